Context: an optimization exercise on an open-source flow, tuned for a short achievable clock period and few clock cycles per item. The choices shown serve that exercise and are no tape-out recipe. Only simulation tests tie the RTL to the original design; equivalence was not proved. Order is by start time. A run may have started before the one above it ended, and the first run may already hold edits. Some runs may be left out. An edit can pass the tests and still lose a function that they never use. Power and IR drop assume default switching activity.

==> run.sh <==
#!/bin/bash
# synth_recipe.tcl (not shown) runs the flow's synth.tcl, then flattens the netlist and writes it again
# the make line also repeats each setting of config.mk as NAME=value (left out here)
make -C /OpenROAD-flow-scripts/flow DESIGN_CONFIG=/design/flow/config.mk WORK_HOME=/design/flow/orfs CLKGATE_MAP_FILE= SYNTH_SCRIPT=/design/flow/synth_recipe.tcl finish
==> config.mk <==
export PLATFORM = sky130hd
export DESIGN_NAME = rv_core
export DESIGN_NICKNAME = rv_core
export VERILOG_FILES = /design/flow/design.v
export SDC_FILE = /design/flow/constraint.sdc
export NUM_CORES = 4
export LEC_CHECK = 0
export CAP_MARGIN = 20
export CORE_MARGIN = 2
export CORE_UTILIZATION = 40
export SLEW_MARGIN = 20
==> constraint.sdc <==
create_clock -name core_clock -period 7.5 [get_ports {clk}]
set_input_delay 1.5000 -clock core_clock [delete_from_list [all_inputs] [get_ports {clk}]]
set_output_delay 1.5000 -clock core_clock [all_outputs]
set_load 0.01 [all_outputs]
==> design.v <==
package core_pkg;
  localparam int XLEN = 32;
  localparam logic [XLEN-1:0] RESET_PC = '0;
  localparam logic [6:0] OPC_OP     = 7'b0110011;
  localparam logic [6:0] OPC_OP_IMM = 7'b0010011;
  localparam logic [6:0] OPC_LUI    = 7'b0110111;
  localparam logic [6:0] OPC_AUIPC  = 7'b0010111;
  localparam logic [6:0] OPC_LOAD   = 7'b0000011;
  localparam logic [6:0] OPC_STORE  = 7'b0100011;
  typedef enum logic [3:0] {
    ALU_ADD,
    ALU_SUB,
    ALU_AND,
    ALU_OR,
    ALU_XOR,
    ALU_SLT,
    ALU_SLTU,
    ALU_SLL,
    ALU_SRL,
    ALU_SRA,
    ALU_PASS_B
  } alu_op_t;
  typedef logic [1:0] mem_width_t;
  localparam mem_width_t MEM_BYTE = 2'b00;
  localparam mem_width_t MEM_HALF = 2'b01;
  localparam mem_width_t MEM_WORD = 2'b10;
  typedef enum logic {
    WB_ALU,
    WB_MEM
  } wb_sel_t;
  typedef struct packed {
    logic [XLEN-1:0] pc;
    logic [31:0]     instr;
    logic            valid;
  } if_id_t;
  typedef struct packed {
    logic [XLEN-1:0] op_a;
    logic [XLEN-1:0] op_b;
    logic [XLEN-1:0] store_data;  
    logic [4:0]      rs1;
    logic [4:0]      rs2;
    logic            use_rs1;
    logic            use_rs2;
    alu_op_t         alu_op;
    logic [4:0]      rd;
    logic            reg_write;
    logic            mem_write;
    logic            mem_read;
    mem_width_t      mem_width;
    logic            mem_sign;
    wb_sel_t         wb_sel;
  } id_ex_t;
  typedef struct packed {
    logic [XLEN-1:0] result;
    logic [XLEN-1:0] store_data;
    logic [4:0]      rd;
    logic            reg_write;
    logic            mem_write;
    logic            mem_read;
    mem_width_t      mem_width;
    logic            mem_sign;
    wb_sel_t         wb_sel;
  } ex_mem_t;
  typedef struct packed {
    logic [XLEN-1:0] data;
    logic [4:0]      rd;
    logic            reg_write;
  } mem_wb_t;
  localparam if_id_t  IF_ID_BUBBLE  = '0;
  localparam id_ex_t  ID_EX_BUBBLE  = '0;
  localparam ex_mem_t EX_MEM_BUBBLE = '0;
  localparam mem_wb_t MEM_WB_BUBBLE = '0;
endpackage
`timescale 1ns/1ps
module rv_core (
  input  logic        clk,
  input  logic        reset_i,
  output logic [31:0] imem_addr_o,
  input  logic [31:0] imem_data_i,
  output logic [31:0] dmem_addr_o,
  output logic [31:0] dmem_wdata_o,
  output logic [3:0]  dmem_wstrb_o,
  output logic        dmem_we_o,
  input  logic [31:0] dmem_rdata_i,
  input  logic        dmem_stall_i,
  output logic        wb_valid_o,
  output logic [4:0]  wb_addr_o,
  output logic [31:0] wb_data_o
);
  localparam logic [6:0] OPC_OP     = 7'b0110011;
  localparam logic [6:0] OPC_OP_IMM = 7'b0010011;
  localparam logic [6:0] OPC_LUI    = 7'b0110111;
  localparam logic [6:0] OPC_AUIPC  = 7'b0010111;
  localparam logic [6:0] OPC_LOAD   = 7'b0000011;
  localparam logic [6:0] OPC_STORE  = 7'b0100011;
  logic [31:2] pc_q;
  logic        d_valid;
  logic [31:0] d_instr;
  logic [31:2] d_pc;
  logic [31:0] x_a, x_b, x_sd;
  logic        x_fa_m, x_fa_w, x_fb_m, x_fb_w, x_fs_m, x_fs_w;
  logic        x_add, x_sub, x_and, x_or, x_xor, x_slt, x_sltu, x_sll, x_srl, x_sra;
  logic [4:0]  x_rd;
  logic        x_rw, x_load, x_store;
  logic [1:0]  x_width;
  logic        x_sign;
  logic [31:0] m_result, m_wdata;
  logic [3:0]  m_wstrb;
  logic [4:0]  m_rd;
  logic        m_rw, m_load, m_store, m_mem;
  logic [1:0]  m_width;
  logic        m_sign;
  logic        w_valid;
  logic [4:0]  w_rd;
  logic [31:0] w_data;
  logic [31:0] regs [1:31];
  logic hold;      
  logic lu;        
  assign hold = dmem_stall_i & m_mem;
  assign imem_addr_o = {pc_q, 2'b00};
  always_ff @(posedge clk) begin
    if (reset_i) begin
      pc_q    <= '0;
      d_valid <= 1'b0;
    end else if (!(hold | lu)) begin
      pc_q    <= pc_q + 30'd1;
      d_valid <= 1'b1;
    end
  end
  always_ff @(posedge clk) begin
    if (!(hold | lu)) begin
      d_instr <= imem_data_i;
      d_pc    <= pc_q;
    end
  end
  logic [6:0]  opc;
  logic [2:0]  f3;
  logic [4:0]  rs1, rs2, rd;
  logic        is_op, is_opi, is_lui, is_auipc, is_load, is_store;
  logic        use1, use2, rw;
  logic [31:0] imm_i, imm_s, imm_u;
  logic [31:0] rf1, rf2;
  logic [31:0] da, db;
  logic        alt, sra_bit;
  assign opc      = d_instr[6:0];
  assign rd       = d_instr[11:7];
  assign f3       = d_instr[14:12];
  assign rs1      = d_instr[19:15];
  assign rs2      = d_instr[24:20];
  assign imm_i    = {{20{d_instr[31]}}, d_instr[31:20]};
  assign imm_s    = {{20{d_instr[31]}}, d_instr[31:25], d_instr[11:7]};
  assign imm_u    = {d_instr[31:12], 12'b0};
  assign is_op    = d_valid && opc == OPC_OP;
  assign is_opi   = d_valid && opc == OPC_OP_IMM;
  assign is_lui   = d_valid && opc == OPC_LUI;
  assign is_auipc = d_valid && opc == OPC_AUIPC;
  assign is_load  = d_valid && opc == OPC_LOAD;
  assign is_store = d_valid && opc == OPC_STORE;
  assign use1 = (is_op | is_opi | is_load | is_store) && rs1 != 5'd0;
  assign use2 = (is_op | is_store) && rs2 != 5'd0;
  assign rw   = (is_op | is_opi | is_lui | is_auipc | is_load) && rd != 5'd0;
  always_comb begin
    if (rs1 == 5'd0) rf1 = '0;
    else if (w_valid && w_rd == rs1) rf1 = w_data;
    else rf1 = regs[rs1];
    if (rs2 == 5'd0) rf2 = '0;
    else if (w_valid && w_rd == rs2) rf2 = w_data;
    else rf2 = regs[rs2];
  end
  always_ff @(posedge clk) begin
    if (w_valid) regs[w_rd] <= w_data;
  end
  assign lu = x_load && x_rw &&
              ((use1 && rs1 == x_rd) || (use2 && rs2 == x_rd));
  always_comb begin
    if (is_lui) da = '0;
    else if (is_auipc) da = {d_pc, 2'b00};
    else da = rf1;
    if (is_op) db = rf2;
    else if (is_lui | is_auipc) db = imm_u;
    else if (is_store) db = imm_s;
    else db = imm_i;
  end
  assign alt     = d_instr[30];
  assign sra_bit = d_instr[30];
  always_ff @(posedge clk) begin
    if (reset_i) begin
      x_rw    <= 1'b0;
      x_load  <= 1'b0;
      x_store <= 1'b0;
    end else if (!hold) begin
      x_rw    <= rw & ~lu;
      x_load  <= is_load & ~lu;
      x_store <= is_store & ~lu;
    end
  end
  always_ff @(posedge clk) begin
    if (!hold) begin
      x_a     <= da;
      x_b     <= db;
      x_sd    <= rf2;
      x_rd    <= rd;
      x_width <= f3[1:0];
      x_sign  <= ~f3[2];
      x_fa_m  <= use1 && x_rw && x_rd == rs1;
      x_fa_w  <= use1 && !(x_rw && x_rd == rs1) && m_rw && m_rd == rs1;
      x_fb_m  <= is_op && use2 && x_rw && x_rd == rs2;
      x_fb_w  <= is_op && use2 && !(x_rw && x_rd == rs2) && m_rw && m_rd == rs2;
      x_fs_m  <= use2 && x_rw && x_rd == rs2;
      x_fs_w  <= use2 && !(x_rw && x_rd == rs2) && m_rw && m_rd == rs2;
      x_add   <= ((is_op | is_opi) && f3 == 3'b000 && !(is_op && alt)) ||
                 is_lui || is_auipc || is_load || is_store;
      x_sub   <= is_op && f3 == 3'b000 && alt;
      x_sll   <= (is_op | is_opi) && f3 == 3'b001;
      x_slt   <= (is_op | is_opi) && f3 == 3'b010;
      x_sltu  <= (is_op | is_opi) && f3 == 3'b011;
      x_xor   <= (is_op | is_opi) && f3 == 3'b100;
      x_srl   <= (is_op | is_opi) && f3 == 3'b101 && !sra_bit;
      x_sra   <= (is_op | is_opi) && f3 == 3'b101 && sra_bit;
      x_or    <= (is_op | is_opi) && f3 == 3'b110;
      x_and   <= (is_op | is_opi) && f3 == 3'b111;
    end
  end
  logic [31:0] a, b, sd, res, wd;
  logic [3:0]  strb;
  logic [4:0]  sh;
  always_comb begin
    a  = x_fa_m ? m_result : x_fa_w ? w_data : x_a;
    b  = x_fb_m ? m_result : x_fb_w ? w_data : x_b;
    sd = x_fs_m ? m_result : x_fs_w ? w_data : x_sd;
  end
  assign sh = b[4:0];
  always_comb begin
    res = '0;
    if (x_add)  res = res | (a + b);
    if (x_sub)  res = res | (a - b);
    if (x_and)  res = res | (a & b);
    if (x_or)   res = res | (a | b);
    if (x_xor)  res = res | (a ^ b);
    if (x_slt)  res = res | {31'd0, $signed(a) < $signed(b)};
    if (x_sltu) res = res | {31'd0, a < b};
    if (x_sll)  res = res | (a << sh);
    if (x_srl)  res = res | (a >> sh);
    if (x_sra)  res = res | $unsigned($signed(a) >>> sh);
  end
  always_comb begin
    case (x_width)
      2'b00:   wd = {4{sd[7:0]}};
      2'b01:   wd = {2{sd[15:0]}};
      default: wd = sd;
    endcase
    case (x_width)
      2'b00:   strb = 4'b0001 << res[1:0];
      2'b01:   strb = res[1] ? 4'b1100 : 4'b0011;
      default: strb = 4'b1111;
    endcase
    if (!x_store) strb = 4'b0000;
  end
  always_ff @(posedge clk) begin
    if (reset_i) begin
      m_rw    <= 1'b0;
      m_load  <= 1'b0;
      m_store <= 1'b0;
      m_mem   <= 1'b0;
      m_wstrb <= 4'b0000;
    end else if (!hold) begin
      m_rw    <= x_rw;
      m_load  <= x_load;
      m_store <= x_store;
      m_mem   <= x_load | x_store;
      m_wstrb <= strb;
    end
  end
  always_ff @(posedge clk) begin
    if (!hold) begin
      m_result <= res;
      m_wdata  <= wd;
      m_rd     <= x_rd;
      m_width  <= x_width;
      m_sign   <= x_sign;
    end
  end
  logic [31:0] lane, ld;
  assign dmem_addr_o  = {m_result[31:2], 2'b00};
  assign dmem_we_o    = m_store;
  assign dmem_wdata_o = m_wdata;
  assign dmem_wstrb_o = m_wstrb;
  assign lane = dmem_rdata_i >> {m_result[1:0], 3'b000};
  always_comb begin
    case (m_width)
      2'b00:   ld = {{24{m_sign & lane[7]}}, lane[7:0]};
      2'b01:   ld = {{16{m_sign & lane[15]}}, lane[15:0]};
      default: ld = dmem_rdata_i;
    endcase
  end
  always_ff @(posedge clk) begin
    if (reset_i) w_valid <= 1'b0;
    else         w_valid <= m_rw & ~hold;
  end
  always_ff @(posedge clk) begin
    if (!hold) begin
      w_rd   <= m_rd;
      w_data <= m_load ? ld : m_result;
    end
  end
  assign wb_valid_o = w_valid;
  assign wb_addr_o  = w_rd;
  assign wb_data_o  = w_data;
endmodule
==> impl_results.html, run 1 <==
<table>
<tr><th>Metric</th><th>Value</th></tr>
<tr><th colspan="2">Outcome</th></tr>
<tr><td>Result of the run</td><td>complete, no violations</td></tr>
<tr><th colspan="2">Final layout</th></tr>
<tr><td>Layout overhead on the synthesized area</td><td>13.04%</td></tr>
<tr><td># nets final</td><td>5185</td></tr>
<tr><td>Post-route core utilization</td><td>45.61%</td></tr>
<tr><td>Post-route insts no fill</td><td>7475</td></tr>
<tr><td>Ratio of cells with drive above 1 in the final layout</td><td>about a fifth</td></tr>
<tr><th colspan="2">Worst setup path</th></tr>
<tr><td>Endpoint type of the worst setup path</td><td>flip-flop</td></tr>
<tr><td>List of cells traversed by the critical path</td><td>buf_4, mux2i_1, o21a_1, ha_1, inv_1, nor4_1, o211ai_1, a211oi_1, o211ai_1, mux2i_1, nor4_1, o211ai_1</td></tr>
<tr><td>R2R depth</td><td>12</td></tr>
<tr><td>Worst Path Buf+Inv</td><td>2</td></tr>
<tr><td>Kind of cell adding the most delay to the critical path</td><td>compound AO/OA/AOI/OAI gates</td></tr>
<tr><td>Crit path top cell by count</td><td>sky130_fd_sc_hd__o211ai_1</td></tr>
<tr><td>Largest fanout on the critical path</td><td>17</td></tr>
<tr><td>Number of stages on the worst setup path</td><td>12</td></tr>
<tr><td>Worst endpoint data arrival time</td><td>6.19 ns</td></tr>
<tr><td>Worst setup path class</td><td>flip-flop to flip-flop</td></tr>
<tr><td>Crit-path max cell delay</td><td>roughly 0.97 ns</td></tr>
<tr><td>Worst Path Required</td><td>8.03 ns</td></tr>
<tr><td>Type of element launching the critical path</td><td>flip-flop</td></tr>
<tr><td>Max stage delay cell, worst path</td><td>sky130_fd_sc_hd__edfxtp_1</td></tr>
<tr><th colspan="2">Global routing</th></tr>
<tr><td>Maximum number of pins on one net before global-route repair</td><td>between 100 and 150</td></tr>
<tr><td>GRT Total Usage</td><td>28.65%</td></tr>
<tr><td>Remaining global-route overflow</td><td>0</td></tr>
<tr><td>Via count of the first global-routing pass</td><td>46.55k</td></tr>
<tr><td>Global-route wire length before repair</td><td>366000 um</td></tr>
<tr><td>Number of antenna violations at the first check in global routing</td><td>10</td></tr>
<tr><th colspan="2">Floorplan</th></tr>
<tr><td>Starting density of the core</td><td>40.35%</td></tr>
<tr><td>Chip Height</td><td>425.9 um</td></tr>
<tr><td>Die X</td><td>425.9 um</td></tr>
<tr><td>Area of the die</td><td>181400 um2</td></tr>
<tr><td>Placeable core area</td><td>176500 um2</td></tr>
<tr><td>Std cell rows</td><td>roughly 150</td></tr>
<tr><td>Number of placed I/O pins</td><td>slightly above 200</td></tr>
<tr><th colspan="2">Clock network</th></tr>
<tr><td>Number of sinks on the clock net</td><td>about 1.3k</td></tr>
<tr><td>Clock latency at the later pin of the worst-skew pair</td><td>roughly 0.8 ns</td></tr>
<tr><td>Clock-pin slew on the worst setup and hold paths</td><td>about 0.060 ns</td></tr>
<tr><td>Deepest clock path buffer count</td><td>3</td></tr>
<tr><td>Cts hold-fix bufs</td><td>0</td></tr>
<tr><td>Buffer type at the clock tree root</td><td>sky130_fd_sc_hd__clkbuf_16</td></tr>
<tr><td>Number of buffers created by CTS</td><td>about 150</td></tr>
<tr><td>CTS resizes</td><td>0</td></tr>
<tr><td>CTS tree</td><td>done</td></tr>
<tr><td>Post-CTS Setup Inserts</td><td>0</td></tr>
<tr><td>Level count of the clock H-tree</td><td>4</td></tr>
<tr><th colspan="2">STA</th></tr>
<tr><td>Number of failing hold endpoints at the final stage</td><td>0</td></tr>
<tr><td>Post-route fraction of the period consumed by the critical path</td><td>75.37%</td></tr>
<tr><td>Setup repair after global routing missed its margin</td><td>no</td></tr>
<tr><td>Max Clock Freq</td><td>176.9 MHz</td></tr>
<tr><td>Fin crit period</td><td>around 5.7 ns</td></tr>
<tr><td>Final setup violation count</td><td>0</td></tr>
<tr><td>Final count of pins violating max slew</td><td>0</td></tr>
<tr><td>Tightest slew margin relative to the limit</td><td>25.01%</td></tr>
<tr><td>Worst Tran Pin Value</td><td>~1.1 ns</td></tr>
<tr><td>Setup TNS Final</td><td>0 ns</td></tr>
<tr><td>Clock Skew</td><td>0.04573 ns</td></tr>
<tr><th colspan="2">Synthesis</th></tr>
<tr><td>Ys Warns</td><td>1</td></tr>
<tr><td>Most used flip-flop cell after synthesis</td><td>sky130_fd_sc_hd__edfxtp_1</td></tr>
<tr><td>Number of distinct library cells after synthesis</td><td>96</td></tr>
<tr><td>Number of synthesized flops with an enable pin</td><td>1283</td></tr>
<tr><td>Share of synthesized area occupied by flip-flops and latches</td><td>55.59%</td></tr>
<tr><td>Synth cell count leaders</td><td>sky130_fd_sc_hd__edfxtp_1, sky130_fd_sc_hd__mux4_2, sky130_fd_sc_hd__mux2i_1, sky130_fd_sc_hd__nand2_1, sky130_fd_sc_hd__nor2_1</td></tr>
<tr><td>Total of flip-flops plus latches after synthesis</td><td>1336</td></tr>
<tr><td>Yosys top cell area share</td><td>54.10%</td></tr>
<tr><td>Cell type contributing the most total cell area after synthesis</td><td>sky130_fd_sc_hd__edfxtp_1</td></tr>
<tr><td>Netlist Area Pre-Place</td><td>71210 um2</td></tr>
<tr><td>Synth area leaders</td><td>sky130_fd_sc_hd__edfxtp_1, sky130_fd_sc_hd__mux4_2, sky130_fd_sc_hd__mux2i_1</td></tr>
<tr><td>Library cell with the highest instance count after synthesis</td><td>sky130_fd_sc_hd__edfxtp_1</td></tr>
<tr><td>Gate Count Post-Synth</td><td>4943</td></tr>
<tr><td>Avg Cell Area, Syn</td><td>14.41 um2</td></tr>
<tr><td>Fraction of registers with async set or reset after synthesis</td><td>0%</td></tr>
<tr><th colspan="2">Hold path</th></tr>
<tr><td>Instance count along the most critical hold path</td><td>0</td></tr>
<tr><td>Worst Hold Class</td><td>flip-flop to flip-flop</td></tr>
<tr><th colspan="2">Detailed routing</th></tr>
<tr><td>Detailed Route WL</td><td>between 200000 and 300000 um</td></tr>
<tr><td>Number of remaining DRC errors</td><td>0</td></tr>
<tr><td>Vias after detailed routing</td><td>~48k</td></tr>
<tr><td>DRC marker count from the first detailed-route iteration</td><td>7116</td></tr>
<tr><td>DRT antenna net count</td><td>0</td></tr>
<tr><td>Initial DRT Pass Iterations</td><td>6</td></tr>
<tr><td>Routed wire length per instance</td><td>35.16 um</td></tr>
<tr><td>Via-to-Cell Ratio</td><td>6.462</td></tr>
<tr><th colspan="2">Place</th></tr>
<tr><td>Detail Placement HPWL</td><td>173300 um</td></tr>
<tr><td>Number of port buffers</td><td>201</td></tr>
<tr><td>Number of cells after detailed placement</td><td>about 7k</td></tr>
<tr><td>Global placer's final weighted congestion</td><td>0.9822</td></tr>
<tr><th colspan="2">Power</th></tr>
<tr><td>Leakage power</td><td>27.25 nW</td></tr>
<tr><td>Total power divided by cell area</td><td>225.1 nW/um2</td></tr>
<tr><td>Post-layout total power</td><td>18.12 mW</td></tr>
<tr><td>Max VDD drop</td><td>229.4 uV</td></tr>
<tr><th colspan="2">Run</th></tr>
<tr><td>Maximum Capacitance Violations</td><td>0</td></tr>
</table>
-- state kept, by name, summed over array words and instances (netlist names), 2 cells and up, named ones only --
name	count
d_instr	32
d_pc	30
m_rd	5
m_result	32
m_wdata	32
m_width	2
m_wstrb	4
pc_q	30
regs	992
w_data	32
w_rd	5
x_a	32
x_b	32
x_rd	5
x_sd	32
x_width	2
-- through the flow --
| step | hold WS, ns | setup slack (ns) | cell area (um2) |
|---|---|---|---|
| 2_1_floorplan | 0.4003 | 0.6724 | 71230 |
| 3_3_place_gp | 0.4472 | 2.210 | 75750 |
| 3_5_place_dp | 0.4343 | 2.155 | 75770 |
| 4_1_cts | 0.4491 | 2.090 | 80470 |
| 5_1_grt | 0.4668 | 1.706 | 80500 |
| 6_report | 0.4609 | 1.847 | 80500 |
-- worst paths after layout --
kind	start	to	slack [ns]
worst max register to register	x_fb_w	m_result[25]	1.85
worst min-delay path	x_sign	m_sign	0.46
worst max-delay path	x_fb_w	m_result[25]	1.85
worst min register to register	x_sign	m_sign	0.46
-- cell type report --
class / instances / area, um2
fill: 15509 / 96000
sequential: 1336 / 39620
multi-input combinational: 3050 / 29470
clock buffer: 191 / 3928
timing repair buffer: 342 / 3236
tap: 2340 / 2928
clock inverter: 75 / 773.2
inverter: 140 / 541.8
antenna: 1 / 2.502
-- kinds of logic (layout without fill, tap and decap cells) --
| logic type | count (synthesis) | after routing | share of synthesized area (%) |
|---|---|---|---|
| buf+inv | 560 | 748 | 3.421 |
| fa+ha+maj | 100 | 100 | 1.778 |
| mux | 991 | 991 | 23.98 |
| other cells | 1 | 5 | 0.005266 |
| simple gates | 959 | 959 | 5.876 |
| xor+xnor | 95 | 95 | 1.168 |
| flops | 1336 | 1336 | 55.59 |
| compound gates | 901 | 901 | 8.176 |
-- metal layers --
| layer | share of wire (%) | vias up | wire length (um) | track usage (%) |
|---|---|---|---|---|
| met5 | 0.018 | - | 47 | 0 |
| met4 | 5.5 | 8 | 14530 | 13.46 |
| met3 | 9.5 | 602 | 24980 | 5.635 |
| met2 | 46 | 2861 | 120700 | 44.52 |
| met1 | 39 | 25055 | 102600 | 38.80 |
| li1 | - | 19776 | - | - |
-- layout by cell type (no fill, tap or decap), drive strengths merged, types with 17 or more instances in the layout --
| cell | n |
|---|---|
| a211oi | 111 |
| a21o | 20 |
| a21oi | 282 |
| buf | 142 |
| clkbuf | 191 |
| clkdlybuf4s50 | 200 |
| clkinv | 58 |
| dfxtp | 53 |
| edfxtp | 1283 |
| ha | 98 |
| inv | 142 |
| mux2 | 29 |
| mux2i | 393 |
| mux4 | 569 |
| nand2 | 372 |
| nand2b | 18 |
| nand3 | 43 |
| nand4 | 28 |
| nor2 | 348 |
| nor3 | 36 |
| nor4 | 20 |
| o211ai | 48 |
| o21a | 64 |
| o21ai | 188 |
| o221ai | 19 |
| or3 | 17 |
| xnor2 | 48 |
| xor2 | 47 |
-- report_power, final --
group | internal (mW) | switching, mW
sequential | 8.27 | 0.179
combinational | 0.966 | 1.53
clock | 4.07 | 3.11
total | 13.3 | 4.82
Testbench counts, summed over its fixed seeds: cycles 12,094, instrs 11,200.
==> run 2, diff against run 1 <==
--- a/config.mk
+++ b/config.mk
@@ -6,6 +6,9 @@
 export NUM_CORES = 4
 export LEC_CHECK = 0
+export ABC_CLOCK_PERIOD_IN_PS = 2500
 export CAP_MARGIN = 20
 export CORE_MARGIN = 2
 export CORE_UTILIZATION = 40
+export SETUP_SLACK_MARGIN = 4.5
 export SLEW_MARGIN = 20
+export TNS_END_PERCENT = 100
==> impl_results.html, run 2 <==
<table>
<tr><th>Metric</th><th>Value</th></tr>
<tr><th colspan="2">Synthesis</th></tr>
<tr><td>Synth area leaders</td><td>sky130_fd_sc_hd__edfxtp_1, sky130_fd_sc_hd__mux4_2, sky130_fd_sc_hd__mux2i_1</td></tr>
<tr><td>Cell type contributing the most total cell area after synthesis</td><td>sky130_fd_sc_hd__edfxtp_1</td></tr>
<tr><td>Share of synthesized area occupied by flip-flops and latches</td><td>55.59%</td></tr>
<tr><td>Netlist Area Pre-Place</td><td>71210 um2</td></tr>
<tr><td>Yosys top cell area share</td><td>a little over half</td></tr>
<tr><td>Avg Cell Area, Syn</td><td>14.41 um2</td></tr>
<tr><td>Number of synthesized flops with an enable pin</td><td>between 1k and 1.5k</td></tr>
<tr><td>Number of distinct library cells after synthesis</td><td>96</td></tr>
<tr><td>Ys Warns</td><td>1</td></tr>
<tr><td>Library cell with the highest instance count after synthesis</td><td>sky130_fd_sc_hd__edfxtp_1</td></tr>
<tr><td>Total of flip-flops plus latches after synthesis</td><td>1336</td></tr>
<tr><td>Gate Count Post-Synth</td><td>4943</td></tr>
<tr><td>Synth cell count leaders</td><td>sky130_fd_sc_hd__edfxtp_1, sky130_fd_sc_hd__mux4_2, sky130_fd_sc_hd__mux2i_1, sky130_fd_sc_hd__nand2_1, sky130_fd_sc_hd__nor2_1</td></tr>
<tr><td>Fraction of registers with async set or reset after synthesis</td><td>0%</td></tr>
<tr><td>Most used flip-flop cell after synthesis</td><td>sky130_fd_sc_hd__edfxtp_1</td></tr>
<tr><th colspan="2">Place</th></tr>
<tr><td>Detail Placement HPWL</td><td>178400 um</td></tr>
<tr><td>Global placer's final weighted congestion</td><td>1.024</td></tr>
<tr><td>Placed instance area</td><td>between 70000 and 80000 um2</td></tr>
<tr><td>Number of port buffers</td><td>201</td></tr>
<tr><td>Number of cells after detailed placement</td><td>7213</td></tr>
<tr><td>Worst-case setup slack after placement</td><td>2.137 ns</td></tr>
<tr><th colspan="2">Final layout</th></tr>
<tr><td>Post-route insts no fill</td><td>~8.0k</td></tr>
<tr><td>Highest-count cells in the layout ignoring fill and taps</td><td>sky130_fd_sc_hd__edfxtp_1, sky130_fd_sc_hd__mux4_2, sky130_fd_sc_hd__buf_4, sky130_fd_sc_hd__nand2_1, sky130_fd_sc_hd__mux2i_1</td></tr>
<tr><td>Register with the highest flop count</td><td>regs</td></tr>
<tr><td>Number of flip-flops in the largest register</td><td>992</td></tr>
<tr><td>Layout overhead on the synthesized area</td><td>27.50%</td></tr>
<tr><td># nets final</td><td>5732</td></tr>
<tr><td>Post-route core utilization</td><td>51.44%</td></tr>
<tr><td>Final design instance area without fill</td><td>90790 um2</td></tr>
<tr><td>Leading cell type in the layout, fill and taps excluded</td><td>sky130_fd_sc_hd__edfxtp_1</td></tr>
<tr><td>Ratio of cells with drive above 1 in the final layout</td><td>36.09%</td></tr>
<tr><th colspan="2">Power</th></tr>
<tr><td>Leakage power</td><td>~32 nW</td></tr>
<tr><td>Post-layout total power</td><td>19.16 mW</td></tr>
<tr><td>Total power divided by cell area</td><td>211.0 nW/um2</td></tr>
<tr><td>Max VDD drop</td><td>around 190 uV</td></tr>
<tr><th colspan="2">Worst setup path</th></tr>
<tr><td>Startpoint of the most critical setup path</td><td>x_fb_w</td></tr>
<tr><td>List of cells traversed by the critical path</td><td>buf_4, bufbuf_16, mux2i_1, o21a_1, ha_1, a21oi_1, or3_1, a21oi_1, or4_1, a41oi_1, o2111ai_2, buf_4, and2_1, o211ai_1</td></tr>
<tr><td>Reg-to-reg startpoint</td><td>x_fb_w</td></tr>
<tr><td>Worst endpoint data arrival time</td><td>4.90 ns</td></tr>
<tr><td>Type of element launching the critical path</td><td>flip-flop</td></tr>
<tr><td>Endpoint type of the worst setup path</td><td>flip-flop</td></tr>
<tr><td>Crit-path max cell delay</td><td>0.53 ns</td></tr>
<tr><td>Worst setup path class</td><td>flip-flop to flip-flop</td></tr>
<tr><td>Worst Path Required</td><td>just over 8 ns</td></tr>
<tr><td>Max stage delay cell, worst path</td><td>sky130_fd_sc_hd__or4_1</td></tr>
<tr><td>Largest fanout on the critical path</td><td>11</td></tr>
<tr><th colspan="2">Detailed routing</th></tr>
<tr><td>Vias after detailed routing</td><td>52.95k</td></tr>
<tr><td>Initial DRT Pass Iterations</td><td>6</td></tr>
<tr><td>Routed length on met3</td><td>41570 um</td></tr>
<tr><td>Routed wire length per instance</td><td>about 37 um</td></tr>
<tr><td>DRT antenna net count</td><td>0</td></tr>
<tr><td>Amount of wire on met2 after detailed routing</td><td>131900 um</td></tr>
<tr><td>Detailed Route WL</td><td>around 300000 um</td></tr>
<tr><td>Top metal layer carrying routed signals</td><td>met5</td></tr>
<tr><td>DRC marker count from the first detailed-route iteration</td><td>8687</td></tr>
<tr><td>Number of remaining DRC errors</td><td>0</td></tr>
<tr><td>Via-to-Cell Ratio</td><td>approximately 6.6</td></tr>
<tr><td>Met1 Routed Length</td><td>around 110000 um</td></tr>
<tr><th colspan="2">STA</th></tr>
<tr><td>Worst Tran Pin Value</td><td>1.037 ns</td></tr>
<tr><td>Worst path setup slack after routing</td><td>around 3.3 ns</td></tr>
<tr><td>Final count of pins violating max slew</td><td>0</td></tr>
<tr><td>Tightest slew margin relative to the limit</td><td>30.81%</td></tr>
<tr><td>Clock Skew</td><td>0.08003 ns</td></tr>
<tr><td>Number of failing hold endpoints at the final stage</td><td>0</td></tr>
<tr><td>Fin crit period</td><td>4.195 ns</td></tr>
<tr><td>Max Clock Freq</td><td>238.4 MHz</td></tr>
<tr><td>Setup repair after global routing missed its margin</td><td>yes</td></tr>
<tr><td>Worst hold slack</td><td>approximately 0.44 ns</td></tr>
<tr><td>Post-route fraction of the period consumed by the critical path</td><td>55.93%</td></tr>
<tr><td>Final setup violation count</td><td>0</td></tr>
<tr><td>Setup TNS Final</td><td>0 ns</td></tr>
<tr><th colspan="2">Floorplan</th></tr>
<tr><td>Number of placed I/O pins</td><td>206</td></tr>
<tr><td>Die X</td><td>425.9 um</td></tr>
<tr><td>Std cell rows</td><td>154</td></tr>
<tr><td>Area of the die</td><td>181400 um2</td></tr>
<tr><td>Chip Height</td><td>425.9 um</td></tr>
<tr><td>Placeable core area</td><td>176500 um2</td></tr>
<tr><td>Starting density of the core</td><td>approximately 40%</td></tr>
<tr><th colspan="2">Global routing</th></tr>
<tr><td>GRT Total Usage</td><td>32.18%</td></tr>
<tr><td>Via count of the first global-routing pass</td><td>49.98k</td></tr>
<tr><td>Remaining global-route overflow</td><td>0</td></tr>
<tr><td>Global-route wire length before repair</td><td>405300 um</td></tr>
<tr><td>Number of antenna violations at the first check in global routing</td><td>25</td></tr>
<tr><td>Maximum number of pins on one net before global-route repair</td><td>75</td></tr>
<tr><th colspan="2">Outcome</th></tr>
<tr><td>Result of the run</td><td>complete, no violations</td></tr>
<tr><th colspan="2">Clock network</th></tr>
<tr><td>Number of sinks on the clock net</td><td>1336</td></tr>
<tr><td>Deepest clock path buffer count</td><td>3</td></tr>
<tr><td>Level count of the clock H-tree</td><td>4</td></tr>
<tr><td>Clock-pin slew on the worst setup and hold paths</td><td>0.06 ns</td></tr>
<tr><td>CTS tree</td><td>done</td></tr>
<tr><td>Number of buffers created by CTS</td><td>between 100 and 150</td></tr>
<tr><td>Buffer type at the clock tree root</td><td>sky130_fd_sc_hd__clkbuf_16</td></tr>
<tr><td>Clock latency at the later pin of the worst-skew pair</td><td>0.85 ns</td></tr>
<tr><th colspan="2">Run</th></tr>
<tr><td>Maximum Capacitance Violations</td><td>0</td></tr>
<tr><th colspan="2">Hold path</th></tr>
<tr><td>HP Start</td><td>x_sign</td></tr>
<tr><td>Worst Hold Class</td><td>flip-flop to flip-flop</td></tr>
</table>
[run 2: cell counts after synthesis]
Identical to the previous run, type by type.
[run 2: layout make-up]
class                           instances  area (um2)
Antenna cell                           13       32.53
Clock buffer                          191        3936
Clock inverter                         81       888.4
Fill cell                           14499       85710
Inverter                              140       653.1
Multi-Input combinational cell       3054       32020
Sequential cell                      1336       39700
Tap cell                             2340        2928
Timing Repair Buffer                  876       10540
Timing Repair inverter                  8       95.09
[run 2: repair_timing]
action,in CTS,in global routing
cloned,58,25
hold buffers,0,0
pin swaps,93,103
setup buffers,327,130
gates resized for setup,1162,227
setup endpoints to repair,1013,278
[run 2: path summary, 6_finish.rpt]
check	slack, ns	endpoint	cells past startpoint
min reg2reg	0.44	m_sign	0
max	3.30	m_wstrb[2]	14
min	0.44	m_sign	0
max reg2reg	3.30	m_wstrb[2]	14
[run 2: power breakdown]
part	leakage (nW)	total (mW)	switching [mW]	internal, mW
logic	16.6	3.47	1.97	1.50
registers	12.9	8.40	0.134	8.26
clock network	2.30	7.30	3.31	3.99
total	31.8	19.2	5.41	13.7
[run 2: layer usage]
layer / GRT usage, % / vias up
li1: - / 20895
met5: 0 / -
met3: 10.64 / 879
met1: 41.86 / 27188
met4: 16.91 / 30
met2: 47.89 / 3957
[run 2: cells by family after synthesis]
logic type               Yosys count  share of synthesized area (%)
adder cells (fa/ha/maj)          100                          1.778
AO/OA/AOI/OAI                    901                          8.176
XOR/XNOR                          95                          1.168
other                              1                       0.005266
flip-flops                      1336                          55.59
multiplexers                     991                          23.98
buffers and inverters            560                          3.421
AND/OR/NAND/NOR                  959                          5.876
[run 2: critical path, delay by kind of cell (launching register included)]
family          cells  cell delay (ns)
mux                 1             0.18
buf+inv             3             0.66
compound gates      6             1.49
simple gates        3             0.79
fa+ha+maj           1             0.46
flops               1             0.47
==> run 3, diff against run 2 <==
==> design.v (replaced) <==
package core_pkg;
  localparam int XLEN = 32;
  localparam logic [XLEN-1:0] RESET_PC = '0;
  localparam logic [6:0] OPC_OP     = 7'b0110011;
  localparam logic [6:0] OPC_OP_IMM = 7'b0010011;
  localparam logic [6:0] OPC_LUI    = 7'b0110111;
  localparam logic [6:0] OPC_AUIPC  = 7'b0010111;
  localparam logic [6:0] OPC_LOAD   = 7'b0000011;
  localparam logic [6:0] OPC_STORE  = 7'b0100011;
  typedef enum logic [3:0] {
    ALU_ADD,
    ALU_SUB,
    ALU_AND,
    ALU_OR,
    ALU_XOR,
    ALU_SLT,
    ALU_SLTU,
    ALU_SLL,
    ALU_SRL,
    ALU_SRA,
    ALU_PASS_B
  } alu_op_t;
  typedef logic [1:0] mem_width_t;
  localparam mem_width_t MEM_BYTE = 2'b00;
  localparam mem_width_t MEM_HALF = 2'b01;
  localparam mem_width_t MEM_WORD = 2'b10;
  typedef enum logic {
    WB_ALU,
    WB_MEM
  } wb_sel_t;
  typedef struct packed {
    logic [XLEN-1:0] pc;
    logic [31:0]     instr;
    logic            valid;
  } if_id_t;
  typedef struct packed {
    logic [XLEN-1:0] op_a;
    logic [XLEN-1:0] op_b;
    logic [XLEN-1:0] store_data;  
    logic [4:0]      rs1;
    logic [4:0]      rs2;
    logic            use_rs1;
    logic            use_rs2;
    alu_op_t         alu_op;
    logic [4:0]      rd;
    logic            reg_write;
    logic            mem_write;
    logic            mem_read;
    mem_width_t      mem_width;
    logic            mem_sign;
    wb_sel_t         wb_sel;
  } id_ex_t;
  typedef struct packed {
    logic [XLEN-1:0] result;
    logic [XLEN-1:0] store_data;
    logic [4:0]      rd;
    logic            reg_write;
    logic            mem_write;
    logic            mem_read;
    mem_width_t      mem_width;
    logic            mem_sign;
    wb_sel_t         wb_sel;
  } ex_mem_t;
  typedef struct packed {
    logic [XLEN-1:0] data;
    logic [4:0]      rd;
    logic            reg_write;
  } mem_wb_t;
  localparam if_id_t  IF_ID_BUBBLE  = '0;
  localparam id_ex_t  ID_EX_BUBBLE  = '0;
  localparam ex_mem_t EX_MEM_BUBBLE = '0;
  localparam mem_wb_t MEM_WB_BUBBLE = '0;
endpackage
`timescale 1ns/1ps
module rv_core (
  input  logic        clk,
  input  logic        reset_i,
  output logic [31:0] imem_addr_o,
  input  logic [31:0] imem_data_i,
  output logic [31:0] dmem_addr_o,
  output logic [31:0] dmem_wdata_o,
  output logic [3:0]  dmem_wstrb_o,
  output logic        dmem_we_o,
  input  logic [31:0] dmem_rdata_i,
  input  logic        dmem_stall_i,
  output logic        wb_valid_o,
  output logic [4:0]  wb_addr_o,
  output logic [31:0] wb_data_o
);
  localparam logic [6:0] OPC_OP     = 7'b0110011;
  localparam logic [6:0] OPC_OP_IMM = 7'b0010011;
  localparam logic [6:0] OPC_LUI    = 7'b0110111;
  localparam logic [6:0] OPC_AUIPC  = 7'b0010111;
  localparam logic [6:0] OPC_LOAD   = 7'b0000011;
  localparam logic [6:0] OPC_STORE  = 7'b0100011;
  logic [31:2] pc_q;
  logic        d1_valid;
  logic [31:0] d1_instr;
  logic [31:2] d1_pc;
  logic [31:0] d2_rf1, d2_rf2, d2_imm;
  logic [31:2] d2_pc;
  logic [4:0]  d2_rs1, d2_rs2, d2_rd;
  logic        d2_use1, d2_use2, d2_rw, d2_load, d2_store, d2_op, d2_lui, d2_auipc;
  logic [1:0]  d2_width;
  logic        d2_sign;
  logic        d2_add, d2_sub, d2_and, d2_or, d2_xor, d2_slt, d2_sltu, d2_sll, d2_srl, d2_sra;
  logic [31:0] x_a, x_b, x_wdata;
  logic [31:2] x_addr;
  logic [1:0]  x_off;
  logic [3:0]  x_strb;
  logic        x_fa, x_fb, x_fs;
  logic        x_add, x_sub, x_and, x_or, x_xor, x_slt, x_sltu, x_sll, x_srl, x_sra;
  logic [4:0]  x_rd;
  logic        x_rw, x_load, x_store, x_mem;
  logic [1:0]  x_width;
  logic        x_sign;
  logic [31:0] m_result;
  logic [4:0]  m_rd;
  logic        m_fw;    
  logic        m_ret;   
  logic [31:0] regs [1:31];
  logic hold;   
  logic agi;    
  logic front;  
  assign hold  = dmem_stall_i & x_mem;
  assign front = hold | agi;
  assign imem_addr_o = {pc_q, 2'b00};
  always_ff @(posedge clk) begin
    if (reset_i) begin
      pc_q     <= '0;
      d1_valid <= 1'b0;
    end else if (!front) begin
      pc_q     <= pc_q + 30'd1;
      d1_valid <= 1'b1;
    end
  end
  always_ff @(posedge clk) begin
    if (!front) begin
      d1_instr <= imem_data_i;
      d1_pc    <= pc_q;
    end
  end
  logic [6:0]  opc;
  logic [2:0]  f3;
  logic [4:0]  rs1, rs2, rd;
  logic        is_op, is_opi, is_alu, is_lui, is_auipc, is_load, is_store;
  logic        use1, use2, rw;
  logic [31:0] imm;
  logic [31:0] rf1, rf2;
  assign opc = d1_instr[6:0];
  assign rd  = d1_instr[11:7];
  assign f3  = d1_instr[14:12];
  assign rs1 = d1_instr[19:15];
  assign rs2 = d1_instr[24:20];
  assign is_op    = d1_valid && opc == OPC_OP;
  assign is_opi   = d1_valid && opc == OPC_OP_IMM;
  assign is_alu   = is_op | is_opi;
  assign is_lui   = d1_valid && opc == OPC_LUI;
  assign is_auipc = d1_valid && opc == OPC_AUIPC;
  assign is_load  = d1_valid && opc == OPC_LOAD;
  assign is_store = d1_valid && opc == OPC_STORE;
  assign use1 = (is_alu | is_load | is_store) && rs1 != 5'd0;
  assign use2 = (is_op | is_store) && rs2 != 5'd0;
  assign rw   = (is_alu | is_lui | is_auipc | is_load) && rd != 5'd0;
  always_comb begin
    if (is_lui | is_auipc) imm = {d1_instr[31:12], 12'b0};
    else if (is_store)     imm = {{20{d1_instr[31]}}, d1_instr[31:25], d1_instr[11:7]};
    else                   imm = {{20{d1_instr[31]}}, d1_instr[31:20]};
  end
  always_comb begin
    if (rs1 == 5'd0) rf1 = '0;
    else if (m_fw && m_rd == rs1) rf1 = m_result;
    else rf1 = regs[rs1];
    if (rs2 == 5'd0) rf2 = '0;
    else if (m_fw && m_rd == rs2) rf2 = m_result;
    else rf2 = regs[rs2];
  end
  always_ff @(posedge clk) begin
    if (m_ret) regs[m_rd] <= m_result;
  end
  logic [31:0] fix1, fix2, base, agu, wd;
  logic [3:0]  strb;
  always_comb begin
    fix1 = (d2_use1 && m_fw && m_rd == d2_rs1) ? m_result : d2_rf1;
    fix2 = (d2_use2 && m_fw && m_rd == d2_rs2) ? m_result : d2_rf2;
    if (d2_lui)        base = '0;
    else if (d2_auipc) base = {d2_pc, 2'b00};
    else               base = fix1;
    agu = fix1 + d2_imm;
  end
  assign agi = (d2_load | d2_store) && d2_use1 && x_rw && x_rd == d2_rs1;
  always_comb begin
    case (d2_width)
      2'b00:   wd = {4{fix2[7:0]}};
      2'b01:   wd = {2{fix2[15:0]}};
      default: wd = fix2;
    endcase
    case (d2_width)
      2'b00:   strb = 4'b0001 << agu[1:0];
      2'b01:   strb = agu[1] ? 4'b1100 : 4'b0011;
      default: strb = 4'b1111;
    endcase
  end
  always_ff @(posedge clk) begin
    if (reset_i) begin
      d2_rw    <= 1'b0;
      d2_load  <= 1'b0;
      d2_store <= 1'b0;
      d2_use1  <= 1'b0;
      d2_use2  <= 1'b0;
    end else if (!front) begin
      d2_rw    <= rw;
      d2_load  <= is_load;
      d2_store <= is_store;
      d2_use1  <= use1;
      d2_use2  <= use2;
    end
  end
  always_ff @(posedge clk) begin
    if (!front) begin
      d2_rf1   <= rf1;
      d2_rf2   <= rf2;
      d2_imm   <= imm;
      d2_pc    <= d1_pc;
      d2_rs1   <= rs1;
      d2_rs2   <= rs2;
      d2_rd    <= rd;
      d2_op    <= is_op;
      d2_lui   <= is_lui;
      d2_auipc <= is_auipc;
      d2_width <= f3[1:0];
      d2_sign  <= ~f3[2];
      d2_add   <= (is_alu && f3 == 3'b000 && !(is_op && d1_instr[30])) ||
                  is_lui || is_auipc;
      d2_sub   <= is_op && f3 == 3'b000 && d1_instr[30];
      d2_sll   <= is_alu && f3 == 3'b001;
      d2_slt   <= is_alu && f3 == 3'b010;
      d2_sltu  <= is_alu && f3 == 3'b011;
      d2_xor   <= is_alu && f3 == 3'b100;
      d2_srl   <= is_alu && f3 == 3'b101 && !d1_instr[30];
      d2_sra   <= is_alu && f3 == 3'b101 && d1_instr[30];
      d2_or    <= is_alu && f3 == 3'b110;
      d2_and   <= is_alu && f3 == 3'b111;
    end else begin
      d2_rf1   <= fix1;
      d2_rf2   <= fix2;
    end
  end
  always_ff @(posedge clk) begin
    if (reset_i) begin
      x_rw    <= 1'b0;
      x_load  <= 1'b0;
      x_store <= 1'b0;
      x_mem   <= 1'b0;
    end else if (!hold) begin
      x_rw    <= d2_rw & ~agi;
      x_load  <= d2_load & ~agi;
      x_store <= d2_store & ~agi;
      x_mem   <= (d2_load | d2_store) & ~agi;
    end
  end
  always_ff @(posedge clk) begin
    if (!hold) begin
      x_a     <= base;
      x_b     <= d2_op ? fix2 : d2_imm;
      x_wdata <= wd;
      x_addr  <= agu[31:2];
      x_off   <= agu[1:0];
      x_strb  <= d2_store ? strb : 4'b0000;
      x_rd    <= d2_rd;
      x_width <= d2_width;
      x_sign  <= d2_sign;
      x_fa    <= d2_use1 && x_rw && x_rd == d2_rs1;
      x_fb    <= d2_op && d2_use2 && x_rw && x_rd == d2_rs2;
      x_fs    <= d2_store && d2_use2 && x_rw && x_rd == d2_rs2;
      x_add   <= d2_add;
      x_sub   <= d2_sub;
      x_and   <= d2_and;
      x_or    <= d2_or;
      x_xor   <= d2_xor;
      x_slt   <= d2_slt;
      x_sltu  <= d2_sltu;
      x_sll   <= d2_sll;
      x_srl   <= d2_srl;
      x_sra   <= d2_sra;
    end
  end
  logic [31:0] a, b, res, lane, ld;
  logic [4:0]  sh;
  assign a  = x_fa ? m_result : x_a;
  assign b  = x_fb ? m_result : x_b;
  assign sh = b[4:0];
  assign lane = dmem_rdata_i >> {x_off, 3'b000};
  always_comb begin
    case (x_width)
      2'b00:   ld = {{24{x_sign & lane[7]}}, lane[7:0]};
      2'b01:   ld = {{16{x_sign & lane[15]}}, lane[15:0]};
      default: ld = dmem_rdata_i;
    endcase
  end
  always_comb begin
    res = '0;
    if (x_add)  res = res | (a + b);
    if (x_sub)  res = res | (a - b);
    if (x_and)  res = res | (a & b);
    if (x_or)   res = res | (a | b);
    if (x_xor)  res = res | (a ^ b);
    if (x_slt)  res = res | {31'd0, $signed(a) < $signed(b)};
    if (x_sltu) res = res | {31'd0, a < b};
    if (x_sll)  res = res | (a << sh);
    if (x_srl)  res = res | (a >> sh);
    if (x_sra)  res = res | $unsigned($signed(a) >>> sh);
    if (x_load) res = res | ld;
  end
  assign dmem_addr_o  = {x_addr, 2'b00};
  assign dmem_we_o    = x_store;
  assign dmem_wstrb_o = x_strb;
  always_comb begin
    if (x_fs) begin
      case (x_width)
        2'b00:   dmem_wdata_o = {4{m_result[7:0]}};
        2'b01:   dmem_wdata_o = {2{m_result[15:0]}};
        default: dmem_wdata_o = m_result;
      endcase
    end else begin
      dmem_wdata_o = x_wdata;
    end
  end
  always_ff @(posedge clk) begin
    if (reset_i) begin
      m_fw  <= 1'b0;
      m_ret <= 1'b0;
    end else begin
      m_ret <= x_rw & ~hold;
      if (!hold) m_fw <= x_rw;
    end
  end
  always_ff @(posedge clk) begin
    if (!hold) begin
      m_result <= res;
      m_rd     <= x_rd;
    end
  end
  assign wb_valid_o = m_ret;
  assign wb_addr_o  = m_rd;
  assign wb_data_o  = m_result;
endmodule
==> impl_results.html, run 3 <==
<table>
<tr><th>Metric</th><th>Value</th></tr>
<tr><th colspan="2">Clock network</th></tr>
<tr><td>Number of sinks on the clock net</td><td>1453</td></tr>
<tr><td>Number of buffers created by CTS</td><td>160</td></tr>
<tr><td>Deepest clock path buffer count</td><td>3</td></tr>
<tr><td>Clock-pin slew on the worst setup and hold paths</td><td>approximately 0.070 ns</td></tr>
<tr><td>Level count of the clock H-tree</td><td>4</td></tr>
<tr><td>Buffer type at the clock tree root</td><td>sky130_fd_sc_hd__clkbuf_16</td></tr>
<tr><td>Clock latency at the later pin of the worst-skew pair</td><td>0.85 ns</td></tr>
<tr><td>CTS tree</td><td>done</td></tr>
<tr><th colspan="2">Worst setup path</th></tr>
<tr><td>Type of element launching the critical path</td><td>flip-flop</td></tr>
<tr><td>Worst Path Required</td><td>~8.0 ns</td></tr>
<tr><td>Endpoint type of the worst setup path</td><td>flip-flop</td></tr>
<tr><td>Worst setup path class</td><td>flip-flop to flip-flop</td></tr>
<tr><td>R2r setup slk</td><td>around 3.5 ns</td></tr>
<tr><td>Reg-to-reg startpoint</td><td>m_result[0]</td></tr>
<tr><td>Startpoint of the most critical setup path</td><td>m_result[0]</td></tr>
<tr><td>Largest fanout on the critical path</td><td>3</td></tr>
<tr><td>Worst endpoint data arrival time</td><td>4.53 ns</td></tr>
<tr><th colspan="2">Synthesis</th></tr>
<tr><td>Number of distinct library cells after synthesis</td><td>96</td></tr>
<tr><td>Total of flip-flops plus latches after synthesis</td><td>1453</td></tr>
<tr><td>Library cell with the highest instance count after synthesis</td><td>sky130_fd_sc_hd__edfxtp_1</td></tr>
<tr><td>Synth area leaders</td><td>sky130_fd_sc_hd__edfxtp_1, sky130_fd_sc_hd__mux4_2, sky130_fd_sc_hd__mux2i_1</td></tr>
<tr><td>Ys Warns</td><td>1</td></tr>
<tr><td>Avg Cell Area, Syn</td><td>14.26 um2</td></tr>
<tr><td>Gate Count Post-Synth</td><td>5272</td></tr>
<tr><td>Number of synthesized flops with an enable pin</td><td>1337</td></tr>
<tr><td>Cell type contributing the most total cell area after synthesis</td><td>sky130_fd_sc_hd__edfxtp_1</td></tr>
<tr><td>Synth cell count leaders</td><td>sky130_fd_sc_hd__edfxtp_1, sky130_fd_sc_hd__mux4_2, sky130_fd_sc_hd__nor2_1, sky130_fd_sc_hd__a21oi_1, sky130_fd_sc_hd__mux2i_1</td></tr>
<tr><td>Yosys top cell area share</td><td>53.40%</td></tr>
<tr><td>Share of synthesized area occupied by flip-flops and latches</td><td>56.49%</td></tr>
<tr><td>Most used flip-flop cell after synthesis</td><td>sky130_fd_sc_hd__edfxtp_1</td></tr>
<tr><td>Netlist Area Pre-Place</td><td>75180 um2</td></tr>
<tr><td>Fraction of registers with async set or reset after synthesis</td><td>0%</td></tr>
<tr><th colspan="2">Global routing</th></tr>
<tr><td>Global-route wire length before repair</td><td>420200 um</td></tr>
<tr><td>Remaining global-route overflow</td><td>0</td></tr>
<tr><td>Number of antenna violations at the first check in global routing</td><td>20</td></tr>
<tr><td>Maximum number of pins on one net before global-route repair</td><td>158</td></tr>
<tr><td>Via count of the first global-routing pass</td><td>roughly 53k</td></tr>
<tr><td>GRT Total Usage</td><td>31.33%</td></tr>
<tr><th colspan="2">Power</th></tr>
<tr><td>Switch share</td><td>slightly below 30%</td></tr>
<tr><td>Total power divided by cell area</td><td>approximately 230 nW/um2</td></tr>
<tr><td>NetSw</td><td>6.500 mW</td></tr>
<tr><td>Total internal power</td><td>15.73 mW</td></tr>
<tr><td>Clock share of power</td><td>35.8%</td></tr>
<tr><td>Max VDD drop</td><td>234.3 uV</td></tr>
<tr><td>Leakage power</td><td>34.66 nW</td></tr>
<tr><td>Part of the power in registers</td><td>42.5%</td></tr>
<tr><td>Share of power burned in combinational logic</td><td>a little over a fifth</td></tr>
<tr><th colspan="2">Run</th></tr>
<tr><td>Maximum Capacitance Violations</td><td>0</td></tr>
<tr><th colspan="2">Hold path</th></tr>
<tr><td>HP Start</td><td>d1_pc[13]</td></tr>
<tr><td>Worst Hold Class</td><td>flip-flop to flip-flop</td></tr>
<tr><th colspan="2">Final layout</th></tr>
<tr><td>Number of flip-flops in the largest register</td><td>992</td></tr>
<tr><td>Leading cell type in the layout, fill and taps excluded</td><td>sky130_fd_sc_hd__edfxtp_1</td></tr>
<tr><td># nets final</td><td>6103</td></tr>
<tr><td>Register with the highest flop count</td><td>regs</td></tr>
<tr><td>Ratio of cells with drive above 1 in the final layout</td><td>36.94%</td></tr>
<tr><td>Highest-count cells in the layout ignoring fill and taps</td><td>sky130_fd_sc_hd__edfxtp_1, sky130_fd_sc_hd__mux4_2, sky130_fd_sc_hd__nor2_1, sky130_fd_sc_hd__buf_4, sky130_fd_sc_hd__a21oi_1</td></tr>
<tr><td>Fill cells</td><td>approximately 15k</td></tr>
<tr><td>Register area</td><td>~43000 um2</td></tr>
<tr><td>Multi-input logic area</td><td>34590 um2</td></tr>
<tr><td>Layout overhead on the synthesized area</td><td>28.85%</td></tr>
<tr><th colspan="2">Detailed routing</th></tr>
<tr><td>Detailed Route WL</td><td>310100 um</td></tr>
<tr><td>DRC marker count from the first detailed-route iteration</td><td>around 8.2k</td></tr>
<tr><td>Via-to-Cell Ratio</td><td>between 6 and 7</td></tr>
<tr><td>Routed wire length per instance</td><td>36.30 um</td></tr>
<tr><td>DRT antenna net count</td><td>0</td></tr>
<tr><td>Number of remaining DRC errors</td><td>0</td></tr>
<tr><td>Vias after detailed routing</td><td>55.49k</td></tr>
<tr><td>Initial DRT Pass Iterations</td><td>7</td></tr>
<tr><th colspan="2">Floorplan</th></tr>
<tr><td>Number of placed I/O pins</td><td>a little over 200</td></tr>
<tr><td>Die X</td><td>437.5 um</td></tr>
<tr><td>Placeable core area</td><td>187200 um2</td></tr>
<tr><td>Chip Height</td><td>437.5 um</td></tr>
<tr><td>Starting density of the core</td><td>roughly two fifths</td></tr>
<tr><td>Std cell rows</td><td>about 160</td></tr>
<tr><td>Area of the die</td><td>191400 um2</td></tr>
<tr><th colspan="2">STA</th></tr>
<tr><td>Worst Tran Pin Value</td><td>1.319 ns</td></tr>
<tr><td>Setup repair after global routing missed its margin</td><td>yes</td></tr>
<tr><td>Max Clock Freq</td><td>248.2 MHz</td></tr>
<tr><td>Number of failing hold endpoints at the final stage</td><td>0</td></tr>
<tr><td>Final count of pins violating max slew</td><td>0</td></tr>
<tr><td>Worst hold slack</td><td>0.4047 ns</td></tr>
<tr><td>Setup TNS Final</td><td>0 ns</td></tr>
<tr><td>Post-route fraction of the period consumed by the critical path</td><td>53.71%</td></tr>
<tr><td>Final setup violation count</td><td>0</td></tr>
<tr><td>Tightest slew margin relative to the limit</td><td>between 10% and 20%</td></tr>
<tr><td>Clock Skew</td><td>0.06656 ns</td></tr>
<tr><td>Fin crit period</td><td>4.028 ns</td></tr>
<tr><th colspan="2">Place</th></tr>
<tr><td>Detail Placement HPWL</td><td>178200 um</td></tr>
<tr><td>Number of port buffers</td><td>201</td></tr>
<tr><td>Global placer's final weighted congestion</td><td>1.010</td></tr>
<tr><th colspan="2">Outcome</th></tr>
<tr><td>Result of the run</td><td>complete, no violations</td></tr>
</table>
==> run 3: area by class of cell <==
class | instances | share of cell area [%]
Timing Repair inverter | 5 | 0.04133
Clock buffer | 200 | 4.392
Inverter | 172 | 0.7375
Tap cell | 2495 | 3.223
Clock inverter | 97 | 1.038
Antenna cell | 9 | 0.02325
Timing Repair Buffer | 853 | 10.88
Sequential cell | 1453 | 43.95
Multi-Input combinational cell | 3259 | 35.71
==> run 3: power groups by stage <==
stage                     clock (mW)  combinational (mW)  sequential (mW)
final                           7.96                4.82             9.45
after global routing            8.33                4.98             9.45
after CTS                       8.01                4.39             9.43
after detailed placement           0                3.35             9.65
after global placement             0                3.34             9.64
after floorplan                    0                1.98             9.60
==> run 3: final timing paths <==
check | to | cells after the start
worst max-delay path | m_result[0] | 14
worst min-delay path | d2_pc[13] | 0
worst min register to register | d2_pc[13] | 0
worst max register to register | m_result[0] | 14
==> run 3: metal layers <==
layer / wire length (um) / track usage (%) / vias to the layer above
met5: 152 / 0 / -
met4: 21060 / 17.76 / 18
li1: - / - / 22234
met3: 34740 / 7.110 / 754
met2: 138200 / 47.08 / 3785
met1: 116000 / 41.98 / 28696
==> run 3: repair_timing <==
action                     in CTS  in global routing
setup buffers                 306                122
pin swaps                     127                117
resized for setup            1302                297
cloned                         72                 12
setup endpoints to repair     672                251
hold buffers                    0                  0
==> run 3: kinds of logic after synthesis <==
family | Yosys count | share of synthesized area (%)
flops | 1453 | 56.49
compound gates | 1068 | 9.027
mux | 983 | 22.36
simple gates | 980 | 5.610
buf+inv | 563 | 3.200
fa+ha+maj | 132 | 2.227
xor+xnor | 92 | 1.072
other cells | 1 | 0.004988
==> run 3: worst max-delay path, stage by stage, from the launching register on <==
cell and delay [ns]:
sky130_fd_sc_hd__edfxtp_1 0.56, sky130_fd_sc_hd__buf_6 0.21, sky130_fd_sc_hd__mux2i_4 0.24, sky130_fd_sc_hd__inv_8 0.07, sky130_fd_sc_hd__ha_4 0.17, sky130_fd_sc_hd__fa_2 0.37, sky130_fd_sc_hd__o21bai_4 0.17, sky130_fd_sc_hd__o2111ai_4 0.16
sky130_fd_sc_hd__a211oi_4 0.42, sky130_fd_sc_hd__o21bai_4 0.13, sky130_fd_sc_hd__a21oi_4 0.24, sky130_fd_sc_hd__nor3_4 0.07, sky130_fd_sc_hd__a211o_1 0.37, sky130_fd_sc_hd__a2111oi_4 0.35, sky130_fd_sc_hd__o221ai_1 0.16
==> run 3: metrics by stage <==
step / setup WS (ns) / instance area [um2] / utilization (%) / power (mW) / instances
6_report: 3.472 / 96870 / 51.75 / 22.23 / 8543
5_1_grt: 3.328 / 96850 / 51.73 / 22.76 / 8535
2_1_floorplan: 2.497 / 76070 / - / 11.58 / 5275
4_1_cts: 3.523 / 94200 / 50.32 / 21.84 / 8400
3_5_place_dp: 2.592 / 80730 / 43.12 / 12.99 / 7725
3_3_place_gp: 2.601 / 80630 / 43.07 / 12.99 / 7720
Testbench counts for the RTL of run 3, summed over its fixed seeds: cycles 11,802, instrs 11,200.
==> run 4, diff against run 3 <==
--- a/design.v
+++ b/design.v
@@ -94,4 +94,7 @@
   localparam logic [6:0] OPC_LOAD   = 7'b0000011;
   localparam logic [6:0] OPC_STORE  = 7'b0100011;
+  function automatic logic [31:0] rev32(input logic [31:0] v);
+    for (int i = 0; i < 32; i++) rev32[i] = v[31-i];
+  endfunction
   logic [31:2] pc_q;
   logic        d1_valid;
@@ -101,14 +104,16 @@
   logic [31:2] d2_pc;
   logic [4:0]  d2_rs1, d2_rs2, d2_rd;
+  logic        d2_m1, d2_m2;    
   logic        d2_use1, d2_use2, d2_rw, d2_load, d2_store, d2_op, d2_lui, d2_auipc;
   logic [1:0]  d2_width;
   logic        d2_sign;
-  logic        d2_add, d2_sub, d2_and, d2_or, d2_xor, d2_slt, d2_sltu, d2_sll, d2_srl, d2_sra;
-  logic [31:0] x_a, x_b, x_wdata;
+  logic        d2_addsub, d2_sub, d2_and, d2_or, d2_xor, d2_slt, d2_sltu;
+  logic        d2_sll, d2_srl, d2_sra;
+  logic [31:0] x_a, x_ash, x_b, x_bx, x_wdata;
   logic [31:2] x_addr;
   logic [1:0]  x_off;
   logic [3:0]  x_strb;
   logic        x_fa, x_fb, x_fs;
-  logic        x_add, x_sub, x_and, x_or, x_xor, x_slt, x_sltu, x_sll, x_srl, x_sra;
+  logic        x_addsub, x_sub, x_and, x_or, x_xor, x_slt, x_sltu, x_sll, x_sr, x_sra;
   logic [4:0]  x_rd;
   logic        x_rw, x_load, x_store, x_mem;
@@ -117,6 +122,8 @@
   logic [31:0] m_result;
   logic [4:0]  m_rd;
-  logic        m_fw;    
-  logic        m_ret;   
+  logic        m_v;
+  logic [31:0] w_data;
+  logic [4:0]  w_rd;
+  logic        w_v;
   logic [31:0] regs [1:31];
   logic hold;   
@@ -170,22 +177,28 @@
   always_comb begin
     if (rs1 == 5'd0) rf1 = '0;
-    else if (m_fw && m_rd == rs1) rf1 = m_result;
+    else if (m_v && m_rd == rs1) rf1 = m_result;
+    else if (w_v && w_rd == rs1) rf1 = w_data;
     else rf1 = regs[rs1];
     if (rs2 == 5'd0) rf2 = '0;
-    else if (m_fw && m_rd == rs2) rf2 = m_result;
+    else if (m_v && m_rd == rs2) rf2 = m_result;
+    else if (w_v && w_rd == rs2) rf2 = w_data;
     else rf2 = regs[rs2];
   end
   always_ff @(posedge clk) begin
-    if (m_ret) regs[m_rd] <= m_result;
+    if (w_v) regs[w_rd] <= w_data;
   end
-  logic [31:0] fix1, fix2, base, agu, wd;
+  logic [31:0] fix1, fix2, base, bsel, agu, wd;
   logic [3:0]  strb;
+  logic        m1_next, m2_next;
+  assign m1_next = !hold && x_rw && x_rd == (front ? d2_rs1 : rs1) && (front ? d2_use1 : use1);
+  assign m2_next = !hold && x_rw && x_rd == (front ? d2_rs2 : rs2) && (front ? d2_use2 : use2);
   always_comb begin
-    fix1 = (d2_use1 && m_fw && m_rd == d2_rs1) ? m_result : d2_rf1;
-    fix2 = (d2_use2 && m_fw && m_rd == d2_rs2) ? m_result : d2_rf2;
+    fix1 = d2_m1 ? m_result : d2_rf1;
+    fix2 = d2_m2 ? m_result : d2_rf2;
     if (d2_lui)        base = '0;
     else if (d2_auipc) base = {d2_pc, 2'b00};
     else               base = fix1;
-    agu = fix1 + d2_imm;
+    bsel = d2_op ? fix2 : d2_imm;
+    agu  = fix1 + d2_imm;
   end
   assign agi = (d2_load | d2_store) && d2_use1 && x_rw && x_rd == d2_rs1;
@@ -218,77 +231,51 @@
   end
   always_ff @(posedge clk) begin
+    d2_m1 <= m1_next;
+    d2_m2 <= m2_next;
     if (!front) begin
-      d2_rf1   <= rf1;
-      d2_rf2   <= rf2;
-      d2_imm   <= imm;
-      d2_pc    <= d1_pc;
-      d2_rs1   <= rs1;
-      d2_rs2   <= rs2;
-      d2_rd    <= rd;
-      d2_op    <= is_op;
-      d2_lui   <= is_lui;
-      d2_auipc <= is_auipc;
-      d2_width <= f3[1:0];
-      d2_sign  <= ~f3[2];
-      d2_add   <= (is_alu && f3 == 3'b000 && !(is_op && d1_instr[30])) ||
-                  is_lui || is_auipc;
-      d2_sub   <= is_op && f3 == 3'b000 && d1_instr[30];
-      d2_sll   <= is_alu && f3 == 3'b001;
-      d2_slt   <= is_alu && f3 == 3'b010;
-      d2_sltu  <= is_alu && f3 == 3'b011;
-      d2_xor   <= is_alu && f3 == 3'b100;
-      d2_srl   <= is_alu && f3 == 3'b101 && !d1_instr[30];
-      d2_sra   <= is_alu && f3 == 3'b101 && d1_instr[30];
-      d2_or    <= is_alu && f3 == 3'b110;
-      d2_and   <= is_alu && f3 == 3'b111;
+      d2_rf1    <= rf1;
+      d2_rf2    <= rf2;
+      d2_imm    <= imm;
+      d2_pc     <= d1_pc;
+      d2_rs1    <= rs1;
+      d2_rs2    <= rs2;
+      d2_rd     <= rd;
+      d2_op     <= is_op;
+      d2_lui    <= is_lui;
+      d2_auipc  <= is_auipc;
+      d2_width  <= f3[1:0];
+      d2_sign   <= ~f3[2];
+      d2_addsub <= (is_alu && f3 == 3'b000) || is_lui || is_auipc;
+      d2_sub    <= (is_op && f3 == 3'b000 && d1_instr[30]) ||
+                   (is_alu && (f3 == 3'b010 || f3 == 3'b011));
+      d2_sll    <= is_alu && f3 == 3'b001;
+      d2_slt    <= is_alu && f3 == 3'b010;
+      d2_sltu   <= is_alu && f3 == 3'b011;
+      d2_xor    <= is_alu && f3 == 3'b100;
+      d2_srl    <= is_alu && f3 == 3'b101 && !d1_instr[30];
+      d2_sra    <= is_alu && f3 == 3'b101 && d1_instr[30];
+      d2_or     <= is_alu && f3 == 3'b110;
+      d2_and    <= is_alu && f3 == 3'b111;
     end else begin
-      d2_rf1   <= fix1;
-      d2_rf2   <= fix2;
+      d2_rf1    <= fix1;
+      d2_rf2    <= fix2;
     end
   end
-  always_ff @(posedge clk) begin
-    if (reset_i) begin
-      x_rw    <= 1'b0;
-      x_load  <= 1'b0;
-      x_store <= 1'b0;
-      x_mem   <= 1'b0;
-    end else if (!hold) begin
-      x_rw    <= d2_rw & ~agi;
-      x_load  <= d2_load & ~agi;
-      x_store <= d2_store & ~agi;
-      x_mem   <= (d2_load | d2_store) & ~agi;
-    end
-  end
-  always_ff @(posedge clk) begin
-    if (!hold) begin
-      x_a     <= base;
-      x_b     <= d2_op ? fix2 : d2_imm;
-      x_wdata <= wd;
-      x_addr  <= agu[31:2];
-      x_off   <= agu[1:0];
-      x_strb  <= d2_store ? strb : 4'b0000;
-      x_rd    <= d2_rd;
-      x_width <= d2_width;
-      x_sign  <= d2_sign;
-      x_fa    <= d2_use1 && x_rw && x_rd == d2_rs1;
-      x_fb    <= d2_op && d2_use2 && x_rw && x_rd == d2_rs2;
-      x_fs    <= d2_store && d2_use2 && x_rw && x_rd == d2_rs2;
-      x_add   <= d2_add;
-      x_sub   <= d2_sub;
-      x_and   <= d2_and;
-      x_or    <= d2_or;
-      x_xor   <= d2_xor;
-      x_slt   <= d2_slt;
-      x_sltu  <= d2_sltu;
-      x_sll   <= d2_sll;
-      x_srl   <= d2_srl;
-      x_sra   <= d2_sra;
-    end
-  end
-  logic [31:0] a, b, res, lane, ld;
+  logic [31:0] a, ash, b, bx, sr, res, lane, ld;
+  logic [32:0] sum;
+  logic        lt_s, lt_u, fill;
   logic [4:0]  sh;
-  assign a  = x_fa ? m_result : x_a;
-  assign b  = x_fb ? m_result : x_b;
-  assign sh = b[4:0];
+  always_comb begin
+    a   = x_fa ? m_result : x_a;
+    ash = x_fa ? (x_sll ? rev32(m_result) : m_result) : x_ash;
+    b   = x_fb ? m_result : x_b;
+    bx  = x_fb ? (x_sub ? ~m_result : m_result) : x_bx;
+  end
+  assign sum  = {1'b0, a} + {1'b0, bx} + {32'd0, x_sub};
+  assign lt_u = ~sum[32];
+  assign lt_s = (a[31] ^ b[31]) ? a[31] : sum[31];
+  assign sh   = b[4:0];
+  assign fill = x_sra & ash[31];
+  assign sr   = 32'($signed({fill, ash}) >>> sh);
   assign lane = dmem_rdata_i >> {x_off, 3'b000};
   always_comb begin
@@ -299,18 +286,12 @@
     endcase
   end
-  always_comb begin
-    res = '0;
-    if (x_add)  res = res | (a + b);
-    if (x_sub)  res = res | (a - b);
-    if (x_and)  res = res | (a & b);
-    if (x_or)   res = res | (a | b);
-    if (x_xor)  res = res | (a ^ b);
-    if (x_slt)  res = res | {31'd0, $signed(a) < $signed(b)};
-    if (x_sltu) res = res | {31'd0, a < b};
-    if (x_sll)  res = res | (a << sh);
-    if (x_srl)  res = res | (a >> sh);
-    if (x_sra)  res = res | $unsigned($signed(a) >>> sh);
-    if (x_load) res = res | ld;
-  end
+  assign res = ({32{x_addsub}} & sum[31:0])
+             | ({32{x_and}}    & (a & b))
+             | ({32{x_or}}     & (a | b))
+             | ({32{x_xor}}    & (a ^ b))
+             | {31'd0, (x_slt & lt_s) | (x_sltu & lt_u)}
+             | ({32{x_sll}}    & rev32(sr))
+             | ({32{x_sr}}     & sr)
+             | ({32{x_load}}   & ld);
   assign dmem_addr_o  = {x_addr, 2'b00};
   assign dmem_we_o    = x_store;
@@ -329,19 +310,74 @@
   always_ff @(posedge clk) begin
     if (reset_i) begin
-      m_fw  <= 1'b0;
-      m_ret <= 1'b0;
+      x_rw    <= 1'b0;
+      x_load  <= 1'b0;
+      x_store <= 1'b0;
+      x_mem   <= 1'b0;
+    end else if (!hold) begin
+      x_rw    <= d2_rw & ~agi;
+      x_load  <= d2_load & ~agi;
+      x_store <= d2_store & ~agi;
+      x_mem   <= (d2_load | d2_store) & ~agi;
+    end
+  end
+  always_ff @(posedge clk) begin
+    if (hold) begin
+      x_a     <= a;
+      x_ash   <= ash;
+      x_b     <= b;
+      x_bx    <= bx;
+      x_wdata <= dmem_wdata_o;
+      x_fa    <= 1'b0;
+      x_fb    <= 1'b0;
+      x_fs    <= 1'b0;
     end else begin
-      m_ret <= x_rw & ~hold;
-      if (!hold) m_fw <= x_rw;
+      x_a     <= base;
+      x_ash   <= d2_sll ? rev32(base) : base;
+      x_b     <= bsel;
+      x_bx    <= d2_sub ? ~bsel : bsel;
+      x_wdata <= wd;
+      x_fa    <= d2_use1 && x_rw && x_rd == d2_rs1;
+      x_fb    <= d2_op && d2_use2 && x_rw && x_rd == d2_rs2;
+      x_fs    <= d2_store && d2_use2 && x_rw && x_rd == d2_rs2;
     end
   end
   always_ff @(posedge clk) begin
     if (!hold) begin
-      m_result <= res;
-      m_rd     <= x_rd;
+      x_addr   <= agu[31:2];
+      x_off    <= agu[1:0];
+      x_strb   <= d2_store ? strb : 4'b0000;
+      x_rd     <= d2_rd;
+      x_width  <= d2_width;
+      x_sign   <= d2_sign;
+      x_addsub <= d2_addsub;
+      x_sub    <= d2_sub;
+      x_and    <= d2_and;
+      x_or     <= d2_or;
+      x_xor    <= d2_xor;
+      x_slt    <= d2_slt;
+      x_sltu   <= d2_sltu;
+      x_sll    <= d2_sll;
+      x_sr     <= d2_srl | d2_sra;
+      x_sra    <= d2_sra;
     end
   end
-  assign wb_valid_o = m_ret;
+  always_ff @(posedge clk) begin
+    if (reset_i) m_v <= 1'b0;
+    else         m_v <= x_rw & ~hold;
+  end
+  always_ff @(posedge clk) begin
+    m_result <= res;
+    m_rd     <= x_rd;
+  end
+  assign wb_valid_o = m_v;
   assign wb_addr_o  = m_rd;
   assign wb_data_o  = m_result;
+  always_ff @(posedge clk) begin
+    if (reset_i) w_v <= 1'b0;
+    else         w_v <= m_v;
+  end
+  always_ff @(posedge clk) begin
+    w_data <= m_result;
+    w_rd   <= m_rd;
+  end
 endmodule
==> impl_results.html, run 4 <==
<table>
<tr><th>Metric</th><th>Value</th></tr>
<tr><th colspan="2">Clock network</th></tr>
<tr><td>Level count of the clock H-tree</td><td>4</td></tr>
<tr><td>Clock latency at the later pin of the worst-skew pair</td><td>0.85 ns</td></tr>
<tr><td>CTS tree</td><td>done</td></tr>
<tr><td>Deepest clock path buffer count</td><td>3</td></tr>
<tr><td>Buffer type at the clock tree root</td><td>sky130_fd_sc_hd__clkbuf_16</td></tr>
<tr><td>Number of buffers created by CTS</td><td>170</td></tr>
<tr><td>Cts hold-fix bufs</td><td>0</td></tr>
<tr><td>Number of sinks on the clock net</td><td>~1.6k</td></tr>
<tr><td>Clock-pin slew on the worst setup and hold paths</td><td>0.06 ns</td></tr>
<tr><th colspan="2">Detailed routing</th></tr>
<tr><td>DRT antenna net count</td><td>0</td></tr>
<tr><td>Via-to-Cell Ratio</td><td>just over 6</td></tr>
<tr><td>Number of remaining DRC errors</td><td>0</td></tr>
<tr><td>Routed wire length per instance</td><td>around 33 um</td></tr>
<tr><td>Initial DRT Pass Iterations</td><td>6</td></tr>
<tr><td>DRC marker count from the first detailed-route iteration</td><td>between 6k and 7k</td></tr>
<tr><td>Detailed Route WL</td><td>just under 300000 um</td></tr>
<tr><td>Vias after detailed routing</td><td>between 50k and 60k</td></tr>
<tr><th colspan="2">Synthesis</th></tr>
<tr><td>Yosys top cell area share</td><td>45.90%</td></tr>
<tr><td>Gate Count Post-Synth</td><td>about 5.7k</td></tr>
<tr><td>Cell type contributing the most total cell area after synthesis</td><td>sky130_fd_sc_hd__edfxtp_1</td></tr>
<tr><td>Avg Cell Area, Syn</td><td>13.74 um2</td></tr>
<tr><td>Synth area leaders</td><td>sky130_fd_sc_hd__edfxtp_1, sky130_fd_sc_hd__mux4_2, sky130_fd_sc_hd__dfxtp_1</td></tr>
<tr><td>Library cell with the highest instance count after synthesis</td><td>sky130_fd_sc_hd__edfxtp_1</td></tr>
<tr><td>Share of synthesized area occupied by flip-flops and latches</td><td>55.28%</td></tr>
<tr><td>Most used flip-flop cell after synthesis</td><td>sky130_fd_sc_hd__edfxtp_1</td></tr>
<tr><td>Netlist Area Pre-Place</td><td>77910 um2</td></tr>
<tr><td>Fraction of registers with async set or reset after synthesis</td><td>0%</td></tr>
<tr><td>Ys Warns</td><td>1</td></tr>
<tr><td>Number of distinct library cells after synthesis</td><td>81</td></tr>
<tr><td>Number of synthesized flops with an enable pin</td><td>roughly 1.2k</td></tr>
<tr><td>Total of flip-flops plus latches after synthesis</td><td>1556</td></tr>
<tr><td>Synth cell count leaders</td><td>sky130_fd_sc_hd__edfxtp_1, sky130_fd_sc_hd__mux4_2, sky130_fd_sc_hd__nor2_1, sky130_fd_sc_hd__dfxtp_1, sky130_fd_sc_hd__nand2_1</td></tr>
<tr><th colspan="2">STA</th></tr>
<tr><td>Final count of pins violating max slew</td><td>0</td></tr>
<tr><td>Setup TNS Final</td><td>0 ns</td></tr>
<tr><td>Number of failing hold endpoints at the final stage</td><td>0</td></tr>
<tr><td>Post-route fraction of the period consumed by the critical path</td><td>50.92%</td></tr>
<tr><td>Worst Tran Pin Value</td><td>between 1 and 1.5 ns</td></tr>
<tr><td>Final setup violation count</td><td>0</td></tr>
<tr><td>Setup repair after global routing missed its margin</td><td>yes</td></tr>
<tr><td>Tightest slew margin relative to the limit</td><td>22.52%</td></tr>
<tr><td>Worst hold slack</td><td>about 0.41 ns</td></tr>
<tr><td>Clock Skew</td><td>0.03895 ns</td></tr>
<tr><td>Worst path setup slack after routing</td><td>between 3 and 4 ns</td></tr>
<tr><td>Max Clock Freq</td><td>261.9 MHz</td></tr>
<tr><td>Fin crit period</td><td>3.819 ns</td></tr>
<tr><th colspan="2">Final layout</th></tr>
<tr><td>Fill cells</td><td>roughly 16k</td></tr>
<tr><td>Ratio of cells with drive above 1 in the final layout</td><td>around a third</td></tr>
<tr><td># nets final</td><td>6352</td></tr>
<tr><td>Final design instance area without fill</td><td>96820 um2</td></tr>
<tr><td>Register area</td><td>43310 um2</td></tr>
<tr><td>Multi-input logic area</td><td>approximately 36000 um2</td></tr>
<tr><td>Number of flip-flops in the largest register</td><td>992</td></tr>
<tr><td>Register with the highest flop count</td><td>regs</td></tr>
<tr><td>Highest-count cells in the layout ignoring fill and taps</td><td>sky130_fd_sc_hd__edfxtp_1, sky130_fd_sc_hd__mux4_2, sky130_fd_sc_hd__nor2_1, sky130_fd_sc_hd__nand2_1, sky130_fd_sc_hd__buf_4</td></tr>
<tr><td>Leading cell type in the layout, fill and taps excluded</td><td>sky130_fd_sc_hd__edfxtp_1</td></tr>
<tr><td>Layout overhead on the synthesized area</td><td>24.26%</td></tr>
<tr><th colspan="2">Floorplan</th></tr>
<tr><td>Placeable core area</td><td>about 190000 um2</td></tr>
<tr><td>Area of the die</td><td>198300 um2</td></tr>
<tr><td>Number of placed I/O pins</td><td>206</td></tr>
<tr><td>Std cell rows</td><td>161</td></tr>
<tr><td>Starting density of the core</td><td>40.37%</td></tr>
<tr><td>Die X</td><td>445.3 um</td></tr>
<tr><td>Chip Height</td><td>~450 um</td></tr>
<tr><th colspan="2">Place</th></tr>
<tr><td>Number of port buffers</td><td>201</td></tr>
<tr><td>Detail Placement HPWL</td><td>~170000 um</td></tr>
<tr><td>Placed instance area</td><td>around 83000 um2</td></tr>
<tr><td>Worst-case setup slack after placement</td><td>2.878 ns</td></tr>
<tr><td>Global placer's final weighted congestion</td><td>just under 1</td></tr>
<tr><th colspan="2">Worst setup path</th></tr>
<tr><td>Endpoint type of the worst setup path</td><td>output port</td></tr>
<tr><td>Type of element launching the critical path</td><td>flip-flop</td></tr>
<tr><td>Crit-path max cell delay</td><td>0.43 ns</td></tr>
<tr><td>Worst Path Required</td><td>6.00 ns</td></tr>
<tr><td>Worst endpoint data arrival time</td><td>2.32 ns</td></tr>
<tr><td>Worst setup path class</td><td>flip-flop to output port</td></tr>
<tr><td>Max stage delay cell, worst path</td><td>sky130_fd_sc_hd__edfxtp_1</td></tr>
<tr><td>List of cells traversed by the critical path</td><td>buf_6, nor2_4, buf_4, mux2i_1, a21oi_2, buf_2</td></tr>
<tr><td>Largest fanout on the critical path</td><td>3</td></tr>
<tr><th colspan="2">Outcome</th></tr>
<tr><td>Result of the run</td><td>complete, no violations</td></tr>
<tr><th colspan="2">Global routing</th></tr>
<tr><td>Global-route wire length before repair</td><td>401000 um</td></tr>
<tr><td>Remaining global-route overflow</td><td>0</td></tr>
<tr><td>GRT Total Usage</td><td>28.58%</td></tr>
<tr><td>Via count of the first global-routing pass</td><td>approximately 52k</td></tr>
<tr><td>Maximum number of pins on one net before global-route repair</td><td>161</td></tr>
<tr><td>Number of antenna violations at the first check in global routing</td><td>16</td></tr>
<tr><th colspan="2">Run</th></tr>
<tr><td>Maximum Capacitance Violations</td><td>0</td></tr>
<tr><th colspan="2">Power</th></tr>
<tr><td>Total power divided by cell area</td><td>221.7 nW/um2</td></tr>
<tr><td>Leakage power</td><td>33.50 nW</td></tr>
<tr><td>Max VDD drop</td><td>214.1 uV</td></tr>
<tr><th colspan="2">Hold path</th></tr>
<tr><td>Worst Hold Class</td><td>flip-flop to flip-flop</td></tr>
</table>
run 4: logic make-up (layout without fill, tap and decap cells):
kind of cell | Yosys count | in the layout | share of synthesized area [%]
compound gates | 1002 | 1002 | 7.851
xor+xnor | 171 | 171 | 1.922
fa+ha+maj | 130 | 130 | 2.117
buf+inv | 535 | 1158 | 2.775
flops | 1556 | 1556 | 55.28
mux | 1081 | 1081 | 23.49
other cells | 1 | 13 | 0.004813
simple gates | 1193 | 1195 | 6.558
run 4: through the flow:
step                power, mW  instances  utilization, %
detailed placement      12.57       8098           43.04
finish                  21.46       8832           50.17
CTS                     21.17       8700           48.62
global route            22.05       8824           50.16
floorplan               11.46       5672               -
global placement        12.56       8096           43.03
run 4: final timing paths:
| path | start | end | slack (ns) | cells after the start |
|---|---|---|---|---|
| hold / removal | d2_rd[4] | x_rd[4] | 0.41 | 0 |
| setup / recovery | x_width[0] | dmem_wdata_o[9] | 3.68 | 6 |
| setup reg to reg | x_sub | m_result[30] | 3.88 | 14 |
| hold reg to reg | d2_rd[4] | x_rd[4] | 0.41 | 0 |
run 4: layout make-up:
type / instances / area share [%]
inverters: 97 / 0.3942
flip-flops and latches: 1556 / 44.73
clock buffers: 224 / 4.779
repair inverters: 1 / 0.005169
well taps: 2526 / 3.264
multi-input cells: 3583 / 37.00
diodes: 9 / 0.02326
repair buffers: 746 / 8.941
clock inverters: 90 / 0.8568
run 4: power by group:
part / internal [mW] / leakage (nW) / switching (mW)
combinational: 1.53 / 16.9 / 1.87
sequential: 9.47 / 14.0 / 0.243
clock: 4.74 / 2.67 / 3.61
total: 15.7 / 33.5 / 5.72
run 4: worst max-delay path: cells and delay by family, from the launching register on:
family	cells	cell delay (ns)
simple gates	1	0.18
mux	1	0.09
buf+inv	3	0.50
compound gates	1	0.29
flops	1	0.43
run 4: what timing repair did:
action | 4_1_cts | 5_1_grt
gates resized for setup | 1082 | 364
pin swaps | 73 | 105
cloned | 33 | 12
endpoints found under the setup margin | 532 | 573
setup buffers | 255 | 111
hold endpoints to repair | 0 | 0
run 4: routing by layer:
metal  global-route usage, %  part of all wire (%)  vias up
li1                        -                     -    22970
met1                   35.08                    36    28183
met2                   47.00                    49     2945
met3                   5.257                   7.9      754
met4                   17.32                   7.1        4
met5                       0                0.0092        -
Testbench counts for the RTL of run 4, summed over its fixed seeds: cycles 11,802, instrs 11,200.
==> run 5, diff against run 4 <==
--- a/design.v
+++ b/design.v
@@ -97,12 +97,18 @@
     for (int i = 0; i < 32; i++) rev32[i] = v[31-i];
   endfunction
-  logic [31:2] pc_q;
+  function automatic logic [31:0] lanes(input logic [1:0] width, input logic [31:0] v);
+    case (width)
+      2'b00:   lanes = {4{v[7:0]}};
+      2'b01:   lanes = {2{v[15:0]}};
+      default: lanes = v;
+    endcase
+  endfunction
+  logic [31:2] pc_q, pc_k;
   logic        d1_valid;
   logic [31:0] d1_instr;
   logic [31:2] d1_pc;
-  logic [31:0] d2_rf1, d2_rf2, d2_imm;
+  logic [31:0] d2_rf1, d2_rf2, d2_rf1_k, d2_rf2_k, d2_imm;
   logic [31:2] d2_pc;
   logic [4:0]  d2_rs1, d2_rs2, d2_rd;
-  logic        d2_m1, d2_m2;    
   logic        d2_use1, d2_use2, d2_rw, d2_load, d2_store, d2_op, d2_lui, d2_auipc;
   logic [1:0]  d2_width;
@@ -111,11 +117,12 @@
   logic        d2_sll, d2_srl, d2_sra;
   logic [31:0] x_a, x_ash, x_b, x_bx, x_wdata;
-  logic [31:2] x_addr;
+  logic [31:0] x_a_k, x_ash_k, x_b_k, x_bx_k, x_wdata_k;
+  logic [31:2] x_addr, x_addr_k;
+  logic [3:0]  x_strb, x_strb_k;
+  logic        x_store, x_store_k;
   logic [1:0]  x_off;
-  logic [3:0]  x_strb;
-  logic        x_fa, x_fb, x_fs;
   logic        x_addsub, x_sub, x_and, x_or, x_xor, x_slt, x_sltu, x_sll, x_sr, x_sra;
   logic [4:0]  x_rd;
-  logic        x_rw, x_load, x_store, x_mem;
+  logic        x_rw, x_load, x_mem;
   logic [1:0]  x_width;
   logic        x_sign;
@@ -127,4 +134,5 @@
   logic        w_v;
   logic [31:0] regs [1:31];
+  logic [31:0] res;   
   logic hold;   
   logic agi;    
@@ -136,8 +144,12 @@
     if (reset_i) begin
       pc_q     <= '0;
+      pc_k     <= '0;
       d1_valid <= 1'b0;
-    end else if (!front) begin
-      pc_q     <= pc_q + 30'd1;
-      d1_valid <= 1'b1;
+    end else begin
+      pc_q <= front ? pc_k : pc_k + 30'd1;
+      if (!front) begin
+        pc_k     <= pc_k + 30'd1;
+        d1_valid <= 1'b1;
+      end
     end
   end
@@ -145,5 +157,5 @@
     if (!front) begin
       d1_instr <= imem_data_i;
-      d1_pc    <= pc_q;
+      d1_pc    <= pc_k;
     end
   end
@@ -188,30 +200,19 @@
     if (w_v) regs[w_rd] <= w_data;
   end
-  logic [31:0] fix1, fix2, base, bsel, agu, wd;
-  logic [3:0]  strb;
-  logic        m1_next, m2_next;
-  assign m1_next = !hold && x_rw && x_rd == (front ? d2_rs1 : rs1) && (front ? d2_use1 : use1);
-  assign m2_next = !hold && x_rw && x_rd == (front ? d2_rs2 : rs2) && (front ? d2_use2 : use2);
-  always_comb begin
-    fix1 = d2_m1 ? m_result : d2_rf1;
-    fix2 = d2_m2 ? m_result : d2_rf2;
-    if (d2_lui)        base = '0;
-    else if (d2_auipc) base = {d2_pc, 2'b00};
-    else               base = fix1;
-    bsel = d2_op ? fix2 : d2_imm;
-    agu  = fix1 + d2_imm;
-  end
-  assign agi = (d2_load | d2_store) && d2_use1 && x_rw && x_rd == d2_rs1;
-  always_comb begin
-    case (d2_width)
-      2'b00:   wd = {4{fix2[7:0]}};
-      2'b01:   wd = {2{fix2[15:0]}};
-      default: wd = fix2;
-    endcase
-    case (d2_width)
-      2'b00:   strb = 4'b0001 << agu[1:0];
-      2'b01:   strb = agu[1] ? 4'b1100 : 4'b0011;
-      default: strb = 4'b1111;
-    endcase
+  logic        x_hits1, x_hits2, fwd1, fwd2, keep1, keep2;
+  logic [31:0] d2_in1, d2_in2;
+  assign x_hits1 = x_rw && x_rd == (front ? d2_rs1 : rs1) && (front ? d2_use1 : use1);
+  assign x_hits2 = x_rw && x_rd == (front ? d2_rs2 : rs2) && (front ? d2_use2 : use2);
+  assign fwd1    = !hold && x_hits1;
+  assign fwd2    = !hold && x_hits2;
+  assign keep1   = front && !fwd1;
+  assign keep2   = front && !fwd2;
+  assign d2_in1  = fwd1 ? res : rf1;
+  assign d2_in2  = fwd2 ? res : rf2;
+  always_ff @(posedge clk) begin
+    d2_rf1 <= keep1 ? d2_rf1_k : d2_in1;
+    d2_rf2 <= keep2 ? d2_rf2_k : d2_in2;
+    if (!keep1) d2_rf1_k <= d2_in1;
+    if (!keep2) d2_rf2_k <= d2_in2;
   end
   always_ff @(posedge clk) begin
@@ -231,9 +232,5 @@
   end
   always_ff @(posedge clk) begin
-    d2_m1 <= m1_next;
-    d2_m2 <= m2_next;
     if (!front) begin
-      d2_rf1    <= rf1;
-      d2_rf2    <= rf2;
       d2_imm    <= imm;
       d2_pc     <= d1_pc;
@@ -257,94 +254,78 @@
       d2_or     <= is_alu && f3 == 3'b110;
       d2_and    <= is_alu && f3 == 3'b111;
-    end else begin
-      d2_rf1    <= fix1;
-      d2_rf2    <= fix2;
     end
   end
-  logic [31:0] a, ash, b, bx, sr, res, lane, ld;
-  logic [32:0] sum;
-  logic        lt_s, lt_u, fill;
-  logic [4:0]  sh;
-  always_comb begin
-    a   = x_fa ? m_result : x_a;
-    ash = x_fa ? (x_sll ? rev32(m_result) : m_result) : x_ash;
-    b   = x_fb ? m_result : x_b;
-    bx  = x_fb ? (x_sub ? ~m_result : m_result) : x_bx;
-  end
-  assign sum  = {1'b0, a} + {1'b0, bx} + {32'd0, x_sub};
-  assign lt_u = ~sum[32];
-  assign lt_s = (a[31] ^ b[31]) ? a[31] : sum[31];
-  assign sh   = b[4:0];
-  assign fill = x_sra & ash[31];
-  assign sr   = 32'($signed({fill, ash}) >>> sh);
-  assign lane = dmem_rdata_i >> {x_off, 3'b000};
+  assign agi = (d2_load | d2_store) && d2_use1 && x_rw && x_rd == d2_rs1;
+  logic        fa, fb, fs;
+  logic [31:0] base, bsel, agu;
+  logic [31:0] n_a, n_ash, n_b, n_bx, n_wdata;
+  logic [3:0]  n_strb;
+  assign fa = d2_use1 && x_rw && x_rd == d2_rs1;
+  assign fb = d2_op && d2_use2 && x_rw && x_rd == d2_rs2;
+  assign fs = d2_store && d2_use2 && x_rw && x_rd == d2_rs2;
   always_comb begin
-    case (x_width)
-      2'b00:   ld = {{24{x_sign & lane[7]}}, lane[7:0]};
-      2'b01:   ld = {{16{x_sign & lane[15]}}, lane[15:0]};
-      default: ld = dmem_rdata_i;
+    if (d2_lui)        base = '0;
+    else if (d2_auipc) base = {d2_pc, 2'b00};
+    else               base = d2_rf1;
+    bsel = d2_op ? d2_rf2 : d2_imm;
+    agu  = d2_rf1 + d2_imm;
+    if (fa)          n_a = res;
+    else             n_a = base;
+    if (fa)          n_ash = d2_sll ? rev32(res) : res;
+    else             n_ash = d2_sll ? rev32(base) : base;
+    if (fb)          n_b = res;
+    else             n_b = bsel;
+    if (fb)          n_bx = d2_sub ? ~res : res;
+    else             n_bx = d2_sub ? ~bsel : bsel;
+    if (fs)          n_wdata = lanes(d2_width, res);
+    else             n_wdata = lanes(d2_width, d2_rf2);
+    case (d2_width)
+      2'b00:   n_strb = 4'b0001 << agu[1:0];
+      2'b01:   n_strb = agu[1] ? 4'b1100 : 4'b0011;
+      default: n_strb = 4'b1111;
     endcase
+    if (!d2_store) n_strb = 4'b0000;
   end
-  assign res = ({32{x_addsub}} & sum[31:0])
-             | ({32{x_and}}    & (a & b))
-             | ({32{x_or}}     & (a | b))
-             | ({32{x_xor}}    & (a ^ b))
-             | {31'd0, (x_slt & lt_s) | (x_sltu & lt_u)}
-             | ({32{x_sll}}    & rev32(sr))
-             | ({32{x_sr}}     & sr)
-             | ({32{x_load}}   & ld);
-  assign dmem_addr_o  = {x_addr, 2'b00};
-  assign dmem_we_o    = x_store;
-  assign dmem_wstrb_o = x_strb;
-  always_comb begin
-    if (x_fs) begin
-      case (x_width)
-        2'b00:   dmem_wdata_o = {4{m_result[7:0]}};
-        2'b01:   dmem_wdata_o = {2{m_result[15:0]}};
-        default: dmem_wdata_o = m_result;
-      endcase
-    end else begin
-      dmem_wdata_o = x_wdata;
+  always_ff @(posedge clk) begin
+    x_a     <= hold ? x_a_k     : n_a;
+    x_ash   <= hold ? x_ash_k   : n_ash;
+    x_b     <= hold ? x_b_k     : n_b;
+    x_bx    <= hold ? x_bx_k    : n_bx;
+    x_wdata <= hold ? x_wdata_k : n_wdata;
+    x_addr  <= hold ? x_addr_k  : agu[31:2];
+    x_strb  <= hold ? x_strb_k  : n_strb;
+    if (!hold) begin
+      x_a_k     <= n_a;
+      x_ash_k   <= n_ash;
+      x_b_k     <= n_b;
+      x_bx_k    <= n_bx;
+      x_wdata_k <= n_wdata;
+      x_addr_k  <= agu[31:2];
+      x_strb_k  <= n_strb;
     end
   end
   always_ff @(posedge clk) begin
     if (reset_i) begin
-      x_rw    <= 1'b0;
-      x_load  <= 1'b0;
-      x_store <= 1'b0;
-      x_mem   <= 1'b0;
-    end else if (!hold) begin
-      x_rw    <= d2_rw & ~agi;
-      x_load  <= d2_load & ~agi;
-      x_store <= d2_store & ~agi;
-      x_mem   <= (d2_load | d2_store) & ~agi;
+      x_store   <= 1'b0;
+      x_store_k <= 1'b0;
+    end else begin
+      x_store <= hold ? x_store_k : d2_store & ~agi;
+      if (!hold) x_store_k <= d2_store & ~agi;
     end
   end
   always_ff @(posedge clk) begin
-    if (hold) begin
-      x_a     <= a;
-      x_ash   <= ash;
-      x_b     <= b;
-      x_bx    <= bx;
-      x_wdata <= dmem_wdata_o;
-      x_fa    <= 1'b0;
-      x_fb    <= 1'b0;
-      x_fs    <= 1'b0;
-    end else begin
-      x_a     <= base;
-      x_ash   <= d2_sll ? rev32(base) : base;
-      x_b     <= bsel;
-      x_bx    <= d2_sub ? ~bsel : bsel;
-      x_wdata <= wd;
-      x_fa    <= d2_use1 && x_rw && x_rd == d2_rs1;
-      x_fb    <= d2_op && d2_use2 && x_rw && x_rd == d2_rs2;
-      x_fs    <= d2_store && d2_use2 && x_rw && x_rd == d2_rs2;
+    if (reset_i) begin
+      x_rw   <= 1'b0;
+      x_load <= 1'b0;
+      x_mem  <= 1'b0;
+    end else if (!hold) begin
+      x_rw   <= d2_rw & ~agi;
+      x_load <= d2_load & ~agi;
+      x_mem  <= (d2_load | d2_store) & ~agi;
     end
   end
   always_ff @(posedge clk) begin
     if (!hold) begin
-      x_addr   <= agu[31:2];
       x_off    <= agu[1:0];
-      x_strb   <= d2_store ? strb : 4'b0000;
       x_rd     <= d2_rd;
       x_width  <= d2_width;
@@ -362,4 +343,32 @@
     end
   end
+  logic [31:0] sr, lane, ld;
+  logic [32:0] sum;
+  logic        lt_s, lt_u, fill;
+  assign sum  = {1'b0, x_a} + {1'b0, x_bx} + {32'd0, x_sub};
+  assign lt_u = ~sum[32];
+  assign lt_s = (x_a[31] ^ x_b[31]) ? x_a[31] : sum[31];
+  assign fill = x_sra & x_ash[31];
+  assign sr   = 32'($signed({fill, x_ash}) >>> x_b[4:0]);
+  assign lane = dmem_rdata_i >> {x_off, 3'b000};
+  always_comb begin
+    case (x_width)
+      2'b00:   ld = {{24{x_sign & lane[7]}}, lane[7:0]};
+      2'b01:   ld = {{16{x_sign & lane[15]}}, lane[15:0]};
+      default: ld = dmem_rdata_i;
+    endcase
+  end
+  assign res = ({32{x_addsub}} & sum[31:0])
+             | ({32{x_and}}    & (x_a & x_b))
+             | ({32{x_or}}     & (x_a | x_b))
+             | ({32{x_xor}}    & (x_a ^ x_b))
+             | {31'd0, (x_slt & lt_s) | (x_sltu & lt_u)}
+             | ({32{x_sll}}    & rev32(sr))
+             | ({32{x_sr}}     & sr)
+             | ({32{x_load}}   & ld);
+  assign dmem_addr_o  = {x_addr, 2'b00};
+  assign dmem_we_o    = x_store;
+  assign dmem_wstrb_o = x_strb;
+  assign dmem_wdata_o = x_wdata;
   always_ff @(posedge clk) begin
     if (reset_i) m_v <= 1'b0;
==> impl_results.html, run 5 <==
<table>
<tr><th>Metric</th><th>Value</th></tr>
<tr><th colspan="2">Outcome</th></tr>
<tr><td>Result of the run</td><td>complete, no violations</td></tr>
<tr><th colspan="2">Synthesis</th></tr>
<tr><td>Post-synthesis mux area share</td><td>21.99%</td></tr>
<tr><td>Most used flip-flop cell after synthesis</td><td>sky130_fd_sc_hd__edfxtp_1</td></tr>
<tr><td>Post-synthesis share of cell area spent on and, or, nand and nor gates</td><td>5.625%</td></tr>
<tr><td>Post-synthesis share of cell area spent on full adders, half adders and majority gates</td><td>2.151%</td></tr>
<tr><td>Post-synthesis share of cell area spent on xor and xnor gates</td><td>between 1.5 and 2%</td></tr>
<tr><td>Synth cell count leaders</td><td>sky130_fd_sc_hd__edfxtp_1, sky130_fd_sc_hd__mux4_2, sky130_fd_sc_hd__nor2_1, sky130_fd_sc_hd__nand2_1, sky130_fd_sc_hd__a21oi_1</td></tr>
<tr><td>Number of synthesized flops with an enable pin</td><td>1415</td></tr>
<tr><td>Cell type contributing the most total cell area after synthesis</td><td>sky130_fd_sc_hd__edfxtp_1</td></tr>
<tr><td>Total of flip-flops plus latches after synthesis</td><td>around 1.6k</td></tr>
<tr><td>Fraction of registers with async set or reset after synthesis</td><td>0%</td></tr>
<tr><td>Number of distinct library cells after synthesis</td><td>slightly above 90</td></tr>
<tr><td>Gate Count Post-Synth</td><td>about 5.1k</td></tr>
<tr><td>Yosys top cell area share</td><td>a little under three fifths</td></tr>
<tr><td>Ys Warns</td><td>1</td></tr>
<tr><td>Compound-gate portion of the synthesized area</td><td>7.024%</td></tr>
<tr><td>Synth area leaders</td><td>sky130_fd_sc_hd__edfxtp_1, sky130_fd_sc_hd__mux4_2, sky130_fd_sc_hd__dfxtp_1</td></tr>
<tr><td>Library cell with the highest instance count after synthesis</td><td>sky130_fd_sc_hd__edfxtp_1</td></tr>
<tr><td>Main combinational cell family by area after synthesis</td><td>multiplexers</td></tr>
<tr><td>Netlist Area Pre-Place</td><td>roughly 77000 um2</td></tr>
<tr><td>Share of synthesized area occupied by flip-flops and latches</td><td>58.97%</td></tr>
<tr><td>Avg Cell Area, Syn</td><td>between 15 and 20 um2</td></tr>
<tr><th colspan="2">Detailed routing</th></tr>
<tr><td>DRT antenna net count</td><td>0</td></tr>
<tr><td>Vias after detailed routing</td><td>about 53k</td></tr>
<tr><td>Routed length on met3</td><td>between 20000 and 25000 um</td></tr>
<tr><td>Via-to-Cell Ratio</td><td>between 6 and 7</td></tr>
<tr><td>Routed wire length per instance</td><td>between 30 and 40 um</td></tr>
<tr><td>Top metal layer carrying routed signals</td><td>met5</td></tr>
<tr><td>Detailed Route WL</td><td>288400 um</td></tr>
<tr><td>DRC marker count from the first detailed-route iteration</td><td>6949</td></tr>
<tr><td>Number of remaining DRC errors</td><td>0</td></tr>
<tr><td>Initial DRT Pass Iterations</td><td>8</td></tr>
<tr><td>Met1 Routed Length</td><td>between 100000 and 150000 um</td></tr>
<tr><td>Amount of wire on met2 after detailed routing</td><td>between 100000 and 150000 um</td></tr>
<tr><th colspan="2">STA</th></tr>
<tr><td>Final setup violation count</td><td>0</td></tr>
<tr><td>Clock Skew</td><td>0.04118 ns</td></tr>
<tr><td>Worst Tran Pin Value</td><td>1.158 ns</td></tr>
<tr><td>Final count of pins violating max slew</td><td>0</td></tr>
<tr><td>Post-route fraction of the period consumed by the critical path</td><td>48.56%</td></tr>
<tr><td>Tightest slew margin relative to the limit</td><td>roughly 23%</td></tr>
<tr><td>Setup TNS Final</td><td>0 ns</td></tr>
<tr><td>Fin crit period</td><td>3.642 ns</td></tr>
<tr><td>Number of failing hold endpoints at the final stage</td><td>0</td></tr>
<tr><td>Setup repair after global routing missed its margin</td><td>yes</td></tr>
<tr><td>Worst hold slack</td><td>0.3907 ns</td></tr>
<tr><td>Max Clock Freq</td><td>about 270 MHz</td></tr>
<tr><th colspan="2">Global routing</th></tr>
<tr><td>GRT Total Usage</td><td>28.75%</td></tr>
<tr><td>Maximum number of pins on one net before global-route repair</td><td>about 160</td></tr>
<tr><td>Global-route wire length before repair</td><td>396800 um</td></tr>
<tr><td>Via count of the first global-routing pass</td><td>51.19k</td></tr>
<tr><td>Number of antenna violations at the first check in global routing</td><td>6</td></tr>
<tr><td>Remaining global-route overflow</td><td>0</td></tr>
<tr><th colspan="2">Clock network</th></tr>
<tr><td>Deepest clock path buffer count</td><td>3</td></tr>
<tr><td>Buffer type at the clock tree root</td><td>sky130_fd_sc_hd__clkbuf_16</td></tr>
<tr><td>Number of buffers created by CTS</td><td>~160</td></tr>
<tr><td>CTS tree</td><td>done</td></tr>
<tr><td>Number of sinks on the clock net</td><td>1551</td></tr>
<tr><td>Clock-pin slew on the worst setup and hold paths</td><td>0.06 ns</td></tr>
<tr><td>Cts hold-fix bufs</td><td>0</td></tr>
<tr><td>Clock latency at the later pin of the worst-skew pair</td><td>around 0.84 ns</td></tr>
<tr><td>Level count of the clock H-tree</td><td>4</td></tr>
<tr><th colspan="2">Floorplan</th></tr>
<tr><td>Std cell rows</td><td>160</td></tr>
<tr><td>Chip Height</td><td>441.8 um</td></tr>
<tr><td>Placeable core area</td><td>approximately 190000 um2</td></tr>
<tr><td>Starting density of the core</td><td>between 40% and 50%</td></tr>
<tr><td>Number of placed I/O pins</td><td>206</td></tr>
<tr><td>Area of the die</td><td>195200 um2</td></tr>
<tr><td>Die X</td><td>441.8 um</td></tr>
<tr><th colspan="2">Power</th></tr>
<tr><td>Switch share</td><td>26.88%</td></tr>
<tr><td>Clock share of power</td><td>37.6%</td></tr>
<tr><td>Share of power burned in combinational logic</td><td>15.8%</td></tr>
<tr><td>NetSw</td><td>5.840 mW</td></tr>
<tr><td>Part of the power in registers</td><td>~47%</td></tr>
<tr><td>Leakage power</td><td>34.49 nW</td></tr>
<tr><td>Total power divided by cell area</td><td>225.3 nW/um2</td></tr>
<tr><td>Max VDD drop</td><td>198.0 uV</td></tr>
<tr><td>Total internal power</td><td>15.89 mW</td></tr>
<tr><th colspan="2">Final layout</th></tr>
<tr><td>Leading cell type in the layout, fill and taps excluded</td><td>sky130_fd_sc_hd__edfxtp_1</td></tr>
<tr><td>Ratio of cells with drive above 1 in the final layout</td><td>39.24%</td></tr>
<tr><td>Register with the highest flop count</td><td>regs</td></tr>
<tr><td>Highest-count cells in the layout ignoring fill and taps</td><td>sky130_fd_sc_hd__edfxtp_1, sky130_fd_sc_hd__mux4_2, sky130_fd_sc_hd__buf_4, sky130_fd_sc_hd__nor2_1, sky130_fd_sc_hd__nand2_1</td></tr>
<tr><td>Fill cells</td><td>15.49k</td></tr>
<tr><td>Layout overhead on the synthesized area</td><td>25.78%</td></tr>
<tr><td>Final design instance area without fill</td><td>96440 um2</td></tr>
<tr><td>Number of flip-flops in the largest register</td><td>992</td></tr>
<tr><td># nets final</td><td>around 5.9k</td></tr>
<tr><td>Post-route insts no fill</td><td>8337</td></tr>
<tr><th colspan="2">Place</th></tr>
<tr><td>Global placer's final weighted congestion</td><td>~0.95</td></tr>
<tr><td>Number of cells after detailed placement</td><td>7542</td></tr>
<tr><td>Number of port buffers</td><td>201</td></tr>
<tr><td>Placed instance area</td><td>82050 um2</td></tr>
<tr><td>Detail Placement HPWL</td><td>between 150000 and 200000 um</td></tr>
<tr><th colspan="2">Worst setup path</th></tr>
<tr><td>Worst endpoint data arrival time</td><td>4.31 ns</td></tr>
<tr><td>Type of element launching the critical path</td><td>flip-flop</td></tr>
<tr><td>Largest fanout on the critical path</td><td>7</td></tr>
<tr><td>Endpoint type of the worst setup path</td><td>flip-flop</td></tr>
<tr><td>Worst setup path class</td><td>flip-flop to flip-flop</td></tr>
<tr><td>Worst Path Required</td><td>between 8 and 9 ns</td></tr>
<tr><th colspan="2">Run</th></tr>
<tr><td>Maximum Capacitance Violations</td><td>0</td></tr>
<tr><th colspan="2">Hold path</th></tr>
<tr><td>Worst Hold Class</td><td>flip-flop to flip-flop</td></tr>
</table>
[run 5: cell types whose count changed after synthesis, sizes merged, moves of 66 or more]
cell	delta
dfxtp	-229
mux2	-108
o21ai	-66
clkbuf	-72
nor2	-206
mux2i	-120
edfxtp	+224
[run 5: repair_timing]
action | CTS | global route
endpoints found under the setup margin | 688 | 434
setup buffers | 311 | 117
gates resized for setup | 1296 | 298
gates cloned | 54 | 9
pin swaps | 140 | 142
[run 5: metal layers]
metal	track usage [%]	up-vias
li1	-	21418
met1	35.01	27301
met2	47.47	3140
met3	4.869	786
met4	18.60	6
met5	0	-
[run 5: cell families (layout without fill, tap and decap cells)]
family | after synthesis | count (layout)
AO/OA/AOI/OAI | 870 | 870
XOR/XNOR | 138 | 138
adder cells (fa/ha/maj) | 130 | 130
buffers and inverters | 508 | 1250
flip-flops | 1551 | 1551
multiplexers | 897 | 897
other | 1 | 5
AND/OR/NAND/NOR | 969 | 985
[run 5: area by class of cell]
cell class	instances	area [um2]	area share [%]
Multi-Input combinational cell	3024	33170	34.40
Inverter	157	649.4	0.6733
Clock buffer	215	4479	4.645
Timing Repair inverter	4	35.03	0.03633
Tap cell	2511	3142	3.258
Clock inverter	88	889.6	0.9224
Sequential cell	1551	45450	47.13
Antenna cell	1	2.502	0.002595
Timing Repair Buffer	786	8620	8.938
[run 5: power groups by stage]
stage	Clock (mW)	Combinational, mW	Sequential (mW)
detailed placement	0	2.58	10.3
global placement	0	2.57	10.3
global route	8.57	3.60	10.1
finish	8.16	3.44	10.1
floorplan	0	1.67	10.1
CTS	8.22	3.18	10.1
[run 5: final timing paths]
kind	endpoint	startpoint	depth (start not counted)	slack, ns
setup reg to reg	x_wdata[0]	x_a[13]	12	3.86
hold reg to reg	w_data[6]	m_result[6]	0	0.39
setup / recovery	x_wdata[0]	x_a[13]	12	3.86
hold / removal	w_data[6]	m_result[6]	0	0.39
[run 5: worst max-delay path, stage by stage, from the launching register on]
cell and delay, ns:
sky130_fd_sc_hd__edfxtp_1 0.50, sky130_fd_sc_hd__ha_2 0.49, sky130_fd_sc_hd__a21oi_4 0.11, sky130_fd_sc_hd__o21ai_0 0.30, sky130_fd_sc_hd__a21o_1 0.34, sky130_fd_sc_hd__nor3b_4 0.10
sky130_fd_sc_hd__a211o_1 0.36, sky130_fd_sc_hd__buf_6 0.14, sky130_fd_sc_hd__and3_4 0.19, sky130_fd_sc_hd__o31ai_4 0.53, sky130_fd_sc_hd__buf_4 0.23, sky130_fd_sc_hd__nor2_4 0.05
sky130_fd_sc_hd__a21oi_2 0.16
[run 5: per-stage QoR]
step | utilization (%) | total power [mW] | setup WS (ns)
after floorplan | - | 11.72 | 3.081
after global placement | 43.09 | 12.91 | 1.373
after detailed placement | 43.10 | 12.92 | 1.552
after CTS | 49.47 | 21.51 | 3.883
after global routing | 50.65 | 22.29 | 3.813
final | 50.66 | 21.73 | 3.858
Testbench counts for the RTL of run 5, summed over its fixed seeds: cycles 11,802, instrs 11,200.
==> run 6, diff against run 5 <==
--- a/config.mk
+++ b/config.mk
@@ -6,9 +6,9 @@
 export NUM_CORES = 4
 export LEC_CHECK = 0
-export ABC_CLOCK_PERIOD_IN_PS = 2500
+export ABC_CLOCK_PERIOD_IN_PS = 2000
 export CAP_MARGIN = 20
 export CORE_MARGIN = 2
-export CORE_UTILIZATION = 40
-export SETUP_SLACK_MARGIN = 4.5
+export CORE_UTILIZATION = 55
+export SETUP_SLACK_MARGIN = 5
 export SLEW_MARGIN = 20
 export TNS_END_PERCENT = 100
==> impl_results.html, run 6 <==
<table>
<tr><th>Metric</th><th>Value</th></tr>
<tr><th colspan="2">Outcome</th></tr>
<tr><td>Result of the run</td><td>complete, no violations</td></tr>
<tr><th colspan="2">STA</th></tr>
<tr><td>Worst Tran Pin Value</td><td>roughly 1.2 ns</td></tr>
<tr><td>Final setup violation count</td><td>0</td></tr>
<tr><td>Clock Skew</td><td>0.05875 ns</td></tr>
<tr><td>Max Clock Freq</td><td>272.2 MHz</td></tr>
<tr><td>Post-route fraction of the period consumed by the critical path</td><td>48.98%</td></tr>
<tr><td>Final count of pins violating max slew</td><td>0</td></tr>
<tr><td>Tightest slew margin relative to the limit</td><td>between 20% and 30%</td></tr>
<tr><td>Fin crit period</td><td>~3.7 ns</td></tr>
<tr><td>Number of failing hold endpoints at the final stage</td><td>0</td></tr>
<tr><td>Setup TNS Final</td><td>0 ns</td></tr>
<tr><td>Setup repair after global routing missed its margin</td><td>yes</td></tr>
<tr><th colspan="2">Place</th></tr>
<tr><td>Placed instance area</td><td>81320 um2</td></tr>
<tr><td>Global placer's final weighted congestion</td><td>1.006</td></tr>
<tr><td>Number of port buffers</td><td>201</td></tr>
<tr><td>Detail Placement HPWL</td><td>161900 um</td></tr>
<tr><td>Number of cells after detailed placement</td><td>6920</td></tr>
<tr><th colspan="2">Clock network</th></tr>
<tr><td>Deepest clock path buffer count</td><td>3</td></tr>
<tr><td>Buffer type at the clock tree root</td><td>sky130_fd_sc_hd__clkbuf_16</td></tr>
<tr><td>Clock-pin slew on the worst setup and hold paths</td><td>0.06 ns</td></tr>
<tr><td>Level count of the clock H-tree</td><td>4</td></tr>
<tr><td>Number of buffers created by CTS</td><td>165</td></tr>
<tr><td>Number of sinks on the clock net</td><td>1551</td></tr>
<tr><td>Clock latency at the later pin of the worst-skew pair</td><td>0.85 ns</td></tr>
<tr><td>Cts hold-fix bufs</td><td>0</td></tr>
<tr><td>CTS tree</td><td>done</td></tr>
<tr><th colspan="2">Worst setup path</th></tr>
<tr><td>Worst Path Buf+Inv</td><td>2</td></tr>
<tr><td>Type of element launching the critical path</td><td>flip-flop</td></tr>
<tr><td>Max stage delay cell, worst path</td><td>sky130_fd_sc_hd__edfxtp_1</td></tr>
<tr><td>Largest fanout on the critical path</td><td>4</td></tr>
<tr><td>Worst setup path class</td><td>flip-flop to flip-flop</td></tr>
<tr><td>Kind of cell adding the most delay to the critical path</td><td>compound AO/OA/AOI/OAI gates</td></tr>
<tr><td>Crit path top cell by count</td><td>sky130_fd_sc_hd__a21o_1</td></tr>
<tr><td>Crit-path max cell delay</td><td>0.50 ns</td></tr>
<tr><td>List of cells traversed by the critical path</td><td>ha_4, a21o_1, a21o_1, a211oi_2, a211oi_4, nor3b_4, a211o_1, a21oi_4, o31ai_4, buf_4, buf_6, nor2_4, o32ai_4</td></tr>
<tr><td>Worst endpoint data arrival time</td><td>4.29 ns</td></tr>
<tr><td>Worst Path Required</td><td>8.12 ns</td></tr>
<tr><td>Endpoint type of the worst setup path</td><td>flip-flop</td></tr>
<tr><th colspan="2">Power</th></tr>
<tr><td>Max VDD drop</td><td>246.9 uV</td></tr>
<tr><td>Total power divided by cell area</td><td>between 200 and 250 nW/um2</td></tr>
<tr><td>Leakage power</td><td>roughly 35 nW</td></tr>
<tr><td>Post-layout total power</td><td>21.78 mW</td></tr>
<tr><th colspan="2">Global routing</th></tr>
<tr><td>Number of antenna violations at the first check in global routing</td><td>16</td></tr>
<tr><td>Global-route wire length before repair</td><td>392900 um</td></tr>
<tr><td>Remaining global-route overflow</td><td>0</td></tr>
<tr><td>GRT Total Usage</td><td>between 30% and 40%</td></tr>
<tr><td>Via count of the first global-routing pass</td><td>~52k</td></tr>
<tr><td>Maximum number of pins on one net before global-route repair</td><td>71</td></tr>
<tr><th colspan="2">Synthesis</th></tr>
<tr><td>Library cell with the highest instance count after synthesis</td><td>sky130_fd_sc_hd__edfxtp_1</td></tr>
<tr><td>Gate Count Post-Synth</td><td>just over 5k</td></tr>
<tr><td>Total of flip-flops plus latches after synthesis</td><td>1551</td></tr>
<tr><td>Number of synthesized flops with an enable pin</td><td>1415</td></tr>
<tr><td>Synth area leaders</td><td>sky130_fd_sc_hd__edfxtp_1, sky130_fd_sc_hd__mux4_2, sky130_fd_sc_hd__dfxtp_1</td></tr>
<tr><td>Fraction of registers with async set or reset after synthesis</td><td>0%</td></tr>
<tr><td>Cell type contributing the most total cell area after synthesis</td><td>sky130_fd_sc_hd__edfxtp_1</td></tr>
<tr><td>Share of synthesized area occupied by flip-flops and latches</td><td>58.97%</td></tr>
<tr><td>Most used flip-flop cell after synthesis</td><td>sky130_fd_sc_hd__edfxtp_1</td></tr>
<tr><td>Netlist Area Pre-Place</td><td>76670 um2</td></tr>
<tr><td>Avg Cell Area, Syn</td><td>approximately 15 um2</td></tr>
<tr><td>Number of distinct library cells after synthesis</td><td>92</td></tr>
<tr><td>Yosys top cell area share</td><td>55.42%</td></tr>
<tr><td>Synth cell count leaders</td><td>sky130_fd_sc_hd__edfxtp_1, sky130_fd_sc_hd__mux4_2, sky130_fd_sc_hd__nor2_1, sky130_fd_sc_hd__nand2_1, sky130_fd_sc_hd__a21oi_1</td></tr>
<tr><td>Ys Warns</td><td>1</td></tr>
<tr><th colspan="2">Final layout</th></tr>
<tr><td>Ratio of cells with drive above 1 in the final layout</td><td>around two fifths</td></tr>
<tr><td>Highest-count cells in the layout ignoring fill and taps</td><td>sky130_fd_sc_hd__edfxtp_1, sky130_fd_sc_hd__mux4_2, sky130_fd_sc_hd__buf_4, sky130_fd_sc_hd__nor2_1, sky130_fd_sc_hd__nand2_1</td></tr>
<tr><td>Register with the highest flop count</td><td>regs</td></tr>
<tr><td>Leading cell type in the layout, fill and taps excluded</td><td>sky130_fd_sc_hd__edfxtp_1</td></tr>
<tr><td>Number of flip-flops in the largest register</td><td>992</td></tr>
<tr><td>Fill cells</td><td>9190</td></tr>
<tr><td>Final design instance area without fill</td><td>96830 um2</td></tr>
<tr><td>Post-route insts no fill</td><td>7768</td></tr>
<tr><td>Layout overhead on the synthesized area</td><td>26.30%</td></tr>
<tr><td># nets final</td><td>5947</td></tr>
<tr><th colspan="2">Floorplan</th></tr>
<tr><td>Starting density of the core</td><td>55.15%</td></tr>
<tr><td>Die X</td><td>377.4 um</td></tr>
<tr><td>Std cell rows</td><td>137</td></tr>
<tr><td>Placeable core area</td><td>139000 um2</td></tr>
<tr><td>Number of placed I/O pins</td><td>between 200 and 250</td></tr>
<tr><td>Area of the die</td><td>142400 um2</td></tr>
<tr><td>Chip Height</td><td>377.4 um</td></tr>
<tr><th colspan="2">Detailed routing</th></tr>
<tr><td>Number of remaining DRC errors</td><td>0</td></tr>
<tr><td>Detailed Route WL</td><td>285200 um</td></tr>
<tr><td>Vias after detailed routing</td><td>53.68k</td></tr>
<tr><td>Via-to-Cell Ratio</td><td>6.911</td></tr>
<tr><td>Routed wire length per instance</td><td>36.71 um</td></tr>
<tr><td>DRC marker count from the first detailed-route iteration</td><td>~7.8k</td></tr>
<tr><td>Initial DRT Pass Iterations</td><td>6</td></tr>
<tr><td>DRT antenna net count</td><td>0</td></tr>
<tr><th colspan="2">Run</th></tr>
<tr><td>Maximum Capacitance Violations</td><td>0</td></tr>
<tr><th colspan="2">Hold path</th></tr>
<tr><td>Worst Hold Class</td><td>flip-flop to flip-flop</td></tr>
</table>
## run 6: cell types whose count changed in the layout (fill, tap and decap cells not counted), sizes merged
cell | previous run | this run
or3 | 38 | 37
dlygate4sd2 | 0 | 5
bufbuf | 9 | 13
nand2 | 321 | 322
clkinvlp | 10 | 5
dlymetal6s2s | 1 | 0
clkdlybuf4s50 | 59 | 55
clkdlybuf4s15 | 54 | 0
buf | 654 | 769
diode | 1 | 2
clkbuf | 224 | 223
inv | 168 | 166
clkinv | 61 | 67
and3 | 32 | 34
## run 6: per-layer routing
| layer | track usage (%) | share of wire, % |
|---|---|---|
| met5 | 0 | 0.032 |
| met4 | 24.19 | 7.5 |
| met3 | 8.454 | 11 |
| met2 | 61.69 | 46 |
| met1 | 51.98 | 35 |
## run 6: cells by family after synthesis
group,share of synthesized area [%]
other,0.004891
AOI/OAI and AO/OA,7.024
and+or+nand+nor,5.625
adders and majority gates,2.151
DFF,58.97
buffers and inverters,2.660
muxes,21.99
xor gates and xnor gates,1.576
## run 6: cell type report
class | count | area [um2] | area share, %
multi-input combinational | 3026 | 33760 | 34.86
inverter | 157 | 675.6 | 0.6977
clock inverter | 87 | 903.4 | 0.9329
timing repair inverter | 4 | 46.29 | 0.04781
clock buffer | 220 | 4457 | 4.602
sequential | 1551 | 45500 | 46.99
tap | 1876 | 2347 | 2.424
timing repair buffer | 845 | 9140 | 9.439
antenna | 2 | 5.005 | 0.005168
## run 6: path summary, 6_finish.rpt
kind | startpoint | to | slack (ns) | cells past startpoint
worst max-delay path | x_a[10] | x_wdata[16] | 3.83 | 13
worst min register to register | d1_pc[19] | d2_pc[19] | 0.42 | 0
worst min-delay path | d1_pc[19] | d2_pc[19] | 0.42 | 0
worst max register to register | x_a[10] | x_wdata[16] | 3.83 | 13
## run 6: stage by stage
stage	utilization, %	hold WS (ns)	setup WS, ns
after detailed placement	58.50	0.4045	1.746
after CTS	68.19	0.4182	3.917
after global routing	69.65	0.4219	3.738
final	69.66	0.4162	3.827
after floorplan	-	0.4003	3.081
after global placement	58.49	0.4013	1.808
## run 6: timing repair
item                                    4_1_cts  5_1_grt
gates resized for setup                    1620      289
setup buffers                               395       89
endpoints found under the setup margin     1508      831
gates cloned                                 52        3
pin swaps                                   210      158
## run 6: report_power, final
part	total, mW	leakage [nW]	switching, mW	internal, mW
Combinational	3.59	17.6	1.93	1.66
Sequential	10.0	15.0	0.368	9.67
Clock	8.15	2.61	3.58	4.57
==> run 7, diff against run 6 <==
--- a/design.v
+++ b/design.v
@@ -104,11 +104,20 @@
     endcase
   endfunction
-  logic [31:2] pc_q, pc_k;
+  function automatic logic [3:0] strobes(input logic [1:0] width, input logic [1:0] off);
+    case (width)
+      2'b00:   strobes = 4'b0001 << off;
+      2'b01:   strobes = off[1] ? 4'b1100 : 4'b0011;
+      default: strobes = 4'b1111;
+    endcase
+  endfunction
+  logic [31:2] pc_q;      
+  logic [31:2] d1_pcn;    
   logic        d1_valid;
   logic [31:0] d1_instr;
   logic [31:2] d1_pc;
-  logic [31:0] d2_rf1, d2_rf2, d2_rf1_k, d2_rf2_k, d2_imm;
+  logic [31:0] d2_rf1, d2_rf2, d2_imm;
   logic [31:2] d2_pc;
   logic [4:0]  d2_rs1, d2_rs2, d2_rd;
+  logic        d2_m1, d2_m2;    
   logic        d2_use1, d2_use2, d2_rw, d2_load, d2_store, d2_op, d2_lui, d2_auipc;
   logic [1:0]  d2_width;
@@ -116,13 +125,14 @@
   logic        d2_addsub, d2_sub, d2_and, d2_or, d2_xor, d2_slt, d2_sltu;
   logic        d2_sll, d2_srl, d2_sra;
-  logic [31:0] x_a, x_ash, x_b, x_bx, x_wdata;
-  logic [31:0] x_a_k, x_ash_k, x_b_k, x_bx_k, x_wdata_k;
-  logic [31:2] x_addr, x_addr_k;
-  logic [3:0]  x_strb, x_strb_k;
-  logic        x_store, x_store_k;
+  logic [31:0] x_a, x_ash, x_b, x_bx;           
+  logic [31:0] x_base, x_imm, x_sd;             
+  logic [31:0] x_wdata;
+  logic [31:2] x_addr;
+  logic [3:0]  x_strb;
+  logic        x_store, x_load;
   logic [1:0]  x_off;
   logic        x_addsub, x_sub, x_and, x_or, x_xor, x_slt, x_sltu, x_sll, x_sr, x_sra;
   logic [4:0]  x_rd;
-  logic        x_rw, x_load, x_mem;
+  logic        x_rw;
   logic [1:0]  x_width;
   logic        x_sign;
@@ -138,5 +148,5 @@
   logic agi;    
   logic front;  
-  assign hold  = dmem_stall_i & x_mem;
+  assign hold  = dmem_stall_i & (x_load | x_store);
   assign front = hold | agi;
   assign imem_addr_o = {pc_q, 2'b00};
@@ -144,12 +154,8 @@
     if (reset_i) begin
       pc_q     <= '0;
-      pc_k     <= '0;
       d1_valid <= 1'b0;
     end else begin
-      pc_q <= front ? pc_k : pc_k + 30'd1;
-      if (!front) begin
-        pc_k     <= pc_k + 30'd1;
-        d1_valid <= 1'b1;
-      end
+      pc_q <= front ? d1_pcn : pc_q + 30'd1;
+      if (!front) d1_valid <= 1'b1;
     end
   end
@@ -157,5 +163,6 @@
     if (!front) begin
       d1_instr <= imem_data_i;
-      d1_pc    <= pc_k;
+      d1_pc    <= pc_q;
+      d1_pcn   <= pc_q + 30'd1;
     end
   end
@@ -200,20 +207,18 @@
     if (w_v) regs[w_rd] <= w_data;
   end
-  logic        x_hits1, x_hits2, fwd1, fwd2, keep1, keep2;
-  logic [31:0] d2_in1, d2_in2;
-  assign x_hits1 = x_rw && x_rd == (front ? d2_rs1 : rs1) && (front ? d2_use1 : use1);
-  assign x_hits2 = x_rw && x_rd == (front ? d2_rs2 : rs2) && (front ? d2_use2 : use2);
-  assign fwd1    = !hold && x_hits1;
-  assign fwd2    = !hold && x_hits2;
-  assign keep1   = front && !fwd1;
-  assign keep2   = front && !fwd2;
-  assign d2_in1  = fwd1 ? res : rf1;
-  assign d2_in2  = fwd2 ? res : rf2;
-  always_ff @(posedge clk) begin
-    d2_rf1 <= keep1 ? d2_rf1_k : d2_in1;
-    d2_rf2 <= keep2 ? d2_rf2_k : d2_in2;
-    if (!keep1) d2_rf1_k <= d2_in1;
-    if (!keep2) d2_rf2_k <= d2_in2;
+  logic [31:0] fix1, fix2, base, bsel, agu;
+  logic        m1_next, m2_next;
+  assign m1_next = !hold && x_rw && x_rd == (front ? d2_rs1 : rs1) && (front ? d2_use1 : use1);
+  assign m2_next = !hold && x_rw && x_rd == (front ? d2_rs2 : rs2) && (front ? d2_use2 : use2);
+  always_comb begin
+    fix1 = d2_m1 ? m_result : d2_rf1;
+    fix2 = d2_m2 ? m_result : d2_rf2;
+    if (d2_lui)        base = '0;
+    else if (d2_auipc) base = {d2_pc, 2'b00};
+    else               base = fix1;
+    bsel = d2_op ? fix2 : d2_imm;
+    agu  = fix1 + d2_imm;
   end
+  assign agi = (d2_load | d2_store) && d2_use1 && x_rw && x_rd == d2_rs1;
   always_ff @(posedge clk) begin
     if (reset_i) begin
@@ -232,5 +237,9 @@
   end
   always_ff @(posedge clk) begin
+    d2_m1 <= m1_next;
+    d2_m2 <= m2_next;
     if (!front) begin
+      d2_rf1    <= rf1;
+      d2_rf2    <= rf2;
       d2_imm    <= imm;
       d2_pc     <= d1_pc;
@@ -254,91 +263,69 @@
       d2_or     <= is_alu && f3 == 3'b110;
       d2_and    <= is_alu && f3 == 3'b111;
+    end else begin
+      d2_rf1    <= fix1;
+      d2_rf2    <= fix2;
     end
   end
-  assign agi = (d2_load | d2_store) && d2_use1 && x_rw && x_rd == d2_rs1;
   logic        fa, fb, fs;
-  logic [31:0] base, bsel, agu;
-  logic [31:0] n_a, n_ash, n_b, n_bx, n_wdata;
-  logic [3:0]  n_strb;
+  logic [31:0] sd;
   assign fa = d2_use1 && x_rw && x_rd == d2_rs1;
   assign fb = d2_op && d2_use2 && x_rw && x_rd == d2_rs2;
   assign fs = d2_store && d2_use2 && x_rw && x_rd == d2_rs2;
-  always_comb begin
-    if (d2_lui)        base = '0;
-    else if (d2_auipc) base = {d2_pc, 2'b00};
-    else               base = d2_rf1;
-    bsel = d2_op ? d2_rf2 : d2_imm;
-    agu  = d2_rf1 + d2_imm;
-    if (fa)          n_a = res;
-    else             n_a = base;
-    if (fa)          n_ash = d2_sll ? rev32(res) : res;
-    else             n_ash = d2_sll ? rev32(base) : base;
-    if (fb)          n_b = res;
-    else             n_b = bsel;
-    if (fb)          n_bx = d2_sub ? ~res : res;
-    else             n_bx = d2_sub ? ~bsel : bsel;
-    if (fs)          n_wdata = lanes(d2_width, res);
-    else             n_wdata = lanes(d2_width, d2_rf2);
-    case (d2_width)
-      2'b00:   n_strb = 4'b0001 << agu[1:0];
-      2'b01:   n_strb = agu[1] ? 4'b1100 : 4'b0011;
-      default: n_strb = 4'b1111;
-    endcase
-    if (!d2_store) n_strb = 4'b0000;
-  end
+  assign sd = fs ? res : fix2;
   always_ff @(posedge clk) begin
-    x_a     <= hold ? x_a_k     : n_a;
-    x_ash   <= hold ? x_ash_k   : n_ash;
-    x_b     <= hold ? x_b_k     : n_b;
-    x_bx    <= hold ? x_bx_k    : n_bx;
-    x_wdata <= hold ? x_wdata_k : n_wdata;
-    x_addr  <= hold ? x_addr_k  : agu[31:2];
-    x_strb  <= hold ? x_strb_k  : n_strb;
-    if (!hold) begin
-      x_a_k     <= n_a;
-      x_ash_k   <= n_ash;
-      x_b_k     <= n_b;
-      x_bx_k    <= n_bx;
-      x_wdata_k <= n_wdata;
-      x_addr_k  <= agu[31:2];
-      x_strb_k  <= n_strb;
-    end
-  end
-  always_ff @(posedge clk) begin
-    if (reset_i) begin
-      x_store   <= 1'b0;
-      x_store_k <= 1'b0;
+    x_a   <= fa ? res : base;
+    x_ash <= fa ? (d2_sll ? rev32(res) : res) : (d2_sll ? rev32(base) : base);
+    x_b   <= fb ? res : bsel;
+    x_bx  <= fb ? (d2_sub ? ~res : res) : (d2_sub ? ~bsel : bsel);
+  end
+  always_ff @(posedge clk) begin
+    x_addsub <= !hold && d2_addsub;
+    x_sub    <= !hold && d2_sub;
+    x_and    <= !hold && d2_and;
+    x_or     <= !hold && d2_or;
+    x_xor    <= !hold && d2_xor;
+    x_slt    <= !hold && d2_slt;
+    x_sltu   <= !hold && d2_sltu;
+    x_sll    <= !hold && d2_sll;
+    x_sr     <= !hold && (d2_srl | d2_sra);
+    x_sra    <= !hold && d2_sra;
+  end
+  logic [31:0] addr_k;
+  assign addr_k = x_base + x_imm;
+  always_ff @(posedge clk) begin
+    if (hold) begin
+      x_addr  <= addr_k[31:2];
+      x_wdata <= lanes(x_width, x_sd);
+      x_strb  <= x_load ? 4'b0000 : strobes(x_width, x_off);
     end else begin
-      x_store <= hold ? x_store_k : d2_store & ~agi;
-      if (!hold) x_store_k <= d2_store & ~agi;
+      x_addr  <= agu[31:2];
+      x_wdata <= lanes(d2_width, sd);
+      x_strb  <= d2_store ? strobes(d2_width, agu[1:0]) : 4'b0000;
     end
   end
   always_ff @(posedge clk) begin
     if (reset_i) begin
-      x_rw   <= 1'b0;
-      x_load <= 1'b0;
-      x_mem  <= 1'b0;
-    end else if (!hold) begin
-      x_rw   <= d2_rw & ~agi;
-      x_load <= d2_load & ~agi;
-      x_mem  <= (d2_load | d2_store) & ~agi;
+      x_store <= 1'b0;
+      x_load  <= 1'b0;
+      x_rw    <= 1'b0;
+    end else if (hold) begin
+      x_store <= !x_load;
+      x_load  <= !x_store;
+    end else begin
+      x_store <= d2_store & ~agi;
+      x_load  <= d2_load & ~agi;
+      x_rw    <= d2_rw & ~agi;
     end
   end
   always_ff @(posedge clk) begin
     if (!hold) begin
-      x_off    <= agu[1:0];
-      x_rd     <= d2_rd;
-      x_width  <= d2_width;
-      x_sign   <= d2_sign;
-      x_addsub <= d2_addsub;
-      x_sub    <= d2_sub;
-      x_and    <= d2_and;
-      x_or     <= d2_or;
-      x_xor    <= d2_xor;
-      x_slt    <= d2_slt;
-      x_sltu   <= d2_sltu;
-      x_sll    <= d2_sll;
-      x_sr     <= d2_srl | d2_sra;
-      x_sra    <= d2_sra;
+      x_base  <= fix1;
+      x_imm   <= d2_imm;
+      x_sd    <= sd;
+      x_off   <= agu[1:0];
+      x_rd    <= d2_rd;
+      x_width <= d2_width;
+      x_sign  <= d2_sign;
     end
   end
--- a/config.mk
+++ b/config.mk
@@ -6,9 +6,9 @@
 export NUM_CORES = 4
 export LEC_CHECK = 0
-export ABC_CLOCK_PERIOD_IN_PS = 2000
+export ABC_CLOCK_PERIOD_IN_PS = 2500
 export CAP_MARGIN = 20
 export CORE_MARGIN = 2
-export CORE_UTILIZATION = 55
-export SETUP_SLACK_MARGIN = 5
+export CORE_UTILIZATION = 40
+export SETUP_SLACK_MARGIN = 4.5
 export SLEW_MARGIN = 20
 export TNS_END_PERCENT = 100
==> impl_results.html, run 7 <==
<table>
<tr><th>Metric</th><th>Value</th></tr>
<tr><th colspan="2">Outcome</th></tr>
<tr><td>Result of the run</td><td>complete, no violations</td></tr>
<tr><th colspan="2">Synthesis</th></tr>
<tr><td>Fraction of registers with async set or reset after synthesis</td><td>0%</td></tr>
<tr><td>Synth cell count leaders</td><td>sky130_fd_sc_hd__edfxtp_1, sky130_fd_sc_hd__mux4_2, sky130_fd_sc_hd__dfxtp_1, sky130_fd_sc_hd__nand2_1, sky130_fd_sc_hd__nor2_1</td></tr>
<tr><td>Synth area leaders</td><td>sky130_fd_sc_hd__edfxtp_1, sky130_fd_sc_hd__mux4_2, sky130_fd_sc_hd__dfxtp_1</td></tr>
<tr><td>Netlist Area Pre-Place</td><td>~80000 um2</td></tr>
<tr><td>Cell type contributing the most total cell area after synthesis</td><td>sky130_fd_sc_hd__edfxtp_1</td></tr>
<tr><td>Library cell with the highest instance count after synthesis</td><td>sky130_fd_sc_hd__edfxtp_1</td></tr>
<tr><td>Ys Warns</td><td>1</td></tr>
<tr><td>Number of distinct library cells after synthesis</td><td>93</td></tr>
<tr><td>Most used flip-flop cell after synthesis</td><td>sky130_fd_sc_hd__edfxtp_1</td></tr>
<tr><td>Total of flip-flops plus latches after synthesis</td><td>1678</td></tr>
<tr><td>Gate Count Post-Synth</td><td>5539</td></tr>
<tr><td>Yosys top cell area share</td><td>between 40% and 50%</td></tr>
<tr><td>Number of synthesized flops with an enable pin</td><td>roughly 1.2k</td></tr>
<tr><td>Share of synthesized area occupied by flip-flops and latches</td><td>57.34%</td></tr>
<tr><td>Avg Cell Area, Syn</td><td>14.49 um2</td></tr>
<tr><th colspan="2">STA</th></tr>
<tr><td>Worst path setup slack after routing</td><td>3.749 ns</td></tr>
<tr><td>Clock Skew</td><td>a little over 0.06 ns</td></tr>
<tr><td>Worst hold slack</td><td>between 0.4 and 0.5 ns</td></tr>
<tr><td>Post-route fraction of the period consumed by the critical path</td><td>between 50% and 60%</td></tr>
<tr><td>Number of failing hold endpoints at the final stage</td><td>0</td></tr>
<tr><td>Setup TNS Final</td><td>0 ns</td></tr>
<tr><td>Fin crit period</td><td>3.751 ns</td></tr>
<tr><td>Final count of pins violating max slew</td><td>0</td></tr>
<tr><td>Tightest slew margin relative to the limit</td><td>21.73%</td></tr>
<tr><td>Worst Tran Pin Value</td><td>approximately 1.1 ns</td></tr>
<tr><td>Final setup violation count</td><td>0</td></tr>
<tr><td>Max Clock Freq</td><td>266.6 MHz</td></tr>
<tr><td>Setup repair after global routing missed its margin</td><td>yes</td></tr>
<tr><th colspan="2">Clock network</th></tr>
<tr><td>Number of sinks on the clock net</td><td>1678</td></tr>
<tr><td>Clock latency at the later pin of the worst-skew pair</td><td>approximately 0.85 ns</td></tr>
<tr><td>Clock-pin slew on the worst setup and hold paths</td><td>0.06 ns</td></tr>
<tr><td>CTS tree</td><td>done</td></tr>
<tr><td>Level count of the clock H-tree</td><td>4</td></tr>
<tr><td>Number of buffers created by CTS</td><td>180</td></tr>
<tr><td>Deepest clock path buffer count</td><td>3</td></tr>
<tr><td>Cts hold-fix bufs</td><td>0</td></tr>
<tr><td>Buffer type at the clock tree root</td><td>sky130_fd_sc_hd__clkbuf_16</td></tr>
<tr><th colspan="2">Place</th></tr>
<tr><td>Detail Placement HPWL</td><td>179200 um</td></tr>
<tr><td>Global placer's final weighted congestion</td><td>0.9626</td></tr>
<tr><td>Worst-case setup slack after placement</td><td>around 2.4 ns</td></tr>
<tr><td>Placed instance area</td><td>85810 um2</td></tr>
<tr><td>Number of port buffers</td><td>201</td></tr>
<tr><th colspan="2">Run</th></tr>
<tr><td>Maximum Capacitance Violations</td><td>0</td></tr>
<tr><th colspan="2">Final layout</th></tr>
<tr><td>Highest-count cells in the layout ignoring fill and taps</td><td>sky130_fd_sc_hd__edfxtp_1, sky130_fd_sc_hd__mux4_2, sky130_fd_sc_hd__nand2_1, sky130_fd_sc_hd__dfxtp_1, sky130_fd_sc_hd__buf_4</td></tr>
<tr><td>Leading cell type in the layout, fill and taps excluded</td><td>sky130_fd_sc_hd__edfxtp_1</td></tr>
<tr><td>Layout overhead on the synthesized area</td><td>24.34%</td></tr>
<tr><td>Register with the highest flop count</td><td>regs</td></tr>
<tr><td>Number of flip-flops in the largest register</td><td>992</td></tr>
<tr><td>Fill cells</td><td>16.58k</td></tr>
<tr><td>Ratio of cells with drive above 1 in the final layout</td><td>between 30% and 40%</td></tr>
<tr><td>Final design instance area without fill</td><td>99820 um2</td></tr>
<tr><td># nets final</td><td>6294</td></tr>
<tr><th colspan="2">Global routing</th></tr>
<tr><td>Via count of the first global-routing pass</td><td>around 54k</td></tr>
<tr><td>Global-route wire length before repair</td><td>406500 um</td></tr>
<tr><td>Number of antenna violations at the first check in global routing</td><td>5</td></tr>
<tr><td>Maximum number of pins on one net before global-route repair</td><td>81</td></tr>
<tr><td>GRT Total Usage</td><td>between 20 and 30%</td></tr>
<tr><td>Remaining global-route overflow</td><td>0</td></tr>
<tr><th colspan="2">Detailed routing</th></tr>
<tr><td>Routed wire length per instance</td><td>33.09 um</td></tr>
<tr><td>DRC marker count from the first detailed-route iteration</td><td>8507</td></tr>
<tr><td>DRT antenna net count</td><td>0</td></tr>
<tr><td>Vias after detailed routing</td><td>between 50k and 60k</td></tr>
<tr><td>Number of remaining DRC errors</td><td>0</td></tr>
<tr><td>Detailed Route WL</td><td>approximately 290000 um</td></tr>
<tr><td>Via-to-Cell Ratio</td><td>6.255</td></tr>
<tr><td>Initial DRT Pass Iterations</td><td>6</td></tr>
<tr><th colspan="2">Power</th></tr>
<tr><td>Share of power burned in combinational logic</td><td>15.1%</td></tr>
<tr><td>Total power divided by cell area</td><td>229.9 nW/um2</td></tr>
<tr><td>Part of the power in registers</td><td>45.8%</td></tr>
<tr><td>Total internal power</td><td>16.77 mW</td></tr>
<tr><td>Post-layout total power</td><td>between 20 and 25 mW</td></tr>
<tr><td>Max VDD drop</td><td>~220 uV</td></tr>
<tr><td>Clock share of power</td><td>39.2%</td></tr>
<tr><td>NetSw</td><td>6.172 mW</td></tr>
<tr><td>Leakage power</td><td>~35 nW</td></tr>
<tr><td>Switch share</td><td>26.90%</td></tr>
<tr><th colspan="2">Worst setup path</th></tr>
<tr><td>Endpoint type of the worst setup path</td><td>flip-flop</td></tr>
<tr><td>Reg-to-reg startpoint</td><td>x_a[0]</td></tr>
<tr><td>Largest fanout on the critical path</td><td>5</td></tr>
<tr><td>Type of element launching the critical path</td><td>flip-flop</td></tr>
<tr><td>Worst endpoint data arrival time</td><td>4.44 ns</td></tr>
<tr><td>Startpoint of the most critical setup path</td><td>x_a[0]</td></tr>
<tr><td>Worst Path Required</td><td>8.19 ns</td></tr>
<tr><td>Worst setup path class</td><td>flip-flop to flip-flop</td></tr>
<tr><th colspan="2">Floorplan</th></tr>
<tr><td>Starting density of the core</td><td>40.21%</td></tr>
<tr><td>Die X</td><td>452.0 um</td></tr>
<tr><td>Placeable core area</td><td>around 200000 um2</td></tr>
<tr><td>Number of placed I/O pins</td><td>206</td></tr>
<tr><td>Area of the die</td><td>204300 um2</td></tr>
<tr><td>Std cell rows</td><td>164</td></tr>
<tr><td>Chip Height</td><td>452.0 um</td></tr>
<tr><th colspan="2">Hold path</th></tr>
<tr><td>Worst Hold Class</td><td>flip-flop to flip-flop</td></tr>
<tr><td>HP Start</td><td>m_rd[3]</td></tr>
</table>
-- run 7: repair_timing --
action / 4_1_cts / 5_1_grt
setup endpoints to repair: 1076 / 413
gates cloned: 29 / 8
setup buffers: 267 / 87
pin swaps: 144 / 113
gates resized for setup: 1223 / 199
-- run 7: final timing paths --
path                                 end  slack, ns  cells after the start
worst max register to register  x_bx[18]       3.75                     15
worst min register to register   w_rd[3]       0.41                      0
worst min-delay path             w_rd[3]       0.41                      0
worst max-delay path            x_bx[18]       3.75                     15
-- run 7: area by class of cell --
| type | instances | area, um2 | area share, % |
|---|---|---|---|
| multi-input combinational | 3329 | 35760 | 35.82 |
| inverter | 164 | 668.1 | 0.6693 |
| sequential | 1678 | 46350 | 46.43 |
| clock inverter | 101 | 1154 | 1.156 |
| timing repair buffer | 711 | 7720 | 7.734 |
| antenna | 6 | 15.01 | 0.01504 |
| clock buffer | 233 | 4805 | 4.813 |
| tap | 2656 | 3323 | 3.329 |
| timing repair inverter | 3 | 28.78 | 0.02883 |
-- run 7: worst max-delay path, stage by stage, from the launching register on --
cell and delay, ns:
sky130_fd_sc_hd__dfxtp_2 0.33, sky130_fd_sc_hd__fa_2 0.47, sky130_fd_sc_hd__fa_2 0.41, sky130_fd_sc_hd__a211oi_2 0.26, sky130_fd_sc_hd__nor3_2 0.08, sky130_fd_sc_hd__o211ai_1 0.20
sky130_fd_sc_hd__buf_4 0.16, sky130_fd_sc_hd__a21oi_4 0.08, sky130_fd_sc_hd__o211ai_1 0.28, sky130_fd_sc_hd__buf_4 0.19, sky130_fd_sc_hd__o32ai_4 0.09, sky130_fd_sc_hd__a2111oi_4 0.31
sky130_fd_sc_hd__buf_4 0.21, sky130_fd_sc_hd__mux2i_1 0.08, sky130_fd_sc_hd__mux2_4 0.32, sky130_fd_sc_hd__xnor2_1 0.12
-- run 7: cell families (layout without fill, tap and decap cells) --
family | after synthesis | in the layout | synth area share (%)
AO/OA/AOI/OAI | 1000 | 1001 | 7.869
XOR/XNOR | 158 | 158 | 1.733
adder cells (fa/ha/maj) | 160 | 160 | 2.522
buffers and inverters | 541 | 1212 | 2.640
flip-flops | 1678 | 1678 | 57.34
multiplexers | 1000 | 1000 | 22.40
other | 1 | 10 | 0.004671
AND/OR/NAND/NOR | 1001 | 1006 | 5.489
-- run 7: through the flow --
step | instances | util, %
floorplan | 5542 | -
global placement | 8148 | 42.98
detailed placement | 8148 | 42.98
CTS | 8778 | 49.11
global route | 8876 | 49.99
finish | 8881 | 50.00
-- run 7: power groups by stage --
stage / combinational [mW] / clock [mW] / sequential, mW
2_1_floorplan: 1.74 / 0 / 10.6
3_3_place_gp: 2.70 / 0 / 10.7
3_5_place_dp: 2.71 / 0 / 10.7
4_1_cts: 3.22 / 9.08 / 10.5
5_1_grt: 3.62 / 9.43 / 10.5
6_report: 3.46 / 8.98 / 10.5
-- run 7: layer usage --
metal | GRT usage [%] | wire [um] | up-vias
met5 | 0 | 13 | -
met4 | 15.48 | 19080 | 2
met3 | 4.779 | 28180 | 717
met2 | 42.84 | 133100 | 3436
met1 | 37.99 | 113500 | 28562
li1 | - | - | 22837
Testbench counts for the RTL of run 7, summed over its fixed seeds: cycles 11,802, instrs 11,200.
==> run 8, diff against run 7 <==
--- a/config.mk
+++ b/config.mk
@@ -10,4 +10,6 @@
 export CORE_MARGIN = 2
 export CORE_UTILIZATION = 40
+export CTS_CLUSTER_DIAMETER = 80
+export CTS_CLUSTER_SIZE = 30
 export SETUP_SLACK_MARGIN = 4.5
 export SLEW_MARGIN = 20
==> impl_results.html, run 8 <==
<table>
<tr><th>Metric</th><th>Value</th></tr>
<tr><th colspan="2">Synthesis</th></tr>
<tr><td>Number of distinct library cells after synthesis</td><td>93</td></tr>
<tr><td>Most used flip-flop cell after synthesis</td><td>sky130_fd_sc_hd__edfxtp_1</td></tr>
<tr><td>Ys Warns</td><td>1</td></tr>
<tr><td>Number of synthesized flops with an enable pin</td><td>1243</td></tr>
<tr><td>Main combinational cell family by area after synthesis</td><td>multiplexers</td></tr>
<tr><td>Yosys top cell area share</td><td>46.49%</td></tr>
<tr><td>Synth cell count leaders</td><td>sky130_fd_sc_hd__edfxtp_1, sky130_fd_sc_hd__mux4_2, sky130_fd_sc_hd__dfxtp_1, sky130_fd_sc_hd__nand2_1, sky130_fd_sc_hd__nor2_1</td></tr>
<tr><td>Post-synthesis share of cell area spent on full adders, half adders and majority gates</td><td>2.522%</td></tr>
<tr><td>Post-synthesis share of cell area spent on xor and xnor gates</td><td>1.733%</td></tr>
<tr><td>Netlist Area Pre-Place</td><td>80280 um2</td></tr>
<tr><td>Avg Cell Area, Syn</td><td>about 14 um2</td></tr>
<tr><td>Total of flip-flops plus latches after synthesis</td><td>~1.7k</td></tr>
<tr><td>Compound-gate portion of the synthesized area</td><td>7.869%</td></tr>
<tr><td>Gate Count Post-Synth</td><td>5539</td></tr>
<tr><td>Fraction of registers with async set or reset after synthesis</td><td>0%</td></tr>
<tr><td>Library cell with the highest instance count after synthesis</td><td>sky130_fd_sc_hd__edfxtp_1</td></tr>
<tr><td>Post-synthesis mux area share</td><td>between 20 and 25%</td></tr>
<tr><td>Post-synthesis share of cell area spent on and, or, nand and nor gates</td><td>5.489%</td></tr>
<tr><td>Synth area leaders</td><td>sky130_fd_sc_hd__edfxtp_1, sky130_fd_sc_hd__mux4_2, sky130_fd_sc_hd__dfxtp_1</td></tr>
<tr><td>Cell type contributing the most total cell area after synthesis</td><td>sky130_fd_sc_hd__edfxtp_1</td></tr>
<tr><td>Share of synthesized area occupied by flip-flops and latches</td><td>57.34%</td></tr>
<tr><th colspan="2">Power</th></tr>
<tr><td>Max VDD drop</td><td>220.0 uV</td></tr>
<tr><td>Part of the power in registers</td><td>50.2%</td></tr>
<tr><td>Leakage power</td><td>33.96 nW</td></tr>
<tr><td>Total internal power</td><td>~15 mW</td></tr>
<tr><td>Switch share</td><td>between 20 and 30%</td></tr>
<tr><td>Clock share of power</td><td>33.0%</td></tr>
<tr><td>NetSw</td><td>6.009 mW</td></tr>
<tr><td>Total power divided by cell area</td><td>212.8 nW/um2</td></tr>
<tr><td>Share of power burned in combinational logic</td><td>16.8%</td></tr>
<tr><th colspan="2">STA</th></tr>
<tr><td>Post-route fraction of the period consumed by the critical path</td><td>50.56%</td></tr>
<tr><td>Final setup violation count</td><td>0</td></tr>
<tr><td>Max Clock Freq</td><td>263.7 MHz</td></tr>
<tr><td>Setup TNS Final</td><td>0 ns</td></tr>
<tr><td>Setup repair after global routing missed its margin</td><td>yes</td></tr>
<tr><td>Worst path setup slack after routing</td><td>3.708 ns</td></tr>
<tr><td>Tightest slew margin relative to the limit</td><td>around 13%</td></tr>
<tr><td>Final count of pins violating max slew</td><td>0</td></tr>
<tr><td>Clock Skew</td><td>between 0.06 and 0.07 ns</td></tr>
<tr><td>Worst Tran Pin Value</td><td>1.271 ns</td></tr>
<tr><td>Number of failing hold endpoints at the final stage</td><td>0</td></tr>
<tr><td>Fin crit period</td><td>3.792 ns</td></tr>
<tr><th colspan="2">Final layout</th></tr>
<tr><td># nets final</td><td>6231</td></tr>
<tr><td>Leading cell type in the layout, fill and taps excluded</td><td>sky130_fd_sc_hd__edfxtp_1</td></tr>
<tr><td>Final design instance area without fill</td><td>98050 um2</td></tr>
<tr><td>Highest-count cells in the layout ignoring fill and taps</td><td>sky130_fd_sc_hd__edfxtp_1, sky130_fd_sc_hd__mux4_2, sky130_fd_sc_hd__nand2_1, sky130_fd_sc_hd__dfxtp_1, sky130_fd_sc_hd__buf_4</td></tr>
<tr><td>Post-route insts no fill</td><td>about 9k</td></tr>
<tr><td>Layout overhead on the synthesized area</td><td>22.13%</td></tr>
<tr><td>Ratio of cells with drive above 1 in the final layout</td><td>34.48%</td></tr>
<tr><td>Number of flip-flops in the largest register</td><td>992</td></tr>
<tr><td>Register with the highest flop count</td><td>regs</td></tr>
<tr><th colspan="2">Worst setup path</th></tr>
<tr><td>Crit path top cell by count</td><td>sky130_fd_sc_hd__buf_4</td></tr>
<tr><td>Kind of cell adding the most delay to the critical path</td><td>compound AO/OA/AOI/OAI gates</td></tr>
<tr><td>List of cells traversed by the critical path</td><td>fa_2, fa_2, a211oi_2, nor3_2, o211ai_1, buf_4, buf_4, buf_4, buf_6, nand2_4, xnor2_4, o2111ai_4, o211ai_1, o21ai_2, xnor2_1</td></tr>
<tr><td>Type of element launching the critical path</td><td>flip-flop</td></tr>
<tr><td>Worst setup path class</td><td>flip-flop to flip-flop</td></tr>
<tr><td>Crit-path max cell delay</td><td>0.48 ns</td></tr>
<tr><td>Max stage delay cell, worst path</td><td>sky130_fd_sc_hd__fa_2</td></tr>
<tr><td>Endpoint type of the worst setup path</td><td>flip-flop</td></tr>
<tr><td>Worst Path Required</td><td>8.16 ns</td></tr>
<tr><td>Largest fanout on the critical path</td><td>3</td></tr>
<tr><td>Worst Path Buf+Inv</td><td>4</td></tr>
<tr><td>Worst endpoint data arrival time</td><td>4.45 ns</td></tr>
<tr><th colspan="2">Floorplan</th></tr>
<tr><td>Std cell rows</td><td>164</td></tr>
<tr><td>Number of placed I/O pins</td><td>between 200 and 250</td></tr>
<tr><td>Starting density of the core</td><td>40.21%</td></tr>
<tr><td>Chip Height</td><td>about 450 um</td></tr>
<tr><td>Placeable core area</td><td>~200000 um2</td></tr>
<tr><td>Die X</td><td>452.0 um</td></tr>
<tr><td>Area of the die</td><td>204300 um2</td></tr>
<tr><th colspan="2">Place</th></tr>
<tr><td>Placed instance area</td><td>~86000 um2</td></tr>
<tr><td>Worst-case setup slack after placement</td><td>2.420 ns</td></tr>
<tr><td>Detail Placement HPWL</td><td>179200 um</td></tr>
<tr><td>Global placer's final weighted congestion</td><td>between 0.9 and 1</td></tr>
<tr><td>Number of port buffers</td><td>~200</td></tr>
<tr><td>Number of cells after detailed placement</td><td>8148</td></tr>
<tr><th colspan="2">Clock network</th></tr>
<tr><td>Buffer type at the clock tree root</td><td>sky130_fd_sc_hd__clkbuf_16</td></tr>
<tr><td>Level count of the clock H-tree</td><td>3</td></tr>
<tr><td>Clock-pin slew on the worst setup and hold paths</td><td>0.11 ns</td></tr>
<tr><td>Deepest clock path buffer count</td><td>3</td></tr>
<tr><td>Cts hold-fix bufs</td><td>0</td></tr>
<tr><td>Number of sinks on the clock net</td><td>between 1.5k and 2k</td></tr>
<tr><td>Clock latency at the later pin of the worst-skew pair</td><td>0.83 ns</td></tr>
<tr><td>CTS tree</td><td>done</td></tr>
<tr><td>Number of buffers created by CTS</td><td>102</td></tr>
<tr><th colspan="2">Global routing</th></tr>
<tr><td>Global-route wire length before repair</td><td>between 400000 and 500000 um</td></tr>
<tr><td>Maximum number of pins on one net before global-route repair</td><td>100</td></tr>
<tr><td>GRT Total Usage</td><td>~28%</td></tr>
<tr><td>Number of antenna violations at the first check in global routing</td><td>4</td></tr>
<tr><td>Via count of the first global-routing pass</td><td>52.79k</td></tr>
<tr><td>Remaining global-route overflow</td><td>0</td></tr>
<tr><th colspan="2">Run</th></tr>
<tr><td>Maximum Capacitance Violations</td><td>0</td></tr>
<tr><th colspan="2">Detailed routing</th></tr>
<tr><td>Number of remaining DRC errors</td><td>0</td></tr>
<tr><td>Detailed Route WL</td><td>292500 um</td></tr>
<tr><td>Met1 Routed Length</td><td>between 100000 and 150000 um</td></tr>
<tr><td>Initial DRT Pass Iterations</td><td>6</td></tr>
<tr><td>Top metal layer carrying routed signals</td><td>met5</td></tr>
<tr><td>Routed length on met3</td><td>~27000 um</td></tr>
<tr><td>Via-to-Cell Ratio</td><td>6.281</td></tr>
<tr><td>Amount of wire on met2 after detailed routing</td><td>132600 um</td></tr>
<tr><td>Routed wire length per instance</td><td>33.43 um</td></tr>
<tr><td>Vias after detailed routing</td><td>approximately 55k</td></tr>
<tr><td>DRC marker count from the first detailed-route iteration</td><td>8400</td></tr>
<tr><td>DRT antenna net count</td><td>0</td></tr>
<tr><th colspan="2">Outcome</th></tr>
<tr><td>Result of the run</td><td>complete, no violations</td></tr>
<tr><th colspan="2">Hold path</th></tr>
<tr><td>Worst Hold Class</td><td>flip-flop to flip-flop</td></tr>
</table>
run 8: cell counts after synthesis:
Identical to the previous run, type by type.
run 8: repair_timing:
action,in CTS,in global routing
pin swaps,168,132
setup buffers,282,85
gates cloned,29,10
gates resized for setup,1139,254
endpoints found under the setup margin,1165,388
run 8: routing by layer:
metal  vias to the layer above  GRT usage, %
met5                         -             0
met2                      3319         42.87
met4                         2         15.05
li1                      22651             -
met3                       652         4.338
met1                     28338         37.80
run 8: power by group through the flow:
| stage | Combinational [mW] | Sequential (mW) | Clock [mW] |
|---|---|---|---|
| after CTS | 3.24 | 10.5 | 6.95 |
| final | 3.51 | 10.5 | 6.88 |
| after global placement | 2.70 | 10.7 | 0 |
| after floorplan | 1.74 | 10.6 | 0 |
| after detailed placement | 2.71 | 10.7 | 0 |
| after global routing | 3.67 | 10.5 | 7.26 |
run 8: cells by family (layout without fill, tap and decap cells):
group | after synthesis | in the layout
buffers and inverters | 541 | 1083
and+or+nand+nor | 1001 | 1007
muxes | 1000 | 1000
DFF | 1678 | 1678
AOI/OAI and AO/OA | 1000 | 1001
xor gates and xnor gates | 158 | 158
adders and majority gates | 160 | 160
other | 1 | 7
run 8: cell type report:
class / instances / area (um2)
antenna: 3 / 7.507
clock buffer: 108 / 2618
clock inverter: 83 / 1379
fill: 16738 / 101600
inverter: 164 / 678.2
multi-input combinational: 3330 / 35820
sequential: 1678 / 46350
tap: 2656 / 3323
timing repair buffer: 725 / 7853
timing repair inverter: 3 / 28.78
run 8: worst paths after layout:
check             slack, ns        to  startpoint  depth (start not counted)
setup / recovery       3.71  x_bx[12]      x_a[0]                         15
hold / removal         0.42   w_rd[2]     m_rd[2]                          0
setup reg to reg       3.71  x_bx[12]      x_a[0]                         15
hold reg to reg        0.42   w_rd[2]     m_rd[2]                          0
run 8: per-stage QoR:
step	hold slack [ns]	power (mW)	util, %
finish	0.4216	20.87	49.11
global placement	0.4014	13.43	42.98
detailed placement	0.4045	13.44	42.98
global route	0.4299	21.43	49.11
CTS	0.4157	20.65	48.14
floorplan	0.4003	12.32	-
run 8: worst reg2reg max path: stages (launching register included):
cell and delay (ns):
sky130_fd_sc_hd__dfxtp_2 0.35, sky130_fd_sc_hd__fa_2 0.48, sky130_fd_sc_hd__fa_2 0.41, sky130_fd_sc_hd__a211oi_2 0.26, sky130_fd_sc_hd__nor3_2 0.08, sky130_fd_sc_hd__o211ai_1 0.22, sky130_fd_sc_hd__buf_4 0.17, sky130_fd_sc_hd__buf_4 0.10
sky130_fd_sc_hd__buf_4 0.10, sky130_fd_sc_hd__buf_6 0.09, sky130_fd_sc_hd__nand2_4 0.07, sky130_fd_sc_hd__xnor2_4 0.24, sky130_fd_sc_hd__o2111ai_4 0.26, sky130_fd_sc_hd__o211ai_1 0.44, sky130_fd_sc_hd__o21ai_2 0.19, sky130_fd_sc_hd__xnor2_1 0.17
==> run 9, diff against run 8 <==
--- a/design.v
+++ b/design.v
@@ -145,9 +145,15 @@
   logic [31:0] regs [1:31];
   logic [31:0] res;   
-  logic hold;   
-  logic agi;    
-  logic front;  
-  assign hold  = dmem_stall_i & (x_load | x_store);
-  assign front = hold | agi;
+  logic pkeep;    
+  logic hold;     
+  logic pbusy;    
+  logic agi;      
+  logic memwait;  
+  logic front;    
+  assign pkeep   = dmem_stall_i & (x_load | x_store);
+  assign hold    = dmem_stall_i & x_load;
+  assign pbusy   = dmem_stall_i & x_store;
+  assign memwait = pbusy & (d2_load | d2_store);
+  assign front   = hold | agi | memwait;
   assign imem_addr_o = {pc_q, 2'b00};
   always_ff @(posedge clk) begin
@@ -295,5 +301,5 @@
   assign addr_k = x_base + x_imm;
   always_ff @(posedge clk) begin
-    if (hold) begin
+    if (pkeep) begin
       x_addr  <= addr_k[31:2];
       x_wdata <= lanes(x_width, x_sd);
@@ -310,8 +316,9 @@
       x_load  <= 1'b0;
       x_rw    <= 1'b0;
-    end else if (hold) begin
-      x_store <= !x_load;
-      x_load  <= !x_store;
-    end else begin
+    end else if (pbusy) begin
+      x_store <= 1'b1;
+      x_load  <= 1'b0;
+      x_rw    <= d2_rw & ~agi & ~memwait;
+    end else if (!hold) begin
       x_store <= d2_store & ~agi;
       x_load  <= d2_load & ~agi;
@@ -320,19 +327,23 @@
   end
   always_ff @(posedge clk) begin
-    if (!hold) begin
+    if (!pkeep) begin
       x_base  <= fix1;
       x_imm   <= d2_imm;
       x_sd    <= sd;
       x_off   <= agu[1:0];
-      x_rd    <= d2_rd;
       x_width <= d2_width;
       x_sign  <= d2_sign;
     end
+    if (!hold) begin
+      x_rd    <= d2_rd;
+    end
   end
   logic [31:0] sr, lane, ld;
-  logic [32:0] sum;
+  logic [33:0] sumc;
+  logic [31:0] sum;
   logic        lt_s, lt_u, fill;
-  assign sum  = {1'b0, x_a} + {1'b0, x_bx} + {32'd0, x_sub};
-  assign lt_u = ~sum[32];
+  assign sumc = {1'b0, x_a, 1'b1} + {1'b0, x_bx, x_sub};
+  assign sum  = sumc[32:1];
+  assign lt_u = ~sumc[33];
   assign lt_s = (x_a[31] ^ x_b[31]) ? x_a[31] : sum[31];
   assign fill = x_sra & x_ash[31];
@@ -346,5 +357,5 @@
     endcase
   end
-  assign res = ({32{x_addsub}} & sum[31:0])
+  assign res = ({32{x_addsub}} & sum)
              | ({32{x_and}}    & (x_a & x_b))
              | ({32{x_or}}     & (x_a | x_b))
--- a/config.mk
+++ b/config.mk
@@ -10,6 +10,4 @@
 export CORE_MARGIN = 2
 export CORE_UTILIZATION = 40
-export CTS_CLUSTER_DIAMETER = 80
-export CTS_CLUSTER_SIZE = 30
 export SETUP_SLACK_MARGIN = 4.5
 export SLEW_MARGIN = 20
==> impl_results.html, run 9 <==
<table>
<tr><th>Metric</th><th>Value</th></tr>
<tr><th colspan="2">Final layout</th></tr>
<tr><td>Highest-count cells in the layout ignoring fill and taps</td><td>sky130_fd_sc_hd__edfxtp_1, sky130_fd_sc_hd__mux4_2, sky130_fd_sc_hd__dfxtp_1, sky130_fd_sc_hd__buf_4, sky130_fd_sc_hd__nand2_1</td></tr>
<tr><td>Register with the highest flop count</td><td>regs</td></tr>
<tr><td>Ratio of cells with drive above 1 in the final layout</td><td>around a third</td></tr>
<tr><td>Leading cell type in the layout, fill and taps excluded</td><td>sky130_fd_sc_hd__edfxtp_1</td></tr>
<tr><td>Layout overhead on the synthesized area</td><td>23.36%</td></tr>
<tr><td>Number of flip-flops in the largest register</td><td>992</td></tr>
<tr><td>Post-route insts no fill</td><td>8850</td></tr>
<tr><td># nets final</td><td>between 6k and 7k</td></tr>
<tr><td>Post-route core utilization</td><td>49.59%</td></tr>
<tr><th colspan="2">STA</th></tr>
<tr><td>Final setup violation count</td><td>0</td></tr>
<tr><td>Setup repair after global routing missed its margin</td><td>yes</td></tr>
<tr><td>Post-route fraction of the period consumed by the critical path</td><td>48.93%</td></tr>
<tr><td>Max Clock Freq</td><td>272.5 MHz</td></tr>
<tr><td>Final count of pins violating max slew</td><td>0</td></tr>
<tr><td>Setup TNS Final</td><td>0 ns</td></tr>
<tr><td>Fin crit period</td><td>3.670 ns</td></tr>
<tr><td>Tightest slew margin relative to the limit</td><td>approximately 15%</td></tr>
<tr><td>Clock Skew</td><td>0.04010 ns</td></tr>
<tr><td>Number of failing hold endpoints at the final stage</td><td>0</td></tr>
<tr><td>Worst Tran Pin Value</td><td>1.266 ns</td></tr>
<tr><th colspan="2">Detailed routing</th></tr>
<tr><td>Vias after detailed routing</td><td>56.22k</td></tr>
<tr><td>Met1 Routed Length</td><td>116100 um</td></tr>
<tr><td>Top metal layer carrying routed signals</td><td>met5</td></tr>
<tr><td>Routed length on met3</td><td>30360 um</td></tr>
<tr><td>Via-to-Cell Ratio</td><td>6.353</td></tr>
<tr><td>Detailed Route WL</td><td>305100 um</td></tr>
<tr><td>DRT antenna net count</td><td>0</td></tr>
<tr><td>Initial DRT Pass Iterations</td><td>8</td></tr>
<tr><td>Amount of wire on met2 after detailed routing</td><td>137000 um</td></tr>
<tr><td>Routed wire length per instance</td><td>34.48 um</td></tr>
<tr><td>Number of remaining DRC errors</td><td>0</td></tr>
<tr><td>DRC marker count from the first detailed-route iteration</td><td>between 7k and 8k</td></tr>
<tr><th colspan="2">Worst setup path</th></tr>
<tr><td>Worst Path Required</td><td>8.20 ns</td></tr>
<tr><td>Worst setup path class</td><td>flip-flop to flip-flop</td></tr>
<tr><td>Endpoint type of the worst setup path</td><td>flip-flop</td></tr>
<tr><td>Type of element launching the critical path</td><td>flip-flop</td></tr>
<tr><td>Reg-to-reg startpoint</td><td>d2_m1</td></tr>
<tr><td>Largest fanout on the critical path</td><td>6</td></tr>
<tr><td>Endpoint of the worst register-to-register path</td><td>x_addr[30]</td></tr>
<tr><td>R2R depth</td><td>13</td></tr>
<tr><td>R2r setup slk</td><td>3.83 ns</td></tr>
<tr><td>Worst endpoint data arrival time</td><td>between 4 and 5 ns</td></tr>
<tr><th colspan="2">Synthesis</th></tr>
<tr><td>Yosys top cell area share</td><td>between 40% and 50%</td></tr>
<tr><td>Netlist Area Pre-Place</td><td>approximately 80000 um2</td></tr>
<tr><td>Synth cell count leaders</td><td>sky130_fd_sc_hd__edfxtp_1, sky130_fd_sc_hd__mux4_2, sky130_fd_sc_hd__dfxtp_1, sky130_fd_sc_hd__nor2_1, sky130_fd_sc_hd__a21oi_1</td></tr>
<tr><td>Most used flip-flop cell after synthesis</td><td>sky130_fd_sc_hd__edfxtp_1</td></tr>
<tr><td>Number of distinct library cells after synthesis</td><td>86</td></tr>
<tr><td>Number of synthesized flops with an enable pin</td><td>1243</td></tr>
<tr><td>Share of synthesized area occupied by flip-flops and latches</td><td>a little under three fifths</td></tr>
<tr><td>Library cell with the highest instance count after synthesis</td><td>sky130_fd_sc_hd__edfxtp_1</td></tr>
<tr><td>Fraction of registers with async set or reset after synthesis</td><td>0%</td></tr>
<tr><td>Gate Count Post-Synth</td><td>5526</td></tr>
<tr><td>Avg Cell Area, Syn</td><td>14.52 um2</td></tr>
<tr><td>Total of flip-flops plus latches after synthesis</td><td>1678</td></tr>
<tr><td>Cell type contributing the most total cell area after synthesis</td><td>sky130_fd_sc_hd__edfxtp_1</td></tr>
<tr><td>Ys Warns</td><td>1</td></tr>
<tr><td>Synth area leaders</td><td>sky130_fd_sc_hd__edfxtp_1, sky130_fd_sc_hd__mux4_2, sky130_fd_sc_hd__dfxtp_1</td></tr>
<tr><th colspan="2">Power</th></tr>
<tr><td>Total internal power</td><td>16.73 mW</td></tr>
<tr><td>Clock share of power</td><td>between 30% and 40%</td></tr>
<tr><td>Leakage power</td><td>about 34 nW</td></tr>
<tr><td>Share of power burned in combinational logic</td><td>about 14%</td></tr>
<tr><td>Total power divided by cell area</td><td>229.0 nW/um2</td></tr>
<tr><td>NetSw</td><td>~6 mW</td></tr>
<tr><td>Part of the power in registers</td><td>46.1%</td></tr>
<tr><td>Max VDD drop</td><td>around 260 uV</td></tr>
<tr><td>Switch share</td><td>26.20%</td></tr>
<tr><th colspan="2">Floorplan</th></tr>
<tr><td>Number of placed I/O pins</td><td>206</td></tr>
<tr><td>Std cell rows</td><td>164</td></tr>
<tr><td>Chip Height</td><td>around 450 um</td></tr>
<tr><td>Placeable core area</td><td>199700 um2</td></tr>
<tr><td>Die X</td><td>approximately 450 um</td></tr>
<tr><td>Starting density of the core</td><td>40.20%</td></tr>
<tr><td>Area of the die</td><td>204300 um2</td></tr>
<tr><th colspan="2">Clock network</th></tr>
<tr><td>Cts hold-fix bufs</td><td>0</td></tr>
<tr><td>Number of sinks on the clock net</td><td>1678</td></tr>
<tr><td>Clock-pin slew on the worst setup and hold paths</td><td>0.06 ns</td></tr>
<tr><td>Level count of the clock H-tree</td><td>4</td></tr>
<tr><td>Buffer type at the clock tree root</td><td>sky130_fd_sc_hd__clkbuf_16</td></tr>
<tr><td>Deepest clock path buffer count</td><td>3</td></tr>
<tr><td>Clock latency at the later pin of the worst-skew pair</td><td>0.85 ns</td></tr>
<tr><td>CTS tree</td><td>done</td></tr>
<tr><td>Number of buffers created by CTS</td><td>180</td></tr>
<tr><th colspan="2">Outcome</th></tr>
<tr><td>Result of the run</td><td>complete, no violations</td></tr>
<tr><th colspan="2">Place</th></tr>
<tr><td>Global placer's final weighted congestion</td><td>0.9693</td></tr>
<tr><td>Number of port buffers</td><td>201</td></tr>
<tr><td>Detail Placement HPWL</td><td>182600 um</td></tr>
<tr><td>Number of cells after detailed placement</td><td>8150</td></tr>
<tr><th colspan="2">Hold path</th></tr>
<tr><td>Worst min-delay path endpoint</td><td>x_rd[4]</td></tr>
<tr><td>HP Start</td><td>d2_rd[4]</td></tr>
<tr><td>Instance count along the most critical hold path</td><td>0</td></tr>
<tr><td>Worst Hold Class</td><td>flip-flop to flip-flop</td></tr>
<tr><th colspan="2">Global routing</th></tr>
<tr><td>GRT Total Usage</td><td>around 29%</td></tr>
<tr><td>Maximum number of pins on one net before global-route repair</td><td>92</td></tr>
<tr><td>Number of antenna violations at the first check in global routing</td><td>8</td></tr>
<tr><td>Remaining global-route overflow</td><td>0</td></tr>
<tr><td>Global-route wire length before repair</td><td>approximately 410000 um</td></tr>
<tr><td>Via count of the first global-routing pass</td><td>between 50k and 60k</td></tr>
<tr><th colspan="2">Run</th></tr>
<tr><td>Maximum Capacitance Violations</td><td>0</td></tr>
</table>
[run 9: repair_timing]
| item | CTS | global route |
|---|---|---|
| hold endpoints to repair | 0 | 0 |
| endpoints found under the setup margin | 699 | 662 |
| resized for setup | 1186 | 248 |
| setup buffers | 224 | 96 |
| pin swaps | 116 | 117 |
| gates cloned | 25 | 14 |
[run 9: worst max path at each step]
stage | start | end | slack, ns | depth (start not counted)
after detailed placement | dmem_stall_i | d2_width[0] | 2.47 | 6
after CTS | d2_m1 | x_addr[16] | 3.83 | 14
after floorplan | dmem_rdata_i[31] | x_wdata[30] | 3.91 | 10
final | d2_m1 | x_addr[30] | 3.83 | 13
after global placement | dmem_stall_i | pc_q[3] | 2.51 | 8
after global routing | d2_m1 | x_addr[30] | 3.76 | 13
[run 9: cell families after synthesis]
group	Yosys count	share of synthesized area [%]
xor+xnor	161	1.757
buf+inv	537	2.608
simple gates	953	5.388
mux	973	21.95
flops	1678	57.35
fa+ha+maj	160	2.513
other cells	1	0.004672
compound gates	1063	8.423
[run 9: metal layers]
| metal | global-route usage [%] | vias to the layer above |
|---|---|---|
| li1 | - | 22880 |
| met1 | 38.20 | 29057 |
| met2 | 44.08 | 3524 |
| met3 | 5.566 | 757 |
| met4 | 16.74 | 2 |
| met5 | 0 | - |
[run 9: area by class of cell]
class                      count  area [um2]
fill                       16763      100600
sequential                  1678       46370
multi-input combinational   3322       35520
timing repair buffer         682        7102
clock buffer                 229        4822
tap                         2656        3323
clock inverter               106        1136
inverter                     167       685.7
timing repair inverter         4       38.79
antenna                        6       15.01
[run 9: worst max-delay path: stages (launching register included)]
cell	delay, ns
sky130_fd_sc_hd__dfxtp_4	0.46
sky130_fd_sc_hd__mux2i_4	0.30
sky130_fd_sc_hd__inv_2	0.09
sky130_fd_sc_hd__ha_4	0.18
sky130_fd_sc_hd__fa_2	0.39
sky130_fd_sc_hd__a211oi_4	0.29
sky130_fd_sc_hd__o211ai_1	0.13
sky130_fd_sc_hd__a221o_1	0.37
sky130_fd_sc_hd__a221o_1	0.38
sky130_fd_sc_hd__a22oi_2	0.27
sky130_fd_sc_hd__a31oi_4	0.13
sky130_fd_sc_hd__a211o_1	0.30
sky130_fd_sc_hd__xnor2_1	0.14
sky130_fd_sc_hd__mux2i_1	0.08
[run 9: power groups by stage]
| stage | sequential (mW) | combinational, mW | clock (mW) |
|---|---|---|---|
| finish | 10.5 | 3.17 | 9.04 |
| global route | 10.5 | 3.32 | 9.47 |
| CTS | 10.4 | 2.92 | 9.12 |
| detailed placement | 10.7 | 2.53 | 0 |
| global placement | 10.7 | 2.52 | 0 |
| floorplan | 10.5 | 1.61 | 0 |
[run 9: through the flow]
stage               hold WS [ns]  total power, mW  cell area, um2  setup WS [ns]
floorplan                 0.4003            12.12           80580          3.906
global placement          0.4032            13.18           85810          2.506
detailed placement        0.4054            13.20           85810          2.469
CTS                       0.4155            22.48           96850          3.826
global route              0.4207            23.25           99000          3.758
finish                    0.4114            22.67           99010          3.830
Testbench counts for the RTL of run 9, summed over its fixed seeds: cycles 11,705, instrs 11,200.
==> run 10, diff against run 9 <==
--- a/config.mk
+++ b/config.mk
@@ -6,5 +6,5 @@
 export NUM_CORES = 4
 export LEC_CHECK = 0
-export ABC_CLOCK_PERIOD_IN_PS = 2500
+export ABC_CLOCK_PERIOD_IN_PS = 800
 export CAP_MARGIN = 20
 export CORE_MARGIN = 2
==> impl_results.html, run 10 <==
<table>
<tr><th>Metric</th><th>Value</th></tr>
<tr><th colspan="2">Worst setup path</th></tr>
<tr><td>Reg-to-reg startpoint</td><td>d2_m1</td></tr>
<tr><td>Worst Path Required</td><td>8.20 ns</td></tr>
<tr><td>Crit-path max cell delay</td><td>0.46 ns</td></tr>
<tr><td>R2r setup slk</td><td>3.83 ns</td></tr>
<tr><td>Endpoint type of the worst setup path</td><td>flip-flop</td></tr>
<tr><td>Worst Path Buf+Inv</td><td>1</td></tr>
<tr><td>Crit path top cell by count</td><td>sky130_fd_sc_hd__a221o_1</td></tr>
<tr><td>List of cells traversed by the critical path</td><td>mux2i_4, inv_2, ha_4, fa_2, a211oi_4, o211ai_1, a221o_1, a221o_1, a22oi_2, a31oi_4, a211o_1, xnor2_1, mux2i_1</td></tr>
<tr><td>Worst endpoint data arrival time</td><td>4.37 ns</td></tr>
<tr><td>Worst setup path class</td><td>flip-flop to flip-flop</td></tr>
<tr><td>R2R depth</td><td>13</td></tr>
<tr><td>Type of element launching the critical path</td><td>flip-flop</td></tr>
<tr><td>Endpoint of the worst register-to-register path</td><td>x_addr[30]</td></tr>
<tr><td>Largest fanout on the critical path</td><td>6</td></tr>
<tr><td>Max stage delay cell, worst path</td><td>sky130_fd_sc_hd__dfxtp_4</td></tr>
<tr><td>Kind of cell adding the most delay to the critical path</td><td>compound AO/OA/AOI/OAI gates</td></tr>
<tr><th colspan="2">Global routing</th></tr>
<tr><td>Number of antenna violations at the first check in global routing</td><td>8</td></tr>
<tr><td>Remaining global-route overflow</td><td>0</td></tr>
<tr><td>Global-route wire length before repair</td><td>roughly 410000 um</td></tr>
<tr><td>Maximum number of pins on one net before global-route repair</td><td>92</td></tr>
<tr><td>Via count of the first global-routing pass</td><td>53.54k</td></tr>
<tr><td>GRT Total Usage</td><td>28.75%</td></tr>
<tr><th colspan="2">Final layout</th></tr>
<tr><td>Number of flip-flops in the largest register</td><td>about 990</td></tr>
<tr><td>Layout overhead on the synthesized area</td><td>23.36%</td></tr>
<tr><td># nets final</td><td>6262</td></tr>
<tr><td>Ratio of cells with drive above 1 in the final layout</td><td>around a third</td></tr>
<tr><td>Leading cell type in the layout, fill and taps excluded</td><td>sky130_fd_sc_hd__edfxtp_1</td></tr>
<tr><td>Fill cells</td><td>between 15k and 20k</td></tr>
<tr><td>Register with the highest flop count</td><td>regs</td></tr>
<tr><td>Highest-count cells in the layout ignoring fill and taps</td><td>sky130_fd_sc_hd__edfxtp_1, sky130_fd_sc_hd__mux4_2, sky130_fd_sc_hd__dfxtp_1, sky130_fd_sc_hd__buf_4, sky130_fd_sc_hd__nand2_1</td></tr>
<tr><th colspan="2">Hold path</th></tr>
<tr><td>Worst min-delay path endpoint</td><td>x_rd[4]</td></tr>
<tr><td>HP Start</td><td>d2_rd[4]</td></tr>
<tr><td>Instance count along the most critical hold path</td><td>0</td></tr>
<tr><td>Worst Hold Class</td><td>flip-flop to flip-flop</td></tr>
<tr><th colspan="2">Power</th></tr>
<tr><td>NetSw</td><td>5.940 mW</td></tr>
<tr><td>Switch share</td><td>between 20% and 30%</td></tr>
<tr><td>Part of the power in registers</td><td>approximately 46%</td></tr>
<tr><td>Leakage power</td><td>33.96 nW</td></tr>
<tr><td>Post-layout total power</td><td>approximately 23 mW</td></tr>
<tr><td>Total internal power</td><td>between 15 and 20 mW</td></tr>
<tr><td>Clock share of power</td><td>39.9%</td></tr>
<tr><td>Total power divided by cell area</td><td>229.0 nW/um2</td></tr>
<tr><td>Max VDD drop</td><td>~260 uV</td></tr>
<tr><td>Share of power burned in combinational logic</td><td>14.0%</td></tr>
<tr><th colspan="2">Clock network</th></tr>
<tr><td>Clock latency at the later pin of the worst-skew pair</td><td>0.85 ns</td></tr>
<tr><td>CTS tree</td><td>done</td></tr>
<tr><td>Level count of the clock H-tree</td><td>4</td></tr>
<tr><td>Buffer type at the clock tree root</td><td>sky130_fd_sc_hd__clkbuf_16</td></tr>
<tr><td>Clock-pin slew on the worst setup and hold paths</td><td>0.06 ns</td></tr>
<tr><td>Number of sinks on the clock net</td><td>~1.7k</td></tr>
<tr><td>Deepest clock path buffer count</td><td>3</td></tr>
<tr><td>Number of buffers created by CTS</td><td>180</td></tr>
<tr><th colspan="2">STA</th></tr>
<tr><td>Setup repair after global routing missed its margin</td><td>yes</td></tr>
<tr><td>Max Clock Freq</td><td>272.5 MHz</td></tr>
<tr><td>Post-route fraction of the period consumed by the critical path</td><td>48.93%</td></tr>
<tr><td>Tightest slew margin relative to the limit</td><td>14.73%</td></tr>
<tr><td>Final setup violation count</td><td>0</td></tr>
<tr><td>Fin crit period</td><td>3.670 ns</td></tr>
<tr><td>Final count of pins violating max slew</td><td>0</td></tr>
<tr><td>Worst Tran Pin Value</td><td>1.266 ns</td></tr>
<tr><td>Clock Skew</td><td>0.04010 ns</td></tr>
<tr><td>Number of failing hold endpoints at the final stage</td><td>0</td></tr>
<tr><td>Worst hold slack</td><td>0.4114 ns</td></tr>
<tr><td>Setup TNS Final</td><td>0 ns</td></tr>
<tr><th colspan="2">Detailed routing</th></tr>
<tr><td>Number of remaining DRC errors</td><td>0</td></tr>
<tr><td>Amount of wire on met2 after detailed routing</td><td>137000 um</td></tr>
<tr><td>Top metal layer carrying routed signals</td><td>met5</td></tr>
<tr><td>Met1 Routed Length</td><td>116100 um</td></tr>
<tr><td>Detailed Route WL</td><td>305100 um</td></tr>
<tr><td>Initial DRT Pass Iterations</td><td>8</td></tr>
<tr><td>DRT antenna net count</td><td>0</td></tr>
<tr><td>Vias after detailed routing</td><td>between 50k and 60k</td></tr>
<tr><td>DRC marker count from the first detailed-route iteration</td><td>7406</td></tr>
<tr><td>Routed wire length per instance</td><td>34.48 um</td></tr>
<tr><td>Via-to-Cell Ratio</td><td>6.353</td></tr>
<tr><td>Routed length on met3</td><td>30360 um</td></tr>
<tr><th colspan="2">Place</th></tr>
<tr><td>Detail Placement HPWL</td><td>182600 um</td></tr>
<tr><td>Number of port buffers</td><td>201</td></tr>
<tr><td>Global placer's final weighted congestion</td><td>0.9693</td></tr>
<tr><th colspan="2">Outcome</th></tr>
<tr><td>Result of the run</td><td>complete, no violations</td></tr>
<tr><th colspan="2">Synthesis</th></tr>
<tr><td>Ys Warns</td><td>1</td></tr>
<tr><td>Synth area leaders</td><td>sky130_fd_sc_hd__edfxtp_1, sky130_fd_sc_hd__mux4_2, sky130_fd_sc_hd__dfxtp_1</td></tr>
<tr><td>Number of distinct library cells after synthesis</td><td>86</td></tr>
<tr><td>Most used flip-flop cell after synthesis</td><td>sky130_fd_sc_hd__edfxtp_1</td></tr>
<tr><td>Gate Count Post-Synth</td><td>5526</td></tr>
<tr><td>Total of flip-flops plus latches after synthesis</td><td>1678</td></tr>
<tr><td>Avg Cell Area, Syn</td><td>14.52 um2</td></tr>
<tr><td>Netlist Area Pre-Place</td><td>roughly 80000 um2</td></tr>
<tr><td>Cell type contributing the most total cell area after synthesis</td><td>sky130_fd_sc_hd__edfxtp_1</td></tr>
<tr><td>Library cell with the highest instance count after synthesis</td><td>sky130_fd_sc_hd__edfxtp_1</td></tr>
<tr><td>Share of synthesized area occupied by flip-flops and latches</td><td>57.35%</td></tr>
<tr><td>Synth cell count leaders</td><td>sky130_fd_sc_hd__edfxtp_1, sky130_fd_sc_hd__mux4_2, sky130_fd_sc_hd__dfxtp_1, sky130_fd_sc_hd__nor2_1, sky130_fd_sc_hd__a21oi_1</td></tr>
<tr><td>Yosys top cell area share</td><td>46.50%</td></tr>
<tr><td>Number of synthesized flops with an enable pin</td><td>1243</td></tr>
<tr><td>Fraction of registers with async set or reset after synthesis</td><td>0%</td></tr>
<tr><th colspan="2">Floorplan</th></tr>
<tr><td>Chip Height</td><td>451.9 um</td></tr>
<tr><td>Area of the die</td><td>204300 um2</td></tr>
<tr><td>Starting density of the core</td><td>about two fifths</td></tr>
<tr><td>Std cell rows</td><td>164</td></tr>
<tr><td>Number of placed I/O pins</td><td>206</td></tr>
<tr><td>Die X</td><td>about 450 um</td></tr>
<tr><td>Placeable core area</td><td>between 150000 and 200000 um2</td></tr>
<tr><th colspan="2">Run</th></tr>
<tr><td>Maximum Capacitance Violations</td><td>0</td></tr>
</table>
==> run 10: cell counts after synthesis <==
Identical to the previous run, type by type.
==> run 10: per-stage QoR <==
step,cell area [um2],util [%],setup WS [ns],std cells
after CTS,96850,48.51,3.826,8734
after global placement,85810,42.98,2.506,8150
after global routing,99000,49.59,3.758,8846
after detailed placement,85810,42.98,2.469,8150
final,99010,49.59,3.830,8850
after floorplan,80580,-,3.906,5529
==> run 10: cell type report <==
type | count | area, um2 | area share [%]
Sequential cell | 1678 | 46370 | 46.83
Multi-Input combinational cell | 3322 | 35520 | 35.88
Timing Repair Buffer | 682 | 7102 | 7.173
Clock buffer | 229 | 4822 | 4.870
Tap cell | 2656 | 3323 | 3.356
Clock inverter | 106 | 1136 | 1.147
Inverter | 167 | 685.7 | 0.6925
Timing Repair inverter | 4 | 38.79 | 0.03917
Antenna cell | 6 | 15.01 | 0.01516
==> run 10: kinds of logic after synthesis <==
group / count (synthesis) / share of synthesized area, %
compound gates: 1063 / 8.423
other cells: 1 / 0.004672
buf+inv: 537 / 2.608
fa+ha+maj: 160 / 2.513
mux: 973 / 21.95
flops: 1678 / 57.35
xor+xnor: 161 / 1.757
simple gates: 953 / 5.388
==> run 10: power by group through the flow <==
stage / clock network [mW] / registers [mW] / logic, mW
after global placement: 0 / 10.7 / 2.52
after detailed placement: 0 / 10.7 / 2.53
final: 9.04 / 10.5 / 3.17
after global routing: 9.47 / 10.5 / 3.32
after floorplan: 0 / 10.5 / 1.61
after CTS: 9.12 / 10.4 / 2.92
==> run 10: worst max path at each step <==
stage / from / end / slack, ns / cells past startpoint
after CTS: d2_m1 / x_addr[16] / 3.83 / 14
after global routing: d2_m1 / x_addr[30] / 3.76 / 13
after floorplan: dmem_rdata_i[31] / x_wdata[30] / 3.91 / 10
after global placement: dmem_stall_i / pc_q[3] / 2.51 / 8
final: d2_m1 / x_addr[30] / 3.83 / 13
after detailed placement: dmem_stall_i / d2_width[0] / 2.47 / 6
==> run 10: timing repair <==
action | in CTS | in global routing
endpoints found under the setup margin | 699 | 662
hold buffers | 0 | 0
setup buffers | 224 | 96
pin swaps | 116 | 117
gates resized for setup | 1186 | 248
gates cloned | 25 | 14
==> run 10: layer usage <==
metal | track usage [%] | vias to the layer above
li1 | - | 22880
met1 | 38.20 | 29057
met2 | 44.08 | 3524
met3 | 5.566 | 757
met4 | 16.74 | 2
met5 | 0 | -
==> run 11, diff against run 10 <==
--- a/design.v
+++ b/design.v
@@ -104,4 +104,21 @@
     endcase
   endfunction
+  function automatic logic [31:0] agu12(input logic [31:0] b, input logic [11:0] off);
+    logic [12:0] lo;
+    logic [19:0] hi;
+    lo = {1'b0, b[11:0]} + {1'b0, off};
+    case ({lo[12], off[11]})
+      2'b10:   hi = b[31:12] + 20'd1;
+      2'b01:   hi = b[31:12] - 20'd1;
+      default: hi = b[31:12];
+    endcase
+    agu12 = {hi, lo[11:0]};
+  endfunction
+  function automatic logic [3:0] onehot4(input logic [1:0] v);
+    onehot4 = 4'b0001 << v;
+  endfunction
+  function automatic logic [7:0] onehot8(input logic [2:0] v);
+    onehot8 = 8'b0000_0001 << v;
+  endfunction
   function automatic logic [3:0] strobes(input logic [1:0] width, input logic [1:0] off);
     case (width)
@@ -126,4 +143,6 @@
   logic        d2_sll, d2_srl, d2_sra;
   logic [31:0] x_a, x_ash, x_b, x_bx;           
+  logic [3:0]  x_sh1;                           
+  logic [7:0]  x_sh4;                           
   logic [31:0] x_base, x_imm, x_sd;             
   logic [31:0] x_wdata;
@@ -224,5 +243,5 @@
     else               base = fix1;
     bsel = d2_op ? fix2 : d2_imm;
-    agu  = fix1 + d2_imm;
+    agu  = d2_m1 ? agu12(m_result, d2_imm[11:0]) : agu12(d2_rf1, d2_imm[11:0]);
   end
   assign agi = (d2_load | d2_store) && d2_use1 && x_rw && x_rd == d2_rs1;
@@ -285,4 +304,6 @@
     x_b   <= fb ? res : bsel;
     x_bx  <= fb ? (d2_sub ? ~res : res) : (d2_sub ? ~bsel : bsel);
+    x_sh1 <= fb ? onehot4(res[1:0]) : onehot4(bsel[1:0]);
+    x_sh4 <= fb ? onehot8(res[4:2]) : onehot8(bsel[4:2]);
   end
   always_ff @(posedge clk) begin
@@ -299,5 +320,5 @@
   end
   logic [31:0] addr_k;
-  assign addr_k = x_base + x_imm;
+  assign addr_k = agu12(x_base, x_imm[11:0]);
   always_ff @(posedge clk) begin
     if (pkeep) begin
@@ -347,6 +368,19 @@
   assign lt_u = ~sumc[33];
   assign lt_s = (x_a[31] ^ x_b[31]) ? x_a[31] : sum[31];
+  logic [34:0] sx;
+  logic [31:0] s1;
   assign fill = x_sra & x_ash[31];
-  assign sr   = 32'($signed({fill, x_ash}) >>> x_b[4:0]);
+  assign sx   = {{3{fill}}, x_ash};
+  always_comb begin
+    for (int i = 0; i < 32; i++) begin
+      s1[i] = (x_sh1[0] & sx[i]) | (x_sh1[1] & sx[i+1]) | (x_sh1[2] & sx[i+2]) | (x_sh1[3] & sx[i+3]);
+    end
+    for (int i = 0; i < 32; i++) begin
+      sr[i] = 1'b0;
+      for (int k = 0; k < 8; k++) begin
+        sr[i] = sr[i] | (x_sh4[k] & ((i + 4*k < 32) ? s1[(i + 4*k) % 32] : fill));
+      end
+    end
+  end
   assign lane = dmem_rdata_i >> {x_off, 3'b000};
   always_comb begin
--- a/config.mk
+++ b/config.mk
@@ -6,5 +6,5 @@
 export NUM_CORES = 4
 export LEC_CHECK = 0
-export ABC_CLOCK_PERIOD_IN_PS = 800
+export ABC_CLOCK_PERIOD_IN_PS = 2500
 export CAP_MARGIN = 20
 export CORE_MARGIN = 2
==> impl_results.html, run 11 <==
<table>
<tr><th>Metric</th><th>Value</th></tr>
<tr><th colspan="2">Clock network</th></tr>
<tr><td>Buffer type at the clock tree root</td><td>sky130_fd_sc_hd__clkbuf_16</td></tr>
<tr><td>Number of sinks on the clock net</td><td>1670</td></tr>
<tr><td>Number of buffers created by CTS</td><td>179</td></tr>
<tr><td>Clock-pin slew on the worst setup and hold paths</td><td>0.06 ns</td></tr>
<tr><td>Deepest clock path buffer count</td><td>3</td></tr>
<tr><td>Cts hold-fix bufs</td><td>0</td></tr>
<tr><td>CTS tree</td><td>done</td></tr>
<tr><td>Clock latency at the later pin of the worst-skew pair</td><td>~0.9 ns</td></tr>
<tr><td>Level count of the clock H-tree</td><td>4</td></tr>
<tr><th colspan="2">Synthesis</th></tr>
<tr><td>Library cell with the highest instance count after synthesis</td><td>sky130_fd_sc_hd__edfxtp_1</td></tr>
<tr><td>Cell type contributing the most total cell area after synthesis</td><td>sky130_fd_sc_hd__edfxtp_1</td></tr>
<tr><td>Gate Count Post-Synth</td><td>5868</td></tr>
<tr><td>Share of synthesized area occupied by flip-flops and latches</td><td>56.36%</td></tr>
<tr><td>Total of flip-flops plus latches after synthesis</td><td>1670</td></tr>
<tr><td>Post-synthesis share of cell area spent on full adders, half adders and majority gates</td><td>3.066%</td></tr>
<tr><td>Synth cell count leaders</td><td>sky130_fd_sc_hd__edfxtp_1, sky130_fd_sc_hd__mux4_2, sky130_fd_sc_hd__dfxtp_1, sky130_fd_sc_hd__nor2_1, sky130_fd_sc_hd__nand2_1</td></tr>
<tr><td>Fraction of registers with async set or reset after synthesis</td><td>0%</td></tr>
<tr><td>Synth area leaders</td><td>sky130_fd_sc_hd__edfxtp_1, sky130_fd_sc_hd__mux4_2, sky130_fd_sc_hd__dfxtp_1</td></tr>
<tr><td>Most used flip-flop cell after synthesis</td><td>sky130_fd_sc_hd__edfxtp_1</td></tr>
<tr><td>Avg Cell Area, Syn</td><td>13.81 um2</td></tr>
<tr><td>Compound-gate portion of the synthesized area</td><td>between 9 and 10%</td></tr>
<tr><td>Yosys top cell area share</td><td>45.32%</td></tr>
<tr><td>Post-synthesis share of cell area spent on and, or, nand and nor gates</td><td>roughly 6.2%</td></tr>
<tr><td>Post-synthesis mux area share</td><td>20.18%</td></tr>
<tr><td>Post-synthesis share of cell area spent on xor and xnor gates</td><td>1.978%</td></tr>
<tr><td>Ys Warns</td><td>1</td></tr>
<tr><td>Main combinational cell family by area after synthesis</td><td>multiplexers</td></tr>
<tr><td>Number of distinct library cells after synthesis</td><td>91</td></tr>
<tr><td>Number of synthesized flops with an enable pin</td><td>1223</td></tr>
<tr><td>Netlist Area Pre-Place</td><td>81040 um2</td></tr>
<tr><th colspan="2">Final layout</th></tr>
<tr><td>Leading cell type in the layout, fill and taps excluded</td><td>sky130_fd_sc_hd__edfxtp_1</td></tr>
<tr><td>Layout overhead on the synthesized area</td><td>24.47%</td></tr>
<tr><td>Number of flip-flops in the largest register</td><td>roughly 990</td></tr>
<tr><td>Ratio of cells with drive above 1 in the final layout</td><td>between 30% and 40%</td></tr>
<tr><td># nets final</td><td>6665</td></tr>
<tr><td>Highest-count cells in the layout ignoring fill and taps</td><td>sky130_fd_sc_hd__edfxtp_1, sky130_fd_sc_hd__mux4_2, sky130_fd_sc_hd__nand2_1, sky130_fd_sc_hd__buf_4, sky130_fd_sc_hd__nor2_1</td></tr>
<tr><td>Register with the highest flop count</td><td>regs</td></tr>
<tr><th colspan="2">Global routing</th></tr>
<tr><td>Via count of the first global-routing pass</td><td>about 55k</td></tr>
<tr><td>GRT Total Usage</td><td>28.44%</td></tr>
<tr><td>Global-route wire length before repair</td><td>417000 um</td></tr>
<tr><td>Maximum number of pins on one net before global-route repair</td><td>about 100</td></tr>
<tr><td>Number of antenna violations at the first check in global routing</td><td>22</td></tr>
<tr><td>Remaining global-route overflow</td><td>0</td></tr>
<tr><th colspan="2">Floorplan</th></tr>
<tr><td>Area of the die</td><td>206200 um2</td></tr>
<tr><td>Starting density of the core</td><td>around two fifths</td></tr>
<tr><td>Std cell rows</td><td>165</td></tr>
<tr><td>Chip Height</td><td>between 400 and 500 um</td></tr>
<tr><td>Placeable core area</td><td>201700 um2</td></tr>
<tr><td>Number of placed I/O pins</td><td>approximately 210</td></tr>
<tr><td>Die X</td><td>~450 um</td></tr>
<tr><th colspan="2">STA</th></tr>
<tr><td>Final setup violation count</td><td>0</td></tr>
<tr><td>Setup TNS Final</td><td>0 ns</td></tr>
<tr><td>Post-route fraction of the period consumed by the critical path</td><td>66.47%</td></tr>
<tr><td>Setup repair after global routing missed its margin</td><td>yes</td></tr>
<tr><td>Worst path setup slack after routing</td><td>2.515 ns</td></tr>
<tr><td>Number of failing hold endpoints at the final stage</td><td>0</td></tr>
<tr><td>Final count of pins violating max slew</td><td>0</td></tr>
<tr><td>Fin crit period</td><td>about 5 ns</td></tr>
<tr><td>Clock Skew</td><td>between 0.07 and 0.08 ns</td></tr>
<tr><td>Max Clock Freq</td><td>200.6 MHz</td></tr>
<tr><td>Tightest slew margin relative to the limit</td><td>17.16%</td></tr>
<tr><td>Worst Tran Pin Value</td><td>1.234 ns</td></tr>
<tr><th colspan="2">Power</th></tr>
<tr><td>Share of power burned in combinational logic</td><td>14.6%</td></tr>
<tr><td>Max VDD drop</td><td>259.4 uV</td></tr>
<tr><td>Leakage power</td><td>37.93 nW</td></tr>
<tr><td>Total internal power</td><td>roughly 17 mW</td></tr>
<tr><td>Part of the power in registers</td><td>45.1%</td></tr>
<tr><td>NetSw</td><td>6.100 mW</td></tr>
<tr><td>Clock share of power</td><td>40.3%</td></tr>
<tr><td>Switch share</td><td>26.62%</td></tr>
<tr><td>Total power divided by cell area</td><td>between 200 and 250 nW/um2</td></tr>
<tr><th colspan="2">Detailed routing</th></tr>
<tr><td>Routed wire length per instance</td><td>32.74 um</td></tr>
<tr><td>Initial DRT Pass Iterations</td><td>8</td></tr>
<tr><td>DRT antenna net count</td><td>0</td></tr>
<tr><td>DRC marker count from the first detailed-route iteration</td><td>~7.8k</td></tr>
<tr><td>Via-to-Cell Ratio</td><td>6.253</td></tr>
<tr><td>Vias after detailed routing</td><td>57.81k</td></tr>
<tr><td>Detailed Route WL</td><td>about 300000 um</td></tr>
<tr><td>Number of remaining DRC errors</td><td>0</td></tr>
<tr><th colspan="2">Worst setup path</th></tr>
<tr><td>Max stage delay cell, worst path</td><td>sky130_fd_sc_hd__edfxtp_1</td></tr>
<tr><td>Worst setup path class</td><td>flip-flop to flip-flop</td></tr>
<tr><td>Type of element launching the critical path</td><td>flip-flop</td></tr>
<tr><td>Endpoint type of the worst setup path</td><td>flip-flop</td></tr>
<tr><td>Largest fanout on the critical path</td><td>5</td></tr>
<tr><td>Worst Path Required</td><td>a little over 8 ns</td></tr>
<tr><td>Worst endpoint data arrival time</td><td>5.80 ns</td></tr>
<tr><td>Crit-path max cell delay</td><td>0.43 ns</td></tr>
<tr><th colspan="2">Place</th></tr>
<tr><td>Detail Placement HPWL</td><td>176100 um</td></tr>
<tr><td>Worst-case setup slack after placement</td><td>about 2.1 ns</td></tr>
<tr><td>Global placer's final weighted congestion</td><td>0.9585</td></tr>
<tr><td>Number of port buffers</td><td>201</td></tr>
<tr><th colspan="2">Run</th></tr>
<tr><td>Maximum Capacitance Violations</td><td>0</td></tr>
<tr><th colspan="2">Hold path</th></tr>
<tr><td>Worst Hold Class</td><td>flip-flop to flip-flop</td></tr>
<tr><th colspan="2">Outcome</th></tr>
<tr><td>Result of the run</td><td>complete, no violations</td></tr>
</table>
## run 11: stage by stage
step / hold WS [ns] / power, mW / utilization, % / instances / cell area [um2]
after floorplan: 0.3922 / 12.17 / - / 5871 / 81770
after global placement: 0.3945 / 13.17 / 43.01 / 8461 / 86760
after detailed placement: 0.4027 / 13.19 / 43.01 / 8461 / 86760
after CTS: 0.3869 / 22.71 / 48.91 / 9102 / 98660
after global routing: 0.4091 / 23.54 / 50.00 / 9236 / 100800
final: 0.4059 / 22.91 / 50.01 / 9246 / 100900
## run 11: worst max-delay path: cells and delay by family (launching register included)
kind	cells	cell delay, ns
adder cells (fa/ha/maj)	4	0.76
AO/OA/AOI/OAI	15	2.51
flip-flops	1	0.43
XOR/XNOR	1	0.12
buffers and inverters	5	0.54
AND/OR/NAND/NOR	6	0.61
## run 11: repair_timing
action | CTS | global route
endpoints found under the setup margin | 924 | 455
cloned | 19 | 13
setup buffers | 284 | 116
resized for setup | 1109 | 246
pin swaps | 215 | 160
## run 11: path summary, 6_finish.rpt
kind / slack, ns / from / endpoint / cells past startpoint
worst max-delay path: 2.51 / d2_imm[0] / x_addr[29] / 31
worst max register to register: 2.51 / d2_imm[0] / x_addr[29] / 31
worst min register to register: 0.41 / d2_rd[4] / x_rd[4] / 0
worst min-delay path: 0.41 / d2_rd[4] / x_rd[4] / 0
## run 11: power groups by stage
stage | logic, mW | clock network, mW | registers (mW)
final | 3.34 | 9.23 | 10.3
after global routing | 3.51 | 9.67 | 10.4
after global placement | 2.60 | 0 | 10.6
after floorplan | 1.72 | 0 | 10.4
after detailed placement | 2.61 | 0 | 10.6
after CTS | 3.06 | 9.31 | 10.3
## run 11: per-layer routing
metal	global-route usage (%)	vias up	wire, um
met2	44.99	3532	140800
met1	35.85	29446	110000
met3	5.711	838	29310
li1	-	23979	-
met5	0	-	101
met4	17.91	16	22550
## run 11: final cells by class
cell class | instances | area (um2)
fill | 16717 | 100800
timing repair inverter | 3 | 43.79
multi-input combinational | 3606 | 36770
clock buffer | 222 | 4721
inverter | 199 | 802.0
antenna | 14 | 35.03
clock inverter | 116 | 1410
sequential | 1670 | 45970
tap | 2672 | 3343
timing repair buffer | 744 | 7781
## run 11: kinds of logic after synthesis
group                      after synthesis
adders and majority gates              195
AOI/OAI and AO/OA                     1180
buffers and inverters                  599
muxes                                  907
DFF                                   1670
xor gates and xnor gates               183
and+or+nand+nor                       1133
other                                    1
Testbench counts for the RTL of run 11, summed over its fixed seeds: cycles 11,705, instrs 11,200.
==> run 12, diff against run 11 <==
--- a/config.mk
+++ b/config.mk
@@ -6,9 +6,9 @@
 export NUM_CORES = 4
 export LEC_CHECK = 0
-export ABC_CLOCK_PERIOD_IN_PS = 2500
 export CAP_MARGIN = 20
 export CORE_MARGIN = 2
-export CORE_UTILIZATION = 40
-export SETUP_SLACK_MARGIN = 4.5
+export CORE_UTILIZATION = 50
+export PLACE_DENSITY = 0.65
+export SETUP_SLACK_MARGIN = 4.0
 export SLEW_MARGIN = 20
 export TNS_END_PERCENT = 100
==> impl_results.html, run 12 <==
<table>
<tr><th>Metric</th><th>Value</th></tr>
<tr><th colspan="2">Place</th></tr>
<tr><td>Number of port buffers</td><td>201</td></tr>
<tr><td>Global placer's final weighted congestion</td><td>0.9868</td></tr>
<tr><td>Worst-case setup slack after placement</td><td>2.165 ns</td></tr>
<tr><td>Detail Placement HPWL</td><td>179100 um</td></tr>
<tr><th colspan="2">STA</th></tr>
<tr><td>Worst hold slack</td><td>0.4107 ns</td></tr>
<tr><td>Max Clock Freq</td><td>between 150 and 200 MHz</td></tr>
<tr><td>Worst path setup slack after routing</td><td>2.483 ns</td></tr>
<tr><td>Number of failing hold endpoints at the final stage</td><td>0</td></tr>
<tr><td>Clock Skew</td><td>0.04315 ns</td></tr>
<tr><td>Worst Tran Pin Value</td><td>1.192 ns</td></tr>
<tr><td>Final count of pins violating max slew</td><td>0</td></tr>
<tr><td>Setup repair after global routing missed its margin</td><td>yes</td></tr>
<tr><td>Fin crit period</td><td>around 5.0 ns</td></tr>
<tr><td>Setup TNS Final</td><td>0 ns</td></tr>
<tr><td>Tightest slew margin relative to the limit</td><td>18.24%</td></tr>
<tr><td>Final setup violation count</td><td>0</td></tr>
<tr><td>Post-route fraction of the period consumed by the critical path</td><td>66.90%</td></tr>
<tr><th colspan="2">Detailed routing</th></tr>
<tr><td>Vias after detailed routing</td><td>55.92k</td></tr>
<tr><td>Top metal layer carrying routed signals</td><td>met5</td></tr>
<tr><td>Routed wire length per instance</td><td>33.44 um</td></tr>
<tr><td>Initial DRT Pass Iterations</td><td>7</td></tr>
<tr><td>Number of remaining DRC errors</td><td>0</td></tr>
<tr><td>Amount of wire on met2 after detailed routing</td><td>128200 um</td></tr>
<tr><td>Via-to-Cell Ratio</td><td>~6.6</td></tr>
<tr><td>Routed length on met3</td><td>29370 um</td></tr>
<tr><td>Detailed Route WL</td><td>282600 um</td></tr>
<tr><td>Met1 Routed Length</td><td>107200 um</td></tr>
<tr><td>DRT antenna net count</td><td>0</td></tr>
<tr><td>DRC marker count from the first detailed-route iteration</td><td>7464</td></tr>
<tr><th colspan="2">Clock network</th></tr>
<tr><td>Level count of the clock H-tree</td><td>4</td></tr>
<tr><td>Deepest clock path buffer count</td><td>3</td></tr>
<tr><td>Buffer type at the clock tree root</td><td>sky130_fd_sc_hd__clkbuf_16</td></tr>
<tr><td>Number of sinks on the clock net</td><td>1670</td></tr>
<tr><td>Cts hold-fix bufs</td><td>0</td></tr>
<tr><td>Clock latency at the later pin of the worst-skew pair</td><td>0.84 ns</td></tr>
<tr><td>Number of buffers created by CTS</td><td>176</td></tr>
<tr><td>Clock-pin slew on the worst setup and hold paths</td><td>~0.060 ns</td></tr>
<tr><td>CTS tree</td><td>done</td></tr>
<tr><th colspan="2">Global routing</th></tr>
<tr><td>GRT Total Usage</td><td>about a third</td></tr>
<tr><td>Remaining global-route overflow</td><td>0</td></tr>
<tr><td>Maximum number of pins on one net before global-route repair</td><td>around 150</td></tr>
<tr><td>Global-route wire length before repair</td><td>394500 um</td></tr>
<tr><td>Number of antenna violations at the first check in global routing</td><td>18</td></tr>
<tr><td>Via count of the first global-routing pass</td><td>53.42k</td></tr>
<tr><th colspan="2">Synthesis</th></tr>
<tr><td>Share of synthesized area occupied by flip-flops and latches</td><td>a little under three fifths</td></tr>
<tr><td>Number of synthesized flops with an enable pin</td><td>1223</td></tr>
<tr><td>Yosys top cell area share</td><td>45.32%</td></tr>
<tr><td>Cell type contributing the most total cell area after synthesis</td><td>sky130_fd_sc_hd__edfxtp_1</td></tr>
<tr><td>Number of distinct library cells after synthesis</td><td>91</td></tr>
<tr><td>Most used flip-flop cell after synthesis</td><td>sky130_fd_sc_hd__edfxtp_1</td></tr>
<tr><td>Synth area leaders</td><td>sky130_fd_sc_hd__edfxtp_1, sky130_fd_sc_hd__mux4_2, sky130_fd_sc_hd__dfxtp_1</td></tr>
<tr><td>Synth cell count leaders</td><td>sky130_fd_sc_hd__edfxtp_1, sky130_fd_sc_hd__mux4_2, sky130_fd_sc_hd__dfxtp_1, sky130_fd_sc_hd__nor2_1, sky130_fd_sc_hd__nand2_1</td></tr>
<tr><td>Fraction of registers with async set or reset after synthesis</td><td>0%</td></tr>
<tr><td>Library cell with the highest instance count after synthesis</td><td>sky130_fd_sc_hd__edfxtp_1</td></tr>
<tr><td>Gate Count Post-Synth</td><td>between 5k and 6k</td></tr>
<tr><td>Total of flip-flops plus latches after synthesis</td><td>roughly 1.7k</td></tr>
<tr><td>Avg Cell Area, Syn</td><td>13.81 um2</td></tr>
<tr><td>Netlist Area Pre-Place</td><td>around 81000 um2</td></tr>
<tr><td>Ys Warns</td><td>1</td></tr>
<tr><th colspan="2">Hold path</th></tr>
<tr><td>Worst Hold Class</td><td>flip-flop to flip-flop</td></tr>
<tr><td>HP Start</td><td>d1_pc[30]</td></tr>
<tr><th colspan="2">Worst setup path</th></tr>
<tr><td>Startpoint of the most critical setup path</td><td>d2_imm[0]</td></tr>
<tr><td>Crit path top cell by count</td><td>sky130_fd_sc_hd__o21ai_1</td></tr>
<tr><td>Largest fanout on the critical path</td><td>3</td></tr>
<tr><td>Crit-path max cell delay</td><td>0.40 ns</td></tr>
<tr><td>Endpoint type of the worst setup path</td><td>flip-flop</td></tr>
<tr><td>Worst Path Required</td><td>around 8.2 ns</td></tr>
<tr><td>Type of element launching the critical path</td><td>flip-flop</td></tr>
<tr><td>Reg-to-reg startpoint</td><td>d2_imm[0]</td></tr>
<tr><td>Max stage delay cell, worst path</td><td>sky130_fd_sc_hd__fa_2</td></tr>
<tr><td>Worst setup path class</td><td>flip-flop to flip-flop</td></tr>
<tr><td>Worst endpoint data arrival time</td><td>5.70 ns</td></tr>
<tr><th colspan="2">Final layout</th></tr>
<tr><td>Register with the highest flop count</td><td>regs</td></tr>
<tr><td>Post-route core utilization</td><td>roughly three fifths</td></tr>
<tr><td>Highest-count cells in the layout ignoring fill and taps</td><td>sky130_fd_sc_hd__edfxtp_1, sky130_fd_sc_hd__mux4_2, sky130_fd_sc_hd__nand2_1, sky130_fd_sc_hd__dfxtp_1, sky130_fd_sc_hd__nor2_1</td></tr>
<tr><td># nets final</td><td>6394</td></tr>
<tr><td>Layout overhead on the synthesized area</td><td>16.94%</td></tr>
<tr><td>Number of flip-flops in the largest register</td><td>992</td></tr>
<tr><td>Ratio of cells with drive above 1 in the final layout</td><td>24.49%</td></tr>
<tr><td>Leading cell type in the layout, fill and taps excluded</td><td>sky130_fd_sc_hd__edfxtp_1</td></tr>
<tr><th colspan="2">Floorplan</th></tr>
<tr><td>Chip Height</td><td>roughly 410 um</td></tr>
<tr><td>Placeable core area</td><td>160800 um2</td></tr>
<tr><td>Number of placed I/O pins</td><td>206</td></tr>
<tr><td>Std cell rows</td><td>147</td></tr>
<tr><td>Area of the die</td><td>around 170000 um2</td></tr>
<tr><td>Starting density of the core</td><td>between 50% and 60%</td></tr>
<tr><td>Die X</td><td>406.6 um</td></tr>
<tr><th colspan="2">Power</th></tr>
<tr><td>Post-layout total power</td><td>roughly 22 mW</td></tr>
<tr><td>Max VDD drop</td><td>around 260 uV</td></tr>
<tr><td>Leakage power</td><td>approximately 35 nW</td></tr>
<tr><td>Total power divided by cell area</td><td>approximately 230 nW/um2</td></tr>
<tr><th colspan="2">Run</th></tr>
<tr><td>Maximum Capacitance Violations</td><td>0</td></tr>
<tr><th colspan="2">Outcome</th></tr>
<tr><td>Result of the run</td><td>complete, no violations</td></tr>
</table>
run 12: cell type report:
cell class / instances / area [um2]
Inverter: 199 / 779.5
Sequential cell: 1670 / 45800
Fill cell: 12444 / 65980
Multi-Input combinational cell: 3605 / 34840
Clock buffer: 229 / 4843
Tap cell: 2160 / 2703
Clock inverter: 101 / 989.7
Timing Repair Buffer: 480 / 4792
Antenna cell: 6 / 15.01
run 12: report_power, final:
part           switching, mW  leakage [nW]  total (mW)  internal, mW
clock                   3.82          2.85        8.82          5.00
sequential             0.284          16.5        10.4          10.1
combinational           1.71          16.1        3.02          1.31
total                   5.81          35.5        22.2          16.4
run 12: cell families after synthesis:
family / share of synthesized area (%)
DFF: 56.36
AOI/OAI and AO/OA: 9.288
and+or+nand+nor: 6.208
muxes: 20.18
buffers and inverters: 2.920
adders and majority gates: 3.066
xor gates and xnor gates: 1.978
other: 0.004627
run 12: worst paths after layout:
path / endpoint / cells after the start / slack [ns]
max: x_addr[31] / 28 / 2.48
min: d2_pc[30] / 0 / 0.41
max reg2reg: x_addr[31] / 28 / 2.48
min reg2reg: d2_pc[30] / 0 / 0.41
run 12: metal layers:
layer  track usage [%]  vias to the layer above
li1                  -                    23413
met1             45.07                    28500
met2             51.16                     3337
met3             8.030                      655
met4             18.74                       14
met5                 0                        -
run 12: through the flow:
step	cells	instance area [um2]
floorplan	5871	81470
global placement	7963	85950
CTS	8404	93710
global route	8444	94750
finish	8450	94770
detailed placement	7963	85950
run 12: what timing repair did:
action,in CTS,in global routing
gates resized for setup,251,166
setup buffers,107,36
setup endpoints to repair,452,237
pin swaps,92,71
cloned,4,3
run 12: worst max-delay path, delay by kind of cell, from the launching register on:
family,cells,cell delay [ns]
multiplexers,1,0.24
adder cells (fa/ha/maj),4,1.12
flip-flops,1,0.37
XOR/XNOR,1,0.09
AO/OA/AOI/OAI,16,2.43
AND/OR/NAND/NOR,4,0.44
buffers and inverters,2,0.18
==> run 13, diff against run 12 <==
--- a/design.v
+++ b/design.v
@@ -104,14 +104,20 @@
     endcase
   endfunction
-  function automatic logic [31:0] agu12(input logic [31:0] b, input logic [11:0] off);
-    logic [12:0] lo;
-    logic [19:0] hi;
-    lo = {1'b0, b[11:0]} + {1'b0, off};
-    case ({lo[12], off[11]})
-      2'b10:   hi = b[31:12] + 20'd1;
-      2'b01:   hi = b[31:12] - 20'd1;
-      default: hi = b[31:12];
-    endcase
-    agu12 = {hi, lo[11:0]};
+  function automatic logic [31:0] ks_add(input logic [31:0] a, input logic [31:0] b);
+    logic [31:0] p, g, pp, gg, hp;
+    hp = a ^ b;
+    g  = a & b;
+    p  = a | b;
+    for (int l = 1; l < 32; l = l * 2) begin
+      pp = p;
+      gg = g;
+      for (int j = l; j < 32; j++) begin
+        gg[j] = g[j] | (p[j] & g[j - l]);
+        pp[j] = p[j] & p[j - l];
+      end
+      p = pp;
+      g = gg;
+    end
+    ks_add = hp ^ {g[30:0], 1'b0};
   endfunction
   function automatic logic [3:0] onehot4(input logic [1:0] v);
@@ -243,5 +249,5 @@
     else               base = fix1;
     bsel = d2_op ? fix2 : d2_imm;
-    agu  = d2_m1 ? agu12(m_result, d2_imm[11:0]) : agu12(d2_rf1, d2_imm[11:0]);
+    agu  = d2_m1 ? ks_add(m_result, d2_imm) : ks_add(d2_rf1, d2_imm);
   end
   assign agi = (d2_load | d2_store) && d2_use1 && x_rw && x_rd == d2_rs1;
@@ -320,5 +326,5 @@
   end
   logic [31:0] addr_k;
-  assign addr_k = agu12(x_base, x_imm[11:0]);
+  assign addr_k = x_base + x_imm;
   always_ff @(posedge clk) begin
     if (pkeep) begin
--- a/config.mk
+++ b/config.mk
@@ -6,9 +6,9 @@
 export NUM_CORES = 4
 export LEC_CHECK = 0
+export ABC_CLOCK_PERIOD_IN_PS = 2500
 export CAP_MARGIN = 20
 export CORE_MARGIN = 2
-export CORE_UTILIZATION = 50
-export PLACE_DENSITY = 0.65
-export SETUP_SLACK_MARGIN = 4.0
+export CORE_UTILIZATION = 40
+export SETUP_SLACK_MARGIN = 4.5
 export SLEW_MARGIN = 20
 export TNS_END_PERCENT = 100
==> impl_results.html, run 13 <==
<table>
<tr><th>Metric</th><th>Value</th></tr>
<tr><th colspan="2">Outcome</th></tr>
<tr><td>Result of the run</td><td>complete, no violations</td></tr>
<tr><th colspan="2">Floorplan</th></tr>
<tr><td>Placeable core area</td><td>205000 um2</td></tr>
<tr><td>Starting density of the core</td><td>40.34%</td></tr>
<tr><td>Number of placed I/O pins</td><td>206</td></tr>
<tr><td>Std cell rows</td><td>approximately 170</td></tr>
<tr><td>Chip Height</td><td>458.7 um</td></tr>
<tr><td>Area of the die</td><td>approximately 210000 um2</td></tr>
<tr><td>Die X</td><td>458.7 um</td></tr>
<tr><th colspan="2">STA</th></tr>
<tr><td>Number of failing hold endpoints at the final stage</td><td>0</td></tr>
<tr><td>Final count of pins violating max slew</td><td>0</td></tr>
<tr><td>Fin crit period</td><td>3.622 ns</td></tr>
<tr><td>Worst Tran Pin Value</td><td>1.343 ns</td></tr>
<tr><td>Clock Skew</td><td>between 0.05 and 0.06 ns</td></tr>
<tr><td>Post-route fraction of the period consumed by the critical path</td><td>48.29%</td></tr>
<tr><td>Setup TNS Final</td><td>0 ns</td></tr>
<tr><td>Final setup violation count</td><td>0</td></tr>
<tr><td>Worst hold slack</td><td>about 0.42 ns</td></tr>
<tr><td>Setup repair after global routing missed its margin</td><td>yes</td></tr>
<tr><td>Worst path setup slack after routing</td><td>about 3.9 ns</td></tr>
<tr><td>Tightest slew margin relative to the limit</td><td>~7.9%</td></tr>
<tr><td>Max Clock Freq</td><td>276.1 MHz</td></tr>
<tr><th colspan="2">Synthesis</th></tr>
<tr><td>Share of synthesized area occupied by flip-flops and latches</td><td>55.96%</td></tr>
<tr><td>Gate Count Post-Synth</td><td>approximately 6.0k</td></tr>
<tr><td>Avg Cell Area, Syn</td><td>13.75 um2</td></tr>
<tr><td>Total of flip-flops plus latches after synthesis</td><td>1690</td></tr>
<tr><td>Ys Warns</td><td>1</td></tr>
<tr><td>Netlist Area Pre-Place</td><td>82690 um2</td></tr>
<tr><td>Cell type contributing the most total cell area after synthesis</td><td>sky130_fd_sc_hd__edfxtp_1</td></tr>
<tr><td>Synth area leaders</td><td>sky130_fd_sc_hd__edfxtp_1, sky130_fd_sc_hd__mux4_2, sky130_fd_sc_hd__dfxtp_1</td></tr>
<tr><td>Synth cell count leaders</td><td>sky130_fd_sc_hd__edfxtp_1, sky130_fd_sc_hd__mux4_2, sky130_fd_sc_hd__dfxtp_1, sky130_fd_sc_hd__a21oi_1, sky130_fd_sc_hd__nor2_1</td></tr>
<tr><td>Most used flip-flop cell after synthesis</td><td>sky130_fd_sc_hd__edfxtp_1</td></tr>
<tr><td>Fraction of registers with async set or reset after synthesis</td><td>0%</td></tr>
<tr><td>Library cell with the highest instance count after synthesis</td><td>sky130_fd_sc_hd__edfxtp_1</td></tr>
<tr><td>Yosys top cell area share</td><td>45.14%</td></tr>
<tr><td>Number of distinct library cells after synthesis</td><td>97</td></tr>
<tr><td>Number of synthesized flops with an enable pin</td><td>1243</td></tr>
<tr><th colspan="2">Place</th></tr>
<tr><td>Placed instance area</td><td>88300 um2</td></tr>
<tr><td>Number of cells after detailed placement</td><td>8653</td></tr>
<tr><td>Worst-case setup slack after placement</td><td>2.333 ns</td></tr>
<tr><td>Detail Placement HPWL</td><td>between 150000 and 200000 um</td></tr>
<tr><td>Global placer's final weighted congestion</td><td>1.005</td></tr>
<tr><td>Number of port buffers</td><td>201</td></tr>
<tr><th colspan="2">Clock network</th></tr>
<tr><td>Deepest clock path buffer count</td><td>3</td></tr>
<tr><td>Buffer type at the clock tree root</td><td>sky130_fd_sc_hd__clkbuf_16</td></tr>
<tr><td>Clock-pin slew on the worst setup and hold paths</td><td>0.06 ns</td></tr>
<tr><td>Number of sinks on the clock net</td><td>1690</td></tr>
<tr><td>Number of buffers created by CTS</td><td>178</td></tr>
<tr><td>CTS tree</td><td>done</td></tr>
<tr><td>Cts hold-fix bufs</td><td>0</td></tr>
<tr><td>Clock latency at the later pin of the worst-skew pair</td><td>0.88 ns</td></tr>
<tr><td>Level count of the clock H-tree</td><td>4</td></tr>
<tr><th colspan="2">Power</th></tr>
<tr><td>Post-layout total power</td><td>~23 mW</td></tr>
<tr><td>Leakage power</td><td>38.28 nW</td></tr>
<tr><td>Max VDD drop</td><td>230.2 uV</td></tr>
<tr><td>Total power divided by cell area</td><td>225.2 nW/um2</td></tr>
<tr><th colspan="2">Final layout</th></tr>
<tr><td>Layout overhead on the synthesized area</td><td>22.99%</td></tr>
<tr><td>Post-route core utilization</td><td>49.61%</td></tr>
<tr><td>Number of flip-flops in the largest register</td><td>~1000</td></tr>
<tr><td>Register with the highest flop count</td><td>regs</td></tr>
<tr><td>Leading cell type in the layout, fill and taps excluded</td><td>sky130_fd_sc_hd__edfxtp_1</td></tr>
<tr><td>Multi-input logic area</td><td>approximately 38000 um2</td></tr>
<tr><td>Fill cells</td><td>17.21k</td></tr>
<tr><td>Highest-count cells in the layout ignoring fill and taps</td><td>sky130_fd_sc_hd__edfxtp_1, sky130_fd_sc_hd__mux4_2, sky130_fd_sc_hd__nor2_1, sky130_fd_sc_hd__nand2_1, sky130_fd_sc_hd__buf_4</td></tr>
<tr><td># nets final</td><td>around 6.8k</td></tr>
<tr><td>Register area</td><td>46650 um2</td></tr>
<tr><td>Ratio of cells with drive above 1 in the final layout</td><td>32.09%</td></tr>
<tr><td>Final design instance area without fill</td><td>slightly above 100000 um2</td></tr>
<tr><td>Post-route insts no fill</td><td>9344</td></tr>
<tr><th colspan="2">Detailed routing</th></tr>
<tr><td>DRT antenna net count</td><td>0</td></tr>
<tr><td>Detailed Route WL</td><td>305900 um</td></tr>
<tr><td>Initial DRT Pass Iterations</td><td>6</td></tr>
<tr><td>Vias after detailed routing</td><td>~58k</td></tr>
<tr><td>Number of remaining DRC errors</td><td>0</td></tr>
<tr><td>Via-to-Cell Ratio</td><td>6.238</td></tr>
<tr><td>Routed wire length per instance</td><td>between 30 and 40 um</td></tr>
<tr><td>DRC marker count from the first detailed-route iteration</td><td>approximately 7.2k</td></tr>
<tr><th colspan="2">Worst setup path</th></tr>
<tr><td>Endpoint type of the worst setup path</td><td>flip-flop</td></tr>
<tr><td>Worst Path Required</td><td>just over 8 ns</td></tr>
<tr><td>Endpoint of the worst register-to-register path</td><td>x_addr[24]</td></tr>
<tr><td>Type of element launching the critical path</td><td>flip-flop</td></tr>
<tr><td>Crit-path max cell delay</td><td>0.51 ns</td></tr>
<tr><td>R2R depth</td><td>15</td></tr>
<tr><td>Max stage delay cell, worst path</td><td>sky130_fd_sc_hd__edfxtp_1</td></tr>
<tr><td>Worst endpoint data arrival time</td><td>4.38 ns</td></tr>
<tr><td>Worst setup path class</td><td>flip-flop to flip-flop</td></tr>
<tr><td>Reg-to-reg startpoint</td><td>d2_imm[6]</td></tr>
<tr><td>R2r setup slk</td><td>3.88 ns</td></tr>
<tr><td>List of cells traversed by the critical path</td><td>buf_6, ha_4, nor2b_1, or4_4, o21a_4, a211oi_4, buf_12, o311ai_4, a211o_1, buf_4, buf_6, a211o_1, a31oi_1, nor2_1, o221ai_1</td></tr>
<tr><td>Largest fanout on the critical path</td><td>4</td></tr>
<tr><th colspan="2">Global routing</th></tr>
<tr><td>Maximum number of pins on one net before global-route repair</td><td>97</td></tr>
<tr><td>Remaining global-route overflow</td><td>0</td></tr>
<tr><td>Global-route wire length before repair</td><td>approximately 420000 um</td></tr>
<tr><td>Via count of the first global-routing pass</td><td>56.17k</td></tr>
<tr><td>GRT Total Usage</td><td>between 20 and 30%</td></tr>
<tr><td>Number of antenna violations at the first check in global routing</td><td>12</td></tr>
<tr><th colspan="2">Hold path</th></tr>
<tr><td>Worst min-delay path endpoint</td><td>d2_pc[17]</td></tr>
<tr><td>Instance count along the most critical hold path</td><td>0</td></tr>
<tr><td>HP Start</td><td>d1_pc[17]</td></tr>
<tr><td>Worst Hold Class</td><td>flip-flop to flip-flop</td></tr>
<tr><th colspan="2">Run</th></tr>
<tr><td>Maximum Capacitance Violations</td><td>0</td></tr>
</table>
==> run 13: cell count changes after synthesis, sizes merged, moves of 32 or more <==
cell,previous run,this run
ha,189,249
a21oi,355,394
xnor2,86,118
o21ai,263,219
inv,198,303
nand2,392,355
==> run 13: cell type report <==
class                      count  share of cell area, %
multi-input combinational   3651                  36.92
timing repair buffer         667                  6.659
clock buffer                 235                  4.799
inverter                     305                  1.195
clock inverter                99                  1.196
sequential                  1690                  45.87
antenna                        6                0.01476
tap                         2688                  3.307
timing repair inverter         3                0.04306
==> run 13: cells by family (layout without fill, tap and decap cells) <==
logic type / count (synthesis) / count (layout) / synth area share (%)
DFF: 1690 / 1690 / 55.96
xor gates and xnor gates: 205 / 205 / 2.171
adders and majority gates: 252 / 252 / 3.840
AOI/OAI and AO/OA: 1208 / 1209 / 9.449
muxes: 883 / 883 / 19.48
buffers and inverters: 677 / 1309 / 3.147
and+or+nand+nor: 1096 / 1098 / 5.952
other: 1 / 10 / 0.004535
==> run 13: layer usage <==
layer / global-route usage (%) / vias to the layer above / share of wire [%]
li1: - / 24303 / -
met1: 37.20 / 29976 / 39
met2: 44.25 / 3276 / 46
met3: 5.311 / 720 / 9.3
met4: 14.57 / 10 / 6.1
met5: 0 / - / 0.022
==> run 13: worst max-delay path by stage <==
stage,from,end,cells past startpoint
2_1_floorplan,dmem_rdata_i[24],x_wdata[16],10
5_1_grt,d2_imm[5],x_addr[29],14
4_1_cts,d2_imm[0],x_addr[30],13
3_5_place_dp,dmem_stall_i,pc_q[19],8
6_report,d2_imm[6],x_addr[24],15
3_3_place_gp,dmem_stall_i,pc_q[19],8
==> run 13: what timing repair did <==
item,4_1_cts,5_1_grt
resized for setup,1055,296
pin swaps,166,158
setup buffers,225,97
setup endpoints to repair,1191,258
gates cloned,18,10
==> run 13: power by group <==
group | switching [mW] | total (mW) | leakage, nW | internal (mW)
Clock | 3.98 | 9.25 | 2.97 | 5.27
Sequential | 0.322 | 10.5 | 16.9 | 10.2
Combinational | 1.78 | 3.13 | 18.4 | 1.35
Total | 6.09 | 22.9 | 38.3 | 16.8
==> run 13: critical path, delay by kind of cell (launching register included) <==
family | cells | cell delay [ns]
simple gates | 3 | 0.63
fa+ha+maj | 1 | 0.16
buf+inv | 4 | 0.62
flops | 1 | 0.51
compound gates | 7 | 1.58
Testbench counts for the RTL of run 13, summed over its fixed seeds: cycles 11,705, instrs 11,200.
==> run 14, diff against run 13 <==
--- a/config.mk
+++ b/config.mk
@@ -6,9 +6,8 @@
 export NUM_CORES = 4
 export LEC_CHECK = 0
-export ABC_CLOCK_PERIOD_IN_PS = 2500
 export CAP_MARGIN = 20
 export CORE_MARGIN = 2
 export CORE_UTILIZATION = 40
-export SETUP_SLACK_MARGIN = 4.5
+export SETUP_SLACK_MARGIN = 3.9
 export SLEW_MARGIN = 20
 export TNS_END_PERCENT = 100
==> impl_results.html, run 14 <==
<table>
<tr><th>Metric</th><th>Value</th></tr>
<tr><th colspan="2">Final layout</th></tr>
<tr><td>Number of flip-flops in the largest register</td><td>a little under 1k</td></tr>
<tr><td>Highest-count cells in the layout ignoring fill and taps</td><td>sky130_fd_sc_hd__edfxtp_1, sky130_fd_sc_hd__mux4_2, sky130_fd_sc_hd__dfxtp_1, sky130_fd_sc_hd__a21oi_1, sky130_fd_sc_hd__nor2_1</td></tr>
<tr><td>Register with the highest flop count</td><td>regs</td></tr>
<tr><td># nets final</td><td>6522</td></tr>
<tr><td>Register area</td><td>46390 um2</td></tr>
<tr><td>Layout overhead on the synthesized area</td><td>15.11%</td></tr>
<tr><td>Multi-input logic area</td><td>between 30000 and 40000 um2</td></tr>
<tr><td>Leading cell type in the layout, fill and taps excluded</td><td>sky130_fd_sc_hd__edfxtp_1</td></tr>
<tr><td>Final design instance area without fill</td><td>95190 um2</td></tr>
<tr><td>Ratio of cells with drive above 1 in the final layout</td><td>between 20% and 30%</td></tr>
<tr><td>Fill cells</td><td>17.81k</td></tr>
<tr><th colspan="2">Floorplan</th></tr>
<tr><td>Area of the die</td><td>210400 um2</td></tr>
<tr><td>Placeable core area</td><td>205000 um2</td></tr>
<tr><td>Number of placed I/O pins</td><td>206</td></tr>
<tr><td>Chip Height</td><td>458.7 um</td></tr>
<tr><td>Starting density of the core</td><td>about two fifths</td></tr>
<tr><td>Die X</td><td>~460 um</td></tr>
<tr><td>Std cell rows</td><td>roughly 170</td></tr>
<tr><th colspan="2">Synthesis</th></tr>
<tr><td>Gate Count Post-Synth</td><td>6012</td></tr>
<tr><td>Synth area leaders</td><td>sky130_fd_sc_hd__edfxtp_1, sky130_fd_sc_hd__mux4_2, sky130_fd_sc_hd__dfxtp_1</td></tr>
<tr><td>Synth cell count leaders</td><td>sky130_fd_sc_hd__edfxtp_1, sky130_fd_sc_hd__mux4_2, sky130_fd_sc_hd__dfxtp_1, sky130_fd_sc_hd__a21oi_1, sky130_fd_sc_hd__nor2_1</td></tr>
<tr><td>Library cell with the highest instance count after synthesis</td><td>sky130_fd_sc_hd__edfxtp_1</td></tr>
<tr><td>Yosys top cell area share</td><td>between 40% and 50%</td></tr>
<tr><td>Share of synthesized area occupied by flip-flops and latches</td><td>a little under three fifths</td></tr>
<tr><td>Netlist Area Pre-Place</td><td>82690 um2</td></tr>
<tr><td>Cell type contributing the most total cell area after synthesis</td><td>sky130_fd_sc_hd__edfxtp_1</td></tr>
<tr><td>Fraction of registers with async set or reset after synthesis</td><td>0%</td></tr>
<tr><td>Number of synthesized flops with an enable pin</td><td>1243</td></tr>
<tr><td>Number of distinct library cells after synthesis</td><td>97</td></tr>
<tr><td>Total of flip-flops plus latches after synthesis</td><td>1690</td></tr>
<tr><td>Avg Cell Area, Syn</td><td>13.75 um2</td></tr>
<tr><td>Ys Warns</td><td>1</td></tr>
<tr><td>Most used flip-flop cell after synthesis</td><td>sky130_fd_sc_hd__edfxtp_1</td></tr>
<tr><th colspan="2">Clock network</th></tr>
<tr><td>Number of sinks on the clock net</td><td>1690</td></tr>
<tr><td>Number of buffers created by CTS</td><td>between 150 and 200</td></tr>
<tr><td>Buffer type at the clock tree root</td><td>sky130_fd_sc_hd__clkbuf_16</td></tr>
<tr><td>CTS tree</td><td>done</td></tr>
<tr><td>Clock latency at the later pin of the worst-skew pair</td><td>0.85 ns</td></tr>
<tr><td>Clock-pin slew on the worst setup and hold paths</td><td>about 0.060 ns</td></tr>
<tr><td>Level count of the clock H-tree</td><td>4</td></tr>
<tr><td>Cts hold-fix bufs</td><td>0</td></tr>
<tr><td>Deepest clock path buffer count</td><td>3</td></tr>
<tr><th colspan="2">Run</th></tr>
<tr><td>Maximum Capacitance Violations</td><td>0</td></tr>
<tr><th colspan="2">Worst setup path</th></tr>
<tr><td>Worst Path Required</td><td>8.21 ns</td></tr>
<tr><td>R2r setup slk</td><td>between 3 and 4 ns</td></tr>
<tr><td>R2R depth</td><td>11</td></tr>
<tr><td>Endpoint of the worst register-to-register path</td><td>x_ash[20]</td></tr>
<tr><td>Endpoint type of the worst setup path</td><td>flip-flop</td></tr>
<tr><td>Largest fanout on the critical path</td><td>3</td></tr>
<tr><td>Worst endpoint data arrival time</td><td>4.40 ns</td></tr>
<tr><td>Reg-to-reg startpoint</td><td>x_sh1[2]</td></tr>
<tr><td>Worst setup path class</td><td>input port to flip-flop</td></tr>
<tr><td>Type of element launching the critical path</td><td>input port</td></tr>
<tr><th colspan="2">Global routing</th></tr>
<tr><td>Via count of the first global-routing pass</td><td>54.50k</td></tr>
<tr><td>Number of antenna violations at the first check in global routing</td><td>12</td></tr>
<tr><td>Maximum number of pins on one net before global-route repair</td><td>115</td></tr>
<tr><td>GRT Total Usage</td><td>27.05%</td></tr>
<tr><td>Global-route wire length before repair</td><td>407100 um</td></tr>
<tr><td>Remaining global-route overflow</td><td>0</td></tr>
<tr><th colspan="2">Place</th></tr>
<tr><td>Number of port buffers</td><td>201</td></tr>
<tr><td>Global placer's final weighted congestion</td><td>0.9898</td></tr>
<tr><td>Detail Placement HPWL</td><td>roughly 190000 um</td></tr>
<tr><td>Placed instance area</td><td>just under 90000 um2</td></tr>
<tr><th colspan="2">Hold path</th></tr>
<tr><td>Worst Hold Class</td><td>flip-flop to flip-flop</td></tr>
<tr><td>HP Start</td><td>d1_pc[7]</td></tr>
<tr><td>Instance count along the most critical hold path</td><td>0</td></tr>
<tr><td>Worst min-delay path endpoint</td><td>d2_pc[7]</td></tr>
<tr><th colspan="2">STA</th></tr>
<tr><td>Number of failing hold endpoints at the final stage</td><td>0</td></tr>
<tr><td>Setup TNS Final</td><td>0 ns</td></tr>
<tr><td>Max Clock Freq</td><td>270.9 MHz</td></tr>
<tr><td>Final count of pins violating max slew</td><td>0</td></tr>
<tr><td>Worst Tran Pin Value</td><td>1.232 ns</td></tr>
<tr><td>Setup repair after global routing missed its margin</td><td>yes</td></tr>
<tr><td>Tightest slew margin relative to the limit</td><td>15.51%</td></tr>
<tr><td>Fin crit period</td><td>3.692 ns</td></tr>
<tr><td>Clock Skew</td><td>0.03923 ns</td></tr>
<tr><td>Post-route fraction of the period consumed by the critical path</td><td>49.22%</td></tr>
<tr><td>Final setup violation count</td><td>0</td></tr>
<tr><th colspan="2">Power</th></tr>
<tr><td>Leakage power</td><td>35.47 nW</td></tr>
<tr><td>Max VDD drop</td><td>214.5 uV</td></tr>
<tr><td>Total power divided by cell area</td><td>approximately 230 nW/um2</td></tr>
<tr><td>Post-layout total power</td><td>21.92 mW</td></tr>
<tr><th colspan="2">Detailed routing</th></tr>
<tr><td>DRC marker count from the first detailed-route iteration</td><td>7622</td></tr>
<tr><td>DRT antenna net count</td><td>0</td></tr>
<tr><td>Via-to-Cell Ratio</td><td>6.195</td></tr>
<tr><td>Routed wire length per instance</td><td>32.22 um</td></tr>
<tr><td>Detailed Route WL</td><td>291400 um</td></tr>
<tr><td>Initial DRT Pass Iterations</td><td>7</td></tr>
<tr><td>Number of remaining DRC errors</td><td>0</td></tr>
<tr><td>Vias after detailed routing</td><td>56.03k</td></tr>
<tr><th colspan="2">Outcome</th></tr>
<tr><td>Result of the run</td><td>complete, no violations</td></tr>
</table>
[run 14: worst max-delay path by stage]
stage / end / start / slack [ns] / depth (start not counted)
CTS: d2_rf1[3] / flip-flop / 3.76 / 7
floorplan: d1_instr[0] / dmem_stall_i / 3.91 / 8
global route: x_ash[9] / dmem_rdata_i[31] / 3.82 / 11
global placement: x_wdata[30] / dmem_rdata_i[30] / 2.51 / 11
detailed placement: x_wdata[30] / dmem_rdata_i[30] / 2.53 / 11
finish: x_bx[5] / dmem_rdata_i[29] / 3.81 / 10
[run 14: per-layer routing]
metal	track usage, %	share of wire, %	vias up
met5	0	0.0093	-
met4	13.37	5.6	4
met3	4.618	8.7	657
met2	43.44	47	2986
met1	35.52	39	28664
li1	-	-	23720
[run 14: cell type report]
type	count	share of cell area [%]
tap	2688	3.533
multi-input combinational	3649	36.57
antenna	4	0.01052
timing repair buffer	379	3.883
sequential	1690	48.73
clock inverter	92	0.9043
clock buffer	237	5.104
timing repair inverter	1	0.005258
inverter	305	1.259
[run 14: metrics by stage]
stage,std cells,setup slack [ns],utilization [%],hold slack [ns]
finish,9045,3.808,46.43,0.4191
floorplan,6015,3.914,-,0.3462
global route,9044,3.819,46.43,0.4261
detailed placement,8650,2.527,42.90,0.4045
CTS,9014,3.759,46.08,0.4187
global placement,8650,2.508,42.90,0.4024
[run 14: timing repair]
action	CTS	global route
setup buffers	34	23
cloned	1	3
gates resized for setup	126	89
pin swaps	28	37
endpoints found under the setup margin	330	118
[run 14: cell families after synthesis]
family          after synthesis  share of synthesized area, %
compound gates             1208                         9.449
xor+xnor                    205                         2.171
fa+ha+maj                   252                         3.840
buf+inv                     677                         3.147
flops                      1690                         55.96
mux                         883                         19.48
other cells                   1                      0.004535
simple gates               1096                         5.952
[run 14: worst max-delay path: stages]
cell and delay, ns:
sky130_fd_sc_hd__clkdlybuf4s50_1 0.58, sky130_fd_sc_hd__mux2i_1 0.21, sky130_fd_sc_hd__a21oi_1 0.09, sky130_fd_sc_hd__o221ai_1 0.45
sky130_fd_sc_hd__nand3_1 0.13, sky130_fd_sc_hd__a221oi_1 0.51, sky130_fd_sc_hd__inv_1 0.25, sky130_fd_sc_hd__o211ai_1 0.21
sky130_fd_sc_hd__o21ai_1 0.13, sky130_fd_sc_hd__xnor2_1 0.31
[run 14: power by group]
part	internal, mW	total (mW)	switching (mW)
registers	10.2	10.5	0.320
clock network	4.97	8.80	3.83
logic	1.09	2.60	1.51
total	16.3	21.9	5.66
==> run 15, diff against run 14 <==
--- a/design.v
+++ b/design.v
@@ -142,5 +142,4 @@
   logic [31:2] d2_pc;
   logic [4:0]  d2_rs1, d2_rs2, d2_rd;
-  logic        d2_m1, d2_m2;    
   logic        d2_use1, d2_use2, d2_rw, d2_load, d2_store, d2_op, d2_lui, d2_auipc;
   logic [1:0]  d2_width;
@@ -239,15 +238,15 @@
   end
   logic [31:0] fix1, fix2, base, bsel, agu;
-  logic        m1_next, m2_next;
-  assign m1_next = !hold && x_rw && x_rd == (front ? d2_rs1 : rs1) && (front ? d2_use1 : use1);
-  assign m2_next = !hold && x_rw && x_rd == (front ? d2_rs2 : rs2) && (front ? d2_use2 : use2);
+  logic        fwd1, fwd2;
+  assign fwd1 = !hold && x_rw && x_rd == (front ? d2_rs1 : rs1) && (front ? d2_use1 : use1);
+  assign fwd2 = !hold && x_rw && x_rd == (front ? d2_rs2 : rs2) && (front ? d2_use2 : use2);
   always_comb begin
-    fix1 = d2_m1 ? m_result : d2_rf1;
-    fix2 = d2_m2 ? m_result : d2_rf2;
+    fix1 = d2_rf1;
+    fix2 = d2_rf2;
     if (d2_lui)        base = '0;
     else if (d2_auipc) base = {d2_pc, 2'b00};
     else               base = fix1;
     bsel = d2_op ? fix2 : d2_imm;
-    agu  = d2_m1 ? ks_add(m_result, d2_imm) : ks_add(d2_rf1, d2_imm);
+    agu  = ks_add(fix1, d2_imm);
   end
   assign agi = (d2_load | d2_store) && d2_use1 && x_rw && x_rd == d2_rs1;
@@ -268,9 +267,7 @@
   end
   always_ff @(posedge clk) begin
-    d2_m1 <= m1_next;
-    d2_m2 <= m2_next;
+    d2_rf1 <= fwd1 ? res : (front ? d2_rf1 : rf1);
+    d2_rf2 <= fwd2 ? res : (front ? d2_rf2 : rf2);
     if (!front) begin
-      d2_rf1    <= rf1;
-      d2_rf2    <= rf2;
       d2_imm    <= imm;
       d2_pc     <= d1_pc;
@@ -294,7 +291,4 @@
       d2_or     <= is_alu && f3 == 3'b110;
       d2_and    <= is_alu && f3 == 3'b111;
-    end else begin
-      d2_rf1    <= fix1;
-      d2_rf2    <= fix2;
     end
   end
--- a/config.mk
+++ b/config.mk
@@ -6,8 +6,9 @@
 export NUM_CORES = 4
 export LEC_CHECK = 0
+export ABC_CLOCK_PERIOD_IN_PS = 2500
 export CAP_MARGIN = 20
 export CORE_MARGIN = 2
 export CORE_UTILIZATION = 40
-export SETUP_SLACK_MARGIN = 3.9
+export SETUP_SLACK_MARGIN = 4.5
 export SLEW_MARGIN = 20
 export TNS_END_PERCENT = 100
==> impl_results.html, run 15 <==
<table>
<tr><th>Metric</th><th>Value</th></tr>
<tr><th colspan="2">Synthesis</th></tr>
<tr><td>Synth area leaders</td><td>sky130_fd_sc_hd__edfxtp_1, sky130_fd_sc_hd__mux4_2, sky130_fd_sc_hd__dfxtp_1</td></tr>
<tr><td>Netlist Area Pre-Place</td><td>80880 um2</td></tr>
<tr><td>Synth cell count leaders</td><td>sky130_fd_sc_hd__edfxtp_1, sky130_fd_sc_hd__mux4_2, sky130_fd_sc_hd__dfxtp_1, sky130_fd_sc_hd__nand2_1, sky130_fd_sc_hd__nor2_1</td></tr>
<tr><td>Fraction of registers with async set or reset after synthesis</td><td>0%</td></tr>
<tr><td>Share of synthesized area occupied by flip-flops and latches</td><td>~58%</td></tr>
<tr><td>Most used flip-flop cell after synthesis</td><td>sky130_fd_sc_hd__edfxtp_1</td></tr>
<tr><td>Ys Warns</td><td>1</td></tr>
<tr><td>Cell type contributing the most total cell area after synthesis</td><td>sky130_fd_sc_hd__edfxtp_1</td></tr>
<tr><td>Number of distinct library cells after synthesis</td><td>between 80 and 90</td></tr>
<tr><td>Total of flip-flops plus latches after synthesis</td><td>~1.7k</td></tr>
<tr><td>Number of synthesized flops with an enable pin</td><td>1307</td></tr>
<tr><td>Gate Count Post-Synth</td><td>5711</td></tr>
<tr><td>Library cell with the highest instance count after synthesis</td><td>sky130_fd_sc_hd__edfxtp_1</td></tr>
<tr><td>Avg Cell Area, Syn</td><td>14.16 um2</td></tr>
<tr><td>Yosys top cell area share</td><td>48.53%</td></tr>
<tr><th colspan="2">Worst setup path</th></tr>
<tr><td>R2R depth</td><td>13</td></tr>
<tr><td>Worst Path Required</td><td>a little over 8 ns</td></tr>
<tr><td>Worst setup path class</td><td>flip-flop to flip-flop</td></tr>
<tr><td>Worst endpoint data arrival time</td><td>4.03 ns</td></tr>
<tr><td>Endpoint type of the worst setup path</td><td>flip-flop</td></tr>
<tr><td>Reg-to-reg startpoint</td><td>x_rd[2]</td></tr>
<tr><td>Type of element launching the critical path</td><td>flip-flop</td></tr>
<tr><td>Largest fanout on the critical path</td><td>13</td></tr>
<tr><td>Startpoint of the most critical setup path</td><td>x_rd[2]</td></tr>
<tr><th colspan="2">STA</th></tr>
<tr><td>Clock Skew</td><td>0.07311 ns</td></tr>
<tr><td>Number of failing hold endpoints at the final stage</td><td>0</td></tr>
<tr><td>Setup repair after global routing missed its margin</td><td>yes</td></tr>
<tr><td>Worst path setup slack after routing</td><td>~4.1 ns</td></tr>
<tr><td>Post-route fraction of the period consumed by the critical path</td><td>45.48%</td></tr>
<tr><td>Final setup violation count</td><td>0</td></tr>
<tr><td>Worst Tran Pin Value</td><td>about 1.3 ns</td></tr>
<tr><td>Max Clock Freq</td><td>just under 300 MHz</td></tr>
<tr><td>Fin crit period</td><td>3.411 ns</td></tr>
<tr><td>Setup TNS Final</td><td>0 ns</td></tr>
<tr><td>Final count of pins violating max slew</td><td>0</td></tr>
<tr><td>Tightest slew margin relative to the limit</td><td>15.24%</td></tr>
<tr><th colspan="2">Floorplan</th></tr>
<tr><td>Placeable core area</td><td>201500 um2</td></tr>
<tr><td>Std cell rows</td><td>165</td></tr>
<tr><td>Die X</td><td>453.7 um</td></tr>
<tr><td>Starting density of the core</td><td>40.14%</td></tr>
<tr><td>Number of placed I/O pins</td><td>slightly above 200</td></tr>
<tr><td>Area of the die</td><td>205800 um2</td></tr>
<tr><td>Chip Height</td><td>around 450 um</td></tr>
<tr><th colspan="2">Final layout</th></tr>
<tr><td>Leading cell type in the layout, fill and taps excluded</td><td>sky130_fd_sc_hd__edfxtp_1</td></tr>
<tr><td>Number of flip-flops in the largest register</td><td>992</td></tr>
<tr><td>Register with the highest flop count</td><td>regs</td></tr>
<tr><td># nets final</td><td>around 6.5k</td></tr>
<tr><td>Highest-count cells in the layout ignoring fill and taps</td><td>sky130_fd_sc_hd__edfxtp_1, sky130_fd_sc_hd__mux4_2, sky130_fd_sc_hd__nand2_1, sky130_fd_sc_hd__buf_4, sky130_fd_sc_hd__nor2_1</td></tr>
<tr><td>Layout overhead on the synthesized area</td><td>22.65%</td></tr>
<tr><td>Ratio of cells with drive above 1 in the final layout</td><td>33.11%</td></tr>
<tr><td>Final design instance area without fill</td><td>just under 100000 um2</td></tr>
<tr><th colspan="2">Clock network</th></tr>
<tr><td>CTS tree</td><td>done</td></tr>
<tr><td>Number of sinks on the clock net</td><td>approximately 1.7k</td></tr>
<tr><td>Deepest clock path buffer count</td><td>3</td></tr>
<tr><td>Level count of the clock H-tree</td><td>4</td></tr>
<tr><td>Number of buffers created by CTS</td><td>between 150 and 200</td></tr>
<tr><td>Clock-pin slew on the worst setup and hold paths</td><td>about 0.06 ns</td></tr>
<tr><td>Clock latency at the later pin of the worst-skew pair</td><td>0.88 ns</td></tr>
<tr><td>Buffer type at the clock tree root</td><td>sky130_fd_sc_hd__clkbuf_16</td></tr>
<tr><th colspan="2">Detailed routing</th></tr>
<tr><td>Via-to-Cell Ratio</td><td>6.109</td></tr>
<tr><td>Vias after detailed routing</td><td>between 50k and 60k</td></tr>
<tr><td>Number of remaining DRC errors</td><td>0</td></tr>
<tr><td>DRT antenna net count</td><td>0</td></tr>
<tr><td>Initial DRT Pass Iterations</td><td>6</td></tr>
<tr><td>Amount of wire on met2 after detailed routing</td><td>136200 um</td></tr>
<tr><td>Routed wire length per instance</td><td>32.08 um</td></tr>
<tr><td>Detailed Route WL</td><td>approximately 290000 um</td></tr>
<tr><td>DRC marker count from the first detailed-route iteration</td><td>7138</td></tr>
<tr><td>Routed length on met3</td><td>25850 um</td></tr>
<tr><td>Met1 Routed Length</td><td>around 110000 um</td></tr>
<tr><td>Top metal layer carrying routed signals</td><td>met5</td></tr>
<tr><th colspan="2">Outcome</th></tr>
<tr><td>Result of the run</td><td>complete, no violations</td></tr>
<tr><th colspan="2">Place</th></tr>
<tr><td>Worst-case setup slack after placement</td><td>1.946 ns</td></tr>
<tr><td>Number of port buffers</td><td>201</td></tr>
<tr><td>Placed instance area</td><td>~86000 um2</td></tr>
<tr><td>Detail Placement HPWL</td><td>176800 um</td></tr>
<tr><td>Global placer's final weighted congestion</td><td>a little under 1</td></tr>
<tr><th colspan="2">Run</th></tr>
<tr><td>Maximum Capacitance Violations</td><td>0</td></tr>
<tr><th colspan="2">Global routing</th></tr>
<tr><td>Via count of the first global-routing pass</td><td>53.50k</td></tr>
<tr><td>Remaining global-route overflow</td><td>0</td></tr>
<tr><td>Global-route wire length before repair</td><td>~400000 um</td></tr>
<tr><td>Number of antenna violations at the first check in global routing</td><td>10</td></tr>
<tr><td>GRT Total Usage</td><td>27.70%</td></tr>
<tr><td>Maximum number of pins on one net before global-route repair</td><td>92</td></tr>
<tr><th colspan="2">Power</th></tr>
<tr><td>Leakage power</td><td>34.59 nW</td></tr>
<tr><td>Post-layout total power</td><td>22.47 mW</td></tr>
<tr><td>Total power divided by cell area</td><td>226.5 nW/um2</td></tr>
<tr><td>Max VDD drop</td><td>258.7 uV</td></tr>
<tr><th colspan="2">Hold path</th></tr>
<tr><td>Instance count along the most critical hold path</td><td>0</td></tr>
<tr><td>Worst Hold Class</td><td>flip-flop to flip-flop</td></tr>
<tr><td>HP Start</td><td>m_result[30]</td></tr>
</table>
[run 15: worst max-delay path, cell delays in order, from the launching register on]
cell and delay [ns]:
sky130_fd_sc_hd__edfxtp_1 0.44, sky130_fd_sc_hd__xor2_1 0.19, sky130_fd_sc_hd__nor4_4 0.37, sky130_fd_sc_hd__nand4_4 0.17, sky130_fd_sc_hd__o21ai_4 0.21, sky130_fd_sc_hd__buf_12 0.16
sky130_fd_sc_hd__inv_16 0.05, sky130_fd_sc_hd__mux2_2 0.29, sky130_fd_sc_hd__xor2_1 0.17, sky130_fd_sc_hd__nor4_4 0.40, sky130_fd_sc_hd__nand3_4 0.17, sky130_fd_sc_hd__bufbuf_16 0.34
sky130_fd_sc_hd__nand3_1 0.08, sky130_fd_sc_hd__o21ai_1 0.10
[run 15: cell type report]
cell class / count / area, um2
timing repair buffer: 655 / 6649
antenna: 4 / 10.01
multi-input combinational: 3422 / 35030
clock inverter: 82 / 833.3
tap: 2672 / 3343
sequential: 1688 / 47260
inverter: 245 / 979.7
clock buffer: 256 / 5069
fill: 17037 / 102300
timing repair inverter: 3 / 22.52
[run 15: layer usage]
layer  up-vias  GRT usage [%]
li1      23185              -
met1     28334          35.57
met2      2976          44.15
met3       645          5.528
met4         2          15.18
met5         -              0
[run 15: repair_timing]
item                                    4_1_cts  5_1_grt
gates cloned                                 30        3
endpoints found under the setup margin      841      381
pin swaps                                   161      154
hold buffers                                  0        0
resized for setup                          1056      286
setup buffers                               257       86
[run 15: kinds of logic after synthesis]
family	after synthesis	synth area share (%)
muxes	831	19.26
buffers and inverters	616	2.973
xor gates and xnor gates	169	1.830
adders and majority gates	190	2.958
AOI/OAI and AO/OA	1063	8.297
and+or+nand+nor	1153	6.723
other	1	0.004637
DFF	1688	57.96
[run 15: through the flow]
| stage | hold slack, ns | utilization (%) | instances |
|---|---|---|---|
| global route | 0.3897 | 49.23 | 9025 |
| detailed placement | 0.3776 | 42.80 | 8308 |
| CTS | 0.3895 | 48.27 | 8933 |
| finish | 0.3836 | 49.23 | 9027 |
| global placement | 0.3779 | 42.79 | 8307 |
| floorplan | 0.4003 | - | 5714 |
[run 15: report_power, final]
group	internal, mW	switching, mW
clock network	5.00	3.93
logic	1.31	1.61
registers	10.3	0.358
[run 15: final timing paths]
kind,to,slack (ns)
min,w_data[30],0.38
max,d2_rf1[11],4.09
min reg2reg,w_data[30],0.38
max reg2reg,d2_rf1[11],4.09
Testbench counts for the RTL of run 15, summed over its fixed seeds: cycles 11,705, instrs 11,200.
==> run 16, diff against run 15 <==
--- a/design.v
+++ b/design.v
@@ -94,7 +94,4 @@
   localparam logic [6:0] OPC_LOAD   = 7'b0000011;
   localparam logic [6:0] OPC_STORE  = 7'b0100011;
-  function automatic logic [31:0] rev32(input logic [31:0] v);
-    for (int i = 0; i < 32; i++) rev32[i] = v[31-i];
-  endfunction
   function automatic logic [31:0] lanes(input logic [1:0] width, input logic [31:0] v);
     case (width)
@@ -147,5 +144,5 @@
   logic        d2_addsub, d2_sub, d2_and, d2_or, d2_xor, d2_slt, d2_sltu;
   logic        d2_sll, d2_srl, d2_sra;
-  logic [31:0] x_a, x_ash, x_b, x_bx;           
+  logic [31:0] x_a, x_b, x_bx;                  
   logic [3:0]  x_sh1;                           
   logic [7:0]  x_sh4;                           
@@ -301,5 +298,4 @@
   always_ff @(posedge clk) begin
     x_a   <= fa ? res : base;
-    x_ash <= fa ? (d2_sll ? rev32(res) : res) : (d2_sll ? rev32(base) : base);
     x_b   <= fb ? res : bsel;
     x_bx  <= fb ? (d2_sub ? ~res : res) : (d2_sub ? ~bsel : bsel);
@@ -360,5 +356,5 @@
     end
   end
-  logic [31:0] sr, lane, ld;
+  logic [31:0] sr, sl, lane, ld;
   logic [33:0] sumc;
   logic [31:0] sum;
@@ -369,15 +365,21 @@
   assign lt_s = (x_a[31] ^ x_b[31]) ? x_a[31] : sum[31];
   logic [34:0] sx;
-  logic [31:0] s1;
-  assign fill = x_sra & x_ash[31];
-  assign sx   = {{3{fill}}, x_ash};
+  logic [31:0] s1, l1;
+  assign fill = x_sra & x_a[31];
+  assign sx   = {{3{fill}}, x_a};
   always_comb begin
     for (int i = 0; i < 32; i++) begin
       s1[i] = (x_sh1[0] & sx[i]) | (x_sh1[1] & sx[i+1]) | (x_sh1[2] & sx[i+2]) | (x_sh1[3] & sx[i+3]);
+      l1[i] = (x_sh1[0] & x_a[i]);
+      for (int k = 1; k < 4; k++) begin
+        if (i >= k) l1[i] = l1[i] | (x_sh1[k] & x_a[i-k]);
+      end
     end
     for (int i = 0; i < 32; i++) begin
       sr[i] = 1'b0;
+      sl[i] = 1'b0;
       for (int k = 0; k < 8; k++) begin
         sr[i] = sr[i] | (x_sh4[k] & ((i + 4*k < 32) ? s1[(i + 4*k) % 32] : fill));
+        if (i >= 4*k) sl[i] = sl[i] | (x_sh4[k] & l1[i - 4*k]);
       end
     end
@@ -396,5 +398,5 @@
              | ({32{x_xor}}    & (x_a ^ x_b))
              | {31'd0, (x_slt & lt_s) | (x_sltu & lt_u)}
-             | ({32{x_sll}}    & rev32(sr))
+             | ({32{x_sll}}    & sl)
              | ({32{x_sr}}     & sr)
              | ({32{x_load}}   & ld);
==> impl_results.html, run 16 <==
<table>
<tr><th>Metric</th><th>Value</th></tr>
<tr><th colspan="2">Final layout</th></tr>
<tr><td>Layout overhead on the synthesized area</td><td>22.90%</td></tr>
<tr><td>Ratio of cells with drive above 1 in the final layout</td><td>32.77%</td></tr>
<tr><td>Register area</td><td>roughly 47000 um2</td></tr>
<tr><td># nets final</td><td>6560</td></tr>
<tr><td>Number of flip-flops in the largest register</td><td>992</td></tr>
<tr><td>Highest-count cells in the layout ignoring fill and taps</td><td>sky130_fd_sc_hd__edfxtp_1, sky130_fd_sc_hd__mux4_2, sky130_fd_sc_hd__nand2_1, sky130_fd_sc_hd__buf_4, sky130_fd_sc_hd__nor2_1</td></tr>
<tr><td>Leading cell type in the layout, fill and taps excluded</td><td>sky130_fd_sc_hd__edfxtp_1</td></tr>
<tr><td>Multi-input logic area</td><td>around 35000 um2</td></tr>
<tr><td>Register with the highest flop count</td><td>regs</td></tr>
<tr><td>Fill cells</td><td>16.87k</td></tr>
<tr><td>Final design instance area without fill</td><td>between 90000 and 100000 um2</td></tr>
<tr><th colspan="2">Global routing</th></tr>
<tr><td>Number of antenna violations at the first check in global routing</td><td>19</td></tr>
<tr><td>Remaining global-route overflow</td><td>0</td></tr>
<tr><td>GRT Total Usage</td><td>28.11%</td></tr>
<tr><td>Global-route wire length before repair</td><td>410200 um</td></tr>
<tr><td>Via count of the first global-routing pass</td><td>54.21k</td></tr>
<tr><td>Maximum number of pins on one net before global-route repair</td><td>104</td></tr>
<tr><th colspan="2">Floorplan</th></tr>
<tr><td>Die X</td><td>453.3 um</td></tr>
<tr><td>Std cell rows</td><td>164</td></tr>
<tr><td>Area of the die</td><td>just over 200000 um2</td></tr>
<tr><td>Placeable core area</td><td>approximately 200000 um2</td></tr>
<tr><td>Number of placed I/O pins</td><td>roughly 210</td></tr>
<tr><td>Starting density of the core</td><td>40.32%</td></tr>
<tr><td>Chip Height</td><td>approximately 450 um</td></tr>
<tr><th colspan="2">Clock network</th></tr>
<tr><td>Level count of the clock H-tree</td><td>4</td></tr>
<tr><td>Number of buffers created by CTS</td><td>179</td></tr>
<tr><td>Clock-pin slew on the worst setup and hold paths</td><td>0.06 ns</td></tr>
<tr><td>Cts hold-fix bufs</td><td>0</td></tr>
<tr><td>Deepest clock path buffer count</td><td>3</td></tr>
<tr><td>Buffer type at the clock tree root</td><td>sky130_fd_sc_hd__clkbuf_16</td></tr>
<tr><td>Number of sinks on the clock net</td><td>1656</td></tr>
<tr><td>CTS tree</td><td>done</td></tr>
<tr><td>Clock latency at the later pin of the worst-skew pair</td><td>0.87 ns</td></tr>
<tr><th colspan="2">Worst setup path</th></tr>
<tr><td>List of cells traversed by the critical path</td><td>xor2_1, nor4_1, and3_4, buf_4, a21oi_1, o21ai_0, nand3_2, o21ai_1</td></tr>
<tr><td>Type of element launching the critical path</td><td>flip-flop</td></tr>
<tr><td>Worst endpoint data arrival time</td><td>4.32 ns</td></tr>
<tr><td>Max stage delay cell, worst path</td><td>sky130_fd_sc_hd__o21ai_0</td></tr>
<tr><td>Worst Path Required</td><td>8.19 ns</td></tr>
<tr><td>Startpoint of the most critical setup path</td><td>d1_instr[17]</td></tr>
<tr><td>Crit-path max cell delay</td><td>0.68 ns</td></tr>
<tr><td>Worst setup path class</td><td>flip-flop to flip-flop</td></tr>
<tr><td>Largest fanout on the critical path</td><td>37</td></tr>
<tr><td>Endpoint type of the worst setup path</td><td>flip-flop</td></tr>
<tr><td>Reg-to-reg startpoint</td><td>d1_instr[17]</td></tr>
<tr><th colspan="2">Power</th></tr>
<tr><td>Total internal power</td><td>approximately 17 mW</td></tr>
<tr><td>Share of power burned in combinational logic</td><td>approximately 14%</td></tr>
<tr><td>Switch share</td><td>26.47%</td></tr>
<tr><td>Clock share of power</td><td>roughly two fifths</td></tr>
<tr><td>Part of the power in registers</td><td>46.4%</td></tr>
<tr><td>Leakage power</td><td>34.78 nW</td></tr>
<tr><td>Total power divided by cell area</td><td>226.2 nW/um2</td></tr>
<tr><td>NetSw</td><td>slightly below 6 mW</td></tr>
<tr><td>Post-layout total power</td><td>22.45 mW</td></tr>
<tr><td>Max VDD drop</td><td>250.4 uV</td></tr>
<tr><th colspan="2">Synthesis</th></tr>
<tr><td>Yosys top cell area share</td><td>48.60%</td></tr>
<tr><td>Number of distinct library cells after synthesis</td><td>96</td></tr>
<tr><td>Library cell with the highest instance count after synthesis</td><td>sky130_fd_sc_hd__edfxtp_1</td></tr>
<tr><td>Ys Warns</td><td>1</td></tr>
<tr><td>Synth cell count leaders</td><td>sky130_fd_sc_hd__edfxtp_1, sky130_fd_sc_hd__mux4_2, sky130_fd_sc_hd__nand2_1, sky130_fd_sc_hd__dfxtp_1, sky130_fd_sc_hd__nor2_1</td></tr>
<tr><td>Total of flip-flops plus latches after synthesis</td><td>1656</td></tr>
<tr><td>Synth area leaders</td><td>sky130_fd_sc_hd__edfxtp_1, sky130_fd_sc_hd__mux4_2, sky130_fd_sc_hd__dfxtp_1</td></tr>
<tr><td>Most used flip-flop cell after synthesis</td><td>sky130_fd_sc_hd__edfxtp_1</td></tr>
<tr><td>Avg Cell Area, Syn</td><td>13.88 um2</td></tr>
<tr><td>Share of synthesized area occupied by flip-flops and latches</td><td>57.26%</td></tr>
<tr><td>Netlist Area Pre-Place</td><td>just over 80000 um2</td></tr>
<tr><td>Cell type contributing the most total cell area after synthesis</td><td>sky130_fd_sc_hd__edfxtp_1</td></tr>
<tr><td>Gate Count Post-Synth</td><td>just under 6k</td></tr>
<tr><td>Number of synthesized flops with an enable pin</td><td>roughly 1.3k</td></tr>
<tr><td>Fraction of registers with async set or reset after synthesis</td><td>0%</td></tr>
<tr><th colspan="2">Detailed routing</th></tr>
<tr><td>Vias after detailed routing</td><td>between 50k and 60k</td></tr>
<tr><td>Routed wire length per instance</td><td>32.61 um</td></tr>
<tr><td>DRC marker count from the first detailed-route iteration</td><td>7282</td></tr>
<tr><td>Initial DRT Pass Iterations</td><td>6</td></tr>
<tr><td>Via-to-Cell Ratio</td><td>6.163</td></tr>
<tr><td>Number of remaining DRC errors</td><td>0</td></tr>
<tr><td>Detailed Route WL</td><td>297400 um</td></tr>
<tr><td>DRT antenna net count</td><td>0</td></tr>
<tr><th colspan="2">STA</th></tr>
<tr><td>Setup repair after global routing missed its margin</td><td>yes</td></tr>
<tr><td>Fin crit period</td><td>3.625 ns</td></tr>
<tr><td>Number of failing hold endpoints at the final stage</td><td>0</td></tr>
<tr><td>Worst path setup slack after routing</td><td>about 3.9 ns</td></tr>
<tr><td>Tightest slew margin relative to the limit</td><td>21.00%</td></tr>
<tr><td>Clock Skew</td><td>0.07098 ns</td></tr>
<tr><td>Final count of pins violating max slew</td><td>0</td></tr>
<tr><td>Post-route fraction of the period consumed by the critical path</td><td>between 40% and 50%</td></tr>
<tr><td>Worst hold slack</td><td>0.3764 ns</td></tr>
<tr><td>Final setup violation count</td><td>0</td></tr>
<tr><td>Max Clock Freq</td><td>275.8 MHz</td></tr>
<tr><td>Worst Tran Pin Value</td><td>1.185 ns</td></tr>
<tr><td>Setup TNS Final</td><td>0 ns</td></tr>
<tr><th colspan="2">Run</th></tr>
<tr><td>Maximum Capacitance Violations</td><td>0</td></tr>
<tr><th colspan="2">Place</th></tr>
<tr><td>Global placer's final weighted congestion</td><td>0.9828</td></tr>
<tr><td>Number of port buffers</td><td>201</td></tr>
<tr><td>Worst-case setup slack after placement</td><td>2.077 ns</td></tr>
<tr><td>Placed instance area</td><td>86260 um2</td></tr>
<tr><td>Detail Placement HPWL</td><td>179400 um</td></tr>
<tr><th colspan="2">Hold path</th></tr>
<tr><td>Worst Hold Class</td><td>flip-flop to flip-flop</td></tr>
<tr><td>HP Start</td><td>m_result[25]</td></tr>
<tr><th colspan="2">Outcome</th></tr>
<tr><td>Result of the run</td><td>complete, no violations</td></tr>
</table>
run 16: per-stage QoR:
stage,std cells,utilization [%]
global route,9117,49.55
CTS,8999,48.33
finish,9121,49.55
global placement,8395,43.07
detailed placement,8395,43.07
floorplan,5822,-
run 16: metal layers:
| metal | part of all wire [%] | global-route usage, % |
|---|---|---|
| met1 | 37 | 35.23 |
| met2 | 47 | 45.26 |
| met3 | 8.0 | 5.143 |
| met4 | 7.1 | 17.30 |
| met5 | 0.020 | 0 |
run 16: layout make-up:
| class | instances | area share, % |
|---|---|---|
| clock inverter | 88 | 1.009 |
| multi-input combinational | 3559 | 35.73 |
| inverter | 220 | 0.8901 |
| tap | 2656 | 3.349 |
| clock buffer | 248 | 4.907 |
| timing repair buffer | 686 | 7.090 |
| antenna | 7 | 0.01765 |
| sequential | 1656 | 47.00 |
| timing repair inverter | 1 | 0.01135 |
run 16: kinds of logic after synthesis:
family	after synthesis	share of synthesized area, %
buffers and inverters	617	3.017
DFF	1656	57.26
adders and majority gates	190	2.963
xor gates and xnor gates	173	1.876
and+or+nand+nor	1280	7.297
AOI/OAI and AO/OA	1085	8.454
other	1	0.004644
muxes	817	19.13
run 16: timing repair:
action	in CTS	in global routing
resized for setup	1042	306
cloned	28	11
setup buffers	240	104
setup endpoints to repair	772	346
pin swaps	168	153
run 16: power groups by stage:
stage / sequential (mW) / combinational, mW / clock, mW
6_report: 10.4 / 3.11 / 8.92
4_1_cts: 10.4 / 2.81 / 9.03
3_3_place_gp: 10.7 / 2.44 / 0
2_1_floorplan: 10.4 / 1.61 / 0
5_1_grt: 10.4 / 3.28 / 9.39
3_5_place_dp: 10.7 / 2.44 / 0
run 16: path summary, 6_finish.rpt:
path,slack [ns],endpoint,depth (start not counted)
worst max-delay path,3.87,d2_rf1[18],8
worst min-delay path,0.38,w_data[25],0
worst max register to register,3.87,d2_rf1[18],8
worst min register to register,0.38,w_data[25],0
run 16: worst max-delay path, delay by kind of cell (launching register included):
kind	cells	cell delay, ns
AND/OR/NAND/NOR	3	1.05
XOR/XNOR	1	0.24
buffers and inverters	1	0.54
flip-flops	1	0.57
AO/OA/AOI/OAI	3	1.05
Testbench counts for the RTL of run 16, summed over its fixed seeds: cycles 11,705, instrs 11,200.
==> run 17, diff against run 16 <==
--- a/design.v
+++ b/design.v
@@ -94,4 +94,7 @@
   localparam logic [6:0] OPC_LOAD   = 7'b0000011;
   localparam logic [6:0] OPC_STORE  = 7'b0100011;
+  function automatic logic [31:0] rev32(input logic [31:0] v);
+    for (int i = 0; i < 32; i++) rev32[i] = v[31-i];
+  endfunction
   function automatic logic [31:0] lanes(input logic [1:0] width, input logic [31:0] v);
     case (width)
@@ -144,5 +147,5 @@
   logic        d2_addsub, d2_sub, d2_and, d2_or, d2_xor, d2_slt, d2_sltu;
   logic        d2_sll, d2_srl, d2_sra;
-  logic [31:0] x_a, x_b, x_bx;                  
+  logic [31:0] x_a, x_ash, x_b, x_bx;           
   logic [3:0]  x_sh1;                           
   logic [7:0]  x_sh4;                           
@@ -298,4 +301,5 @@
   always_ff @(posedge clk) begin
     x_a   <= fa ? res : base;
+    x_ash <= fa ? (d2_sll ? rev32(res) : res) : (d2_sll ? rev32(base) : base);
     x_b   <= fb ? res : bsel;
     x_bx  <= fb ? (d2_sub ? ~res : res) : (d2_sub ? ~bsel : bsel);
@@ -356,5 +360,5 @@
     end
   end
-  logic [31:0] sr, sl, lane, ld;
+  logic [31:0] sr, lane, ld;
   logic [33:0] sumc;
   logic [31:0] sum;
@@ -365,21 +369,15 @@
   assign lt_s = (x_a[31] ^ x_b[31]) ? x_a[31] : sum[31];
   logic [34:0] sx;
-  logic [31:0] s1, l1;
-  assign fill = x_sra & x_a[31];
-  assign sx   = {{3{fill}}, x_a};
+  logic [31:0] s1;
+  assign fill = x_sra & x_ash[31];
+  assign sx   = {{3{fill}}, x_ash};
   always_comb begin
     for (int i = 0; i < 32; i++) begin
       s1[i] = (x_sh1[0] & sx[i]) | (x_sh1[1] & sx[i+1]) | (x_sh1[2] & sx[i+2]) | (x_sh1[3] & sx[i+3]);
-      l1[i] = (x_sh1[0] & x_a[i]);
-      for (int k = 1; k < 4; k++) begin
-        if (i >= k) l1[i] = l1[i] | (x_sh1[k] & x_a[i-k]);
-      end
     end
     for (int i = 0; i < 32; i++) begin
       sr[i] = 1'b0;
-      sl[i] = 1'b0;
       for (int k = 0; k < 8; k++) begin
         sr[i] = sr[i] | (x_sh4[k] & ((i + 4*k < 32) ? s1[(i + 4*k) % 32] : fill));
-        if (i >= 4*k) sl[i] = sl[i] | (x_sh4[k] & l1[i - 4*k]);
       end
     end
@@ -398,5 +396,5 @@
              | ({32{x_xor}}    & (x_a ^ x_b))
              | {31'd0, (x_slt & lt_s) | (x_sltu & lt_u)}
-             | ({32{x_sll}}    & sl)
+             | ({32{x_sll}}    & rev32(sr))
              | ({32{x_sr}}     & sr)
              | ({32{x_load}}   & ld);
--- a/config.mk
+++ b/config.mk
@@ -9,5 +9,5 @@
 export CAP_MARGIN = 20
 export CORE_MARGIN = 2
-export CORE_UTILIZATION = 40
+export CORE_UTILIZATION = 60
 export SETUP_SLACK_MARGIN = 4.5
 export SLEW_MARGIN = 20
==> impl_results.html, run 17 <==
<table>
<tr><th>Metric</th><th>Value</th></tr>
<tr><th colspan="2">Floorplan</th></tr>
<tr><td>Starting density of the core</td><td>60.53%</td></tr>
<tr><td>Placeable core area</td><td>133600 um2</td></tr>
<tr><td>Number of placed I/O pins</td><td>between 200 and 250</td></tr>
<tr><td>Die X</td><td>around 370 um</td></tr>
<tr><td>Area of the die</td><td>137700 um2</td></tr>
<tr><td>Chip Height</td><td>371.1 um</td></tr>
<tr><td>Std cell rows</td><td>approximately 130</td></tr>
<tr><th colspan="2">STA</th></tr>
<tr><td>Fin crit period</td><td>~3.6 ns</td></tr>
<tr><td>Final setup violation count</td><td>0</td></tr>
<tr><td>Setup repair after global routing missed its margin</td><td>yes</td></tr>
<tr><td>Post-route fraction of the period consumed by the critical path</td><td>a little under half</td></tr>
<tr><td>Worst Tran Pin Value</td><td>1.315 ns</td></tr>
<tr><td>Setup TNS Final</td><td>0 ns</td></tr>
<tr><td>Tightest slew margin relative to the limit</td><td>roughly an eighth</td></tr>
<tr><td>Clock Skew</td><td>0.04088 ns</td></tr>
<tr><td>Number of failing hold endpoints at the final stage</td><td>0</td></tr>
<tr><td>Final count of pins violating max slew</td><td>0</td></tr>
<tr><td>Max Clock Freq</td><td>280.2 MHz</td></tr>
<tr><th colspan="2">Worst setup path</th></tr>
<tr><td>Crit-path max cell delay</td><td>between 0.4 and 0.5 ns</td></tr>
<tr><td>Worst Path Required</td><td>8.14 ns</td></tr>
<tr><td>Endpoint of the worst register-to-register path</td><td>d2_rf1[16]</td></tr>
<tr><td>Type of element launching the critical path</td><td>flip-flop</td></tr>
<tr><td>Largest fanout on the critical path</td><td>10</td></tr>
<tr><td>Worst Path Buf+Inv</td><td>6</td></tr>
<tr><td>Endpoint type of the worst setup path</td><td>flip-flop</td></tr>
<tr><td>Reg-to-reg startpoint</td><td>x_rd[4]</td></tr>
<tr><td>Max stage delay cell, worst path</td><td>sky130_fd_sc_hd__edfxtp_1</td></tr>
<tr><td>Worst setup endpoint</td><td>d2_rf1[16]</td></tr>
<tr><td>Worst setup path class</td><td>flip-flop to flip-flop</td></tr>
<tr><td>Crit path top cell by count</td><td>sky130_fd_sc_hd__buf_12</td></tr>
<tr><td>R2r setup slk</td><td>just under 4 ns</td></tr>
<tr><td>Number of stages on the worst setup path</td><td>14</td></tr>
<tr><td>R2R depth</td><td>14</td></tr>
<tr><td>Kind of cell adding the most delay to the critical path</td><td>buffers and inverters</td></tr>
<tr><td>Worst endpoint data arrival time</td><td>~4.2 ns</td></tr>
<tr><td>Startpoint of the most critical setup path</td><td>x_rd[4]</td></tr>
<tr><td>List of cells traversed by the critical path</td><td>xor2_2, nor4_4, nand4_4, o21ai_4, buf_6, buf_12, buf_4, a21oi_1, nor2_2, nand3_4, buf_12, buf_12, buf_16, o21ai_1</td></tr>
<tr><th colspan="2">Outcome</th></tr>
<tr><td>Result of the run</td><td>complete, no violations</td></tr>
<tr><th colspan="2">Global routing</th></tr>
<tr><td>Number of antenna violations at the first check in global routing</td><td>16</td></tr>
<tr><td>Maximum number of pins on one net before global-route repair</td><td>93</td></tr>
<tr><td>Via count of the first global-routing pass</td><td>53.70k</td></tr>
<tr><td>Remaining global-route overflow</td><td>0</td></tr>
<tr><td>Global-route wire length before repair</td><td>391800 um</td></tr>
<tr><td>GRT Total Usage</td><td>40.57%</td></tr>
<tr><th colspan="2">Power</th></tr>
<tr><td>Total power divided by cell area</td><td>roughly 230 nW/um2</td></tr>
<tr><td>NetSw</td><td>5.794 mW</td></tr>
<tr><td>Total internal power</td><td>approximately 17 mW</td></tr>
<tr><td>Leakage power</td><td>34.83 nW</td></tr>
<tr><td>Clock share of power</td><td>around two fifths</td></tr>
<tr><td>Max VDD drop</td><td>258.9 uV</td></tr>
<tr><td>Share of power burned in combinational logic</td><td>13.2%</td></tr>
<tr><td>Post-layout total power</td><td>between 20 and 25 mW</td></tr>
<tr><td>Part of the power in registers</td><td>47.1%</td></tr>
<tr><td>Switch share</td><td>25.76%</td></tr>
<tr><th colspan="2">Clock network</th></tr>
<tr><td>Clock latency at the later pin of the worst-skew pair</td><td>0.83 ns</td></tr>
<tr><td>Clock-pin slew on the worst setup and hold paths</td><td>around 0.070 ns</td></tr>
<tr><td>Number of sinks on the clock net</td><td>1688</td></tr>
<tr><td>Level count of the clock H-tree</td><td>4</td></tr>
<tr><td>CTS tree</td><td>done</td></tr>
<tr><td>Deepest clock path buffer count</td><td>3</td></tr>
<tr><td>Number of buffers created by CTS</td><td>174</td></tr>
<tr><td>Buffer type at the clock tree root</td><td>sky130_fd_sc_hd__clkbuf_16</td></tr>
<tr><th colspan="2">Detailed routing</th></tr>
<tr><td>Initial DRT Pass Iterations</td><td>7</td></tr>
<tr><td>DRC marker count from the first detailed-route iteration</td><td>8773</td></tr>
<tr><td>Vias after detailed routing</td><td>between 50k and 60k</td></tr>
<tr><td>Detailed Route WL</td><td>284700 um</td></tr>
<tr><td>Number of remaining DRC errors</td><td>0</td></tr>
<tr><td>Via-to-Cell Ratio</td><td>7.023</td></tr>
<tr><td>Routed wire length per instance</td><td>35.15 um</td></tr>
<tr><td>DRT antenna net count</td><td>0</td></tr>
<tr><th colspan="2">Place</th></tr>
<tr><td>Detail Placement HPWL</td><td>166700 um</td></tr>
<tr><td>Number of cells after detailed placement</td><td>between 7k and 8k</td></tr>
<tr><td>Global placer's final weighted congestion</td><td>1.016</td></tr>
<tr><td>Number of port buffers</td><td>201</td></tr>
<tr><th colspan="2">Final layout</th></tr>
<tr><td>Layout overhead on the synthesized area</td><td>22.25%</td></tr>
<tr><td>Ratio of cells with drive above 1 in the final layout</td><td>between 30% and 40%</td></tr>
<tr><td>Leading cell type in the layout, fill and taps excluded</td><td>sky130_fd_sc_hd__edfxtp_1</td></tr>
<tr><td>Multi-input logic area</td><td>35620 um2</td></tr>
<tr><td>Number of flip-flops in the largest register</td><td>992</td></tr>
<tr><td>Register with the highest flop count</td><td>regs</td></tr>
<tr><td>Post-route insts no fill</td><td>8101</td></tr>
<tr><td># nets final</td><td>about 6.4k</td></tr>
<tr><td>Highest-count cells in the layout ignoring fill and taps</td><td>sky130_fd_sc_hd__edfxtp_1, sky130_fd_sc_hd__mux4_2, sky130_fd_sc_hd__nand2_1, sky130_fd_sc_hd__nor2_1</td></tr>
<tr><td>Register area</td><td>47160 um2</td></tr>
<tr><td>Fill cells</td><td>8288</td></tr>
<tr><th colspan="2">Synthesis</th></tr>
<tr><td>Gate Count Post-Synth</td><td>5711</td></tr>
<tr><td>Number of distinct library cells after synthesis</td><td>87</td></tr>
<tr><td>Ys Warns</td><td>1</td></tr>
<tr><td>Netlist Area Pre-Place</td><td>80880 um2</td></tr>
<tr><td>Avg Cell Area, Syn</td><td>between 10 and 15 um2</td></tr>
<tr><td>Number of synthesized flops with an enable pin</td><td>1307</td></tr>
<tr><td>Cell type contributing the most total cell area after synthesis</td><td>sky130_fd_sc_hd__edfxtp_1</td></tr>
<tr><td>Yosys top cell area share</td><td>48.53%</td></tr>
<tr><td>Total of flip-flops plus latches after synthesis</td><td>1688</td></tr>
<tr><td>Library cell with the highest instance count after synthesis</td><td>sky130_fd_sc_hd__edfxtp_1</td></tr>
<tr><td>Fraction of registers with async set or reset after synthesis</td><td>0%</td></tr>
<tr><td>Share of synthesized area occupied by flip-flops and latches</td><td>57.96%</td></tr>
<tr><td>Synth area leaders</td><td>sky130_fd_sc_hd__edfxtp_1, sky130_fd_sc_hd__mux4_2, sky130_fd_sc_hd__dfxtp_1</td></tr>
<tr><td>Synth cell count leaders</td><td>sky130_fd_sc_hd__edfxtp_1, sky130_fd_sc_hd__mux4_2, sky130_fd_sc_hd__dfxtp_1, sky130_fd_sc_hd__nand2_1, sky130_fd_sc_hd__nor2_1</td></tr>
<tr><td>Most used flip-flop cell after synthesis</td><td>sky130_fd_sc_hd__edfxtp_1</td></tr>
<tr><th colspan="2">Hold path</th></tr>
<tr><td>Instance count along the most critical hold path</td><td>0</td></tr>
<tr><td>Worst Hold Class</td><td>flip-flop to flip-flop</td></tr>
<tr><th colspan="2">Run</th></tr>
<tr><td>Maximum Capacitance Violations</td><td>0</td></tr>
</table>
-- run 17: cell types whose count changed in the layout (fill, tap and decap cells not counted), moves of 23 or more --
| cell | previous run | this run |
|---|---|---|
| sky130_fd_sc_hd__a21oi_1 | 268 | 221 |
| sky130_fd_sc_hd__a21oi_4 | 14 | 37 |
| sky130_fd_sc_hd__buf_2 | 45 | 15 |
| sky130_fd_sc_hd__buf_4 | 341 | 268 |
| sky130_fd_sc_hd__dfxtp_1 | 199 | 268 |
| sky130_fd_sc_hd__dfxtp_4 | 88 | 56 |
| sky130_fd_sc_hd__dlygate4sd2_1 | 37 | 78 |
| sky130_fd_sc_hd__nand2_1 | 461 | 330 |
| sky130_fd_sc_hd__nand4_1 | 83 | 30 |
| sky130_fd_sc_hd__nor3_1 | 26 | 49 |
| sky130_fd_sc_hd__o21ai_1 | 66 | 42 |
-- run 17: how the worst min path moves through the flow --
stage                  from    endpoint  slack (ns)
3_5_place_dp      d1_pc[25]   d2_pc[25]        0.41
5_1_grt        m_result[14]  w_data[14]        0.42
4_1_cts           d1_pc[22]   d2_pc[22]        0.41
2_1_floorplan     d1_pc[10]   d2_pc[10]        0.40
3_3_place_gp      d1_pc[27]   d2_pc[27]        0.40
6_report          d1_pc[22]   d2_pc[22]        0.41
-- run 17: routing by layer --
layer  vias to the layer above  global-route usage, %  share of wire (%)
met1                     28528                  52.66                 34
met5                         -                      0              0.034
met4                        14                  24.66                7.6
met2                      4183                  62.74                 46
met3                      1007                  9.353                 12
li1                      23165                      -                  -
-- run 17: cell families (layout without fill, tap and decap cells) --
family                   Yosys count  count (layout)  share of synthesized area (%)
AO/OA/AOI/OAI                   1063            1063                          8.297
buffers and inverters            616            1220                          2.973
AND/OR/NAND/NOR                 1153            1164                          6.723
adder cells (fa/ha/maj)          190             190                          2.958
XOR/XNOR                         169             169                          1.830
flip-flops                      1688            1688                          57.96
other                              1               8                       0.004637
multiplexers                     831             831                          19.26
-- run 17: repair_timing --
action / 4_1_cts / 5_1_grt
pin swaps: 145 / 180
gates cloned: 29 / 9
setup buffers: 208 / 106
gates resized for setup: 877 / 394
hold buffers: 0 / 0
endpoints found under the setup margin: 685 / 322
-- run 17: final cells by class --
class	instances	share of cell area, %
Inverter	245	1.050
Clock inverter	93	1.103
Antenna cell	4	0.01012
Sequential cell	1688	47.69
Clock buffer	233	4.843
Multi-Input combinational cell	3421	36.03
Tap cell	1768	2.237
Timing Repair Buffer	645	7.004
Timing Repair inverter	4	0.03164
-- run 17: stage by stage --
stage	worst slack, ns	cell area [um2]	utilization, %	hold slack [ns]
2_1_floorplan	3.727	81300	-	0.4003
3_3_place_gp	2.021	85170	63.74	0.4018
3_5_place_dp	1.988	85180	63.74	0.4056
4_1_cts	4.088	96070	71.90	0.4087
5_1_grt	3.874	98870	73.99	0.4176
6_report	3.932	98870	73.99	0.4101
-- run 17: worst register-to-register path, stage by stage (launching register included) --
cell and delay [ns]:
sky130_fd_sc_hd__edfxtp_1 0.45, sky130_fd_sc_hd__xor2_2 0.19, sky130_fd_sc_hd__nor4_4 0.38, sky130_fd_sc_hd__nand4_4 0.17
sky130_fd_sc_hd__o21ai_4 0.20, sky130_fd_sc_hd__buf_6 0.13, sky130_fd_sc_hd__buf_12 0.12, sky130_fd_sc_hd__buf_4 0.39
sky130_fd_sc_hd__a21oi_1 0.19, sky130_fd_sc_hd__nor2_2 0.29, sky130_fd_sc_hd__nand3_4 0.18, sky130_fd_sc_hd__buf_12 0.20
sky130_fd_sc_hd__buf_12 0.14, sky130_fd_sc_hd__buf_16 0.14, sky130_fd_sc_hd__o21ai_1 0.24
-- run 17: power groups by stage --
stage / combinational (mW) / sequential (mW) / clock, mW
CTS: 2.66 / 10.6 / 8.95
finish: 2.97 / 10.6 / 8.93
global route: 3.12 / 10.6 / 9.32
floorplan: 1.53 / 10.6 / 0
detailed placement: 2.29 / 10.8 / 0
global placement: 2.28 / 10.8 / 0
Testbench counts for the RTL of run 17, summed over its fixed seeds: cycles 11,705, instrs 11,200.
==> run 18, diff against run 17 <==
--- a/design.v
+++ b/design.v
@@ -237,8 +237,26 @@
     if (w_v) regs[w_rd] <= w_data;
   end
+  logic [4:0] in_rs1, in_rs2;
+  logic [6:0] in_opc;
+  logic       in_use1, in_use2;
+  logic       h1a, h1b, h2a, h2b;
+  assign in_opc  = imem_data_i[6:0];
+  assign in_rs1  = imem_data_i[19:15];
+  assign in_rs2  = imem_data_i[24:20];
+  assign in_use1 = (in_opc == OPC_OP || in_opc == OPC_OP_IMM || in_opc == OPC_LOAD ||
+                    in_opc == OPC_STORE) && in_rs1 != 5'd0;
+  assign in_use2 = (in_opc == OPC_OP || in_opc == OPC_STORE) && in_rs2 != 5'd0;
+  always_ff @(posedge clk) begin
+    if (!hold) begin
+      h1a <= in_use1 && in_rs1 == d2_rd;
+      h1b <= in_use2 && in_rs2 == d2_rd;
+      h2a <= use1 && rs1 == d2_rd;
+      h2b <= use2 && rs2 == d2_rd;
+    end
+  end
   logic [31:0] fix1, fix2, base, bsel, agu;
   logic        fwd1, fwd2;
-  assign fwd1 = !hold && x_rw && x_rd == (front ? d2_rs1 : rs1) && (front ? d2_use1 : use1);
-  assign fwd2 = !hold && x_rw && x_rd == (front ? d2_rs2 : rs2) && (front ? d2_use2 : use2);
+  assign fwd1 = !hold && x_rw && (front ? h2a : h1a);
+  assign fwd2 = !hold && x_rw && (front ? h2b : h1b);
   always_comb begin
     fix1 = d2_rf1;
@@ -250,5 +268,5 @@
     agu  = ks_add(fix1, d2_imm);
   end
-  assign agi = (d2_load | d2_store) && d2_use1 && x_rw && x_rd == d2_rs1;
+  assign agi = (d2_load | d2_store) && x_rw && h2a;
   always_ff @(posedge clk) begin
     if (reset_i) begin
@@ -295,7 +313,7 @@
   logic        fa, fb, fs;
   logic [31:0] sd;
-  assign fa = d2_use1 && x_rw && x_rd == d2_rs1;
-  assign fb = d2_op && d2_use2 && x_rw && x_rd == d2_rs2;
-  assign fs = d2_store && d2_use2 && x_rw && x_rd == d2_rs2;
+  assign fa = x_rw && h2a;
+  assign fb = d2_op && x_rw && h2b;
+  assign fs = d2_store && x_rw && h2b;
   assign sd = fs ? res : fix2;
   always_ff @(posedge clk) begin
--- a/config.mk
+++ b/config.mk
@@ -9,5 +9,5 @@
 export CAP_MARGIN = 20
 export CORE_MARGIN = 2
-export CORE_UTILIZATION = 60
+export CORE_UTILIZATION = 40
 export SETUP_SLACK_MARGIN = 4.5
 export SLEW_MARGIN = 20
==> impl_results.html, run 18 <==
<table>
<tr><th>Metric</th><th>Value</th></tr>
<tr><th colspan="2">Clock network</th></tr>
<tr><td>Buffer type at the clock tree root</td><td>sky130_fd_sc_hd__clkbuf_16</td></tr>
<tr><td>Cts hold-fix bufs</td><td>0</td></tr>
<tr><td>Number of buffers created by CTS</td><td>181</td></tr>
<tr><td>Level count of the clock H-tree</td><td>4</td></tr>
<tr><td>Number of sinks on the clock net</td><td>1680</td></tr>
<tr><td>Deepest clock path buffer count</td><td>3</td></tr>
<tr><td>CTS tree</td><td>done</td></tr>
<tr><td>Clock-pin slew on the worst setup and hold paths</td><td>0.06 ns</td></tr>
<tr><td>Clock latency at the later pin of the worst-skew pair</td><td>~0.86 ns</td></tr>
<tr><th colspan="2">STA</th></tr>
<tr><td>Setup repair after global routing missed its margin</td><td>yes</td></tr>
<tr><td>Tightest slew margin relative to the limit</td><td>16.42%</td></tr>
<tr><td>Clock Skew</td><td>0.05873 ns</td></tr>
<tr><td>Setup TNS Final</td><td>0 ns</td></tr>
<tr><td>Number of failing hold endpoints at the final stage</td><td>0</td></tr>
<tr><td>Fin crit period</td><td>3.376 ns</td></tr>
<tr><td>Final setup violation count</td><td>0</td></tr>
<tr><td>Post-route fraction of the period consumed by the critical path</td><td>approximately 45%</td></tr>
<tr><td>Final count of pins violating max slew</td><td>0</td></tr>
<tr><td>Max Clock Freq</td><td>296.2 MHz</td></tr>
<tr><td>Worst Tran Pin Value</td><td>1.254 ns</td></tr>
<tr><th colspan="2">Synthesis</th></tr>
<tr><td>Most used flip-flop cell after synthesis</td><td>sky130_fd_sc_hd__edfxtp_1</td></tr>
<tr><td>Synth area leaders</td><td>sky130_fd_sc_hd__edfxtp_1, sky130_fd_sc_hd__mux4_2, sky130_fd_sc_hd__dfxtp_1</td></tr>
<tr><td>Library cell with the highest instance count after synthesis</td><td>sky130_fd_sc_hd__edfxtp_1</td></tr>
<tr><td>Yosys top cell area share</td><td>49.28%</td></tr>
<tr><td>Cell type contributing the most total cell area after synthesis</td><td>sky130_fd_sc_hd__edfxtp_1</td></tr>
<tr><td>Synth cell count leaders</td><td>sky130_fd_sc_hd__edfxtp_1, sky130_fd_sc_hd__mux4_2, sky130_fd_sc_hd__nand2_1, sky130_fd_sc_hd__dfxtp_1, sky130_fd_sc_hd__nor2_1</td></tr>
<tr><td>Avg Cell Area, Syn</td><td>approximately 14 um2</td></tr>
<tr><td>Number of synthesized flops with an enable pin</td><td>1311</td></tr>
<tr><td>Total of flip-flops plus latches after synthesis</td><td>1680</td></tr>
<tr><td>Share of synthesized area occupied by flip-flops and latches</td><td>58.52%</td></tr>
<tr><td>Number of distinct library cells after synthesis</td><td>93</td></tr>
<tr><td>Netlist Area Pre-Place</td><td>79890 um2</td></tr>
<tr><td>Ys Warns</td><td>1</td></tr>
<tr><td>Gate Count Post-Synth</td><td>between 5k and 6k</td></tr>
<tr><td>Fraction of registers with async set or reset after synthesis</td><td>0%</td></tr>
<tr><th colspan="2">Floorplan</th></tr>
<tr><td>Area of the die</td><td>roughly 200000 um2</td></tr>
<tr><td>Number of placed I/O pins</td><td>~200</td></tr>
<tr><td>Placeable core area</td><td>about 200000 um2</td></tr>
<tr><td>Chip Height</td><td>450.9 um</td></tr>
<tr><td>Std cell rows</td><td>around 160</td></tr>
<tr><td>Starting density of the core</td><td>40.14%</td></tr>
<tr><td>Die X</td><td>450.9 um</td></tr>
<tr><th colspan="2">Place</th></tr>
<tr><td>Number of cells after detailed placement</td><td>8185</td></tr>
<tr><td>Global placer's final weighted congestion</td><td>0.9843</td></tr>
<tr><td>Number of port buffers</td><td>about 200</td></tr>
<tr><td>Detail Placement HPWL</td><td>approximately 180000 um</td></tr>
<tr><th colspan="2">Detailed routing</th></tr>
<tr><td>DRT antenna net count</td><td>0</td></tr>
<tr><td>Detailed Route WL</td><td>298700 um</td></tr>
<tr><td>Amount of wire on met2 after detailed routing</td><td>137900 um</td></tr>
<tr><td>Vias after detailed routing</td><td>55.38k</td></tr>
<tr><td>Routed wire length per instance</td><td>33.47 um</td></tr>
<tr><td>Initial DRT Pass Iterations</td><td>6</td></tr>
<tr><td>Routed length on met3</td><td>27260 um</td></tr>
<tr><td>Via-to-Cell Ratio</td><td>6.207</td></tr>
<tr><td>Number of remaining DRC errors</td><td>0</td></tr>
<tr><td>Top metal layer carrying routed signals</td><td>met5</td></tr>
<tr><td>DRC marker count from the first detailed-route iteration</td><td>7707</td></tr>
<tr><td>Met1 Routed Length</td><td>about 110000 um</td></tr>
<tr><th colspan="2">Final layout</th></tr>
<tr><td>Highest-count cells in the layout ignoring fill and taps</td><td>sky130_fd_sc_hd__edfxtp_1, sky130_fd_sc_hd__mux4_2, sky130_fd_sc_hd__nand2_1, sky130_fd_sc_hd__buf_4, sky130_fd_sc_hd__nor2_1</td></tr>
<tr><td># nets final</td><td>6360</td></tr>
<tr><td>Leading cell type in the layout, fill and taps excluded</td><td>sky130_fd_sc_hd__edfxtp_1</td></tr>
<tr><td>Fill cells</td><td>approximately 17k</td></tr>
<tr><td>Number of flip-flops in the largest register</td><td>just under 1k</td></tr>
<tr><td>Layout overhead on the synthesized area</td><td>23.44%</td></tr>
<tr><td>Post-route insts no fill</td><td>a little under 9k</td></tr>
<tr><td>Ratio of cells with drive above 1 in the final layout</td><td>33.30%</td></tr>
<tr><td>Post-route core utilization</td><td>49.55%</td></tr>
<tr><td>Register with the highest flop count</td><td>regs</td></tr>
<tr><th colspan="2">Hold path</th></tr>
<tr><td>HP Start</td><td>x_rd[0]</td></tr>
<tr><td>Worst Hold Class</td><td>flip-flop to flip-flop</td></tr>
<tr><th colspan="2">Worst setup path</th></tr>
<tr><td>Worst setup path class</td><td>flip-flop to flip-flop</td></tr>
<tr><td>Startpoint of the most critical setup path</td><td>d2_rf1[0]</td></tr>
<tr><td>Largest fanout on the critical path</td><td>3</td></tr>
<tr><td>Type of element launching the critical path</td><td>flip-flop</td></tr>
<tr><td>Worst Path Required</td><td>8.27 ns</td></tr>
<tr><td>Endpoint type of the worst setup path</td><td>flip-flop</td></tr>
<tr><td>Worst endpoint data arrival time</td><td>4.14 ns</td></tr>
<tr><td>Reg-to-reg startpoint</td><td>d2_rf1[0]</td></tr>
<tr><th colspan="2">Outcome</th></tr>
<tr><td>Result of the run</td><td>complete, no violations</td></tr>
<tr><th colspan="2">Power</th></tr>
<tr><td>Total power divided by cell area</td><td>228.6 nW/um2</td></tr>
<tr><td>Max VDD drop</td><td>261.8 uV</td></tr>
<tr><td>Leakage power</td><td>36.04 nW</td></tr>
<tr><th colspan="2">Global routing</th></tr>
<tr><td>Remaining global-route overflow</td><td>0</td></tr>
<tr><td>Number of antenna violations at the first check in global routing</td><td>21</td></tr>
<tr><td>Global-route wire length before repair</td><td>404800 um</td></tr>
<tr><td>Via count of the first global-routing pass</td><td>53.48k</td></tr>
<tr><td>GRT Total Usage</td><td>28.10%</td></tr>
<tr><td>Maximum number of pins on one net before global-route repair</td><td>78</td></tr>
<tr><th colspan="2">Run</th></tr>
<tr><td>Maximum Capacitance Violations</td><td>0</td></tr>
</table>
-- run 18: cell count changes after synthesis, sizes merged, moves of 19 or more --
cell	before	now
inv	244	225
o22ai	17	77
nor3	54	25
buf	140	121
o21ai	300	228
a21o	70	50
nand3	128	63
a211oi	31	84
nand2	362	400
-- run 18: per-stage QoR --
stage               hold WS [ns]  cell area, um2  total power, mW  setup slack, ns
global route              0.3727           98600            23.11            4.048
floorplan                 0.3233           80410            12.01            4.064
detailed placement        0.3371           85510            13.05            2.805
global placement          0.3327           85490            13.04            2.859
CTS                       0.3562           95730            22.30            4.000
finish                    0.3546           98620            22.54            4.124
-- run 18: timing repair --
action,4_1_cts,5_1_grt
gates cloned,13,24
pin swaps,94,131
setup buffers,228,126
endpoints found under the setup margin,721,299
resized for setup,972,284
-- run 18: critical path: stages (launching register included) --
cell	delay, ns
sky130_fd_sc_hd__edfxtp_1	0.49
sky130_fd_sc_hd__ha_4	0.23
sky130_fd_sc_hd__fa_2	0.42
sky130_fd_sc_hd__nand2b_4	0.10
sky130_fd_sc_hd__a211oi_4	0.08
sky130_fd_sc_hd__a2111oi_4	0.41
sky130_fd_sc_hd__or4b_4	0.22
sky130_fd_sc_hd__nand2_4	0.06
sky130_fd_sc_hd__o41a_1	0.45
sky130_fd_sc_hd__a31oi_4	0.30
sky130_fd_sc_hd__a2111oi_4	0.12
sky130_fd_sc_hd__o21a_1	0.21
sky130_fd_sc_hd__o31ai_1	0.18
-- run 18: layer usage --
metal,vias to the layer above,GRT usage (%)
met4,20,20.80
met2,3393,44.13
met3,857,5.717
li1,22851,-
met1,28257,34.40
met5,-,0
-- run 18: layout make-up --
cell class	instances	area, um2	share of cell area [%]
clock buffer	252	5075	5.146
antenna	7	17.52	0.01776
clock inverter	87	900.9	0.9135
tap	2656	3323	3.370
multi-input combinational	3322	34140	34.62
timing repair inverter	1	5.005	0.005075
inverter	225	875.8	0.8881
sequential	1680	47190	47.85
timing repair buffer	692	7088	7.187
-- run 18: path summary, 6_finish.rpt --
check,end,slack [ns],depth (start not counted)
worst min register to register,m_rd[0],0.35,0
worst min-delay path,m_rd[0],0.35,0
worst max-delay path,x_addr[30],4.12,12
worst max register to register,x_addr[30],4.12,12
-- run 18: cell families after synthesis --
family,after synthesis,share of synthesized area [%]
flip-flops,1680,58.52
AO/OA/AOI/OAI,1076,8.640
AND/OR/NAND/NOR,1066,5.928
multiplexers,808,19.19
buffers and inverters,590,2.855
adder cells (fa/ha/maj),190,2.994
XOR/XNOR,170,1.864
other,1,0.004694
-- run 18: power breakdown --
group | internal [mW] | switching [mW]
registers | 10.2 | 0.369
clock network | 5.17 | 3.87
logic | 1.30 | 1.62
Testbench counts for the RTL of run 18, summed over its fixed seeds: cycles 11,705, instrs 11,200.
==> run 19, diff against run 18 <==
--- a/design.v
+++ b/design.v
@@ -168,4 +168,7 @@
   logic        w_v;
   logic [31:0] regs [1:31];
+  logic        z1, z2;      
+  logic        mh1, mh2;    
+  logic        wh1, wh2;    
   logic [31:0] res;   
   logic pkeep;    
@@ -225,11 +228,11 @@
   end
   always_comb begin
-    if (rs1 == 5'd0) rf1 = '0;
-    else if (m_v && m_rd == rs1) rf1 = m_result;
-    else if (w_v && w_rd == rs1) rf1 = w_data;
+    if (z1) rf1 = '0;
+    else if (mh1) rf1 = m_result;
+    else if (wh1) rf1 = w_data;
     else rf1 = regs[rs1];
-    if (rs2 == 5'd0) rf2 = '0;
-    else if (m_v && m_rd == rs2) rf2 = m_result;
-    else if (w_v && w_rd == rs2) rf2 = w_data;
+    if (z2) rf2 = '0;
+    else if (mh2) rf2 = m_result;
+    else if (wh2) rf2 = w_data;
     else rf2 = regs[rs2];
   end
@@ -248,4 +251,12 @@
   assign in_use2 = (in_opc == OPC_OP || in_opc == OPC_STORE) && in_rs2 != 5'd0;
   always_ff @(posedge clk) begin
+    z1  <= front ? rs1 == 5'd0 : in_rs1 == 5'd0;
+    z2  <= front ? rs2 == 5'd0 : in_rs2 == 5'd0;
+    mh1 <= !hold && x_rw && (front ? x_rd == rs1 : x_rd == in_rs1);
+    mh2 <= !hold && x_rw && (front ? x_rd == rs2 : x_rd == in_rs2);
+    wh1 <= m_v && (front ? m_rd == rs1 : m_rd == in_rs1);
+    wh2 <= m_v && (front ? m_rd == rs2 : m_rd == in_rs2);
+  end
+  always_ff @(posedge clk) begin
     if (!hold) begin
       h1a <= in_use1 && in_rs1 == d2_rd;
==> impl_results.html, run 19 <==
<table>
<tr><th>Metric</th><th>Value</th></tr>
<tr><th colspan="2">Outcome</th></tr>
<tr><td>Result of the run</td><td>complete, no violations</td></tr>
<tr><th colspan="2">STA</th></tr>
<tr><td>Max Clock Freq</td><td>between 200 and 300 MHz</td></tr>
<tr><td>Post-route fraction of the period consumed by the critical path</td><td>44.89%</td></tr>
<tr><td>Fin crit period</td><td>3.367 ns</td></tr>
<tr><td>Setup repair after global routing missed its margin</td><td>yes</td></tr>
<tr><td>Number of failing hold endpoints at the final stage</td><td>0</td></tr>
<tr><td>Clock Skew</td><td>0.06202 ns</td></tr>
<tr><td>Final setup violation count</td><td>0</td></tr>
<tr><td>Tightest slew margin relative to the limit</td><td>23.31%</td></tr>
<tr><td>Final count of pins violating max slew</td><td>0</td></tr>
<tr><td>Worst Tran Pin Value</td><td>between 1 and 1.5 ns</td></tr>
<tr><td>Worst hold slack</td><td>0.3954 ns</td></tr>
<tr><td>Setup TNS Final</td><td>0 ns</td></tr>
<tr><td>Worst path setup slack after routing</td><td>approximately 4.1 ns</td></tr>
<tr><th colspan="2">Detailed routing</th></tr>
<tr><td>Initial DRT Pass Iterations</td><td>9</td></tr>
<tr><td>Via-to-Cell Ratio</td><td>roughly 6.1</td></tr>
<tr><td>DRC marker count from the first detailed-route iteration</td><td>7553</td></tr>
<tr><td>Routed wire length per instance</td><td>32.16 um</td></tr>
<tr><td>DRT antenna net count</td><td>0</td></tr>
<tr><td>Number of remaining DRC errors</td><td>0</td></tr>
<tr><td>Detailed Route WL</td><td>289900 um</td></tr>
<tr><td>Vias after detailed routing</td><td>55.28k</td></tr>
<tr><th colspan="2">Synthesis</th></tr>
<tr><td>Avg Cell Area, Syn</td><td>between 10 and 15 um2</td></tr>
<tr><td>Ys Warns</td><td>1</td></tr>
<tr><td>Most used flip-flop cell after synthesis</td><td>sky130_fd_sc_hd__edfxtp_1</td></tr>
<tr><td>Library cell with the highest instance count after synthesis</td><td>sky130_fd_sc_hd__edfxtp_1</td></tr>
<tr><td>Synth cell count leaders</td><td>sky130_fd_sc_hd__edfxtp_1, sky130_fd_sc_hd__mux4_2, sky130_fd_sc_hd__nor2_1, sky130_fd_sc_hd__a21oi_1, sky130_fd_sc_hd__dfxtp_1</td></tr>
<tr><td>Main combinational cell family by area after synthesis</td><td>multiplexers</td></tr>
<tr><td>Cell type contributing the most total cell area after synthesis</td><td>sky130_fd_sc_hd__edfxtp_1</td></tr>
<tr><td>Number of synthesized flops with an enable pin</td><td>1311</td></tr>
<tr><td>Post-synthesis mux area share</td><td>19.34%</td></tr>
<tr><td>Post-synthesis share of cell area spent on full adders, half adders and majority gates</td><td>2.970%</td></tr>
<tr><td>Share of synthesized area occupied by flip-flops and latches</td><td>58.20%</td></tr>
<tr><td>Yosys top cell area share</td><td>48.88%</td></tr>
<tr><td>Gate Count Post-Synth</td><td>5662</td></tr>
<tr><td>Number of distinct library cells after synthesis</td><td>97</td></tr>
<tr><td>Netlist Area Pre-Place</td><td>80540 um2</td></tr>
<tr><td>Post-synthesis share of cell area spent on xor and xnor gates</td><td>1.914%</td></tr>
<tr><td>Total of flip-flops plus latches after synthesis</td><td>about 1.7k</td></tr>
<tr><td>Fraction of registers with async set or reset after synthesis</td><td>0%</td></tr>
<tr><td>Compound-gate portion of the synthesized area</td><td>roughly 8.6%</td></tr>
<tr><td>Synth area leaders</td><td>sky130_fd_sc_hd__edfxtp_1, sky130_fd_sc_hd__mux4_2, sky130_fd_sc_hd__dfxtp_1</td></tr>
<tr><td>Post-synthesis share of cell area spent on and, or, nand and nor gates</td><td>6.026%</td></tr>
<tr><th colspan="2">Worst setup path</th></tr>
<tr><td>Crit-path max cell delay</td><td>0.42 ns</td></tr>
<tr><td>Endpoint type of the worst setup path</td><td>flip-flop</td></tr>
<tr><td>Largest fanout on the critical path</td><td>5</td></tr>
<tr><td>Max stage delay cell, worst path</td><td>sky130_fd_sc_hd__a211o_4</td></tr>
<tr><td>Worst setup path class</td><td>flip-flop to flip-flop</td></tr>
<tr><td>Type of element launching the critical path</td><td>flip-flop</td></tr>
<tr><td>Worst endpoint data arrival time</td><td>4.13 ns</td></tr>
<tr><td>Worst Path Required</td><td>~8.3 ns</td></tr>
<tr><td>Worst Path Buf+Inv</td><td>2</td></tr>
<tr><td>List of cells traversed by the critical path</td><td>fa_2, a21o_1, a311o_1, a21oi_2, o31ai_4, a211o_4, buf_6, a211o_1, o31ai_4, a211oi_4, buf_12, o22a_1, mux2i_1</td></tr>
<tr><td>Crit path top cell by count</td><td>sky130_fd_sc_hd__o31ai_4</td></tr>
<tr><td>Kind of cell adding the most delay to the critical path</td><td>compound AO/OA/AOI/OAI gates</td></tr>
<tr><th colspan="2">Global routing</th></tr>
<tr><td>GRT Total Usage</td><td>27.32%</td></tr>
<tr><td>Maximum number of pins on one net before global-route repair</td><td>just under 90</td></tr>
<tr><td>Via count of the first global-routing pass</td><td>53.46k</td></tr>
<tr><td>Number of antenna violations at the first check in global routing</td><td>8</td></tr>
<tr><td>Global-route wire length before repair</td><td>398800 um</td></tr>
<tr><td>Remaining global-route overflow</td><td>0</td></tr>
<tr><th colspan="2">Clock network</th></tr>
<tr><td>Number of sinks on the clock net</td><td>1686</td></tr>
<tr><td>Clock-pin slew on the worst setup and hold paths</td><td>0.06 ns</td></tr>
<tr><td>CTS tree</td><td>done</td></tr>
<tr><td>Deepest clock path buffer count</td><td>3</td></tr>
<tr><td>Buffer type at the clock tree root</td><td>sky130_fd_sc_hd__clkbuf_16</td></tr>
<tr><td>Clock latency at the later pin of the worst-skew pair</td><td>~0.85 ns</td></tr>
<tr><td>Number of buffers created by CTS</td><td>181</td></tr>
<tr><td>Level count of the clock H-tree</td><td>4</td></tr>
<tr><th colspan="2">Run</th></tr>
<tr><td>Maximum Capacitance Violations</td><td>0</td></tr>
<tr><th colspan="2">Floorplan</th></tr>
<tr><td>Chip Height</td><td>452.7 um</td></tr>
<tr><td>Number of placed I/O pins</td><td>about 210</td></tr>
<tr><td>Std cell rows</td><td>164</td></tr>
<tr><td>Area of the die</td><td>205000 um2</td></tr>
<tr><td>Starting density of the core</td><td>40.30%</td></tr>
<tr><td>Die X</td><td>452.7 um</td></tr>
<tr><td>Placeable core area</td><td>about 200000 um2</td></tr>
<tr><th colspan="2">Place</th></tr>
<tr><td>Global placer's final weighted congestion</td><td>0.9906</td></tr>
<tr><td>Placed instance area</td><td>86060 um2</td></tr>
<tr><td>Worst-case setup slack after placement</td><td>2.481 ns</td></tr>
<tr><td>Number of cells after detailed placement</td><td>8266</td></tr>
<tr><td>Detail Placement HPWL</td><td>approximately 180000 um</td></tr>
<tr><td>Number of port buffers</td><td>201</td></tr>
<tr><th colspan="2">Power</th></tr>
<tr><td>Post-layout total power</td><td>approximately 23 mW</td></tr>
<tr><td>Leakage power</td><td>~37 nW</td></tr>
<tr><td>Max VDD drop</td><td>around 250 uV</td></tr>
<tr><td>Total power divided by cell area</td><td>~230 nW/um2</td></tr>
<tr><th colspan="2">Final layout</th></tr>
<tr><td>Ratio of cells with drive above 1 in the final layout</td><td>34.34%</td></tr>
<tr><td>Layout overhead on the synthesized area</td><td>24.43%</td></tr>
<tr><td>Highest-count cells in the layout ignoring fill and taps</td><td>sky130_fd_sc_hd__edfxtp_1, sky130_fd_sc_hd__mux4_2, sky130_fd_sc_hd__nor2_1, sky130_fd_sc_hd__buf_4, sky130_fd_sc_hd__nand2_1</td></tr>
<tr><td># nets final</td><td>roughly 6.5k</td></tr>
<tr><td>Register with the highest flop count</td><td>regs</td></tr>
<tr><td>Number of flip-flops in the largest register</td><td>992</td></tr>
<tr><td>Post-route core utilization</td><td>50.15%</td></tr>
<tr><td>Leading cell type in the layout, fill and taps excluded</td><td>sky130_fd_sc_hd__edfxtp_1</td></tr>
<tr><td>Final design instance area without fill</td><td>approximately 100000 um2</td></tr>
<tr><td>Post-route insts no fill</td><td>9014</td></tr>
<tr><th colspan="2">Hold path</th></tr>
<tr><td>Worst Hold Class</td><td>flip-flop to flip-flop</td></tr>
</table>
-- run 19: where the power goes --
part,leakage [nW],internal (mW),switching (mW)
Combinational,17.4,1.39,1.66
Sequential,16.4,10.2,0.328
Clock,2.97,5.26,3.93
-- run 19: final timing paths --
kind | slack (ns) | start | to | cells past startpoint
worst max register to register | 4.13 | x_sub | x_ash[0] | 13
worst max-delay path | 4.13 | x_sub | x_ash[0] | 13
worst min register to register | 0.40 | m_result[1] | w_data[1] | 0
worst min-delay path | 0.40 | m_result[1] | w_data[1] | 0
-- run 19: kinds of logic (layout without fill, tap and decap cells) --
group                      Yosys count  after routing
and+or+nand+nor                   1080           1084
xor gates and xnor gates           176            176
AOI/OAI and AO/OA                 1090           1091
buffers and inverters              609           1288
adders and majority gates          190            190
muxes                              830            830
DFF                               1686           1686
other                                1             13
-- run 19: final cells by class --
type	instances	area, um2
Antenna cell	9	22.52
Clock buffer	234	4913
Clock inverter	104	1195
Fill cell	16713	99640
Inverter	251	979.7
Multi-Input combinational cell	3375	34730
Sequential cell	1686	47240
Tap cell	2656	3323
Timing Repair Buffer	696	7795
Timing Repair inverter	3	22.52
-- run 19: repair_timing --
item,in CTS,in global routing
hold buffers,0,0
endpoints found under the setup margin,688,345
setup buffers,223,108
pin swaps,137,87
gates cloned,36,32
gates resized for setup,1065,302
-- run 19: metal layers --
layer,wire [um],global-route usage (%)
met4,19070,14.96
met5,17,0
met1,110000,35.45
met3,25310,4.970
met2,135500,43.50
Testbench counts for the RTL of run 19, summed over its fixed seeds: cycles 11,705, instrs 11,200.
==> run 20, diff against run 19 <==
--- a/design.v
+++ b/design.v
@@ -105,8 +105,11 @@
   endfunction
   function automatic logic [31:0] ks_add(input logic [31:0] a, input logic [31:0] b);
-    logic [31:0] p, g, pp, gg, hp;
-    hp = a ^ b;
-    g  = a & b;
-    p  = a | b;
+    ks_add = ks_pg(a & b, a | b, a ^ b);
+  endfunction
+  function automatic logic [31:0] ks_pg(input logic [31:0] g0, input logic [31:0] p0,
+                                        input logic [31:0] hp);
+    logic [31:0] p, g, pp, gg;
+    g  = g0;
+    p  = p0;
     for (int l = 1; l < 32; l = l * 2) begin
       pp = p;
@@ -119,5 +122,5 @@
       g = gg;
     end
-    ks_add = hp ^ {g[30:0], 1'b0};
+    ks_pg = hp ^ {g[30:0], 1'b0};
   endfunction
   function automatic logic [3:0] onehot4(input logic [1:0] v);
@@ -140,4 +143,5 @@
   logic [31:2] d1_pc;
   logic [31:0] d2_rf1, d2_rf2, d2_imm;
+  logic [31:0] d2_ag, d2_ap, d2_ah;   
   logic [31:2] d2_pc;
   logic [4:0]  d2_rs1, d2_rs2, d2_rd;
@@ -165,8 +169,7 @@
   logic        m_v;
   logic [31:0] w_data;
-  logic [4:0]  w_rd;
-  logic        w_v;
+  logic [31:1] w_we;    
   logic [31:0] regs [1:31];
-  logic        z1, z2;      
+  logic [31:1] rsel1, rsel2;  
   logic        mh1, mh2;    
   logic        wh1, wh2;    
@@ -227,16 +230,23 @@
     else                   imm = {{20{d1_instr[31]}}, d1_instr[31:20]};
   end
+  logic [31:0] rd1, rd2;
   always_comb begin
-    if (z1) rf1 = '0;
-    else if (mh1) rf1 = m_result;
+    rd1 = '0;
+    rd2 = '0;
+    for (int k = 1; k < 32; k++) begin
+      rd1 = rd1 | ({32{rsel1[k]}} & regs[k]);
+      rd2 = rd2 | ({32{rsel2[k]}} & regs[k]);
+    end
+    if (mh1) rf1 = m_result;
     else if (wh1) rf1 = w_data;
-    else rf1 = regs[rs1];
-    if (z2) rf2 = '0;
-    else if (mh2) rf2 = m_result;
+    else rf1 = rd1;
+    if (mh2) rf2 = m_result;
     else if (wh2) rf2 = w_data;
-    else rf2 = regs[rs2];
+    else rf2 = rd2;
   end
   always_ff @(posedge clk) begin
-    if (w_v) regs[w_rd] <= w_data;
+    for (int k = 1; k < 32; k++) begin
+      if (w_we[k]) regs[k] <= w_data;
+    end
   end
   logic [4:0] in_rs1, in_rs2;
@@ -251,6 +261,8 @@
   assign in_use2 = (in_opc == OPC_OP || in_opc == OPC_STORE) && in_rs2 != 5'd0;
   always_ff @(posedge clk) begin
-    z1  <= front ? rs1 == 5'd0 : in_rs1 == 5'd0;
-    z2  <= front ? rs2 == 5'd0 : in_rs2 == 5'd0;
+    for (int k = 1; k < 32; k++) begin
+      rsel1[k] <= front ? rs1 == 5'(k) : in_rs1 == 5'(k);
+      rsel2[k] <= front ? rs2 == 5'(k) : in_rs2 == 5'(k);
+    end
     mh1 <= !hold && x_rw && (front ? x_rd == rs1 : x_rd == in_rs1);
     mh2 <= !hold && x_rw && (front ? x_rd == rs2 : x_rd == in_rs2);
@@ -267,7 +279,10 @@
   end
   logic [31:0] fix1, fix2, base, bsel, agu;
+  logic [31:0] n_base, n_imm;
   logic        fwd1, fwd2;
   assign fwd1 = !hold && x_rw && (front ? h2a : h1a);
   assign fwd2 = !hold && x_rw && (front ? h2b : h1b);
+  assign n_base = fwd1 ? res : (front ? d2_rf1 : rf1);
+  assign n_imm  = front ? d2_imm : imm;
   always_comb begin
     fix1 = d2_rf1;
@@ -277,5 +292,5 @@
     else               base = fix1;
     bsel = d2_op ? fix2 : d2_imm;
-    agu  = ks_add(fix1, d2_imm);
+    agu  = ks_pg(d2_ag, d2_ap, d2_ah);
   end
   assign agi = (d2_load | d2_store) && x_rw && h2a;
@@ -296,5 +311,8 @@
   end
   always_ff @(posedge clk) begin
-    d2_rf1 <= fwd1 ? res : (front ? d2_rf1 : rf1);
+    d2_rf1 <= n_base;
+    d2_ag  <= n_base & n_imm;
+    d2_ap  <= n_base | n_imm;
+    d2_ah  <= n_base ^ n_imm;
     d2_rf2 <= fwd2 ? res : (front ? d2_rf2 : rf2);
     if (!front) begin
@@ -444,10 +462,6 @@
   assign wb_data_o  = m_result;
   always_ff @(posedge clk) begin
-    if (reset_i) w_v <= 1'b0;
-    else         w_v <= m_v;
-  end
-  always_ff @(posedge clk) begin
     w_data <= m_result;
-    w_rd   <= m_rd;
+    for (int k = 1; k < 32; k++) w_we[k] <= m_v && m_rd == 5'(k);
   end
 endmodule
==> impl_results.html, run 20 <==
<table>
<tr><th>Metric</th><th>Value</th></tr>
<tr><th colspan="2">STA</th></tr>
<tr><td>Clock Skew</td><td>0.04833 ns</td></tr>
<tr><td>Setup TNS Final</td><td>0 ns</td></tr>
<tr><td>Final count of pins violating max slew</td><td>0</td></tr>
<tr><td>Final setup violation count</td><td>0</td></tr>
<tr><td>Tightest slew margin relative to the limit</td><td>12.69%</td></tr>
<tr><td>Fin crit period</td><td>3.318 ns</td></tr>
<tr><td>Setup repair after global routing missed its margin</td><td>yes</td></tr>
<tr><td>Post-route fraction of the period consumed by the critical path</td><td>44.24%</td></tr>
<tr><td>Max Clock Freq</td><td>301.4 MHz</td></tr>
<tr><td>Worst Tran Pin Value</td><td>1.306 ns</td></tr>
<tr><td>Number of failing hold endpoints at the final stage</td><td>0</td></tr>
<tr><th colspan="2">Synthesis</th></tr>
<tr><td>Library cell with the highest instance count after synthesis</td><td>sky130_fd_sc_hd__edfxtp_1</td></tr>
<tr><td>Post-synthesis share of cell area spent on xor and xnor gates</td><td>1.857%</td></tr>
<tr><td>Number of distinct library cells after synthesis</td><td>94</td></tr>
<tr><td>Cell type contributing the most total cell area after synthesis</td><td>sky130_fd_sc_hd__edfxtp_1</td></tr>
<tr><td>Fraction of registers with async set or reset after synthesis</td><td>0%</td></tr>
<tr><td>Total of flip-flops plus latches after synthesis</td><td>1854</td></tr>
<tr><td>Post-synthesis share of cell area spent on and, or, nand and nor gates</td><td>7.259%</td></tr>
<tr><td>Gate Count Post-Synth</td><td>6224</td></tr>
<tr><td>Number of synthesized flops with an enable pin</td><td>between 1k and 1.5k</td></tr>
<tr><td>Synth area leaders</td><td>sky130_fd_sc_hd__edfxtp_1, sky130_fd_sc_hd__dfxtp_1, sky130_fd_sc_hd__a22oi_1</td></tr>
<tr><td>Compound-gate portion of the synthesized area</td><td>19.93%</td></tr>
<tr><td>Yosys top cell area share</td><td>47.82%</td></tr>
<tr><td>Share of synthesized area occupied by flip-flops and latches</td><td>63.34%</td></tr>
<tr><td>Ys Warns</td><td>2</td></tr>
<tr><td>Synth cell count leaders</td><td>sky130_fd_sc_hd__edfxtp_1, sky130_fd_sc_hd__dfxtp_1, sky130_fd_sc_hd__a22oi_1, sky130_fd_sc_hd__nand2_1, sky130_fd_sc_hd__a221oi_1</td></tr>
<tr><td>Avg Cell Area, Syn</td><td>12.58 um2</td></tr>
<tr><td>Post-synthesis share of cell area spent on full adders, half adders and majority gates</td><td>2.758%</td></tr>
<tr><td>Netlist Area Pre-Place</td><td>78310 um2</td></tr>
<tr><td>Main combinational cell family by area after synthesis</td><td>compound AO/OA/AOI/OAI gates</td></tr>
<tr><td>Post-synthesis mux area share</td><td>1.972%</td></tr>
<tr><td>Most used flip-flop cell after synthesis</td><td>sky130_fd_sc_hd__edfxtp_1</td></tr>
<tr><th colspan="2">Detailed routing</th></tr>
<tr><td>Detailed Route WL</td><td>~360000 um</td></tr>
<tr><td>Routed wire length per instance</td><td>38.87 um</td></tr>
<tr><td>Vias after detailed routing</td><td>approximately 65k</td></tr>
<tr><td>Number of remaining DRC errors</td><td>0</td></tr>
<tr><td>Initial DRT Pass Iterations</td><td>9</td></tr>
<tr><td>DRC marker count from the first detailed-route iteration</td><td>12.81k</td></tr>
<tr><td>Via-to-Cell Ratio</td><td>just under 7</td></tr>
<tr><td>DRT antenna net count</td><td>0</td></tr>
<tr><th colspan="2">Global routing</th></tr>
<tr><td>Global-route wire length before repair</td><td>~490000 um</td></tr>
<tr><td>Global-route track usage on met2</td><td>between 50% and 60%</td></tr>
<tr><td>Maximum number of pins on one net before global-route repair</td><td>72</td></tr>
<tr><td>Via count of the first global-routing pass</td><td>approximately 61k</td></tr>
<tr><td>Remaining global-route overflow</td><td>0</td></tr>
<tr><td>GR peak layer</td><td>met2</td></tr>
<tr><td>Number of antenna violations at the first check in global routing</td><td>21</td></tr>
<tr><td>Met1 Usage GRT</td><td>43.12%</td></tr>
<tr><td>Met3 layer usage reported by global route</td><td>14.92%</td></tr>
<tr><td>GRT Total Usage</td><td>35.39%</td></tr>
<tr><th colspan="2">Place</th></tr>
<tr><td>Placed instance area</td><td>84010 um2</td></tr>
<tr><td>Global placer's final weighted congestion</td><td>0.9651</td></tr>
<tr><td>Number of port buffers</td><td>201</td></tr>
<tr><td>Detail Placement HPWL</td><td>212800 um</td></tr>
<tr><th colspan="2">Final layout</th></tr>
<tr><td>Ratio of cells with drive above 1 in the final layout</td><td>22.36%</td></tr>
<tr><td>Highest-count cells in the layout ignoring fill and taps</td><td>sky130_fd_sc_hd__edfxtp_1, sky130_fd_sc_hd__a22oi_1, sky130_fd_sc_hd__dfxtp_1, sky130_fd_sc_hd__nand2_1, sky130_fd_sc_hd__a221oi_1</td></tr>
<tr><td>Layout overhead on the synthesized area</td><td>22.39%</td></tr>
<tr><td>Register area</td><td>50040 um2</td></tr>
<tr><td>Register with the highest flop count</td><td>regs</td></tr>
<tr><td>Fill cells</td><td>16.79k</td></tr>
<tr><td>Number of flip-flops in the largest register</td><td>992</td></tr>
<tr><td>Final design instance area without fill</td><td>between 90000 and 100000 um2</td></tr>
<tr><td>Multi-input logic area</td><td>29920 um2</td></tr>
<tr><td>Leading cell type in the layout, fill and taps excluded</td><td>sky130_fd_sc_hd__edfxtp_1</td></tr>
<tr><td>Post-route core utilization</td><td>49.20%</td></tr>
<tr><td># nets final</td><td>6826</td></tr>
<tr><th colspan="2">Worst setup path</th></tr>
<tr><td>Worst Path Required</td><td>around 8.1 ns</td></tr>
<tr><td>Type of element launching the critical path</td><td>flip-flop</td></tr>
<tr><td>Worst setup path class</td><td>flip-flop to flip-flop</td></tr>
<tr><td>Largest fanout on the critical path</td><td>21</td></tr>
<tr><td>Worst endpoint data arrival time</td><td>3.92 ns</td></tr>
<tr><td>Endpoint type of the worst setup path</td><td>flip-flop</td></tr>
<tr><th colspan="2">Power</th></tr>
<tr><td>Leakage power</td><td>34.91 nW</td></tr>
<tr><td>Total power divided by cell area</td><td>254.7 nW/um2</td></tr>
<tr><td>Post-layout total power</td><td>24.41 mW</td></tr>
<tr><td>Max VDD drop</td><td>227.2 uV</td></tr>
<tr><th colspan="2">Clock network</th></tr>
<tr><td>Number of buffers created by CTS</td><td>191</td></tr>
<tr><td>CTS tree</td><td>done</td></tr>
<tr><td>Level count of the clock H-tree</td><td>4</td></tr>
<tr><td>Buffer type at the clock tree root</td><td>sky130_fd_sc_hd__clkbuf_16</td></tr>
<tr><td>Deepest clock path buffer count</td><td>3</td></tr>
<tr><td>Clock latency at the later pin of the worst-skew pair</td><td>0.87 ns</td></tr>
<tr><td>Cts hold-fix bufs</td><td>0</td></tr>
<tr><td>Clock-pin slew on the worst setup and hold paths</td><td>0.06 ns</td></tr>
<tr><td>Number of sinks on the clock net</td><td>1854</td></tr>
<tr><th colspan="2">Floorplan</th></tr>
<tr><td>Chip Height</td><td>446.5 um</td></tr>
<tr><td>Std cell rows</td><td>162</td></tr>
<tr><td>Number of placed I/O pins</td><td>206</td></tr>
<tr><td>Die X</td><td>~450 um</td></tr>
<tr><td>Area of the die</td><td>199300 um2</td></tr>
<tr><td>Starting density of the core</td><td>about 40%</td></tr>
<tr><td>Placeable core area</td><td>194800 um2</td></tr>
<tr><th colspan="2">Run</th></tr>
<tr><td>Maximum Capacitance Violations</td><td>0</td></tr>
<tr><th colspan="2">Hold path</th></tr>
<tr><td>Worst Hold Class</td><td>flip-flop to flip-flop</td></tr>
<tr><th colspan="2">Outcome</th></tr>
<tr><td>Result of the run</td><td>complete, no violations</td></tr>
</table>
[run 20: cell types whose count changed after synthesis, sizes merged, moves of 63 or more]
cell and change:
clkbuf +112, edfxtp -64, a22o +323, inv -71
nor2 -121, a21oi -78, o22ai -63, mux4 -578
dfxtp +232, a22oi +314, nand2 +70, mux2i -120
a221oi +323, nand4 +119
[run 20: repair_timing]
action / CTS / global route
setup endpoints to repair: 925 / 384
pin swaps: 106 / 95
setup buffers: 143 / 53
gates resized for setup: 898 / 326
cloned: 8 / 0
endpoints found under the hold margin: 0 / 0
[run 20: final timing paths]
kind / start / end / slack [ns] / cells past startpoint
worst min-delay path: m_result[27] / w_data[27] / 0.41 / 0
worst max-delay path: rsel2[3] / d2_rf2[29] / 4.18 / 8
worst min register to register: m_result[27] / w_data[27] / 0.41 / 0
worst max register to register: rsel2[3] / d2_rf2[29] / 4.18 / 8
[run 20: metal layers]
metal  wire, um  share of wire [%]
met5        542               0.15
met4      32160                8.8
met3      56000                 15
met2     150200                 41
met1     126000                 35
[run 20: cell type report]
class | instances | area share [%]
antenna | 12 | 0.03133
inverter | 179 | 0.7468
timing repair inverter | 1 | 0.009139
clock inverter | 78 | 0.7376
clock buffer | 281 | 5.880
multi-input combinational | 3791 | 31.22
timing repair buffer | 569 | 5.734
sequential | 1854 | 52.21
tap | 2624 | 3.426
[run 20: kinds of logic (layout without fill, tap and decap cells)]
| kind of cell | Yosys count | count (layout) |
|---|---|---|
| AOI/OAI and AO/OA | 2091 | 2094 |
| xor gates and xnor gates | 166 | 166 |
| adders and majority gates | 172 | 172 |
| buffers and inverters | 588 | 1108 |
| DFF | 1854 | 1854 |
| muxes | 148 | 148 |
| other | 1 | 16 |
| and+or+nand+nor | 1204 | 1207 |
[run 20: worst max-delay path: stages (launching register included)]
cell	delay [ns]
sky130_fd_sc_hd__dfxtp_2	0.51
sky130_fd_sc_hd__buf_4	0.44
sky130_fd_sc_hd__a22o_1	0.29
sky130_fd_sc_hd__a221oi_1	0.22
sky130_fd_sc_hd__nand4_1	0.14
sky130_fd_sc_hd__o32ai_1	1.06
sky130_fd_sc_hd__nor2_1	0.10
sky130_fd_sc_hd__a21oi_1	0.21
sky130_fd_sc_hd__o21ai_2	0.07
[run 20: stage by stage]
| step | hold slack, ns | setup slack [ns] | std cells |
|---|---|---|---|
| 2_1_floorplan | 0.4003 | 3.882 | 6227 |
| 3_3_place_gp | 0.4038 | 2.361 | 8812 |
| 3_5_place_dp | 0.4052 | 2.330 | 8812 |
| 4_1_cts | 0.4146 | 4.285 | 9322 |
| 5_1_grt | 0.4110 | 4.180 | 9378 |
| 6_report | 0.4093 | 4.182 | 9389 |
[run 20: power by group]
| part | internal [mW] | switching, mW | total (mW) |
|---|---|---|---|
| clock network | 5.47 | 4.20 | 9.67 |
| registers | 11.3 | 0.509 | 11.8 |
| logic | 1.20 | 1.78 | 2.98 |
| total | 17.9 | 6.49 | 24.4 |
Testbench counts for the RTL of run 20, summed over its fixed seeds: cycles 11,705, instrs 11,200.
==> run 21, diff against run 20 <==
--- a/config.mk
+++ b/config.mk
@@ -9,5 +9,5 @@
 export CAP_MARGIN = 20
 export CORE_MARGIN = 2
-export CORE_UTILIZATION = 40
+export CORE_UTILIZATION = 33
 export SETUP_SLACK_MARGIN = 4.5
 export SLEW_MARGIN = 20
==> impl_results.html, run 21 <==
<table>
<tr><th>Metric</th><th>Value</th></tr>
<tr><th colspan="2">Power</th></tr>
<tr><td>Leakage power</td><td>35.00 nW</td></tr>
<tr><td>Total power divided by cell area</td><td>254.2 nW/um2</td></tr>
<tr><td>Post-layout total power</td><td>24.65 mW</td></tr>
<tr><td>Max VDD drop</td><td>263.8 uV</td></tr>
<tr><th colspan="2">Place</th></tr>
<tr><td>Worst-case setup slack after placement</td><td>2.282 ns</td></tr>
<tr><td>Global placer's final weighted congestion</td><td>0.9514</td></tr>
<tr><td>Detail Placement HPWL</td><td>215200 um</td></tr>
<tr><td>Number of port buffers</td><td>201</td></tr>
<tr><th colspan="2">Synthesis</th></tr>
<tr><td>Number of distinct library cells after synthesis</td><td>94</td></tr>
<tr><td>Cell type contributing the most total cell area after synthesis</td><td>sky130_fd_sc_hd__edfxtp_1</td></tr>
<tr><td>Synth area leaders</td><td>sky130_fd_sc_hd__edfxtp_1, sky130_fd_sc_hd__dfxtp_1, sky130_fd_sc_hd__a22oi_1</td></tr>
<tr><td>Ys Warns</td><td>2</td></tr>
<tr><td>Avg Cell Area, Syn</td><td>12.58 um2</td></tr>
<tr><td>Gate Count Post-Synth</td><td>6224</td></tr>
<tr><td>Share of synthesized area occupied by flip-flops and latches</td><td>between 60% and 70%</td></tr>
<tr><td>Library cell with the highest instance count after synthesis</td><td>sky130_fd_sc_hd__edfxtp_1</td></tr>
<tr><td>Netlist Area Pre-Place</td><td>~78000 um2</td></tr>
<tr><td>Yosys top cell area share</td><td>47.82%</td></tr>
<tr><td>Fraction of registers with async set or reset after synthesis</td><td>0%</td></tr>
<tr><td>Most used flip-flop cell after synthesis</td><td>sky130_fd_sc_hd__edfxtp_1</td></tr>
<tr><td>Number of synthesized flops with an enable pin</td><td>roughly 1.2k</td></tr>
<tr><td>Synth cell count leaders</td><td>sky130_fd_sc_hd__edfxtp_1, sky130_fd_sc_hd__dfxtp_1, sky130_fd_sc_hd__a22oi_1, sky130_fd_sc_hd__nand2_1, sky130_fd_sc_hd__a221oi_1</td></tr>
<tr><td>Total of flip-flops plus latches after synthesis</td><td>1854</td></tr>
<tr><th colspan="2">STA</th></tr>
<tr><td>Final setup violation count</td><td>0</td></tr>
<tr><td>Setup repair after global routing missed its margin</td><td>yes</td></tr>
<tr><td>Clock Skew</td><td>0.06053 ns</td></tr>
<tr><td>Final count of pins violating max slew</td><td>0</td></tr>
<tr><td>Tightest slew margin relative to the limit</td><td>approximately a fifth</td></tr>
<tr><td>Fin crit period</td><td>~3.2 ns</td></tr>
<tr><td>Max Clock Freq</td><td>317.4 MHz</td></tr>
<tr><td>Worst Tran Pin Value</td><td>1.203 ns</td></tr>
<tr><td>Number of failing hold endpoints at the final stage</td><td>0</td></tr>
<tr><td>Setup TNS Final</td><td>0 ns</td></tr>
<tr><td>Post-route fraction of the period consumed by the critical path</td><td>42.01%</td></tr>
<tr><td>Worst path setup slack after routing</td><td>between 4 and 5 ns</td></tr>
<tr><th colspan="2">Final layout</th></tr>
<tr><td>Number of flip-flops in the largest register</td><td>a little under 1k</td></tr>
<tr><td>Ratio of cells with drive above 1 in the final layout</td><td>22.15%</td></tr>
<tr><td>Register with the highest flop count</td><td>regs</td></tr>
<tr><td>Highest-count cells in the layout ignoring fill and taps</td><td>sky130_fd_sc_hd__edfxtp_1, sky130_fd_sc_hd__a22oi_1, sky130_fd_sc_hd__dfxtp_1, sky130_fd_sc_hd__nand2_1, sky130_fd_sc_hd__a221oi_1</td></tr>
<tr><td>Layout overhead on the synthesized area</td><td>23.87%</td></tr>
<tr><td>Leading cell type in the layout, fill and taps excluded</td><td>sky130_fd_sc_hd__edfxtp_1</td></tr>
<tr><td># nets final</td><td>6822</td></tr>
<tr><th colspan="2">Global routing</th></tr>
<tr><td>Maximum number of pins on one net before global-route repair</td><td>105</td></tr>
<tr><td>Global-route wire length before repair</td><td>493300 um</td></tr>
<tr><td>Number of antenna violations at the first check in global routing</td><td>25</td></tr>
<tr><td>Via count of the first global-routing pass</td><td>60.46k</td></tr>
<tr><td>Remaining global-route overflow</td><td>0</td></tr>
<tr><td>GRT Total Usage</td><td>29.00%</td></tr>
<tr><th colspan="2">Worst setup path</th></tr>
<tr><td>Worst setup path class</td><td>flip-flop to flip-flop</td></tr>
<tr><td>Largest fanout on the critical path</td><td>5</td></tr>
<tr><td>Worst endpoint data arrival time</td><td>3.86 ns</td></tr>
<tr><td>Endpoint type of the worst setup path</td><td>flip-flop</td></tr>
<tr><td>Worst Path Required</td><td>8.21 ns</td></tr>
<tr><td>Type of element launching the critical path</td><td>flip-flop</td></tr>
<tr><th colspan="2">Clock network</th></tr>
<tr><td>Level count of the clock H-tree</td><td>4</td></tr>
<tr><td>Deepest clock path buffer count</td><td>3</td></tr>
<tr><td>Clock-pin slew on the worst setup and hold paths</td><td>approximately 0.070 ns</td></tr>
<tr><td>Number of buffers created by CTS</td><td>190</td></tr>
<tr><td>CTS tree</td><td>done</td></tr>
<tr><td>Buffer type at the clock tree root</td><td>sky130_fd_sc_hd__clkbuf_16</td></tr>
<tr><td>Clock latency at the later pin of the worst-skew pair</td><td>0.88 ns</td></tr>
<tr><td>Number of sinks on the clock net</td><td>1854</td></tr>
<tr><th colspan="2">Detailed routing</th></tr>
<tr><td>Initial DRT Pass Iterations</td><td>12</td></tr>
<tr><td>Vias after detailed routing</td><td>65.41k</td></tr>
<tr><td>Number of remaining DRC errors</td><td>0</td></tr>
<tr><td>Via-to-Cell Ratio</td><td>6.593</td></tr>
<tr><td>DRT antenna net count</td><td>0</td></tr>
<tr><td>Detailed Route WL</td><td>368700 um</td></tr>
<tr><td>DRC marker count from the first detailed-route iteration</td><td>12.43k</td></tr>
<tr><td>Routed wire length per instance</td><td>37.17 um</td></tr>
<tr><th colspan="2">Floorplan</th></tr>
<tr><td>Placeable core area</td><td>235600 um2</td></tr>
<tr><td>Die X</td><td>slightly below 500 um</td></tr>
<tr><td>Number of placed I/O pins</td><td>a little over 200</td></tr>
<tr><td>Area of the die</td><td>241200 um2</td></tr>
<tr><td>Chip Height</td><td>491.1 um</td></tr>
<tr><td>Starting density of the core</td><td>33.23%</td></tr>
<tr><td>Std cell rows</td><td>between 150 and 200</td></tr>
<tr><th colspan="2">Hold path</th></tr>
<tr><td>Worst Hold Class</td><td>flip-flop to flip-flop</td></tr>
<tr><th colspan="2">Run</th></tr>
<tr><td>Maximum Capacitance Violations</td><td>0</td></tr>
<tr><th colspan="2">Outcome</th></tr>
<tr><td>Result of the run</td><td>complete, no violations</td></tr>
</table>
-- run 21: cell counts after synthesis --
Identical to the previous run, type by type.
-- run 21: where the power goes --
group	internal [mW]	switching, mW	total, mW
Combinational	1.22	1.75	2.97
Sequential	11.2	0.555	11.8
Clock	5.66	4.24	9.89
Total	18.1	6.54	24.7
-- run 21: final timing paths --
kind                    start        end  slack (ns)  depth (start not counted)
setup / recovery       x_a[0]   x_bx[28]        4.35                         13
hold / removal    m_result[2]  w_data[2]        0.41                          0
setup reg to reg       x_a[0]   x_bx[28]        4.35                         13
hold reg to reg   m_result[2]  w_data[2]        0.41                          0
-- run 21: cell families after synthesis --
family	count (synthesis)	share of synthesized area (%)
adder cells (fa/ha/maj)	172	2.758
other	1	0.004789
AND/OR/NAND/NOR	1204	7.259
buffers and inverters	588	2.884
XOR/XNOR	166	1.857
AO/OA/AOI/OAI	2091	19.93
flip-flops	1854	63.34
multiplexers	148	1.972
-- run 21: per-layer routing --
layer,routed length [um],up-vias,GRT usage (%),share of wire (%)
li1,-,25321,-,-
met1,126000,31943,35.25,34
met2,150100,6372,40.95,41
met3,60400,1758,12.98,16
met4,31630,20,19.46,8.6
met5,557,-,1.488,0.15
-- run 21: final cells by class --
cell class                 instances  area [um2]
inverter                         179       752.0
clock buffer                     256        5394
multi-input combinational       3791       29920
timing repair buffer             566        5709
antenna                           21       52.55
timing repair inverter             1       11.26
tap                             3150        3941
fill                           21712      138600
clock inverter                   103        1076
sequential                      1854       50140
-- run 21: repair_timing --
item	in CTS	in global routing
endpoints found under the setup margin	895	305
cloned	5	6
pin swaps	95	124
hold buffers	0	0
setup buffers	149	63
gates resized for setup	898	331
-- run 21: stage by stage --
stage | instance area (um2) | hold WS (ns) | std cells | util [%]
after global routing | 96950 | 0.4099 | 9903 | 41.15
after CTS | 94670 | 0.4058 | 9830 | 40.18
after floorplan | 78980 | 0.4003 | 6227 | -
after global placement | 84600 | 0.3921 | 9317 | 35.90
final | 97000 | 0.4122 | 9921 | 41.17
after detailed placement | 84650 | 0.3911 | 9317 | 35.92
-- run 21: critical path, cell delays in order, from the launching register on --
cell	delay [ns]
sky130_fd_sc_hd__dfxtp_4	0.42
sky130_fd_sc_hd__ha_4	0.22
sky130_fd_sc_hd__a211oi_2	0.22
sky130_fd_sc_hd__o21bai_2	0.12
sky130_fd_sc_hd__a211o_4	0.41
sky130_fd_sc_hd__a211o_1	0.31
sky130_fd_sc_hd__o211ai_1	0.10
sky130_fd_sc_hd__buf_4	0.17
sky130_fd_sc_hd__mux2i_4	0.24
sky130_fd_sc_hd__nand3_4	0.21
sky130_fd_sc_hd__buf_4	0.22
sky130_fd_sc_hd__nor2_4	0.07
sky130_fd_sc_hd__a21oi_2	0.08
sky130_fd_sc_hd__xor2_1	0.20
==> run 22, diff against run 21 <==
--- a/config.mk
+++ b/config.mk
@@ -10,5 +10,5 @@
 export CORE_MARGIN = 2
 export CORE_UTILIZATION = 33
-export SETUP_SLACK_MARGIN = 4.5
+export SETUP_SLACK_MARGIN = 5.0
 export SLEW_MARGIN = 20
 export TNS_END_PERCENT = 100
==> impl_results.html, run 22 <==
<table>
<tr><th>Metric</th><th>Value</th></tr>
<tr><th colspan="2">Outcome</th></tr>
<tr><td>Result of the run</td><td>complete, no violations</td></tr>
<tr><th colspan="2">STA</th></tr>
<tr><td>Max Clock Freq</td><td>just over 300 MHz</td></tr>
<tr><td>Number of failing hold endpoints at the final stage</td><td>0</td></tr>
<tr><td>Worst Tran Pin Value</td><td>1.260 ns</td></tr>
<tr><td>Final setup violation count</td><td>0</td></tr>
<tr><td>Fin crit period</td><td>3.222 ns</td></tr>
<tr><td>Tightest slew margin relative to the limit</td><td>16.01%</td></tr>
<tr><td>Clock Skew</td><td>roughly 0.086 ns</td></tr>
<tr><td>Final count of pins violating max slew</td><td>0</td></tr>
<tr><td>Worst path setup slack after routing</td><td>4.278 ns</td></tr>
<tr><td>Setup repair after global routing missed its margin</td><td>yes</td></tr>
<tr><td>Post-route fraction of the period consumed by the critical path</td><td>between 40% and 50%</td></tr>
<tr><td>Setup TNS Final</td><td>0 ns</td></tr>
<tr><th colspan="2">Run</th></tr>
<tr><td>Maximum Capacitance Violations</td><td>0</td></tr>
<tr><th colspan="2">Final layout</th></tr>
<tr><td>Layout overhead on the synthesized area</td><td>33.00%</td></tr>
<tr><td>Register with the highest flop count</td><td>regs</td></tr>
<tr><td>Register area</td><td>50290 um2</td></tr>
<tr><td>Leading cell type in the layout, fill and taps excluded</td><td>sky130_fd_sc_hd__edfxtp_1</td></tr>
<tr><td>Number of flip-flops in the largest register</td><td>approximately 1000</td></tr>
<tr><td># nets final</td><td>7185</td></tr>
<tr><td>Ratio of cells with drive above 1 in the final layout</td><td>32.72%</td></tr>
<tr><td>Multi-input logic area</td><td>approximately 32000 um2</td></tr>
<tr><td>Fill cells</td><td>between 20k and 25k</td></tr>
<tr><td>Highest-count cells in the layout ignoring fill and taps</td><td>sky130_fd_sc_hd__edfxtp_1, sky130_fd_sc_hd__buf_4, sky130_fd_sc_hd__a22oi_1, sky130_fd_sc_hd__dfxtp_1, sky130_fd_sc_hd__a22o_1</td></tr>
<tr><th colspan="2">Clock network</th></tr>
<tr><td>Level count of the clock H-tree</td><td>4</td></tr>
<tr><td>CTS tree</td><td>done</td></tr>
<tr><td>Clock-pin slew on the worst setup and hold paths</td><td>0.06 ns</td></tr>
<tr><td>Deepest clock path buffer count</td><td>3</td></tr>
<tr><td>Cts hold-fix bufs</td><td>0</td></tr>
<tr><td>Number of buffers created by CTS</td><td>192</td></tr>
<tr><td>Number of sinks on the clock net</td><td>1854</td></tr>
<tr><td>Clock latency at the later pin of the worst-skew pair</td><td>roughly 0.90 ns</td></tr>
<tr><td>Buffer type at the clock tree root</td><td>sky130_fd_sc_hd__clkbuf_16</td></tr>
<tr><th colspan="2">Floorplan</th></tr>
<tr><td>Die X</td><td>between 400 and 500 um</td></tr>
<tr><td>Chip Height</td><td>slightly below 500 um</td></tr>
<tr><td>Area of the die</td><td>241200 um2</td></tr>
<tr><td>Std cell rows</td><td>178</td></tr>
<tr><td>Starting density of the core</td><td>33.23%</td></tr>
<tr><td>Number of placed I/O pins</td><td>between 200 and 250</td></tr>
<tr><td>Placeable core area</td><td>235600 um2</td></tr>
<tr><th colspan="2">Detailed routing</th></tr>
<tr><td>Vias after detailed routing</td><td>between 60k and 70k</td></tr>
<tr><td>Detailed Route WL</td><td>~390000 um</td></tr>
<tr><td>Initial DRT Pass Iterations</td><td>12</td></tr>
<tr><td>DRC marker count from the first detailed-route iteration</td><td>~15k</td></tr>
<tr><td>DRT antenna net count</td><td>0</td></tr>
<tr><td>Via-to-Cell Ratio</td><td>6.649</td></tr>
<tr><td>Number of remaining DRC errors</td><td>0</td></tr>
<tr><td>Routed wire length per instance</td><td>38.34 um</td></tr>
<tr><th colspan="2">Power</th></tr>
<tr><td>Max VDD drop</td><td>274.1 uV</td></tr>
<tr><td>Total internal power</td><td>18.48 mW</td></tr>
<tr><td>Clock share of power</td><td>39.7%</td></tr>
<tr><td>Switch share</td><td>27.32%</td></tr>
<tr><td>Share of power burned in combinational logic</td><td>13.9%</td></tr>
<tr><td>Post-layout total power</td><td>25.42 mW</td></tr>
<tr><td>Total power divided by cell area</td><td>244.1 nW/um2</td></tr>
<tr><td>Leakage power</td><td>roughly 38 nW</td></tr>
<tr><td>Part of the power in registers</td><td>46.4%</td></tr>
<tr><td>NetSw</td><td>between 6 and 7 mW</td></tr>
<tr><th colspan="2">Place</th></tr>
<tr><td>Global placer's final weighted congestion</td><td>0.9547</td></tr>
<tr><td>Number of port buffers</td><td>201</td></tr>
<tr><td>Worst-case setup slack after placement</td><td>2.285 ns</td></tr>
<tr><td>Detail Placement HPWL</td><td>216500 um</td></tr>
<tr><th colspan="2">Synthesis</th></tr>
<tr><td>Yosys top cell area share</td><td>47.82%</td></tr>
<tr><td>Fraction of registers with async set or reset after synthesis</td><td>0%</td></tr>
<tr><td>Avg Cell Area, Syn</td><td>roughly 13 um2</td></tr>
<tr><td>Share of synthesized area occupied by flip-flops and latches</td><td>between 60% and 70%</td></tr>
<tr><td>Total of flip-flops plus latches after synthesis</td><td>1854</td></tr>
<tr><td>Ys Warns</td><td>2</td></tr>
<tr><td>Synth cell count leaders</td><td>sky130_fd_sc_hd__edfxtp_1, sky130_fd_sc_hd__dfxtp_1, sky130_fd_sc_hd__a22oi_1, sky130_fd_sc_hd__nand2_1, sky130_fd_sc_hd__a221oi_1</td></tr>
<tr><td>Most used flip-flop cell after synthesis</td><td>sky130_fd_sc_hd__edfxtp_1</td></tr>
<tr><td>Cell type contributing the most total cell area after synthesis</td><td>sky130_fd_sc_hd__edfxtp_1</td></tr>
<tr><td>Number of synthesized flops with an enable pin</td><td>between 1k and 1.5k</td></tr>
<tr><td>Number of distinct library cells after synthesis</td><td>94</td></tr>
<tr><td>Synth area leaders</td><td>sky130_fd_sc_hd__edfxtp_1, sky130_fd_sc_hd__dfxtp_1, sky130_fd_sc_hd__a22oi_1</td></tr>
<tr><td>Netlist Area Pre-Place</td><td>about 78000 um2</td></tr>
<tr><td>Gate Count Post-Synth</td><td>6224</td></tr>
<tr><td>Library cell with the highest instance count after synthesis</td><td>sky130_fd_sc_hd__edfxtp_1</td></tr>
<tr><th colspan="2">Hold path</th></tr>
<tr><td>HP Start</td><td>d1_pc[12]</td></tr>
<tr><td>Instance count along the most critical hold path</td><td>0</td></tr>
<tr><td>Worst Hold Class</td><td>flip-flop to flip-flop</td></tr>
<tr><td>Worst min-delay path endpoint</td><td>d2_pc[12]</td></tr>
<tr><th colspan="2">Global routing</th></tr>
<tr><td>Remaining global-route overflow</td><td>0</td></tr>
<tr><td>GRT Total Usage</td><td>31.15%</td></tr>
<tr><td>Via count of the first global-routing pass</td><td>63.24k</td></tr>
<tr><td>Number of antenna violations at the first check in global routing</td><td>21</td></tr>
<tr><td>Global-route wire length before repair</td><td>524500 um</td></tr>
<tr><td>Maximum number of pins on one net before global-route repair</td><td>just over 70</td></tr>
<tr><th colspan="2">Worst setup path</th></tr>
<tr><td>Largest fanout on the critical path</td><td>8</td></tr>
<tr><td>Reg-to-reg startpoint</td><td>rsel1[2]</td></tr>
<tr><td>Worst endpoint data arrival time</td><td>~4.0 ns</td></tr>
<tr><td>Worst setup path class</td><td>flip-flop to flip-flop</td></tr>
<tr><td>Crit-path max cell delay</td><td>approximately 0.63 ns</td></tr>
<tr><td>Endpoint of the worst register-to-register path</td><td>d2_ah[10]</td></tr>
<tr><td>List of cells traversed by the critical path</td><td>buf_4, buf_4, a22o_1, a221oi_1, nand4_1, o32ai_2, o211ai_1, o211ai_1, o21a_1, ha_1</td></tr>
<tr><td>R2R depth</td><td>10</td></tr>
<tr><td>Max stage delay cell, worst path</td><td>sky130_fd_sc_hd__o32ai_2</td></tr>
<tr><td>R2r setup slk</td><td>around 4.3 ns</td></tr>
<tr><td>Endpoint type of the worst setup path</td><td>flip-flop</td></tr>
<tr><td>Worst Path Required</td><td>8.24 ns</td></tr>
<tr><td>Type of element launching the critical path</td><td>flip-flop</td></tr>
</table>
run 22: power by group through the flow:
| stage | combinational, mW | sequential (mW) | clock [mW] |
|---|---|---|---|
| after global placement | 2.47 | 12.0 | 0 |
| after floorplan | 1.45 | 11.7 | 0 |
| after detailed placement | 2.49 | 12.0 | 0 |
| final | 3.53 | 11.8 | 10.1 |
| after global routing | 3.68 | 11.8 | 10.5 |
| after CTS | 3.08 | 11.8 | 10.1 |
run 22: routing by layer:
layer	vias to the layer above	global-route usage [%]	share of wire (%)
met3	1883	13.24	17
met5	-	0.2778	0.095
met4	20	20.97	9.3
li1	26071	-	-
met1	33301	39.46	34
met2	7174	42.77	39
run 22: logic make-up (layout without fill, tap and decap cells):
family / count (synthesis) / count (layout) / synth area share (%)
AOI/OAI and AO/OA: 2091 / 2094 / 19.93
xor gates and xnor gates: 166 / 166 / 1.857
adders and majority gates: 172 / 172 / 2.758
buffers and inverters: 588 / 1464 / 2.884
DFF: 1854 / 1854 / 63.34
muxes: 148 / 148 / 1.972
other: 1 / 34 / 0.004789
and+or+nand+nor: 1204 / 1212 / 7.259
run 22: worst max-delay path by stage:
stage                     start         to  slack, ns  cells after the start
5_1_grt        dmem_rdata_i[31]  x_ash[21]       4.29                     12
3_3_place_gp       dmem_stall_i  d2_ah[30]       2.35                     10
2_1_floorplan  dmem_rdata_i[31]  d2_ah[10]       3.88                      8
4_1_cts                 x_bx[0]  d2_ah[29]       4.40                     11
6_report               rsel1[2]  d2_ah[10]       4.28                     10
3_5_place_dp       dmem_stall_i  d2_ah[30]       2.29                     10
run 22: final cells by class:
cell class / count / share of cell area [%]
clock inverters: 103 / 1.258
repair inverters: 4 / 0.08650
well taps: 3150 / 3.784
clock buffers: 259 / 5.138
repair buffers: 919 / 9.634
multi-input cells: 3796 / 31.01
flip-flops and latches: 1854 / 48.29
inverters: 179 / 0.7340
diodes: 30 / 0.07208
run 22: worst max-delay path: cells and delay by family (launching register included):
kind	cells	cell delay, ns
adders and majority gates	1	0.24
buffers and inverters	2	0.42
and+or+nand+nor	1	0.18
AOI/OAI and AO/OA	6	1.84
DFF	1	0.39
run 22: timing repair:
action	4_1_cts	5_1_grt
resized for setup	1810	459
cloned	22	3
setup buffers	391	168
pin swaps	253	229
setup endpoints to repair	924	637
run 22: through the flow:
stage | utilization [%] | cell area, um2 | hold WS (ns) | instances
2_1_floorplan | - | 80010 | 0.4003 | 6227
3_3_place_gp | 36.25 | 85410 | 0.4032 | 9317
3_5_place_dp | 36.25 | 85420 | 0.4045 | 9317
4_1_cts | 42.67 | 100500 | 0.4166 | 10092
5_1_grt | 44.17 | 104100 | 0.4201 | 10270
6_report | 44.20 | 104100 | 0.4022 | 10294
==> run 23, diff against run 22 <==
--- a/config.mk
+++ b/config.mk
@@ -9,6 +9,6 @@
 export CAP_MARGIN = 20
 export CORE_MARGIN = 2
-export CORE_UTILIZATION = 33
-export SETUP_SLACK_MARGIN = 5.0
+export CORE_UTILIZATION = 27
+export SETUP_SLACK_MARGIN = 4.5
 export SLEW_MARGIN = 20
 export TNS_END_PERCENT = 100
==> impl_results.html, run 23 <==
<table>
<tr><th>Metric</th><th>Value</th></tr>
<tr><th colspan="2">Detailed routing</th></tr>
<tr><td>Number of remaining DRC errors</td><td>0</td></tr>
<tr><td>DRC marker count from the first detailed-route iteration</td><td>13.08k</td></tr>
<tr><td>Routed wire length per instance</td><td>about 35 um</td></tr>
<tr><td>DRT antenna net count</td><td>0</td></tr>
<tr><td>Detailed Route WL</td><td>roughly 370000 um</td></tr>
<tr><td>Via-to-Cell Ratio</td><td>6.179</td></tr>
<tr><td>Initial DRT Pass Iterations</td><td>10</td></tr>
<tr><td>Vias after detailed routing</td><td>65.07k</td></tr>
<tr><th colspan="2">STA</th></tr>
<tr><td>Setup TNS Final</td><td>0 ns</td></tr>
<tr><td>Setup repair after global routing missed its margin</td><td>yes</td></tr>
<tr><td>Post-route fraction of the period consumed by the critical path</td><td>43.44%</td></tr>
<tr><td>Worst Tran Pin Value</td><td>1.222 ns</td></tr>
<tr><td>Number of failing hold endpoints at the final stage</td><td>0</td></tr>
<tr><td>Clock Skew</td><td>0.07476 ns</td></tr>
<tr><td>Fin crit period</td><td>3.258 ns</td></tr>
<tr><td>Worst hold slack</td><td>around 0.37 ns</td></tr>
<tr><td>Max Clock Freq</td><td>306.9 MHz</td></tr>
<tr><td>Final setup violation count</td><td>0</td></tr>
<tr><td>Worst path setup slack after routing</td><td>approximately 4.2 ns</td></tr>
<tr><td>Final count of pins violating max slew</td><td>0</td></tr>
<tr><td>Tightest slew margin relative to the limit</td><td>18.55%</td></tr>
<tr><th colspan="2">Worst setup path</th></tr>
<tr><td>Worst endpoint data arrival time</td><td>slightly below 4 ns</td></tr>
<tr><td>Endpoint type of the worst setup path</td><td>flip-flop</td></tr>
<tr><td>Worst Path Required</td><td>~8.2 ns</td></tr>
<tr><td>Type of element launching the critical path</td><td>flip-flop</td></tr>
<tr><td>Worst setup path class</td><td>flip-flop to flip-flop</td></tr>
<tr><td>R2r setup slk</td><td>4.24 ns</td></tr>
<tr><td>Largest fanout on the critical path</td><td>3</td></tr>
<tr><th colspan="2">Synthesis</th></tr>
<tr><td>Synth cell count leaders</td><td>sky130_fd_sc_hd__edfxtp_1, sky130_fd_sc_hd__dfxtp_1, sky130_fd_sc_hd__a22oi_1, sky130_fd_sc_hd__nand2_1, sky130_fd_sc_hd__a221oi_1</td></tr>
<tr><td>Cell type contributing the most total cell area after synthesis</td><td>sky130_fd_sc_hd__edfxtp_1</td></tr>
<tr><td>Gate Count Post-Synth</td><td>6224</td></tr>
<tr><td>Share of synthesized area occupied by flip-flops and latches</td><td>roughly 63%</td></tr>
<tr><td>Fraction of registers with async set or reset after synthesis</td><td>0%</td></tr>
<tr><td>Yosys top cell area share</td><td>a little under half</td></tr>
<tr><td>Ys Warns</td><td>2</td></tr>
<tr><td>Netlist Area Pre-Place</td><td>78310 um2</td></tr>
<tr><td>Avg Cell Area, Syn</td><td>12.58 um2</td></tr>
<tr><td>Total of flip-flops plus latches after synthesis</td><td>1854</td></tr>
<tr><td>Most used flip-flop cell after synthesis</td><td>sky130_fd_sc_hd__edfxtp_1</td></tr>
<tr><td>Synth area leaders</td><td>sky130_fd_sc_hd__edfxtp_1, sky130_fd_sc_hd__dfxtp_1, sky130_fd_sc_hd__a22oi_1</td></tr>
<tr><td>Number of distinct library cells after synthesis</td><td>94</td></tr>
<tr><td>Number of synthesized flops with an enable pin</td><td>1247</td></tr>
<tr><td>Library cell with the highest instance count after synthesis</td><td>sky130_fd_sc_hd__edfxtp_1</td></tr>
<tr><th colspan="2">Power</th></tr>
<tr><td>Switch share</td><td>26.93%</td></tr>
<tr><td>Total power divided by cell area</td><td>roughly 250 nW/um2</td></tr>
<tr><td>Leakage power</td><td>about 35 nW</td></tr>
<tr><td>Total internal power</td><td>18.01 mW</td></tr>
<tr><td>Share of power burned in combinational logic</td><td>12.3%</td></tr>
<tr><td>Max VDD drop</td><td>~240 uV</td></tr>
<tr><td>Clock share of power</td><td>39.9%</td></tr>
<tr><td>Part of the power in registers</td><td>approximately 48%</td></tr>
<tr><td>Post-layout total power</td><td>24.65 mW</td></tr>
<tr><td>NetSw</td><td>roughly 6.6 mW</td></tr>
<tr><th colspan="2">Global routing</th></tr>
<tr><td>GRT Total Usage</td><td>between 20% and 30%</td></tr>
<tr><td>Number of antenna violations at the first check in global routing</td><td>24</td></tr>
<tr><td>Maximum number of pins on one net before global-route repair</td><td>96</td></tr>
<tr><td>Via count of the first global-routing pass</td><td>about 60k</td></tr>
<tr><td>Global-route wire length before repair</td><td>494400 um</td></tr>
<tr><td>Remaining global-route overflow</td><td>0</td></tr>
<tr><th colspan="2">Clock network</th></tr>
<tr><td>Number of sinks on the clock net</td><td>between 1.5k and 2k</td></tr>
<tr><td>Clock latency at the later pin of the worst-skew pair</td><td>0.90 ns</td></tr>
<tr><td>Buffer type at the clock tree root</td><td>sky130_fd_sc_hd__clkbuf_16</td></tr>
<tr><td>Level count of the clock H-tree</td><td>4</td></tr>
<tr><td>Deepest clock path buffer count</td><td>3</td></tr>
<tr><td>Clock-pin slew on the worst setup and hold paths</td><td>about 0.060 ns</td></tr>
<tr><td>CTS tree</td><td>done</td></tr>
<tr><td>Number of buffers created by CTS</td><td>186</td></tr>
<tr><th colspan="2">Final layout</th></tr>
<tr><td>Number of flip-flops in the largest register</td><td>992</td></tr>
<tr><td>Layout overhead on the synthesized area</td><td>24.42%</td></tr>
<tr><td>Fill cells</td><td>around 28k</td></tr>
<tr><td>Highest-count cells in the layout ignoring fill and taps</td><td>sky130_fd_sc_hd__edfxtp_1, sky130_fd_sc_hd__a22oi_1, sky130_fd_sc_hd__dfxtp_1, sky130_fd_sc_hd__nand2_1, sky130_fd_sc_hd__a221oi_1</td></tr>
<tr><td>Post-route core utilization</td><td>roughly a third</td></tr>
<tr><td>Multi-input logic area</td><td>29890 um2</td></tr>
<tr><td>Register area</td><td>50180 um2</td></tr>
<tr><td>Ratio of cells with drive above 1 in the final layout</td><td>approximately 23%</td></tr>
<tr><td>Register with the highest flop count</td><td>regs</td></tr>
<tr><td>Leading cell type in the layout, fill and taps excluded</td><td>sky130_fd_sc_hd__edfxtp_1</td></tr>
<tr><td># nets final</td><td>between 6k and 7k</td></tr>
<tr><th colspan="2">Place</th></tr>
<tr><td>Worst-case setup slack after placement</td><td>2.460 ns</td></tr>
<tr><td>Global placer's final weighted congestion</td><td>0.9617</td></tr>
<tr><td>Number of port buffers</td><td>201</td></tr>
<tr><td>Detail Placement HPWL</td><td>~220000 um</td></tr>
<tr><th colspan="2">Floorplan</th></tr>
<tr><td>Area of the die</td><td>294300 um2</td></tr>
<tr><td>Starting density of the core</td><td>roughly 27%</td></tr>
<tr><td>Die X</td><td>542.5 um</td></tr>
<tr><td>Chip Height</td><td>around 540 um</td></tr>
<tr><td>Placeable core area</td><td>288400 um2</td></tr>
<tr><td>Std cell rows</td><td>197</td></tr>
<tr><td>Number of placed I/O pins</td><td>206</td></tr>
<tr><th colspan="2">Outcome</th></tr>
<tr><td>Result of the run</td><td>complete, no violations</td></tr>
<tr><th colspan="2">Hold path</th></tr>
<tr><td>Worst Hold Class</td><td>flip-flop to flip-flop</td></tr>
<tr><th colspan="2">Run</th></tr>
<tr><td>Maximum Capacitance Violations</td><td>0</td></tr>
</table>
-- run 23: changes by cell type in the layout (fill, tap and decap cells not counted), moves of 28 or more --
cell / previous run / this run
sky130_fd_sc_hd__buf_6: 303 / 85
sky130_fd_sc_hd__buf_4: 386 / 253
sky130_fd_sc_hd__nand2_1: 290 / 356
sky130_fd_sc_hd__buf_12: 102 / 40
sky130_fd_sc_hd__o21ai_0: 67 / 126
sky130_fd_sc_hd__dfxtp_1: 358 / 404
sky130_fd_sc_hd__o21ai_4: 65 / 19
sky130_fd_sc_hd__nand2_2: 61 / 20
sky130_fd_sc_hd__clkdlybuf4s15_2: 0 / 36
sky130_fd_sc_hd__a22oi_1: 378 / 412
sky130_fd_sc_hd__a22oi_2: 44 / 10
sky130_fd_sc_hd__dlygate4sd2_1: 16 / 47
sky130_fd_sc_hd__a21oi_1: 215 / 243
-- run 23: final cells by class --
cell class              count  area share [%]
flip-flops and latches   1854           51.51
multi-input cells        3795           30.68
repair buffers            556           5.576
clock buffers             249           5.250
well taps                3781           4.856
clock inverters           103           1.334
inverters                 179          0.7551
diodes                     12         0.03082
repair inverters            1        0.008989
-- run 23: power groups by stage --
| stage | combinational, mW | sequential (mW) | clock (mW) |
|---|---|---|---|
| 4_1_cts | 2.72 | 11.8 | 9.83 |
| 5_1_grt | 3.18 | 11.8 | 10.2 |
| 3_5_place_dp | 2.46 | 12.0 | 0 |
| 6_report | 3.04 | 11.8 | 9.83 |
| 2_1_floorplan | 1.41 | 11.7 | 0 |
| 3_3_place_gp | 2.44 | 12.0 | 0 |
-- run 23: kinds of logic (layout without fill, tap and decap cells) --
kind of cell	count (synthesis)	count (layout)	synth area share, %
other cells	1	16	0.004789
xor+xnor	166	166	1.857
fa+ha+maj	172	172	2.758
compound gates	2091	2094	19.93
buf+inv	588	1088	2.884
flops	1854	1854	63.34
simple gates	1204	1211	7.259
mux	148	148	1.972
-- run 23: path summary, 6_finish.rpt --
kind	from	to	cells after the start
setup / recovery	x_base[6]	x_addr[31]	10
hold / removal	m_result[9]	w_data[9]	0
setup reg to reg	x_base[6]	x_addr[31]	10
hold reg to reg	m_result[9]	w_data[9]	0
-- run 23: routing by layer --
metal  global-route usage (%)  wire length [um]  part of all wire [%]
met1                    29.09            127900                    34
met4                    14.95             31400                   8.5
met3                    10.66             61090                    16
met2                    34.25            150500                    40
met5                        0               644                  0.17
-- run 23: worst max-delay path: stages (launching register included) --
cell and delay, ns:
sky130_fd_sc_hd__edfxtp_1 0.39, sky130_fd_sc_hd__ha_2 0.21, sky130_fd_sc_hd__or3_1 0.36, sky130_fd_sc_hd__o311a_4 0.43, sky130_fd_sc_hd__a211oi_4 0.34, sky130_fd_sc_hd__o31a_1 0.28, sky130_fd_sc_hd__a21oi_4 0.09, sky130_fd_sc_hd__a31o_4 0.26
sky130_fd_sc_hd__a21oi_4 0.13, sky130_fd_sc_hd__mux2i_2 0.09, sky130_fd_sc_hd__a211oi_4 0.47
-- run 23: through the flow --
stage	instances	area (um2)
5_1_grt	10518	97400
6_report	10530	97430
2_1_floorplan	6227	78980
3_3_place_gp	9936	85320
4_1_cts	10442	95160
3_5_place_dp	9936	85340
-- run 23: what timing repair did --
item | CTS | global route
setup buffers | 144 | 75
hold buffers | 0 | 0
setup endpoints to repair | 839 | 331
gates cloned | 10 | 1
resized for setup | 983 | 346
pin swaps | 96 | 126
==> run 24, diff against run 23 <==
--- a/config.mk
+++ b/config.mk
@@ -9,5 +9,5 @@
 export CAP_MARGIN = 20
 export CORE_MARGIN = 2
-export CORE_UTILIZATION = 27
+export CORE_UTILIZATION = 30
 export SETUP_SLACK_MARGIN = 4.5
 export SLEW_MARGIN = 20
==> impl_results.html, run 24 <==
<table>
<tr><th>Metric</th><th>Value</th></tr>
<tr><th colspan="2">Global routing</th></tr>
<tr><td>Number of antenna violations at the first check in global routing</td><td>32</td></tr>
<tr><td>Maximum number of pins on one net before global-route repair</td><td>93</td></tr>
<tr><td>Via count of the first global-routing pass</td><td>approximately 60k</td></tr>
<tr><td>Global-route wire length before repair</td><td>about 500000 um</td></tr>
<tr><td>Remaining global-route overflow</td><td>0</td></tr>
<tr><td>GRT Total Usage</td><td>26.84%</td></tr>
<tr><th colspan="2">Clock network</th></tr>
<tr><td>Buffer type at the clock tree root</td><td>sky130_fd_sc_hd__clkbuf_16</td></tr>
<tr><td>Number of buffers created by CTS</td><td>189</td></tr>
<tr><td>Deepest clock path buffer count</td><td>3</td></tr>
<tr><td>Number of sinks on the clock net</td><td>about 1.9k</td></tr>
<tr><td>CTS tree</td><td>done</td></tr>
<tr><td>Clock-pin slew on the worst setup and hold paths</td><td>about 0.06 ns</td></tr>
<tr><td>Level count of the clock H-tree</td><td>4</td></tr>
<tr><td>Clock latency at the later pin of the worst-skew pair</td><td>slightly below 0.9 ns</td></tr>
<tr><th colspan="2">Synthesis</th></tr>
<tr><td>Netlist Area Pre-Place</td><td>~80000 um2</td></tr>
<tr><td>Yosys top cell area share</td><td>47.82%</td></tr>
<tr><td>Cell type contributing the most total cell area after synthesis</td><td>sky130_fd_sc_hd__edfxtp_1</td></tr>
<tr><td>Number of distinct library cells after synthesis</td><td>94</td></tr>
<tr><td>Number of synthesized flops with an enable pin</td><td>1247</td></tr>
<tr><td>Library cell with the highest instance count after synthesis</td><td>sky130_fd_sc_hd__edfxtp_1</td></tr>
<tr><td>Share of synthesized area occupied by flip-flops and latches</td><td>63.34%</td></tr>
<tr><td>Total of flip-flops plus latches after synthesis</td><td>1854</td></tr>
<tr><td>Synth cell count leaders</td><td>sky130_fd_sc_hd__edfxtp_1, sky130_fd_sc_hd__dfxtp_1, sky130_fd_sc_hd__a22oi_1, sky130_fd_sc_hd__nand2_1, sky130_fd_sc_hd__a221oi_1</td></tr>
<tr><td>Avg Cell Area, Syn</td><td>12.58 um2</td></tr>
<tr><td>Ys Warns</td><td>2</td></tr>
<tr><td>Synth area leaders</td><td>sky130_fd_sc_hd__edfxtp_1, sky130_fd_sc_hd__dfxtp_1, sky130_fd_sc_hd__a22oi_1</td></tr>
<tr><td>Most used flip-flop cell after synthesis</td><td>sky130_fd_sc_hd__edfxtp_1</td></tr>
<tr><td>Gate Count Post-Synth</td><td>6224</td></tr>
<tr><td>Fraction of registers with async set or reset after synthesis</td><td>0%</td></tr>
<tr><th colspan="2">STA</th></tr>
<tr><td>Max Clock Freq</td><td>314.9 MHz</td></tr>
<tr><td>Worst hold slack</td><td>0.3995 ns</td></tr>
<tr><td>Setup TNS Final</td><td>0 ns</td></tr>
<tr><td>Post-route fraction of the period consumed by the critical path</td><td>a little over two fifths</td></tr>
<tr><td>Clock Skew</td><td>0.05025 ns</td></tr>
<tr><td>Final setup violation count</td><td>0</td></tr>
<tr><td>Number of failing hold endpoints at the final stage</td><td>0</td></tr>
<tr><td>Fin crit period</td><td>roughly 3.2 ns</td></tr>
<tr><td>Setup repair after global routing missed its margin</td><td>yes</td></tr>
<tr><td>Worst path setup slack after routing</td><td>between 4 and 5 ns</td></tr>
<tr><td>Tightest slew margin relative to the limit</td><td>17.43%</td></tr>
<tr><td>Worst Tran Pin Value</td><td>1.237 ns</td></tr>
<tr><td>Final count of pins violating max slew</td><td>0</td></tr>
<tr><th colspan="2">Worst setup path</th></tr>
<tr><td>Endpoint of the worst register-to-register path</td><td>x_ash[2]</td></tr>
<tr><td>R2r setup slk</td><td>4.32 ns</td></tr>
<tr><td>Largest fanout on the critical path</td><td>6</td></tr>
<tr><td>Reg-to-reg startpoint</td><td>x_a[6]</td></tr>
<tr><td>Worst endpoint data arrival time</td><td>3.89 ns</td></tr>
<tr><td>Type of element launching the critical path</td><td>flip-flop</td></tr>
<tr><td>Endpoint type of the worst setup path</td><td>flip-flop</td></tr>
<tr><td>R2R depth</td><td>12</td></tr>
<tr><td>Worst Path Required</td><td>8.21 ns</td></tr>
<tr><td>Worst setup path class</td><td>flip-flop to flip-flop</td></tr>
<tr><th colspan="2">Detailed routing</th></tr>
<tr><td>Initial DRT Pass Iterations</td><td>11</td></tr>
<tr><td>Number of remaining DRC errors</td><td>0</td></tr>
<tr><td>Routed wire length per instance</td><td>36.78 um</td></tr>
<tr><td>DRC marker count from the first detailed-route iteration</td><td>12.86k</td></tr>
<tr><td>Via-to-Cell Ratio</td><td>6.452</td></tr>
<tr><td>Vias after detailed routing</td><td>between 60k and 70k</td></tr>
<tr><td>Detailed Route WL</td><td>375500 um</td></tr>
<tr><td>DRT antenna net count</td><td>0</td></tr>
<tr><th colspan="2">Final layout</th></tr>
<tr><td>Leading cell type in the layout, fill and taps excluded</td><td>sky130_fd_sc_hd__edfxtp_1</td></tr>
<tr><td>Number of flip-flops in the largest register</td><td>just under 1k</td></tr>
<tr><td>Fill cells</td><td>24.52k</td></tr>
<tr><td>Post-route core utilization</td><td>37.47%</td></tr>
<tr><td>Highest-count cells in the layout ignoring fill and taps</td><td>sky130_fd_sc_hd__edfxtp_1, sky130_fd_sc_hd__dfxtp_1, sky130_fd_sc_hd__a22oi_1, sky130_fd_sc_hd__nand2_1</td></tr>
<tr><td>Post-route insts no fill</td><td>~10k</td></tr>
<tr><td>Multi-input logic area</td><td>29780 um2</td></tr>
<tr><td>Layout overhead on the synthesized area</td><td>24.27%</td></tr>
<tr><td>Ratio of cells with drive above 1 in the final layout</td><td>22.99%</td></tr>
<tr><td>Final design instance area without fill</td><td>97310 um2</td></tr>
<tr><td>Register area</td><td>50100 um2</td></tr>
<tr><td># nets final</td><td>between 6k and 7k</td></tr>
<tr><td>Register with the highest flop count</td><td>regs</td></tr>
<tr><th colspan="2">Power</th></tr>
<tr><td>Max VDD drop</td><td>220.9 uV</td></tr>
<tr><td>Leakage power</td><td>35.07 nW</td></tr>
<tr><td>Total power divided by cell area</td><td>255.7 nW/um2</td></tr>
<tr><td>Post-layout total power</td><td>~25 mW</td></tr>
<tr><th colspan="2">Hold path</th></tr>
<tr><td>Worst min-delay path endpoint</td><td>w_data[2]</td></tr>
<tr><td>Worst Hold Class</td><td>flip-flop to flip-flop</td></tr>
<tr><td>Instance count along the most critical hold path</td><td>0</td></tr>
<tr><td>HP Start</td><td>m_result[2]</td></tr>
<tr><th colspan="2">Floorplan</th></tr>
<tr><td>Starting density of the core</td><td>30.15%</td></tr>
<tr><td>Area of the die</td><td>265100 um2</td></tr>
<tr><td>Chip Height</td><td>514.9 um</td></tr>
<tr><td>Die X</td><td>514.9 um</td></tr>
<tr><td>Number of placed I/O pins</td><td>206</td></tr>
<tr><td>Std cell rows</td><td>187</td></tr>
<tr><td>Placeable core area</td><td>259700 um2</td></tr>
<tr><th colspan="2">Outcome</th></tr>
<tr><td>Result of the run</td><td>complete, no violations</td></tr>
<tr><th colspan="2">Place</th></tr>
<tr><td>Global placer's final weighted congestion</td><td>0.9823</td></tr>
<tr><td>Number of port buffers</td><td>around 200</td></tr>
<tr><td>Worst-case setup slack after placement</td><td>2.468 ns</td></tr>
<tr><td>Detail Placement HPWL</td><td>216700 um</td></tr>
<tr><td>Number of cells after detailed placement</td><td>about 9.6k</td></tr>
<tr><td>Placed instance area</td><td>85080 um2</td></tr>
<tr><th colspan="2">Run</th></tr>
<tr><td>Maximum Capacitance Violations</td><td>0</td></tr>
</table>
run 24: cell counts after synthesis:
Identical to the previous run, type by type.
run 24: how the worst max path moves through the flow:
stage	startpoint	endpoint	slack (ns)	cells after the start
2_1_floorplan	dmem_rdata_i[31]	d2_ah[10]	3.88	8
3_3_place_gp	dmem_stall_i	rsel1[29]	2.53	9
3_5_place_dp	dmem_stall_i	rsel1[25]	2.47	9
4_1_cts	d2_ag[0]	x_addr[30]	4.35	10
5_1_grt	x_a[15]	x_wdata[28]	4.34	12
6_report	x_a[6]	x_ash[2]	4.32	12
run 24: area by class of cell:
| class | instances | area share [%] |
|---|---|---|
| Antenna cell | 15 | 0.03857 |
| Clock buffer | 263 | 5.564 |
| Clock inverter | 96 | 1.206 |
| Inverter | 179 | 0.7470 |
| Multi-Input combinational cell | 3792 | 30.60 |
| Sequential cell | 1854 | 51.49 |
| Tap cell | 3402 | 4.374 |
| Timing Repair Buffer | 606 | 5.975 |
| Timing Repair inverter | 1 | 0.009001 |
run 24: metal layers:
layer	vias up	GRT usage, %	wire length (um)
met4	32	17.14	32140
met3	1830	12.10	61430
met1	32106	32.83	130900
li1	25403	-	-
met5	-	0.2557	355
met2	6490	38.05	150700
run 24: worst max-delay path, stage by stage, from the launching register on:
cell and delay (ns):
sky130_fd_sc_hd__dfxtp_1 0.38, sky130_fd_sc_hd__ha_4 0.32, sky130_fd_sc_hd__o21a_2 0.19, sky130_fd_sc_hd__o21ai_0 0.13
sky130_fd_sc_hd__o21ba_4 0.26, sky130_fd_sc_hd__o211ai_4 0.35, sky130_fd_sc_hd__nand3_4 0.20, sky130_fd_sc_hd__nand3_4 0.15
sky130_fd_sc_hd__mux2i_2 0.08, sky130_fd_sc_hd__a221o_4 0.49, sky130_fd_sc_hd__buf_12 0.17, sky130_fd_sc_hd__a21oi_4 0.20
sky130_fd_sc_hd__a21oi_1 0.10
run 24: what timing repair did:
item                       CTS  global route
setup endpoints to repair  791           247
gates resized for setup    933           332
hold buffers                 0             0
cloned                       7             2
pin swaps                   93           138
setup buffers              156            76
hold endpoints to repair     0             0
run 24: logic make-up (layout without fill, tap and decap cells):
family | Yosys count | in the layout | share of synthesized area (%)
AND/OR/NAND/NOR | 1204 | 1207 | 7.259
XOR/XNOR | 166 | 166 | 1.857
other | 1 | 19 | 0.004789
multiplexers | 148 | 148 | 1.972
flip-flops | 1854 | 1854 | 63.34
AO/OA/AOI/OAI | 2091 | 2095 | 19.93
adder cells (fa/ha/maj) | 172 | 172 | 2.758
buffers and inverters | 588 | 1145 | 2.884
run 24: power breakdown:
| group | switching [mW] | internal (mW) |
|---|---|---|
| registers | 0.550 | 11.3 |
| logic | 1.82 | 1.24 |
| clock network | 4.30 | 5.72 |
==> run 25, diff against run 24 <==
--- a/config.mk
+++ b/config.mk
@@ -9,5 +9,5 @@
 export CAP_MARGIN = 20
 export CORE_MARGIN = 2
-export CORE_UTILIZATION = 30
+export CORE_UTILIZATION = 35
 export SETUP_SLACK_MARGIN = 4.5
 export SLEW_MARGIN = 20
==> impl_results.html, run 25 <==
<table>
<tr><th>Metric</th><th>Value</th></tr>
<tr><th colspan="2">Synthesis</th></tr>
<tr><td>Avg Cell Area, Syn</td><td>about 13 um2</td></tr>
<tr><td>Netlist Area Pre-Place</td><td>between 70000 and 80000 um2</td></tr>
<tr><td>Share of synthesized area occupied by flip-flops and latches</td><td>63.34%</td></tr>
<tr><td>Number of distinct library cells after synthesis</td><td>94</td></tr>
<tr><td>Total of flip-flops plus latches after synthesis</td><td>1854</td></tr>
<tr><td>Most used flip-flop cell after synthesis</td><td>sky130_fd_sc_hd__edfxtp_1</td></tr>
<tr><td>Cell type contributing the most total cell area after synthesis</td><td>sky130_fd_sc_hd__edfxtp_1</td></tr>
<tr><td>Gate Count Post-Synth</td><td>6224</td></tr>
<tr><td>Yosys top cell area share</td><td>47.82%</td></tr>
<tr><td>Fraction of registers with async set or reset after synthesis</td><td>0%</td></tr>
<tr><td>Synth area leaders</td><td>sky130_fd_sc_hd__edfxtp_1, sky130_fd_sc_hd__dfxtp_1, sky130_fd_sc_hd__a22oi_1</td></tr>
<tr><td>Library cell with the highest instance count after synthesis</td><td>sky130_fd_sc_hd__edfxtp_1</td></tr>
<tr><td>Synth cell count leaders</td><td>sky130_fd_sc_hd__edfxtp_1, sky130_fd_sc_hd__dfxtp_1, sky130_fd_sc_hd__a22oi_1, sky130_fd_sc_hd__nand2_1, sky130_fd_sc_hd__a221oi_1</td></tr>
<tr><td>Ys Warns</td><td>2</td></tr>
<tr><td>Number of synthesized flops with an enable pin</td><td>1247</td></tr>
<tr><th colspan="2">Detailed routing</th></tr>
<tr><td>Routed length on met3</td><td>between 50000 and 60000 um</td></tr>
<tr><td>Initial DRT Pass Iterations</td><td>9</td></tr>
<tr><td>Routed wire length per instance</td><td>between 30 and 40 um</td></tr>
<tr><td>Detailed Route WL</td><td>365300 um</td></tr>
<tr><td>Vias after detailed routing</td><td>65.01k</td></tr>
<tr><td>DRC marker count from the first detailed-route iteration</td><td>12.82k</td></tr>
<tr><td>Top metal layer carrying routed signals</td><td>met5</td></tr>
<tr><td>DRT antenna net count</td><td>0</td></tr>
<tr><td>Via-to-Cell Ratio</td><td>6.651</td></tr>
<tr><td>Met1 Routed Length</td><td>126100 um</td></tr>
<tr><td>Amount of wire on met2 after detailed routing</td><td>148900 um</td></tr>
<tr><td>Number of remaining DRC errors</td><td>0</td></tr>
<tr><th colspan="2">Place</th></tr>
<tr><td>Number of port buffers</td><td>201</td></tr>
<tr><td>Number of cells after detailed placement</td><td>9161</td></tr>
<tr><td>Global placer's final weighted congestion</td><td>0.9595</td></tr>
<tr><td>Detail Placement HPWL</td><td>between 200000 and 250000 um</td></tr>
<tr><th colspan="2">Final layout</th></tr>
<tr><td>Leading cell type in the layout, fill and taps excluded</td><td>sky130_fd_sc_hd__edfxtp_1</td></tr>
<tr><td>Highest-count cells in the layout ignoring fill and taps</td><td>sky130_fd_sc_hd__edfxtp_1, sky130_fd_sc_hd__a22oi_1, sky130_fd_sc_hd__dfxtp_1, sky130_fd_sc_hd__nand2_1, sky130_fd_sc_hd__a22o_1</td></tr>
<tr><td>Layout overhead on the synthesized area</td><td>23.49%</td></tr>
<tr><td>Post-route insts no fill</td><td>9774</td></tr>
<tr><td>Number of flip-flops in the largest register</td><td>992</td></tr>
<tr><td>Ratio of cells with drive above 1 in the final layout</td><td>22.05%</td></tr>
<tr><td># nets final</td><td>6855</td></tr>
<tr><td>Register with the highest flop count</td><td>regs</td></tr>
<tr><th colspan="2">STA</th></tr>
<tr><td>Final setup violation count</td><td>0</td></tr>
<tr><td>Clock Skew</td><td>approximately 0.046 ns</td></tr>
<tr><td>Setup TNS Final</td><td>0 ns</td></tr>
<tr><td>Final count of pins violating max slew</td><td>0</td></tr>
<tr><td>Fin crit period</td><td>3.228 ns</td></tr>
<tr><td>Number of failing hold endpoints at the final stage</td><td>0</td></tr>
<tr><td>Worst Tran Pin Value</td><td>between 1 and 1.5 ns</td></tr>
<tr><td>Setup repair after global routing missed its margin</td><td>yes</td></tr>
<tr><td>Max Clock Freq</td><td>309.8 MHz</td></tr>
<tr><td>Tightest slew margin relative to the limit</td><td>18.00%</td></tr>
<tr><td>Post-route fraction of the period consumed by the critical path</td><td>a little over two fifths</td></tr>
<tr><th colspan="2">Clock network</th></tr>
<tr><td>Number of buffers created by CTS</td><td>189</td></tr>
<tr><td>Deepest clock path buffer count</td><td>3</td></tr>
<tr><td>Buffer type at the clock tree root</td><td>sky130_fd_sc_hd__clkbuf_16</td></tr>
<tr><td>Level count of the clock H-tree</td><td>4</td></tr>
<tr><td>Number of sinks on the clock net</td><td>about 1.9k</td></tr>
<tr><td>CTS tree</td><td>done</td></tr>
<tr><td>Clock latency at the later pin of the worst-skew pair</td><td>0.86 ns</td></tr>
<tr><td>Cts hold-fix bufs</td><td>0</td></tr>
<tr><td>Clock-pin slew on the worst setup and hold paths</td><td>0.06 ns</td></tr>
<tr><th colspan="2">Worst setup path</th></tr>
<tr><td>Endpoint type of the worst setup path</td><td>flip-flop</td></tr>
<tr><td>Type of element launching the critical path</td><td>flip-flop</td></tr>
<tr><td>Max stage delay cell, worst path</td><td>sky130_fd_sc_hd__dfxtp_4</td></tr>
<tr><td>Worst Path Required</td><td>just over 8 ns</td></tr>
<tr><td>Largest fanout on the critical path</td><td>26</td></tr>
<tr><td>Worst setup path class</td><td>flip-flop to flip-flop</td></tr>
<tr><td>List of cells traversed by the critical path</td><td>clkinvlp_4, buf_8, o32ai_4, o211ai_1, o211ai_1, buf_4, o21ai_4, ha_4</td></tr>
<tr><td>Crit-path max cell delay</td><td>0.68 ns</td></tr>
<tr><td>Crit path top cell by count</td><td>sky130_fd_sc_hd__o211ai_1</td></tr>
<tr><td>Worst endpoint data arrival time</td><td>3.97 ns</td></tr>
<tr><th colspan="2">Power</th></tr>
<tr><td>Max VDD drop</td><td>174.1 uV</td></tr>
<tr><td>Total power divided by cell area</td><td>254.7 nW/um2</td></tr>
<tr><td>Leakage power</td><td>35.15 nW</td></tr>
<tr><th colspan="2">Global routing</th></tr>
<tr><td>Maximum number of pins on one net before global-route repair</td><td>109</td></tr>
<tr><td>Number of antenna violations at the first check in global routing</td><td>28</td></tr>
<tr><td>Global-route wire length before repair</td><td>about 490000 um</td></tr>
<tr><td>Via count of the first global-routing pass</td><td>around 60k</td></tr>
<tr><td>Remaining global-route overflow</td><td>0</td></tr>
<tr><td>GRT Total Usage</td><td>between 30% and 40%</td></tr>
<tr><th colspan="2">Floorplan</th></tr>
<tr><td>Std cell rows</td><td>173</td></tr>
<tr><td>Die X</td><td>477 um</td></tr>
<tr><td>Area of the die</td><td>227500 um2</td></tr>
<tr><td>Starting density of the core</td><td>35.22%</td></tr>
<tr><td>Chip Height</td><td>477 um</td></tr>
<tr><td>Placeable core area</td><td>222300 um2</td></tr>
<tr><td>Number of placed I/O pins</td><td>about 210</td></tr>
<tr><th colspan="2">Hold path</th></tr>
<tr><td>Worst Hold Class</td><td>flip-flop to flip-flop</td></tr>
<tr><th colspan="2">Outcome</th></tr>
<tr><td>Result of the run</td><td>complete, no violations</td></tr>
<tr><th colspan="2">Run</th></tr>
<tr><td>Maximum Capacitance Violations</td><td>0</td></tr>
</table>
[run 25: cell counts after synthesis]
Identical to the previous run, type by type.
[run 25: layer usage]
metal	vias up	global-route usage, %
li1	25361	-
met1	31497	37.75
met2	6390	43.54
met3	1734	13.02
met4	28	19.50
met5	-	0.2101
[run 25: area by class of cell]
| cell class | count | area (um2) |
|---|---|---|
| Antenna cell | 18 | 45.04 |
| Clock buffer | 270 | 5483 |
| Clock inverter | 86 | 1007 |
| Fill cell | 20009 | 125600 |
| Inverter | 179 | 747.0 |
| Multi-Input combinational cell | 3790 | 29620 |
| Sequential cell | 1854 | 50120 |
| Tap cell | 2975 | 3722 |
| Timing Repair Buffer | 600 | 5924 |
| Timing Repair inverter | 2 | 22.52 |
[run 25: power breakdown]
part	switching (mW)	internal, mW	total, mW
Clock	4.20	5.70	9.91
Combinational	1.73	1.19	2.92
Sequential	0.555	11.2	11.8
[run 25: metrics by stage]
step | total power, mW | utilization, % | setup slack [ns] | hold slack [ns] | area (um2)
after detailed placement | 14.40 | 38.01 | 2.446 | 0.4045 | 84500
after CTS | 24.30 | 42.44 | 4.389 | 0.4147 | 94350
after floorplan | 13.12 | - | 3.882 | 0.4003 | 78980
final | 24.63 | 43.50 | 4.272 | 0.4153 | 96700
after global placement | 14.37 | 38.00 | 2.553 | 0.4053 | 84480
after global routing | 25.17 | 43.48 | 4.263 | 0.4242 | 96660
[run 25: worst paths after layout]
path | end | slack [ns] | cells past startpoint | from
worst max register to register | d2_ah[26] | 4.27 | 8 | wh1
worst max-delay path | d2_ah[26] | 4.27 | 8 | wh1
worst min register to register | d2_pc[4] | 0.42 | 0 | d1_pc[4]
worst min-delay path | d2_pc[4] | 0.42 | 0 | d1_pc[4]
[run 25: kinds of logic after synthesis]
kind of cell / count (synthesis) / share of synthesized area (%)
AOI/OAI and AO/OA: 2091 / 19.93
DFF: 1854 / 63.34
and+or+nand+nor: 1204 / 7.259
buffers and inverters: 588 / 2.884
adders and majority gates: 172 / 2.758
xor gates and xnor gates: 166 / 1.857
muxes: 148 / 1.972
other: 1 / 0.004789
[run 25: critical path: cells and delay by family (launching register included)]
| kind | cells | cell delay [ns] |
|---|---|---|
| AOI/OAI and AO/OA | 4 | 1.06 |
| buffers and inverters | 3 | 1.04 |
| adders and majority gates | 1 | 0.25 |
| DFF | 1 | 0.68 |
[run 25: what timing repair did]
action / 4_1_cts / 5_1_grt
endpoints found under the setup margin: 882 / 331
pin swaps: 91 / 104
setup buffers: 145 / 83
resized for setup: 856 / 317
gates cloned: 6 / 4
endpoints found under the hold margin: 0 / 0

## port drivers added, routing unchanged
The flow's constraints put no driver on any port. The routed layouts listed below were extracted and timed again, unchanged, in two steps. Step 1 sets driving cells, clkbuf_16 on the clock port and buf_2 on the other inputs (assumed; they add their load-dependent delay and slew). Step 2, shift: input delay + t, output delay - t, t = (earliest + latest rising clock arrival at the registers) / 2. This alone moves slack from input paths to output paths. Three values: ideal, step 1, step 2; two values: the first two.
run | t (ns) | setup slack, ns | latest minus earliest clock arrival (ns) | worst register clock-pin slew, ns
run 1 | 0.863 | 1.847 / 1.847 / 1.847 | 0.048 / 0.048 | 0.07 / 0.07
run 2 | 0.883 | 3.305 / 3.305 / 3.305 | 0.084 / 0.084 | 0.07 / 0.07
run 3 | 0.911 | 3.472 / 3.447 / 3.099 | 0.068 / 0.067 | 0.07 / 0.07
run 4 | 0.909 | 3.681 / 3.598 / 3.465 | 0.040 / 0.040 | 0.07 / 0.07
run 5 | 0.909 | 3.858 / 3.858 / 3.177 | 0.043 / 0.044 | 0.07 / 0.07
run 6 | 0.899 | 3.827 / 3.827 / 3.177 | 0.058 / 0.059 | 0.07 / 0.07
run 7 | 0.913 | 3.749 / 3.749 / 3.234 | 0.069 / 0.069 | 0.07 / 0.07
run 8 | 0.882 | 3.708 / 3.708 / 3.213 | 0.070 / 0.070 | 0.12 / 0.12
run 9 | 0.928 | 3.830 / 3.830 / 3.395 | 0.049 / 0.050 | 0.07 / 0.07
run 10 | 0.928 | 3.830 / 3.830 / 3.395 | 0.049 / 0.050 | 0.07 / 0.07
run 11 | 0.924 | 2.515 / 2.515 / 2.515 | 0.078 / 0.078 | 0.07 / 0.07
run 12 | 0.896 | 2.483 / 2.483 / 2.483 | 0.046 / 0.046 | 0.07 / 0.07
run 13 | 0.935 | 3.878 / 3.878 / 3.380 | 0.068 / 0.068 | 0.07 / 0.07
run 14 | 0.919 | 3.808 / 3.819 / 2.949 | 0.044 / 0.044 | 0.07 / 0.07
run 15 | 0.933 | 4.089 / 4.089 / 3.319 | 0.085 / 0.085 | 0.07 / 0.07
run 16 | 0.921 | 3.875 / 3.875 / 3.097 | 0.071 / 0.072 | 0.07 / 0.07
run 17 | 0.893 | 3.932 / 3.932 / 3.205 | 0.042 / 0.043 | 0.07 / 0.07
run 18 | 0.911 | 4.124 / 4.124 / 3.524 | 0.059 / 0.059 | 0.07 / 0.07
run 19 | 0.909 | 4.133 / 4.133 / 3.497 | 0.062 / 0.062 | 0.07 / 0.07
run 20 | 0.931 | 4.182 / 4.182 / 3.476 | 0.061 / 0.060 | 0.07 / 0.07
run 21 | 0.949 | 4.350 / 4.350 / 3.464 | 0.072 / 0.072 | 0.07 / 0.07
run 22 | 0.958 | 4.278 / 4.278 / 3.389 | 0.093 / 0.093 | 0.07 / 0.07
run 23 | 0.948 | 4.242 / 4.242 / 3.426 | 0.080 / 0.081 | 0.07 / 0.07
run 24 | 0.929 | 4.324 / 4.324 / 3.446 | 0.055 / 0.055 | 0.07 / 0.07
run 25 | 0.921 | 4.272 / 4.272 / 3.501 | 0.047 / 0.047 | 0.07 / 0.07
After both steps setup and hold are still met in every run listed. The setup slack of run 22, which loses most, moves by 0.000 ns with the drivers and by -0.889 ns with both steps.
